What follows belongs to an exercise in optimizing a design on an open flow for small area, a short achievable clock period and few clock cycles; a production flow would make more cautious choices.
Function was checked by simulation only, so behaviour that the tests miss may differ from the original.
Runs are listed by start time; runs that overlapped did not see each other's results, and the first one shown may already differ from the original design.
Some runs may be left out. An edit can pass the tests and still lose a function that they never use.

==> design.v <==
package ssd_pkg;
    localparam int AXIS_WINDOW = 6;
    localparam int MAG_WINDOW  = 16;
    localparam int ACCEL_W    = 13;
    localparam int MAG_W      = 13;
    localparam int THR_W      = 13;
    localparam int CD_W       = 8;
    localparam int CFG_IDX_W  = 1;
    localparam int CFG_DATA_W = 13;
    localparam int AXES       = 3;
    localparam int AXIS_IDX_W = 2;
    localparam int ABS_MAX    = 4096;
    localparam int MAG_MAX    = 7094;
    localparam int SUM_W  = $clog2(AXIS_WINDOW * ABS_MAX + 1);
    localparam int APOS_W = (AXIS_WINDOW > 1) ? $clog2(AXIS_WINDOW) : 1;
    localparam int MSUM_W = $clog2(MAG_WINDOW * MAG_MAX + 1);
    localparam int MPOS_W = (MAG_WINDOW > 1) ? $clog2(MAG_WINDOW) : 1;
    localparam int K_A     = SUM_W + $clog2(AXIS_WINDOW) + 1;
    localparam int RECIP_A = ((2 ** K_A) + AXIS_WINDOW - 1) / AXIS_WINDOW;
    localparam int RA_W    = K_A + 1;
    localparam int K_M     = MSUM_W + $clog2(MAG_WINDOW) + 1;
    localparam int RECIP_M = ((2 ** K_M) + MAG_WINDOW - 1) / MAG_WINDOW;
    localparam int RM_W    = K_M + 1;
    localparam int SQ_W   = 26;
    localparam int ROOT_W = SQ_W / 2;
    localparam int RCNT_W = $clog2(ROOT_W + 1);
    localparam int MA_W0 = (SUM_W > MSUM_W) ? SUM_W : MSUM_W;
    localparam int MA_W  = (MA_W0 > MAG_W) ? MA_W0 : MAG_W;
    localparam int MB_W0 = (RA_W > RM_W) ? RA_W : RM_W;
    localparam int MB_W  = (MB_W0 > MAG_W) ? MB_W0 : MAG_W;
    localparam int P_W   = MA_W + MB_W;
    localparam logic [THR_W-1:0] THR_RESET = 13'd100;
    localparam logic [CD_W-1:0]  CD_RESET  = 8'd10;
    typedef enum logic [CFG_IDX_W-1:0] {
        CFG_PEAK_THRESHOLD,
        CFG_COOLDOWN_RELOAD
    } t_cfg_idx;
    typedef enum logic {
        OP_PUSH,
        OP_EVAL
    } t_op;
    typedef logic signed [ACCEL_W-1:0] t_accel;
    typedef logic [MAG_W-1:0]          t_mag;
    typedef logic [SUM_W-1:0]          t_axis_sum;
    typedef logic [APOS_W-1:0]         t_apos;
    typedef logic [MSUM_W-1:0]         t_msum;
    typedef logic [MPOS_W-1:0]         t_mpos;
    typedef logic [SQ_W-1:0]           t_sumsq;
    typedef logic [ROOT_W-1:0]         t_root;
    typedef logic [MA_W-1:0]           t_mul_a;
    typedef logic [MB_W-1:0]           t_mul_b;
    typedef logic [P_W-1:0]            t_prod;
    typedef struct packed {
        logic   en;
        t_accel x;
        t_accel y;
        t_accel z;
    } t_push;
endpackage
module ssd_axis_store (
    input  logic               i_clk,
    input  logic               i_rst_n,
    input  ssd_pkg::t_push     i_push,
    output ssd_pkg::t_axis_sum [ssd_pkg::AXES-1:0] o_sums
);
    ssd_pkg::t_mag      r_win [ssd_pkg::AXES][ssd_pkg::AXIS_WINDOW];
    ssd_pkg::t_axis_sum r_sum [ssd_pkg::AXES];
    ssd_pkg::t_apos     r_pos;
    ssd_pkg::t_apos     n_pos;
    ssd_pkg::t_mag      w_abs [ssd_pkg::AXES];
    function automatic ssd_pkg::t_mag abs13(input ssd_pkg::t_accel v);
        abs13 = v[ssd_pkg::ACCEL_W-1] ? ssd_pkg::t_mag'(~v + 1'b1) : ssd_pkg::t_mag'(v);
    endfunction
    always_comb begin
        w_abs[0] = abs13(i_push.x);
        w_abs[1] = abs13(i_push.y);
        w_abs[2] = abs13(i_push.z);
        n_pos    = (r_pos == ssd_pkg::t_apos'(ssd_pkg::AXIS_WINDOW - 1)) ? '0 : r_pos + 1'b1;
    end
    always_ff @(posedge i_clk) begin
        if (!i_rst_n) begin
            r_pos <= '0;
            for (int a = 0; a < ssd_pkg::AXES; a++) begin
                r_sum[a] <= '0;
                for (int i = 0; i < ssd_pkg::AXIS_WINDOW; i++) begin
                    r_win[a][i] <= '0;
                end
            end
        end else if (i_push.en) begin
            r_pos <= n_pos;
            for (int a = 0; a < ssd_pkg::AXES; a++) begin
                r_win[a][r_pos] <= w_abs[a];
                r_sum[a]        <= r_sum[a] - ssd_pkg::t_axis_sum'(r_win[a][r_pos])
                                   + ssd_pkg::t_axis_sum'(w_abs[a]);
            end
        end
    end
    always_comb begin
        for (int a = 0; a < ssd_pkg::AXES; a++) o_sums[a] = r_sum[a];
    end
endmodule
module ssd_mul (
    input  logic            i_clk,
    input  ssd_pkg::t_mul_a i_a,
    input  ssd_pkg::t_mul_b i_b,
    output ssd_pkg::t_prod  o_prod
);
    ssd_pkg::t_prod r_prod;
    always_ff @(posedge i_clk) begin
        r_prod <= ssd_pkg::t_prod'(i_a) * ssd_pkg::t_prod'(i_b);
    end
    assign o_prod = r_prod;
endmodule
module ssd_isqrt (
    input  logic            i_clk,
    input  logic            i_rst_n,
    input  logic            i_start,
    input  ssd_pkg::t_sumsq i_radicand,
    output logic            o_done,
    output ssd_pkg::t_root  o_root
);
    localparam int RW = ssd_pkg::ROOT_W + 2;
    logic [RW-1:0]                 r_rem;
    ssd_pkg::t_root                r_root;
    ssd_pkg::t_sumsq               r_x;
    logic [ssd_pkg::RCNT_W-1:0]    r_cnt;
    logic                          r_done;
    logic [RW-1:0]                 w_rem_sh;
    logic [RW-1:0]                 w_trial;
    logic                          w_fit;
    always_comb begin
        w_rem_sh = {r_rem[RW-3:0], r_x[ssd_pkg::SQ_W-1 -: 2]};
        w_trial  = {r_root, 2'b01};
        w_fit    = (w_rem_sh >= w_trial);
    end
    always_ff @(posedge i_clk) begin
        if (!i_rst_n) begin
            r_cnt  <= '0;
            r_done <= 1'b0;
        end else begin
            if (i_start) begin
                r_rem  <= '0;
                r_root <= '0;
                r_x    <= i_radicand;
                r_cnt  <= ssd_pkg::RCNT_W'(ssd_pkg::ROOT_W);
                r_done <= 1'b0;
            end else if (r_cnt != '0) begin
                r_rem  <= w_fit ? (w_rem_sh - w_trial) : w_rem_sh;
                r_root <= {r_root[ssd_pkg::ROOT_W-2:0], w_fit};
                r_x    <= {r_x[ssd_pkg::SQ_W-3:0], 2'b00};
                r_cnt  <= r_cnt - 1'b1;
                r_done <= (r_cnt == ssd_pkg::RCNT_W'(1));
            end else begin
                r_done <= 1'b0;
            end
        end
    end
    assign o_done = r_done;
    assign o_root = r_root;
endmodule
module step_spike_detector (
    input  logic                           i_clk,
    input  logic                           i_rst_n,
    input  logic                           i_in_valid,
    output logic                           o_in_ready,
    input  logic                           i_in_operation,
    input  ssd_pkg::t_accel                i_in_accel_x,
    input  ssd_pkg::t_accel                i_in_accel_y,
    input  ssd_pkg::t_accel                i_in_accel_z,
    output logic                           o_out_valid,
    input  logic                           i_out_ready,
    output logic                           o_out_step_detected,
    output ssd_pkg::t_mag                  o_out_current_magnitude,
    output ssd_pkg::t_mag                  o_out_baseline_magnitude,
    input  logic                           i_cfg_we,
    input  ssd_pkg::t_cfg_idx              i_cfg_idx,
    input  logic [ssd_pkg::CFG_DATA_W-1:0] i_cfg_data
);
    typedef enum logic [3:0] {
        S_IDLE,
        S_DIV,
        S_SQ,
        S_ACC,
        S_SQRT_GO,
        S_SQRT,
        S_MAG,
        S_MDIV,
        S_MRES
    } t_state;
    t_state                         r_state, n_state;
    logic [ssd_pkg::AXIS_IDX_W-1:0] r_axis_idx, n_axis_idx;
    ssd_pkg::t_sumsq                r_sumsq, n_sumsq;
    ssd_pkg::t_mag                  r_mag, n_mag;
    ssd_pkg::t_msum                 r_msum, n_msum;
    ssd_pkg::t_mpos                 r_mpos, n_mpos;
    logic                           r_was_over, n_was_over;
    logic [ssd_pkg::CD_W-1:0]       r_cooldown, n_cooldown;
    logic                           r_out_valid, n_out_valid;
    logic                           r_out_step, n_out_step;
    ssd_pkg::t_mag                  r_out_mag, n_out_mag;
    ssd_pkg::t_mag                  r_out_base, n_out_base;
    logic [ssd_pkg::THR_W-1:0]      r_thr;
    logic [ssd_pkg::CD_W-1:0]       r_reload;
    ssd_pkg::t_mag                  r_mwin [ssd_pkg::MAG_WINDOW];
    ssd_pkg::t_push                 w_push;
    ssd_pkg::t_axis_sum [ssd_pkg::AXES-1:0] w_sums;
    ssd_pkg::t_axis_sum             w_sum_sel;
    ssd_pkg::t_mul_a                w_mul_a;
    ssd_pkg::t_mul_b                w_mul_b;
    ssd_pkg::t_prod                 w_prod;
    ssd_pkg::t_mag                  w_mean;
    ssd_pkg::t_mag                  w_base;
    ssd_pkg::t_root                 w_root;
    logic                           w_sqrt_start;
    logic                           w_sqrt_done;
    logic                           w_out_free;
    logic                           w_accept;
    logic                           w_over;
    logic [ssd_pkg::CD_W-1:0]       w_cd_dec;
    logic                           w_step;
    ssd_axis_store u_store (
        .i_clk   (i_clk),
        .i_rst_n (i_rst_n),
        .i_push  (w_push),
        .o_sums  (w_sums)
    );
    ssd_mul u_mul (
        .i_clk  (i_clk),
        .i_a    (w_mul_a),
        .i_b    (w_mul_b),
        .o_prod (w_prod)
    );
    ssd_isqrt u_isqrt (
        .i_clk      (i_clk),
        .i_rst_n    (i_rst_n),
        .i_start    (w_sqrt_start),
        .i_radicand (r_sumsq),
        .o_done     (w_sqrt_done),
        .o_root     (w_root)
    );
    always_comb begin
        w_out_free   = !r_out_valid || i_out_ready;
        o_in_ready   = (r_state == S_IDLE) && w_out_free;
        w_accept     = i_in_valid && o_in_ready;
        w_push.en    = w_accept && (i_in_operation == ssd_pkg::OP_PUSH);
        w_push.x     = i_in_accel_x;
        w_push.y     = i_in_accel_y;
        w_push.z     = i_in_accel_z;
        w_sqrt_start = (r_state == S_SQRT_GO);
        case (r_axis_idx)
            2'd0:    w_sum_sel = w_sums[0];
            2'd1:    w_sum_sel = w_sums[1];
            2'd2:    w_sum_sel = w_sums[2];
            default: w_sum_sel = '0;
        endcase
        w_mean = w_prod[ssd_pkg::K_A +: ssd_pkg::MAG_W];
        w_base = w_prod[ssd_pkg::K_M +: ssd_pkg::MAG_W];
        case (r_state)
            S_DIV: begin
                w_mul_a = ssd_pkg::t_mul_a'(w_sum_sel);
                w_mul_b = ssd_pkg::t_mul_b'(ssd_pkg::RECIP_A);
            end
            S_SQ: begin
                w_mul_a = ssd_pkg::t_mul_a'(w_mean);
                w_mul_b = ssd_pkg::t_mul_b'(w_mean);
            end
            S_MDIV: begin
                w_mul_a = ssd_pkg::t_mul_a'(r_msum);
                w_mul_b = ssd_pkg::t_mul_b'(ssd_pkg::RECIP_M);
            end
            default: begin
                w_mul_a = '0;
                w_mul_b = '0;
            end
        endcase
        w_over   = {1'b0, r_mag} > ({1'b0, w_base} + {1'b0, r_thr});
        w_cd_dec = (r_cooldown != '0) ? r_cooldown - 1'b1 : r_cooldown;
        w_step   = w_over && !r_was_over && (w_cd_dec == '0);
    end
    always_comb begin
        n_state     = r_state;
        n_axis_idx  = r_axis_idx;
        n_sumsq     = r_sumsq;
        n_mag       = r_mag;
        n_msum      = r_msum;
        n_mpos      = r_mpos;
        n_was_over  = r_was_over;
        n_cooldown  = r_cooldown;
        n_out_valid = r_out_valid && !i_out_ready;
        n_out_step  = r_out_step;
        n_out_mag   = r_out_mag;
        n_out_base  = r_out_base;
        case (r_state)
            S_IDLE: begin
                if (w_accept) begin
                    if (i_in_operation == ssd_pkg::OP_PUSH) begin
                        n_out_valid = 1'b1;
                        n_out_step  = 1'b0;
                        n_out_mag   = '0;
                        n_out_base  = '0;
                    end else begin
                        n_state    = S_DIV;
                        n_axis_idx = '0;
                        n_sumsq    = '0;
                    end
                end
            end
            S_DIV: n_state = S_SQ;
            S_SQ:  n_state = S_ACC;
            S_ACC: begin
                n_sumsq = r_sumsq + w_prod[ssd_pkg::SQ_W-1:0];
                if (r_axis_idx == ssd_pkg::AXIS_IDX_W'(ssd_pkg::AXES - 1)) begin
                    n_state = S_SQRT_GO;
                end else begin
                    n_axis_idx = r_axis_idx + 1'b1;
                    n_state    = S_DIV;
                end
            end
            S_SQRT_GO: n_state = S_SQRT;
            S_SQRT: begin
                if (w_sqrt_done) begin
                    n_mag   = ssd_pkg::t_mag'(w_root);
                    n_state = S_MAG;
                end
            end
            S_MAG: begin
                n_msum  = r_msum - ssd_pkg::t_msum'(r_mwin[r_mpos])
                          + ssd_pkg::t_msum'(r_mag);
                n_mpos  = (r_mpos == ssd_pkg::t_mpos'(ssd_pkg::MAG_WINDOW - 1)) ?
                          '0 : r_mpos + 1'b1;
                n_state = S_MDIV;
            end
            S_MDIV: n_state = S_MRES;
            S_MRES: begin
                if (w_out_free) begin
                    n_out_valid = 1'b1;
                    n_out_step  = w_step;
                    n_out_mag   = r_mag;
                    n_out_base  = w_base;
                    n_was_over  = w_over;
                    n_cooldown  = w_step ? r_reload : w_cd_dec;
                    n_state     = S_IDLE;
                end
            end
            default: n_state = S_IDLE;
        endcase
    end
    always_ff @(posedge i_clk) begin
        if (!i_rst_n) begin
            r_state     <= S_IDLE;
            r_axis_idx  <= '0;
            r_msum      <= '0;
            r_mpos      <= '0;
            r_was_over  <= 1'b0;
            r_cooldown  <= ssd_pkg::CD_RESET;
            r_out_valid <= 1'b0;
        end else begin
            r_state     <= n_state;
            r_axis_idx  <= n_axis_idx;
            r_msum      <= n_msum;
            r_mpos      <= n_mpos;
            r_was_over  <= n_was_over;
            r_cooldown  <= n_cooldown;
            r_out_valid <= n_out_valid;
        end
        r_sumsq    <= n_sumsq;
        r_mag      <= n_mag;
        r_out_step <= n_out_step;
        r_out_mag  <= n_out_mag;
        r_out_base <= n_out_base;
    end
    always_ff @(posedge i_clk) begin
        if (!i_rst_n) begin
            for (int i = 0; i < ssd_pkg::MAG_WINDOW; i++) begin
                r_mwin[i] <= '0;
            end
        end else if (r_state == S_MAG) begin
            r_mwin[r_mpos] <= r_mag;
        end
    end
    always_ff @(posedge i_clk) begin
        if (!i_rst_n) begin
            r_thr    <= ssd_pkg::THR_RESET;
            r_reload <= ssd_pkg::CD_RESET;
        end else if (i_cfg_we) begin
            case (i_cfg_idx)
                ssd_pkg::CFG_PEAK_THRESHOLD:  r_thr    <= i_cfg_data;
                ssd_pkg::CFG_COOLDOWN_RELOAD: r_reload <= i_cfg_data[ssd_pkg::CD_W-1:0];
                default: ;
            endcase
        end
    end
    assign o_out_valid = r_out_valid;
    assign o_out_step_detected = r_out_step;
    assign o_out_current_magnitude = r_out_mag;
    assign o_out_baseline_magnitude = r_out_base;
endmodule
==> run.sh <==
#!/bin/bash
# synth_recipe.tcl (not shown) runs the flow's synth.tcl, then flattens the netlist and writes it again
# the make line also repeats each setting of config.mk as NAME=value (left out here)
make -C /OpenROAD-flow-scripts/flow DESIGN_CONFIG=/design/flow/config.mk WORK_HOME=/design/flow/orfs CLKGATE_MAP_FILE= SYNTH_SCRIPT=/design/flow/synth_recipe.tcl finish
==> config.mk <==
export PLATFORM = sky130hd
export DESIGN_NAME = step_spike_detector
export DESIGN_NICKNAME = step_spike_detector
export VERILOG_FILES = /design/flow/design.v
export SDC_FILE = /design/flow/constraint.sdc
export NUM_CORES = 4
export LEC_CHECK = 0
export CAP_MARGIN = 20
export CORE_MARGIN = 2
export CORE_UTILIZATION = 40
export SLEW_MARGIN = 20
==> constraint.sdc <==
create_clock -name core_clock -period 10.0 [get_ports {i_clk}]
set_input_delay 2.0000 -clock core_clock [delete_from_list [all_inputs] [get_ports {i_clk}]]
set_output_delay 2.0000 -clock core_clock [all_outputs]
set_load 0.01 [all_outputs]
==> results_dict.tcl, run 1 <==
set metrics [dict create \
    async_flop_share 0 \
    vias_per_cell 5.64 \
    cp-end-kind "register" \
    antenna_cells 0 \
    fin_ws_ps 1240 \
    post_drt_wl_per_cell_um 23.3 \
    ys_warn_count 6 \
    cp_max_fo 25 \
    core_mm2 0.121 \
    antenna_found_initial 2 \
    cts_buffers 89 \
    start_util 0.402 \
    max_freq_mhz 114 \
    ctsLongestPathBuffers 3 \
    io_buffers 87 \
    cts.clk_slew.worst_paths_ps 60 \
    crit_type "reg2reg" \
    synth_edf_count 586 \
    post-route-period-util 0.876 \
    grt_max_degree 104 \
    ant_nets 0 \
    grt-ovfl-total 0 \
    setup_viol 0 \
    place_inst 5969 \
    syn_area_per_cell_um2 11.1 \
    chipHeight_um 353 \
    skew_ps 58.9 \
    cts-htree-levels 3 \
    post_cts_resized 0 \
    final_cells 6134 \
    final_layout_size_suffix_gt1_frac 0.108 \
    nets 5033 \
    slew_viol_final 0 \
    hold_buffers 0 \
    slew_headroom 0.211 \
    drv_cap 0 \
    clockRootBuffer "clkbuf_16" \
    ys_types 83 \
    hold_class "reg2reg" \
    cp-start-kind "register" \
    grt_pass1_wl_um 215000 \
    status "timing/DRC/antenna clean" \
    finalHoldViolCount 0 \
    first_global_vias 34400 \
    die_area_mm2 0.125 \
    cp.required_ps 10540 \
    pin_count 88 \
    syn_inst 4388 \
    pre_cts_ws_ps 1390 \
    synth.yosys.seq_area_share 0.423 \
    cp_slowest_stage_delay_ps 590 \
    drtIter0Drc 3748 \
    drc_errors 0 \
    dieWidth_um 353 \
    postCtsSetupRepairBufs 0 \
    firstDrtPassIters 6 \
    synth_ff_type "edfxtp_1" \
    rows 128 \
    worst_slew_pin_slew_ps 1180 \
    fin_setup_tns_ps 0 \
    ys_ff_latch 739 \
    via_count 34600 \
    arrival_ps 9290 \
    syn_to_final_growth_pct 11.6 \
    whs_ps 444 \
    cts_tree "done" \
    syn_area_mm2 0.0488 \
    period_needed_ps 8760 \
    rsz0062_at_grt "false" \
    slowest_stage "nand2b_1" \
    cpMostUsedCell "fa_1" \
    place_hpwl_um 102000 \
    globalplace.congestion 0.958 \
    grt_use_total 0.226 \
    routed_wl_um 143000 \
    clk_latency_ps 700 \
    clock-sinks 739 \
]
## routing by layer
layer	wire, um	track usage	up-vias
li1	-	-	15700
met1	59100	0.304	17000
met2	66300	0.366	1517
met3	11800	0.0402	288
met4	5640	0.0843	2
met5	13	0	-
## metrics by stage
step / area [um2] / utilization
after floorplan: 49000 / -
after global placement: 51600 / 0.425
after detailed placement: 51600 / 0.425
after CTS: 54500 / 0.449
after global routing: 54500 / 0.449
final: 54500 / 0.449
## worst max-delay path: cells and delay by family, from the launching register on
kind | cells | cell delay (ps)
AOI/OAI and AO/OA | 8 | 1940
xor gates and xnor gates | 1 | 160
adders and majority gates | 7 | 3310
buffers and inverters | 4 | 300
DFF | 1 | 550
and+or+nand+nor | 6 | 2330
## state kept, by name, indices dropped and copies added, names as in the netlist, 8 cells and up, named ones only
| name | count |
|---|---|
| u_isqrt.r_root | 13 |
| u_isqrt.r_x | 26 |
| r_msum | 17 |
| u_mul.r_prod | 35 |
| r_cooldown | 8 |
| r_sumsq | 26 |
| r_out_mag | 13 |
| r_thr | 13 |
| u_isqrt.r_rem | 13 |
| u_store.r_sum | 45 |
| u_store.r_win | 260 |
| r_reload | 8 |
| r_mwin | 208 |
| r_out_base | 13 |
| r_mag | 13 |
## final cells by class
| type | count | area [um2] |
|---|---|---|
| Clock inverter | 54 | 493 |
| Fill cell | 11500 | 66900 |
| Multi-Input combinational cell | 2949 | 25600 |
| Tap cell | 1625 | 2030 |
| Clock buffer | 111 | 2360 |
| Sequential cell | 739 | 20700 |
| Inverter | 487 | 1830 |
| Timing Repair Buffer | 169 | 1510 |
## Yosys cell counts (133+ instances only)
| cell type | number | share of area |
|---|---|---|
| o21ai_0 | 136 | 0.014 |
| dfxtp_1 | 153 | 0.063 |
| mux4_2 | 182 | 0.084 |
| a21oi_1 | 133 | 0.014 |
| fa_1 | 258 | 0.11 |
| nand2_1 | 350 | 0.027 |
| inv_1 | 468 | 0.036 |
| clkbuf_1 | 200 | 0.015 |
| nor3_1 | 215 | 0.022 |
| edfxtp_1 | 586 | 0.36 |
| o22ai_1 | 141 | 0.018 |
| ha_1 | 281 | 0.072 |
| nor2_1 | 335 | 0.026 |
## cell usage in the layout (no fill, tap or decap), drive strengths merged, types with 83 or more instances in the layout
cell type	count
edfxtp	586
o21ai	139
mux4	182
o22ai	141
nor2	336
buf	83
clkbuf	111
ha	281
fa	258
clkdlybuf4s50	86
a21oi	136
nor3	216
inv	478
nand2	350
dfxtp	153
## final timing paths
kind,slack [ps],end,cells after the start,startpoint
max,1240,u_mul.r_prod[33],26,r_state[0]
min,440,r_mag[5],0,u_isqrt.r_root[5]
max reg2reg,1240,u_mul.r_prod[33],26,r_state[0]
min reg2reg,440,r_mag[5],0,u_isqrt.r_root[5]
## kinds of logic (layout without fill, tap and decap cells)
family	Yosys count	count (layout)	share of synthesized area
compound gates	694	694	0.0927
xor+xnor	153	153	0.0276
fa+ha+maj	539	539	0.178
buf+inv	740	821	0.0578
flops	739	739	0.423
mux	247	247	0.0980
other cells	2	42	0.000154
simple gates	1274	1274	0.123
Testbench counts, summed over its fixed seeds: cycles 73,124.
Power of run 1 is not shown: the default activity estimate is doubtful for this run.
==> run 2: changes to the inputs <==
==> design.v (replaced) <==
package ssd_pkg;
    localparam int AXIS_WINDOW = 6;
    localparam int MAG_WINDOW  = 16;
    localparam int ACCEL_W    = 13;
    localparam int MAG_W      = 13;
    localparam int THR_W      = 13;
    localparam int CD_W       = 8;
    localparam int CFG_DATA_W = 13;
    localparam int SUM_W  = 15;    
    localparam int MSUM_W = 17;    
    localparam int SQ_W   = 26;    
    localparam int ROOT_W = 13;
    localparam logic [THR_W-1:0] THR_RESET = 13'd100;
    localparam logic [CD_W-1:0]  CD_RESET  = 8'd10;
endpackage
module ssd_div6 (
    input  logic [14:0] i_s,
    output logic [12:0] o_q
);
    function automatic logic [1:0] m3(input logic [1:0] d);
        case (d)
            2'd0:    m3 = 2'd0;
            2'd1:    m3 = 2'd1;
            2'd2:    m3 = 2'd2;
            default: m3 = 2'd0;
        endcase
    endfunction
    function automatic logic [1:0] m3add(input logic [1:0] a, input logic [1:0] b);
        case ({a, b})
            4'b00_00: m3add = 2'd0;
            4'b00_01: m3add = 2'd1;
            4'b00_10: m3add = 2'd2;
            4'b01_00: m3add = 2'd1;
            4'b01_01: m3add = 2'd2;
            4'b01_10: m3add = 2'd0;
            4'b10_00: m3add = 2'd2;
            4'b10_01: m3add = 2'd0;
            4'b10_10: m3add = 2'd1;
            default:  m3add = 2'bxx;
        endcase
    endfunction
    function automatic logic [1:0] qd(input logic [1:0] r, input logic [1:0] d);
        case ({r, d})
            4'b00_00, 4'b00_01, 4'b00_10: qd = 2'd0;
            4'b00_11, 4'b01_00, 4'b01_01: qd = 2'd1;
            4'b01_10, 4'b01_11, 4'b10_00: qd = 2'd2;
            4'b10_01, 4'b10_10, 4'b10_11: qd = 2'd3;
            default:                      qd = 2'bxx;
        endcase
    endfunction
    logic [1:0] d [7];
    logic [1:0] e [7];
    logic [1:0] a65, a43, a21, a64, a63, a62, a61;
    always_comb begin
        for (int k = 0; k < 7; k++) begin
            d[k] = i_s[2*k+1 +: 2];
            e[k] = m3(d[k]);
        end
        a65 = m3add(e[6], e[5]);
        a43 = m3add(e[4], e[3]);
        a21 = m3add(e[2], e[1]);
        a64 = m3add(a65, e[4]);
        a63 = m3add(a65, a43);
        a62 = m3add(a63, e[2]);
        a61 = m3add(a63, a21);
        o_q = {qd(2'd0, d[6]) == 2'd0 ? 1'b0 : 1'b1, qd(e[6], d[5]), qd(a65, d[4]),
               qd(a64, d[3]), qd(a63, d[2]), qd(a62, d[1]), qd(a61, d[0])};
    end
endmodule
module ssd_sumsq (
    input  logic [12:0] i_a,
    input  logic [12:0] i_b,
    input  logic [12:0] i_c,
    output logic [25:0] o_sum
);
    logic pa_0_1, pa_0_2, pa_0_3, pa_0_4, pa_0_5, pa_0_6, pa_0_7, pa_0_8, pa_0_9, pa_0_10, pa_0_11, pa_1_2, pa_1_3, pa_1_4, pa_1_5, pa_1_6, pa_1_7, pa_1_8, pa_1_9, pa_1_10, pa_1_11, pa_2_3, pa_2_4, pa_2_5, pa_2_6, pa_2_7, pa_2_8, pa_2_9, pa_2_10, pa_2_11, pa_3_4, pa_3_5, pa_3_6, pa_3_7, pa_3_8, pa_3_9, pa_3_10, pa_3_11, pa_4_5, pa_4_6, pa_4_7, pa_4_8, pa_4_9, pa_4_10, pa_4_11, pa_5_6, pa_5_7, pa_5_8, pa_5_9, pa_5_10, pa_5_11, pa_6_7, pa_6_8, pa_6_9, pa_6_10, pa_6_11, pa_7_8, pa_7_9, pa_7_10, pa_7_11, pa_8_9, pa_8_10, pa_8_11, pa_9_10, pa_9_11, pa_10_11, pb_0_1, pb_0_2, pb_0_3, pb_0_4, pb_0_5, pb_0_6, pb_0_7, pb_0_8, pb_0_9, pb_0_10, pb_0_11, pb_1_2, pb_1_3, pb_1_4, pb_1_5, pb_1_6, pb_1_7, pb_1_8, pb_1_9, pb_1_10, pb_1_11, pb_2_3, pb_2_4, pb_2_5, pb_2_6, pb_2_7, pb_2_8, pb_2_9, pb_2_10, pb_2_11, pb_3_4, pb_3_5, pb_3_6, pb_3_7, pb_3_8, pb_3_9, pb_3_10, pb_3_11, pb_4_5, pb_4_6, pb_4_7, pb_4_8, pb_4_9, pb_4_10, pb_4_11, pb_5_6, pb_5_7, pb_5_8, pb_5_9, pb_5_10, pb_5_11, pb_6_7, pb_6_8, pb_6_9, pb_6_10, pb_6_11, pb_7_8, pb_7_9, pb_7_10, pb_7_11, pb_8_9, pb_8_10, pb_8_11, pb_9_10, pb_9_11, pb_10_11, pc_0_1, pc_0_2, pc_0_3, pc_0_4, pc_0_5, pc_0_6, pc_0_7, pc_0_8, pc_0_9, pc_0_10, pc_0_11, pc_1_2, pc_1_3, pc_1_4, pc_1_5, pc_1_6, pc_1_7, pc_1_8, pc_1_9, pc_1_10, pc_1_11, pc_2_3, pc_2_4, pc_2_5, pc_2_6, pc_2_7, pc_2_8, pc_2_9, pc_2_10, pc_2_11, pc_3_4, pc_3_5, pc_3_6, pc_3_7, pc_3_8, pc_3_9, pc_3_10, pc_3_11, pc_4_5, pc_4_6, pc_4_7, pc_4_8, pc_4_9, pc_4_10, pc_4_11, pc_5_6, pc_5_7, pc_5_8, pc_5_9, pc_5_10, pc_5_11, pc_6_7, pc_6_8, pc_6_9, pc_6_10, pc_6_11, pc_7_8, pc_7_9, pc_7_10, pc_7_11, pc_8_9, pc_8_10, pc_8_11, pc_9_10, pc_9_11, pc_10_11, s0, c0, s1, c1, s2, c2, s3, c3, s4, c4, s5, c5, s6, c6, s7, c7, s8, c8, s9, c9, s10, c10, s11, c11, s12, c12, s13, c13, s14, c14, s15, c15, s16, c16, s17, c17, s18, c18, s19, c19, s20, c20, s21, c21, s22, c22, s23, c23, s24, c24, s25, c25, s26, c26, s27, c27, s28, c28, s29, c29, s30, c30, s31, c31, s32, c32, s33, c33, s34, c34, s35, c35, s36, c36, s37, c37, s38, c38, s39, c39, s40, c40, s41, c41, s42, c42, s43, c43, s44, c44, s45, c45, s46, c46, s47, c47, s48, c48, s49, c49, s50, c50, s51, c51, s52, c52, s53, c53, s54, c54, s55, c55, s56, c56, s57, c57, s58, c58, s59, c59, s60, c60, s61, c61, s62, c62, s63, c63, s64, c64, s65, c65, s66, c66, s67, c67, s68, c68, s69, c69, s70, c70, s71, c71, s72, c72, s73, c73, s74, c74, s75, c75, s76, c76, s77, c77, s78, c78, s79, c79, s80, c80, s81, c81, s82, c82, s83, c83, s84, c84, s85, c85, s86, c86, s87, c87, s88, c88, s89, c89, s90, c90, s91, c91, s92, c92, s93, c93, s94, c94, s95, c95, s96, c96, s97, c97, s98, c98, s99, c99, s100, c100, s101, c101, s102, c102, s103, c103, s104, c104, s105, c105, s106, c106, s107, c107, s108, c108, s109, c109, s110, c110, s111, c111, s112, c112, s113, c113, s114, c114, s115, c115, s116, c116, s117, c117, s118, c118, s119, c119, s120, c120, s121, c121, s122, c122, s123, c123, s124, c124, s125, c125, s126, c126, s127, c127, s128, c128, s129, c129, s130, c130, s131, c131, s132, c132, s133, c133, s134, c134, s135, c135, s136, c136, s137, c137, s138, c138, s139, c139, s140, c140, s141, c141, s142, c142, s143, c143, s144, c144, s145, c145, s146, c146, s147, c147, s148, c148, s149, c149, s150, c150, s151, c151, s152, c152, s153, c153, s154, c154, s155, c155, s156, c156, s157, c157, s158, c158, s159, c159, s160, c160, s161, c161, s162, c162, s163, c163, s164, c164, s165, c165, s166, c166, s167, c167, s168, c168, s169, c169, s170, c170, s171, c171, s172, c172, s173, c173, s174, c174, s175, c175, s176, c176, s177, c177, s178, c178, s179, c179, s180, c180, s181, c181, s182, c182, s183, c183, s184, c184, s185, c185, s186, c186, s187, c187, s188, c188, s189, c189, s190, c190, s191, c191, s192, c192, s193, c193, s194, c194, s195, c195, s196, c196, s197, c197, s198, c198, s199, c199;
    logic [25:0] w_r0, w_r1;
    assign pa_0_1 = i_a[0] & i_a[1];
    assign pa_0_2 = i_a[0] & i_a[2];
    assign pa_0_3 = i_a[0] & i_a[3];
    assign pa_0_4 = i_a[0] & i_a[4];
    assign pa_0_5 = i_a[0] & i_a[5];
    assign pa_0_6 = i_a[0] & i_a[6];
    assign pa_0_7 = i_a[0] & i_a[7];
    assign pa_0_8 = i_a[0] & i_a[8];
    assign pa_0_9 = i_a[0] & i_a[9];
    assign pa_0_10 = i_a[0] & i_a[10];
    assign pa_0_11 = i_a[0] & i_a[11];
    assign pa_1_2 = i_a[1] & i_a[2];
    assign pa_1_3 = i_a[1] & i_a[3];
    assign pa_1_4 = i_a[1] & i_a[4];
    assign pa_1_5 = i_a[1] & i_a[5];
    assign pa_1_6 = i_a[1] & i_a[6];
    assign pa_1_7 = i_a[1] & i_a[7];
    assign pa_1_8 = i_a[1] & i_a[8];
    assign pa_1_9 = i_a[1] & i_a[9];
    assign pa_1_10 = i_a[1] & i_a[10];
    assign pa_1_11 = i_a[1] & i_a[11];
    assign pa_2_3 = i_a[2] & i_a[3];
    assign pa_2_4 = i_a[2] & i_a[4];
    assign pa_2_5 = i_a[2] & i_a[5];
    assign pa_2_6 = i_a[2] & i_a[6];
    assign pa_2_7 = i_a[2] & i_a[7];
    assign pa_2_8 = i_a[2] & i_a[8];
    assign pa_2_9 = i_a[2] & i_a[9];
    assign pa_2_10 = i_a[2] & i_a[10];
    assign pa_2_11 = i_a[2] & i_a[11];
    assign pa_3_4 = i_a[3] & i_a[4];
    assign pa_3_5 = i_a[3] & i_a[5];
    assign pa_3_6 = i_a[3] & i_a[6];
    assign pa_3_7 = i_a[3] & i_a[7];
    assign pa_3_8 = i_a[3] & i_a[8];
    assign pa_3_9 = i_a[3] & i_a[9];
    assign pa_3_10 = i_a[3] & i_a[10];
    assign pa_3_11 = i_a[3] & i_a[11];
    assign pa_4_5 = i_a[4] & i_a[5];
    assign pa_4_6 = i_a[4] & i_a[6];
    assign pa_4_7 = i_a[4] & i_a[7];
    assign pa_4_8 = i_a[4] & i_a[8];
    assign pa_4_9 = i_a[4] & i_a[9];
    assign pa_4_10 = i_a[4] & i_a[10];
    assign pa_4_11 = i_a[4] & i_a[11];
    assign pa_5_6 = i_a[5] & i_a[6];
    assign pa_5_7 = i_a[5] & i_a[7];
    assign pa_5_8 = i_a[5] & i_a[8];
    assign pa_5_9 = i_a[5] & i_a[9];
    assign pa_5_10 = i_a[5] & i_a[10];
    assign pa_5_11 = i_a[5] & i_a[11];
    assign pa_6_7 = i_a[6] & i_a[7];
    assign pa_6_8 = i_a[6] & i_a[8];
    assign pa_6_9 = i_a[6] & i_a[9];
    assign pa_6_10 = i_a[6] & i_a[10];
    assign pa_6_11 = i_a[6] & i_a[11];
    assign pa_7_8 = i_a[7] & i_a[8];
    assign pa_7_9 = i_a[7] & i_a[9];
    assign pa_7_10 = i_a[7] & i_a[10];
    assign pa_7_11 = i_a[7] & i_a[11];
    assign pa_8_9 = i_a[8] & i_a[9];
    assign pa_8_10 = i_a[8] & i_a[10];
    assign pa_8_11 = i_a[8] & i_a[11];
    assign pa_9_10 = i_a[9] & i_a[10];
    assign pa_9_11 = i_a[9] & i_a[11];
    assign pa_10_11 = i_a[10] & i_a[11];
    assign pb_0_1 = i_b[0] & i_b[1];
    assign pb_0_2 = i_b[0] & i_b[2];
    assign pb_0_3 = i_b[0] & i_b[3];
    assign pb_0_4 = i_b[0] & i_b[4];
    assign pb_0_5 = i_b[0] & i_b[5];
    assign pb_0_6 = i_b[0] & i_b[6];
    assign pb_0_7 = i_b[0] & i_b[7];
    assign pb_0_8 = i_b[0] & i_b[8];
    assign pb_0_9 = i_b[0] & i_b[9];
    assign pb_0_10 = i_b[0] & i_b[10];
    assign pb_0_11 = i_b[0] & i_b[11];
    assign pb_1_2 = i_b[1] & i_b[2];
    assign pb_1_3 = i_b[1] & i_b[3];
    assign pb_1_4 = i_b[1] & i_b[4];
    assign pb_1_5 = i_b[1] & i_b[5];
    assign pb_1_6 = i_b[1] & i_b[6];
    assign pb_1_7 = i_b[1] & i_b[7];
    assign pb_1_8 = i_b[1] & i_b[8];
    assign pb_1_9 = i_b[1] & i_b[9];
    assign pb_1_10 = i_b[1] & i_b[10];
    assign pb_1_11 = i_b[1] & i_b[11];
    assign pb_2_3 = i_b[2] & i_b[3];
    assign pb_2_4 = i_b[2] & i_b[4];
    assign pb_2_5 = i_b[2] & i_b[5];
    assign pb_2_6 = i_b[2] & i_b[6];
    assign pb_2_7 = i_b[2] & i_b[7];
    assign pb_2_8 = i_b[2] & i_b[8];
    assign pb_2_9 = i_b[2] & i_b[9];
    assign pb_2_10 = i_b[2] & i_b[10];
    assign pb_2_11 = i_b[2] & i_b[11];
    assign pb_3_4 = i_b[3] & i_b[4];
    assign pb_3_5 = i_b[3] & i_b[5];
    assign pb_3_6 = i_b[3] & i_b[6];
    assign pb_3_7 = i_b[3] & i_b[7];
    assign pb_3_8 = i_b[3] & i_b[8];
    assign pb_3_9 = i_b[3] & i_b[9];
    assign pb_3_10 = i_b[3] & i_b[10];
    assign pb_3_11 = i_b[3] & i_b[11];
    assign pb_4_5 = i_b[4] & i_b[5];
    assign pb_4_6 = i_b[4] & i_b[6];
    assign pb_4_7 = i_b[4] & i_b[7];
    assign pb_4_8 = i_b[4] & i_b[8];
    assign pb_4_9 = i_b[4] & i_b[9];
    assign pb_4_10 = i_b[4] & i_b[10];
    assign pb_4_11 = i_b[4] & i_b[11];
    assign pb_5_6 = i_b[5] & i_b[6];
    assign pb_5_7 = i_b[5] & i_b[7];
    assign pb_5_8 = i_b[5] & i_b[8];
    assign pb_5_9 = i_b[5] & i_b[9];
    assign pb_5_10 = i_b[5] & i_b[10];
    assign pb_5_11 = i_b[5] & i_b[11];
    assign pb_6_7 = i_b[6] & i_b[7];
    assign pb_6_8 = i_b[6] & i_b[8];
    assign pb_6_9 = i_b[6] & i_b[9];
    assign pb_6_10 = i_b[6] & i_b[10];
    assign pb_6_11 = i_b[6] & i_b[11];
    assign pb_7_8 = i_b[7] & i_b[8];
    assign pb_7_9 = i_b[7] & i_b[9];
    assign pb_7_10 = i_b[7] & i_b[10];
    assign pb_7_11 = i_b[7] & i_b[11];
    assign pb_8_9 = i_b[8] & i_b[9];
    assign pb_8_10 = i_b[8] & i_b[10];
    assign pb_8_11 = i_b[8] & i_b[11];
    assign pb_9_10 = i_b[9] & i_b[10];
    assign pb_9_11 = i_b[9] & i_b[11];
    assign pb_10_11 = i_b[10] & i_b[11];
    assign pc_0_1 = i_c[0] & i_c[1];
    assign pc_0_2 = i_c[0] & i_c[2];
    assign pc_0_3 = i_c[0] & i_c[3];
    assign pc_0_4 = i_c[0] & i_c[4];
    assign pc_0_5 = i_c[0] & i_c[5];
    assign pc_0_6 = i_c[0] & i_c[6];
    assign pc_0_7 = i_c[0] & i_c[7];
    assign pc_0_8 = i_c[0] & i_c[8];
    assign pc_0_9 = i_c[0] & i_c[9];
    assign pc_0_10 = i_c[0] & i_c[10];
    assign pc_0_11 = i_c[0] & i_c[11];
    assign pc_1_2 = i_c[1] & i_c[2];
    assign pc_1_3 = i_c[1] & i_c[3];
    assign pc_1_4 = i_c[1] & i_c[4];
    assign pc_1_5 = i_c[1] & i_c[5];
    assign pc_1_6 = i_c[1] & i_c[6];
    assign pc_1_7 = i_c[1] & i_c[7];
    assign pc_1_8 = i_c[1] & i_c[8];
    assign pc_1_9 = i_c[1] & i_c[9];
    assign pc_1_10 = i_c[1] & i_c[10];
    assign pc_1_11 = i_c[1] & i_c[11];
    assign pc_2_3 = i_c[2] & i_c[3];
    assign pc_2_4 = i_c[2] & i_c[4];
    assign pc_2_5 = i_c[2] & i_c[5];
    assign pc_2_6 = i_c[2] & i_c[6];
    assign pc_2_7 = i_c[2] & i_c[7];
    assign pc_2_8 = i_c[2] & i_c[8];
    assign pc_2_9 = i_c[2] & i_c[9];
    assign pc_2_10 = i_c[2] & i_c[10];
    assign pc_2_11 = i_c[2] & i_c[11];
    assign pc_3_4 = i_c[3] & i_c[4];
    assign pc_3_5 = i_c[3] & i_c[5];
    assign pc_3_6 = i_c[3] & i_c[6];
    assign pc_3_7 = i_c[3] & i_c[7];
    assign pc_3_8 = i_c[3] & i_c[8];
    assign pc_3_9 = i_c[3] & i_c[9];
    assign pc_3_10 = i_c[3] & i_c[10];
    assign pc_3_11 = i_c[3] & i_c[11];
    assign pc_4_5 = i_c[4] & i_c[5];
    assign pc_4_6 = i_c[4] & i_c[6];
    assign pc_4_7 = i_c[4] & i_c[7];
    assign pc_4_8 = i_c[4] & i_c[8];
    assign pc_4_9 = i_c[4] & i_c[9];
    assign pc_4_10 = i_c[4] & i_c[10];
    assign pc_4_11 = i_c[4] & i_c[11];
    assign pc_5_6 = i_c[5] & i_c[6];
    assign pc_5_7 = i_c[5] & i_c[7];
    assign pc_5_8 = i_c[5] & i_c[8];
    assign pc_5_9 = i_c[5] & i_c[9];
    assign pc_5_10 = i_c[5] & i_c[10];
    assign pc_5_11 = i_c[5] & i_c[11];
    assign pc_6_7 = i_c[6] & i_c[7];
    assign pc_6_8 = i_c[6] & i_c[8];
    assign pc_6_9 = i_c[6] & i_c[9];
    assign pc_6_10 = i_c[6] & i_c[10];
    assign pc_6_11 = i_c[6] & i_c[11];
    assign pc_7_8 = i_c[7] & i_c[8];
    assign pc_7_9 = i_c[7] & i_c[9];
    assign pc_7_10 = i_c[7] & i_c[10];
    assign pc_7_11 = i_c[7] & i_c[11];
    assign pc_8_9 = i_c[8] & i_c[9];
    assign pc_8_10 = i_c[8] & i_c[10];
    assign pc_8_11 = i_c[8] & i_c[11];
    assign pc_9_10 = i_c[9] & i_c[10];
    assign pc_9_11 = i_c[9] & i_c[11];
    assign pc_10_11 = i_c[10] & i_c[11];
    assign s0 = pa_0_11 ^ pa_1_10 ^ pa_2_9;
    assign c0 = (pa_0_11 & pa_1_10) | (pa_0_11 & pa_2_9) | (pa_1_10 & pa_2_9);
    assign s1 = pa_0_7 ^ pa_1_6 ^ pa_2_5;
    assign c1 = (pa_0_7 & pa_1_6) | (pa_0_7 & pa_2_5) | (pa_1_6 & pa_2_5);
    assign s2 = pa_0_9 ^ pa_1_8 ^ pa_2_7;
    assign c2 = (pa_0_9 & pa_1_8) | (pa_0_9 & pa_2_7) | (pa_1_8 & pa_2_7);
    assign s3 = pa_3_6 ^ pa_4_5 ^ i_a[5];
    assign c3 = (pa_3_6 & pa_4_5) | (pa_3_6 & i_a[5]) | (pa_4_5 & i_a[5]);
    assign s4 = pb_0_9 ^ pb_1_8;
    assign c4 = pb_0_9 & pb_1_8;
    assign s5 = pa_0_10 ^ pa_1_9 ^ pa_2_8;
    assign c5 = (pa_0_10 & pa_1_9) | (pa_0_10 & pa_2_8) | (pa_1_9 & pa_2_8);
    assign s6 = pa_3_7 ^ pa_4_6 ^ pb_0_10;
    assign c6 = (pa_3_7 & pa_4_6) | (pa_3_7 & pb_0_10) | (pa_4_6 & pb_0_10);
    assign s7 = pb_1_9 ^ pb_2_8;
    assign c7 = pb_1_9 & pb_2_8;
    assign s8 = pa_3_8 ^ pa_4_7 ^ pa_5_6;
    assign c8 = (pa_3_8 & pa_4_7) | (pa_3_8 & pa_5_6) | (pa_4_7 & pa_5_6);
    assign s9 = i_a[6] ^ pb_0_11 ^ pb_1_10;
    assign c9 = (i_a[6] & pb_0_11) | (i_a[6] & pb_1_10) | (pb_0_11 & pb_1_10);
    assign s10 = pb_2_9 ^ pb_3_8 ^ pb_4_7;
    assign c10 = (pb_2_9 & pb_3_8) | (pb_2_9 & pb_4_7) | (pb_3_8 & pb_4_7);
    assign s11 = pb_5_6 ^ i_b[6] ^ pc_0_11;
    assign c11 = (pb_5_6 & i_b[6]) | (pb_5_6 & pc_0_11) | (i_b[6] & pc_0_11);
    assign s12 = pc_1_10 ^ pc_2_9;
    assign c12 = pc_1_10 & pc_2_9;
    assign s13 = pa_1_11 ^ pa_2_10 ^ pa_3_9;
    assign c13 = (pa_1_11 & pa_2_10) | (pa_1_11 & pa_3_9) | (pa_2_10 & pa_3_9);
    assign s14 = pa_4_8 ^ pa_5_7 ^ pb_1_11;
    assign c14 = (pa_4_8 & pa_5_7) | (pa_4_8 & pb_1_11) | (pa_5_7 & pb_1_11);
    assign s15 = pb_2_10 ^ pb_3_9 ^ pb_4_8;
    assign c15 = (pb_2_10 & pb_3_9) | (pb_2_10 & pb_4_8) | (pb_3_9 & pb_4_8);
    assign s16 = pb_5_7 ^ pc_1_11 ^ pc_2_10;
    assign c16 = (pb_5_7 & pc_1_11) | (pb_5_7 & pc_2_10) | (pc_1_11 & pc_2_10);
    assign s17 = pa_2_11 ^ pa_3_10 ^ pa_4_9;
    assign c17 = (pa_2_11 & pa_3_10) | (pa_2_11 & pa_4_9) | (pa_3_10 & pa_4_9);
    assign s18 = pa_5_8 ^ pa_6_7 ^ i_a[7];
    assign c18 = (pa_5_8 & pa_6_7) | (pa_5_8 & i_a[7]) | (pa_6_7 & i_a[7]);
    assign s19 = pb_2_11 ^ pb_3_10 ^ pb_4_9;
    assign c19 = (pb_2_11 & pb_3_10) | (pb_2_11 & pb_4_9) | (pb_3_10 & pb_4_9);
    assign s20 = pb_5_8 ^ pb_6_7 ^ i_b[7];
    assign c20 = (pb_5_8 & pb_6_7) | (pb_5_8 & i_b[7]) | (pb_6_7 & i_b[7]);
    assign s21 = pc_2_11 ^ pc_3_10;
    assign c21 = pc_2_11 & pc_3_10;
    assign s22 = pa_3_11 ^ pa_4_10 ^ pa_5_9;
    assign c22 = (pa_3_11 & pa_4_10) | (pa_3_11 & pa_5_9) | (pa_4_10 & pa_5_9);
    assign s23 = pa_6_8 ^ pb_3_11 ^ pb_4_10;
    assign c23 = (pa_6_8 & pb_3_11) | (pa_6_8 & pb_4_10) | (pb_3_11 & pb_4_10);
    assign s24 = pa_4_11 ^ pa_5_10 ^ pa_6_9;
    assign c24 = (pa_4_11 & pa_5_10) | (pa_4_11 & pa_6_9) | (pa_5_10 & pa_6_9);
    assign s25 = pa_7_8 ^ i_a[8] ^ pb_4_11;
    assign c25 = (pa_7_8 & i_a[8]) | (pa_7_8 & pb_4_11) | (i_a[8] & pb_4_11);
    assign s26 = pa_0_5 ^ pa_1_4 ^ pa_2_3;
    assign c26 = (pa_0_5 & pa_1_4) | (pa_0_5 & pa_2_3) | (pa_1_4 & pa_2_3);
    assign s27 = i_a[3] ^ pb_0_5;
    assign c27 = i_a[3] & pb_0_5;
    assign s28 = pa_0_6 ^ pa_1_5 ^ pa_2_4;
    assign c28 = (pa_0_6 & pa_1_5) | (pa_0_6 & pa_2_4) | (pa_1_5 & pa_2_4);
    assign s29 = pa_3_4 ^ i_a[4] ^ pb_0_7;
    assign c29 = (pa_3_4 & i_a[4]) | (pa_3_4 & pb_0_7) | (i_a[4] & pb_0_7);
    assign s30 = pb_1_6 ^ pb_2_5 ^ pb_3_4;
    assign c30 = (pb_1_6 & pb_2_5) | (pb_1_6 & pb_3_4) | (pb_2_5 & pb_3_4);
    assign s31 = i_b[4] ^ pc_0_7;
    assign c31 = i_b[4] & pc_0_7;
    assign s32 = pa_0_8 ^ pa_1_7 ^ pa_2_6;
    assign c32 = (pa_0_8 & pa_1_7) | (pa_0_8 & pa_2_6) | (pa_1_7 & pa_2_6);
    assign s33 = pa_3_5 ^ pb_0_8 ^ pb_1_7;
    assign c33 = (pa_3_5 & pb_0_8) | (pa_3_5 & pb_1_7) | (pb_0_8 & pb_1_7);
    assign s34 = pb_2_6 ^ pb_3_5 ^ pc_0_8;
    assign c34 = (pb_2_6 & pb_3_5) | (pb_2_6 & pc_0_8) | (pb_3_5 & pc_0_8);
    assign s35 = pc_1_7 ^ pc_2_6;
    assign c35 = pc_1_7 & pc_2_6;
    assign s36 = pb_2_7 ^ pb_3_6 ^ pb_4_5;
    assign c36 = (pb_2_7 & pb_3_6) | (pb_2_7 & pb_4_5) | (pb_3_6 & pb_4_5);
    assign s37 = i_b[5] ^ pc_0_9 ^ pc_1_8;
    assign c37 = (i_b[5] & pc_0_9) | (i_b[5] & pc_1_8) | (pc_0_9 & pc_1_8);
    assign s38 = pc_2_7 ^ pc_3_6 ^ pc_4_5;
    assign c38 = (pc_2_7 & pc_3_6) | (pc_2_7 & pc_4_5) | (pc_3_6 & pc_4_5);
    assign s39 = i_c[5] ^ s2 ^ s3;
    assign c39 = (i_c[5] & s2) | (i_c[5] & s3) | (s2 & s3);
    assign s40 = pb_3_7 ^ pb_4_6 ^ pc_0_10;
    assign c40 = (pb_3_7 & pb_4_6) | (pb_3_7 & pc_0_10) | (pb_4_6 & pc_0_10);
    assign s41 = pc_1_9 ^ pc_2_8 ^ pc_3_7;
    assign c41 = (pc_1_9 & pc_2_8) | (pc_1_9 & pc_3_7) | (pc_2_8 & pc_3_7);
    assign s42 = pc_4_6 ^ s5 ^ s6;
    assign c42 = (pc_4_6 & s5) | (pc_4_6 & s6) | (s5 & s6);
    assign s43 = s7 ^ c2 ^ c3;
    assign c43 = (s7 & c2) | (s7 & c3) | (c2 & c3);
    assign s44 = pc_3_8 ^ pc_4_7 ^ pc_5_6;
    assign c44 = (pc_3_8 & pc_4_7) | (pc_3_8 & pc_5_6) | (pc_4_7 & pc_5_6);
    assign s45 = i_c[6] ^ s0 ^ s8;
    assign c45 = (i_c[6] & s0) | (i_c[6] & s8) | (s0 & s8);
    assign s46 = s9 ^ s10 ^ s11;
    assign c46 = (s9 & s10) | (s9 & s11) | (s10 & s11);
    assign s47 = s12 ^ c5 ^ c6;
    assign c47 = (s12 & c5) | (s12 & c6) | (c5 & c6);
    assign s48 = pc_3_9 ^ pc_4_8 ^ pc_5_7;
    assign c48 = (pc_3_9 & pc_4_8) | (pc_3_9 & pc_5_7) | (pc_4_8 & pc_5_7);
    assign s49 = c0 ^ s13 ^ s14;
    assign c49 = (c0 & s13) | (c0 & s14) | (s13 & s14);
    assign s50 = s15 ^ s16 ^ c8;
    assign c50 = (s15 & s16) | (s15 & c8) | (s16 & c8);
    assign s51 = c9 ^ c10 ^ c11;
    assign c51 = (c9 & c10) | (c9 & c11) | (c10 & c11);
    assign s52 = pc_4_9 ^ pc_5_8 ^ pc_6_7;
    assign c52 = (pc_4_9 & pc_5_8) | (pc_4_9 & pc_6_7) | (pc_5_8 & pc_6_7);
    assign s53 = i_c[7] ^ s17 ^ s18;
    assign c53 = (i_c[7] & s17) | (i_c[7] & s18) | (s17 & s18);
    assign s54 = s19 ^ s20 ^ s21;
    assign c54 = (s19 & s20) | (s19 & s21) | (s20 & s21);
    assign s55 = c13 ^ c14 ^ c15;
    assign c55 = (c13 & c14) | (c13 & c15) | (c14 & c15);
    assign s56 = pb_5_9 ^ pb_6_8 ^ pc_3_11;
    assign c56 = (pb_5_9 & pb_6_8) | (pb_5_9 & pc_3_11) | (pb_6_8 & pc_3_11);
    assign s57 = pc_4_10 ^ pc_5_9 ^ pc_6_8;
    assign c57 = (pc_4_10 & pc_5_9) | (pc_4_10 & pc_6_8) | (pc_5_9 & pc_6_8);
    assign s58 = s22 ^ s23 ^ c17;
    assign c58 = (s22 & s23) | (s22 & c17) | (s23 & c17);
    assign s59 = c18 ^ c19 ^ c20;
    assign c59 = (c18 & c19) | (c18 & c20) | (c19 & c20);
    assign s60 = pb_5_10 ^ pb_6_9 ^ pb_7_8;
    assign c60 = (pb_5_10 & pb_6_9) | (pb_5_10 & pb_7_8) | (pb_6_9 & pb_7_8);
    assign s61 = i_b[8] ^ pc_4_11 ^ pc_5_10;
    assign c61 = (i_b[8] & pc_4_11) | (i_b[8] & pc_5_10) | (pc_4_11 & pc_5_10);
    assign s62 = pc_6_9 ^ pc_7_8 ^ i_c[8];
    assign c62 = (pc_6_9 & pc_7_8) | (pc_6_9 & i_c[8]) | (pc_7_8 & i_c[8]);
    assign s63 = s24 ^ s25 ^ c22;
    assign c63 = (s24 & s25) | (s24 & c22) | (s25 & c22);
    assign s64 = pa_5_11 ^ pa_6_10 ^ pa_7_9;
    assign c64 = (pa_5_11 & pa_6_10) | (pa_5_11 & pa_7_9) | (pa_6_10 & pa_7_9);
    assign s65 = pb_5_11 ^ pb_6_10 ^ pb_7_9;
    assign c65 = (pb_5_11 & pb_6_10) | (pb_5_11 & pb_7_9) | (pb_6_10 & pb_7_9);
    assign s66 = pc_5_11 ^ pc_6_10 ^ pc_7_9;
    assign c66 = (pc_5_11 & pc_6_10) | (pc_5_11 & pc_7_9) | (pc_6_10 & pc_7_9);
    assign s67 = pa_6_11 ^ pa_7_10 ^ pa_8_9;
    assign c67 = (pa_6_11 & pa_7_10) | (pa_6_11 & pa_8_9) | (pa_7_10 & pa_8_9);
    assign s68 = i_a[9] ^ pb_6_11 ^ pb_7_10;
    assign c68 = (i_a[9] & pb_6_11) | (i_a[9] & pb_7_10) | (pb_6_11 & pb_7_10);
    assign s69 = pb_8_9 ^ i_b[9] ^ pc_6_11;
    assign c69 = (pb_8_9 & i_b[9]) | (pb_8_9 & pc_6_11) | (i_b[9] & pc_6_11);
    assign s70 = pa_0_3 ^ pa_1_2 ^ i_a[2];
    assign c70 = (pa_0_3 & pa_1_2) | (pa_0_3 & i_a[2]) | (pa_1_2 & i_a[2]);
    assign s71 = pb_0_3 ^ pb_1_2;
    assign c71 = pb_0_3 & pb_1_2;
    assign s72 = pa_0_4 ^ pa_1_3 ^ pb_0_4;
    assign c72 = (pa_0_4 & pa_1_3) | (pa_0_4 & pb_0_4) | (pa_1_3 & pb_0_4);
    assign s73 = pb_1_4 ^ pb_2_3 ^ i_b[3];
    assign c73 = (pb_1_4 & pb_2_3) | (pb_1_4 & i_b[3]) | (pb_2_3 & i_b[3]);
    assign s74 = pc_0_5 ^ pc_1_4 ^ pc_2_3;
    assign c74 = (pc_0_5 & pc_1_4) | (pc_0_5 & pc_2_3) | (pc_1_4 & pc_2_3);
    assign s75 = pb_0_6 ^ pb_1_5 ^ pb_2_4;
    assign c75 = (pb_0_6 & pb_1_5) | (pb_0_6 & pb_2_4) | (pb_1_5 & pb_2_4);
    assign s76 = pc_0_6 ^ pc_1_5 ^ pc_2_4;
    assign c76 = (pc_0_6 & pc_1_5) | (pc_0_6 & pc_2_4) | (pc_1_5 & pc_2_4);
    assign s77 = s28 ^ c26;
    assign c77 = s28 & c26;
    assign s78 = pc_1_6 ^ pc_2_5 ^ pc_3_4;
    assign c78 = (pc_1_6 & pc_2_5) | (pc_1_6 & pc_3_4) | (pc_2_5 & pc_3_4);
    assign s79 = i_c[4] ^ s1 ^ s29;
    assign c79 = (i_c[4] & s1) | (i_c[4] & s29) | (s1 & s29);
    assign s80 = s30 ^ s31 ^ c28;
    assign c80 = (s30 & s31) | (s30 & c28) | (s31 & c28);
    assign s81 = pc_3_5 ^ c1 ^ s32;
    assign c81 = (pc_3_5 & c1) | (pc_3_5 & s32) | (c1 & s32);
    assign s82 = s33 ^ s34 ^ s35;
    assign c82 = (s33 & s34) | (s33 & s35) | (s34 & s35);
    assign s83 = c29 ^ c30 ^ c31;
    assign c83 = (c29 & c30) | (c29 & c31) | (c30 & c31);
    assign s84 = s4 ^ s36 ^ s37;
    assign c84 = (s4 & s36) | (s4 & s37) | (s36 & s37);
    assign s85 = s38 ^ s39 ^ c32;
    assign c85 = (s38 & s39) | (s38 & c32) | (s39 & c32);
    assign s86 = c33 ^ c34 ^ c35;
    assign c86 = (c33 & c34) | (c33 & c35) | (c34 & c35);
    assign s87 = c4 ^ s40 ^ s41;
    assign c87 = (c4 & s40) | (c4 & s41) | (s40 & s41);
    assign s88 = s42 ^ s43 ^ c36;
    assign c88 = (s42 & s43) | (s42 & c36) | (s43 & c36);
    assign s89 = c37 ^ c38 ^ c39;
    assign c89 = (c37 & c38) | (c37 & c39) | (c38 & c39);
    assign s90 = c7 ^ s44 ^ s45;
    assign c90 = (c7 & s44) | (c7 & s45) | (s44 & s45);
    assign s91 = s46 ^ s47 ^ c40;
    assign c91 = (s46 & s47) | (s46 & c40) | (s47 & c40);
    assign s92 = c41 ^ c42 ^ c43;
    assign c92 = (c41 & c42) | (c41 & c43) | (c42 & c43);
    assign s93 = c12 ^ s48 ^ s49;
    assign c93 = (c12 & s48) | (c12 & s49) | (s48 & s49);
    assign s94 = s50 ^ s51 ^ c44;
    assign c94 = (s50 & s51) | (s50 & c44) | (s51 & c44);
    assign s95 = c45 ^ c46 ^ c47;
    assign c95 = (c45 & c46) | (c45 & c47) | (c46 & c47);
    assign s96 = c16 ^ s52 ^ s53;
    assign c96 = (c16 & s52) | (c16 & s53) | (s52 & s53);
    assign s97 = s54 ^ s55 ^ c48;
    assign c97 = (s54 & s55) | (s54 & c48) | (s55 & c48);
    assign s98 = c49 ^ c50 ^ c51;
    assign c98 = (c49 & c50) | (c49 & c51) | (c50 & c51);
    assign s99 = c21 ^ s56 ^ s57;
    assign c99 = (c21 & s56) | (c21 & s57) | (s56 & s57);
    assign s100 = s58 ^ s59 ^ c52;
    assign c100 = (s58 & s59) | (s58 & c52) | (s59 & c52);
    assign s101 = c53 ^ c54 ^ c55;
    assign c101 = (c53 & c54) | (c53 & c55) | (c54 & c55);
    assign s102 = c23 ^ s60 ^ s61;
    assign c102 = (c23 & s60) | (c23 & s61) | (s60 & s61);
    assign s103 = s62 ^ s63 ^ c56;
    assign c103 = (s62 & s63) | (s62 & c56) | (s63 & c56);
    assign s104 = c57 ^ c58 ^ c59;
    assign c104 = (c57 & c58) | (c57 & c59) | (c58 & c59);
    assign s105 = c24 ^ c25 ^ s64;
    assign c105 = (c24 & c25) | (c24 & s64) | (c25 & s64);
    assign s106 = s65 ^ s66 ^ c60;
    assign c106 = (s65 & s66) | (s65 & c60) | (s66 & c60);
    assign s107 = c61 ^ c62 ^ c63;
    assign c107 = (c61 & c62) | (c61 & c63) | (c62 & c63);
    assign s108 = pc_7_10 ^ pc_8_9 ^ i_c[9];
    assign c108 = (pc_7_10 & pc_8_9) | (pc_7_10 & i_c[9]) | (pc_8_9 & i_c[9]);
    assign s109 = s67 ^ s68 ^ s69;
    assign c109 = (s67 & s68) | (s67 & s69) | (s68 & s69);
    assign s110 = c64 ^ c65 ^ c66;
    assign c110 = (c64 & c65) | (c64 & c66) | (c65 & c66);
    assign s111 = pa_7_11 ^ pa_8_10 ^ pb_7_11;
    assign c111 = (pa_7_11 & pa_8_10) | (pa_7_11 & pb_7_11) | (pa_8_10 & pb_7_11);
    assign s112 = pb_8_10 ^ pc_7_11 ^ pc_8_10;
    assign c112 = (pb_8_10 & pc_7_11) | (pb_8_10 & pc_8_10) | (pc_7_11 & pc_8_10);
    assign s113 = c67 ^ c68 ^ c69;
    assign c113 = (c67 & c68) | (c67 & c69) | (c68 & c69);
    assign s114 = pa_8_11 ^ pa_9_10 ^ i_a[10];
    assign c114 = (pa_8_11 & pa_9_10) | (pa_8_11 & i_a[10]) | (pa_9_10 & i_a[10]);
    assign s115 = pb_8_11 ^ pb_9_10 ^ i_b[10];
    assign c115 = (pb_8_11 & pb_9_10) | (pb_8_11 & i_b[10]) | (pb_9_10 & i_b[10]);
    assign s116 = pc_8_11 ^ pc_9_10 ^ i_c[10];
    assign c116 = (pc_8_11 & pc_9_10) | (pc_8_11 & i_c[10]) | (pc_9_10 & i_c[10]);
    assign s117 = pa_0_1 ^ i_a[1] ^ pb_0_1;
    assign c117 = (pa_0_1 & i_a[1]) | (pa_0_1 & pb_0_1) | (i_a[1] & pb_0_1);
    assign s118 = i_b[2] ^ pc_0_3 ^ pc_1_2;
    assign c118 = (i_b[2] & pc_0_3) | (i_b[2] & pc_1_2) | (pc_0_3 & pc_1_2);
    assign s119 = pb_1_3 ^ pc_0_4 ^ pc_1_3;
    assign c119 = (pb_1_3 & pc_0_4) | (pb_1_3 & pc_1_3) | (pc_0_4 & pc_1_3);
    assign s120 = s72 ^ c70;
    assign c120 = s72 & c70;
    assign s121 = i_c[3] ^ s26 ^ s27;
    assign c121 = (i_c[3] & s26) | (i_c[3] & s27) | (s26 & s27);
    assign s122 = s73 ^ s74 ^ c72;
    assign c122 = (s73 & s74) | (s73 & c72) | (s74 & c72);
    assign s123 = c27 ^ s75 ^ s76;
    assign c123 = (c27 & s75) | (c27 & s76) | (s75 & s76);
    assign s124 = s77 ^ c73 ^ c74;
    assign c124 = (s77 & c73) | (s77 & c74) | (c73 & c74);
    assign s125 = s78 ^ s79 ^ s80;
    assign c125 = (s78 & s79) | (s78 & s80) | (s79 & s80);
    assign s126 = c75 ^ c76 ^ c77;
    assign c126 = (c75 & c76) | (c75 & c77) | (c76 & c77);
    assign s127 = s81 ^ s82 ^ s83;
    assign c127 = (s81 & s82) | (s81 & s83) | (s82 & s83);
    assign s128 = c78 ^ c79 ^ c80;
    assign c128 = (c78 & c79) | (c78 & c80) | (c79 & c80);
    assign s129 = s84 ^ s85 ^ s86;
    assign c129 = (s84 & s85) | (s84 & s86) | (s85 & s86);
    assign s130 = c81 ^ c82 ^ c83;
    assign c130 = (c81 & c82) | (c81 & c83) | (c82 & c83);
    assign s131 = s87 ^ s88 ^ s89;
    assign c131 = (s87 & s88) | (s87 & s89) | (s88 & s89);
    assign s132 = c84 ^ c85 ^ c86;
    assign c132 = (c84 & c85) | (c84 & c86) | (c85 & c86);
    assign s133 = s90 ^ s91 ^ s92;
    assign c133 = (s90 & s91) | (s90 & s92) | (s91 & s92);
    assign s134 = c87 ^ c88 ^ c89;
    assign c134 = (c87 & c88) | (c87 & c89) | (c88 & c89);
    assign s135 = s93 ^ s94 ^ s95;
    assign c135 = (s93 & s94) | (s93 & s95) | (s94 & s95);
    assign s136 = c90 ^ c91 ^ c92;
    assign c136 = (c90 & c91) | (c90 & c92) | (c91 & c92);
    assign s137 = s96 ^ s97 ^ s98;
    assign c137 = (s96 & s97) | (s96 & s98) | (s97 & s98);
    assign s138 = c93 ^ c94 ^ c95;
    assign c138 = (c93 & c94) | (c93 & c95) | (c94 & c95);
    assign s139 = s99 ^ s100 ^ s101;
    assign c139 = (s99 & s100) | (s99 & s101) | (s100 & s101);
    assign s140 = c96 ^ c97 ^ c98;
    assign c140 = (c96 & c97) | (c96 & c98) | (c97 & c98);
    assign s141 = s102 ^ s103 ^ s104;
    assign c141 = (s102 & s103) | (s102 & s104) | (s103 & s104);
    assign s142 = c99 ^ c100 ^ c101;
    assign c142 = (c99 & c100) | (c99 & c101) | (c100 & c101);
    assign s143 = s105 ^ s106 ^ s107;
    assign c143 = (s105 & s106) | (s105 & s107) | (s106 & s107);
    assign s144 = c102 ^ c103 ^ c104;
    assign c144 = (c102 & c103) | (c102 & c104) | (c103 & c104);
    assign s145 = s108 ^ s109 ^ s110;
    assign c145 = (s108 & s109) | (s108 & s110) | (s109 & s110);
    assign s146 = c105 ^ c106 ^ c107;
    assign c146 = (c105 & c106) | (c105 & c107) | (c106 & c107);
    assign s147 = s111 ^ s112 ^ s113;
    assign c147 = (s111 & s112) | (s111 & s113) | (s112 & s113);
    assign s148 = c108 ^ c109 ^ c110;
    assign c148 = (c108 & c109) | (c108 & c110) | (c109 & c110);
    assign s149 = s114 ^ s115 ^ s116;
    assign c149 = (s114 & s115) | (s114 & s116) | (s115 & s116);
    assign s150 = c111 ^ c112 ^ c113;
    assign c150 = (c111 & c112) | (c111 & c113) | (c112 & c113);
    assign s151 = pa_9_11 ^ pb_9_11 ^ pc_9_11;
    assign c151 = (pa_9_11 & pb_9_11) | (pa_9_11 & pc_9_11) | (pb_9_11 & pc_9_11);
    assign s152 = c114 ^ c115 ^ c116;
    assign c152 = (c114 & c115) | (c114 & c116) | (c115 & c116);
    assign s153 = pa_10_11 ^ i_a[11] ^ pb_10_11;
    assign c153 = (pa_10_11 & i_a[11]) | (pa_10_11 & pb_10_11) | (i_a[11] & pb_10_11);
    assign s154 = i_b[11] ^ pc_10_11 ^ i_c[11];
    assign c154 = (i_b[11] & pc_10_11) | (i_b[11] & i_c[11]) | (pc_10_11 & i_c[11]);
    assign s155 = i_b[1] ^ pc_0_1;
    assign c155 = i_b[1] & pc_0_1;
    assign s156 = pa_0_2 ^ pb_0_2 ^ pc_0_2;
    assign c156 = (pa_0_2 & pb_0_2) | (pa_0_2 & pc_0_2) | (pb_0_2 & pc_0_2);
    assign s157 = i_c[2] ^ s70 ^ s71;
    assign c157 = (i_c[2] & s70) | (i_c[2] & s71) | (s70 & s71);
    assign s158 = c71 ^ s119 ^ s120;
    assign c158 = (c71 & s119) | (c71 & s120) | (s119 & s120);
    assign s159 = s121 ^ s122 ^ c119;
    assign c159 = (s121 & s122) | (s121 & c119) | (s122 & c119);
    assign s160 = s123 ^ s124 ^ c121;
    assign c160 = (s123 & s124) | (s123 & c121) | (s124 & c121);
    assign s161 = s125 ^ s126 ^ c123;
    assign c161 = (s125 & s126) | (s125 & c123) | (s126 & c123);
    assign s162 = s127 ^ s128 ^ c125;
    assign c162 = (s127 & s128) | (s127 & c125) | (s128 & c125);
    assign s163 = s129 ^ s130 ^ c127;
    assign c163 = (s129 & s130) | (s129 & c127) | (s130 & c127);
    assign s164 = s131 ^ s132 ^ c129;
    assign c164 = (s131 & s132) | (s131 & c129) | (s132 & c129);
    assign s165 = s133 ^ s134 ^ c131;
    assign c165 = (s133 & s134) | (s133 & c131) | (s134 & c131);
    assign s166 = s135 ^ s136 ^ c133;
    assign c166 = (s135 & s136) | (s135 & c133) | (s136 & c133);
    assign s167 = s137 ^ s138 ^ c135;
    assign c167 = (s137 & s138) | (s137 & c135) | (s138 & c135);
    assign s168 = s139 ^ s140 ^ c137;
    assign c168 = (s139 & s140) | (s139 & c137) | (s140 & c137);
    assign s169 = s141 ^ s142 ^ c139;
    assign c169 = (s141 & s142) | (s141 & c139) | (s142 & c139);
    assign s170 = s143 ^ s144 ^ c141;
    assign c170 = (s143 & s144) | (s143 & c141) | (s144 & c141);
    assign s171 = s145 ^ s146 ^ c143;
    assign c171 = (s145 & s146) | (s145 & c143) | (s146 & c143);
    assign s172 = s147 ^ s148 ^ c145;
    assign c172 = (s147 & s148) | (s147 & c145) | (s148 & c145);
    assign s173 = s149 ^ s150 ^ c147;
    assign c173 = (s149 & s150) | (s149 & c147) | (s150 & c147);
    assign s174 = s151 ^ s152 ^ c149;
    assign c174 = (s151 & s152) | (s151 & c149) | (s152 & c149);
    assign s175 = s153 ^ s154 ^ c151;
    assign c175 = (s153 & s154) | (s153 & c151) | (s154 & c151);
    assign s176 = i_a[0] ^ i_b[0];
    assign c176 = i_a[0] & i_b[0];
    assign s177 = i_c[1] ^ s117;
    assign c177 = i_c[1] & s117;
    assign s178 = c117 ^ s156 ^ c155;
    assign c178 = (c117 & s156) | (c117 & c155) | (s156 & c155);
    assign s179 = s118 ^ s157 ^ c156;
    assign c179 = (s118 & s157) | (s118 & c156) | (s157 & c156);
    assign s180 = c118 ^ s158 ^ c157;
    assign c180 = (c118 & s158) | (c118 & c157) | (s158 & c157);
    assign s181 = c120 ^ s159 ^ c158;
    assign c181 = (c120 & s159) | (c120 & c158) | (s159 & c158);
    assign s182 = c122 ^ s160 ^ c159;
    assign c182 = (c122 & s160) | (c122 & c159) | (s160 & c159);
    assign s183 = c124 ^ s161 ^ c160;
    assign c183 = (c124 & s161) | (c124 & c160) | (s161 & c160);
    assign s184 = c126 ^ s162 ^ c161;
    assign c184 = (c126 & s162) | (c126 & c161) | (s162 & c161);
    assign s185 = c128 ^ s163 ^ c162;
    assign c185 = (c128 & s163) | (c128 & c162) | (s163 & c162);
    assign s186 = c130 ^ s164 ^ c163;
    assign c186 = (c130 & s164) | (c130 & c163) | (s164 & c163);
    assign s187 = c132 ^ s165 ^ c164;
    assign c187 = (c132 & s165) | (c132 & c164) | (s165 & c164);
    assign s188 = c134 ^ s166 ^ c165;
    assign c188 = (c134 & s166) | (c134 & c165) | (s166 & c165);
    assign s189 = c136 ^ s167 ^ c166;
    assign c189 = (c136 & s167) | (c136 & c166) | (s167 & c166);
    assign s190 = c138 ^ s168 ^ c167;
    assign c190 = (c138 & s168) | (c138 & c167) | (s168 & c167);
    assign s191 = c140 ^ s169 ^ c168;
    assign c191 = (c140 & s169) | (c140 & c168) | (s169 & c168);
    assign s192 = c142 ^ s170 ^ c169;
    assign c192 = (c142 & s170) | (c142 & c169) | (s170 & c169);
    assign s193 = c144 ^ s171 ^ c170;
    assign c193 = (c144 & s171) | (c144 & c170) | (s171 & c170);
    assign s194 = c146 ^ s172 ^ c171;
    assign c194 = (c146 & s172) | (c146 & c171) | (s172 & c171);
    assign s195 = c148 ^ s173 ^ c172;
    assign c195 = (c148 & s173) | (c148 & c172) | (s173 & c172);
    assign s196 = c150 ^ s174 ^ c173;
    assign c196 = (c150 & s174) | (c150 & c173) | (s174 & c173);
    assign s197 = c152 ^ s175 ^ c174;
    assign c197 = (c152 & s175) | (c152 & c174) | (s175 & c174);
    assign s198 = c153 ^ c154 ^ c175;
    assign c198 = (c153 & c154) | (c153 & c175) | (c154 & c175);
    assign s199 = i_a[12] ^ i_b[12] ^ i_c[12];
    assign c199 = (i_a[12] & i_b[12]) | (i_a[12] & i_c[12]) | (i_b[12] & i_c[12]);
    assign w_r0 = {c199, s199, s198, s197, s196, s195, s194, s193, s192, s191, s190, s189, s188, s187, s186, s185, s184, s183, s182, s181, s180, s179, s178, s155, c176, i_c[0]};
    assign w_r1 = {1'b0, c198, c197, c196, c195, c194, c193, c192, c191, c190, c189, c188, c187, c186, c185, c184, c183, c182, c181, c180, c179, c178, c177, s177, 1'b0, s176};
    assign o_sum = w_r0 + w_r1;
endmodule
module ssd_sqrt_row #(
    parameter int K = 0
) (
    input  logic [K:0]   i_rem,
    input  logic [12:0]  i_root,    
    input  logic [1:0]   i_bits,
    output logic [K+1:0] o_rem,
    output logic         o_fit
);
    logic [K+2:0] w_sh;
    logic [K+2:0] w_trial;
    logic [K+2:0] w_diff;
    logic         w_bo;
    always_comb begin
        w_sh    = {i_rem, i_bits};
        w_trial = (K+3)'(((16'(i_root) & 16'((1 << K) - 1)) << 2) | 16'd1);
        {w_bo, w_diff} = {1'b0, w_sh} - {1'b0, w_trial};
        o_fit   = !w_bo;
        o_rem   = o_fit ? w_diff[K+1:0] : w_sh[K+1:0];
    end
endmodule
module step_spike_detector #(
    parameter logic [12:0] SQRT_CUT = 13'b1_0100_1001_0000
) (
    input  logic        i_clk,
    input  logic        i_rst_n,
    input  logic        i_in_valid,
    output logic        o_in_ready,
    input  logic        i_in_operation,
    input  logic [12:0] i_in_accel_x,
    input  logic [12:0] i_in_accel_y,
    input  logic [12:0] i_in_accel_z,
    output logic        o_out_valid,
    input  logic        i_out_ready,
    output logic        o_out_step_detected,
    output logic [12:0] o_out_current_magnitude,
    output logic [12:0] o_out_baseline_magnitude,
    input  logic        i_cfg_we,
    input  logic [0:0]  i_cfg_idx,
    input  logic [12:0] i_cfg_data
);
    logic        r_rdy;         
    logic        r_t_v;         
    logic        w_adv;
    logic        w_pop;
    assign w_adv      = !r_t_v;
    assign w_pop      = o_out_valid && i_out_ready;
    assign o_in_ready = r_rdy;
    logic        r_f_v, r_f_op;
    logic [12:0] r_f_x, r_f_y, r_f_z;
    always_ff @(posedge i_clk) begin
        if (!i_rst_n) r_f_v <= 1'b0;
        else if (w_adv) r_f_v <= i_in_valid && r_rdy;
        if (w_adv) begin
            r_f_op <= i_in_operation;
            r_f_x  <= i_in_accel_x;
            r_f_y  <= i_in_accel_y;
            r_f_z  <= i_in_accel_z;
        end
    end
    logic [12:0] r_win [3][6];
    logic [14:0] r_sum [3];
    logic [2:0]  r_acnt;        
    logic [12:0] w_abs [3];
    logic [12:0] w_old [3];
    logic        w_push;
    function automatic logic [12:0] abs13(input logic [12:0] v);
        abs13 = v[12] ? 13'(~v + 13'd1) : v;
    endfunction
    always_comb begin
        w_abs[0] = abs13(r_f_x);
        w_abs[1] = abs13(r_f_y);
        w_abs[2] = abs13(r_f_z);
        for (int a = 0; a < 3; a++) w_old[a] = (r_acnt == 3'd6) ? r_win[a][5] : 13'd0;
        w_push = w_adv && r_f_v && !r_f_op;
    end
    always_ff @(posedge i_clk) begin
        if (w_push) begin
            for (int a = 0; a < 3; a++) begin
                r_win[a][0] <= w_abs[a];
                for (int i = 1; i < 6; i++) r_win[a][i] <= r_win[a][i-1];
            end
        end
        if (!i_rst_n) begin
            r_acnt <= '0;
            for (int a = 0; a < 3; a++) r_sum[a] <= '0;
        end else if (w_push) begin
            if (r_acnt != 3'd6) r_acnt <= r_acnt + 3'd1;
            for (int a = 0; a < 3; a++)
                r_sum[a] <= r_sum[a] + 15'(w_abs[a]) - 15'(w_old[a]);
        end
    end
    logic [12:0] w_mean [3];
    logic [12:0] r_m [3];
    logic        r_v1, r_e1;
    ssd_div6 u_div_x (.i_s(r_sum[0]), .o_q(w_mean[0]));
    ssd_div6 u_div_y (.i_s(r_sum[1]), .o_q(w_mean[1]));
    ssd_div6 u_div_z (.i_s(r_sum[2]), .o_q(w_mean[2]));
    always_ff @(posedge i_clk) begin
        if (!i_rst_n) r_v1 <= 1'b0;
        else if (w_adv) r_v1 <= r_f_v;
        if (w_adv) begin
            r_e1 <= r_f_op;
            for (int a = 0; a < 3; a++) r_m[a] <= w_mean[a];
        end
    end
    logic [25:0] w_sq;
    logic [25:0] r_q;
    logic        r_v2, r_e2;
    ssd_sumsq u_sq (.i_a(r_m[0]), .i_b(r_m[1]), .i_c(r_m[2]), .o_sum(w_sq));
    always_ff @(posedge i_clk) begin
        if (!i_rst_n) r_v2 <= 1'b0;
        else if (w_adv) r_v2 <= r_v1;
        if (w_adv) begin
            r_e2 <= r_e1;
            r_q  <= w_sq;
        end
    end
    logic [14*16-1:0] c_rem;
    logic [14*13-1:0] c_root;
    logic [14*26-1:0] c_q;
    logic [13:0]      c_v, c_e;
    assign c_rem[15:0]  = '0;
    assign c_root[12:0] = '0;
    assign c_q[25:0]    = r_q;
    assign c_v[0]       = r_v2;
    assign c_e[0]       = r_e2;
    for (genvar k = 0; k < 13; k++) begin : g_row
        logic [k+1:0] w_rem;
        logic         w_fit;
        logic [15:0]  n_rem;
        logic [12:0]  n_root;
        ssd_sqrt_row #(.K(k)) u_row (
            .i_rem  (c_rem[16*k +: k+1]),
            .i_root (c_root[13*k +: 13]),
            .i_bits (c_q[26*k + 24 - 2*k +: 2]),
            .o_rem  (w_rem),
            .o_fit  (w_fit)
        );
        assign n_rem  = 16'(w_rem);
        assign n_root = 13'({c_root[13*k +: 13], w_fit});
        if (SQRT_CUT[k]) begin : g_reg
            logic [15:0] r_rem;
            logic [12:0] r_root;
            logic [25:0] r_qq;
            logic        r_v, r_e;
            always_ff @(posedge i_clk) begin
                if (!i_rst_n) r_v <= 1'b0;
                else if (w_adv) r_v <= c_v[k];
                if (w_adv) begin
                    r_e    <= c_e[k];
                    r_rem  <= n_rem;
                    r_root <= n_root;
                    r_qq   <= c_q[26*k +: 26];
                end
            end
            assign c_rem[16*(k+1) +: 16]  = r_rem;
            assign c_root[13*(k+1) +: 13] = r_root;
            assign c_q[26*(k+1) +: 26]    = r_qq;
            assign c_v[k+1]               = r_v;
            assign c_e[k+1]               = r_e;
        end else begin : g_wire
            assign c_rem[16*(k+1) +: 16]  = n_rem;
            assign c_root[13*(k+1) +: 13] = n_root;
            assign c_q[26*(k+1) +: 26]    = c_q[26*k +: 26];
            assign c_v[k+1]               = c_v[k];
            assign c_e[k+1]               = c_e[k];
        end
    end
    logic [12:0] w_mag;
    logic        w_mag_v, w_mag_e, w_mpush;
    logic [12:0] r_mwin [16];
    logic [16:0] r_msum;
    logic [4:0]  r_mcnt;        
    logic [12:0] w_mold;
    logic [12:0] r_p_mag;
    logic        r_p_v, r_p_e;
    assign w_mag   = c_root[13*13 +: 13];
    assign w_mag_v = c_v[13];
    assign w_mag_e = c_e[13];
    assign w_mpush = w_adv && w_mag_v && w_mag_e;
    assign w_mold  = r_mcnt[4] ? r_mwin[15] : 13'd0;
    always_ff @(posedge i_clk) begin
        if (w_mpush) begin
            r_mwin[0] <= w_mag;
            for (int i = 1; i < 16; i++) r_mwin[i] <= r_mwin[i-1];
        end
        if (!i_rst_n) begin
            r_mcnt <= '0;
            r_msum <= '0;
            r_p_v  <= 1'b0;
        end else if (w_adv) begin
            r_p_v <= w_mag_v;
            if (w_mpush) begin
                if (!r_mcnt[4]) r_mcnt <= r_mcnt + 5'd1;
                r_msum <= r_msum + 17'(w_mag) - 17'(w_mold);
            end
        end
        if (w_adv) begin
            r_p_e   <= w_mag_e;
            r_p_mag <= w_mag;
        end
    end
    logic [12:0] r_thr;
    logic [7:0]  r_reload;
    logic [7:0]  r_cd;
    logic        r_prev_over;
    logic [12:0] w_base;
    logic        w_over, w_step;
    logic [7:0]  w_cd_dec;
    logic [26:0] w_res;
    logic [26:0] r_tail;
    logic        w_t_v_n;
    always_comb begin
        w_base   = r_msum[16:4];
        w_over   = {1'b0, r_p_mag} > ({1'b0, w_base} + {1'b0, r_thr});
        w_cd_dec = (r_cd != 8'd0) ? r_cd - 8'd1 : r_cd;
        w_step   = w_over && !r_prev_over && (w_cd_dec == 8'd0);
        w_res    = r_p_e ? {w_step, r_p_mag, w_base} : 27'd0;
        w_t_v_n  = r_t_v ? !i_out_ready : (o_out_valid && !i_out_ready && r_p_v);
    end
    always_ff @(posedge i_clk) begin
        if (!i_rst_n) begin
            r_thr       <= ssd_pkg::THR_RESET;
            r_reload    <= ssd_pkg::CD_RESET;
        end else if (i_cfg_we) begin
            if (i_cfg_idx) r_reload <= i_cfg_data[7:0];
            else           r_thr    <= i_cfg_data;
        end
        if (!i_rst_n) begin
            r_cd        <= ssd_pkg::CD_RESET;
            r_prev_over <= 1'b0;
        end else if (w_adv && r_p_v && r_p_e) begin
            r_cd        <= w_step ? r_reload : w_cd_dec;
            r_prev_over <= w_over;
        end
        if (!i_rst_n) begin
            r_t_v       <= 1'b0;
            r_rdy       <= 1'b1;
            o_out_valid <= 1'b0;
        end else begin
            r_t_v <= w_t_v_n;
            r_rdy <= !w_t_v_n;
            if (!r_t_v && !(o_out_valid && !i_out_ready)) o_out_valid <= r_p_v;
        end
        if (r_t_v) begin
            if (i_out_ready)
                {o_out_step_detected, o_out_current_magnitude, o_out_baseline_magnitude} <= r_tail;
        end else if (!(o_out_valid && !i_out_ready)) begin
            {o_out_step_detected, o_out_current_magnitude, o_out_baseline_magnitude} <= w_res;
        end
        if (!r_t_v) r_tail <= w_res;
    end
endmodule
==> run 2 against run 1 <==
  * Worst setup slack improved by 2100 ps
  * Clock skew fell by 31 ps
  * Die area down 7.6%
  * Sequential cell count increased by 87
  * Still clean on timing, DRC and antenna
  * Via count fell by 24%
  * Non-clock buffer count is 70 lower
  * Register-to-register slack better by 2100 ps
  * Critical path depth shrank 1
==> results_dict.tcl, run 2 <==
set metrics [dict create \
    synth.yosys.seq_area_share 0.526 \
    fin_setup_tns_ps 0 \
    postLayoutCoreUtil 0.450 \
    io_buffers 87 \
    grt-ovfl-total 0 \
    place_hpwl_um 59000 \
    max_freq_mhz 151 \
    postCtsSetupRepairBufs 0 \
    post-route-period-util 0.663 \
    post_cts_resized 0 \
    cts_tree "done" \
    synth_most_common_cell "edfxtp_1" \
    nets 4435 \
    syn_inst 3756 \
    cts.clk_slew.worst_paths_ps 60 \
    syn_to_final_growth_pct 12.1 \
    chipHeight_um 340 \
    start_util 0.402 \
    cp-end-kind "register" \
    r2r_slack_ps 3370 \
    synth_edf_count 715 \
    worst_slew_pin_slew_ps 1050 \
    grt_pass1_wl_um 135000 \
    hold_depth 0 \
    syn_area_mm2 0.0451 \
    top_regs "r_win x234, r_mwin x208, r_sum x45" \
    crit_start "g_row[4].g_reg.r_root[0]" \
    core_mm2 0.112 \
    holdPathEnd "r_mwin[14][12]" \
    top_register "r_win" \
    pin_count 88 \
    via_count 26400 \
    reg2reg_from "g_row[4].g_reg.r_root[0]" \
    grt_max_degree 183 \
    cts-htree-levels 3 \
    post_drt_wl_per_cell_um 15.2 \
    async_flop_share 0 \
    slew_viol_final 0 \
    period_needed_ps 6630 \
    finalHoldViolCount 0 \
    final_cell_mix "edfxtp_1 (715), inv_1 (419), nand2_1 (388)" \
    skew_ps 27.9 \
    mostFrequentLayoutCell "edfxtp_1" \
    r2r_end "g_row[7].g_reg.r_rem[7]" \
    rr_worst_depth 25 \
    rows 123 \
    ant_nets 0 \
    yosysTopAreaCell "edfxtp_1" \
    final_layout_size_suffix_gt1_frac 0.0584 \
    synth_area_leaders "edfxtp_1 (48%), fa_1 (10%), ha_1 (8.5%)" \
    ys_warn_count 30 \
    largest_register_ffs 234 \
    first_global_vias 26300 \
    placed_area_mm2 0.0476 \
    cp_max_fo 13 \
    fin_area_mm2 0.0505 \
    arrival_ps 7040 \
    synth_top_area_share 0.476 \
    firstDrtPassIters 5 \
    min_from "r_mwin[13][12]" \
    die_area_mm2 0.115 \
    ys_types 78 \
    path_delay_family "simple AND/OR/NAND/NOR gates" \
    cts_buffers 89 \
    cp_slowest_stage_delay_ps 500 \
    clk_latency_ps 670 \
    cp.required_ps 10410 \
    globalplace.congestion 0.834 \
    vias_per_cell 4.87 \
    setup_viol 0 \
    drc_errors 0 \
    rsz0062_at_grt "false" \
    dieWidth_um 340 \
    clockRootBuffer "clkbuf_16" \
    synthTopCellsByCount "edfxtp_1 (715), inv_1 (420), nand2_1 (388)" \
    slowest_stage "a2111oi_0" \
    ys_ff_latch 826 \
    crit_buf_inv 2 \
    cp-start-kind "register" \
    synth_ff_type "edfxtp_1" \
    status "timing/DRC/antenna clean" \
    hold_class "reg2reg" \
    cpMostUsedCell "nand2_1" \
    slew_headroom 0.298 \
    syn_area_per_cell_um2 12.0 \
    clock-sinks 826 \
    ctsLongestPathBuffers 3 \
    hold_buffers 0 \
    routed_wl_um 82400 \
    grt_use_total 0.144 \
    drtIter0Drc 1371 \
    antenna_cells 0 \
    antenna_found_initial 0 \
    drv_cap 0 \
    crit_type "reg2reg" \
]
-- run 2: cell types whose count changed after synthesis, moves of 110 or more --
cell,change
nor2_1,-180
mux4_2,-182
edfxtp_1,+129
o22ai_1,-139
nor3_1,-173
a21oi_1,+110
clkbuf_1,-110
-- run 2: routing by layer --
layer  track usage  share of wire  up-vias
met5             0              0        -
li1              -              -    13200
met1         0.188           0.46    12800
met2         0.245           0.48      307
met3        0.0218          0.030      140
met4        0.0476          0.028        0
-- run 2: logic make-up (layout without fill, tap and decap cells) --
kind of cell / count (synthesis) / count (layout) / share of synthesized area
compound gates: 635 / 635 / 0.0870
xor+xnor: 187 / 187 / 0.0363
fa+ha+maj: 530 / 530 / 0.184
buf+inv: 526 / 690 / 0.0440
flops: 826 / 826 / 0.526
mux: 85 / 85 / 0.0202
simple gates: 967 / 967 / 0.102
-- run 2: final cells by class --
type | instances | area, um2
Clock buffer | 113 | 2440
Clock inverter | 52 | 503
Fill cell | 10200 | 61700
Multi-Input combinational cell | 2404 | 19400
Inverter | 426 | 1630
Tap cell | 1500 | 1880
Sequential cell | 826 | 23700
Timing Repair Buffer | 99 | 977
-- run 2: worst max-delay path by stage --
stage	cells after the start	slack, ps	end
floorplan	3	1500	o_out_baseline_magnitude[10]
global placement	19	3460	r_q[25]
detailed placement	25	3340	g_row[7].g_reg.r_rem[7]
CTS	25	3330	g_row[7].g_reg.r_rem[7]
global route	25	2840	g_row[7].g_reg.r_rem[7]
finish	25	3370	g_row[7].g_reg.r_rem[7]
-- run 2: worst reg2reg max path, cell delays in order (launching register included) --
cell and delay (ps):
edfxtp_1 380, inv_1 140, ha_1 280, nor2b_1 140
o21a_1 180, o21a_1 200, o21a_1 190, o21ai_1 200
nand2_1 160, inv_2 230, nand2_1 90, o31ai_1 100
ha_1 340, a21o_1 180, a21o_1 180, a31oi_1 300
nand2_1 410, nand2_1 180, xor2_1 230, ha_1 260
nand2_1 120, a2111oi_0 500, nor3b_1 150, or3_1 390
nand3_1 440, mux2_2 410
-- run 2: per-stage QoR --
| step | instances | worst slack [ps] | hold WS [ps] |
|---|---|---|---|
| after floorplan | 3756 | 1500 | 400 |
| after global placement | 5255 | 3460 | 401 |
| after detailed placement | 5255 | 3340 | 405 |
| after CTS | 5420 | 3330 | 402 |
| after global routing | 5420 | 2840 | 406 |
| final | 5420 | 3370 | 405 |
Testbench counts for the RTL of run 2, summed over its fixed seeds: cycles 8,388.
Power of run 2 is not shown: the default activity estimate is doubtful for this run.
==> run 3: changes to the inputs <==
--- a/config.mk
+++ b/config.mk
@@ -8,4 +8,5 @@
 export CAP_MARGIN = 20
 export CORE_MARGIN = 2
 export CORE_UTILIZATION = 40
+export SETUP_SLACK_MARGIN = 5
 export SLEW_MARGIN = 20
==> run 3 against run 2 <==
  * Still clean
  * Fmax increased by 11%
  * Final area increased by 6.0%
  * Critical path depth decreased by 6
  * Clock skew decreased by 3.8 ps
  * Worst setup slack improved by 670 ps
  * Via count increased by 4.6%
  * Sequential cell count unchanged
==> results_dict.tcl, run 3 <==
set metrics [dict create \
    status "timing/DRC/antenna clean" \
    post-route-period-util 0.596 \
    grt_pass1_wl_um 145000 \
    max_freq_mhz 168 \
    placed_area_mm2 0.0478 \
    firstDrtPassIters 5 \
    slowest_stage "fa_1" \
    antenna_cells 0 \
    cts_tree "done" \
    rows 123 \
    cp_max_fo 5 \
    slew_headroom 0.301 \
    reg2reg_from "r_m[0][4]" \
    synth_edf_count 715 \
    clock-sinks 826 \
    cts.clk_slew.worst_paths_ps 60 \
    crit_type "reg2reg" \
    finalHoldViolCount 0 \
    largest_register_ffs 234 \
    final_cell_mix "edfxtp_1 (715), inv_1 (409), nand2_1 (373)" \
    drv_cap 0 \
    ys_ff_latch 826 \
    syn_to_final_growth_pct 18.8 \
    post_drt_wl_per_cell_um 15.9 \
    cts-htree-levels 3 \
    top_regs "r_win x234, r_mwin x208, r_sum x45" \
    grt_max_degree 180 \
    mostFrequentLayoutCell "edfxtp_1" \
    worst_slew_pin_slew_ps 1050 \
    skew_ps 24.2 \
    ys_types 78 \
    path_delay_family "adder cells" \
    synth_ff_type "edfxtp_1" \
    ys_warn_count 30 \
    cts_buffers 89 \
    crit_start "r_m[0][4]" \
    whs_ps 409 \
    yosysTopAreaCell "edfxtp_1" \
    via_count 27600 \
    slew_viol_final 0 \
    cp.required_ps 10420 \
    die_area_mm2 0.115 \
    dieWidth_um 340 \
    vias_per_cell 4.91 \
    fin_area_mm2 0.0535 \
    crit_chain "buf_4, and2_4, ha_1, xnor2_2, fa_1, fa_2, inv_2, fa_1, fa_1, fa_1, ha_4, a211oi_2, nand2_2, a31oi_2, a31o_2, o211ai_1, o41a_1, a211o_1, xor2_1" \
    routed_wl_um 89600 \
    synth.yosys.seq_area_share 0.526 \
    grt-ovfl-total 0 \
    setup_viol 0 \
    cp-end-kind "register" \
    syn_area_mm2 0.0451 \
    fill_cells 9889 \
    nets 4638 \
    synth_most_common_cell "edfxtp_1" \
    synth_area_leaders "edfxtp_1 (48%), fa_1 (10%), ha_1 (8.5%)" \
    grt_use_total 0.155 \
    top_register "r_win" \
    syn_area_per_cell_um2 12.0 \
    period_needed_ps 5960 \
    final_layout_size_suffix_gt1_frac 0.148 \
    first_global_vias 27600 \
    cpMostUsedCell "fa_1" \
    synth_top_area_share 0.476 \
    hold_class "reg2reg" \
    ant_nets 0 \
    synthTopCellsByCount "edfxtp_1 (715), inv_1 (420), nand2_1 (388)" \
    place_hpwl_um 61200 \
    globalplace.congestion 0.843 \
    place_inst 5255 \
    start_util 0.402 \
    antenna_found_initial 0 \
    core_mm2 0.112 \
    rsz0062_at_grt "true" \
    clk_latency_ps 670 \
    async_flop_share 0 \
    crit_buf_inv 2 \
    io_buffers 87 \
    chipHeight_um 340 \
    final_cells 5623 \
    drtIter0Drc 1497 \
    drc_errors 0 \
    min_from "r_win[16][11]" \
    cp_slowest_stage_delay_ps 600 \
    pin_count 88 \
    cp-start-kind "register" \
    clockRootBuffer "clkbuf_16" \
    syn_inst 3756 \
    arrival_ps 6380 \
    ctsLongestPathBuffers 3 \
    fin_setup_tns_ps 0 \
]
## run 3: changes by cell type in the layout (fill, tap and decap cells not counted), moves of 10 or more
| cell | before | now |
|---|---|---|
| buf_4 | 10 | 180 |
| o21ai_0 | 140 | 127 |
| ha_4 | 0 | 28 |
| inv_1 | 419 | 409 |
| nor2_1 | 155 | 136 |
| nor2_4 | 0 | 12 |
| nand2_1 | 388 | 373 |
| ha_1 | 306 | 274 |
| a21oi_2 | 0 | 31 |
| a21oi_1 | 243 | 206 |
| buf_6 | 1 | 24 |
| and2_1 | 167 | 153 |
| and2_4 | 0 | 13 |
## run 3: kinds of logic after synthesis
family | after synthesis | synth area share
AO/OA/AOI/OAI | 635 | 0.0870
XOR/XNOR | 187 | 0.0363
adder cells (fa/ha/maj) | 530 | 0.184
buffers and inverters | 526 | 0.0440
flip-flops | 826 | 0.526
multiplexers | 85 | 0.0202
AND/OR/NAND/NOR | 967 | 0.102
## run 3: worst paths after layout
check                           cells past startpoint             to  slack [ps]
worst max register to register                     19        r_q[24]        4040
worst min register to register                      0  r_win[17][11]         410
worst max-delay path                               19        r_q[24]        4040
worst min-delay path                                0  r_win[17][11]         410
## run 3: what timing repair did
| item | CTS | global route |
|---|---|---|
| setup endpoints to repair | 49 | 58 |
| setup buffers | 144 | 54 |
| gates resized for setup | 129 | 119 |
| hold buffers | 0 | 0 |
| pin swaps | 90 | 87 |
| endpoints found under the hold margin | 0 | 0 |
| gates cloned | 3 | 1 |
## run 3: through the flow
| step | setup slack, ps | util |
|---|---|---|
| 2_1_floorplan | 4270 | - |
| 3_3_place_gp | 3890 | 0.426 |
| 3_5_place_dp | 3840 | 0.426 |
| 4_1_cts | 4150 | 0.469 |
| 5_1_grt | 3840 | 0.477 |
| 6_report | 4040 | 0.477 |
## run 3: final cells by class
class | instances | area [um2] | area share
Clock buffer | 113 | 2380 | 0.0444
Clock inverter | 52 | 593 | 0.0111
Inverter | 426 | 1640 | 0.0307
Multi-Input combinational cell | 2405 | 20700 | 0.387
Sequential cell | 826 | 23700 | 0.443
Tap cell | 1500 | 1880 | 0.0351
Timing Repair Buffer | 300 | 2630 | 0.0492
Timing Repair inverter | 1 | 6.26 | 0.000117
## run 3: metal layers
metal / share of wire / global-route usage / vias up
met1: 0.44 / 0.199 / 13500
met2: 0.50 / 0.271 / 424
met3: 0.030 / 0.0213 / 155
met4: 0.028 / 0.0516 / 0
met5: 0 / 0 / -
li1: - / - / 13600
Power of run 3 is not shown: the default activity estimate is doubtful for this run.
==> run 4: changes to the inputs <==
--- a/design.v
+++ b/design.v
@@ -71,7 +71,8 @@
     input  logic [12:0] i_a,
     input  logic [12:0] i_b,
     input  logic [12:0] i_c,
-    output logic [25:0] o_sum
+    output logic [25:0] o_r0,
+    output logic [25:0] o_r1
 );
     logic pa_0_1, pa_0_2, pa_0_3, pa_0_4, pa_0_5, pa_0_6, pa_0_7, pa_0_8, pa_0_9, pa_0_10, pa_0_11, pa_1_2, pa_1_3, pa_1_4, pa_1_5, pa_1_6, pa_1_7, pa_1_8, pa_1_9, pa_1_10, pa_1_11, pa_2_3, pa_2_4, pa_2_5, pa_2_6, pa_2_7, pa_2_8, pa_2_9, pa_2_10, pa_2_11, pa_3_4, pa_3_5, pa_3_6, pa_3_7, pa_3_8, pa_3_9, pa_3_10, pa_3_11, pa_4_5, pa_4_6, pa_4_7, pa_4_8, pa_4_9, pa_4_10, pa_4_11, pa_5_6, pa_5_7, pa_5_8, pa_5_9, pa_5_10, pa_5_11, pa_6_7, pa_6_8, pa_6_9, pa_6_10, pa_6_11, pa_7_8, pa_7_9, pa_7_10, pa_7_11, pa_8_9, pa_8_10, pa_8_11, pa_9_10, pa_9_11, pa_10_11, pb_0_1, pb_0_2, pb_0_3, pb_0_4, pb_0_5, pb_0_6, pb_0_7, pb_0_8, pb_0_9, pb_0_10, pb_0_11, pb_1_2, pb_1_3, pb_1_4, pb_1_5, pb_1_6, pb_1_7, pb_1_8, pb_1_9, pb_1_10, pb_1_11, pb_2_3, pb_2_4, pb_2_5, pb_2_6, pb_2_7, pb_2_8, pb_2_9, pb_2_10, pb_2_11, pb_3_4, pb_3_5, pb_3_6, pb_3_7, pb_3_8, pb_3_9, pb_3_10, pb_3_11, pb_4_5, pb_4_6, pb_4_7, pb_4_8, pb_4_9, pb_4_10, pb_4_11, pb_5_6, pb_5_7, pb_5_8, pb_5_9, pb_5_10, pb_5_11, pb_6_7, pb_6_8, pb_6_9, pb_6_10, pb_6_11, pb_7_8, pb_7_9, pb_7_10, pb_7_11, pb_8_9, pb_8_10, pb_8_11, pb_9_10, pb_9_11, pb_10_11, pc_0_1, pc_0_2, pc_0_3, pc_0_4, pc_0_5, pc_0_6, pc_0_7, pc_0_8, pc_0_9, pc_0_10, pc_0_11, pc_1_2, pc_1_3, pc_1_4, pc_1_5, pc_1_6, pc_1_7, pc_1_8, pc_1_9, pc_1_10, pc_1_11, pc_2_3, pc_2_4, pc_2_5, pc_2_6, pc_2_7, pc_2_8, pc_2_9, pc_2_10, pc_2_11, pc_3_4, pc_3_5, pc_3_6, pc_3_7, pc_3_8, pc_3_9, pc_3_10, pc_3_11, pc_4_5, pc_4_6, pc_4_7, pc_4_8, pc_4_9, pc_4_10, pc_4_11, pc_5_6, pc_5_7, pc_5_8, pc_5_9, pc_5_10, pc_5_11, pc_6_7, pc_6_8, pc_6_9, pc_6_10, pc_6_11, pc_7_8, pc_7_9, pc_7_10, pc_7_11, pc_8_9, pc_8_10, pc_8_11, pc_9_10, pc_9_11, pc_10_11, s0, c0, s1, c1, s2, c2, s3, c3, s4, c4, s5, c5, s6, c6, s7, c7, s8, c8, s9, c9, s10, c10, s11, c11, s12, c12, s13, c13, s14, c14, s15, c15, s16, c16, s17, c17, s18, c18, s19, c19, s20, c20, s21, c21, s22, c22, s23, c23, s24, c24, s25, c25, s26, c26, s27, c27, s28, c28, s29, c29, s30, c30, s31, c31, s32, c32, s33, c33, s34, c34, s35, c35, s36, c36, s37, c37, s38, c38, s39, c39, s40, c40, s41, c41, s42, c42, s43, c43, s44, c44, s45, c45, s46, c46, s47, c47, s48, c48, s49, c49, s50, c50, s51, c51, s52, c52, s53, c53, s54, c54, s55, c55, s56, c56, s57, c57, s58, c58, s59, c59, s60, c60, s61, c61, s62, c62, s63, c63, s64, c64, s65, c65, s66, c66, s67, c67, s68, c68, s69, c69, s70, c70, s71, c71, s72, c72, s73, c73, s74, c74, s75, c75, s76, c76, s77, c77, s78, c78, s79, c79, s80, c80, s81, c81, s82, c82, s83, c83, s84, c84, s85, c85, s86, c86, s87, c87, s88, c88, s89, c89, s90, c90, s91, c91, s92, c92, s93, c93, s94, c94, s95, c95, s96, c96, s97, c97, s98, c98, s99, c99, s100, c100, s101, c101, s102, c102, s103, c103, s104, c104, s105, c105, s106, c106, s107, c107, s108, c108, s109, c109, s110, c110, s111, c111, s112, c112, s113, c113, s114, c114, s115, c115, s116, c116, s117, c117, s118, c118, s119, c119, s120, c120, s121, c121, s122, c122, s123, c123, s124, c124, s125, c125, s126, c126, s127, c127, s128, c128, s129, c129, s130, c130, s131, c131, s132, c132, s133, c133, s134, c134, s135, c135, s136, c136, s137, c137, s138, c138, s139, c139, s140, c140, s141, c141, s142, c142, s143, c143, s144, c144, s145, c145, s146, c146, s147, c147, s148, c148, s149, c149, s150, c150, s151, c151, s152, c152, s153, c153, s154, c154, s155, c155, s156, c156, s157, c157, s158, c158, s159, c159, s160, c160, s161, c161, s162, c162, s163, c163, s164, c164, s165, c165, s166, c166, s167, c167, s168, c168, s169, c169, s170, c170, s171, c171, s172, c172, s173, c173, s174, c174, s175, c175, s176, c176, s177, c177, s178, c178, s179, c179, s180, c180, s181, c181, s182, c182, s183, c183, s184, c184, s185, c185, s186, c186, s187, c187, s188, c188, s189, c189, s190, c190, s191, c191, s192, c192, s193, c193, s194, c194, s195, c195, s196, c196, s197, c197, s198, c198, s199, c199;
     logic [25:0] w_r0, w_r1;
@@ -675,32 +676,298 @@
     assign c199 = (i_a[12] & i_b[12]) | (i_a[12] & i_c[12]) | (i_b[12] & i_c[12]);
     assign w_r0 = {c199, s199, s198, s197, s196, s195, s194, s193, s192, s191, s190, s189, s188, s187, s186, s185, s184, s183, s182, s181, s180, s179, s178, s155, c176, i_c[0]};
     assign w_r1 = {1'b0, c198, c197, c196, c195, c194, c193, c192, c191, c190, c189, c188, c187, c186, c185, c184, c183, c182, c181, c180, c179, c178, c177, s177, 1'b0, s176};
-    assign o_sum = w_r0 + w_r1;
+    assign o_r0 = w_r0;
+    assign o_r1 = w_r1;
+endmodule
+module ssd_sqrt_top4 (
+    input  logic [7:0] i_x,
+    output logic [3:0] o_q,
+    output logic [4:0] o_rem
+);
+    logic [8:0] o_qr;
+    always_comb begin
+        case (i_x)
+            8'd0: o_qr = {4'd0, 5'd0};
+            8'd1: o_qr = {4'd1, 5'd0};
+            8'd2: o_qr = {4'd1, 5'd1};
+            8'd3: o_qr = {4'd1, 5'd2};
+            8'd4: o_qr = {4'd2, 5'd0};
+            8'd5: o_qr = {4'd2, 5'd1};
+            8'd6: o_qr = {4'd2, 5'd2};
+            8'd7: o_qr = {4'd2, 5'd3};
+            8'd8: o_qr = {4'd2, 5'd4};
+            8'd9: o_qr = {4'd3, 5'd0};
+            8'd10: o_qr = {4'd3, 5'd1};
+            8'd11: o_qr = {4'd3, 5'd2};
+            8'd12: o_qr = {4'd3, 5'd3};
+            8'd13: o_qr = {4'd3, 5'd4};
+            8'd14: o_qr = {4'd3, 5'd5};
+            8'd15: o_qr = {4'd3, 5'd6};
+            8'd16: o_qr = {4'd4, 5'd0};
+            8'd17: o_qr = {4'd4, 5'd1};
+            8'd18: o_qr = {4'd4, 5'd2};
+            8'd19: o_qr = {4'd4, 5'd3};
+            8'd20: o_qr = {4'd4, 5'd4};
+            8'd21: o_qr = {4'd4, 5'd5};
+            8'd22: o_qr = {4'd4, 5'd6};
+            8'd23: o_qr = {4'd4, 5'd7};
+            8'd24: o_qr = {4'd4, 5'd8};
+            8'd25: o_qr = {4'd5, 5'd0};
+            8'd26: o_qr = {4'd5, 5'd1};
+            8'd27: o_qr = {4'd5, 5'd2};
+            8'd28: o_qr = {4'd5, 5'd3};
+            8'd29: o_qr = {4'd5, 5'd4};
+            8'd30: o_qr = {4'd5, 5'd5};
+            8'd31: o_qr = {4'd5, 5'd6};
+            8'd32: o_qr = {4'd5, 5'd7};
+            8'd33: o_qr = {4'd5, 5'd8};
+            8'd34: o_qr = {4'd5, 5'd9};
+            8'd35: o_qr = {4'd5, 5'd10};
+            8'd36: o_qr = {4'd6, 5'd0};
+            8'd37: o_qr = {4'd6, 5'd1};
+            8'd38: o_qr = {4'd6, 5'd2};
+            8'd39: o_qr = {4'd6, 5'd3};
+            8'd40: o_qr = {4'd6, 5'd4};
+            8'd41: o_qr = {4'd6, 5'd5};
+            8'd42: o_qr = {4'd6, 5'd6};
+            8'd43: o_qr = {4'd6, 5'd7};
+            8'd44: o_qr = {4'd6, 5'd8};
+            8'd45: o_qr = {4'd6, 5'd9};
+            8'd46: o_qr = {4'd6, 5'd10};
+            8'd47: o_qr = {4'd6, 5'd11};
+            8'd48: o_qr = {4'd6, 5'd12};
+            8'd49: o_qr = {4'd7, 5'd0};
+            8'd50: o_qr = {4'd7, 5'd1};
+            8'd51: o_qr = {4'd7, 5'd2};
+            8'd52: o_qr = {4'd7, 5'd3};
+            8'd53: o_qr = {4'd7, 5'd4};
+            8'd54: o_qr = {4'd7, 5'd5};
+            8'd55: o_qr = {4'd7, 5'd6};
+            8'd56: o_qr = {4'd7, 5'd7};
+            8'd57: o_qr = {4'd7, 5'd8};
+            8'd58: o_qr = {4'd7, 5'd9};
+            8'd59: o_qr = {4'd7, 5'd10};
+            8'd60: o_qr = {4'd7, 5'd11};
+            8'd61: o_qr = {4'd7, 5'd12};
+            8'd62: o_qr = {4'd7, 5'd13};
+            8'd63: o_qr = {4'd7, 5'd14};
+            8'd64: o_qr = {4'd8, 5'd0};
+            8'd65: o_qr = {4'd8, 5'd1};
+            8'd66: o_qr = {4'd8, 5'd2};
+            8'd67: o_qr = {4'd8, 5'd3};
+            8'd68: o_qr = {4'd8, 5'd4};
+            8'd69: o_qr = {4'd8, 5'd5};
+            8'd70: o_qr = {4'd8, 5'd6};
+            8'd71: o_qr = {4'd8, 5'd7};
+            8'd72: o_qr = {4'd8, 5'd8};
+            8'd73: o_qr = {4'd8, 5'd9};
+            8'd74: o_qr = {4'd8, 5'd10};
+            8'd75: o_qr = {4'd8, 5'd11};
+            8'd76: o_qr = {4'd8, 5'd12};
+            8'd77: o_qr = {4'd8, 5'd13};
+            8'd78: o_qr = {4'd8, 5'd14};
+            8'd79: o_qr = {4'd8, 5'd15};
+            8'd80: o_qr = {4'd8, 5'd16};
+            8'd81: o_qr = {4'd9, 5'd0};
+            8'd82: o_qr = {4'd9, 5'd1};
+            8'd83: o_qr = {4'd9, 5'd2};
+            8'd84: o_qr = {4'd9, 5'd3};
+            8'd85: o_qr = {4'd9, 5'd4};
+            8'd86: o_qr = {4'd9, 5'd5};
+            8'd87: o_qr = {4'd9, 5'd6};
+            8'd88: o_qr = {4'd9, 5'd7};
+            8'd89: o_qr = {4'd9, 5'd8};
+            8'd90: o_qr = {4'd9, 5'd9};
+            8'd91: o_qr = {4'd9, 5'd10};
+            8'd92: o_qr = {4'd9, 5'd11};
+            8'd93: o_qr = {4'd9, 5'd12};
+            8'd94: o_qr = {4'd9, 5'd13};
+            8'd95: o_qr = {4'd9, 5'd14};
+            8'd96: o_qr = {4'd9, 5'd15};
+            8'd97: o_qr = {4'd9, 5'd16};
+            8'd98: o_qr = {4'd9, 5'd17};
+            8'd99: o_qr = {4'd9, 5'd18};
+            8'd100: o_qr = {4'd10, 5'd0};
+            8'd101: o_qr = {4'd10, 5'd1};
+            8'd102: o_qr = {4'd10, 5'd2};
+            8'd103: o_qr = {4'd10, 5'd3};
+            8'd104: o_qr = {4'd10, 5'd4};
+            8'd105: o_qr = {4'd10, 5'd5};
+            8'd106: o_qr = {4'd10, 5'd6};
+            8'd107: o_qr = {4'd10, 5'd7};
+            8'd108: o_qr = {4'd10, 5'd8};
+            8'd109: o_qr = {4'd10, 5'd9};
+            8'd110: o_qr = {4'd10, 5'd10};
+            8'd111: o_qr = {4'd10, 5'd11};
+            8'd112: o_qr = {4'd10, 5'd12};
+            8'd113: o_qr = {4'd10, 5'd13};
+            8'd114: o_qr = {4'd10, 5'd14};
+            8'd115: o_qr = {4'd10, 5'd15};
+            8'd116: o_qr = {4'd10, 5'd16};
+            8'd117: o_qr = {4'd10, 5'd17};
+            8'd118: o_qr = {4'd10, 5'd18};
+            8'd119: o_qr = {4'd10, 5'd19};
+            8'd120: o_qr = {4'd10, 5'd20};
+            8'd121: o_qr = {4'd11, 5'd0};
+            8'd122: o_qr = {4'd11, 5'd1};
+            8'd123: o_qr = {4'd11, 5'd2};
+            8'd124: o_qr = {4'd11, 5'd3};
+            8'd125: o_qr = {4'd11, 5'd4};
+            8'd126: o_qr = {4'd11, 5'd5};
+            8'd127: o_qr = {4'd11, 5'd6};
+            8'd128: o_qr = {4'd11, 5'd7};
+            8'd129: o_qr = {4'd11, 5'd8};
+            8'd130: o_qr = {4'd11, 5'd9};
+            8'd131: o_qr = {4'd11, 5'd10};
+            8'd132: o_qr = {4'd11, 5'd11};
+            8'd133: o_qr = {4'd11, 5'd12};
+            8'd134: o_qr = {4'd11, 5'd13};
+            8'd135: o_qr = {4'd11, 5'd14};
+            8'd136: o_qr = {4'd11, 5'd15};
+            8'd137: o_qr = {4'd11, 5'd16};
+            8'd138: o_qr = {4'd11, 5'd17};
+            8'd139: o_qr = {4'd11, 5'd18};
+            8'd140: o_qr = {4'd11, 5'd19};
+            8'd141: o_qr = {4'd11, 5'd20};
+            8'd142: o_qr = {4'd11, 5'd21};
+            8'd143: o_qr = {4'd11, 5'd22};
+            8'd144: o_qr = {4'd12, 5'd0};
+            8'd145: o_qr = {4'd12, 5'd1};
+            8'd146: o_qr = {4'd12, 5'd2};
+            8'd147: o_qr = {4'd12, 5'd3};
+            8'd148: o_qr = {4'd12, 5'd4};
+            8'd149: o_qr = {4'd12, 5'd5};
+            8'd150: o_qr = {4'd12, 5'd6};
+            8'd151: o_qr = {4'd12, 5'd7};
+            8'd152: o_qr = {4'd12, 5'd8};
+            8'd153: o_qr = {4'd12, 5'd9};
+            8'd154: o_qr = {4'd12, 5'd10};
+            8'd155: o_qr = {4'd12, 5'd11};
+            8'd156: o_qr = {4'd12, 5'd12};
+            8'd157: o_qr = {4'd12, 5'd13};
+            8'd158: o_qr = {4'd12, 5'd14};
+            8'd159: o_qr = {4'd12, 5'd15};
+            8'd160: o_qr = {4'd12, 5'd16};
+            8'd161: o_qr = {4'd12, 5'd17};
+            8'd162: o_qr = {4'd12, 5'd18};
+            8'd163: o_qr = {4'd12, 5'd19};
+            8'd164: o_qr = {4'd12, 5'd20};
+            8'd165: o_qr = {4'd12, 5'd21};
+            8'd166: o_qr = {4'd12, 5'd22};
+            8'd167: o_qr = {4'd12, 5'd23};
+            8'd168: o_qr = {4'd12, 5'd24};
+            8'd169: o_qr = {4'd13, 5'd0};
+            8'd170: o_qr = {4'd13, 5'd1};
+            8'd171: o_qr = {4'd13, 5'd2};
+            8'd172: o_qr = {4'd13, 5'd3};
+            8'd173: o_qr = {4'd13, 5'd4};
+            8'd174: o_qr = {4'd13, 5'd5};
+            8'd175: o_qr = {4'd13, 5'd6};
+            8'd176: o_qr = {4'd13, 5'd7};
+            8'd177: o_qr = {4'd13, 5'd8};
+            8'd178: o_qr = {4'd13, 5'd9};
+            8'd179: o_qr = {4'd13, 5'd10};
+            8'd180: o_qr = {4'd13, 5'd11};
+            8'd181: o_qr = {4'd13, 5'd12};
+            8'd182: o_qr = {4'd13, 5'd13};
+            8'd183: o_qr = {4'd13, 5'd14};
+            8'd184: o_qr = {4'd13, 5'd15};
+            8'd185: o_qr = {4'd13, 5'd16};
+            8'd186: o_qr = {4'd13, 5'd17};
+            8'd187: o_qr = {4'd13, 5'd18};
+            8'd188: o_qr = {4'd13, 5'd19};
+            8'd189: o_qr = {4'd13, 5'd20};
+            8'd190: o_qr = {4'd13, 5'd21};
+            8'd191: o_qr = {4'd13, 5'd22};
+            8'd192: o_qr = {4'd13, 5'd23};
+            8'd193: o_qr = {4'd13, 5'd24};
+            8'd194: o_qr = {4'd13, 5'd25};
+            8'd195: o_qr = {4'd13, 5'd26};
+            8'd196: o_qr = {4'd14, 5'd0};
+            8'd197: o_qr = {4'd14, 5'd1};
+            8'd198: o_qr = {4'd14, 5'd2};
+            8'd199: o_qr = {4'd14, 5'd3};
+            8'd200: o_qr = {4'd14, 5'd4};
+            8'd201: o_qr = {4'd14, 5'd5};
+            8'd202: o_qr = {4'd14, 5'd6};
+            8'd203: o_qr = {4'd14, 5'd7};
+            8'd204: o_qr = {4'd14, 5'd8};
+            8'd205: o_qr = {4'd14, 5'd9};
+            8'd206: o_qr = {4'd14, 5'd10};
+            8'd207: o_qr = {4'd14, 5'd11};
+            8'd208: o_qr = {4'd14, 5'd12};
+            8'd209: o_qr = {4'd14, 5'd13};
+            8'd210: o_qr = {4'd14, 5'd14};
+            8'd211: o_qr = {4'd14, 5'd15};
+            8'd212: o_qr = {4'd14, 5'd16};
+            8'd213: o_qr = {4'd14, 5'd17};
+            8'd214: o_qr = {4'd14, 5'd18};
+            8'd215: o_qr = {4'd14, 5'd19};
+            8'd216: o_qr = {4'd14, 5'd20};
+            8'd217: o_qr = {4'd14, 5'd21};
+            8'd218: o_qr = {4'd14, 5'd22};
+            8'd219: o_qr = {4'd14, 5'd23};
+            8'd220: o_qr = {4'd14, 5'd24};
+            8'd221: o_qr = {4'd14, 5'd25};
+            8'd222: o_qr = {4'd14, 5'd26};
+            8'd223: o_qr = {4'd14, 5'd27};
+            8'd224: o_qr = {4'd14, 5'd28};
+            8'd225: o_qr = {4'd15, 5'd0};
+            8'd226: o_qr = {4'd15, 5'd1};
+            8'd227: o_qr = {4'd15, 5'd2};
+            8'd228: o_qr = {4'd15, 5'd3};
+            8'd229: o_qr = {4'd15, 5'd4};
+            8'd230: o_qr = {4'd15, 5'd5};
+            8'd231: o_qr = {4'd15, 5'd6};
+            8'd232: o_qr = {4'd15, 5'd7};
+            8'd233: o_qr = {4'd15, 5'd8};
+            8'd234: o_qr = {4'd15, 5'd9};
+            8'd235: o_qr = {4'd15, 5'd10};
+            8'd236: o_qr = {4'd15, 5'd11};
+            8'd237: o_qr = {4'd15, 5'd12};
+            8'd238: o_qr = {4'd15, 5'd13};
+            8'd239: o_qr = {4'd15, 5'd14};
+            8'd240: o_qr = {4'd15, 5'd15};
+            8'd241: o_qr = {4'd15, 5'd16};
+            8'd242: o_qr = {4'd15, 5'd17};
+            8'd243: o_qr = {4'd15, 5'd18};
+            8'd244: o_qr = {4'd15, 5'd19};
+            8'd245: o_qr = {4'd15, 5'd20};
+            8'd246: o_qr = {4'd15, 5'd21};
+            8'd247: o_qr = {4'd15, 5'd22};
+            8'd248: o_qr = {4'd15, 5'd23};
+            8'd249: o_qr = {4'd15, 5'd24};
+            8'd250: o_qr = {4'd15, 5'd25};
+            8'd251: o_qr = {4'd15, 5'd26};
+            8'd252: o_qr = {4'd15, 5'd27};
+            8'd253: o_qr = {4'd15, 5'd28};
+            8'd254: o_qr = {4'd15, 5'd29};
+            8'd255: o_qr = {4'd15, 5'd30};
+            default: o_qr = 9'd0;
+        endcase
+    end
+    assign o_q   = o_qr[8:5];
+    assign o_rem = o_qr[4:0];
 endmodule
 module ssd_sqrt_row #(
-    parameter int K = 0
+    parameter int W = 8
 ) (
-    input  logic [K:0]   i_rem,
-    input  logic [12:0]  i_root,    
+    input  logic [W-3:0] i_rem,
+    input  logic [W-5:0] i_root,
     input  logic [1:0]   i_bits,
-    output logic [K+1:0] o_rem,
-    output logic         o_fit
+    output logic [W-2:0] o_rem,
+    output logic         o_pos
 );
-    logic [K+2:0] w_sh;
-    logic [K+2:0] w_trial;
-    logic [K+2:0] w_diff;
-    logic         w_bo;
+    logic         w_pos;
+    logic [W-1:0] w_sum;
     always_comb begin
-        w_sh    = {i_rem, i_bits};
-        w_trial = (K+3)'(((16'(i_root) & 16'((1 << K) - 1)) << 2) | 16'd1);
-        {w_bo, w_diff} = {1'b0, w_sh} - {1'b0, w_trial};
-        o_fit   = !w_bo;
-        o_rem   = o_fit ? w_diff[K+1:0] : w_sh[K+1:0];
+        w_pos = !i_rem[W-3];
+        w_sum = {i_rem, i_bits} + {w_pos, w_pos, i_root ^ {(W-4){w_pos}}, 2'b11};
+        o_rem = w_sum[W-2:0];
+        o_pos = !w_sum[W-2];
     end
 endmodule
-module step_spike_detector #(
-    parameter logic [12:0] SQRT_CUT = 13'b1_0100_1001_0000
-) (
+module step_spike_detector (
     input  logic        i_clk,
     input  logic        i_rst_n,
     input  logic        i_in_valid,
@@ -718,200 +985,237 @@
     input  logic [0:0]  i_cfg_idx,
     input  logic [12:0] i_cfg_data
 );
-    logic        r_rdy;         
-    logic        r_t_v;         
-    logic        w_adv;
-    logic        w_pop;
+    localparam int NT = 15;         
+    logic          r_rdy;           
+    logic          r_t_v;           
+    logic          w_adv;           
+    logic          w_hz;            
+    logic          w_fadv;          
+    logic          w_acc;
+    logic [NT:1]   r_tv, r_te;      
+    logic          r_f_v, r_f_op;
+    logic [12:0]   r_f_abs [3];
     assign w_adv      = !r_t_v;
-    assign w_pop      = o_out_valid && i_out_ready;
+    assign w_hz       = r_f_v && r_f_op && r_tv[1] && r_te[1];
+    assign w_fadv     = w_adv && !w_hz;
+    assign w_acc      = i_in_valid && r_rdy;
     assign o_in_ready = r_rdy;
-    logic        r_f_v, r_f_op;
-    logic [12:0] r_f_x, r_f_y, r_f_z;
+    function automatic logic is_ev(input int j);
+        is_ev = r_tv[j] && r_te[j];
+    endfunction
+    function automatic logic [12:0] abs13(input logic [12:0] v);
+        abs13 = v[12] ? 13'(~v + 13'd1) : v;
+    endfunction
     always_ff @(posedge i_clk) begin
         if (!i_rst_n) r_f_v <= 1'b0;
-        else if (w_adv) r_f_v <= i_in_valid && r_rdy;
-        if (w_adv) begin
-            r_f_op <= i_in_operation;
-            r_f_x  <= i_in_accel_x;
-            r_f_y  <= i_in_accel_y;
-            r_f_z  <= i_in_accel_z;
+        else if (w_fadv) r_f_v <= w_acc;
+        if (w_fadv) begin
+            r_f_op     <= i_in_operation;
+            r_f_abs[0] <= abs13(i_in_accel_x);
+            r_f_abs[1] <= abs13(i_in_accel_y);
+            r_f_abs[2] <= abs13(i_in_accel_z);
         end
+        if (!i_rst_n) r_tv <= '0;
+        else if (w_adv) r_tv <= {r_tv[NT-1:1], r_f_v && !w_hz};
+        if (w_adv) r_te <= {r_te[NT-1:1], r_f_op};
     end
     logic [12:0] r_win [3][6];
     logic [14:0] r_sum [3];
     logic [2:0]  r_acnt;        
-    logic [12:0] w_abs [3];
-    logic [12:0] w_old [3];
+    logic        r_afull;       
+    logic [14:0] w_old [3];
+    logic [14:0] w_cs_s [3], w_cs_c [3];
     logic        w_push;
-    function automatic logic [12:0] abs13(input logic [12:0] v);
-        abs13 = v[12] ? 13'(~v + 13'd1) : v;
-    endfunction
     always_comb begin
-        w_abs[0] = abs13(r_f_x);
-        w_abs[1] = abs13(r_f_y);
-        w_abs[2] = abs13(r_f_z);
-        for (int a = 0; a < 3; a++) w_old[a] = (r_acnt == 3'd6) ? r_win[a][5] : 13'd0;
-        w_push = w_adv && r_f_v && !r_f_op;
+        w_push = w_fadv && r_f_v && !r_f_op;
+        for (int a = 0; a < 3; a++) begin
+            w_old[a]  = ~(r_afull ? 15'(r_win[a][5]) : 15'd0);
+            w_cs_s[a] = r_sum[a] ^ 15'(r_f_abs[a]) ^ w_old[a];
+            w_cs_c[a] = {(r_sum[a][13:0] & 14'(r_f_abs[a])) | (r_sum[a][13:0] & w_old[a][13:0])
+                         | (14'(r_f_abs[a]) & w_old[a][13:0]), 1'b1};
+        end
     end
     always_ff @(posedge i_clk) begin
         if (w_push) begin
             for (int a = 0; a < 3; a++) begin
-                r_win[a][0] <= w_abs[a];
+                r_win[a][0] <= r_f_abs[a];
                 for (int i = 1; i < 6; i++) r_win[a][i] <= r_win[a][i-1];
             end
         end
         if (!i_rst_n) begin
-            r_acnt <= '0;
+            r_acnt  <= '0;
+            r_afull <= 1'b0;
             for (int a = 0; a < 3; a++) r_sum[a] <= '0;
         end else if (w_push) begin
-            if (r_acnt != 3'd6) r_acnt <= r_acnt + 3'd1;
-            for (int a = 0; a < 3; a++)
-                r_sum[a] <= r_sum[a] + 15'(w_abs[a]) - 15'(w_old[a]);
+            if (!r_afull) r_acnt <= r_acnt + 3'd1;
+            if (r_acnt == 3'd5) r_afull <= 1'b1;
+            for (int a = 0; a < 3; a++) r_sum[a] <= w_cs_s[a] + w_cs_c[a];
         end
     end
     logic [12:0] w_mean [3];
     logic [12:0] r_m [3];
-    logic        r_v1, r_e1;
     ssd_div6 u_div_x (.i_s(r_sum[0]), .o_q(w_mean[0]));
     ssd_div6 u_div_y (.i_s(r_sum[1]), .o_q(w_mean[1]));
     ssd_div6 u_div_z (.i_s(r_sum[2]), .o_q(w_mean[2]));
     always_ff @(posedge i_clk) begin
-        if (!i_rst_n) r_v1 <= 1'b0;
-        else if (w_adv) r_v1 <= r_f_v;
+        for (int a = 0; a < 3; a++) r_m[a] <= w_mean[a];
+    end
+    logic [25:0] w_r0, w_r1;
+    logic [25:0] r_r0, r_r1;
+    ssd_sumsq u_sq (.i_a(r_m[0]), .i_b(r_m[1]), .i_c(r_m[2]), .o_r0(w_r0), .o_r1(w_r1));
+    always_ff @(posedge i_clk) begin
         if (w_adv) begin
-            r_e1 <= r_f_op;
-            for (int a = 0; a < 3; a++) r_m[a] <= w_mean[a];
+            r_r0 <= w_r0;
+            r_r1 <= w_r1;
         end
     end
-    logic [25:0] w_sq;
-    logic [25:0] r_q;
-    logic        r_v2, r_e2;
-    ssd_sumsq u_sq (.i_a(r_m[0]), .i_b(r_m[1]), .i_c(r_m[2]), .o_sum(w_sq));
+    logic [25:0] w_q;
+    logic [3:0]  w_q4;
+    logic [4:0]  w_rem4;
+    logic [5:0]  r_rem3;
+    logic [3:0]  r_root3;
+    logic [17:0] r_qlo3;
+    assign w_q = r_r0 + r_r1;
+    ssd_sqrt_top4 u_top4 (.i_x(w_q[25:18]), .o_q(w_q4), .o_rem(w_rem4));
     always_ff @(posedge i_clk) begin
-        if (!i_rst_n) r_v2 <= 1'b0;
-        else if (w_adv) r_v2 <= r_v1;
         if (w_adv) begin
-            r_e2 <= r_e1;
-            r_q  <= w_sq;
+            r_rem3  <= {1'b0, w_rem4};
+            r_root3 <= w_q4;
+            r_qlo3  <= w_q[17:0];
         end
     end
-    logic [14*16-1:0] c_rem;
-    logic [14*13-1:0] c_root;
-    logic [14*26-1:0] c_q;
-    logic [13:0]      c_v, c_e;
-    assign c_rem[15:0]  = '0;
-    assign c_root[12:0] = '0;
-    assign c_q[25:0]    = r_q;
-    assign c_v[0]       = r_v2;
-    assign c_e[0]       = r_e2;
-    for (genvar k = 0; k < 13; k++) begin : g_row
-        logic [k+1:0] w_rem;
-        logic         w_fit;
-        logic [15:0]  n_rem;
-        logic [12:0]  n_root;
-        ssd_sqrt_row #(.K(k)) u_row (
-            .i_rem  (c_rem[16*k +: k+1]),
-            .i_root (c_root[13*k +: 13]),
-            .i_bits (c_q[26*k + 24 - 2*k +: 2]),
+    logic [5*20-1:0] c_rem;      
+    logic [5*13-1:0] c_root;
+    logic [5*18-1:0] c_q;
+    assign c_rem[19:0]  = 20'(signed'(r_rem3));
+    assign c_root[12:0] = 13'(r_root3);
+    assign c_q[17:0]    = r_qlo3;
+    for (genvar k = 1; k <= 4; k++) begin : g_slot
+        localparam int K  = 2 * k + 2;
+        localparam int WQ = 2 * (13 - K);
+        logic [K+2:0]  r_rem;
+        logic [K:0]    r_root;
+        logic [WQ-1:0] r_q;
+        logic          w_ph1;
+        logic [K+3:0]  w_rem;
+        logic          w_pos;
+        assign w_ph1 = is_ev(2 * k + 3);
+        ssd_sqrt_row #(.W(K + 5)) u_row (
+            .i_rem  (r_rem),
+            .i_root (r_root),
+            .i_bits (w_ph1 ? r_q[WQ-3 -: 2] : r_q[WQ-1 -: 2]),
             .o_rem  (w_rem),
-            .o_fit  (w_fit)
+            .o_pos  (w_pos)
         );
-        assign n_rem  = 16'(w_rem);
-        assign n_root = 13'({c_root[13*k +: 13], w_fit});
-        if (SQRT_CUT[k]) begin : g_reg
-            logic [15:0] r_rem;
-            logic [12:0] r_root;
-            logic [25:0] r_qq;
-            logic        r_v, r_e;
-            always_ff @(posedge i_clk) begin
-                if (!i_rst_n) r_v <= 1'b0;
-                else if (w_adv) r_v <= c_v[k];
-                if (w_adv) begin
-                    r_e    <= c_e[k];
-                    r_rem  <= n_rem;
-                    r_root <= n_root;
-                    r_qq   <= c_q[26*k +: 26];
+        always_ff @(posedge i_clk) begin
+            if (w_adv) begin
+                if (is_ev(2 * k + 2)) begin
+                    r_rem  <= w_rem[K+2:0];
+                    r_root <= {r_root[K-1:0], w_pos};
+                end else begin
+                    r_rem  <= (K+3)'(signed'(c_rem[20*(k-1) +: K+2]));
+                    r_root <= (K+1)'(c_root[13*(k-1) +: K]);
+                    r_q    <= c_q[18*(k-1) +: WQ];
                 end
             end
-            assign c_rem[16*(k+1) +: 16]  = r_rem;
-            assign c_root[13*(k+1) +: 13] = r_root;
-            assign c_q[26*(k+1) +: 26]    = r_qq;
-            assign c_v[k+1]               = r_v;
-            assign c_e[k+1]               = r_e;
-        end else begin : g_wire
-            assign c_rem[16*(k+1) +: 16]  = n_rem;
-            assign c_root[13*(k+1) +: 13] = n_root;
-            assign c_q[26*(k+1) +: 26]    = c_q[26*k +: 26];
-            assign c_v[k+1]               = c_v[k];
-            assign c_e[k+1]               = c_e[k];
+        end
+        assign c_rem[20*k +: 20]  = 20'(signed'(w_rem));
+        assign c_root[13*k +: 13] = 13'({r_root, w_pos});
+        assign c_q[18*k +: 18]    = 18'(r_q[WQ-5:0]);
+    end
+    logic [13:0] r_rem12;
+    logic [11:0] r_root12;
+    logic [1:0]  r_q12;
+    logic [14:0] w_rem13;
+    logic        w_pos13;
+    logic [12:0] r_mg;
+    always_ff @(posedge i_clk) begin
+        if (w_adv) begin
+            r_rem12  <= c_rem[20*4 +: 14];
+            r_root12 <= c_root[13*4 +: 12];
+            r_q12    <= c_q[18*4 +: 2];
         end
     end
-    logic [12:0] w_mag;
-    logic        w_mag_v, w_mag_e, w_mpush;
+    ssd_sqrt_row #(.W(16)) u_row12 (
+        .i_rem  (r_rem12),
+        .i_root (r_root12),
+        .i_bits (r_q12),
+        .o_rem  (w_rem13),
+        .o_pos  (w_pos13)
+    );
+    always_ff @(posedge i_clk) begin
+        if (w_adv) r_mg <= {r_root12, w_pos13};
+    end
     logic [12:0] r_mwin [16];
     logic [16:0] r_msum;
-    logic [4:0]  r_mcnt;        
-    logic [12:0] w_mold;
+    logic [3:0]  r_mcnt;        
+    logic        r_mfull;       
+    logic [16:0] w_mold, w_ms_s, w_ms_c;
+    logic        w_mpush;
     logic [12:0] r_p_mag;
-    logic        r_p_v, r_p_e;
-    assign w_mag   = c_root[13*13 +: 13];
-    assign w_mag_v = c_v[13];
-    assign w_mag_e = c_e[13];
-    assign w_mpush = w_adv && w_mag_v && w_mag_e;
-    assign w_mold  = r_mcnt[4] ? r_mwin[15] : 13'd0;
+    always_comb begin
+        w_mpush = w_adv && is_ev(13);
+        w_mold  = ~(r_mfull ? 17'(r_mwin[15]) : 17'd0);
+        w_ms_s  = r_msum ^ 17'(r_mg) ^ w_mold;
+        w_ms_c  = {(r_msum[15:0] & 16'(r_mg)) | (r_msum[15:0] & w_mold[15:0])
+                   | (16'(r_mg) & w_mold[15:0]), 1'b1};
+    end
     always_ff @(posedge i_clk) begin
         if (w_mpush) begin
-            r_mwin[0] <= w_mag;
+            r_mwin[0] <= r_mg;
             for (int i = 1; i < 16; i++) r_mwin[i] <= r_mwin[i-1];
+            r_p_mag <= r_mg;
         end
         if (!i_rst_n) begin
-            r_mcnt <= '0;
-            r_msum <= '0;
-            r_p_v  <= 1'b0;
-        end else if (w_adv) begin
-            r_p_v <= w_mag_v;
-            if (w_mpush) begin
-                if (!r_mcnt[4]) r_mcnt <= r_mcnt + 5'd1;
-                r_msum <= r_msum + 17'(w_mag) - 17'(w_mold);
-            end
-        end
-        if (w_adv) begin
-            r_p_e   <= w_mag_e;
-            r_p_mag <= w_mag;
+            r_mcnt  <= '0;
+            r_mfull <= 1'b0;
+            r_msum  <= '0;
+        end else if (w_mpush) begin
+            r_mcnt <= r_mcnt + 4'd1;
+            if (r_mcnt == 4'd15) r_mfull <= 1'b1;
+            r_msum <= w_ms_s + w_ms_c;
         end
     end
     logic [12:0] r_thr;
     logic [7:0]  r_reload;
     logic [7:0]  r_cd;
     logic        r_prev_over;
+    logic        r_over;
     logic [12:0] w_base;
-    logic        w_over, w_step;
+    logic [14:0] w_cmp;
+    logic        w_step;
     logic [7:0]  w_cd_dec;
     logic [26:0] w_res;
     logic [26:0] r_tail;
     logic        w_t_v_n;
+    logic        w_f_v_n, w_f_op_n, w_tv1_n, w_te1_n;
     always_comb begin
         w_base   = r_msum[16:4];
-        w_over   = {1'b0, r_p_mag} > ({1'b0, w_base} + {1'b0, r_thr});
+        w_cmp    = {2'b00, r_p_mag} + {2'b00, ~w_base} + {2'b00, ~r_thr} + 15'd1;
         w_cd_dec = (r_cd != 8'd0) ? r_cd - 8'd1 : r_cd;
-        w_step   = w_over && !r_prev_over && (w_cd_dec == 8'd0);
-        w_res    = r_p_e ? {w_step, r_p_mag, w_base} : 27'd0;
-        w_t_v_n  = r_t_v ? !i_out_ready : (o_out_valid && !i_out_ready && r_p_v);
+        w_step   = r_over && !r_prev_over && (w_cd_dec == 8'd0);
+        w_res    = r_te[15] ? {w_step, r_p_mag, w_base} : 27'd0;
+        w_t_v_n  = r_t_v ? !i_out_ready : (o_out_valid && !i_out_ready && r_tv[15]);
+        w_f_v_n  = w_fadv ? w_acc : r_f_v;
+        w_f_op_n = w_fadv ? i_in_operation : r_f_op;
+        w_tv1_n  = w_adv ? (r_f_v && !w_hz) : r_tv[1];
+        w_te1_n  = w_adv ? r_f_op : r_te[1];
     end
     always_ff @(posedge i_clk) begin
+        if (w_adv && is_ev(14)) r_over <= w_cmp[14];
         if (!i_rst_n) begin
-            r_thr       <= ssd_pkg::THR_RESET;
-            r_reload    <= ssd_pkg::CD_RESET;
+            r_thr    <= ssd_pkg::THR_RESET;
+            r_reload <= ssd_pkg::CD_RESET;
         end else if (i_cfg_we) begin
-            if (i_cfg_idx) r_reload <= i_cfg_data[7:0];
-            else           r_thr    <= i_cfg_data;
+            if (i_cfg_idx[0]) r_reload <= i_cfg_data[7:0];
+            else              r_thr    <= i_cfg_data;
         end
         if (!i_rst_n) begin
             r_cd        <= ssd_pkg::CD_RESET;
             r_prev_over <= 1'b0;
-        end else if (w_adv && r_p_v && r_p_e) begin
+        end else if (w_adv && is_ev(15)) begin
             r_cd        <= w_step ? r_reload : w_cd_dec;
-            r_prev_over <= w_over;
+            r_prev_over <= r_over;
         end
         if (!i_rst_n) begin
             r_t_v       <= 1'b0;
@@ -919,8 +1223,8 @@
             o_out_valid <= 1'b0;
         end else begin
             r_t_v <= w_t_v_n;
-            r_rdy <= !w_t_v_n;
-            if (!r_t_v && !(o_out_valid && !i_out_ready)) o_out_valid <= r_p_v;
+            r_rdy <= !w_t_v_n && !(w_f_v_n && w_f_op_n && w_tv1_n && w_te1_n);
+            if (!r_t_v && !(o_out_valid && !i_out_ready)) o_out_valid <= r_tv[15];
         end
         if (r_t_v) begin
             if (i_out_ready)
--- a/config.mk
+++ b/config.mk
@@ -8,5 +8,4 @@
 export CAP_MARGIN = 20
 export CORE_MARGIN = 2
 export CORE_UTILIZATION = 40
-export SETUP_SLACK_MARGIN = 5
 export SLEW_MARGIN = 20
==> run 4 against run 3 <==
  * Hold slack got worse by 34 ps
  * Register-to-register slack improved by 1700 ps
  * Via count increased by 0.20%
  * First-iteration DRC count increased by 1.4%
  * Die area increased by 8.4%
  * Synthesized cell count increased by 3.7%
  * Non-clock buffer count decreased by 195
  * Routed wire length increased by 0.68%
  * Synthesized area increased by 8.5%
  * Global-route usage decreased by 0.99 points
  * Clock skew increased by 28 ps
==> results_dict.tcl, run 4 <==
set metrics [dict create \
    cts.clk_slew.worst_paths_ps 60 \
    slew_headroom 0.301 \
    start_util 0.402 \
    chipHeight_um 354 \
    grt-ovfl-total 0 \
    max_freq_mhz 236 \
    r2r_end "r_sum[0][14]" \
    hold_class "reg2reg" \
    grt_max_degree 131 \
    antenna_found_initial 0 \
    syn_area_per_cell_um2 12.6 \
    die_area_mm2 0.125 \
    post-route-period-util 0.423 \
    period_needed_ps 4230 \
    synth_mux_area_frac 0.0292 \
    drv_cap 0 \
    io_buffers 87 \
    syn_area_mm2 0.0489 \
    path_delay_family "compound AO/OA/AOI/OAI gates" \
    synth_area_leaders "edfxtp_1 (48%), fa_1 (9.7%), dfxtp_1 (6.6%)" \
    synth_comb_area_leader "adder cells" \
    mostFrequentLayoutCell "edfxtp_1" \
    holdPathEnd "g_slot[1].r_q[10]" \
    synthSimpleGateAreaFrac 0.103 \
    synth_xor_area_frac 0.0361 \
    rsz0062_at_grt "false" \
    yosysTopAreaCell "edfxtp_1" \
    reg2reg_from "r_afull" \
    final_cell_mix "edfxtp_1 (789), inv_1 (427), nand2_1 (315)" \
    cts_buffers 96 \
    firstDrtPassIters 5 \
    post_cts_resized 0 \
    grt_use_total 0.145 \
    nets 4517 \
    synth_fa_ha_area_frac 0.163 \
    cp-start-kind "register" \
    status "timing/DRC/antenna clean" \
    syn_inst 3895 \
    fin_setup_tns_ps 0 \
    ctsLongestPathBuffers 3 \
    setup_viol 0 \
    synth_most_common_cell "edfxtp_1" \
    cp.required_ps 10540 \
    core_mm2 0.122 \
    cp-end-kind "register" \
    rr_worst_depth 16 \
    finalHoldViolCount 0 \
    synth.yosys.seq_area_share 0.550 \
    worst_slew_pin_slew_ps 1050 \
    min_from "r_qlo3[10]" \
    hold_buffers 0 \
    cts_tree "done" \
    grt_pass1_wl_um 148000 \
    vias_per_cell 4.87 \
    top_register "r_win" \
    synth_ff_type "edfxtp_1" \
    drc_errors 0 \
    final_layout_size_suffix_gt1_frac 0.0684 \
    async_flop_share 0 \
    ys_types 85 \
    r2r_slack_ps 5770 \
    syn_to_final_growth_pct 12.2 \
    clockRootBuffer "clkbuf_16" \
    globalplace.congestion 0.792 \
    ant_nets 0 \
    synth_top_area_share 0.485 \
    dieWidth_um 354 \
    cp_slowest_stage_delay_ps 590 \
    via_count 27700 \
    ys_ff_latch 949 \
    first_global_vias 27900 \
    postCtsSetupRepairBufs 0 \
    top_regs "r_win x234, r_mwin x208, g_slot.r_q x48" \
    place_hpwl_um 63300 \
    crit_chain "buf_4, and2_1, fa_1, inv_1, fa_1, a21o_1, a21oi_1, o21ai_0, a21oi_1, nor2b_1, o21a_1, o31a_1, o41ai_1, o21ai_0, nand4b_1, o221ai_1" \
    post_drt_wl_per_cell_um 15.9 \
    ys_warn_count 27 \
    largest_register_ffs 234 \
    synthTopCellsByCount "edfxtp_1 (789), inv_1 (428), nand2_1 (316)" \
    hold_depth 0 \
    drtIter0Drc 1518 \
    skew_ps 52.5 \
    crit_buf_inv 2 \
    slew_viol_final 0 \
    synth_edf_count 789 \
    routed_wl_um 90200 \
    critical_path_depth 16 \
    clock-sinks 949 \
    pin_count 88 \
    slowest_stage "fa_1" \
    arrival_ps 4780 \
    cp_max_fo 28 \
    clk_latency_ps 720 \
    rows 128 \
    synth_compound_area_frac 0.0760 \
    cts-htree-levels 3 \
    antenna_cells 0 \
    crit_type "reg2reg" \
]
run 4: cell types whose count changed after synthesis, sizes merged, moves of 49 or more:
cell / before / now
nand2: 388 / 317
edfxtp: 715 / 789
and2: 167 / 278
a21oi: 243 / 118
dfxtp: 111 / 160
ha: 306 / 253
run 4: final cells by class:
type	count	area [um2]
Clock buffer	125	2650
Clock inverter	55	717
Fill cell	11000	66700
Inverter	432	1640
Multi-Input combinational cell	2383	19900
Sequential cell	949	26900
Tap cell	1625	2030
Timing Repair Buffer	105	1010
run 4: worst max path at each step:
stage	start	to	slack [ps]
2_1_floorplan	r_t_v	r_sum[0][14]	1760
3_3_place_gp	r_afull	r_sum[0][14]	5790
3_5_place_dp	r_afull	r_sum[0][14]	5730
6_report	r_afull	r_sum[0][14]	5770
5_1_grt	r_afull	r_sum[0][14]	5450
4_1_cts	r_afull	r_sum[0][14]	5690
run 4: metrics by stage:
step	util	setup slack [ps]	area, um2	instances	hold WS, ps
final	0.451	5770	54900	5674	374
after floorplan	-	1760	48900	3895	400
after global placement	0.424	5790	51500	5494	400
after global routing	0.451	5450	54900	5674	392
after CTS	0.451	5690	54900	5674	366
after detailed placement	0.424	5730	51500	5494	405
run 4: logic make-up after synthesis:
kind of cell | Yosys count
and+or+nand+nor | 978
xor gates and xnor gates | 200
AOI/OAI and AO/OA | 578
muxes | 134
buffers and inverters | 563
adders and majority gates | 493
DFF | 949
run 4: per-layer routing:
metal	GRT usage	part of all wire	vias to the layer above
li1	-	-	13600
met4	0.0375	0.022	0
met5	0	0	-
met3	0.0242	0.031	135
met1	0.191	0.46	13600
met2	0.250	0.48	348
Testbench counts for the RTL of run 4, summed over its fixed seeds: cycles 8,452.
Power of run 4 is not shown: the default activity estimate is doubtful for this run.
==> run 5: changes to the inputs <==
==> design.v (replaced) <==
package ssd_pkg;
    localparam int AXIS_WINDOW = 6;
    localparam int MAG_WINDOW  = 16;
    localparam int ACCEL_W    = 13;
    localparam int MAG_W      = 13;
    localparam int THR_W      = 13;
    localparam int CD_W       = 8;
    localparam int CFG_DATA_W = 13;
    localparam int SUM_W  = 15;    
    localparam int MSUM_W = 17;    
    localparam int SQ_W   = 26;    
    localparam int ROOT_W = 13;
    localparam logic [THR_W-1:0] THR_RESET = 13'd100;
    localparam logic [CD_W-1:0]  CD_RESET  = 8'd10;
endpackage
module ssd_div6 (
    input  logic [14:0] i_s,
    output logic [12:0] o_q
);
    function automatic logic [1:0] m3(input logic [1:0] d);
        case (d)
            2'd0:    m3 = 2'd0;
            2'd1:    m3 = 2'd1;
            2'd2:    m3 = 2'd2;
            default: m3 = 2'd0;
        endcase
    endfunction
    function automatic logic [1:0] m3add(input logic [1:0] a, input logic [1:0] b);
        case ({a, b})
            4'b00_00: m3add = 2'd0;
            4'b00_01: m3add = 2'd1;
            4'b00_10: m3add = 2'd2;
            4'b01_00: m3add = 2'd1;
            4'b01_01: m3add = 2'd2;
            4'b01_10: m3add = 2'd0;
            4'b10_00: m3add = 2'd2;
            4'b10_01: m3add = 2'd0;
            4'b10_10: m3add = 2'd1;
            default:  m3add = 2'bxx;
        endcase
    endfunction
    function automatic logic [1:0] qd(input logic [1:0] r, input logic [1:0] d);
        case ({r, d})
            4'b00_00, 4'b00_01, 4'b00_10: qd = 2'd0;
            4'b00_11, 4'b01_00, 4'b01_01: qd = 2'd1;
            4'b01_10, 4'b01_11, 4'b10_00: qd = 2'd2;
            4'b10_01, 4'b10_10, 4'b10_11: qd = 2'd3;
            default:                      qd = 2'bxx;
        endcase
    endfunction
    logic [1:0] d [7];
    logic [1:0] e [7];
    logic [1:0] a65, a43, a21, a64, a63, a62, a61;
    always_comb begin
        for (int k = 0; k < 7; k++) begin
            d[k] = i_s[2*k+1 +: 2];
            e[k] = m3(d[k]);
        end
        a65 = m3add(e[6], e[5]);
        a43 = m3add(e[4], e[3]);
        a21 = m3add(e[2], e[1]);
        a64 = m3add(a65, e[4]);
        a63 = m3add(a65, a43);
        a62 = m3add(a63, e[2]);
        a61 = m3add(a63, a21);
        o_q = {qd(2'd0, d[6]) == 2'd0 ? 1'b0 : 1'b1, qd(e[6], d[5]), qd(a65, d[4]),
               qd(a64, d[3]), qd(a63, d[2]), qd(a62, d[1]), qd(a61, d[0])};
    end
endmodule
module ssd_sq2 (
    input  logic [12:0] i_a,
    input  logic [12:0] i_b,
    output logic [25:0] o_r0,
    output logic [25:0] o_r1
);
    logic pa_0_1, pa_0_2, pa_0_3, pa_0_4, pa_0_5, pa_0_6, pa_0_7, pa_0_8, pa_0_9, pa_0_10, pa_0_11, pa_1_2, pa_1_3, pa_1_4, pa_1_5, pa_1_6, pa_1_7, pa_1_8, pa_1_9, pa_1_10, pa_1_11, pa_2_3, pa_2_4, pa_2_5, pa_2_6, pa_2_7, pa_2_8, pa_2_9, pa_2_10, pa_2_11, pa_3_4, pa_3_5, pa_3_6, pa_3_7, pa_3_8, pa_3_9, pa_3_10, pa_3_11, pa_4_5, pa_4_6, pa_4_7, pa_4_8, pa_4_9, pa_4_10, pa_4_11, pa_5_6, pa_5_7, pa_5_8, pa_5_9, pa_5_10, pa_5_11, pa_6_7, pa_6_8, pa_6_9, pa_6_10, pa_6_11, pa_7_8, pa_7_9, pa_7_10, pa_7_11, pa_8_9, pa_8_10, pa_8_11, pa_9_10, pa_9_11, pa_10_11, pb_0_1, pb_0_2, pb_0_3, pb_0_4, pb_0_5, pb_0_6, pb_0_7, pb_0_8, pb_0_9, pb_0_10, pb_0_11, pb_1_2, pb_1_3, pb_1_4, pb_1_5, pb_1_6, pb_1_7, pb_1_8, pb_1_9, pb_1_10, pb_1_11, pb_2_3, pb_2_4, pb_2_5, pb_2_6, pb_2_7, pb_2_8, pb_2_9, pb_2_10, pb_2_11, pb_3_4, pb_3_5, pb_3_6, pb_3_7, pb_3_8, pb_3_9, pb_3_10, pb_3_11, pb_4_5, pb_4_6, pb_4_7, pb_4_8, pb_4_9, pb_4_10, pb_4_11, pb_5_6, pb_5_7, pb_5_8, pb_5_9, pb_5_10, pb_5_11, pb_6_7, pb_6_8, pb_6_9, pb_6_10, pb_6_11, pb_7_8, pb_7_9, pb_7_10, pb_7_11, pb_8_9, pb_8_10, pb_8_11, pb_9_10, pb_9_11, pb_10_11, s0, c0, s1, c1, s2, c2, s3, c3, s4, c4, s5, c5, s6, c6, s7, c7, s8, c8, s9, c9, s10, c10, s11, c11, s12, c12, s13, c13, s14, c14, s15, c15, s16, c16, s17, c17, s18, c18, s19, c19, s20, c20, s21, c21, s22, c22, s23, c23, s24, c24, s25, c25, s26, c26, s27, c27, s28, c28, s29, c29, s30, c30, s31, c31, s32, c32, s33, c33, s34, c34, s35, c35, s36, c36, s37, c37, s38, c38, s39, c39, s40, c40, s41, c41, s42, c42, s43, c43, s44, c44, s45, c45, s46, c46, s47, c47, s48, c48, s49, c49, s50, c50, s51, c51, s52, c52, s53, c53, s54, c54, s55, c55, s56, c56, s57, c57, s58, c58, s59, c59, s60, c60, s61, c61, s62, c62, s63, c63, s64, c64, s65, c65, s66, c66, s67, c67, s68, c68, s69, c69, s70, c70, s71, c71, s72, c72, s73, c73, s74, c74, s75, c75, s76, c76, s77, c77, s78, c78, s79, c79, s80, c80, s81, c81, s82, c82, s83, c83, s84, c84, s85, c85, s86, c86, s87, c87, s88, c88, s89, c89, s90, c90, s91, c91, s92, c92, s93, c93, s94, c94, s95, c95, s96, c96, s97, c97, s98, c98, s99, c99, s100, c100, s101, c101, s102, c102, s103, c103, s104, c104, s105, c105, s106, c106, s107, c107, s108, c108, s109, c109, s110, c110, s111, c111, s112, c112, s113, c113, s114, c114, s115, c115, s116, c116, s117, c117, s118, c118, s119, c119, s120, c120, s121, c121;
    assign pa_0_1 = i_a[0] & i_a[1];
    assign pa_0_2 = i_a[0] & i_a[2];
    assign pa_0_3 = i_a[0] & i_a[3];
    assign pa_0_4 = i_a[0] & i_a[4];
    assign pa_0_5 = i_a[0] & i_a[5];
    assign pa_0_6 = i_a[0] & i_a[6];
    assign pa_0_7 = i_a[0] & i_a[7];
    assign pa_0_8 = i_a[0] & i_a[8];
    assign pa_0_9 = i_a[0] & i_a[9];
    assign pa_0_10 = i_a[0] & i_a[10];
    assign pa_0_11 = i_a[0] & i_a[11];
    assign pa_1_2 = i_a[1] & i_a[2];
    assign pa_1_3 = i_a[1] & i_a[3];
    assign pa_1_4 = i_a[1] & i_a[4];
    assign pa_1_5 = i_a[1] & i_a[5];
    assign pa_1_6 = i_a[1] & i_a[6];
    assign pa_1_7 = i_a[1] & i_a[7];
    assign pa_1_8 = i_a[1] & i_a[8];
    assign pa_1_9 = i_a[1] & i_a[9];
    assign pa_1_10 = i_a[1] & i_a[10];
    assign pa_1_11 = i_a[1] & i_a[11];
    assign pa_2_3 = i_a[2] & i_a[3];
    assign pa_2_4 = i_a[2] & i_a[4];
    assign pa_2_5 = i_a[2] & i_a[5];
    assign pa_2_6 = i_a[2] & i_a[6];
    assign pa_2_7 = i_a[2] & i_a[7];
    assign pa_2_8 = i_a[2] & i_a[8];
    assign pa_2_9 = i_a[2] & i_a[9];
    assign pa_2_10 = i_a[2] & i_a[10];
    assign pa_2_11 = i_a[2] & i_a[11];
    assign pa_3_4 = i_a[3] & i_a[4];
    assign pa_3_5 = i_a[3] & i_a[5];
    assign pa_3_6 = i_a[3] & i_a[6];
    assign pa_3_7 = i_a[3] & i_a[7];
    assign pa_3_8 = i_a[3] & i_a[8];
    assign pa_3_9 = i_a[3] & i_a[9];
    assign pa_3_10 = i_a[3] & i_a[10];
    assign pa_3_11 = i_a[3] & i_a[11];
    assign pa_4_5 = i_a[4] & i_a[5];
    assign pa_4_6 = i_a[4] & i_a[6];
    assign pa_4_7 = i_a[4] & i_a[7];
    assign pa_4_8 = i_a[4] & i_a[8];
    assign pa_4_9 = i_a[4] & i_a[9];
    assign pa_4_10 = i_a[4] & i_a[10];
    assign pa_4_11 = i_a[4] & i_a[11];
    assign pa_5_6 = i_a[5] & i_a[6];
    assign pa_5_7 = i_a[5] & i_a[7];
    assign pa_5_8 = i_a[5] & i_a[8];
    assign pa_5_9 = i_a[5] & i_a[9];
    assign pa_5_10 = i_a[5] & i_a[10];
    assign pa_5_11 = i_a[5] & i_a[11];
    assign pa_6_7 = i_a[6] & i_a[7];
    assign pa_6_8 = i_a[6] & i_a[8];
    assign pa_6_9 = i_a[6] & i_a[9];
    assign pa_6_10 = i_a[6] & i_a[10];
    assign pa_6_11 = i_a[6] & i_a[11];
    assign pa_7_8 = i_a[7] & i_a[8];
    assign pa_7_9 = i_a[7] & i_a[9];
    assign pa_7_10 = i_a[7] & i_a[10];
    assign pa_7_11 = i_a[7] & i_a[11];
    assign pa_8_9 = i_a[8] & i_a[9];
    assign pa_8_10 = i_a[8] & i_a[10];
    assign pa_8_11 = i_a[8] & i_a[11];
    assign pa_9_10 = i_a[9] & i_a[10];
    assign pa_9_11 = i_a[9] & i_a[11];
    assign pa_10_11 = i_a[10] & i_a[11];
    assign pb_0_1 = i_b[0] & i_b[1];
    assign pb_0_2 = i_b[0] & i_b[2];
    assign pb_0_3 = i_b[0] & i_b[3];
    assign pb_0_4 = i_b[0] & i_b[4];
    assign pb_0_5 = i_b[0] & i_b[5];
    assign pb_0_6 = i_b[0] & i_b[6];
    assign pb_0_7 = i_b[0] & i_b[7];
    assign pb_0_8 = i_b[0] & i_b[8];
    assign pb_0_9 = i_b[0] & i_b[9];
    assign pb_0_10 = i_b[0] & i_b[10];
    assign pb_0_11 = i_b[0] & i_b[11];
    assign pb_1_2 = i_b[1] & i_b[2];
    assign pb_1_3 = i_b[1] & i_b[3];
    assign pb_1_4 = i_b[1] & i_b[4];
    assign pb_1_5 = i_b[1] & i_b[5];
    assign pb_1_6 = i_b[1] & i_b[6];
    assign pb_1_7 = i_b[1] & i_b[7];
    assign pb_1_8 = i_b[1] & i_b[8];
    assign pb_1_9 = i_b[1] & i_b[9];
    assign pb_1_10 = i_b[1] & i_b[10];
    assign pb_1_11 = i_b[1] & i_b[11];
    assign pb_2_3 = i_b[2] & i_b[3];
    assign pb_2_4 = i_b[2] & i_b[4];
    assign pb_2_5 = i_b[2] & i_b[5];
    assign pb_2_6 = i_b[2] & i_b[6];
    assign pb_2_7 = i_b[2] & i_b[7];
    assign pb_2_8 = i_b[2] & i_b[8];
    assign pb_2_9 = i_b[2] & i_b[9];
    assign pb_2_10 = i_b[2] & i_b[10];
    assign pb_2_11 = i_b[2] & i_b[11];
    assign pb_3_4 = i_b[3] & i_b[4];
    assign pb_3_5 = i_b[3] & i_b[5];
    assign pb_3_6 = i_b[3] & i_b[6];
    assign pb_3_7 = i_b[3] & i_b[7];
    assign pb_3_8 = i_b[3] & i_b[8];
    assign pb_3_9 = i_b[3] & i_b[9];
    assign pb_3_10 = i_b[3] & i_b[10];
    assign pb_3_11 = i_b[3] & i_b[11];
    assign pb_4_5 = i_b[4] & i_b[5];
    assign pb_4_6 = i_b[4] & i_b[6];
    assign pb_4_7 = i_b[4] & i_b[7];
    assign pb_4_8 = i_b[4] & i_b[8];
    assign pb_4_9 = i_b[4] & i_b[9];
    assign pb_4_10 = i_b[4] & i_b[10];
    assign pb_4_11 = i_b[4] & i_b[11];
    assign pb_5_6 = i_b[5] & i_b[6];
    assign pb_5_7 = i_b[5] & i_b[7];
    assign pb_5_8 = i_b[5] & i_b[8];
    assign pb_5_9 = i_b[5] & i_b[9];
    assign pb_5_10 = i_b[5] & i_b[10];
    assign pb_5_11 = i_b[5] & i_b[11];
    assign pb_6_7 = i_b[6] & i_b[7];
    assign pb_6_8 = i_b[6] & i_b[8];
    assign pb_6_9 = i_b[6] & i_b[9];
    assign pb_6_10 = i_b[6] & i_b[10];
    assign pb_6_11 = i_b[6] & i_b[11];
    assign pb_7_8 = i_b[7] & i_b[8];
    assign pb_7_9 = i_b[7] & i_b[9];
    assign pb_7_10 = i_b[7] & i_b[10];
    assign pb_7_11 = i_b[7] & i_b[11];
    assign pb_8_9 = i_b[8] & i_b[9];
    assign pb_8_10 = i_b[8] & i_b[10];
    assign pb_8_11 = i_b[8] & i_b[11];
    assign pb_9_10 = i_b[9] & i_b[10];
    assign pb_9_11 = i_b[9] & i_b[11];
    assign pb_10_11 = i_b[10] & i_b[11];
    assign s0 = pa_0_11 ^ pa_1_10;
    assign c0 = pa_0_11 & pa_1_10;
    assign s1 = pa_0_7 ^ pa_1_6;
    assign c1 = pa_0_7 & pa_1_6;
    assign s2 = pa_0_9 ^ pa_1_8 ^ pa_2_7;
    assign c2 = (pa_0_9 & pa_1_8) | (pa_0_9 & pa_2_7) | (pa_1_8 & pa_2_7);
    assign s3 = pa_3_6 ^ pa_4_5;
    assign c3 = pa_3_6 & pa_4_5;
    assign s4 = pa_0_10 ^ pa_1_9 ^ pa_2_8;
    assign c4 = (pa_0_10 & pa_1_9) | (pa_0_10 & pa_2_8) | (pa_1_9 & pa_2_8);
    assign s5 = pa_3_7 ^ pa_4_6;
    assign c5 = pa_3_7 & pa_4_6;
    assign s6 = pa_2_9 ^ pa_3_8 ^ pa_4_7;
    assign c6 = (pa_2_9 & pa_3_8) | (pa_2_9 & pa_4_7) | (pa_3_8 & pa_4_7);
    assign s7 = pa_5_6 ^ i_a[6] ^ pb_0_11;
    assign c7 = (pa_5_6 & i_a[6]) | (pa_5_6 & pb_0_11) | (i_a[6] & pb_0_11);
    assign s8 = pb_1_10 ^ pb_2_9 ^ pb_3_8;
    assign c8 = (pb_1_10 & pb_2_9) | (pb_1_10 & pb_3_8) | (pb_2_9 & pb_3_8);
    assign s9 = pa_1_11 ^ pa_2_10 ^ pa_3_9;
    assign c9 = (pa_1_11 & pa_2_10) | (pa_1_11 & pa_3_9) | (pa_2_10 & pa_3_9);
    assign s10 = pa_4_8 ^ pa_5_7 ^ pb_1_11;
    assign c10 = (pa_4_8 & pa_5_7) | (pa_4_8 & pb_1_11) | (pa_5_7 & pb_1_11);
    assign s11 = pb_2_10 ^ pb_3_9;
    assign c11 = pb_2_10 & pb_3_9;
    assign s12 = pa_2_11 ^ pa_3_10 ^ pa_4_9;
    assign c12 = (pa_2_11 & pa_3_10) | (pa_2_11 & pa_4_9) | (pa_3_10 & pa_4_9);
    assign s13 = pa_5_8 ^ pa_6_7 ^ i_a[7];
    assign c13 = (pa_5_8 & pa_6_7) | (pa_5_8 & i_a[7]) | (pa_6_7 & i_a[7]);
    assign s14 = pb_2_11 ^ pb_3_10 ^ pb_4_9;
    assign c14 = (pb_2_11 & pb_3_10) | (pb_2_11 & pb_4_9) | (pb_3_10 & pb_4_9);
    assign s15 = pa_3_11 ^ pa_4_10 ^ pa_5_9;
    assign c15 = (pa_3_11 & pa_4_10) | (pa_3_11 & pa_5_9) | (pa_4_10 & pa_5_9);
    assign s16 = pa_4_11 ^ pa_5_10 ^ pa_6_9;
    assign c16 = (pa_4_11 & pa_5_10) | (pa_4_11 & pa_6_9) | (pa_5_10 & pa_6_9);
    assign s17 = pa_0_5 ^ pa_1_4 ^ pa_2_3;
    assign c17 = (pa_0_5 & pa_1_4) | (pa_0_5 & pa_2_3) | (pa_1_4 & pa_2_3);
    assign s18 = pa_0_6 ^ pa_1_5;
    assign c18 = pa_0_6 & pa_1_5;
    assign s19 = pa_2_5 ^ pa_3_4 ^ i_a[4];
    assign c19 = (pa_2_5 & pa_3_4) | (pa_2_5 & i_a[4]) | (pa_3_4 & i_a[4]);
    assign s20 = pb_0_7 ^ pb_1_6 ^ pb_2_5;
    assign c20 = (pb_0_7 & pb_1_6) | (pb_0_7 & pb_2_5) | (pb_1_6 & pb_2_5);
    assign s21 = pa_0_8 ^ pa_1_7 ^ pa_2_6;
    assign c21 = (pa_0_8 & pa_1_7) | (pa_0_8 & pa_2_6) | (pa_1_7 & pa_2_6);
    assign s22 = pa_3_5 ^ pb_0_8 ^ pb_1_7;
    assign c22 = (pa_3_5 & pb_0_8) | (pa_3_5 & pb_1_7) | (pb_0_8 & pb_1_7);
    assign s23 = pb_2_6 ^ pb_3_5;
    assign c23 = pb_2_6 & pb_3_5;
    assign s24 = i_a[5] ^ pb_0_9 ^ pb_1_8;
    assign c24 = (i_a[5] & pb_0_9) | (i_a[5] & pb_1_8) | (pb_0_9 & pb_1_8);
    assign s25 = pb_2_7 ^ pb_3_6 ^ pb_4_5;
    assign c25 = (pb_2_7 & pb_3_6) | (pb_2_7 & pb_4_5) | (pb_3_6 & pb_4_5);
    assign s26 = i_b[5] ^ s2 ^ s3;
    assign c26 = (i_b[5] & s2) | (i_b[5] & s3) | (s2 & s3);
    assign s27 = pb_0_10 ^ pb_1_9 ^ pb_2_8;
    assign c27 = (pb_0_10 & pb_1_9) | (pb_0_10 & pb_2_8) | (pb_1_9 & pb_2_8);
    assign s28 = pb_3_7 ^ pb_4_6 ^ s4;
    assign c28 = (pb_3_7 & pb_4_6) | (pb_3_7 & s4) | (pb_4_6 & s4);
    assign s29 = s5 ^ c2 ^ c3;
    assign c29 = (s5 & c2) | (s5 & c3) | (c2 & c3);
    assign s30 = pb_4_7 ^ pb_5_6 ^ i_b[6];
    assign c30 = (pb_4_7 & pb_5_6) | (pb_4_7 & i_b[6]) | (pb_5_6 & i_b[6]);
    assign s31 = s0 ^ s6 ^ s7;
    assign c31 = (s0 & s6) | (s0 & s7) | (s6 & s7);
    assign s32 = s8 ^ c4 ^ c5;
    assign c32 = (s8 & c4) | (s8 & c5) | (c4 & c5);
    assign s33 = pb_4_8 ^ pb_5_7 ^ c0;
    assign c33 = (pb_4_8 & pb_5_7) | (pb_4_8 & c0) | (pb_5_7 & c0);
    assign s34 = s9 ^ s10 ^ s11;
    assign c34 = (s9 & s10) | (s9 & s11) | (s10 & s11);
    assign s35 = c6 ^ c7 ^ c8;
    assign c35 = (c6 & c7) | (c6 & c8) | (c7 & c8);
    assign s36 = pb_5_8 ^ pb_6_7 ^ i_b[7];
    assign c36 = (pb_5_8 & pb_6_7) | (pb_5_8 & i_b[7]) | (pb_6_7 & i_b[7]);
    assign s37 = s12 ^ s13 ^ s14;
    assign c37 = (s12 & s13) | (s12 & s14) | (s13 & s14);
    assign s38 = c9 ^ c10 ^ c11;
    assign c38 = (c9 & c10) | (c9 & c11) | (c10 & c11);
    assign s39 = pa_6_8 ^ pb_3_11 ^ pb_4_10;
    assign c39 = (pa_6_8 & pb_3_11) | (pa_6_8 & pb_4_10) | (pb_3_11 & pb_4_10);
    assign s40 = pb_5_9 ^ pb_6_8 ^ s15;
    assign c40 = (pb_5_9 & pb_6_8) | (pb_5_9 & s15) | (pb_6_8 & s15);
    assign s41 = c12 ^ c13 ^ c14;
    assign c41 = (c12 & c13) | (c12 & c14) | (c13 & c14);
    assign s42 = pa_7_8 ^ i_a[8] ^ pb_4_11;
    assign c42 = (pa_7_8 & i_a[8]) | (pa_7_8 & pb_4_11) | (i_a[8] & pb_4_11);
    assign s43 = pb_5_10 ^ pb_6_9 ^ pb_7_8;
    assign c43 = (pb_5_10 & pb_6_9) | (pb_5_10 & pb_7_8) | (pb_6_9 & pb_7_8);
    assign s44 = i_b[8] ^ s16 ^ c15;
    assign c44 = (i_b[8] & s16) | (i_b[8] & c15) | (s16 & c15);
    assign s45 = pa_5_11 ^ pa_6_10 ^ pa_7_9;
    assign c45 = (pa_5_11 & pa_6_10) | (pa_5_11 & pa_7_9) | (pa_6_10 & pa_7_9);
    assign s46 = pb_5_11 ^ pb_6_10 ^ pb_7_9;
    assign c46 = (pb_5_11 & pb_6_10) | (pb_5_11 & pb_7_9) | (pb_6_10 & pb_7_9);
    assign s47 = pa_6_11 ^ pa_7_10 ^ pa_8_9;
    assign c47 = (pa_6_11 & pa_7_10) | (pa_6_11 & pa_8_9) | (pa_7_10 & pa_8_9);
    assign s48 = i_a[9] ^ pb_6_11 ^ pb_7_10;
    assign c48 = (i_a[9] & pb_6_11) | (i_a[9] & pb_7_10) | (pb_6_11 & pb_7_10);
    assign s49 = pa_0_3 ^ pa_1_2 ^ i_a[2];
    assign c49 = (pa_0_3 & pa_1_2) | (pa_0_3 & i_a[2]) | (pa_1_2 & i_a[2]);
    assign s50 = pa_0_4 ^ pa_1_3;
    assign c50 = pa_0_4 & pa_1_3;
    assign s51 = i_a[3] ^ pb_0_5 ^ pb_1_4;
    assign c51 = (i_a[3] & pb_0_5) | (i_a[3] & pb_1_4) | (pb_0_5 & pb_1_4);
    assign s52 = pb_2_3 ^ i_b[3];
    assign c52 = pb_2_3 & i_b[3];
    assign s53 = pa_2_4 ^ pb_0_6 ^ pb_1_5;
    assign c53 = (pa_2_4 & pb_0_6) | (pa_2_4 & pb_1_5) | (pb_0_6 & pb_1_5);
    assign s54 = pb_2_4 ^ s18 ^ c17;
    assign c54 = (pb_2_4 & s18) | (pb_2_4 & c17) | (s18 & c17);
    assign s55 = pb_3_4 ^ i_b[4] ^ s1;
    assign c55 = (pb_3_4 & i_b[4]) | (pb_3_4 & s1) | (i_b[4] & s1);
    assign s56 = s19 ^ s20 ^ c18;
    assign c56 = (s19 & s20) | (s19 & c18) | (s20 & c18);
    assign s57 = c1 ^ s21 ^ s22;
    assign c57 = (c1 & s21) | (c1 & s22) | (s21 & s22);
    assign s58 = s23 ^ c19 ^ c20;
    assign c58 = (s23 & c19) | (s23 & c20) | (c19 & c20);
    assign s59 = s24 ^ s25 ^ s26;
    assign c59 = (s24 & s25) | (s24 & s26) | (s25 & s26);
    assign s60 = c21 ^ c22 ^ c23;
    assign c60 = (c21 & c22) | (c21 & c23) | (c22 & c23);
    assign s61 = s27 ^ s28 ^ s29;
    assign c61 = (s27 & s28) | (s27 & s29) | (s28 & s29);
    assign s62 = c24 ^ c25 ^ c26;
    assign c62 = (c24 & c25) | (c24 & c26) | (c25 & c26);
    assign s63 = s30 ^ s31 ^ s32;
    assign c63 = (s30 & s31) | (s30 & s32) | (s31 & s32);
    assign s64 = c27 ^ c28 ^ c29;
    assign c64 = (c27 & c28) | (c27 & c29) | (c28 & c29);
    assign s65 = s33 ^ s34 ^ s35;
    assign c65 = (s33 & s34) | (s33 & s35) | (s34 & s35);
    assign s66 = c30 ^ c31 ^ c32;
    assign c66 = (c30 & c31) | (c30 & c32) | (c31 & c32);
    assign s67 = s36 ^ s37 ^ s38;
    assign c67 = (s36 & s37) | (s36 & s38) | (s37 & s38);
    assign s68 = c33 ^ c34 ^ c35;
    assign c68 = (c33 & c34) | (c33 & c35) | (c34 & c35);
    assign s69 = s39 ^ s40 ^ s41;
    assign c69 = (s39 & s40) | (s39 & s41) | (s40 & s41);
    assign s70 = c36 ^ c37 ^ c38;
    assign c70 = (c36 & c37) | (c36 & c38) | (c37 & c38);
    assign s71 = s42 ^ s43 ^ s44;
    assign c71 = (s42 & s43) | (s42 & s44) | (s43 & s44);
    assign s72 = c39 ^ c40 ^ c41;
    assign c72 = (c39 & c40) | (c39 & c41) | (c40 & c41);
    assign s73 = c16 ^ s45 ^ s46;
    assign c73 = (c16 & s45) | (c16 & s46) | (s45 & s46);
    assign s74 = c42 ^ c43 ^ c44;
    assign c74 = (c42 & c43) | (c42 & c44) | (c43 & c44);
    assign s75 = pb_8_9 ^ i_b[9] ^ s47;
    assign c75 = (pb_8_9 & i_b[9]) | (pb_8_9 & s47) | (i_b[9] & s47);
    assign s76 = s48 ^ c45 ^ c46;
    assign c76 = (s48 & c45) | (s48 & c46) | (c45 & c46);
    assign s77 = pa_7_11 ^ pa_8_10 ^ pb_7_11;
    assign c77 = (pa_7_11 & pa_8_10) | (pa_7_11 & pb_7_11) | (pa_8_10 & pb_7_11);
    assign s78 = pb_8_10 ^ c47 ^ c48;
    assign c78 = (pb_8_10 & c47) | (pb_8_10 & c48) | (c47 & c48);
    assign s79 = pa_8_11 ^ pa_9_10 ^ i_a[10];
    assign c79 = (pa_8_11 & pa_9_10) | (pa_8_11 & i_a[10]) | (pa_9_10 & i_a[10]);
    assign s80 = pb_8_11 ^ pb_9_10 ^ i_b[10];
    assign c80 = (pb_8_11 & pb_9_10) | (pb_8_11 & i_b[10]) | (pb_9_10 & i_b[10]);
    assign s81 = pa_0_1 ^ i_a[1];
    assign c81 = pa_0_1 & i_a[1];
    assign s82 = pb_0_3 ^ pb_1_2;
    assign c82 = pb_0_3 & pb_1_2;
    assign s83 = pb_0_4 ^ pb_1_3 ^ s50;
    assign c83 = (pb_0_4 & pb_1_3) | (pb_0_4 & s50) | (pb_1_3 & s50);
    assign s84 = s17 ^ s51 ^ s52;
    assign c84 = (s17 & s51) | (s17 & s52) | (s51 & s52);
    assign s85 = s53 ^ s54 ^ c51;
    assign c85 = (s53 & s54) | (s53 & c51) | (s54 & c51);
    assign s86 = s55 ^ s56 ^ c53;
    assign c86 = (s55 & s56) | (s55 & c53) | (s56 & c53);
    assign s87 = s57 ^ s58 ^ c55;
    assign c87 = (s57 & s58) | (s57 & c55) | (s58 & c55);
    assign s88 = s59 ^ s60 ^ c57;
    assign c88 = (s59 & s60) | (s59 & c57) | (s60 & c57);
    assign s89 = s61 ^ s62 ^ c59;
    assign c89 = (s61 & s62) | (s61 & c59) | (s62 & c59);
    assign s90 = s63 ^ s64 ^ c61;
    assign c90 = (s63 & s64) | (s63 & c61) | (s64 & c61);
    assign s91 = s65 ^ s66 ^ c63;
    assign c91 = (s65 & s66) | (s65 & c63) | (s66 & c63);
    assign s92 = s67 ^ s68 ^ c65;
    assign c92 = (s67 & s68) | (s67 & c65) | (s68 & c65);
    assign s93 = s69 ^ s70 ^ c67;
    assign c93 = (s69 & s70) | (s69 & c67) | (s70 & c67);
    assign s94 = s71 ^ s72 ^ c69;
    assign c94 = (s71 & s72) | (s71 & c69) | (s72 & c69);
    assign s95 = s73 ^ s74 ^ c71;
    assign c95 = (s73 & s74) | (s73 & c71) | (s74 & c71);
    assign s96 = s75 ^ s76 ^ c73;
    assign c96 = (s75 & s76) | (s75 & c73) | (s76 & c73);
    assign s97 = s77 ^ s78 ^ c75;
    assign c97 = (s77 & s78) | (s77 & c75) | (s78 & c75);
    assign s98 = s79 ^ s80 ^ c77;
    assign c98 = (s79 & s80) | (s79 & c77) | (s80 & c77);
    assign s99 = pa_9_11 ^ pb_9_11 ^ c79;
    assign c99 = (pa_9_11 & pb_9_11) | (pa_9_11 & c79) | (pb_9_11 & c79);
    assign s100 = pa_10_11 ^ i_a[11] ^ pb_10_11;
    assign c100 = (pa_10_11 & i_a[11]) | (pa_10_11 & pb_10_11) | (i_a[11] & pb_10_11);
    assign s101 = pb_0_1 ^ i_b[1];
    assign c101 = pb_0_1 & i_b[1];
    assign s102 = pa_0_2 ^ pb_0_2 ^ c81;
    assign c102 = (pa_0_2 & pb_0_2) | (pa_0_2 & c81) | (pb_0_2 & c81);
    assign s103 = i_b[2] ^ s49 ^ s82;
    assign c103 = (i_b[2] & s49) | (i_b[2] & s82) | (s49 & s82);
    assign s104 = c49 ^ s83 ^ c82;
    assign c104 = (c49 & s83) | (c49 & c82) | (s83 & c82);
    assign s105 = c50 ^ s84 ^ c83;
    assign c105 = (c50 & s84) | (c50 & c83) | (s84 & c83);
    assign s106 = c52 ^ s85 ^ c84;
    assign c106 = (c52 & s85) | (c52 & c84) | (s85 & c84);
    assign s107 = c54 ^ s86 ^ c85;
    assign c107 = (c54 & s86) | (c54 & c85) | (s86 & c85);
    assign s108 = c56 ^ s87 ^ c86;
    assign c108 = (c56 & s87) | (c56 & c86) | (s87 & c86);
    assign s109 = c58 ^ s88 ^ c87;
    assign c109 = (c58 & s88) | (c58 & c87) | (s88 & c87);
    assign s110 = c60 ^ s89 ^ c88;
    assign c110 = (c60 & s89) | (c60 & c88) | (s89 & c88);
    assign s111 = c62 ^ s90 ^ c89;
    assign c111 = (c62 & s90) | (c62 & c89) | (s90 & c89);
    assign s112 = c64 ^ s91 ^ c90;
    assign c112 = (c64 & s91) | (c64 & c90) | (s91 & c90);
    assign s113 = c66 ^ s92 ^ c91;
    assign c113 = (c66 & s92) | (c66 & c91) | (s92 & c91);
    assign s114 = c68 ^ s93 ^ c92;
    assign c114 = (c68 & s93) | (c68 & c92) | (s93 & c92);
    assign s115 = c70 ^ s94 ^ c93;
    assign c115 = (c70 & s94) | (c70 & c93) | (s94 & c93);
    assign s116 = c72 ^ s95 ^ c94;
    assign c116 = (c72 & s95) | (c72 & c94) | (s95 & c94);
    assign s117 = c74 ^ s96 ^ c95;
    assign c117 = (c74 & s96) | (c74 & c95) | (s96 & c95);
    assign s118 = c76 ^ s97 ^ c96;
    assign c118 = (c76 & s97) | (c76 & c96) | (s97 & c96);
    assign s119 = c78 ^ s98 ^ c97;
    assign c119 = (c78 & s98) | (c78 & c97) | (s98 & c97);
    assign s120 = c80 ^ s99 ^ c98;
    assign c120 = (c80 & s99) | (c80 & c98) | (s99 & c98);
    assign s121 = i_b[11] ^ s100 ^ c99;
    assign c121 = (i_b[11] & s100) | (i_b[11] & c99) | (s100 & c99);
    assign o_r0 = {1'b0, i_a[12], c100, s121, s120, s119, s118, s117, s116, s115, s114, s113, s112, s111, s110, s109, s108, s107, s106, s105, s104, s103, s102, s81, 1'b0, i_a[0]};
    assign o_r1 = {1'b0, i_b[12], c121, c120, c119, c118, c117, c116, c115, c114, c113, c112, c111, c110, c109, c108, c107, c106, c105, c104, c103, c102, c101, s101, 1'b0, i_b[0]};
endmodule
module ssd_sq1 (
    input  logic [25:0] i_r0,
    input  logic [25:0] i_r1,
    input  logic [12:0] i_c,
    output logic [25:0] o_r0,
    output logic [25:0] o_r1
);
    logic pc_0_1, pc_0_2, pc_0_3, pc_0_4, pc_0_5, pc_0_6, pc_0_7, pc_0_8, pc_0_9, pc_0_10, pc_0_11, pc_1_2, pc_1_3, pc_1_4, pc_1_5, pc_1_6, pc_1_7, pc_1_8, pc_1_9, pc_1_10, pc_1_11, pc_2_3, pc_2_4, pc_2_5, pc_2_6, pc_2_7, pc_2_8, pc_2_9, pc_2_10, pc_2_11, pc_3_4, pc_3_5, pc_3_6, pc_3_7, pc_3_8, pc_3_9, pc_3_10, pc_3_11, pc_4_5, pc_4_6, pc_4_7, pc_4_8, pc_4_9, pc_4_10, pc_4_11, pc_5_6, pc_5_7, pc_5_8, pc_5_9, pc_5_10, pc_5_11, pc_6_7, pc_6_8, pc_6_9, pc_6_10, pc_6_11, pc_7_8, pc_7_9, pc_7_10, pc_7_11, pc_8_9, pc_8_10, pc_8_11, pc_9_10, pc_9_11, pc_10_11, s0, c0, s1, c1, s2, c2, s3, c3, s4, c4, s5, c5, s6, c6, s7, c7, s8, c8, s9, c9, s10, c10, s11, c11, s12, c12, s13, c13, s14, c14, s15, c15, s16, c16, s17, c17, s18, c18, s19, c19, s20, c20, s21, c21, s22, c22, s23, c23, s24, c24, s25, c25, s26, c26, s27, c27, s28, c28, s29, c29, s30, c30, s31, c31, s32, c32, s33, c33, s34, c34, s35, c35, s36, c36, s37, c37, s38, c38, s39, c39, s40, c40, s41, c41, s42, c42, s43, c43, s44, c44, s45, c45, s46, c46, s47, c47, s48, c48, s49, c49, s50, c50, s51, c51, s52, c52, s53, c53, s54, c54, s55, c55, s56, c56, s57, c57, s58, c58, s59, c59, s60, c60, s61, c61, s62, c62, s63, c63, s64, c64, s65, c65, s66, c66, s67, c67, s68, c68, s69, c69, s70, c70, s71, c71, s72, c72, s73, c73, s74, c74, s75, c75, s76, c76, s77, c77, s78, c78, s79, c79, s80, c80, s81, c81, s82, c82, s83, c83, s84, c84, s85, c85, s86, c86, s87, c87, s88, c88, s89, c89, s90, c90, s91, c91;
    assign pc_0_1 = i_c[0] & i_c[1];
    assign pc_0_2 = i_c[0] & i_c[2];
    assign pc_0_3 = i_c[0] & i_c[3];
    assign pc_0_4 = i_c[0] & i_c[4];
    assign pc_0_5 = i_c[0] & i_c[5];
    assign pc_0_6 = i_c[0] & i_c[6];
    assign pc_0_7 = i_c[0] & i_c[7];
    assign pc_0_8 = i_c[0] & i_c[8];
    assign pc_0_9 = i_c[0] & i_c[9];
    assign pc_0_10 = i_c[0] & i_c[10];
    assign pc_0_11 = i_c[0] & i_c[11];
    assign pc_1_2 = i_c[1] & i_c[2];
    assign pc_1_3 = i_c[1] & i_c[3];
    assign pc_1_4 = i_c[1] & i_c[4];
    assign pc_1_5 = i_c[1] & i_c[5];
    assign pc_1_6 = i_c[1] & i_c[6];
    assign pc_1_7 = i_c[1] & i_c[7];
    assign pc_1_8 = i_c[1] & i_c[8];
    assign pc_1_9 = i_c[1] & i_c[9];
    assign pc_1_10 = i_c[1] & i_c[10];
    assign pc_1_11 = i_c[1] & i_c[11];
    assign pc_2_3 = i_c[2] & i_c[3];
    assign pc_2_4 = i_c[2] & i_c[4];
    assign pc_2_5 = i_c[2] & i_c[5];
    assign pc_2_6 = i_c[2] & i_c[6];
    assign pc_2_7 = i_c[2] & i_c[7];
    assign pc_2_8 = i_c[2] & i_c[8];
    assign pc_2_9 = i_c[2] & i_c[9];
    assign pc_2_10 = i_c[2] & i_c[10];
    assign pc_2_11 = i_c[2] & i_c[11];
    assign pc_3_4 = i_c[3] & i_c[4];
    assign pc_3_5 = i_c[3] & i_c[5];
    assign pc_3_6 = i_c[3] & i_c[6];
    assign pc_3_7 = i_c[3] & i_c[7];
    assign pc_3_8 = i_c[3] & i_c[8];
    assign pc_3_9 = i_c[3] & i_c[9];
    assign pc_3_10 = i_c[3] & i_c[10];
    assign pc_3_11 = i_c[3] & i_c[11];
    assign pc_4_5 = i_c[4] & i_c[5];
    assign pc_4_6 = i_c[4] & i_c[6];
    assign pc_4_7 = i_c[4] & i_c[7];
    assign pc_4_8 = i_c[4] & i_c[8];
    assign pc_4_9 = i_c[4] & i_c[9];
    assign pc_4_10 = i_c[4] & i_c[10];
    assign pc_4_11 = i_c[4] & i_c[11];
    assign pc_5_6 = i_c[5] & i_c[6];
    assign pc_5_7 = i_c[5] & i_c[7];
    assign pc_5_8 = i_c[5] & i_c[8];
    assign pc_5_9 = i_c[5] & i_c[9];
    assign pc_5_10 = i_c[5] & i_c[10];
    assign pc_5_11 = i_c[5] & i_c[11];
    assign pc_6_7 = i_c[6] & i_c[7];
    assign pc_6_8 = i_c[6] & i_c[8];
    assign pc_6_9 = i_c[6] & i_c[9];
    assign pc_6_10 = i_c[6] & i_c[10];
    assign pc_6_11 = i_c[6] & i_c[11];
    assign pc_7_8 = i_c[7] & i_c[8];
    assign pc_7_9 = i_c[7] & i_c[9];
    assign pc_7_10 = i_c[7] & i_c[10];
    assign pc_7_11 = i_c[7] & i_c[11];
    assign pc_8_9 = i_c[8] & i_c[9];
    assign pc_8_10 = i_c[8] & i_c[10];
    assign pc_8_11 = i_c[8] & i_c[11];
    assign pc_9_10 = i_c[9] & i_c[10];
    assign pc_9_11 = i_c[9] & i_c[11];
    assign pc_10_11 = i_c[10] & i_c[11];
    assign s0 = i_r0[8] ^ i_r1[8];
    assign c0 = i_r0[8] & i_r1[8];
    assign s1 = i_r0[9] ^ i_r1[9];
    assign c1 = i_r0[9] & i_r1[9];
    assign s2 = i_r0[10] ^ i_r1[10] ^ pc_0_9;
    assign c2 = (i_r0[10] & i_r1[10]) | (i_r0[10] & pc_0_9) | (i_r1[10] & pc_0_9);
    assign s3 = pc_1_8 ^ pc_2_7;
    assign c3 = pc_1_8 & pc_2_7;
    assign s4 = i_r0[11] ^ i_r1[11] ^ pc_0_10;
    assign c4 = (i_r0[11] & i_r1[11]) | (i_r0[11] & pc_0_10) | (i_r1[11] & pc_0_10);
    assign s5 = pc_1_9 ^ pc_2_8;
    assign c5 = pc_1_9 & pc_2_8;
    assign s6 = i_r0[12] ^ i_r1[12] ^ pc_0_11;
    assign c6 = (i_r0[12] & i_r1[12]) | (i_r0[12] & pc_0_11) | (i_r1[12] & pc_0_11);
    assign s7 = pc_1_10 ^ pc_2_9 ^ pc_3_8;
    assign c7 = (pc_1_10 & pc_2_9) | (pc_1_10 & pc_3_8) | (pc_2_9 & pc_3_8);
    assign s8 = pc_4_7 ^ pc_5_6;
    assign c8 = pc_4_7 & pc_5_6;
    assign s9 = i_r0[13] ^ i_r1[13] ^ pc_1_11;
    assign c9 = (i_r0[13] & i_r1[13]) | (i_r0[13] & pc_1_11) | (i_r1[13] & pc_1_11);
    assign s10 = pc_2_10 ^ pc_3_9 ^ pc_4_8;
    assign c10 = (pc_2_10 & pc_3_9) | (pc_2_10 & pc_4_8) | (pc_3_9 & pc_4_8);
    assign s11 = i_r0[14] ^ i_r1[14] ^ pc_2_11;
    assign c11 = (i_r0[14] & i_r1[14]) | (i_r0[14] & pc_2_11) | (i_r1[14] & pc_2_11);
    assign s12 = pc_3_10 ^ pc_4_9 ^ pc_5_8;
    assign c12 = (pc_3_10 & pc_4_9) | (pc_3_10 & pc_5_8) | (pc_4_9 & pc_5_8);
    assign s13 = i_r0[15] ^ i_r1[15] ^ pc_3_11;
    assign c13 = (i_r0[15] & i_r1[15]) | (i_r0[15] & pc_3_11) | (i_r1[15] & pc_3_11);
    assign s14 = i_r0[16] ^ i_r1[16] ^ pc_4_11;
    assign c14 = (i_r0[16] & i_r1[16]) | (i_r0[16] & pc_4_11) | (i_r1[16] & pc_4_11);
    assign s15 = i_r0[4] ^ i_r1[4];
    assign c15 = i_r0[4] & i_r1[4];
    assign s16 = i_r0[5] ^ i_r1[5];
    assign c16 = i_r0[5] & i_r1[5];
    assign s17 = i_r0[6] ^ i_r1[6] ^ pc_0_5;
    assign c17 = (i_r0[6] & i_r1[6]) | (i_r0[6] & pc_0_5) | (i_r1[6] & pc_0_5);
    assign s18 = pc_1_4 ^ pc_2_3;
    assign c18 = pc_1_4 & pc_2_3;
    assign s19 = i_r0[7] ^ i_r1[7] ^ pc_0_6;
    assign c19 = (i_r0[7] & i_r1[7]) | (i_r0[7] & pc_0_6) | (i_r1[7] & pc_0_6);
    assign s20 = pc_1_5 ^ pc_2_4;
    assign c20 = pc_1_5 & pc_2_4;
    assign s21 = pc_0_7 ^ pc_1_6 ^ pc_2_5;
    assign c21 = (pc_0_7 & pc_1_6) | (pc_0_7 & pc_2_5) | (pc_1_6 & pc_2_5);
    assign s22 = pc_3_4 ^ i_c[4] ^ s0;
    assign c22 = (pc_3_4 & i_c[4]) | (pc_3_4 & s0) | (i_c[4] & s0);
    assign s23 = pc_0_8 ^ pc_1_7 ^ pc_2_6;
    assign c23 = (pc_0_8 & pc_1_7) | (pc_0_8 & pc_2_6) | (pc_1_7 & pc_2_6);
    assign s24 = pc_3_5 ^ s1 ^ c0;
    assign c24 = (pc_3_5 & s1) | (pc_3_5 & c0) | (s1 & c0);
    assign s25 = pc_3_6 ^ pc_4_5 ^ i_c[5];
    assign c25 = (pc_3_6 & pc_4_5) | (pc_3_6 & i_c[5]) | (pc_4_5 & i_c[5]);
    assign s26 = s2 ^ s3 ^ c1;
    assign c26 = (s2 & s3) | (s2 & c1) | (s3 & c1);
    assign s27 = pc_3_7 ^ pc_4_6 ^ s4;
    assign c27 = (pc_3_7 & pc_4_6) | (pc_3_7 & s4) | (pc_4_6 & s4);
    assign s28 = s5 ^ c2 ^ c3;
    assign c28 = (s5 & c2) | (s5 & c3) | (c2 & c3);
    assign s29 = i_c[6] ^ s6 ^ s7;
    assign c29 = (i_c[6] & s6) | (i_c[6] & s7) | (s6 & s7);
    assign s30 = s8 ^ c4 ^ c5;
    assign c30 = (s8 & c4) | (s8 & c5) | (c4 & c5);
    assign s31 = pc_5_7 ^ s9 ^ s10;
    assign c31 = (pc_5_7 & s9) | (pc_5_7 & s10) | (s9 & s10);
    assign s32 = c6 ^ c7 ^ c8;
    assign c32 = (c6 & c7) | (c6 & c8) | (c7 & c8);
    assign s33 = pc_6_7 ^ i_c[7] ^ s11;
    assign c33 = (pc_6_7 & i_c[7]) | (pc_6_7 & s11) | (i_c[7] & s11);
    assign s34 = s12 ^ c9 ^ c10;
    assign c34 = (s12 & c9) | (s12 & c10) | (c9 & c10);
    assign s35 = pc_4_10 ^ pc_5_9 ^ pc_6_8;
    assign c35 = (pc_4_10 & pc_5_9) | (pc_4_10 & pc_6_8) | (pc_5_9 & pc_6_8);
    assign s36 = s13 ^ c11 ^ c12;
    assign c36 = (s13 & c11) | (s13 & c12) | (c11 & c12);
    assign s37 = pc_5_10 ^ pc_6_9 ^ pc_7_8;
    assign c37 = (pc_5_10 & pc_6_9) | (pc_5_10 & pc_7_8) | (pc_6_9 & pc_7_8);
    assign s38 = i_c[8] ^ s14 ^ c13;
    assign c38 = (i_c[8] & s14) | (i_c[8] & c13) | (s14 & c13);
    assign s39 = i_r0[17] ^ i_r1[17] ^ pc_5_11;
    assign c39 = (i_r0[17] & i_r1[17]) | (i_r0[17] & pc_5_11) | (i_r1[17] & pc_5_11);
    assign s40 = pc_6_10 ^ pc_7_9 ^ c14;
    assign c40 = (pc_6_10 & pc_7_9) | (pc_6_10 & c14) | (pc_7_9 & c14);
    assign s41 = i_r0[18] ^ i_r1[18] ^ pc_6_11;
    assign c41 = (i_r0[18] & i_r1[18]) | (i_r0[18] & pc_6_11) | (i_r1[18] & pc_6_11);
    assign s42 = pc_7_10 ^ pc_8_9 ^ i_c[9];
    assign c42 = (pc_7_10 & pc_8_9) | (pc_7_10 & i_c[9]) | (pc_8_9 & i_c[9]);
    assign s43 = i_r0[19] ^ i_r1[19] ^ pc_7_11;
    assign c43 = (i_r0[19] & i_r1[19]) | (i_r0[19] & pc_7_11) | (i_r1[19] & pc_7_11);
    assign s44 = i_r0[20] ^ i_r1[20] ^ pc_8_11;
    assign c44 = (i_r0[20] & i_r1[20]) | (i_r0[20] & pc_8_11) | (i_r1[20] & pc_8_11);
    assign s45 = i_r0[2] ^ i_r1[2];
    assign c45 = i_r0[2] & i_r1[2];
    assign s46 = i_r0[3] ^ i_r1[3];
    assign c46 = i_r0[3] & i_r1[3];
    assign s47 = pc_0_3 ^ pc_1_2 ^ i_c[2];
    assign c47 = (pc_0_3 & pc_1_2) | (pc_0_3 & i_c[2]) | (pc_1_2 & i_c[2]);
    assign s48 = pc_0_4 ^ pc_1_3 ^ s16;
    assign c48 = (pc_0_4 & pc_1_3) | (pc_0_4 & s16) | (pc_1_3 & s16);
    assign s49 = i_c[3] ^ s17 ^ s18;
    assign c49 = (i_c[3] & s17) | (i_c[3] & s18) | (s17 & s18);
    assign s50 = s19 ^ s20 ^ c17;
    assign c50 = (s19 & s20) | (s19 & c17) | (s20 & c17);
    assign s51 = s21 ^ s22 ^ c19;
    assign c51 = (s21 & s22) | (s21 & c19) | (s22 & c19);
    assign s52 = s23 ^ s24 ^ c21;
    assign c52 = (s23 & s24) | (s23 & c21) | (s24 & c21);
    assign s53 = s25 ^ s26 ^ c23;
    assign c53 = (s25 & s26) | (s25 & c23) | (s26 & c23);
    assign s54 = s27 ^ s28 ^ c25;
    assign c54 = (s27 & s28) | (s27 & c25) | (s28 & c25);
    assign s55 = s29 ^ s30 ^ c27;
    assign c55 = (s29 & s30) | (s29 & c27) | (s30 & c27);
    assign s56 = s31 ^ s32 ^ c29;
    assign c56 = (s31 & s32) | (s31 & c29) | (s32 & c29);
    assign s57 = s33 ^ s34 ^ c31;
    assign c57 = (s33 & s34) | (s33 & c31) | (s34 & c31);
    assign s58 = s35 ^ s36 ^ c33;
    assign c58 = (s35 & s36) | (s35 & c33) | (s36 & c33);
    assign s59 = s37 ^ s38 ^ c35;
    assign c59 = (s37 & s38) | (s37 & c35) | (s38 & c35);
    assign s60 = s39 ^ s40 ^ c37;
    assign c60 = (s39 & s40) | (s39 & c37) | (s40 & c37);
    assign s61 = s41 ^ s42 ^ c39;
    assign c61 = (s41 & s42) | (s41 & c39) | (s42 & c39);
    assign s62 = pc_8_10 ^ s43 ^ c41;
    assign c62 = (pc_8_10 & s43) | (pc_8_10 & c41) | (s43 & c41);
    assign s63 = pc_9_10 ^ i_c[10] ^ s44;
    assign c63 = (pc_9_10 & i_c[10]) | (pc_9_10 & s44) | (i_c[10] & s44);
    assign s64 = i_r0[21] ^ i_r1[21] ^ pc_9_11;
    assign c64 = (i_r0[21] & i_r1[21]) | (i_r0[21] & pc_9_11) | (i_r1[21] & pc_9_11);
    assign s65 = i_r0[22] ^ i_r1[22] ^ pc_10_11;
    assign c65 = (i_r0[22] & i_r1[22]) | (i_r0[22] & pc_10_11) | (i_r1[22] & pc_10_11);
    assign s66 = i_r0[0] ^ i_r1[0];
    assign c66 = i_r0[0] & i_r1[0];
    assign s67 = i_r0[1] ^ i_r1[1];
    assign c67 = i_r0[1] & i_r1[1];
    assign s68 = pc_0_1 ^ i_c[1] ^ s45;
    assign c68 = (pc_0_1 & i_c[1]) | (pc_0_1 & s45) | (i_c[1] & s45);
    assign s69 = pc_0_2 ^ s46 ^ c45;
    assign c69 = (pc_0_2 & s46) | (pc_0_2 & c45) | (s46 & c45);
    assign s70 = s15 ^ s47 ^ c46;
    assign c70 = (s15 & s47) | (s15 & c46) | (s47 & c46);
    assign s71 = c15 ^ s48 ^ c47;
    assign c71 = (c15 & s48) | (c15 & c47) | (s48 & c47);
    assign s72 = c16 ^ s49 ^ c48;
    assign c72 = (c16 & s49) | (c16 & c48) | (s49 & c48);
    assign s73 = c18 ^ s50 ^ c49;
    assign c73 = (c18 & s50) | (c18 & c49) | (s50 & c49);
    assign s74 = c20 ^ s51 ^ c50;
    assign c74 = (c20 & s51) | (c20 & c50) | (s51 & c50);
    assign s75 = c22 ^ s52 ^ c51;
    assign c75 = (c22 & s52) | (c22 & c51) | (s52 & c51);
    assign s76 = c24 ^ s53 ^ c52;
    assign c76 = (c24 & s53) | (c24 & c52) | (s53 & c52);
    assign s77 = c26 ^ s54 ^ c53;
    assign c77 = (c26 & s54) | (c26 & c53) | (s54 & c53);
    assign s78 = c28 ^ s55 ^ c54;
    assign c78 = (c28 & s55) | (c28 & c54) | (s55 & c54);
    assign s79 = c30 ^ s56 ^ c55;
    assign c79 = (c30 & s56) | (c30 & c55) | (s56 & c55);
    assign s80 = c32 ^ s57 ^ c56;
    assign c80 = (c32 & s57) | (c32 & c56) | (s57 & c56);
    assign s81 = c34 ^ s58 ^ c57;
    assign c81 = (c34 & s58) | (c34 & c57) | (s58 & c57);
    assign s82 = c36 ^ s59 ^ c58;
    assign c82 = (c36 & s59) | (c36 & c58) | (s59 & c58);
    assign s83 = c38 ^ s60 ^ c59;
    assign c83 = (c38 & s60) | (c38 & c59) | (s60 & c59);
    assign s84 = c40 ^ s61 ^ c60;
    assign c84 = (c40 & s61) | (c40 & c60) | (s61 & c60);
    assign s85 = c42 ^ s62 ^ c61;
    assign c85 = (c42 & s62) | (c42 & c61) | (s62 & c61);
    assign s86 = c43 ^ s63 ^ c62;
    assign c86 = (c43 & s63) | (c43 & c62) | (s63 & c62);
    assign s87 = c44 ^ s64 ^ c63;
    assign c87 = (c44 & s64) | (c44 & c63) | (s64 & c63);
    assign s88 = i_c[11] ^ s65 ^ c64;
    assign c88 = (i_c[11] & s65) | (i_c[11] & c64) | (s65 & c64);
    assign s89 = i_r0[23] ^ i_r1[23] ^ c65;
    assign c89 = (i_r0[23] & i_r1[23]) | (i_r0[23] & c65) | (i_r1[23] & c65);
    assign s90 = i_r0[24] ^ i_r1[24] ^ i_c[12];
    assign c90 = (i_r0[24] & i_r1[24]) | (i_r0[24] & i_c[12]) | (i_r1[24] & i_c[12]);
    assign s91 = i_r0[25] ^ i_r1[25];
    assign c91 = i_r0[25] & i_r1[25];
    assign o_r0 = {s91, s90, s89, s88, s87, s86, s85, s84, s83, s82, s81, s80, s79, s78, s77, s76, s75, s74, s73, s72, s71, s70, s69, s68, s67, i_c[0]};
    assign o_r1 = {c90, c89, c88, c87, c86, c85, c84, c83, c82, c81, c80, c79, c78, c77, c76, c75, c74, c73, c72, c71, c70, c69, c68, c67, c66, s66};
endmodule
module ssd_sqrt_top4 (
    input  logic [7:0] i_x,
    output logic [3:0] o_q,
    output logic [4:0] o_rem
);
    logic [8:0] o_qr;
    always_comb begin
        case (i_x)
            8'd0: o_qr = {4'd0, 5'd0};
            8'd1: o_qr = {4'd1, 5'd0};
            8'd2: o_qr = {4'd1, 5'd1};
            8'd3: o_qr = {4'd1, 5'd2};
            8'd4: o_qr = {4'd2, 5'd0};
            8'd5: o_qr = {4'd2, 5'd1};
            8'd6: o_qr = {4'd2, 5'd2};
            8'd7: o_qr = {4'd2, 5'd3};
            8'd8: o_qr = {4'd2, 5'd4};
            8'd9: o_qr = {4'd3, 5'd0};
            8'd10: o_qr = {4'd3, 5'd1};
            8'd11: o_qr = {4'd3, 5'd2};
            8'd12: o_qr = {4'd3, 5'd3};
            8'd13: o_qr = {4'd3, 5'd4};
            8'd14: o_qr = {4'd3, 5'd5};
            8'd15: o_qr = {4'd3, 5'd6};
            8'd16: o_qr = {4'd4, 5'd0};
            8'd17: o_qr = {4'd4, 5'd1};
            8'd18: o_qr = {4'd4, 5'd2};
            8'd19: o_qr = {4'd4, 5'd3};
            8'd20: o_qr = {4'd4, 5'd4};
            8'd21: o_qr = {4'd4, 5'd5};
            8'd22: o_qr = {4'd4, 5'd6};
            8'd23: o_qr = {4'd4, 5'd7};
            8'd24: o_qr = {4'd4, 5'd8};
            8'd25: o_qr = {4'd5, 5'd0};
            8'd26: o_qr = {4'd5, 5'd1};
            8'd27: o_qr = {4'd5, 5'd2};
            8'd28: o_qr = {4'd5, 5'd3};
            8'd29: o_qr = {4'd5, 5'd4};
            8'd30: o_qr = {4'd5, 5'd5};
            8'd31: o_qr = {4'd5, 5'd6};
            8'd32: o_qr = {4'd5, 5'd7};
            8'd33: o_qr = {4'd5, 5'd8};
            8'd34: o_qr = {4'd5, 5'd9};
            8'd35: o_qr = {4'd5, 5'd10};
            8'd36: o_qr = {4'd6, 5'd0};
            8'd37: o_qr = {4'd6, 5'd1};
            8'd38: o_qr = {4'd6, 5'd2};
            8'd39: o_qr = {4'd6, 5'd3};
            8'd40: o_qr = {4'd6, 5'd4};
            8'd41: o_qr = {4'd6, 5'd5};
            8'd42: o_qr = {4'd6, 5'd6};
            8'd43: o_qr = {4'd6, 5'd7};
            8'd44: o_qr = {4'd6, 5'd8};
            8'd45: o_qr = {4'd6, 5'd9};
            8'd46: o_qr = {4'd6, 5'd10};
            8'd47: o_qr = {4'd6, 5'd11};
            8'd48: o_qr = {4'd6, 5'd12};
            8'd49: o_qr = {4'd7, 5'd0};
            8'd50: o_qr = {4'd7, 5'd1};
            8'd51: o_qr = {4'd7, 5'd2};
            8'd52: o_qr = {4'd7, 5'd3};
            8'd53: o_qr = {4'd7, 5'd4};
            8'd54: o_qr = {4'd7, 5'd5};
            8'd55: o_qr = {4'd7, 5'd6};
            8'd56: o_qr = {4'd7, 5'd7};
            8'd57: o_qr = {4'd7, 5'd8};
            8'd58: o_qr = {4'd7, 5'd9};
            8'd59: o_qr = {4'd7, 5'd10};
            8'd60: o_qr = {4'd7, 5'd11};
            8'd61: o_qr = {4'd7, 5'd12};
            8'd62: o_qr = {4'd7, 5'd13};
            8'd63: o_qr = {4'd7, 5'd14};
            8'd64: o_qr = {4'd8, 5'd0};
            8'd65: o_qr = {4'd8, 5'd1};
            8'd66: o_qr = {4'd8, 5'd2};
            8'd67: o_qr = {4'd8, 5'd3};
            8'd68: o_qr = {4'd8, 5'd4};
            8'd69: o_qr = {4'd8, 5'd5};
            8'd70: o_qr = {4'd8, 5'd6};
            8'd71: o_qr = {4'd8, 5'd7};
            8'd72: o_qr = {4'd8, 5'd8};
            8'd73: o_qr = {4'd8, 5'd9};
            8'd74: o_qr = {4'd8, 5'd10};
            8'd75: o_qr = {4'd8, 5'd11};
            8'd76: o_qr = {4'd8, 5'd12};
            8'd77: o_qr = {4'd8, 5'd13};
            8'd78: o_qr = {4'd8, 5'd14};
            8'd79: o_qr = {4'd8, 5'd15};
            8'd80: o_qr = {4'd8, 5'd16};
            8'd81: o_qr = {4'd9, 5'd0};
            8'd82: o_qr = {4'd9, 5'd1};
            8'd83: o_qr = {4'd9, 5'd2};
            8'd84: o_qr = {4'd9, 5'd3};
            8'd85: o_qr = {4'd9, 5'd4};
            8'd86: o_qr = {4'd9, 5'd5};
            8'd87: o_qr = {4'd9, 5'd6};
            8'd88: o_qr = {4'd9, 5'd7};
            8'd89: o_qr = {4'd9, 5'd8};
            8'd90: o_qr = {4'd9, 5'd9};
            8'd91: o_qr = {4'd9, 5'd10};
            8'd92: o_qr = {4'd9, 5'd11};
            8'd93: o_qr = {4'd9, 5'd12};
            8'd94: o_qr = {4'd9, 5'd13};
            8'd95: o_qr = {4'd9, 5'd14};
            8'd96: o_qr = {4'd9, 5'd15};
            8'd97: o_qr = {4'd9, 5'd16};
            8'd98: o_qr = {4'd9, 5'd17};
            8'd99: o_qr = {4'd9, 5'd18};
            8'd100: o_qr = {4'd10, 5'd0};
            8'd101: o_qr = {4'd10, 5'd1};
            8'd102: o_qr = {4'd10, 5'd2};
            8'd103: o_qr = {4'd10, 5'd3};
            8'd104: o_qr = {4'd10, 5'd4};
            8'd105: o_qr = {4'd10, 5'd5};
            8'd106: o_qr = {4'd10, 5'd6};
            8'd107: o_qr = {4'd10, 5'd7};
            8'd108: o_qr = {4'd10, 5'd8};
            8'd109: o_qr = {4'd10, 5'd9};
            8'd110: o_qr = {4'd10, 5'd10};
            8'd111: o_qr = {4'd10, 5'd11};
            8'd112: o_qr = {4'd10, 5'd12};
            8'd113: o_qr = {4'd10, 5'd13};
            8'd114: o_qr = {4'd10, 5'd14};
            8'd115: o_qr = {4'd10, 5'd15};
            8'd116: o_qr = {4'd10, 5'd16};
            8'd117: o_qr = {4'd10, 5'd17};
            8'd118: o_qr = {4'd10, 5'd18};
            8'd119: o_qr = {4'd10, 5'd19};
            8'd120: o_qr = {4'd10, 5'd20};
            8'd121: o_qr = {4'd11, 5'd0};
            8'd122: o_qr = {4'd11, 5'd1};
            8'd123: o_qr = {4'd11, 5'd2};
            8'd124: o_qr = {4'd11, 5'd3};
            8'd125: o_qr = {4'd11, 5'd4};
            8'd126: o_qr = {4'd11, 5'd5};
            8'd127: o_qr = {4'd11, 5'd6};
            8'd128: o_qr = {4'd11, 5'd7};
            8'd129: o_qr = {4'd11, 5'd8};
            8'd130: o_qr = {4'd11, 5'd9};
            8'd131: o_qr = {4'd11, 5'd10};
            8'd132: o_qr = {4'd11, 5'd11};
            8'd133: o_qr = {4'd11, 5'd12};
            8'd134: o_qr = {4'd11, 5'd13};
            8'd135: o_qr = {4'd11, 5'd14};
            8'd136: o_qr = {4'd11, 5'd15};
            8'd137: o_qr = {4'd11, 5'd16};
            8'd138: o_qr = {4'd11, 5'd17};
            8'd139: o_qr = {4'd11, 5'd18};
            8'd140: o_qr = {4'd11, 5'd19};
            8'd141: o_qr = {4'd11, 5'd20};
            8'd142: o_qr = {4'd11, 5'd21};
            8'd143: o_qr = {4'd11, 5'd22};
            8'd144: o_qr = {4'd12, 5'd0};
            8'd145: o_qr = {4'd12, 5'd1};
            8'd146: o_qr = {4'd12, 5'd2};
            8'd147: o_qr = {4'd12, 5'd3};
            8'd148: o_qr = {4'd12, 5'd4};
            8'd149: o_qr = {4'd12, 5'd5};
            8'd150: o_qr = {4'd12, 5'd6};
            8'd151: o_qr = {4'd12, 5'd7};
            8'd152: o_qr = {4'd12, 5'd8};
            8'd153: o_qr = {4'd12, 5'd9};
            8'd154: o_qr = {4'd12, 5'd10};
            8'd155: o_qr = {4'd12, 5'd11};
            8'd156: o_qr = {4'd12, 5'd12};
            8'd157: o_qr = {4'd12, 5'd13};
            8'd158: o_qr = {4'd12, 5'd14};
            8'd159: o_qr = {4'd12, 5'd15};
            8'd160: o_qr = {4'd12, 5'd16};
            8'd161: o_qr = {4'd12, 5'd17};
            8'd162: o_qr = {4'd12, 5'd18};
            8'd163: o_qr = {4'd12, 5'd19};
            8'd164: o_qr = {4'd12, 5'd20};
            8'd165: o_qr = {4'd12, 5'd21};
            8'd166: o_qr = {4'd12, 5'd22};
            8'd167: o_qr = {4'd12, 5'd23};
            8'd168: o_qr = {4'd12, 5'd24};
            8'd169: o_qr = {4'd13, 5'd0};
            8'd170: o_qr = {4'd13, 5'd1};
            8'd171: o_qr = {4'd13, 5'd2};
            8'd172: o_qr = {4'd13, 5'd3};
            8'd173: o_qr = {4'd13, 5'd4};
            8'd174: o_qr = {4'd13, 5'd5};
            8'd175: o_qr = {4'd13, 5'd6};
            8'd176: o_qr = {4'd13, 5'd7};
            8'd177: o_qr = {4'd13, 5'd8};
            8'd178: o_qr = {4'd13, 5'd9};
            8'd179: o_qr = {4'd13, 5'd10};
            8'd180: o_qr = {4'd13, 5'd11};
            8'd181: o_qr = {4'd13, 5'd12};
            8'd182: o_qr = {4'd13, 5'd13};
            8'd183: o_qr = {4'd13, 5'd14};
            8'd184: o_qr = {4'd13, 5'd15};
            8'd185: o_qr = {4'd13, 5'd16};
            8'd186: o_qr = {4'd13, 5'd17};
            8'd187: o_qr = {4'd13, 5'd18};
            8'd188: o_qr = {4'd13, 5'd19};
            8'd189: o_qr = {4'd13, 5'd20};
            8'd190: o_qr = {4'd13, 5'd21};
            8'd191: o_qr = {4'd13, 5'd22};
            8'd192: o_qr = {4'd13, 5'd23};
            8'd193: o_qr = {4'd13, 5'd24};
            8'd194: o_qr = {4'd13, 5'd25};
            8'd195: o_qr = {4'd13, 5'd26};
            8'd196: o_qr = {4'd14, 5'd0};
            8'd197: o_qr = {4'd14, 5'd1};
            8'd198: o_qr = {4'd14, 5'd2};
            8'd199: o_qr = {4'd14, 5'd3};
            8'd200: o_qr = {4'd14, 5'd4};
            8'd201: o_qr = {4'd14, 5'd5};
            8'd202: o_qr = {4'd14, 5'd6};
            8'd203: o_qr = {4'd14, 5'd7};
            8'd204: o_qr = {4'd14, 5'd8};
            8'd205: o_qr = {4'd14, 5'd9};
            8'd206: o_qr = {4'd14, 5'd10};
            8'd207: o_qr = {4'd14, 5'd11};
            8'd208: o_qr = {4'd14, 5'd12};
            8'd209: o_qr = {4'd14, 5'd13};
            8'd210: o_qr = {4'd14, 5'd14};
            8'd211: o_qr = {4'd14, 5'd15};
            8'd212: o_qr = {4'd14, 5'd16};
            8'd213: o_qr = {4'd14, 5'd17};
            8'd214: o_qr = {4'd14, 5'd18};
            8'd215: o_qr = {4'd14, 5'd19};
            8'd216: o_qr = {4'd14, 5'd20};
            8'd217: o_qr = {4'd14, 5'd21};
            8'd218: o_qr = {4'd14, 5'd22};
            8'd219: o_qr = {4'd14, 5'd23};
            8'd220: o_qr = {4'd14, 5'd24};
            8'd221: o_qr = {4'd14, 5'd25};
            8'd222: o_qr = {4'd14, 5'd26};
            8'd223: o_qr = {4'd14, 5'd27};
            8'd224: o_qr = {4'd14, 5'd28};
            8'd225: o_qr = {4'd15, 5'd0};
            8'd226: o_qr = {4'd15, 5'd1};
            8'd227: o_qr = {4'd15, 5'd2};
            8'd228: o_qr = {4'd15, 5'd3};
            8'd229: o_qr = {4'd15, 5'd4};
            8'd230: o_qr = {4'd15, 5'd5};
            8'd231: o_qr = {4'd15, 5'd6};
            8'd232: o_qr = {4'd15, 5'd7};
            8'd233: o_qr = {4'd15, 5'd8};
            8'd234: o_qr = {4'd15, 5'd9};
            8'd235: o_qr = {4'd15, 5'd10};
            8'd236: o_qr = {4'd15, 5'd11};
            8'd237: o_qr = {4'd15, 5'd12};
            8'd238: o_qr = {4'd15, 5'd13};
            8'd239: o_qr = {4'd15, 5'd14};
            8'd240: o_qr = {4'd15, 5'd15};
            8'd241: o_qr = {4'd15, 5'd16};
            8'd242: o_qr = {4'd15, 5'd17};
            8'd243: o_qr = {4'd15, 5'd18};
            8'd244: o_qr = {4'd15, 5'd19};
            8'd245: o_qr = {4'd15, 5'd20};
            8'd246: o_qr = {4'd15, 5'd21};
            8'd247: o_qr = {4'd15, 5'd22};
            8'd248: o_qr = {4'd15, 5'd23};
            8'd249: o_qr = {4'd15, 5'd24};
            8'd250: o_qr = {4'd15, 5'd25};
            8'd251: o_qr = {4'd15, 5'd26};
            8'd252: o_qr = {4'd15, 5'd27};
            8'd253: o_qr = {4'd15, 5'd28};
            8'd254: o_qr = {4'd15, 5'd29};
            8'd255: o_qr = {4'd15, 5'd30};
            default: o_qr = 9'd0;
        endcase
    end
    assign o_q   = o_qr[8:5];
    assign o_rem = o_qr[4:0];
endmodule
module ssd_sqrt_row #(
    parameter int W = 8
) (
    input  logic [W-3:0] i_rem,
    input  logic [W-5:0] i_root,
    input  logic [1:0]   i_bits,
    output logic [W-2:0] o_rem,
    output logic         o_pos
);
    logic         w_pos;
    logic [W-1:0] w_sum;
    always_comb begin
        w_pos = !i_rem[W-3];
        w_sum = {i_rem, i_bits} + {w_pos, w_pos, i_root ^ {(W-4){w_pos}}, 2'b11};
        o_rem = w_sum[W-2:0];
        o_pos = !w_sum[W-2];
    end
endmodule
module step_spike_detector (
    input  logic        i_clk,
    input  logic        i_rst_n,
    input  logic        i_in_valid,
    output logic        o_in_ready,
    input  logic        i_in_operation,
    input  logic [12:0] i_in_accel_x,
    input  logic [12:0] i_in_accel_y,
    input  logic [12:0] i_in_accel_z,
    output logic        o_out_valid,
    input  logic        i_out_ready,
    output logic        o_out_step_detected,
    output logic [12:0] o_out_current_magnitude,
    output logic [12:0] o_out_baseline_magnitude,
    input  logic        i_cfg_we,
    input  logic [0:0]  i_cfg_idx,
    input  logic [12:0] i_cfg_data
);
    localparam int NT = 15;         
    logic          r_rdy;           
    logic          r_t_v;           
    logic          w_adv;           
    logic          w_hz;            
    logic          w_fadv;          
    logic          w_acc;
    logic [NT:1]   r_tv, r_te;      
    logic          r_f_v, r_f_op;
    logic [12:0]   r_f_abs [3];
    assign w_adv      = !r_t_v;
    assign w_hz       = r_f_v && r_f_op && r_tv[1] && r_te[1];
    assign w_fadv     = w_adv && !w_hz;
    assign w_acc      = i_in_valid && r_rdy;
    assign o_in_ready = r_rdy;
    function automatic logic is_ev(input int j);
        is_ev = r_tv[j] && r_te[j];
    endfunction
    function automatic logic [12:0] abs13(input logic [12:0] v);
        abs13 = v[12] ? 13'(~v + 13'd1) : v;
    endfunction
    always_ff @(posedge i_clk) begin
        if (!i_rst_n) r_f_v <= 1'b0;
        else if (w_fadv) r_f_v <= w_acc;
        if (w_fadv) begin
            r_f_op     <= i_in_operation;
            r_f_abs[0] <= abs13(i_in_accel_x);
            r_f_abs[1] <= abs13(i_in_accel_y);
            r_f_abs[2] <= abs13(i_in_accel_z);
        end
        if (!i_rst_n) r_tv <= '0;
        else if (w_adv) r_tv <= {r_tv[NT-1:1], r_f_v && !w_hz};
        if (w_adv) r_te <= {r_te[NT-1:1], r_f_op};
    end
    logic [12:0] r_win [3][6];
    logic [14:0] r_sum [3];
    logic [2:0]  r_acnt;        
    logic        r_afull;       
    logic [14:0] w_old [3];
    logic [14:0] w_cs_s [3], w_cs_c [3];
    logic        w_push;
    always_comb begin
        w_push = w_fadv && r_f_v && !r_f_op;
        for (int a = 0; a < 3; a++) begin
            w_old[a]  = ~(r_afull ? 15'(r_win[a][5]) : 15'd0);
            w_cs_s[a] = r_sum[a] ^ 15'(r_f_abs[a]) ^ w_old[a];
            w_cs_c[a] = {(r_sum[a][13:0] & 14'(r_f_abs[a])) | (r_sum[a][13:0] & w_old[a][13:0])
                         | (14'(r_f_abs[a]) & w_old[a][13:0]), 1'b1};
        end
    end
    always_ff @(posedge i_clk) begin
        if (w_push) begin
            for (int a = 0; a < 3; a++) begin
                r_win[a][0] <= r_f_abs[a];
                for (int i = 1; i < 6; i++) r_win[a][i] <= r_win[a][i-1];
            end
        end
        if (!i_rst_n) begin
            r_acnt  <= '0;
            r_afull <= 1'b0;
            for (int a = 0; a < 3; a++) r_sum[a] <= '0;
        end else if (w_push) begin
            if (!r_afull) r_acnt <= r_acnt + 3'd1;
            if (r_acnt == 3'd5) r_afull <= 1'b1;
            for (int a = 0; a < 3; a++) r_sum[a] <= w_cs_s[a] + w_cs_c[a];
        end
    end
    logic [12:0] w_mean0, w_mean1;
    logic [12:0] r_m [3];
    ssd_div6 u_div0 (.i_s(is_ev(1) ? r_sum[2] : r_sum[0]), .o_q(w_mean0));
    ssd_div6 u_div1 (.i_s(r_sum[1]), .o_q(w_mean1));
    always_ff @(posedge i_clk) begin
        if (w_fadv && r_f_v && r_f_op) begin
            r_m[0] <= w_mean0;
            r_m[1] <= w_mean1;
        end
        if (w_adv && is_ev(1)) r_m[2] <= w_mean0;
    end
    logic [25:0] w_a0, w_a1, w_b0, w_b1;
    logic [25:0] r_r0, r_r1;
    ssd_sq2 u_sq2 (.i_a(r_m[0]), .i_b(r_m[1]), .o_r0(w_a0), .o_r1(w_a1));
    ssd_sq1 u_sq1 (.i_r0(r_r0), .i_r1(r_r1), .i_c(r_m[2]), .o_r0(w_b0), .o_r1(w_b1));
    always_ff @(posedge i_clk) begin
        if (w_adv) begin
            r_r0 <= is_ev(1) ? w_a0 : w_b0;
            r_r1 <= is_ev(1) ? w_a1 : w_b1;
        end
    end
    logic [25:0] r_q;
    logic [3:0]  w_q4;
    logic [4:0]  w_rem4;
    logic [6:0]  w_rem5;
    logic        w_pos5;
    always_ff @(posedge i_clk) begin
        if (w_adv) r_q <= r_r0 + r_r1;
    end
    ssd_sqrt_top4 u_top4 (.i_x(r_q[25:18]), .o_q(w_q4), .o_rem(w_rem4));
    ssd_sqrt_row #(.W(8)) u_row4 (
        .i_rem  ({1'b0, w_rem4}),
        .i_root (w_q4),
        .i_bits (r_q[17:16]),
        .o_rem  (w_rem5),
        .o_pos  (w_pos5)
    );
    logic [5*20-1:0] c_rem;      
    logic [5*13-1:0] c_root;
    logic [5*18-1:0] c_q;
    assign c_rem[19:0]  = 20'(signed'(w_rem5));
    assign c_root[12:0] = 13'({w_q4, w_pos5});
    assign c_q[17:0]    = 18'(r_q[15:0]);
    for (genvar k = 1; k <= 4; k++) begin : g_slot
        localparam int K  = 2 * k + 3;
        localparam int WQ = 2 * (13 - K);
        logic [K+2:0]  r_rem;
        logic [K:0]    r_root;
        logic [WQ-1:0] r_qq;
        logic          w_ph1;
        logic [K+3:0]  w_rem;
        logic          w_pos;
        assign w_ph1 = is_ev(2 * k + 4);
        ssd_sqrt_row #(.W(K + 5)) u_row (
            .i_rem  (r_rem),
            .i_root (r_root),
            .i_bits (w_ph1 ? r_qq[WQ-3 -: 2] : r_qq[WQ-1 -: 2]),
            .o_rem  (w_rem),
            .o_pos  (w_pos)
        );
        always_ff @(posedge i_clk) begin
            if (w_adv) begin
                if (is_ev(2 * k + 3)) begin
                    r_rem  <= w_rem[K+2:0];
                    r_root <= {r_root[K-1:0], w_pos};
                end else begin
                    r_rem  <= (K+3)'(signed'(c_rem[20*(k-1) +: K+2]));
                    r_root <= (K+1)'(c_root[13*(k-1) +: K]);
                    r_qq   <= c_q[18*(k-1) +: WQ];
                end
            end
        end
        assign c_rem[20*k +: 20]  = 20'(signed'(w_rem));
        assign c_root[13*k +: 13] = 13'({r_root, w_pos});
        if (k < 4) begin : g_qn
            assign c_q[18*k +: 18] = 18'(r_qq[WQ-5:0]);
        end else begin : g_qe
            assign c_q[18*k +: 18] = '0;
        end
    end
    logic [12:0] r_mg;
    always_ff @(posedge i_clk) begin
        if (w_adv) r_mg <= c_root[13*4 +: 13];
    end
    logic [12:0] r_mwin [16];
    logic [16:0] r_msum;
    logic [3:0]  r_mcnt;        
    logic        r_mfull;       
    logic [16:0] w_mold, w_ms_s, w_ms_c;
    logic        w_mpush;
    logic [12:0] r_p_mag;
    always_comb begin
        w_mpush = w_adv && is_ev(13);
        w_mold  = ~(r_mfull ? 17'(r_mwin[15]) : 17'd0);
        w_ms_s  = r_msum ^ 17'(r_mg) ^ w_mold;
        w_ms_c  = {(r_msum[15:0] & 16'(r_mg)) | (r_msum[15:0] & w_mold[15:0])
                   | (16'(r_mg) & w_mold[15:0]), 1'b1};
    end
    always_ff @(posedge i_clk) begin
        if (w_mpush) begin
            r_mwin[0] <= r_mg;
            for (int i = 1; i < 16; i++) r_mwin[i] <= r_mwin[i-1];
            r_p_mag <= r_mg;
        end
        if (!i_rst_n) begin
            r_mcnt  <= '0;
            r_mfull <= 1'b0;
            r_msum  <= '0;
        end else if (w_mpush) begin
            r_mcnt <= r_mcnt + 4'd1;
            if (r_mcnt == 4'd15) r_mfull <= 1'b1;
            r_msum <= w_ms_s + w_ms_c;
        end
    end
    logic [12:0] r_thr;
    logic [7:0]  r_reload;
    logic [7:0]  r_cd;
    logic        r_prev_over;
    logic        r_over;
    logic [12:0] w_base;
    logic [14:0] w_cmp;
    logic        w_step;
    logic [7:0]  w_cd_dec;
    logic [26:0] w_res;
    logic [26:0] r_tail;
    logic        w_t_v_n;
    logic        w_f_v_n, w_f_op_n, w_tv1_n, w_te1_n;
    always_comb begin
        w_base   = r_msum[16:4];
        w_cmp    = {2'b00, r_p_mag} + {2'b00, ~w_base} + {2'b00, ~r_thr} + 15'd1;
        w_cd_dec = (r_cd != 8'd0) ? r_cd - 8'd1 : r_cd;
        w_step   = r_over && !r_prev_over && (w_cd_dec == 8'd0);
        w_res    = r_te[15] ? {w_step, r_p_mag, w_base} : 27'd0;
        w_t_v_n  = r_t_v ? !i_out_ready : (o_out_valid && !i_out_ready && r_tv[15]);
        w_f_v_n  = w_fadv ? w_acc : r_f_v;
        w_f_op_n = w_fadv ? i_in_operation : r_f_op;
        w_tv1_n  = w_adv ? (r_f_v && !w_hz) : r_tv[1];
        w_te1_n  = w_adv ? r_f_op : r_te[1];
    end
    always_ff @(posedge i_clk) begin
        if (w_adv && is_ev(14)) r_over <= w_cmp[14];
        if (!i_rst_n) begin
            r_thr    <= ssd_pkg::THR_RESET;
            r_reload <= ssd_pkg::CD_RESET;
        end else if (i_cfg_we) begin
            if (i_cfg_idx[0]) r_reload <= i_cfg_data[7:0];
            else              r_thr    <= i_cfg_data;
        end
        if (!i_rst_n) begin
            r_cd        <= ssd_pkg::CD_RESET;
            r_prev_over <= 1'b0;
        end else if (w_adv && is_ev(15)) begin
            r_cd        <= w_step ? r_reload : w_cd_dec;
            r_prev_over <= r_over;
        end
        if (!i_rst_n) begin
            r_t_v       <= 1'b0;
            r_rdy       <= 1'b1;
            o_out_valid <= 1'b0;
        end else begin
            r_t_v <= w_t_v_n;
            r_rdy <= !w_t_v_n && !(w_f_v_n && w_f_op_n && w_tv1_n && w_te1_n);
            if (!r_t_v && !(o_out_valid && !i_out_ready)) o_out_valid <= r_tv[15];
        end
        if (r_t_v) begin
            if (i_out_ready)
                {o_out_step_detected, o_out_current_magnitude, o_out_baseline_magnitude} <= r_tail;
        end else if (!(o_out_valid && !i_out_ready)) begin
            {o_out_step_detected, o_out_current_magnitude, o_out_baseline_magnitude} <= w_res;
        end
        if (!r_t_v) r_tail <= w_res;
    end
endmodule
==> run 5 against run 4 <==
  * Routed wire length increased by 7.0%
  * Fmax decreased by 7.8%
  * Core utilization about the same
  * Register-to-register slack got worse by 360 ps
  * Highest routed layer is now met5
  * Largest cell class unchanged
  * Final area increased by 0.34%
  * Still clean
==> results_dict.tcl, run 5 <==
set metrics [dict create \
    globalplace.congestion 0.835 \
    postCtsSetupRepairBufs 0 \
    grt_pass1_wl_um 156000 \
    syn_inst 4121 \
    drv_cap 0 \
    r2r_slack_ps 5410 \
    start_util 0.404 \
    rows 128 \
    clk_latency_ps 690 \
    async_flop_share 0 \
    final_cell_mix "edfxtp_1 (801), inv_1 (485), nand2_1 (466)" \
    syn_area_per_cell_um2 12.0 \
    cts.clk_slew.worst_paths_ps 60 \
    hold_depth 0 \
    multi_input_area_mm2 0.0202 \
    worst_slew_pin_slew_ps 1040 \
    die_area_mm2 0.126 \
    slew_viol_final 0 \
    post-route-period-util 0.459 \
    mostFrequentLayoutCell "edfxtp_1" \
    ys_ff_latch 931 \
    reg2reg_from "r_r0[0]" \
    postLayoutCoreUtil 0.451 \
    skew_ps 32.4 \
    top_regs "r_win x234, r_mwin x208, r_sum x45" \
    vias_per_cell 4.96 \
    synth_comb_area_leader "adder cells" \
    clock-sinks 931 \
    cp-start-kind "register" \
    fill_cells 11100 \
    slew_headroom 0.305 \
    place_hpwl_um 67900 \
    ys_types 98 \
    synth_area_leaders "edfxtp_1 (49%), fa_1 (9.7%), ha_1 (5.6%)" \
    fin_setup_tns_ps 0 \
    pre_cts_ws_ps 5510 \
    cts_buffers 98 \
    grt_use_total 0.154 \
    antenna_found_initial 2 \
    post_cts_resized 0 \
    synth_edf_count 801 \
    post_drt_wl_per_cell_um 16.4 \
    r2r_end "u_top4.o_qr[2]" \
    arrival_ps 5180 \
    first_global_vias 29300 \
    nets 4693 \
    via_count 29200 \
    ant_nets 0 \
    drc_errors 0 \
    max_freq_mhz 218 \
    drt-met1-wl_um 43600 \
    largest_register_ffs 234 \
    cp.required_ps 10590 \
    setup_viol 0 \
    fin_ws_ps 5410 \
    wl_met3_um 3640 \
    grt-ovfl-total 0 \
    hold_class "reg2reg" \
    synth_compound_area_frac 0.0826 \
    clockRootBuffer "clkbuf_16" \
    ys_warn_count 26 \
    firstDrtPassIters 5 \
    period_needed_ps 4590 \
    cp_max_fo 15 \
    rr_worst_depth 14 \
    synth.yosys.seq_area_share 0.541 \
    min_from "r_mwin[10][11]" \
    ctsLongestPathBuffers 3 \
    status "timing/DRC/antenna clean" \
    synth_xor_area_frac 0.0338 \
    synthTopCellsByCount "edfxtp_1 (801), inv_1 (488), nand2_1 (468)" \
    synth_mux_area_frac 0.0267 \
    dr_wl_met2_um 47400 \
    antenna_cells 0 \
    final_layout_size_suffix_gt1_frac 0.0630 \
    holdPathEnd "r_mwin[11][11]" \
    yosysTopAreaCell "edfxtp_1" \
    rsz0062_at_grt "false" \
    finalHoldViolCount 0 \
    synth_top_area_share 0.488 \
    core_mm2 0.122 \
    synth_most_common_cell "edfxtp_1" \
    syn_to_final_growth_pct 11.7 \
    synth_ff_type "edfxtp_1" \
    io_buffers 87 \
    chipHeight_um 355 \
    crit_type "reg2reg" \
    cts_tree "done" \
    maxUsedRoutingLayer "met5" \
    syn_area_mm2 0.0493 \
    hold_buffers 0 \
    dieWidth_um 355 \
    cp-end-kind "register" \
    grt_max_degree 135 \
    whs_ps 405 \
    synth_fa_ha_area_frac 0.153 \
    top_register "r_win" \
    drtIter0Drc 1970 \
    synthSimpleGateAreaFrac 0.113 \
    seq_area_mm2 0.0267 \
    pin_count 88 \
    routed_wl_um 96500 \
    cts-htree-levels 3 \
]
==> run 5: cell count changes after synthesis, sizes merged, moves of 15 or more <==
cell	delta
a21oi	+39
and2	-27
dfxtp	-30
ha	-31
inv	+62
nand2	+151
nand2b	-15
nor2	+41
==> run 5: area by class of cell <==
class | count | share of cell area
clock inverter | 54 | 0.0106
tap | 1625 | 0.0369
multi-input combinational | 2541 | 0.367
inverter | 493 | 0.0340
sequential | 931 | 0.484
timing repair buffer | 109 | 0.0193
clock buffer | 127 | 0.0478
==> run 5: worst max-delay path, cell delays in order (launching register included) <==
cell and delay (ps):
edfxtp_1 370, ha_1 270, fa_1 440, a211oi_2 270, o21ai_1 170, a41oi_1 320
nor3_1 120, nor3_1 220, o31a_1 580, ha_1 540, and2_0 460, a21oi_1 110
o21ai_0 200, a21oi_1 70, nor4_1 320
==> run 5: kinds of logic after synthesis <==
family,after synthesis
AND/OR/NAND/NOR,1143
XOR/XNOR,190
adder cells (fa/ha/maj),462
AO/OA/AOI/OAI,624
buffers and inverters,649
flip-flops,931
multiplexers,122
==> run 5: per-stage QoR <==
| step | cells | cell area [um2] |
|---|---|---|
| 3_5_place_dp | 5698 | 51800 |
| 4_1_cts | 5879 | 55000 |
| 6_report | 5880 | 55000 |
| 5_1_grt | 5880 | 55000 |
| 2_1_floorplan | 4121 | 49300 |
| 3_3_place_gp | 5698 | 51800 |
==> run 5: worst max path at each step <==
stage,depth (start not counted),slack [ps],endpoint,start
after floorplan,6,1400,r_m[2][0],r_t_v
after global placement,8,5600,r_msum[2],r_t_v
after detailed placement,14,5510,u_top4.o_qr[2],r_r0[0]
after CTS,14,5470,u_top4.o_qr[2],r_r0[0]
after global routing,14,5140,u_top4.o_qr[3],r_r0[0]
final,14,5410,u_top4.o_qr[2],r_r0[0]
==> run 5: layer usage <==
layer  global-route usage  vias up
met3               0.0256      142
met4               0.0386        2
li1                     -    14200
met5                    0        -
met1                0.202    14300
met2                0.264      528
Testbench counts for the RTL of run 5, summed over its fixed seeds: cycles 8,452.
Power of run 5 is not shown: the default activity estimate is doubtful for this run.
==> run 6: changes to the inputs <==
--- a/config.mk
+++ b/config.mk
@@ -7,5 +7,5 @@
 export LEC_CHECK = 0
 export CAP_MARGIN = 20
 export CORE_MARGIN = 2
-export CORE_UTILIZATION = 40
+export CORE_UTILIZATION = 70
 export SLEW_MARGIN = 20
==> run 6 against run 5 <==
  * Non-clock buffer count is 1 lower
  * Critical path depth is the same
  * Largest cell class unchanged
  * Worst setup slack better by 68 ps
  * Still clean on timing, DRC and antenna
  * Final area fell by 1.9%
  * Via count up 2.0%
  * Fmax up 1.5%
  * Die area is 42% lower
  * Routed wire length grew 0.20%
  * Count of clock-buffer cells in the layout down 20
  * Synthesized area is the same
  * Sequential share of layout area grew 0.93 points
==> results_dict.tcl, run 6 <==
set metrics [dict create \
    ys_ff_latch 931 \
    skew_ps 30.4 \
    synth.yosys.seq_area_share 0.541 \
    io_buffers 87 \
    rsz0062_at_grt "false" \
    endpoint "u_top4.o_qr[3]" \
    routed_wl_um 96700 \
    drtIter0Drc 2352 \
    post_drt_wl_per_cell_um 18.7 \
    cp-start-kind "register" \
    whs_ps 396 \
    synth_top_area_share 0.488 \
    ys_warn_count 26 \
    clk_latency_ps 650 \
    antenna_cells 0 \
    syn_to_final_growth_pct 9.55 \
    chipHeight_um 269 \
    async_flop_share 0 \
    clockRootBuffer "clkbuf_16" \
    hold_buffers 0 \
    syn_inst 4121 \
    max_freq_mhz 221 \
    status "timing/DRC/antenna clean" \
    slew_headroom 0.294 \
    cts-htree-levels 3 \
    largest_register_ffs 234 \
    vias_per_cell 5.74 \
    period_needed_ps 4520 \
    top_register "r_win" \
    worst_slew_pin_slew_ps 1060 \
    top_regs "r_win x234, r_mwin x208, r_sum x45" \
    ys_types 98 \
    r2r_end "u_top4.o_qr[3]" \
    syn_area_mm2 0.0493 \
    nets 4684 \
    cp.required_ps 10560 \
    slew_viol_final 0 \
    globalplace.congestion 0.892 \
    syn_area_per_cell_um2 12.0 \
    synthTopCellsByCount "edfxtp_1 (801), inv_1 (488), nand2_1 (468)" \
    crit_type "reg2reg" \
    post-route-period-util 0.452 \
    yosysTopAreaCell "edfxtp_1" \
    grt-ovfl-total 0 \
    via_count 29800 \
    grt_use_total 0.273 \
    drv_cap 0 \
    cts_buffers 90 \
    drc_errors 0 \
    placed_area_mm2 0.0509 \
    mostFrequentLayoutCell "edfxtp_1" \
    setup_viol 0 \
    firstDrtPassIters 6 \
    start_util 0.705 \
    synth_most_common_cell "edfxtp_1" \
    core_mm2 0.0699 \
    grt_pass1_wl_um 158000 \
    die_area_mm2 0.0726 \
    fin_area_mm2 0.0540 \
    cts_tree "done" \
    place_hpwl_um 66400 \
    final_cell_mix "edfxtp_1 (801), inv_1 (485), nand2_1 (466)" \
    synth_area_leaders "edfxtp_1 (49%), fa_1 (9.7%), ha_1 (5.6%)" \
    grt_max_degree 136 \
    cp_max_fo 15 \
    arrival_ps 5080 \
    cts.clk_slew.worst_paths_ps 60 \
    dieWidth_um 269 \
    first_global_vias 29700 \
    hold_class "reg2reg" \
    post_cts_resized 0 \
    fin_setup_tns_ps 0 \
    cp-end-kind "register" \
    postCtsSetupRepairBufs 0 \
    r2r_slack_ps 5480 \
    final_layout_size_suffix_gt1_frac 0.0632 \
    antenna_found_initial 1 \
    synth_edf_count 801 \
    reg2reg_from "r_r0[0]" \
    hold_depth 0 \
    synth_ff_type "edfxtp_1" \
    finalHoldViolCount 0 \
    clock-sinks 931 \
    ctsLongestPathBuffers 3 \
    crit_start "r_r0[0]" \
    rows 97 \
    ant_nets 0 \
    pin_count 88 \
    rr_worst_depth 14 \
    postLayoutCoreUtil 0.773 \
]
## run 6: cell counts after synthesis
Identical to the previous run, type by type.
## run 6: cells by family after synthesis
group           after synthesis  synth area share
buf+inv                     649            0.0501
simple gates               1143             0.113
mux                         122            0.0267
fa+ha+maj                   462             0.153
flops                       931             0.541
xor+xnor                    190            0.0338
compound gates              624            0.0826
## run 6: worst max-delay path, cell delays in order, from the launching register on
cell and delay, ps:
edfxtp_1 360, ha_1 270, fa_1 440, a211oi_2 310, o21ai_1 160, a41oi_1 320
nor3_1 120, nor3_1 250, o31a_1 570, ha_1 520, and2_0 470, o32ai_1 130
a31oi_1 180, nand4_1 120, a211oi_1 210
## run 6: worst min-delay path by stage
stage	from	end	slack, ps
6_report	g_slot[1].r_qq[8]	g_slot[2].r_qq[8]	400
5_1_grt	r_te[3]	r_te[4]	400
4_1_cts	r_q[1]	g_slot[1].r_qq[1]	390
3_5_place_dp	r_q[1]	g_slot[1].r_qq[1]	400
3_3_place_gp	r_mwin[11][9]	r_mwin[12][9]	400
2_1_floorplan	r_q[0]	g_slot[1].r_qq[0]	400
## run 6: area by class of cell
type	count	area [um2]
Timing Repair Buffer	108	1020
Inverter	493	1870
Clock buffer	107	2370
Clock inverter	62	706
Sequential cell	931	26700
Fill cell	4470	15900
Tap cell	940	1180
Multi-Input combinational cell	2541	20200
## run 6: metrics by stage
| stage | cells | worst slack (ps) |
|---|---|---|
| finish | 5182 | 5480 |
| global route | 5182 | 5140 |
| CTS | 5182 | 5580 |
| detailed placement | 5013 | 5570 |
| global placement | 5013 | 5640 |
| floorplan | 4121 | 1400 |
## run 6: layer usage
metal / vias up / GRT usage / wire (um)
met5: - / 0 / 13
met1: 14600 / 0.390 / 43400
met4: 2 / 0.0715 / 2240
met2: 824 / 0.446 / 45900
met3: 147 / 0.0423 / 5130
li1: 14200 / - / -
Power of run 6 is not shown: the default activity estimate is doubtful for this run.
==> run 7: changes to the inputs <==
--- a/design.v
+++ b/design.v
@@ -720,267 +720,24 @@
     output logic [4:0] o_rem
 );
     logic [8:0] o_qr;
-    always_comb begin
-        case (i_x)
-            8'd0: o_qr = {4'd0, 5'd0};
-            8'd1: o_qr = {4'd1, 5'd0};
-            8'd2: o_qr = {4'd1, 5'd1};
-            8'd3: o_qr = {4'd1, 5'd2};
-            8'd4: o_qr = {4'd2, 5'd0};
-            8'd5: o_qr = {4'd2, 5'd1};
-            8'd6: o_qr = {4'd2, 5'd2};
-            8'd7: o_qr = {4'd2, 5'd3};
-            8'd8: o_qr = {4'd2, 5'd4};
-            8'd9: o_qr = {4'd3, 5'd0};
-            8'd10: o_qr = {4'd3, 5'd1};
-            8'd11: o_qr = {4'd3, 5'd2};
-            8'd12: o_qr = {4'd3, 5'd3};
-            8'd13: o_qr = {4'd3, 5'd4};
-            8'd14: o_qr = {4'd3, 5'd5};
-            8'd15: o_qr = {4'd3, 5'd6};
-            8'd16: o_qr = {4'd4, 5'd0};
-            8'd17: o_qr = {4'd4, 5'd1};
-            8'd18: o_qr = {4'd4, 5'd2};
-            8'd19: o_qr = {4'd4, 5'd3};
-            8'd20: o_qr = {4'd4, 5'd4};
-            8'd21: o_qr = {4'd4, 5'd5};
-            8'd22: o_qr = {4'd4, 5'd6};
-            8'd23: o_qr = {4'd4, 5'd7};
-            8'd24: o_qr = {4'd4, 5'd8};
-            8'd25: o_qr = {4'd5, 5'd0};
-            8'd26: o_qr = {4'd5, 5'd1};
-            8'd27: o_qr = {4'd5, 5'd2};
-            8'd28: o_qr = {4'd5, 5'd3};
-            8'd29: o_qr = {4'd5, 5'd4};
-            8'd30: o_qr = {4'd5, 5'd5};
-            8'd31: o_qr = {4'd5, 5'd6};
-            8'd32: o_qr = {4'd5, 5'd7};
-            8'd33: o_qr = {4'd5, 5'd8};
-            8'd34: o_qr = {4'd5, 5'd9};
-            8'd35: o_qr = {4'd5, 5'd10};
-            8'd36: o_qr = {4'd6, 5'd0};
-            8'd37: o_qr = {4'd6, 5'd1};
-            8'd38: o_qr = {4'd6, 5'd2};
-            8'd39: o_qr = {4'd6, 5'd3};
-            8'd40: o_qr = {4'd6, 5'd4};
-            8'd41: o_qr = {4'd6, 5'd5};
-            8'd42: o_qr = {4'd6, 5'd6};
-            8'd43: o_qr = {4'd6, 5'd7};
-            8'd44: o_qr = {4'd6, 5'd8};
-            8'd45: o_qr = {4'd6, 5'd9};
-            8'd46: o_qr = {4'd6, 5'd10};
-            8'd47: o_qr = {4'd6, 5'd11};
-            8'd48: o_qr = {4'd6, 5'd12};
-            8'd49: o_qr = {4'd7, 5'd0};
-            8'd50: o_qr = {4'd7, 5'd1};
-            8'd51: o_qr = {4'd7, 5'd2};
-            8'd52: o_qr = {4'd7, 5'd3};
-            8'd53: o_qr = {4'd7, 5'd4};
-            8'd54: o_qr = {4'd7, 5'd5};
-            8'd55: o_qr = {4'd7, 5'd6};
-            8'd56: o_qr = {4'd7, 5'd7};
-            8'd57: o_qr = {4'd7, 5'd8};
-            8'd58: o_qr = {4'd7, 5'd9};
-            8'd59: o_qr = {4'd7, 5'd10};
-            8'd60: o_qr = {4'd7, 5'd11};
-            8'd61: o_qr = {4'd7, 5'd12};
-            8'd62: o_qr = {4'd7, 5'd13};
-            8'd63: o_qr = {4'd7, 5'd14};
-            8'd64: o_qr = {4'd8, 5'd0};
-            8'd65: o_qr = {4'd8, 5'd1};
-            8'd66: o_qr = {4'd8, 5'd2};
-            8'd67: o_qr = {4'd8, 5'd3};
-            8'd68: o_qr = {4'd8, 5'd4};
-            8'd69: o_qr = {4'd8, 5'd5};
-            8'd70: o_qr = {4'd8, 5'd6};
-            8'd71: o_qr = {4'd8, 5'd7};
-            8'd72: o_qr = {4'd8, 5'd8};
-            8'd73: o_qr = {4'd8, 5'd9};
-            8'd74: o_qr = {4'd8, 5'd10};
-            8'd75: o_qr = {4'd8, 5'd11};
-            8'd76: o_qr = {4'd8, 5'd12};
-            8'd77: o_qr = {4'd8, 5'd13};
-            8'd78: o_qr = {4'd8, 5'd14};
-            8'd79: o_qr = {4'd8, 5'd15};
-            8'd80: o_qr = {4'd8, 5'd16};
-            8'd81: o_qr = {4'd9, 5'd0};
-            8'd82: o_qr = {4'd9, 5'd1};
-            8'd83: o_qr = {4'd9, 5'd2};
-            8'd84: o_qr = {4'd9, 5'd3};
-            8'd85: o_qr = {4'd9, 5'd4};
-            8'd86: o_qr = {4'd9, 5'd5};
-            8'd87: o_qr = {4'd9, 5'd6};
-            8'd88: o_qr = {4'd9, 5'd7};
-            8'd89: o_qr = {4'd9, 5'd8};
-            8'd90: o_qr = {4'd9, 5'd9};
-            8'd91: o_qr = {4'd9, 5'd10};
-            8'd92: o_qr = {4'd9, 5'd11};
-            8'd93: o_qr = {4'd9, 5'd12};
-            8'd94: o_qr = {4'd9, 5'd13};
-            8'd95: o_qr = {4'd9, 5'd14};
-            8'd96: o_qr = {4'd9, 5'd15};
-            8'd97: o_qr = {4'd9, 5'd16};
-            8'd98: o_qr = {4'd9, 5'd17};
-            8'd99: o_qr = {4'd9, 5'd18};
-            8'd100: o_qr = {4'd10, 5'd0};
-            8'd101: o_qr = {4'd10, 5'd1};
-            8'd102: o_qr = {4'd10, 5'd2};
-            8'd103: o_qr = {4'd10, 5'd3};
-            8'd104: o_qr = {4'd10, 5'd4};
-            8'd105: o_qr = {4'd10, 5'd5};
-            8'd106: o_qr = {4'd10, 5'd6};
-            8'd107: o_qr = {4'd10, 5'd7};
-            8'd108: o_qr = {4'd10, 5'd8};
-            8'd109: o_qr = {4'd10, 5'd9};
-            8'd110: o_qr = {4'd10, 5'd10};
-            8'd111: o_qr = {4'd10, 5'd11};
-            8'd112: o_qr = {4'd10, 5'd12};
-            8'd113: o_qr = {4'd10, 5'd13};
-            8'd114: o_qr = {4'd10, 5'd14};
-            8'd115: o_qr = {4'd10, 5'd15};
-            8'd116: o_qr = {4'd10, 5'd16};
-            8'd117: o_qr = {4'd10, 5'd17};
-            8'd118: o_qr = {4'd10, 5'd18};
-            8'd119: o_qr = {4'd10, 5'd19};
-            8'd120: o_qr = {4'd10, 5'd20};
-            8'd121: o_qr = {4'd11, 5'd0};
-            8'd122: o_qr = {4'd11, 5'd1};
-            8'd123: o_qr = {4'd11, 5'd2};
-            8'd124: o_qr = {4'd11, 5'd3};
-            8'd125: o_qr = {4'd11, 5'd4};
-            8'd126: o_qr = {4'd11, 5'd5};
-            8'd127: o_qr = {4'd11, 5'd6};
-            8'd128: o_qr = {4'd11, 5'd7};
-            8'd129: o_qr = {4'd11, 5'd8};
-            8'd130: o_qr = {4'd11, 5'd9};
-            8'd131: o_qr = {4'd11, 5'd10};
-            8'd132: o_qr = {4'd11, 5'd11};
-            8'd133: o_qr = {4'd11, 5'd12};
-            8'd134: o_qr = {4'd11, 5'd13};
-            8'd135: o_qr = {4'd11, 5'd14};
-            8'd136: o_qr = {4'd11, 5'd15};
-            8'd137: o_qr = {4'd11, 5'd16};
-            8'd138: o_qr = {4'd11, 5'd17};
-            8'd139: o_qr = {4'd11, 5'd18};
-            8'd140: o_qr = {4'd11, 5'd19};
-            8'd141: o_qr = {4'd11, 5'd20};
-            8'd142: o_qr = {4'd11, 5'd21};
-            8'd143: o_qr = {4'd11, 5'd22};
-            8'd144: o_qr = {4'd12, 5'd0};
-            8'd145: o_qr = {4'd12, 5'd1};
-            8'd146: o_qr = {4'd12, 5'd2};
-            8'd147: o_qr = {4'd12, 5'd3};
-            8'd148: o_qr = {4'd12, 5'd4};
-            8'd149: o_qr = {4'd12, 5'd5};
-            8'd150: o_qr = {4'd12, 5'd6};
-            8'd151: o_qr = {4'd12, 5'd7};
-            8'd152: o_qr = {4'd12, 5'd8};
-            8'd153: o_qr = {4'd12, 5'd9};
-            8'd154: o_qr = {4'd12, 5'd10};
-            8'd155: o_qr = {4'd12, 5'd11};
-            8'd156: o_qr = {4'd12, 5'd12};
-            8'd157: o_qr = {4'd12, 5'd13};
-            8'd158: o_qr = {4'd12, 5'd14};
-            8'd159: o_qr = {4'd12, 5'd15};
-            8'd160: o_qr = {4'd12, 5'd16};
-            8'd161: o_qr = {4'd12, 5'd17};
-            8'd162: o_qr = {4'd12, 5'd18};
-            8'd163: o_qr = {4'd12, 5'd19};
-            8'd164: o_qr = {4'd12, 5'd20};
-            8'd165: o_qr = {4'd12, 5'd21};
-            8'd166: o_qr = {4'd12, 5'd22};
-            8'd167: o_qr = {4'd12, 5'd23};
-            8'd168: o_qr = {4'd12, 5'd24};
-            8'd169: o_qr = {4'd13, 5'd0};
-            8'd170: o_qr = {4'd13, 5'd1};
-            8'd171: o_qr = {4'd13, 5'd2};
-            8'd172: o_qr = {4'd13, 5'd3};
-            8'd173: o_qr = {4'd13, 5'd4};
-            8'd174: o_qr = {4'd13, 5'd5};
-            8'd175: o_qr = {4'd13, 5'd6};
-            8'd176: o_qr = {4'd13, 5'd7};
-            8'd177: o_qr = {4'd13, 5'd8};
-            8'd178: o_qr = {4'd13, 5'd9};
-            8'd179: o_qr = {4'd13, 5'd10};
-            8'd180: o_qr = {4'd13, 5'd11};
-            8'd181: o_qr = {4'd13, 5'd12};
-            8'd182: o_qr = {4'd13, 5'd13};
-            8'd183: o_qr = {4'd13, 5'd14};
-            8'd184: o_qr = {4'd13, 5'd15};
-            8'd185: o_qr = {4'd13, 5'd16};
-            8'd186: o_qr = {4'd13, 5'd17};
-            8'd187: o_qr = {4'd13, 5'd18};
-            8'd188: o_qr = {4'd13, 5'd19};
-            8'd189: o_qr = {4'd13, 5'd20};
-            8'd190: o_qr = {4'd13, 5'd21};
-            8'd191: o_qr = {4'd13, 5'd22};
-            8'd192: o_qr = {4'd13, 5'd23};
-            8'd193: o_qr = {4'd13, 5'd24};
-            8'd194: o_qr = {4'd13, 5'd25};
-            8'd195: o_qr = {4'd13, 5'd26};
-            8'd196: o_qr = {4'd14, 5'd0};
-            8'd197: o_qr = {4'd14, 5'd1};
-            8'd198: o_qr = {4'd14, 5'd2};
-            8'd199: o_qr = {4'd14, 5'd3};
-            8'd200: o_qr = {4'd14, 5'd4};
-            8'd201: o_qr = {4'd14, 5'd5};
-            8'd202: o_qr = {4'd14, 5'd6};
-            8'd203: o_qr = {4'd14, 5'd7};
-            8'd204: o_qr = {4'd14, 5'd8};
-            8'd205: o_qr = {4'd14, 5'd9};
-            8'd206: o_qr = {4'd14, 5'd10};
-            8'd207: o_qr = {4'd14, 5'd11};
-            8'd208: o_qr = {4'd14, 5'd12};
-            8'd209: o_qr = {4'd14, 5'd13};
-            8'd210: o_qr = {4'd14, 5'd14};
-            8'd211: o_qr = {4'd14, 5'd15};
-            8'd212: o_qr = {4'd14, 5'd16};
-            8'd213: o_qr = {4'd14, 5'd17};
-            8'd214: o_qr = {4'd14, 5'd18};
-            8'd215: o_qr = {4'd14, 5'd19};
-            8'd216: o_qr = {4'd14, 5'd20};
-            8'd217: o_qr = {4'd14, 5'd21};
-            8'd218: o_qr = {4'd14, 5'd22};
-            8'd219: o_qr = {4'd14, 5'd23};
-            8'd220: o_qr = {4'd14, 5'd24};
-            8'd221: o_qr = {4'd14, 5'd25};
-            8'd222: o_qr = {4'd14, 5'd26};
-            8'd223: o_qr = {4'd14, 5'd27};
-            8'd224: o_qr = {4'd14, 5'd28};
-            8'd225: o_qr = {4'd15, 5'd0};
-            8'd226: o_qr = {4'd15, 5'd1};
-            8'd227: o_qr = {4'd15, 5'd2};
-            8'd228: o_qr = {4'd15, 5'd3};
-            8'd229: o_qr = {4'd15, 5'd4};
-            8'd230: o_qr = {4'd15, 5'd5};
-            8'd231: o_qr = {4'd15, 5'd6};
-            8'd232: o_qr = {4'd15, 5'd7};
-            8'd233: o_qr = {4'd15, 5'd8};
-            8'd234: o_qr = {4'd15, 5'd9};
-            8'd235: o_qr = {4'd15, 5'd10};
-            8'd236: o_qr = {4'd15, 5'd11};
-            8'd237: o_qr = {4'd15, 5'd12};
-            8'd238: o_qr = {4'd15, 5'd13};
-            8'd239: o_qr = {4'd15, 5'd14};
-            8'd240: o_qr = {4'd15, 5'd15};
-            8'd241: o_qr = {4'd15, 5'd16};
-            8'd242: o_qr = {4'd15, 5'd17};
-            8'd243: o_qr = {4'd15, 5'd18};
-            8'd244: o_qr = {4'd15, 5'd19};
-            8'd245: o_qr = {4'd15, 5'd20};
-            8'd246: o_qr = {4'd15, 5'd21};
-            8'd247: o_qr = {4'd15, 5'd22};
-            8'd248: o_qr = {4'd15, 5'd23};
-            8'd249: o_qr = {4'd15, 5'd24};
-            8'd250: o_qr = {4'd15, 5'd25};
-            8'd251: o_qr = {4'd15, 5'd26};
-            8'd252: o_qr = {4'd15, 5'd27};
-            8'd253: o_qr = {4'd15, 5'd28};
-            8'd254: o_qr = {4'd15, 5'd29};
-            8'd255: o_qr = {4'd15, 5'd30};
-            default: o_qr = 9'd0;
-        endcase
-    end
+    localparam logic [255:0] T0 = 256'h55555554aaaaaaa5555554aaaaaa555554aaaaa55554aaaa5554aaa554aa54a4;
+    localparam logic [255:0] T1 = 256'h99999998ccccccc9999998cccccc999998ccccc99998cccc9998ccc998cc98c8;
+    localparam logic [255:0] T2 = 256'he1e1e1e10f0f0f01e1e1e0f0f0f0e1e1e10f0f01e1e0f0f0e1e10f01e0f0e100;
+    localparam logic [255:0] T3 = 256'hfe01fe01f00ff00e01fe0100ff0001fe000ff001fe00ff00fe01f00e01000000;
+    localparam logic [255:0] T4 = 256'hfffe0001fff0000ffe0001ff0000fe0001f0000e000100000000000000000000;
+    localparam logic [255:0] T5 = 256'hfffffffe0000000ffffffe000000fffffe00000ffffe0000fffe000ffe00fe0e;
+    localparam logic [255:0] T6 = 256'hfffffffffffffff0000000000000fffffffffff000000000fffffff00000fff0;
+    localparam logic [255:0] T7 = 256'hffffffffffffffffffffffffffff00000000000000000000ffffffffffff0000;
+    localparam logic [255:0] T8 = 256'hffffffffffffffffffffffffffffffffffffffffffffffff0000000000000000;
+    assign o_qr[0] = T0[i_x];
+    assign o_qr[1] = T1[i_x];
+    assign o_qr[2] = T2[i_x];
+    assign o_qr[3] = T3[i_x];
+    assign o_qr[4] = T4[i_x];
+    assign o_qr[5] = T5[i_x];
+    assign o_qr[6] = T6[i_x];
+    assign o_qr[7] = T7[i_x];
+    assign o_qr[8] = T8[i_x];
     assign o_q   = o_qr[8:5];
     assign o_rem = o_qr[4:0];
 endmodule
--- a/config.mk
+++ b/config.mk
@@ -7,5 +7,5 @@
 export LEC_CHECK = 0
 export CAP_MARGIN = 20
 export CORE_MARGIN = 2
-export CORE_UTILIZATION = 70
+export CORE_UTILIZATION = 40
 export SLEW_MARGIN = 20
==> run 7 against run 6 <==
  * Hold slack improved by 2.2 ps
  * Register-to-register slack improved by 80 ps
  * Critical path type unchanged
  * Core utilization decreased by 32 points
  * Via count decreased by 6.0%
  * Highest routed layer is now met4
  * Sequential share of layout area decreased by 0.73 points
  * Cell count increased by 11%
==> results_dict.tcl, run 7 <==
set metrics [dict create \
    cts-htree-levels 3 \
    cp-end-kind "register" \
    final_cell_mix "edfxtp_1 (801), nand2_1 (489), inv_1 (458)" \
    use_met2 0.257 \
    slew_headroom 0.340 \
    clockRootBuffer "clkbuf_16" \
    grt_use_total 0.150 \
    r2r_slack_ps 5560 \
    syn_inst 3996 \
    drv_cap 0 \
    pin_count 88 \
    drc_errors 0 \
    via_count 28000 \
    core_mm2 0.120 \
    holdPathEnd "r_win[9][1]" \
    rsz0062_at_grt "false" \
    clock-sinks 922 \
    arrival_ps 4840 \
    hold_depth 0 \
    met3_usage 0.0240 \
    ys_ff_latch 922 \
    cts_tree "done" \
    postLayoutCoreUtil 0.453 \
    place_hpwl_um 65200 \
    routed_wl_um 93200 \
    hold_class "reg2reg" \
    yosysTopAreaCell "edfxtp_1" \
    syn_to_final_growth_pct 12.3 \
    firstDrtPassIters 7 \
    fin_setup_tns_ps 0 \
    r2r_end "g_slot[1].r_root[0]" \
    ys_types 84 \
    synthTopCellsByCount "edfxtp_1 (801), nand2_1 (490), inv_1 (460)" \
    antenna_cells 0 \
    setup_viol 0 \
    cts.clk_slew.worst_paths_ps 70 \
    met1_usage 0.197 \
    reg2reg_from "r_q[20]" \
    busiest_layer "met2" \
    cp_max_fo 18 \
    drtIter0Drc 1654 \
    final_layout_size_suffix_gt1_frac 0.0599 \
    vias_per_cell 4.85 \
    top_register "r_win" \
    hold_buffers 0 \
    ant_nets 0 \
    cp.required_ps 10400 \
    cp-start-kind "register" \
    grt_max_degree 139 \
    synth_edf_count 801 \
    post-route-period-util 0.444 \
    cts_buffers 101 \
    ys_warn_count 25 \
    clk_latency_ps 710 \
    io_buffers 87 \
    top_regs "r_win x234, r_mwin x208, r_sum x45" \
    period_needed_ps 4440 \
    skew_ps 45.2 \
    die_area_mm2 0.124 \
    dieWidth_um 352 \
    slew_viol_final 0 \
    min_from "r_win[8][1]" \
    syn_area_mm2 0.0485 \
    syn_area_per_cell_um2 12.1 \
    largest_register_ffs 234 \
    synth_area_leaders "edfxtp_1 (50%), fa_1 (9.8%), ha_1 (5.8%)" \
    crit_type "reg2reg" \
    synth_ff_type "edfxtp_1" \
    async_flop_share 0 \
    rr_worst_depth 17 \
    synth.yosys.seq_area_share 0.546 \
    synth_most_common_cell "edfxtp_1" \
    status "timing/DRC/antenna clean" \
    rows 127 \
    postCtsSetupRepairBufs 0 \
    worst_slew_pin_slew_ps 991 \
    fill_cells 11000 \
    nets 4588 \
    max_freq_mhz 225 \
    grt_pass1_wl_um 152000 \
    start_util 0.404 \
    post_cts_resized 0 \
    synth_top_area_share 0.496 \
    finalHoldViolCount 0 \
    first_global_vias 28400 \
    post_drt_wl_per_cell_um 16.2 \
    globalplace.congestion 0.825 \
    antenna_found_initial 2 \
    grt-ovfl-total 0 \
    chipHeight_um 352 \
    ctsLongestPathBuffers 3 \
    mostFrequentLayoutCell "edfxtp_1" \
]
run 7: cell type report:
class,instances,area [um2],area share
clock buffers,127,2710,0.0497
clock inverters,64,701,0.0129
inverters,463,1760,0.0323
multi-input cells,2471,19800,0.363
flip-flops and latches,922,26500,0.486
well taps,1612,2020,0.0370
repair buffers,107,1020,0.0187
run 7: how the worst max path moves through the flow:
stage | from | endpoint | slack, ps | depth (start not counted)
after floorplan | r_t_v | r_win[0][0] | 1910 | 5
after global placement | r_q[20] | g_slot[1].r_root[0] | 5740 | 17
after detailed placement | r_q[20] | g_slot[1].r_root[0] | 5670 | 17
after CTS | r_q[20] | g_slot[1].r_root[0] | 5660 | 17
after global routing | r_q[20] | g_slot[1].r_root[0] | 5200 | 17
final | r_q[20] | g_slot[1].r_root[0] | 5560 | 17
run 7: logic make-up (layout without fill, tap and decap cells):
kind of cell / count (synthesis) / after routing / synth area share
buffers and inverters: 603 / 761 / 0.0468
adders and majority gates: 466 / 466 / 0.157
AOI/OAI and AO/OA: 585 / 585 / 0.0770
xor gates and xnor gates: 212 / 212 / 0.0383
and+or+nand+nor: 1097 / 1097 / 0.110
muxes: 111 / 111 / 0.0243
DFF: 922 / 922 / 0.546
run 7: stage by stage:
stage | cells | area (um2) | worst slack, ps | hold WS (ps)
3_3_place_gp | 5575 | 51000 | 5740 | 400
5_1_grt | 5766 | 54400 | 5200 | 409
3_5_place_dp | 5575 | 51000 | 5670 | 405
6_report | 5766 | 54400 | 5560 | 398
4_1_cts | 5766 | 54400 | 5660 | 400
2_1_floorplan | 3996 | 48500 | 1910 | 400
run 7: per-layer routing:
metal	part of all wire	vias up	routed length (um)
met4	0.024	0	2240
met5	0	-	0
met2	0.49	362	45300
met1	0.46	13700	42900
li1	-	13800	-
met3	0.029	143	2740
run 7: critical path, cell delays in order, from the launching register on:
cell and delay [ps]:
edfxtp_1 730, clkinv_1 470, ha_1 350, a21oi_1 200
nor3b_1 290, a211oi_1 80, or3_1 330, o21ai_0 80
o21ai_0 100, ha_1 350, nor2b_1 140, o21ai_0 160
nand2b_1 110, a21o_1 190, a21oi_1 170, xnor2_1 140
nand2_1 110, a21boi_0 150
Testbench counts for the RTL of run 7, summed over its fixed seeds: cycles 8,452.
Power of run 7 is not shown: the default activity estimate is doubtful for this run.
==> run 8: changes to the inputs <==
==> flow/run.sh (new file) <==
#!/bin/bash
set -euo pipefail
bash standard.sh SETUP_SLACK_MARGIN=7.0 finish > standard_flow.log 2>&1
==> standard.sh (new file) <==
#!/bin/bash
# synth_recipe.tcl (not shown) runs the flow's synth.tcl, then flattens the netlist and writes it again
# the make line also repeats each setting of config.mk as NAME=value (left out here)
make -C /OpenROAD-flow-scripts/flow DESIGN_CONFIG=/design/flow/config.mk WORK_HOME=/design/flow/orfs CLKGATE_MAP_FILE= SYNTH_SCRIPT=/design/flow/synth_recipe.tcl "${@:-finish}"
--- a/config.mk
+++ b/config.mk
@@ -7,5 +7,5 @@
 export LEC_CHECK = 0
 export CAP_MARGIN = 20
 export CORE_MARGIN = 2
-export CORE_UTILIZATION = 40
+export CORE_UTILIZATION = 60
 export SLEW_MARGIN = 20
removed: run.sh
==> run 8 against run 7 <==
  * Worst setup slack improved by 690 ps
  * Clock skew shrank 7.8 ps
  * Sequential share of layout area shrank 2.9 points
  * Count of clock-buffer cells in the layout decreased by 9
  * Highest routed layer unchanged
  * Critical path depth is 4 lower
  * Synthesized area stayed put
  * Sequential cell count unchanged
  * Hold slack barely moved
  * Cell count is 5.3% lower
  * Global-route usage rose by 11 points
  * Routed wire length is 14% higher
==> results_dict.tcl, run 8 <==
set metrics [dict create \
    status "timing/DRC/antenna clean" \
    arrival_ps 4170 \
    clock-sinks 922 \
    finalHoldViolCount 0 \
    seq_area_mm2 0.0265 \
    die_area_mm2 0.0831 \
    r2r_slack_ps 6250 \
    met1_usage 0.347 \
    start_util 0.604 \
    syn_area_per_cell_um2 12.1 \
    ys_ff_latch 922 \
    synth_top_area_share 0.496 \
    cp-start-kind "register" \
    cts.clk_slew.worst_paths_ps 60 \
    ys_types 84 \
    syn_area_mm2 0.0485 \
    crit_type "reg2reg" \
    grt_max_degree 123 \
    via_count 30400 \
    final_layout_size_suffix_gt1_frac 0.210 \
    slowest_stage "fa_2" \
    multi_input_area_mm2 0.0218 \
    hold_depth 0 \
    skew_ps 37.3 \
    pin_count 88 \
    critical_path_depth 13 \
    post-route-period-util 0.375 \
    rr_worst_depth 13 \
    slew_headroom 0.289 \
    worst_slew_pin_slew_ps 1060 \
    top_regs "r_win x234, r_mwin x208, r_sum x45" \
    slew_viol_final 0 \
    drc_errors 0 \
    ant_nets 0 \
    synth_area_leaders "edfxtp_1 (50%), fa_1 (9.8%), ha_1 (5.8%)" \
    antenna_found_initial 0 \
    io_buffers 87 \
    cp.required_ps 10420 \
    rsz0062_at_grt "true" \
    met3_usage 0.0355 \
    cp_max_fo 9 \
    synth_ff_type "edfxtp_1" \
    use_met2 0.434 \
    syn_to_final_growth_pct 19.5 \
    crit_start "r_m[0][8]" \
    globalplace.congestion 0.872 \
    ctsLongestPathBuffers 3 \
    drv_cap 0 \
    syn_inst 3996 \
    cp_slowest_stage_delay_ps 550 \
    hold_buffers 0 \
    final_cell_mix "edfxtp_1 (801), nand2_1 (449), inv_1 (414)" \
    rows 104 \
    max_freq_mhz 267 \
    crit_chain "buf_12, and2_4, fa_2, inv_1, fa_1, inv_1, fa_1, inv_2, fa_2, inv_2, fa_2, nand2_1, nand2_1" \
    mostFrequentLayoutCell "edfxtp_1" \
    nets 4842 \
    place_hpwl_um 68600 \
    post_drt_wl_per_cell_um 19.5 \
    cpMostUsedCell "fa_2" \
    min_from "r_win[10][12]" \
    fill_cells 5443 \
    top_register "r_win" \
    clockRootBuffer "clkbuf_16" \
    routed_wl_um 106000 \
    yosysTopAreaCell "edfxtp_1" \
    grt_pass1_wl_um 167000 \
    synth_most_common_cell "edfxtp_1" \
    vias_per_cell 5.57 \
    grt-ovfl-total 0 \
    drtIter0Drc 1857 \
    core_mm2 0.0803 \
    synthTopCellsByCount "edfxtp_1 (801), nand2_1 (490), inv_1 (460)" \
    first_global_vias 31000 \
    cts_buffers 95 \
    async_flop_share 0 \
    setup_viol 0 \
    cts-htree-levels 3 \
    clk_latency_ps 670 \
    antenna_cells 0 \
    reg2reg_from "r_m[0][8]" \
    largest_register_ffs 234 \
    ys_warn_count 25 \
    hold_class "reg2reg" \
    fin_setup_tns_ps 0 \
    chipHeight_um 288 \
    period_needed_ps 3750 \
    crit_buf_inv 5 \
    firstDrtPassIters 5 \
    dieWidth_um 288 \
    path_delay_family "adder cells" \
    busiest_layer "met2" \
    synth_edf_count 801 \
    grt_use_total 0.257 \
    synth.yosys.seq_area_share 0.546 \
    cts_tree "done" \
    cp-end-kind "register" \
]
-- run 8: routing by layer --
layer	wire length [um]	vias up
li1	-	14300
met1	45800	15200
met2	52800	739
met3	4620	201
met4	3150	0
met5	0	-
-- run 8: logic make-up after synthesis --
family          synth area share
buf+inv                   0.0468
fa+ha+maj                  0.157
compound gates            0.0770
mux                       0.0243
xor+xnor                  0.0383
simple gates               0.110
flops                      0.546
-- run 8: what timing repair did --
action,in CTS,in global routing
pin swaps,142,128
endpoints found under the setup margin,544,158
gates resized for setup,440,209
gates cloned,7,0
setup buffers,199,57
-- run 8: path summary, 6_finish.rpt --
kind | end
worst max-delay path | r_r0[11]
worst min register to register | r_win[11][12]
worst max register to register | r_r0[11]
worst min-delay path | r_win[11][12]
-- run 8: final cells by class --
type                       count  share of cell area
clock inverter                61              0.0121
tap                         1060              0.0229
clock buffer                 118              0.0436
inverter                     463              0.0315
sequential                   922               0.457
timing repair inverter         2            0.000302
multi-input combinational   2472               0.375
timing repair buffer         364              0.0570
-- run 8: stage by stage --
stage / instances / util / area (um2) / hold WS (ps) / setup WS [ps]
2_1_floorplan: 3996 / - / 49200 / 400 / 6360
3_3_place_gp: 5020 / 0.632 / 50800 / 400 / 5280
3_5_place_dp: 5020 / 0.632 / 50800 / 405 / 5210
4_1_cts: 5405 / 0.706 / 56700 / 386 / 6300
5_1_grt: 5462 / 0.722 / 58000 / 388 / 6160
6_report: 5462 / 0.722 / 58000 / 398 / 6250
-- run 8: worst reg2reg max path: stages (launching register included) --
cell and delay (ps):
edfxtp_1 430, buf_12 170, and2_4 150, fa_2 550, inv_1 50, fa_1 480, inv_1 50, fa_1 490
inv_2 50, fa_2 540, inv_2 40, fa_2 410, nand2_1 70, nand2_1 40
Power of run 8 is not shown: the default activity estimate is doubtful for this run.
==> run 9: changes to the inputs <==
==> flow/run.sh (replaced) <==
#!/bin/bash
set -euo pipefail
bash standard.sh SETUP_SLACK_MARGIN=6.4 finish > standard_flow.log 2>&1
--- a/config.mk
+++ b/config.mk
@@ -7,5 +7,5 @@
 export LEC_CHECK = 0
 export CAP_MARGIN = 20
 export CORE_MARGIN = 2
-export CORE_UTILIZATION = 60
+export CORE_UTILIZATION = 40
 export SLEW_MARGIN = 20
==> run 9 against run 8 <==
  * Core utilization fell by 26 points
  * Cell count is 7.3% higher
  * Routed wire length fell by 11%
  * Synthesized cell count is the same
  * Non-clock buffer count down 154
  * Register-to-register slack worse by 30 ps
  * Critical path depth shrank 1
  * Highest routed layer unchanged
  * Via count is 6.7% lower
  * Sequential cell count did not move
==> results_dict.tcl, run 9 <==
set metrics [dict create \
    start_util 0.404 \
    worst_slew_pin_slew_ps 1010 \
    crit_chain "buf_6, buf_6, buf_6, nand2_4, fa_2, fa_2, fa_1, inv_1, fa_1, fa_2, nand2_1, nand2_1" \
    routed_wl_um 94200 \
    via_count 28400 \
    vias_per_cell 4.84 \
    syn_inst 3996 \
    drc_errors 0 \
    hold_class "reg2reg" \
    rsz0062_at_grt "true" \
    synth_edf_count 801 \
    top_regs "r_win x234, r_mwin x208, r_sum x45" \
    arrival_ps 4210 \
    syn_to_final_growth_pct 14.8 \
    synth_top_area_share 0.496 \
    cts-htree-levels 3 \
    syn_area_mm2 0.0485 \
    mostFrequentLayoutCell "edfxtp_1" \
    whs_ps 396 \
    yosysTopAreaCell "edfxtp_1" \
    max_freq_mhz 265 \
    ant_nets 0 \
    first_global_vias 28700 \
    dieWidth_um 352 \
    clockRootBuffer "clkbuf_16" \
    final_layout_size_suffix_gt1_frac 0.105 \
    cp_slowest_stage_delay_ps 540 \
    min_from "r_q[11]" \
    synthTopCellsByCount "edfxtp_1 (801), nand2_1 (490), inv_1 (460)" \
    synth.yosys.seq_area_share 0.546 \
    fin_setup_tns_ps 0 \
    cts.clk_slew.worst_paths_ps 60 \
    slew_viol_final 0 \
    grt_max_degree 154 \
    ys_warn_count 25 \
    fill_cells 10900 \
    drv_cap 0 \
    reg2reg_from "r_m[0][9]" \
    slew_headroom 0.327 \
    ys_types 84 \
    grt_pass1_wl_um 152000 \
    setup_viol 0 \
    synth_ff_type "edfxtp_1" \
    cp-end-kind "register" \
    core_mm2 0.120 \
    synth_area_leaders "edfxtp_1 (50%), fa_1 (9.8%), ha_1 (5.8%)" \
    antenna_cells 0 \
    finalHoldViolCount 0 \
    largest_register_ffs 234 \
    cp-start-kind "register" \
    clock-sinks 922 \
    status "timing/DRC/antenna clean" \
    ys_ff_latch 922 \
    rows 127 \
    chipHeight_um 352 \
    nets 4687 \
    hold_buffers 0 \
    cts_tree "done" \
    skew_ps 33.4 \
    cts_buffers 97 \
    crit_start "r_m[0][9]" \
    ctsLongestPathBuffers 3 \
    drtIter0Drc 1626 \
    final_cell_mix "edfxtp_1 (801), nand2_1 (481), inv_1 (440)" \
    clk_latency_ps 690 \
    async_flop_share 0 \
    synth_most_common_cell "edfxtp_1" \
    grt_use_total 0.151 \
    grt-ovfl-total 0 \
    r2r_slack_ps 6220 \
    post-route-period-util 0.378 \
    die_area_mm2 0.124 \
    pin_count 88 \
    slowest_stage "fa_1" \
    period_needed_ps 3780 \
    top_register "r_win" \
    globalplace.congestion 0.825 \
    cp_max_fo 4 \
    firstDrtPassIters 5 \
    crit_type "reg2reg" \
    io_buffers 87 \
    syn_area_per_cell_um2 12.1 \
    antenna_found_initial 0 \
    place_hpwl_um 63700 \
    post_drt_wl_per_cell_um 16.1 \
    cp.required_ps 10430 \
]
==> run 9: worst max-delay path, delay by kind of cell, from the launching register on <==
family,cells,cell delay (ps)
adders and majority gates,5,2440
and+or+nand+nor,3,170
DFF,1,470
buffers and inverters,4,450
==> run 9: layout make-up <==
type	count	area, um2	area share
inverter	463	1770	0.0318
timing repair buffer	210	1950	0.0350
sequential	922	26500	0.476
clock inverter	53	647	0.0116
multi-input combinational	2471	20100	0.361
clock buffer	130	2680	0.0482
tap	1612	2020	0.0362
==> run 9: what timing repair did <==
item / CTS / global route
endpoints found under the setup margin: 71 / 113
pin swaps: 38 / 58
setup buffers: 61 / 38
gates cloned: 2 / 1
gates resized for setup: 76 / 100
==> run 9: layer usage <==
| layer | global-route usage | routed length [um] | vias to the layer above |
|---|---|---|---|
| met5 | 0 | 0 | - |
| met4 | 0.0453 | 2530 | 0 |
| met3 | 0.0235 | 2880 | 166 |
| met2 | 0.255 | 45600 | 446 |
| met1 | 0.201 | 43200 | 13800 |
| li1 | - | - | 14000 |
==> run 9: cell families (layout without fill, tap and decap cells) <==
kind of cell               after synthesis  count (layout)  synth area share
and+or+nand+nor                       1097            1097             0.110
muxes                                  111             111            0.0243
adders and majority gates              466             466             0.157
xor gates and xnor gates               212             212            0.0383
buffers and inverters                  603             856            0.0468
DFF                                    922             922             0.546
AOI/OAI and AO/OA                      585             585            0.0770
==> run 9: metrics by stage <==
stage | utilization | cell area [um2] | std cells | worst slack [ps]
6_report | 0.463 | 55700 | 5861 | 6220
5_1_grt | 0.463 | 55700 | 5861 | 6120
4_1_cts | 0.458 | 55100 | 5822 | 6240
3_5_place_dp | 0.425 | 51100 | 5576 | 5750
3_3_place_gp | 0.425 | 51100 | 5576 | 5890
2_1_floorplan | - | 48600 | 3996 | 6390
==> run 9: worst paths after layout <==
check	endpoint	cells past startpoint
worst max-delay path	r_r0[10]	12
worst min-delay path	g_slot[1].r_qq[11]	0
worst max register to register	r_r0[10]	12
worst min register to register	g_slot[1].r_qq[11]	0
Power of run 9 is not shown: the default activity estimate is doubtful for this run.
==> run 10: changes to the inputs <==
--- a/design.v
+++ b/design.v
@@ -71,9 +71,10 @@
     input  logic [12:0] i_a,
     input  logic [12:0] i_b,
     output logic [25:0] o_r0,
-    output logic [25:0] o_r1
+    output logic [25:0] o_r1,
+    output logic [25:0] o_r2
 );
-    logic pa_0_1, pa_0_2, pa_0_3, pa_0_4, pa_0_5, pa_0_6, pa_0_7, pa_0_8, pa_0_9, pa_0_10, pa_0_11, pa_1_2, pa_1_3, pa_1_4, pa_1_5, pa_1_6, pa_1_7, pa_1_8, pa_1_9, pa_1_10, pa_1_11, pa_2_3, pa_2_4, pa_2_5, pa_2_6, pa_2_7, pa_2_8, pa_2_9, pa_2_10, pa_2_11, pa_3_4, pa_3_5, pa_3_6, pa_3_7, pa_3_8, pa_3_9, pa_3_10, pa_3_11, pa_4_5, pa_4_6, pa_4_7, pa_4_8, pa_4_9, pa_4_10, pa_4_11, pa_5_6, pa_5_7, pa_5_8, pa_5_9, pa_5_10, pa_5_11, pa_6_7, pa_6_8, pa_6_9, pa_6_10, pa_6_11, pa_7_8, pa_7_9, pa_7_10, pa_7_11, pa_8_9, pa_8_10, pa_8_11, pa_9_10, pa_9_11, pa_10_11, pb_0_1, pb_0_2, pb_0_3, pb_0_4, pb_0_5, pb_0_6, pb_0_7, pb_0_8, pb_0_9, pb_0_10, pb_0_11, pb_1_2, pb_1_3, pb_1_4, pb_1_5, pb_1_6, pb_1_7, pb_1_8, pb_1_9, pb_1_10, pb_1_11, pb_2_3, pb_2_4, pb_2_5, pb_2_6, pb_2_7, pb_2_8, pb_2_9, pb_2_10, pb_2_11, pb_3_4, pb_3_5, pb_3_6, pb_3_7, pb_3_8, pb_3_9, pb_3_10, pb_3_11, pb_4_5, pb_4_6, pb_4_7, pb_4_8, pb_4_9, pb_4_10, pb_4_11, pb_5_6, pb_5_7, pb_5_8, pb_5_9, pb_5_10, pb_5_11, pb_6_7, pb_6_8, pb_6_9, pb_6_10, pb_6_11, pb_7_8, pb_7_9, pb_7_10, pb_7_11, pb_8_9, pb_8_10, pb_8_11, pb_9_10, pb_9_11, pb_10_11, s0, c0, s1, c1, s2, c2, s3, c3, s4, c4, s5, c5, s6, c6, s7, c7, s8, c8, s9, c9, s10, c10, s11, c11, s12, c12, s13, c13, s14, c14, s15, c15, s16, c16, s17, c17, s18, c18, s19, c19, s20, c20, s21, c21, s22, c22, s23, c23, s24, c24, s25, c25, s26, c26, s27, c27, s28, c28, s29, c29, s30, c30, s31, c31, s32, c32, s33, c33, s34, c34, s35, c35, s36, c36, s37, c37, s38, c38, s39, c39, s40, c40, s41, c41, s42, c42, s43, c43, s44, c44, s45, c45, s46, c46, s47, c47, s48, c48, s49, c49, s50, c50, s51, c51, s52, c52, s53, c53, s54, c54, s55, c55, s56, c56, s57, c57, s58, c58, s59, c59, s60, c60, s61, c61, s62, c62, s63, c63, s64, c64, s65, c65, s66, c66, s67, c67, s68, c68, s69, c69, s70, c70, s71, c71, s72, c72, s73, c73, s74, c74, s75, c75, s76, c76, s77, c77, s78, c78, s79, c79, s80, c80, s81, c81, s82, c82, s83, c83, s84, c84, s85, c85, s86, c86, s87, c87, s88, c88, s89, c89, s90, c90, s91, c91, s92, c92, s93, c93, s94, c94, s95, c95, s96, c96, s97, c97, s98, c98, s99, c99, s100, c100, s101, c101, s102, c102, s103, c103, s104, c104, s105, c105, s106, c106, s107, c107, s108, c108, s109, c109, s110, c110, s111, c111, s112, c112, s113, c113, s114, c114, s115, c115, s116, c116, s117, c117, s118, c118, s119, c119, s120, c120, s121, c121;
+    logic pa_0_1, pa_0_2, pa_0_3, pa_0_4, pa_0_5, pa_0_6, pa_0_7, pa_0_8, pa_0_9, pa_0_10, pa_0_11, pa_1_2, pa_1_3, pa_1_4, pa_1_5, pa_1_6, pa_1_7, pa_1_8, pa_1_9, pa_1_10, pa_1_11, pa_2_3, pa_2_4, pa_2_5, pa_2_6, pa_2_7, pa_2_8, pa_2_9, pa_2_10, pa_2_11, pa_3_4, pa_3_5, pa_3_6, pa_3_7, pa_3_8, pa_3_9, pa_3_10, pa_3_11, pa_4_5, pa_4_6, pa_4_7, pa_4_8, pa_4_9, pa_4_10, pa_4_11, pa_5_6, pa_5_7, pa_5_8, pa_5_9, pa_5_10, pa_5_11, pa_6_7, pa_6_8, pa_6_9, pa_6_10, pa_6_11, pa_7_8, pa_7_9, pa_7_10, pa_7_11, pa_8_9, pa_8_10, pa_8_11, pa_9_10, pa_9_11, pa_10_11, pb_0_1, pb_0_2, pb_0_3, pb_0_4, pb_0_5, pb_0_6, pb_0_7, pb_0_8, pb_0_9, pb_0_10, pb_0_11, pb_1_2, pb_1_3, pb_1_4, pb_1_5, pb_1_6, pb_1_7, pb_1_8, pb_1_9, pb_1_10, pb_1_11, pb_2_3, pb_2_4, pb_2_5, pb_2_6, pb_2_7, pb_2_8, pb_2_9, pb_2_10, pb_2_11, pb_3_4, pb_3_5, pb_3_6, pb_3_7, pb_3_8, pb_3_9, pb_3_10, pb_3_11, pb_4_5, pb_4_6, pb_4_7, pb_4_8, pb_4_9, pb_4_10, pb_4_11, pb_5_6, pb_5_7, pb_5_8, pb_5_9, pb_5_10, pb_5_11, pb_6_7, pb_6_8, pb_6_9, pb_6_10, pb_6_11, pb_7_8, pb_7_9, pb_7_10, pb_7_11, pb_8_9, pb_8_10, pb_8_11, pb_9_10, pb_9_11, pb_10_11, s0, c0, s1, c1, s2, c2, s3, c3, s4, c4, s5, c5, s6, c6, s7, c7, s8, c8, s9, c9, s10, c10, s11, c11, s12, c12, s13, c13, s14, c14, s15, c15, s16, c16, s17, c17, s18, c18, s19, c19, s20, c20, s21, c21, s22, c22, s23, c23, s24, c24, s25, c25, s26, c26, s27, c27, s28, c28, s29, c29, s30, c30, s31, c31, s32, c32, s33, c33, s34, c34, s35, c35, s36, c36, s37, c37, s38, c38, s39, c39, s40, c40, s41, c41, s42, c42, s43, c43, s44, c44, s45, c45, s46, c46, s47, c47, s48, c48, s49, c49, s50, c50, s51, c51, s52, c52, s53, c53, s54, c54, s55, c55, s56, c56, s57, c57, s58, c58, s59, c59, s60, c60, s61, c61, s62, c62, s63, c63, s64, c64, s65, c65, s66, c66, s67, c67, s68, c68, s69, c69, s70, c70, s71, c71, s72, c72, s73, c73, s74, c74, s75, c75, s76, c76, s77, c77, s78, c78, s79, c79, s80, c80, s81, c81, s82, c82, s83, c83, s84, c84, s85, c85, s86, c86, s87, c87, s88, c88, s89, c89, s90, c90, s91, c91, s92, c92, s93, c93, s94, c94, s95, c95, s96, c96, s97, c97, s98, c98, s99, c99, s100, c100;
     assign pa_0_1 = i_a[0] & i_a[1];
     assign pa_0_2 = i_a[0] & i_a[2];
     assign pa_0_3 = i_a[0] & i_a[3];
@@ -408,57 +409,18 @@
     assign c99 = (pa_9_11 & pb_9_11) | (pa_9_11 & c79) | (pb_9_11 & c79);
     assign s100 = pa_10_11 ^ i_a[11] ^ pb_10_11;
     assign c100 = (pa_10_11 & i_a[11]) | (pa_10_11 & pb_10_11) | (i_a[11] & pb_10_11);
-    assign s101 = pb_0_1 ^ i_b[1];
-    assign c101 = pb_0_1 & i_b[1];
-    assign s102 = pa_0_2 ^ pb_0_2 ^ c81;
-    assign c102 = (pa_0_2 & pb_0_2) | (pa_0_2 & c81) | (pb_0_2 & c81);
-    assign s103 = i_b[2] ^ s49 ^ s82;
-    assign c103 = (i_b[2] & s49) | (i_b[2] & s82) | (s49 & s82);
-    assign s104 = c49 ^ s83 ^ c82;
-    assign c104 = (c49 & s83) | (c49 & c82) | (s83 & c82);
-    assign s105 = c50 ^ s84 ^ c83;
-    assign c105 = (c50 & s84) | (c50 & c83) | (s84 & c83);
-    assign s106 = c52 ^ s85 ^ c84;
-    assign c106 = (c52 & s85) | (c52 & c84) | (s85 & c84);
-    assign s107 = c54 ^ s86 ^ c85;
-    assign c107 = (c54 & s86) | (c54 & c85) | (s86 & c85);
-    assign s108 = c56 ^ s87 ^ c86;
-    assign c108 = (c56 & s87) | (c56 & c86) | (s87 & c86);
-    assign s109 = c58 ^ s88 ^ c87;
-    assign c109 = (c58 & s88) | (c58 & c87) | (s88 & c87);
-    assign s110 = c60 ^ s89 ^ c88;
-    assign c110 = (c60 & s89) | (c60 & c88) | (s89 & c88);
-    assign s111 = c62 ^ s90 ^ c89;
-    assign c111 = (c62 & s90) | (c62 & c89) | (s90 & c89);
-    assign s112 = c64 ^ s91 ^ c90;
-    assign c112 = (c64 & s91) | (c64 & c90) | (s91 & c90);
-    assign s113 = c66 ^ s92 ^ c91;
-    assign c113 = (c66 & s92) | (c66 & c91) | (s92 & c91);
-    assign s114 = c68 ^ s93 ^ c92;
-    assign c114 = (c68 & s93) | (c68 & c92) | (s93 & c92);
-    assign s115 = c70 ^ s94 ^ c93;
-    assign c115 = (c70 & s94) | (c70 & c93) | (s94 & c93);
-    assign s116 = c72 ^ s95 ^ c94;
-    assign c116 = (c72 & s95) | (c72 & c94) | (s95 & c94);
-    assign s117 = c74 ^ s96 ^ c95;
-    assign c117 = (c74 & s96) | (c74 & c95) | (s96 & c95);
-    assign s118 = c76 ^ s97 ^ c96;
-    assign c118 = (c76 & s97) | (c76 & c96) | (s97 & c96);
-    assign s119 = c78 ^ s98 ^ c97;
-    assign c119 = (c78 & s98) | (c78 & c97) | (s98 & c97);
-    assign s120 = c80 ^ s99 ^ c98;
-    assign c120 = (c80 & s99) | (c80 & c98) | (s99 & c98);
-    assign s121 = i_b[11] ^ s100 ^ c99;
-    assign c121 = (i_b[11] & s100) | (i_b[11] & c99) | (s100 & c99);
-    assign o_r0 = {1'b0, i_a[12], c100, s121, s120, s119, s118, s117, s116, s115, s114, s113, s112, s111, s110, s109, s108, s107, s106, s105, s104, s103, s102, s81, 1'b0, i_a[0]};
-    assign o_r1 = {1'b0, i_b[12], c121, c120, c119, c118, c117, c116, c115, c114, c113, c112, c111, c110, c109, c108, c107, c106, c105, c104, c103, c102, c101, s101, 1'b0, i_b[0]};
+    assign o_r0 = {1'b0, i_a[12], c100, i_b[11], c80, c78, c76, c74, c72, c70, c68, c66, c64, c62, c60, c58, c56, c54, c52, c50, c49, i_b[2], pa_0_2, pb_0_1, 1'b0, i_a[0]};
+    assign o_r1 = {1'b0, i_b[12], 1'b0, s100, s99, s98, s97, s96, s95, s94, s93, s92, s91, s90, s89, s88, s87, s86, s85, s84, s83, s49, pb_0_2, i_b[1], 1'b0, i_b[0]};
+    assign o_r2 = {1'b0, 1'b0, 1'b0, c99, c98, c97, c96, c95, c94, c93, c92, c91, c90, c89, c88, c87, c86, c85, c84, c83, c82, s82, c81, s81, 1'b0, 1'b0};
 endmodule
 module ssd_sq1 (
     input  logic [25:0] i_r0,
     input  logic [25:0] i_r1,
+    input  logic [25:0] i_r2,
     input  logic [12:0] i_c,
     output logic [25:0] o_r0,
-    output logic [25:0] o_r1
+    output logic [25:0] o_r1,
+    output logic [25:0] o_r2
 );
     logic pc_0_1, pc_0_2, pc_0_3, pc_0_4, pc_0_5, pc_0_6, pc_0_7, pc_0_8, pc_0_9, pc_0_10, pc_0_11, pc_1_2, pc_1_3, pc_1_4, pc_1_5, pc_1_6, pc_1_7, pc_1_8, pc_1_9, pc_1_10, pc_1_11, pc_2_3, pc_2_4, pc_2_5, pc_2_6, pc_2_7, pc_2_8, pc_2_9, pc_2_10, pc_2_11, pc_3_4, pc_3_5, pc_3_6, pc_3_7, pc_3_8, pc_3_9, pc_3_10, pc_3_11, pc_4_5, pc_4_6, pc_4_7, pc_4_8, pc_4_9, pc_4_10, pc_4_11, pc_5_6, pc_5_7, pc_5_8, pc_5_9, pc_5_10, pc_5_11, pc_6_7, pc_6_8, pc_6_9, pc_6_10, pc_6_11, pc_7_8, pc_7_9, pc_7_10, pc_7_11, pc_8_9, pc_8_10, pc_8_11, pc_9_10, pc_9_11, pc_10_11, s0, c0, s1, c1, s2, c2, s3, c3, s4, c4, s5, c5, s6, c6, s7, c7, s8, c8, s9, c9, s10, c10, s11, c11, s12, c12, s13, c13, s14, c14, s15, c15, s16, c16, s17, c17, s18, c18, s19, c19, s20, c20, s21, c21, s22, c22, s23, c23, s24, c24, s25, c25, s26, c26, s27, c27, s28, c28, s29, c29, s30, c30, s31, c31, s32, c32, s33, c33, s34, c34, s35, c35, s36, c36, s37, c37, s38, c38, s39, c39, s40, c40, s41, c41, s42, c42, s43, c43, s44, c44, s45, c45, s46, c46, s47, c47, s48, c48, s49, c49, s50, c50, s51, c51, s52, c52, s53, c53, s54, c54, s55, c55, s56, c56, s57, c57, s58, c58, s59, c59, s60, c60, s61, c61, s62, c62, s63, c63, s64, c64, s65, c65, s66, c66, s67, c67, s68, c68, s69, c69, s70, c70, s71, c71, s72, c72, s73, c73, s74, c74, s75, c75, s76, c76, s77, c77, s78, c78, s79, c79, s80, c80, s81, c81, s82, c82, s83, c83, s84, c84, s85, c85, s86, c86, s87, c87, s88, c88, s89, c89, s90, c90, s91, c91;
     assign pc_0_1 = i_c[0] & i_c[1];
@@ -527,192 +489,193 @@
     assign pc_9_10 = i_c[9] & i_c[10];
     assign pc_9_11 = i_c[9] & i_c[11];
     assign pc_10_11 = i_c[10] & i_c[11];
-    assign s0 = i_r0[8] ^ i_r1[8];
-    assign c0 = i_r0[8] & i_r1[8];
-    assign s1 = i_r0[9] ^ i_r1[9];
-    assign c1 = i_r0[9] & i_r1[9];
-    assign s2 = i_r0[10] ^ i_r1[10] ^ pc_0_9;
-    assign c2 = (i_r0[10] & i_r1[10]) | (i_r0[10] & pc_0_9) | (i_r1[10] & pc_0_9);
-    assign s3 = pc_1_8 ^ pc_2_7;
-    assign c3 = pc_1_8 & pc_2_7;
-    assign s4 = i_r0[11] ^ i_r1[11] ^ pc_0_10;
-    assign c4 = (i_r0[11] & i_r1[11]) | (i_r0[11] & pc_0_10) | (i_r1[11] & pc_0_10);
-    assign s5 = pc_1_9 ^ pc_2_8;
-    assign c5 = pc_1_9 & pc_2_8;
-    assign s6 = i_r0[12] ^ i_r1[12] ^ pc_0_11;
-    assign c6 = (i_r0[12] & i_r1[12]) | (i_r0[12] & pc_0_11) | (i_r1[12] & pc_0_11);
-    assign s7 = pc_1_10 ^ pc_2_9 ^ pc_3_8;
-    assign c7 = (pc_1_10 & pc_2_9) | (pc_1_10 & pc_3_8) | (pc_2_9 & pc_3_8);
-    assign s8 = pc_4_7 ^ pc_5_6;
-    assign c8 = pc_4_7 & pc_5_6;
-    assign s9 = i_r0[13] ^ i_r1[13] ^ pc_1_11;
-    assign c9 = (i_r0[13] & i_r1[13]) | (i_r0[13] & pc_1_11) | (i_r1[13] & pc_1_11);
-    assign s10 = pc_2_10 ^ pc_3_9 ^ pc_4_8;
-    assign c10 = (pc_2_10 & pc_3_9) | (pc_2_10 & pc_4_8) | (pc_3_9 & pc_4_8);
-    assign s11 = i_r0[14] ^ i_r1[14] ^ pc_2_11;
-    assign c11 = (i_r0[14] & i_r1[14]) | (i_r0[14] & pc_2_11) | (i_r1[14] & pc_2_11);
-    assign s12 = pc_3_10 ^ pc_4_9 ^ pc_5_8;
-    assign c12 = (pc_3_10 & pc_4_9) | (pc_3_10 & pc_5_8) | (pc_4_9 & pc_5_8);
-    assign s13 = i_r0[15] ^ i_r1[15] ^ pc_3_11;
-    assign c13 = (i_r0[15] & i_r1[15]) | (i_r0[15] & pc_3_11) | (i_r1[15] & pc_3_11);
-    assign s14 = i_r0[16] ^ i_r1[16] ^ pc_4_11;
-    assign c14 = (i_r0[16] & i_r1[16]) | (i_r0[16] & pc_4_11) | (i_r1[16] & pc_4_11);
-    assign s15 = i_r0[4] ^ i_r1[4];
-    assign c15 = i_r0[4] & i_r1[4];
-    assign s16 = i_r0[5] ^ i_r1[5];
-    assign c16 = i_r0[5] & i_r1[5];
-    assign s17 = i_r0[6] ^ i_r1[6] ^ pc_0_5;
-    assign c17 = (i_r0[6] & i_r1[6]) | (i_r0[6] & pc_0_5) | (i_r1[6] & pc_0_5);
-    assign s18 = pc_1_4 ^ pc_2_3;
-    assign c18 = pc_1_4 & pc_2_3;
-    assign s19 = i_r0[7] ^ i_r1[7] ^ pc_0_6;
-    assign c19 = (i_r0[7] & i_r1[7]) | (i_r0[7] & pc_0_6) | (i_r1[7] & pc_0_6);
-    assign s20 = pc_1_5 ^ pc_2_4;
-    assign c20 = pc_1_5 & pc_2_4;
-    assign s21 = pc_0_7 ^ pc_1_6 ^ pc_2_5;
-    assign c21 = (pc_0_7 & pc_1_6) | (pc_0_7 & pc_2_5) | (pc_1_6 & pc_2_5);
-    assign s22 = pc_3_4 ^ i_c[4] ^ s0;
-    assign c22 = (pc_3_4 & i_c[4]) | (pc_3_4 & s0) | (i_c[4] & s0);
-    assign s23 = pc_0_8 ^ pc_1_7 ^ pc_2_6;
-    assign c23 = (pc_0_8 & pc_1_7) | (pc_0_8 & pc_2_6) | (pc_1_7 & pc_2_6);
-    assign s24 = pc_3_5 ^ s1 ^ c0;
-    assign c24 = (pc_3_5 & s1) | (pc_3_5 & c0) | (s1 & c0);
-    assign s25 = pc_3_6 ^ pc_4_5 ^ i_c[5];
-    assign c25 = (pc_3_6 & pc_4_5) | (pc_3_6 & i_c[5]) | (pc_4_5 & i_c[5]);
-    assign s26 = s2 ^ s3 ^ c1;
-    assign c26 = (s2 & s3) | (s2 & c1) | (s3 & c1);
-    assign s27 = pc_3_7 ^ pc_4_6 ^ s4;
-    assign c27 = (pc_3_7 & pc_4_6) | (pc_3_7 & s4) | (pc_4_6 & s4);
-    assign s28 = s5 ^ c2 ^ c3;
-    assign c28 = (s5 & c2) | (s5 & c3) | (c2 & c3);
-    assign s29 = i_c[6] ^ s6 ^ s7;
-    assign c29 = (i_c[6] & s6) | (i_c[6] & s7) | (s6 & s7);
-    assign s30 = s8 ^ c4 ^ c5;
-    assign c30 = (s8 & c4) | (s8 & c5) | (c4 & c5);
-    assign s31 = pc_5_7 ^ s9 ^ s10;
-    assign c31 = (pc_5_7 & s9) | (pc_5_7 & s10) | (s9 & s10);
-    assign s32 = c6 ^ c7 ^ c8;
-    assign c32 = (c6 & c7) | (c6 & c8) | (c7 & c8);
-    assign s33 = pc_6_7 ^ i_c[7] ^ s11;
-    assign c33 = (pc_6_7 & i_c[7]) | (pc_6_7 & s11) | (i_c[7] & s11);
-    assign s34 = s12 ^ c9 ^ c10;
-    assign c34 = (s12 & c9) | (s12 & c10) | (c9 & c10);
-    assign s35 = pc_4_10 ^ pc_5_9 ^ pc_6_8;
-    assign c35 = (pc_4_10 & pc_5_9) | (pc_4_10 & pc_6_8) | (pc_5_9 & pc_6_8);
-    assign s36 = s13 ^ c11 ^ c12;
-    assign c36 = (s13 & c11) | (s13 & c12) | (c11 & c12);
-    assign s37 = pc_5_10 ^ pc_6_9 ^ pc_7_8;
-    assign c37 = (pc_5_10 & pc_6_9) | (pc_5_10 & pc_7_8) | (pc_6_9 & pc_7_8);
-    assign s38 = i_c[8] ^ s14 ^ c13;
-    assign c38 = (i_c[8] & s14) | (i_c[8] & c13) | (s14 & c13);
-    assign s39 = i_r0[17] ^ i_r1[17] ^ pc_5_11;
-    assign c39 = (i_r0[17] & i_r1[17]) | (i_r0[17] & pc_5_11) | (i_r1[17] & pc_5_11);
-    assign s40 = pc_6_10 ^ pc_7_9 ^ c14;
-    assign c40 = (pc_6_10 & pc_7_9) | (pc_6_10 & c14) | (pc_7_9 & c14);
-    assign s41 = i_r0[18] ^ i_r1[18] ^ pc_6_11;
-    assign c41 = (i_r0[18] & i_r1[18]) | (i_r0[18] & pc_6_11) | (i_r1[18] & pc_6_11);
-    assign s42 = pc_7_10 ^ pc_8_9 ^ i_c[9];
-    assign c42 = (pc_7_10 & pc_8_9) | (pc_7_10 & i_c[9]) | (pc_8_9 & i_c[9]);
-    assign s43 = i_r0[19] ^ i_r1[19] ^ pc_7_11;
-    assign c43 = (i_r0[19] & i_r1[19]) | (i_r0[19] & pc_7_11) | (i_r1[19] & pc_7_11);
-    assign s44 = i_r0[20] ^ i_r1[20] ^ pc_8_11;
-    assign c44 = (i_r0[20] & i_r1[20]) | (i_r0[20] & pc_8_11) | (i_r1[20] & pc_8_11);
-    assign s45 = i_r0[2] ^ i_r1[2];
-    assign c45 = i_r0[2] & i_r1[2];
-    assign s46 = i_r0[3] ^ i_r1[3];
-    assign c46 = i_r0[3] & i_r1[3];
-    assign s47 = pc_0_3 ^ pc_1_2 ^ i_c[2];
-    assign c47 = (pc_0_3 & pc_1_2) | (pc_0_3 & i_c[2]) | (pc_1_2 & i_c[2]);
-    assign s48 = pc_0_4 ^ pc_1_3 ^ s16;
-    assign c48 = (pc_0_4 & pc_1_3) | (pc_0_4 & s16) | (pc_1_3 & s16);
-    assign s49 = i_c[3] ^ s17 ^ s18;
-    assign c49 = (i_c[3] & s17) | (i_c[3] & s18) | (s17 & s18);
-    assign s50 = s19 ^ s20 ^ c17;
-    assign c50 = (s19 & s20) | (s19 & c17) | (s20 & c17);
-    assign s51 = s21 ^ s22 ^ c19;
-    assign c51 = (s21 & s22) | (s21 & c19) | (s22 & c19);
-    assign s52 = s23 ^ s24 ^ c21;
-    assign c52 = (s23 & s24) | (s23 & c21) | (s24 & c21);
-    assign s53 = s25 ^ s26 ^ c23;
-    assign c53 = (s25 & s26) | (s25 & c23) | (s26 & c23);
-    assign s54 = s27 ^ s28 ^ c25;
-    assign c54 = (s27 & s28) | (s27 & c25) | (s28 & c25);
-    assign s55 = s29 ^ s30 ^ c27;
-    assign c55 = (s29 & s30) | (s29 & c27) | (s30 & c27);
-    assign s56 = s31 ^ s32 ^ c29;
-    assign c56 = (s31 & s32) | (s31 & c29) | (s32 & c29);
-    assign s57 = s33 ^ s34 ^ c31;
-    assign c57 = (s33 & s34) | (s33 & c31) | (s34 & c31);
-    assign s58 = s35 ^ s36 ^ c33;
-    assign c58 = (s35 & s36) | (s35 & c33) | (s36 & c33);
-    assign s59 = s37 ^ s38 ^ c35;
-    assign c59 = (s37 & s38) | (s37 & c35) | (s38 & c35);
-    assign s60 = s39 ^ s40 ^ c37;
-    assign c60 = (s39 & s40) | (s39 & c37) | (s40 & c37);
-    assign s61 = s41 ^ s42 ^ c39;
-    assign c61 = (s41 & s42) | (s41 & c39) | (s42 & c39);
-    assign s62 = pc_8_10 ^ s43 ^ c41;
-    assign c62 = (pc_8_10 & s43) | (pc_8_10 & c41) | (s43 & c41);
-    assign s63 = pc_9_10 ^ i_c[10] ^ s44;
-    assign c63 = (pc_9_10 & i_c[10]) | (pc_9_10 & s44) | (i_c[10] & s44);
-    assign s64 = i_r0[21] ^ i_r1[21] ^ pc_9_11;
-    assign c64 = (i_r0[21] & i_r1[21]) | (i_r0[21] & pc_9_11) | (i_r1[21] & pc_9_11);
-    assign s65 = i_r0[22] ^ i_r1[22] ^ pc_10_11;
-    assign c65 = (i_r0[22] & i_r1[22]) | (i_r0[22] & pc_10_11) | (i_r1[22] & pc_10_11);
+    assign s0 = i_r0[12] ^ i_r1[12];
+    assign c0 = i_r0[12] & i_r1[12];
+    assign s1 = i_r0[6] ^ i_r1[6];
+    assign c1 = i_r0[6] & i_r1[6];
+    assign s2 = i_r0[7] ^ i_r1[7];
+    assign c2 = i_r0[7] & i_r1[7];
+    assign s3 = i_r0[8] ^ i_r1[8] ^ i_r2[8];
+    assign c3 = (i_r0[8] & i_r1[8]) | (i_r0[8] & i_r2[8]) | (i_r1[8] & i_r2[8]);
+    assign s4 = pc_0_7 ^ pc_1_6;
+    assign c4 = pc_0_7 & pc_1_6;
+    assign s5 = i_r0[9] ^ i_r1[9] ^ i_r2[9];
+    assign c5 = (i_r0[9] & i_r1[9]) | (i_r0[9] & i_r2[9]) | (i_r1[9] & i_r2[9]);
+    assign s6 = pc_0_8 ^ pc_1_7;
+    assign c6 = pc_0_8 & pc_1_7;
+    assign s7 = i_r0[10] ^ i_r1[10] ^ i_r2[10];
+    assign c7 = (i_r0[10] & i_r1[10]) | (i_r0[10] & i_r2[10]) | (i_r1[10] & i_r2[10]);
+    assign s8 = pc_0_9 ^ pc_1_8 ^ pc_2_7;
+    assign c8 = (pc_0_9 & pc_1_8) | (pc_0_9 & pc_2_7) | (pc_1_8 & pc_2_7);
+    assign s9 = pc_3_6 ^ pc_4_5;
+    assign c9 = pc_3_6 & pc_4_5;
+    assign s10 = i_r0[11] ^ i_r1[11] ^ i_r2[11];
+    assign c10 = (i_r0[11] & i_r1[11]) | (i_r0[11] & i_r2[11]) | (i_r1[11] & i_r2[11]);
+    assign s11 = pc_0_10 ^ pc_1_9 ^ pc_2_8;
+    assign c11 = (pc_0_10 & pc_1_9) | (pc_0_10 & pc_2_8) | (pc_1_9 & pc_2_8);
+    assign s12 = pc_3_7 ^ pc_4_6;
+    assign c12 = pc_3_7 & pc_4_6;
+    assign s13 = i_r2[12] ^ pc_0_11 ^ pc_1_10;
+    assign c13 = (i_r2[12] & pc_0_11) | (i_r2[12] & pc_1_10) | (pc_0_11 & pc_1_10);
+    assign s14 = pc_2_9 ^ pc_3_8 ^ pc_4_7;
+    assign c14 = (pc_2_9 & pc_3_8) | (pc_2_9 & pc_4_7) | (pc_3_8 & pc_4_7);
+    assign s15 = pc_5_6 ^ i_c[6] ^ s0;
+    assign c15 = (pc_5_6 & i_c[6]) | (pc_5_6 & s0) | (i_c[6] & s0);
+    assign s16 = i_r0[13] ^ i_r1[13] ^ i_r2[13];
+    assign c16 = (i_r0[13] & i_r1[13]) | (i_r0[13] & i_r2[13]) | (i_r1[13] & i_r2[13]);
+    assign s17 = pc_1_11 ^ pc_2_10 ^ pc_3_9;
+    assign c17 = (pc_1_11 & pc_2_10) | (pc_1_11 & pc_3_9) | (pc_2_10 & pc_3_9);
+    assign s18 = pc_4_8 ^ pc_5_7 ^ c0;
+    assign c18 = (pc_4_8 & pc_5_7) | (pc_4_8 & c0) | (pc_5_7 & c0);
+    assign s19 = i_r0[14] ^ i_r1[14] ^ i_r2[14];
+    assign c19 = (i_r0[14] & i_r1[14]) | (i_r0[14] & i_r2[14]) | (i_r1[14] & i_r2[14]);
+    assign s20 = pc_2_11 ^ pc_3_10 ^ pc_4_9;
+    assign c20 = (pc_2_11 & pc_3_10) | (pc_2_11 & pc_4_9) | (pc_3_10 & pc_4_9);
+    assign s21 = pc_5_8 ^ pc_6_7 ^ i_c[7];
+    assign c21 = (pc_5_8 & pc_6_7) | (pc_5_8 & i_c[7]) | (pc_6_7 & i_c[7]);
+    assign s22 = i_r0[15] ^ i_r1[15] ^ i_r2[15];
+    assign c22 = (i_r0[15] & i_r1[15]) | (i_r0[15] & i_r2[15]) | (i_r1[15] & i_r2[15]);
+    assign s23 = pc_3_11 ^ pc_4_10 ^ pc_5_9;
+    assign c23 = (pc_3_11 & pc_4_10) | (pc_3_11 & pc_5_9) | (pc_4_10 & pc_5_9);
+    assign s24 = i_r0[16] ^ i_r1[16] ^ i_r2[16];
+    assign c24 = (i_r0[16] & i_r1[16]) | (i_r0[16] & i_r2[16]) | (i_r1[16] & i_r2[16]);
+    assign s25 = pc_4_11 ^ pc_5_10 ^ pc_6_9;
+    assign c25 = (pc_4_11 & pc_5_10) | (pc_4_11 & pc_6_9) | (pc_5_10 & pc_6_9);
+    assign s26 = i_r0[17] ^ i_r1[17] ^ i_r2[17];
+    assign c26 = (i_r0[17] & i_r1[17]) | (i_r0[17] & i_r2[17]) | (i_r1[17] & i_r2[17]);
+    assign s27 = i_r0[18] ^ i_r1[18] ^ i_r2[18];
+    assign c27 = (i_r0[18] & i_r1[18]) | (i_r0[18] & i_r2[18]) | (i_r1[18] & i_r2[18]);
+    assign s28 = i_r0[2] ^ i_r1[2];
+    assign c28 = i_r0[2] & i_r1[2];
+    assign s29 = i_r0[3] ^ i_r1[3];
+    assign c29 = i_r0[3] & i_r1[3];
+    assign s30 = i_r0[4] ^ i_r1[4] ^ i_r2[4];
+    assign c30 = (i_r0[4] & i_r1[4]) | (i_r0[4] & i_r2[4]) | (i_r1[4] & i_r2[4]);
+    assign s31 = pc_0_3 ^ pc_1_2;
+    assign c31 = pc_0_3 & pc_1_2;
+    assign s32 = i_r0[5] ^ i_r1[5] ^ i_r2[5];
+    assign c32 = (i_r0[5] & i_r1[5]) | (i_r0[5] & i_r2[5]) | (i_r1[5] & i_r2[5]);
+    assign s33 = pc_0_4 ^ pc_1_3;
+    assign c33 = pc_0_4 & pc_1_3;
+    assign s34 = i_r2[6] ^ pc_0_5 ^ pc_1_4;
+    assign c34 = (i_r2[6] & pc_0_5) | (i_r2[6] & pc_1_4) | (pc_0_5 & pc_1_4);
+    assign s35 = pc_2_3 ^ i_c[3] ^ s1;
+    assign c35 = (pc_2_3 & i_c[3]) | (pc_2_3 & s1) | (i_c[3] & s1);
+    assign s36 = i_r2[7] ^ pc_0_6 ^ pc_1_5;
+    assign c36 = (i_r2[7] & pc_0_6) | (i_r2[7] & pc_1_5) | (pc_0_6 & pc_1_5);
+    assign s37 = pc_2_4 ^ s2 ^ c1;
+    assign c37 = (pc_2_4 & s2) | (pc_2_4 & c1) | (s2 & c1);
+    assign s38 = pc_2_5 ^ pc_3_4 ^ i_c[4];
+    assign c38 = (pc_2_5 & pc_3_4) | (pc_2_5 & i_c[4]) | (pc_3_4 & i_c[4]);
+    assign s39 = s3 ^ s4 ^ c2;
+    assign c39 = (s3 & s4) | (s3 & c2) | (s4 & c2);
+    assign s40 = pc_2_6 ^ pc_3_5 ^ s5;
+    assign c40 = (pc_2_6 & pc_3_5) | (pc_2_6 & s5) | (pc_3_5 & s5);
+    assign s41 = s6 ^ c3 ^ c4;
+    assign c41 = (s6 & c3) | (s6 & c4) | (c3 & c4);
+    assign s42 = i_c[5] ^ s7 ^ s8;
+    assign c42 = (i_c[5] & s7) | (i_c[5] & s8) | (s7 & s8);
+    assign s43 = s9 ^ c5 ^ c6;
+    assign c43 = (s9 & c5) | (s9 & c6) | (c5 & c6);
+    assign s44 = s10 ^ s11 ^ s12;
+    assign c44 = (s10 & s11) | (s10 & s12) | (s11 & s12);
+    assign s45 = c7 ^ c8 ^ c9;
+    assign c45 = (c7 & c8) | (c7 & c9) | (c8 & c9);
+    assign s46 = s13 ^ s14 ^ s15;
+    assign c46 = (s13 & s14) | (s13 & s15) | (s14 & s15);
+    assign s47 = c10 ^ c11 ^ c12;
+    assign c47 = (c10 & c11) | (c10 & c12) | (c11 & c12);
+    assign s48 = s16 ^ s17 ^ s18;
+    assign c48 = (s16 & s17) | (s16 & s18) | (s17 & s18);
+    assign s49 = c13 ^ c14 ^ c15;
+    assign c49 = (c13 & c14) | (c13 & c15) | (c14 & c15);
+    assign s50 = s19 ^ s20 ^ s21;
+    assign c50 = (s19 & s20) | (s19 & s21) | (s20 & s21);
+    assign s51 = c16 ^ c17 ^ c18;
+    assign c51 = (c16 & c17) | (c16 & c18) | (c17 & c18);
+    assign s52 = pc_6_8 ^ s22 ^ s23;
+    assign c52 = (pc_6_8 & s22) | (pc_6_8 & s23) | (s22 & s23);
+    assign s53 = c19 ^ c20 ^ c21;
+    assign c53 = (c19 & c20) | (c19 & c21) | (c20 & c21);
+    assign s54 = pc_7_8 ^ i_c[8] ^ s24;
+    assign c54 = (pc_7_8 & i_c[8]) | (pc_7_8 & s24) | (i_c[8] & s24);
+    assign s55 = s25 ^ c22 ^ c23;
+    assign c55 = (s25 & c22) | (s25 & c23) | (c22 & c23);
+    assign s56 = pc_5_11 ^ pc_6_10 ^ pc_7_9;
+    assign c56 = (pc_5_11 & pc_6_10) | (pc_5_11 & pc_7_9) | (pc_6_10 & pc_7_9);
+    assign s57 = s26 ^ c24 ^ c25;
+    assign c57 = (s26 & c24) | (s26 & c25) | (c24 & c25);
+    assign s58 = pc_6_11 ^ pc_7_10 ^ pc_8_9;
+    assign c58 = (pc_6_11 & pc_7_10) | (pc_6_11 & pc_8_9) | (pc_7_10 & pc_8_9);
+    assign s59 = i_c[9] ^ s27 ^ c26;
+    assign c59 = (i_c[9] & s27) | (i_c[9] & c26) | (s27 & c26);
+    assign s60 = i_r0[19] ^ i_r1[19] ^ i_r2[19];
+    assign c60 = (i_r0[19] & i_r1[19]) | (i_r0[19] & i_r2[19]) | (i_r1[19] & i_r2[19]);
+    assign s61 = pc_7_11 ^ pc_8_10 ^ c27;
+    assign c61 = (pc_7_11 & pc_8_10) | (pc_7_11 & c27) | (pc_8_10 & c27);
+    assign s62 = i_r0[20] ^ i_r1[20] ^ i_r2[20];
+    assign c62 = (i_r0[20] & i_r1[20]) | (i_r0[20] & i_r2[20]) | (i_r1[20] & i_r2[20]);
+    assign s63 = pc_8_11 ^ pc_9_10 ^ i_c[10];
+    assign c63 = (pc_8_11 & pc_9_10) | (pc_8_11 & i_c[10]) | (pc_9_10 & i_c[10]);
+    assign s64 = i_r0[21] ^ i_r1[21] ^ i_r2[21];
+    assign c64 = (i_r0[21] & i_r1[21]) | (i_r0[21] & i_r2[21]) | (i_r1[21] & i_r2[21]);
+    assign s65 = i_r0[22] ^ i_r1[22] ^ i_r2[22];
+    assign c65 = (i_r0[22] & i_r1[22]) | (i_r0[22] & i_r2[22]) | (i_r1[22] & i_r2[22]);
     assign s66 = i_r0[0] ^ i_r1[0];
     assign c66 = i_r0[0] & i_r1[0];
     assign s67 = i_r0[1] ^ i_r1[1];
     assign c67 = i_r0[1] & i_r1[1];
-    assign s68 = pc_0_1 ^ i_c[1] ^ s45;
-    assign c68 = (pc_0_1 & i_c[1]) | (pc_0_1 & s45) | (i_c[1] & s45);
-    assign s69 = pc_0_2 ^ s46 ^ c45;
-    assign c69 = (pc_0_2 & s46) | (pc_0_2 & c45) | (s46 & c45);
-    assign s70 = s15 ^ s47 ^ c46;
-    assign c70 = (s15 & s47) | (s15 & c46) | (s47 & c46);
-    assign s71 = c15 ^ s48 ^ c47;
-    assign c71 = (c15 & s48) | (c15 & c47) | (s48 & c47);
-    assign s72 = c16 ^ s49 ^ c48;
-    assign c72 = (c16 & s49) | (c16 & c48) | (s49 & c48);
-    assign s73 = c18 ^ s50 ^ c49;
-    assign c73 = (c18 & s50) | (c18 & c49) | (s50 & c49);
-    assign s74 = c20 ^ s51 ^ c50;
-    assign c74 = (c20 & s51) | (c20 & c50) | (s51 & c50);
-    assign s75 = c22 ^ s52 ^ c51;
-    assign c75 = (c22 & s52) | (c22 & c51) | (s52 & c51);
-    assign s76 = c24 ^ s53 ^ c52;
-    assign c76 = (c24 & s53) | (c24 & c52) | (s53 & c52);
-    assign s77 = c26 ^ s54 ^ c53;
-    assign c77 = (c26 & s54) | (c26 & c53) | (s54 & c53);
-    assign s78 = c28 ^ s55 ^ c54;
-    assign c78 = (c28 & s55) | (c28 & c54) | (s55 & c54);
-    assign s79 = c30 ^ s56 ^ c55;
-    assign c79 = (c30 & s56) | (c30 & c55) | (s56 & c55);
-    assign s80 = c32 ^ s57 ^ c56;
-    assign c80 = (c32 & s57) | (c32 & c56) | (s57 & c56);
-    assign s81 = c34 ^ s58 ^ c57;
-    assign c81 = (c34 & s58) | (c34 & c57) | (s58 & c57);
-    assign s82 = c36 ^ s59 ^ c58;
-    assign c82 = (c36 & s59) | (c36 & c58) | (s59 & c58);
-    assign s83 = c38 ^ s60 ^ c59;
-    assign c83 = (c38 & s60) | (c38 & c59) | (s60 & c59);
-    assign s84 = c40 ^ s61 ^ c60;
-    assign c84 = (c40 & s61) | (c40 & c60) | (s61 & c60);
-    assign s85 = c42 ^ s62 ^ c61;
-    assign c85 = (c42 & s62) | (c42 & c61) | (s62 & c61);
-    assign s86 = c43 ^ s63 ^ c62;
-    assign c86 = (c43 & s63) | (c43 & c62) | (s63 & c62);
-    assign s87 = c44 ^ s64 ^ c63;
-    assign c87 = (c44 & s64) | (c44 & c63) | (s64 & c63);
-    assign s88 = i_c[11] ^ s65 ^ c64;
-    assign c88 = (i_c[11] & s65) | (i_c[11] & c64) | (s65 & c64);
-    assign s89 = i_r0[23] ^ i_r1[23] ^ c65;
-    assign c89 = (i_r0[23] & i_r1[23]) | (i_r0[23] & c65) | (i_r1[23] & c65);
-    assign s90 = i_r0[24] ^ i_r1[24] ^ i_c[12];
-    assign c90 = (i_r0[24] & i_r1[24]) | (i_r0[24] & i_c[12]) | (i_r1[24] & i_c[12]);
+    assign s68 = i_r2[2] ^ pc_0_1 ^ i_c[1];
+    assign c68 = (i_r2[2] & pc_0_1) | (i_r2[2] & i_c[1]) | (pc_0_1 & i_c[1]);
+    assign s69 = i_r2[3] ^ pc_0_2 ^ s29;
+    assign c69 = (i_r2[3] & pc_0_2) | (i_r2[3] & s29) | (pc_0_2 & s29);
+    assign s70 = i_c[2] ^ s30 ^ s31;
+    assign c70 = (i_c[2] & s30) | (i_c[2] & s31) | (s30 & s31);
+    assign s71 = s32 ^ s33 ^ c30;
+    assign c71 = (s32 & s33) | (s32 & c30) | (s33 & c30);
+    assign s72 = s34 ^ s35 ^ c32;
+    assign c72 = (s34 & s35) | (s34 & c32) | (s35 & c32);
+    assign s73 = s36 ^ s37 ^ c34;
+    assign c73 = (s36 & s37) | (s36 & c34) | (s37 & c34);
+    assign s74 = s38 ^ s39 ^ c36;
+    assign c74 = (s38 & s39) | (s38 & c36) | (s39 & c36);
+    assign s75 = s40 ^ s41 ^ c38;
+    assign c75 = (s40 & s41) | (s40 & c38) | (s41 & c38);
+    assign s76 = s42 ^ s43 ^ c40;
+    assign c76 = (s42 & s43) | (s42 & c40) | (s43 & c40);
+    assign s77 = s44 ^ s45 ^ c42;
+    assign c77 = (s44 & s45) | (s44 & c42) | (s45 & c42);
+    assign s78 = s46 ^ s47 ^ c44;
+    assign c78 = (s46 & s47) | (s46 & c44) | (s47 & c44);
+    assign s79 = s48 ^ s49 ^ c46;
+    assign c79 = (s48 & s49) | (s48 & c46) | (s49 & c46);
+    assign s80 = s50 ^ s51 ^ c48;
+    assign c80 = (s50 & s51) | (s50 & c48) | (s51 & c48);
+    assign s81 = s52 ^ s53 ^ c50;
+    assign c81 = (s52 & s53) | (s52 & c50) | (s53 & c50);
+    assign s82 = s54 ^ s55 ^ c52;
+    assign c82 = (s54 & s55) | (s54 & c52) | (s55 & c52);
+    assign s83 = s56 ^ s57 ^ c54;
+    assign c83 = (s56 & s57) | (s56 & c54) | (s57 & c54);
+    assign s84 = s58 ^ s59 ^ c56;
+    assign c84 = (s58 & s59) | (s58 & c56) | (s59 & c56);
+    assign s85 = s60 ^ s61 ^ c58;
+    assign c85 = (s60 & s61) | (s60 & c58) | (s61 & c58);
+    assign s86 = s62 ^ s63 ^ c60;
+    assign c86 = (s62 & s63) | (s62 & c60) | (s63 & c60);
+    assign s87 = pc_9_11 ^ s64 ^ c62;
+    assign c87 = (pc_9_11 & s64) | (pc_9_11 & c62) | (s64 & c62);
+    assign s88 = pc_10_11 ^ i_c[11] ^ s65;
+    assign c88 = (pc_10_11 & i_c[11]) | (pc_10_11 & s65) | (i_c[11] & s65);
+    assign s89 = i_r0[23] ^ i_r1[23] ^ i_r2[23];
+    assign c89 = (i_r0[23] & i_r1[23]) | (i_r0[23] & i_r2[23]) | (i_r1[23] & i_r2[23]);
+    assign s90 = i_r0[24] ^ i_r1[24] ^ i_r2[24];
+    assign c90 = (i_r0[24] & i_r1[24]) | (i_r0[24] & i_r2[24]) | (i_r1[24] & i_r2[24]);
     assign s91 = i_r0[25] ^ i_r1[25];
     assign c91 = i_r0[25] & i_r1[25];
-    assign o_r0 = {s91, s90, s89, s88, s87, s86, s85, s84, s83, s82, s81, s80, s79, s78, s77, s76, s75, s74, s73, s72, s71, s70, s69, s68, s67, i_c[0]};
-    assign o_r1 = {c90, c89, c88, c87, c86, c85, c84, c83, c82, c81, c80, c79, c78, c77, c76, c75, c74, c73, c72, c71, c70, c69, c68, c67, c66, s66};
+    assign o_r0 = {i_r2[25], i_c[12], c65, c64, c63, c61, c59, c57, c55, c53, c51, c49, c47, c45, c43, c41, c39, c37, c35, c33, c31, c29, c28, s28, i_r2[1], i_r2[0]};
+    assign o_r1 = {s91, s90, s89, s88, s87, s86, s85, s84, s83, s82, s81, s80, s79, s78, s77, s76, s75, s74, s73, s72, s71, s70, s69, s68, s67, i_c[0]};
+    assign o_r2 = {c90, c89, c88, c87, c86, c85, c84, c83, c82, c81, c80, c79, c78, c77, c76, c75, c74, c73, c72, c71, c70, c69, c68, c67, c66, s66};
 endmodule
 module ssd_sqrt_top4 (
     input  logic [7:0] i_x,
@@ -855,14 +818,16 @@
         end
         if (w_adv && is_ev(1)) r_m[2] <= w_mean0;
     end
-    logic [25:0] w_a0, w_a1, w_b0, w_b1;
-    logic [25:0] r_r0, r_r1;
-    ssd_sq2 u_sq2 (.i_a(r_m[0]), .i_b(r_m[1]), .o_r0(w_a0), .o_r1(w_a1));
-    ssd_sq1 u_sq1 (.i_r0(r_r0), .i_r1(r_r1), .i_c(r_m[2]), .o_r0(w_b0), .o_r1(w_b1));
+    logic [25:0] w_a0, w_a1, w_a2, w_b0, w_b1, w_b2;
+    logic [25:0] r_r0, r_r1, r_r2;
+    ssd_sq2 u_sq2 (.i_a(r_m[0]), .i_b(r_m[1]), .o_r0(w_a0), .o_r1(w_a1), .o_r2(w_a2));
+    ssd_sq1 u_sq1 (.i_r0(r_r0), .i_r1(r_r1), .i_r2(r_r2), .i_c(r_m[2]),
+                   .o_r0(w_b0), .o_r1(w_b1), .o_r2(w_b2));
     always_ff @(posedge i_clk) begin
         if (w_adv) begin
             r_r0 <= is_ev(1) ? w_a0 : w_b0;
             r_r1 <= is_ev(1) ? w_a1 : w_b1;
+            r_r2 <= is_ev(1) ? w_a2 : w_b2;
         end
     end
     logic [25:0] r_q;
@@ -871,7 +836,7 @@
     logic [6:0]  w_rem5;
     logic        w_pos5;
     always_ff @(posedge i_clk) begin
-        if (w_adv) r_q <= r_r0 + r_r1;
+        if (w_adv) r_q <= (r_r0 ^ r_r1 ^ r_r2) + {(r_r0[24:0] & r_r1[24:0]) | (r_r0[24:0] & r_r2[24:0]) | (r_r1[24:0] & r_r2[24:0]), 1'b0};
     end
     ssd_sqrt_top4 u_top4 (.i_x(r_q[25:18]), .o_q(w_q4), .o_rem(w_rem4));
     ssd_sqrt_row #(.W(8)) u_row4 (
==> run 10 against run 9 <==
  * Sequential cell count up 26
  * Routed wire length is 3.5% higher
  * Via count grew 2.4%
  * Highest routed layer is now met5
==> results_dict.tcl, run 10 <==
set metrics [dict create \
    via_count 29100 \
    cts_tree "done" \
    place_hpwl_um 67100 \
    final_cell_mix "edfxtp_1 (827), nand2_1 (500), inv_1 (451)" \
    period_needed_ps 3520 \
    syn_area_per_cell_um2 12.0 \
    grt_use_total 0.155 \
    largest_register_ffs 234 \
    clk_latency_ps 730 \
    start_util 0.403 \
    cp_max_fo 7 \
    top_register "r_win" \
    globalplace.congestion 0.804 \
    cts_buffers 104 \
    dieWidth_um 355 \
    synthSimpleGateAreaFrac 0.111 \
    grt-ovfl-total 0 \
    holdPathEnd "r_win[2][10]" \
    synth_ff_type "edfxtp_1" \
    die_area_mm2 0.126 \
    synth.yosys.seq_area_share 0.555 \
    final_layout_size_suffix_gt1_frac 0.0841 \
    grt_pass1_wl_um 157000 \
    ys_types 87 \
    max_freq_mhz 284 \
    synth_area_leaders "edfxtp_1 (51%), fa_1 (9.1%), ha_1 (5.9%)" \
    firstDrtPassIters 5 \
    antenna_cells 0 \
    ys_ff_latch 948 \
    cts-htree-levels 3 \
    chipHeight_um 355 \
    yosysTopAreaCell "edfxtp_1" \
    synth_mux_area_frac 0.0246 \
    setup_viol 0 \
    drv_cap 0 \
    rows 128 \
    fin_setup_tns_ps 0 \
    cp-start-kind "register" \
    synth_compound_area_frac 0.0759 \
    slew_headroom 0.305 \
    synth_top_area_share 0.505 \
    finalHoldViolCount 0 \
    r2r_slack_ps 6480 \
    cp.required_ps 10410 \
    post_drt_wl_per_cell_um 16.5 \
    mostFrequentLayoutCell "edfxtp_1" \
    worst_slew_pin_slew_ps 1040 \
    skew_ps 67.5 \
    nets 4719 \
    rsz0062_at_grt "true" \
    seq_area_mm2 0.0273 \
    slew_viol_final 0 \
    rr_worst_depth 17 \
    multi_input_area_mm2 0.0201 \
    hold_depth 0 \
    synth_edf_count 827 \
    post-route-period-util 0.352 \
    synth_most_common_cell "edfxtp_1" \
    synth_fa_ha_area_frac 0.151 \
    fill_cells 11000 \
    hold_class "reg2reg" \
    syn_inst 4081 \
    synth_comb_area_leader "adder cells" \
    synthTopCellsByCount "edfxtp_1 (827), nand2_1 (503), inv_1 (455)" \
    ys_warn_count 25 \
    drc_errors 0 \
    crit_start "r_q[18]" \
    arrival_ps 3930 \
    first_global_vias 29300 \
    pin_count 88 \
    synth_xor_area_frac 0.0364 \
    cp-end-kind "register" \
    ant_nets 0 \
    core_mm2 0.122 \
    routed_wl_um 97500 \
    grt_max_degree 145 \
    drtIter0Drc 1838 \
    syn_to_final_growth_pct 13.9 \
    async_flop_share 0 \
    top_regs "r_win x234, r_mwin x208, r_sum x45" \
    clockRootBuffer "clkbuf_16" \
    cts.clk_slew.worst_paths_ps 60 \
    status "timing/DRC/antenna clean" \
    clock-sinks 948 \
    ctsLongestPathBuffers 3 \
    antenna_found_initial 2 \
    min_from "r_win[1][10]" \
    crit_type "reg2reg" \
    reg2reg_from "r_q[18]" \
    vias_per_cell 4.91 \
    r2r_end "g_slot[1].r_root[0]" \
    io_buffers 87 \
    syn_area_mm2 0.0491 \
]
[run 10: changes by cell type in the layout (fill, tap and decap cells not counted), sizes merged, moves of 11 or more]
cell         before  now
buf             122   72
edfxtp          801  827
nor2b            61   31
a21boi           51   15
dlygate4sd2      16   29
a21oi           122  189
fa              238  224
or3              17   28
nand2           490  505
a21o             45   33
nor2            120  161
clkinv           36   59
[run 10: how the worst max path moves through the flow]
stage                                to  slack [ps]  cells past startpoint
floorplan                     r_m[0][2]        6440                     16
CTS                 g_slot[1].r_root[0]        6280                     18
global placement    g_slot[1].r_root[0]        5620                     15
finish              g_slot[1].r_root[0]        6480                     17
global route        g_slot[1].r_root[0]        6220                     17
detailed placement  g_slot[1].r_root[0]        5610                     15
[run 10: worst max-delay path: stages, from the launching register on]
cell and delay (ps):
edfxtp_1 420, inv_2 160, ha_4 190, a211oi_1 80, nor2_1 220, mux2i_1 110
a21oi_1 140, o21ai_1 80, a222oi_1 440, ha_1 320, nor2b_1 130, o21ai_1 140
nand2b_1 90, a21o_1 180, a21oi_2 150, xnor2_1 130, nand2_1 90, a21boi_2 180
[run 10: layer usage]
metal  vias up  track usage  share of wire
met1     14300        0.205           0.45
met4         4       0.0438          0.022
met5         -            0        0.00035
met3       137       0.0220          0.031
met2       439        0.266           0.49
li1      14200            -              -
[run 10: stage by stage]
stage	util	worst slack [ps]	std cells	hold WS, ps	cell area, um2
global route	0.459	6220	5918	397	56000
floorplan	-	6440	4081	400	49200
CTS	0.454	6280	5886	394	55300
finish	0.459	6480	5918	399	56000
detailed placement	0.424	5610	5668	405	51700
global placement	0.424	5620	5668	400	51700
[run 10: logic make-up after synthesis]
family | after synthesis
AOI/OAI and AO/OA | 610
adders and majority gates | 458
muxes | 113
buffers and inverters | 602
and+or+nand+nor | 1146
xor gates and xnor gates | 204
DFF | 948
[run 10: what timing repair did]
| item | CTS | global route |
|---|---|---|
| pin swaps | 18 | 34 |
| cloned | 1 | 2 |
| endpoints found under the setup margin | 61 | 124 |
| setup buffers | 23 | 29 |
| hold buffers | 0 | 0 |
| resized for setup | 74 | 70 |
[run 10: layout make-up]
class	count	share of cell area
timing repair buffer	160	0.0261
multi-input combinational	2533	0.359
sequential	948	0.487
clock buffer	123	0.0483
tap	1625	0.0363
inverter	458	0.0313
clock inverter	71	0.0116
Testbench counts for the RTL of run 10, summed over its fixed seeds: cycles 8,452.
Power of run 10 is not shown: the default activity estimate is doubtful for this run.
==> run 11: changes to the inputs <==
==> flow/run.sh (replaced) <==
#!/bin/bash
set -euo pipefail
bash standard.sh SETUP_SLACK_MARGIN=6.7 finish > standard_flow.log 2>&1
==> run 11 against run 10 <==
  * Hold slack lost 19 ps
  * Clock skew shrank 11 ps
  * Final area grew 2.4%
  * Cell count grew 1.5%
  * Fmax grew 2.2%
  * Count of clock-buffer cells in the layout grew 2
  * Sequential cell count is the same
  * Die area is the same
  * Global-route usage grew 0.47 points
==> results_dict.tcl, run 11 <==
set metrics [dict create \
    crit_type "reg2reg" \
    busiest_layer "met2" \
    hold_class "reg2reg" \
    arrival_ps 4090 \
    cts_buffers 101 \
    clock-sinks 948 \
    top_regs "r_win x234, r_mwin x208, r_sum x45" \
    syn_to_final_growth_pct 16.5 \
    path_delay_family "compound AO/OA/AOI/OAI gates" \
    rr_worst_depth 17 \
    start_util 0.403 \
    routed_wl_um 101000 \
    drv_cap 0 \
    fill_cells 10900 \
    rsz0062_at_grt "true" \
    vias_per_cell 4.95 \
    seq_area_mm2 0.0273 \
    grt_use_total 0.160 \
    rows 128 \
    via_count 29800 \
    antenna_found_initial 3 \
    synth_area_leaders "edfxtp_1 (51%), fa_1 (9.1%), ha_1 (5.9%)" \
    pin_count 88 \
    chipHeight_um 355 \
    post-route-period-util 0.345 \
    synth_ff_type "edfxtp_1" \
    top_register "r_win" \
    ys_types 87 \
    clk_latency_ps 730 \
    syn_area_mm2 0.0491 \
    final_cell_mix "edfxtp_1 (827), nand2_1 (493), inv_1 (444)" \
    io_buffers 87 \
    nets 4808 \
    worst_slew_pin_slew_ps 1010 \
    grt-ovfl-total 0 \
    r2r_end "r_sum[2][12]" \
    final_layout_size_suffix_gt1_frac 0.137 \
    ys_warn_count 25 \
    cp.required_ps 10650 \
    dieWidth_um 355 \
    first_global_vias 29600 \
    min_from "r_mwin[2][9]" \
    multi_input_area_mm2 0.0207 \
    cts-htree-levels 3 \
    syn_inst 4081 \
    cts.clk_slew.worst_paths_ps 60 \
    cp-end-kind "register" \
    die_area_mm2 0.126 \
    r2r_slack_ps 6550 \
    largest_register_ffs 234 \
    slew_headroom 0.325 \
    synth_edf_count 827 \
    cp_max_fo 8 \
    yosysTopAreaCell "edfxtp_1" \
    cp_slowest_stage_delay_ps 520 \
    max_freq_mhz 290 \
    met3_usage 0.0253 \
    met1_usage 0.213 \
    fin_setup_tns_ps 0 \
    drtIter0Drc 1795 \
    ctsLongestPathBuffers 3 \
    setup_viol 0 \
    cp-start-kind "register" \
    ys_ff_latch 948 \
    globalplace.congestion 0.824 \
    period_needed_ps 3450 \
    use_met2 0.272 \
    core_mm2 0.122 \
    grt_pass1_wl_um 161000 \
    reg2reg_from "r_afull" \
    drc_errors 0 \
    syn_area_per_cell_um2 12.0 \
    skew_ps 56.3 \
    grt_max_degree 154 \
    firstDrtPassIters 5 \
    mostFrequentLayoutCell "edfxtp_1" \
    slowest_stage "fa_1" \
    synth_most_common_cell "edfxtp_1" \
    synth_top_area_share 0.505 \
    finalHoldViolCount 0 \
    clockRootBuffer "clkbuf_16" \
    slew_viol_final 0 \
    cts_tree "done" \
    ant_nets 0 \
    async_flop_share 0 \
    post_drt_wl_per_cell_um 16.8 \
    holdPathEnd "r_mwin[3][9]" \
    crit_chain "buf_12, and2_4, fa_1, inv_2, fa_2, nand2_2, nand2_4, a2111oi_4, o31ai_2, o41ai_2, buf_4, buf_6, buf_6, buf_6, xnor2_2, nand2_1, a21oi_1" \
    synth.yosys.seq_area_share 0.555 \
    cpMostUsedCell "buf_6" \
    crit_start "r_afull" \
    crit_buf_inv 6 \
    synthTopCellsByCount "edfxtp_1 (827), nand2_1 (503), inv_1 (455)" \
    place_hpwl_um 66800 \
    hold_depth 0 \
    status "timing/DRC/antenna clean" \
]
run 11: cell type report:
class	instances	share of cell area
flip-flops and latches	948	0.476
well taps	1625	0.0355
clock buffers	125	0.0460
clock inverters	67	0.0132
multi-input cells	2535	0.361
inverters	458	0.0310
diodes	1	0.0000437
repair buffers	250	0.0372
run 11: per-stage QoR:
step / area, um2 / cells / hold slack (ps) / setup WS, ps / utilization
2_1_floorplan: 49300 / 4081 / 400 / 6640 / -
3_3_place_gp: 51800 / 5666 / 400 / 5810 / 0.425
3_5_place_dp: 51800 / 5666 / 405 / 5720 / 0.425
4_1_cts: 56100 / 5953 / 370 / 6550 / 0.461
5_1_grt: 57300 / 6008 / 395 / 6390 / 0.470
6_report: 57300 / 6009 / 380 / 6550 / 0.470
run 11: how the worst max path moves through the flow:
stage / depth (start not counted) / slack [ps] / end
after detailed placement: 15 / 5720 / g_slot[1].r_root[0]
final: 17 / 6550 / r_sum[2][12]
after global routing: 17 / 6390 / r_sum[2][12]
after global placement: 6 / 5810 / r_sum[1][14]
after CTS: 14 / 6550 / r_sum[2][14]
after floorplan: 4 / 6640 / r_m[0][0]
run 11: layer usage:
| layer | routed length (um) | share of wire | vias up |
|---|---|---|---|
| met4 | 2380 | 0.024 | 2 |
| met3 | 4190 | 0.041 | 149 |
| li1 | - | - | 14400 |
| met5 | 11 | 0.00011 | - |
| met1 | 45100 | 0.45 | 14700 |
| met2 | 49300 | 0.49 | 550 |
run 11: worst reg2reg max path: cells and delay by family (launching register included):
| family | cells | cell delay [ps] |
|---|---|---|
| xor+xnor | 1 | 100 |
| simple gates | 4 | 380 |
| buf+inv | 6 | 630 |
| fa+ha+maj | 2 | 880 |
| compound gates | 4 | 1020 |
| flops | 1 | 360 |
run 11: logic make-up (layout without fill, tap and decap cells):
group | Yosys count | in the layout | synth area share
AOI/OAI and AO/OA | 610 | 610 | 0.0759
DFF | 948 | 948 | 0.555
other | 0 | 1 | 0
and+or+nand+nor | 1146 | 1150 | 0.111
xor gates and xnor gates | 204 | 204 | 0.0364
muxes | 113 | 113 | 0.0246
buffers and inverters | 602 | 900 | 0.0464
adders and majority gates | 458 | 458 | 0.151
run 11: repair_timing:
action | 4_1_cts | 5_1_grt
pin swaps | 64 | 89
setup endpoints to repair | 332 | 308
cloned | 4 | 2
hold buffers | 0 | 0
setup buffers | 91 | 52
gates resized for setup | 205 | 165
Power of run 11 is not shown: the default activity estimate is doubtful for this run.
==> run 12: changes to the inputs <==
--- a/config.mk
+++ b/config.mk
@@ -5,6 +5,7 @@
 export SDC_FILE = /design/flow/constraint.sdc
 export NUM_CORES = 4
 export LEC_CHECK = 0
+export ABC_AREA = 1
 export CAP_MARGIN = 20
 export CORE_MARGIN = 2
 export CORE_UTILIZATION = 40
==> run 12 against run 11 <==
  * Highest routed layer is now met4
  * Worst setup slack lost 9.5 ps
  * Critical path depth grew 1
  * Fmax shrank 0.28%
  * Non-clock buffer count shrank 69
  * Sequential share of layout area grew 0.50 points
  * Core utilization shrank 1.2 points
  * Routed wire length grew 4.5%
==> results_dict.tcl, run 12 <==
set metrics [dict create \
    status "timing/DRC/antenna clean" \
    synth_edf_count 827 \
    mostFrequentLayoutCell "nand2_1" \
    grt_pass1_wl_um 169000 \
    holdPathEnd "g_slot[3].r_qq[7]" \
    clock-sinks 948 \
    drc_errors 0 \
    rows 129 \
    cp_slowest_stage_delay_ps 380 \
    grt-ovfl-total 0 \
    cp.required_ps 10450 \
    ant_nets 0 \
    clk_latency_ps 710 \
    crit_type "reg2reg" \
    syn_area_mm2 0.0498 \
    rr_worst_depth 18 \
    ys_types 60 \
    vias_per_cell 4.83 \
    ctsLongestPathBuffers 3 \
    slew_headroom 0.309 \
    hold_depth 0 \
    synth_top_area_share 0.499 \
    ys_warn_count 25 \
    first_global_vias 31600 \
    min_from "g_slot[2].r_qq[7]" \
    cp_max_fo 6 \
    finalHoldViolCount 0 \
    cts_buffers 101 \
    placed_area_mm2 0.0524 \
    period_needed_ps 3450 \
    final_layout_size_suffix_gt1_frac 0.0829 \
    fin_area_mm2 0.0567 \
    io_buffers 87 \
    path_delay_family "compound AO/OA/AOI/OAI gates" \
    chipHeight_um 357 \
    via_count 31800 \
    arrival_ps 3900 \
    pin_count 88 \
    antenna_cells 0 \
    antenna_found_initial 1 \
    cts.clk_slew.worst_paths_ps 60 \
    cts_tree "done" \
    drv_cap 0 \
    reg2reg_from "r_q[21]" \
    start_util 0.403 \
    drtIter0Drc 2170 \
    routed_wl_um 106000 \
    synth_area_leaders "edfxtp_1 (50%), fa_1 (9.0%), nand2_1 (7.0%)" \
    ys_ff_latch 948 \
    skew_ps 12.0 \
    place_hpwl_um 73900 \
    hold_class "reg2reg" \
    postLayoutCoreUtil 0.458 \
    r2r_slack_ps 6550 \
    max_freq_mhz 289 \
    worst_slew_pin_slew_ps 1040 \
    yosysTopAreaCell "edfxtp_1" \
    cp-end-kind "register" \
    grt_max_degree 126 \
    top_regs "r_win x234, r_mwin x208, r_sum x45" \
    final_cell_mix "nand2_1 (922), inv_1 (883), edfxtp_1 (827)" \
    synth_most_common_cell "nand2_1" \
    rsz0062_at_grt "true" \
    async_flop_share 0 \
    cp-start-kind "register" \
    syn_area_per_cell_um2 10.6 \
    top_register "r_win" \
    crit_chain "buf_6, nor2_4, clkinvlp_4, buf_4, nor2_1, o21ai_0, o32ai_1, a211oi_2, ha_1, inv_1, o31ai_2, and2_1, or2_4, a21oi_4, buf_4, nand2_2, nand3_2, a21boi_2" \
    slowest_stage "edfxtp_1" \
    pre_cts_ws_ps 5390 \
    cts-htree-levels 3 \
    nets 5376 \
    setup_viol 0 \
    firstDrtPassIters 5 \
    clockRootBuffer "clkbuf_16" \
    post_drt_wl_per_cell_um 16.0 \
    post-route-period-util 0.345 \
    syn_to_final_growth_pct 13.8 \
    globalplace.congestion 0.877 \
    syn_inst 4706 \
    fin_setup_tns_ps 0 \
    crit_buf_inv 5 \
    synth.yosys.seq_area_share 0.548 \
    synth_ff_type "edfxtp_1" \
    largest_register_ffs 234 \
    core_mm2 0.124 \
    cpMostUsedCell "buf_4" \
    r2r_end "g_slot[1].r_root[0]" \
    grt_use_total 0.167 \
    die_area_mm2 0.127 \
    dieWidth_um 357 \
    fin_ws_ps 6550 \
    slew_viol_final 0 \
    synthTopCellsByCount "nand2_1 (924), inv_1 (894), edfxtp_1 (827)" \
]
## run 12: cell count changes after synthesis, sizes merged, moves of 33 or more
cell    change
nand2b     -33
o21ai     +133
xnor2      -59
mux2       -38
nor2       +50
nand3      +71
inv       +444
and2      -247
xor2       +47
nand2     +436
a21oi      +60
mux2i      -65
## run 12: final cells by class
cell class / count / area [um2]
clock buffer: 128 / 2690
tap: 1637 / 2050
timing repair buffer: 181 / 1590
inverter: 905 / 3440
clock inverter: 61 / 696
sequential: 948 / 27300
fill: 11500 / 67000
timing repair inverter: 3 / 17.5
multi-input combinational: 2722 / 18900
## run 12: worst max-delay path by stage
stage	slack, ps	cells past startpoint	start	end
final	6550	18	r_q[21]	g_slot[1].r_root[0]
after global routing	6370	20	r_q[19]	g_slot[1].r_root[0]
after CTS	6590	3	r_t_v	r_mwin[13][9]
after detailed placement	5390	5	r_t_v	r_mwin[14][1]
after global placement	5550	5	r_t_v	r_mwin[10][1]
after floorplan	5930	3	r_t_v	r_mwin[0][0]
## run 12: metrics by stage
stage,std cells,hold WS (ps)
6_report,6585,410
5_1_grt,6585,412
4_1_cts,6558,404
3_3_place_gp,6323,400
2_1_floorplan,4706,400
3_5_place_dp,6323,405
## run 12: layer usage
layer  track usage  vias up  routed length [um]
met3        0.0288      204                4610
met5             0        -                   0
met2         0.283      665               50600
li1              -    15700                   -
met1         0.215    15300               46600
met4        0.0601        0                3750
## run 12: logic make-up after synthesis
logic type | count (synthesis) | share of synthesized area
buffers and inverters | 1036 | 0.0785
AND/OR/NAND/NOR | 1355 | 0.111
XOR/XNOR | 192 | 0.0338
adder cells (fa/ha/maj) | 455 | 0.148
multiplexers | 9 | 0.00181
AO/OA/AOI/OAI | 711 | 0.0791
flip-flops | 948 | 0.548
## run 12: worst reg2reg max path, delay by kind of cell, from the launching register on
kind,cells,cell delay (ps)
adders and majority gates,1,330
AOI/OAI and AO/OA,6,860
DFF,1,380
buffers and inverters,5,800
and+or+nand+nor,6,840
## run 12: repair_timing
action / in CTS / in global routing
hold buffers: 0 / 0
endpoints found under the setup margin: 399 / 350
setup buffers: 43 / 27
endpoints found under the hold margin: 0 / 0
pin swaps: 16 / 32
gates cloned: 3 / 0
gates resized for setup: 186 / 64
Power of run 12 is not shown: the default activity estimate is doubtful for this run.
==> run 13: changes to the inputs <==
--- a/design.v
+++ b/design.v
@@ -748,6 +748,7 @@
     logic          w_fadv;          
     logic          w_acc;
     logic [NT:1]   r_tv, r_te;      
+    logic          r_ev1;           
     logic          r_f_v, r_f_op;
     logic [12:0]   r_f_abs [3];
     assign w_adv      = !r_t_v;
@@ -772,6 +773,8 @@
         end
         if (!i_rst_n) r_tv <= '0;
         else if (w_adv) r_tv <= {r_tv[NT-1:1], r_f_v && !w_hz};
+        if (!i_rst_n) r_ev1 <= 1'b0;
+        else if (w_adv) r_ev1 <= r_f_v && !w_hz && r_f_op;
         if (w_adv) r_te <= {r_te[NT-1:1], r_f_op};
     end
     logic [12:0] r_win [3][6];
@@ -784,7 +787,7 @@
     always_comb begin
         w_push = w_fadv && r_f_v && !r_f_op;
         for (int a = 0; a < 3; a++) begin
-            w_old[a]  = ~(r_afull ? 15'(r_win[a][5]) : 15'd0);
+            w_old[a]  = ~{2'b00, r_win[a][5]};
             w_cs_s[a] = r_sum[a] ^ 15'(r_f_abs[a]) ^ w_old[a];
             w_cs_c[a] = {(r_sum[a][13:0] & 14'(r_f_abs[a])) | (r_sum[a][13:0] & w_old[a][13:0])
                          | (14'(r_f_abs[a]) & w_old[a][13:0]), 1'b1};
@@ -794,10 +797,16 @@
         if (w_push) begin
             for (int a = 0; a < 3; a++) begin
                 r_win[a][0] <= r_f_abs[a];
-                for (int i = 1; i < 6; i++) r_win[a][i] <= r_win[a][i-1];
+                for (int i = 1; i < 5; i++) r_win[a][i] <= r_win[a][i-1];
             end
         end
         if (!i_rst_n) begin
+            for (int a = 0; a < 3; a++) r_win[a][5] <= '0;
+        end else if (w_push) begin
+            for (int a = 0; a < 3; a++)
+                r_win[a][5] <= (r_afull || r_acnt == 3'd5) ? r_win[a][4] : 13'd0;
+        end
+        if (!i_rst_n) begin
             r_acnt  <= '0;
             r_afull <= 1'b0;
             for (int a = 0; a < 3; a++) r_sum[a] <= '0;
@@ -809,14 +818,14 @@
     end
     logic [12:0] w_mean0, w_mean1;
     logic [12:0] r_m [3];
-    ssd_div6 u_div0 (.i_s(is_ev(1) ? r_sum[2] : r_sum[0]), .o_q(w_mean0));
+    ssd_div6 u_div0 (.i_s(r_ev1 ? r_sum[2] : r_sum[0]), .o_q(w_mean0));
     ssd_div6 u_div1 (.i_s(r_sum[1]), .o_q(w_mean1));
     always_ff @(posedge i_clk) begin
         if (w_fadv && r_f_v && r_f_op) begin
             r_m[0] <= w_mean0;
             r_m[1] <= w_mean1;
         end
-        if (w_adv && is_ev(1)) r_m[2] <= w_mean0;
+        if (w_adv && r_ev1) r_m[2] <= w_mean0;
     end
     logic [25:0] w_a0, w_a1, w_a2, w_b0, w_b1, w_b2;
     logic [25:0] r_r0, r_r1, r_r2;
@@ -825,9 +834,9 @@
                    .o_r0(w_b0), .o_r1(w_b1), .o_r2(w_b2));
     always_ff @(posedge i_clk) begin
         if (w_adv) begin
-            r_r0 <= is_ev(1) ? w_a0 : w_b0;
-            r_r1 <= is_ev(1) ? w_a1 : w_b1;
-            r_r2 <= is_ev(1) ? w_a2 : w_b2;
+            r_r0 <= r_ev1 ? w_a0 : w_b0;
+            r_r1 <= r_ev1 ? w_a1 : w_b1;
+            r_r2 <= r_ev1 ? w_a2 : w_b2;
         end
     end
     logic [25:0] r_q;
@@ -902,7 +911,7 @@
     logic [12:0] r_p_mag;
     always_comb begin
         w_mpush = w_adv && is_ev(13);
-        w_mold  = ~(r_mfull ? 17'(r_mwin[15]) : 17'd0);
+        w_mold  = ~{4'b0000, r_mwin[15]};
         w_ms_s  = r_msum ^ 17'(r_mg) ^ w_mold;
         w_ms_c  = {(r_msum[15:0] & 16'(r_mg)) | (r_msum[15:0] & w_mold[15:0])
                    | (16'(r_mg) & w_mold[15:0]), 1'b1};
@@ -910,9 +919,11 @@
     always_ff @(posedge i_clk) begin
         if (w_mpush) begin
             r_mwin[0] <= r_mg;
-            for (int i = 1; i < 16; i++) r_mwin[i] <= r_mwin[i-1];
+            for (int i = 1; i < 15; i++) r_mwin[i] <= r_mwin[i-1];
             r_p_mag <= r_mg;
         end
+        if (!i_rst_n) r_mwin[15] <= '0;
+        else if (w_mpush) r_mwin[15] <= (r_mfull || r_mcnt == 4'd15) ? r_mwin[14] : 13'd0;
         if (!i_rst_n) begin
             r_mcnt  <= '0;
             r_mfull <= 1'b0;
--- a/config.mk
+++ b/config.mk
@@ -5,7 +5,6 @@
 export SDC_FILE = /design/flow/constraint.sdc
 export NUM_CORES = 4
 export LEC_CHECK = 0
-export ABC_AREA = 1
 export CAP_MARGIN = 20
 export CORE_MARGIN = 2
 export CORE_UTILIZATION = 40
==> run 13 against run 12 <==
  * Register-to-register slack better by 60 ps
  * Final area up 0.66%
  * Count of clock-buffer cells in the layout up 13
  * Synthesized area down 0.70%
  * Hold slack worse by 0.54 ps
  * Critical path depth down 10
  * Critical path type unchanged
==> results_dict.tcl, run 13 <==
set metrics [dict create \
    fin_ws_ps 6600 \
    slew_viol_final 0 \
    rows 128 \
    finalHoldViolCount 0 \
    clockRootBuffer "clkbuf_16" \
    final_cell_mix "edfxtp_1 (775), inv_1 (436), nand2_1 (403)" \
    vias_per_cell 4.93 \
    ys_ff_latch 949 \
    antenna_cells 0 \
    dieWidth_um 356 \
    drtIter0Drc 1859 \
    hold_buffers 0 \
    first_global_vias 29800 \
    place_hpwl_um 68100 \
    arrival_ps 3860 \
    cp-start-kind "register" \
    slew_headroom 0.302 \
    setup_viol 0 \
    synth_edf_count 775 \
    largest_register_ffs 234 \
    ys_warn_count 25 \
    postLayoutCoreUtil 0.467 \
    via_count 29600 \
    reg2reg_from "r_m[0][3]" \
    globalplace.congestion 0.820 \
    cp.required_ps 10470 \
    pin_count 88 \
    synth_top_area_share 0.471 \
    pre_cts_ws_ps 5810 \
    synth.yosys.seq_area_share 0.541 \
    grt-ovfl-total 0 \
    core_mm2 0.122 \
    crit_type "reg2reg" \
    final_layout_size_suffix_gt1_frac 0.129 \
    mostFrequentLayoutCell "edfxtp_1" \
    period_needed_ps 3400 \
    drv_cap 0 \
    ant_nets 0 \
    fin_setup_tns_ps 0 \
    nets 4792 \
    io_buffers 87 \
    routed_wl_um 100000 \
    final_cells 5991 \
    synthTopCellsByCount "edfxtp_1 (775), inv_1 (451), nand2_1 (404)" \
    synth_ff_type "edfxtp_1" \
    place_inst 5690 \
    synth_most_common_cell "edfxtp_1" \
    cts_buffers 101 \
    endpoint "r_r1[12]" \
    clk_latency_ps 710 \
    skew_ps 68.8 \
    grt_use_total 0.159 \
    syn_area_mm2 0.0494 \
    status "timing/DRC/antenna clean" \
    syn_area_per_cell_um2 12.0 \
    crit_start "r_m[0][3]" \
    ctsLongestPathBuffers 3 \
    cts-htree-levels 3 \
    syn_inst 4105 \
    max_freq_mhz 294 \
    r2r_slack_ps 6600 \
    grt_max_degree 119 \
    synth_area_leaders "edfxtp_1 (47%), fa_1 (9.1%), dfxtp_1 (7.0%)" \
    cp_max_fo 5 \
    top_register "r_win" \
    antenna_found_initial 2 \
    cts_tree "done" \
    chipHeight_um 356 \
    firstDrtPassIters 5 \
    top_regs "r_win x234, r_mwin x208, r_sum x45" \
    post-route-period-util 0.340 \
    clock-sinks 949 \
    post_drt_wl_per_cell_um 16.7 \
    grt_pass1_wl_um 161000 \
    ys_types 92 \
    worst_slew_pin_slew_ps 1040 \
    async_flop_share 0 \
    syn_to_final_growth_pct 15.4 \
    r2r_end "r_r1[12]" \
    start_util 0.405 \
    die_area_mm2 0.126 \
    cts.clk_slew.worst_paths_ps 70 \
    hold_class "reg2reg" \
    rsz0062_at_grt "true" \
    cp-end-kind "register" \
    drc_errors 0 \
    yosysTopAreaCell "edfxtp_1" \
    rr_worst_depth 8 \
]
==> run 13: changes by cell type in the layout (fill, tap and decap cells not counted), moves of 73 or more <==
cell,before,now
nand2_1,922,403
o21ai_0,295,158
mux2i_1,9,82
inv_1,883,436
and2_1,2,214
a21oi_1,232,145
==> run 13: layout make-up <==
| class | instances | area, um2 |
|---|---|---|
| clock buffer | 141 | 2860 |
| clock inverter | 50 | 664 |
| fill | 10900 | 65200 |
| inverter | 455 | 1750 |
| multi-input combinational | 2551 | 21100 |
| sequential | 949 | 26800 |
| tap | 1625 | 2030 |
| timing repair buffer | 220 | 1880 |
==> run 13: logic make-up (layout without fill, tap and decap cells) <==
logic type	Yosys count	after routing	synth area share
DFF	949	949	0.541
muxes	159	159	0.0346
AOI/OAI and AO/OA	658	659	0.0852
adders and majority gates	457	457	0.150
and+or+nand+nor	1070	1070	0.106
xor gates and xnor gates	206	206	0.0365
buffers and inverters	606	866	0.0467
==> run 13: worst max-delay path, cell delays in order (launching register included) <==
cell	delay [ps]
edfxtp_1	540
and2_4	210
fa_1	540
inv_2	40
fa_2	530
inv_2	40
fa_2	540
fa_2	440
mux2_2	270
==> run 13: how the worst min path moves through the flow <==
stage / slack, ps / cells past startpoint / endpoint / startpoint
2_1_floorplan: 400 / 0 / g_slot[1].r_qq[0] / r_q[0]
3_3_place_gp: 400 / 0 / r_win[10][9] / r_win[9][9]
3_5_place_dp: 400 / 0 / g_slot[2].r_qq[5] / g_slot[1].r_qq[5]
4_1_cts: 410 / 0 / g_slot[1].r_qq[4] / r_q[4]
5_1_grt: 420 / 0 / g_slot[1].r_qq[5] / r_q[5]
6_report: 410 / 0 / g_slot[2].r_qq[7] / g_slot[1].r_qq[7]
==> run 13: per-stage QoR <==
step                      hold slack (ps)  instance area (um2)
final                                 410                57000
after global routing                  415                57000
after CTS                             409                56300
after detailed placement              405                52000
after global placement                401                52000
after floorplan                       400                49500
==> run 13: metal layers <==
metal  vias up  global-route usage  routed length, um
li1      14500                   -                  -
met1     14500               0.212              45800
met2       472               0.269              48700
met3       151              0.0244               3350
met4         2              0.0449               2420
met5         -                   0                 20
==> run 13: repair_timing <==
| item | 4_1_cts | 5_1_grt |
|---|---|---|
| setup buffers | 63 | 44 |
| endpoints found under the setup margin | 341 | 327 |
| resized for setup | 198 | 109 |
| gates cloned | 2 | 0 |
| pin swaps | 44 | 73 |
Testbench counts for the RTL of run 13, summed over its fixed seeds: cycles 8,452.
Power of run 13 is not shown: the default activity estimate is doubtful for this run.
==> run 14: changes to the inputs <==
==> flow/run.sh (replaced) <==
#!/bin/bash
set -euo pipefail
bash standard.sh SETUP_SLACK_MARGIN=6.95 finish > standard_flow.log 2>&1
==> run 14 against run 13 <==
  * Clock skew fell by 10 ps
  * Fmax shrank 0.58%
  * Die area stayed put
  * Synthesized cell count did not move
  * Critical path depth rose by 1
  * First-iteration DRC count down 4.0%
  * Global-route usage rose by 0.16 points
  * Hold slack worse by 20 ps
  * Non-clock buffer count is 68 higher
  * Final area grew 1.9%
  * Core utilization increased by 0.89 points
  * Via count grew 1.5%
==> results_dict.tcl, run 14 <==
set metrics [dict create \
    path_delay_family "adder cells" \
    synth.yosys.seq_area_share 0.541 \
    place_hpwl_um 68300 \
    fin_setup_tns_ps 0 \
    status "timing/DRC/antenna clean" \
    io_buffers 87 \
    ant_nets 0 \
    antenna_found_initial 2 \
    rows 128 \
    slew_viol_final 0 \
    syn_area_per_cell_um2 12.0 \
    period_needed_ps 3420 \
    max_freq_mhz 293 \
    via_count 30000 \
    synth_ff_type "edfxtp_1" \
    cp_max_fo 7 \
    arrival_ps 3840 \
    ys_ff_latch 949 \
    yosysTopAreaCell "edfxtp_1" \
    cts-htree-levels 3 \
    synth_most_common_cell "edfxtp_1" \
    ctsLongestPathBuffers 3 \
    clk_latency_ps 720 \
    top_register "r_win" \
    globalplace.congestion 0.828 \
    drv_cap 0 \
    syn_area_mm2 0.0494 \
    largest_register_ffs 234 \
    critical_path_depth 9 \
    crit_type "reg2reg" \
    grt_max_degree 179 \
    synth_edf_count 775 \
    vias_per_cell 4.95 \
    antenna_cells 0 \
    r2r_slack_ps 6580 \
    mostFrequentLayoutCell "edfxtp_1" \
    finalHoldViolCount 0 \
    cp_slowest_stage_delay_ps 550 \
    pin_count 88 \
    first_global_vias 30000 \
    syn_inst 4105 \
    clock-sinks 949 \
    ys_types 92 \
    cp-end-kind "register" \
    firstDrtPassIters 7 \
    final_cell_mix "edfxtp_1 (775), inv_1 (413), nand2_1 (398)" \
    die_area_mm2 0.126 \
    cts_buffers 104 \
    post_drt_wl_per_cell_um 16.9 \
    synth_area_leaders "edfxtp_1 (47%), fa_1 (9.1%), dfxtp_1 (7.0%)" \
    r2r_end "r_r1[12]" \
    reg2reg_from "r_m[0][9]" \
    slew_headroom 0.301 \
    skew_ps 58.4 \
    cp.required_ps 10420 \
    crit_buf_inv 3 \
    cts_tree "done" \
    synth_top_area_share 0.471 \
    cp-start-kind "register" \
    crit_chain "buf_12, and2_4, fa_1, inv_2, fa_2, inv_2, fa_1, fa_2, mux2_2" \
    nets 4863 \
    worst_slew_pin_slew_ps 1050 \
    grt_pass1_wl_um 163000 \
    dieWidth_um 356 \
    chipHeight_um 356 \
    drc_errors 0 \
    grt-ovfl-total 0 \
    syn_to_final_growth_pct 17.6 \
    rsz0062_at_grt "true" \
    hold_class "reg2reg" \
    slowest_stage "fa_1" \
    clockRootBuffer "clkbuf_16" \
    drtIter0Drc 1785 \
    min_from "r_q[6]" \
    ys_warn_count 25 \
    core_mm2 0.122 \
    post-route-period-util 0.342 \
    cts.clk_slew.worst_paths_ps 60 \
    holdPathEnd "g_slot[1].r_qq[6]" \
    async_flop_share 0 \
    routed_wl_um 102000 \
    setup_viol 0 \
    start_util 0.405 \
    synthTopCellsByCount "edfxtp_1 (775), inv_1 (451), nand2_1 (404)" \
    grt_use_total 0.161 \
    hold_depth 0 \
    rr_worst_depth 9 \
    final_layout_size_suffix_gt1_frac 0.167 \
    top_regs "r_win x234, r_mwin x208, r_sum x45" \
]
-- run 14: cell type report --
type | instances | area, um2
clock buffer | 140 | 2800
clock inverter | 55 | 602
fill | 10900 | 64100
inverter | 455 | 1750
multi-input combinational | 2550 | 21600
sequential | 949 | 26800
tap | 1625 | 2030
timing repair buffer | 288 | 2480
timing repair inverter | 1 | 8.76
-- run 14: worst max path at each step --
| stage | start | endpoint | slack, ps |
|---|---|---|---|
| 2_1_floorplan | r_m[1][2] | r_r1[14] | 6730 |
| 3_3_place_gp | r_q[23] | g_slot[1].r_root[0] | 5920 |
| 3_5_place_dp | r_q[23] | g_slot[1].r_root[0] | 5840 |
| 4_1_cts | o_out_current_magnitude[1] | o_out_current_magnitude[1] | 6610 |
| 5_1_grt | r_q[18] | g_slot[1].r_root[0] | 6510 |
| 6_report | r_m[0][9] | r_r1[12] | 6580 |
-- run 14: cell families (layout without fill, tap and decap cells) --
kind of cell,Yosys count,in the layout,share of synthesized area
and+or+nand+nor,1070,1070,0.106
DFF,949,949,0.541
AOI/OAI and AO/OA,658,658,0.0852
buffers and inverters,606,939,0.0467
adders and majority gates,457,457,0.150
xor gates and xnor gates,206,206,0.0365
muxes,159,159,0.0346
-- run 14: per-stage QoR --
step / cells / hold WS [ps] / utilization / setup slack, ps / area [um2]
global route: 6063 / 392 / 0.476 / 6510 / 58100
global placement: 5689 / 400 / 0.427 / 5920 / 52100
finish: 6063 / 390 / 0.476 / 6580 / 58100
detailed placement: 5689 / 405 / 0.427 / 5840 / 52100
CTS: 5991 / 393 / 0.465 / 6610 / 56800
floorplan: 4105 / 400 / - / 6730 / 49700
-- run 14: per-layer routing --
layer,part of all wire,vias to the layer above,track usage
met3,0.033,186,0.0246
met4,0.029,0,0.0478
met5,0,-,0
met1,0.45,14800,0.213
met2,0.49,435,0.272
li1,-,14600,-
-- run 14: timing repair --
item                       CTS  global route
cloned                       2             3
setup endpoints to repair  357           247
setup buffers              105            69
pin swaps                   73            94
resized for setup          264           193
hold buffers                 0             0
Power of run 14 is not shown: the default activity estimate is doubtful for this run.
==> run 15: changes to the inputs <==
==> flow/run.sh (replaced) <==
#!/bin/bash
set -euo pipefail
bash standard.sh SETUP_SLACK_MARGIN=6.7 finish > standard_flow.log 2>&1
--- a/config.mk
+++ b/config.mk
@@ -8,4 +8,6 @@
 export CAP_MARGIN = 20
 export CORE_MARGIN = 2
 export CORE_UTILIZATION = 40
+export CTS_BUF_LIST = sky130_fd_sc_hd__clkbuf_8
+export CTS_CLUSTER_SIZE = 25
 export SLEW_MARGIN = 20
==> run 15 against run 14 <==
  * Still clean on timing, DRC and antenna
  * Synthesized cell count unchanged
  * Cell count rose by 0.49%
  * Sequential share of layout area is 1.1 points higher
  * Core utilization decreased by 1.1 points
  * Hold slack better by 13 ps
  * Register-to-register slack gained 30 ps
  * Final area down 2.4%
  * Worst setup slack worse by 83 ps
  * Global-route usage about the same
==> results_dict.tcl, run 15 <==
set metrics [dict create \
    cp_slowest_stage_delay_ps 450 \
    start_util 0.405 \
    post-route-period-util 0.350 \
    rsz0062_at_grt "true" \
    synth_most_common_cell "edfxtp_1" \
    synth.yosys.seq_area_share 0.541 \
    clk_latency_ps 880 \
    drtIter0Drc 1906 \
    grt_max_degree 119 \
    setup_viol 0 \
    cp-end-kind "primary output" \
    synth_top_area_share 0.471 \
    final_layout_size_suffix_gt1_frac 0.135 \
    yosysTopAreaCell "edfxtp_1" \
    grt_pass1_wl_um 162000 \
    async_flop_share 0 \
    path_delay_family "flip-flops" \
    fin_setup_tns_ps 0 \
    syn_area_per_cell_um2 12.0 \
    largest_register_ffs 234 \
    finalHoldViolCount 0 \
    place_inst 5690 \
    synth_area_leaders "edfxtp_1 (47%), fa_1 (9.1%), dfxtp_1 (7.0%)" \
    place_hpwl_um 68100 \
    hold_depth 0 \
    grt-ovfl-total 0 \
    crit_type "reg2out" \
    mostFrequentLayoutCell "edfxtp_1" \
    cp-start-kind "register" \
    antenna_found_initial 6 \
    hold_class "reg2reg" \
    clockRootBuffer "clkbuf_8" \
    firstDrtPassIters 8 \
    ys_warn_count 25 \
    nets 4845 \
    drc_errors 0 \
    ctsLongestPathBuffers 3 \
    cp_max_fo 1 \
    pin_count 88 \
    cts-htree-levels 4 \
    syn_area_mm2 0.0494 \
    die_area_mm2 0.126 \
    core_mm2 0.122 \
    vias_per_cell 4.93 \
    routed_wl_um 101000 \
    io_buffers 87 \
    synth_ff_type "edfxtp_1" \
    rows 128 \
    ys_ff_latch 949 \
    hold_buffers 0 \
    final_cell_mix "edfxtp_1 (775), inv_1 (490), nand2_1 (403)" \
    syn_to_final_growth_pct 14.8 \
    synthTopCellsByCount "edfxtp_1 (775), inv_1 (451), nand2_1 (404)" \
    final_cells 6093 \
    ys_types 92 \
    cts_buffers 161 \
    arrival_ps 1500 \
    via_count 30000 \
    chipHeight_um 356 \
    globalplace.congestion 0.820 \
    top_register "r_win" \
    cts_tree "done" \
    drv_cap 0 \
    skew_ps 45.3 \
    first_global_vias 30300 \
    max_freq_mhz 286 \
    cp.required_ps 8000 \
    crit_chain "buf_2" \
    status "timing/DRC/antenna clean" \
    period_needed_ps 3500 \
    synth_edf_count 775 \
    slew_viol_final 0 \
    critical_path_depth 1 \
    dieWidth_um 356 \
    syn_inst 4105 \
    worst_slew_pin_slew_ps 1040 \
    rr_worst_depth 9 \
    slew_headroom 0.302 \
    slowest_stage "edfxtp_1" \
    top_regs "r_win x234, r_mwin x208, r_sum x45" \
    cts.clk_slew.worst_paths_ps 60 \
    clock-sinks 949 \
    post_drt_wl_per_cell_um 16.6 \
    grt_use_total 0.161 \
    ant_nets 0 \
    crit_buf_inv 1 \
]
-- run 15: cell counts after synthesis --
Identical to the previous run, type by type.
-- run 15: area by class of cell --
type,instances,area (um2)
antenna,5,12.5
clock buffer,173,2380
clock inverter,122,942
fill,11000,65400
inverter,455,1740
multi-input combinational,2551,21000
sequential,949,26800
tap,1625,2030
timing repair buffer,213,1830
-- run 15: cell families after synthesis --
logic type,synth area share
AOI/OAI and AO/OA,0.0852
xor gates and xnor gates,0.0365
adders and majority gates,0.150
buffers and inverters,0.0467
DFF,0.541
muxes,0.0346
and+or+nand+nor,0.106
-- run 15: what timing repair did --
| action | in CTS | in global routing |
|---|---|---|
| gates resized for setup | 199 | 94 |
| gates cloned | 1 | 1 |
| setup buffers | 62 | 38 |
| pin swaps | 28 | 77 |
| endpoints found under the setup margin | 330 | 323 |
-- run 15: path summary, 6_finish.rpt --
kind,end,start,slack [ps]
min,r_mwin[9][9],r_mwin[8][9],400
min reg2reg,r_mwin[9][9],r_mwin[8][9],400
max,o_out_current_magnitude[0],o_out_current_magnitude[0],6500
max reg2reg,r_r1[12],r_m[0][9],6610
-- run 15: metrics by stage --
stage	util	setup slack [ps]	hold slack (ps)	area [um2]
floorplan	-	6710	400	49500
global placement	0.425	5850	401	52000
detailed placement	0.425	5810	405	52000
CTS	0.459	6390	395	56100
global route	0.464	6420	392	56800
finish	0.464	6500	403	56800
-- run 15: routing by layer --
layer / vias up / global-route usage / part of all wire
li1: 14600 / - / -
met3: 169 / 0.0290 / 0.039
met2: 556 / 0.268 / 0.48
met4: 0 / 0.0527 / 0.024
met1: 14700 / 0.211 / 0.45
met5: - / 0 / 0
Power of run 15 is not shown: the default activity estimate is doubtful for this run.
==> run 16: changes to the inputs <==
--- a/config.mk
+++ b/config.mk
@@ -8,6 +8,7 @@
 export CAP_MARGIN = 20
 export CORE_MARGIN = 2
 export CORE_UTILIZATION = 40
-export CTS_BUF_LIST = sky130_fd_sc_hd__clkbuf_8
-export CTS_CLUSTER_SIZE = 25
+export CTS_BUF_LIST = sky130_fd_sc_hd__clkbuf_16
+export CTS_CLUSTER_DIAMETER = 100
+export CTS_CLUSTER_SIZE = 30
 export SLEW_MARGIN = 20
==> run 16 against run 15 <==
  * First-iteration DRC count shrank 8.7%
  * Critical endpoint is now r_r1[12]
  * Cell count fell by 3.6%
  * Synthesized area stayed put
  * Global-route usage down 0.52 points
  * Still clean
  * Sequential cell count is the same
  * Routed wire length is 2.2% lower
==> results_dict.tcl, run 16 <==
set metrics [dict create \
    top_register "r_win" \
    rsz0062_at_grt "true" \
    cts.clk_slew.worst_paths_ps 120 \
    clock-sinks 949 \
    ys_warn_count 25 \
    routed_wl_um 98900 \
    cp_max_fo 5 \
    grt-ovfl-total 0 \
    fill_cells 11100 \
    clockRootBuffer "clkbuf_16" \
    use_met2 0.268 \
    syn_area_mm2 0.0494 \
    synth_most_common_cell "edfxtp_1" \
    grt_max_degree 119 \
    antenna_cells 0 \
    finalHoldViolCount 0 \
    syn_to_final_growth_pct 11.0 \
    async_flop_share 0 \
    mostFrequentLayoutCell "edfxtp_1" \
    final_cell_mix "edfxtp_1 (775), inv_1 (455), nand2_1 (402)" \
    start_util 0.405 \
    cts-htree-levels 2 \
    cts_tree "done" \
    max_freq_mhz 290 \
    fin_setup_tns_ps 0 \
    rows 128 \
    syn_area_per_cell_um2 12.0 \
    crit_type "reg2reg" \
    postLayoutCoreUtil 0.449 \
    synth_area_leaders "edfxtp_1 (47%), fa_1 (9.1%), dfxtp_1 (7.0%)" \
    busiest_layer "met2" \
    yosysTopAreaCell "edfxtp_1" \
    cp_slowest_stage_delay_ps 560 \
    hold_buffers 0 \
    vias_per_cell 4.95 \
    ys_types 92 \
    place_hpwl_um 68100 \
    grt_pass1_wl_um 158000 \
    post_drt_wl_per_cell_um 16.8 \
    ant_nets 0 \
    drv_cap 0 \
    post-route-period-util 0.345 \
    antenna_found_initial 2 \
    placed_area_mm2 0.0520 \
    synth.yosys.seq_area_share 0.541 \
    pre_cts_ws_ps 5810 \
    ctsLongestPathBuffers 3 \
    syn_inst 4105 \
    clk_latency_ps 670 \
    via_count 29100 \
    slew_viol_final 0 \
    fin_area_mm2 0.0549 \
    slowest_stage "edfxtp_1" \
    final_layout_size_suffix_gt1_frac 0.109 \
    period_needed_ps 3450 \
    synthTopCellsByCount "edfxtp_1 (775), inv_1 (451), nand2_1 (404)" \
    skew_ps 30.0 \
    cp-start-kind "register" \
    crit_chain "and2_4, fa_1, inv_2, fa_2, inv_2, fa_1, fa_2, mux2_2" \
    ys_ff_latch 949 \
    largest_register_ffs 234 \
    cts_buffers 42 \
    worst_slew_pin_slew_ps 1040 \
    first_global_vias 29000 \
    fin_ws_ps 6550 \
    synth_edf_count 775 \
    drtIter0Drc 1740 \
    cp-end-kind "register" \
    grt_use_total 0.155 \
    setup_viol 0 \
    cp.required_ps 10410 \
    io_buffers 87 \
    arrival_ps 3860 \
    status "timing/DRC/antenna clean" \
    slew_headroom 0.304 \
    dieWidth_um 356 \
    drc_errors 0 \
    nets 4729 \
    die_area_mm2 0.126 \
    synth_top_area_share 0.471 \
    hold_class "reg2reg" \
    met3_usage 0.0182 \
    chipHeight_um 356 \
    met1_usage 0.211 \
    globalplace.congestion 0.820 \
    core_mm2 0.122 \
    firstDrtPassIters 5 \
    synth_ff_type "edfxtp_1" \
    pin_count 88 \
    top_regs "r_win x234, r_mwin x208, r_sum x45" \
]
==> run 16: cell count changes in the layout (fill, tap and decap cells not counted), sizes merged <==
cell,change
diode,-5
clkbuf,-132
bufbuf,+1
bufinv,-10
inv,-28
clkinv,-47
clkinvlp,-1
buf,+3
==> run 16: logic make-up after synthesis <==
| family | Yosys count | synth area share |
|---|---|---|
| muxes | 159 | 0.0346 |
| adders and majority gates | 457 | 0.150 |
| AOI/OAI and AO/OA | 658 | 0.0852 |
| DFF | 949 | 0.541 |
| buffers and inverters | 606 | 0.0467 |
| xor gates and xnor gates | 206 | 0.0365 |
| and+or+nand+nor | 1070 | 0.106 |
==> run 16: path summary, 6_finish.rpt <==
path / startpoint / to / slack, ps / cells past startpoint
max: r_m[0][7] / r_r1[12] / 6550 / 8
min: g_slot[2].r_qq[4] / g_slot[3].r_qq[4] / 410 / 0
max reg2reg: r_m[0][7] / r_r1[12] / 6550 / 8
min reg2reg: g_slot[2].r_qq[4] / g_slot[3].r_qq[4] / 410 / 0
==> run 16: what timing repair did <==
action,in CTS,in global routing
setup buffers,65,38
hold endpoints to repair,0,0
gates cloned,2,0
pin swaps,37,75
setup endpoints to repair,344,323
gates resized for setup,203,107
==> run 16: layout make-up <==
class	count	area [um2]	area share
repair buffers	216	1850	0.0337
multi-input cells	2551	21100	0.385
flip-flops and latches	949	26800	0.488
clock buffers	42	1050	0.0192
well taps	1625	2030	0.0371
clock inverters	36	307	0.00559
inverters	455	1750	0.0318
==> run 16: critical path: cells and delay by family, from the launching register on <==
family        cells  cell delay (ps)
simple gates      1              230
buf+inv           2               90
fa+ha+maj         4             2050
flops             1              560
mux               1              270
==> run 16: per-layer routing <==
layer,wire length (um),vias up
li1,-,14300
met1,45800,14300
met2,48400,399
met3,2950,97
met4,1770,0
met5,0,-
==> run 16: stage by stage <==
step,cells,hold slack (ps)
floorplan,4105,400
global placement,5690,401
detailed placement,5690,405
CTS,5835,416
global route,5874,414
finish,5874,414
Power of run 16 is not shown: the default activity estimate is doubtful for this run.
==> run 17: changes to the inputs <==
--- a/config.mk
+++ b/config.mk
@@ -8,7 +8,7 @@
 export CAP_MARGIN = 20
 export CORE_MARGIN = 2
 export CORE_UTILIZATION = 40
-export CTS_BUF_LIST = sky130_fd_sc_hd__clkbuf_16
-export CTS_CLUSTER_DIAMETER = 100
-export CTS_CLUSTER_SIZE = 30
+export CTS_BUF_LIST = sky130_fd_sc_hd__clkbuf_8 sky130_fd_sc_hd__clkbuf_16
+export CTS_CLUSTER_DIAMETER = 80
+export CTS_CLUSTER_SIZE = 20
 export SLEW_MARGIN = 20
==> run 17 against run 16 <==
  * Fmax increased by 1.6%
  * Clock skew increased by 2.6 ps
  * First-iteration DRC count is 4.1% lower
  * Critical endpoint is now r_r1[14]
  * Still clean on timing, DRC and antenna
  * Core utilization increased by 0.31 points
  * Critical path type unchanged
  * Non-clock buffer count decreased by 2
  * Worst setup slack gained 54 ps
  * Global-route usage hardly changed
  * Register-to-register slack improved by 50 ps
==> results_dict.tcl, run 17 <==
set metrics [dict create \
    wl_met3_um 3170 \
    rsz0062_at_grt "true" \
    drv_cap 0 \
    synth_ff_type "edfxtp_1" \
    first_global_vias 29100 \
    grt_max_degree 119 \
    status "timing/DRC/antenna clean" \
    ys_ff_latch 949 \
    max_freq_mhz 294 \
    syn_area_mm2 0.0494 \
    pin_count 88 \
    cts_tree "done" \
    drt-met1-wl_um 45500 \
    ys_warn_count 25 \
    drc_errors 0 \
    chipHeight_um 356 \
    place_hpwl_um 68100 \
    vias_per_cell 4.95 \
    antenna_cells 0 \
    clock-sinks 949 \
    globalplace.congestion 0.820 \
    fin_setup_tns_ps 0 \
    hold_class "reg2reg" \
    syn_inst 4105 \
    grt-ovfl-total 0 \
    firstDrtPassIters 5 \
    final_layout_size_suffix_gt1_frac 0.110 \
    core_mm2 0.122 \
    antenna_found_initial 3 \
    ctsLongestPathBuffers 3 \
    synthTopCellsByCount "edfxtp_1 (775), inv_1 (451), nand2_1 (404)" \
    ant_nets 0 \
    top_regs "r_win x234, r_mwin x208, r_sum x45" \
    synth_top_area_share 0.471 \
    clockRootBuffer "clkbuf_16" \
    arrival_ps 3820 \
    cts_buffers 58 \
    synth_most_common_cell "edfxtp_1" \
    routed_wl_um 98900 \
    via_count 29200 \
    cp-start-kind "register" \
    async_flop_share 0 \
    synth.yosys.seq_area_share 0.541 \
    syn_area_per_cell_um2 12.0 \
    cp.required_ps 10420 \
    yosysTopAreaCell "edfxtp_1" \
    dr_wl_met2_um 48300 \
    synth_area_leaders "edfxtp_1 (47%), fa_1 (9.1%), dfxtp_1 (7.0%)" \
    io_buffers 87 \
    slew_headroom 0.292 \
    skew_ps 32.6 \
    period_needed_ps 3400 \
    post_drt_wl_per_cell_um 16.8 \
    cp_max_fo 5 \
    synth_edf_count 775 \
    grt_use_total 0.156 \
    largest_register_ffs 234 \
    start_util 0.405 \
    grt_pass1_wl_um 159000 \
    nets 4743 \
    crit_type "reg2reg" \
    maxUsedRoutingLayer "met5" \
    die_area_mm2 0.126 \
    dieWidth_um 356 \
    mostFrequentLayoutCell "edfxtp_1" \
    cts.clk_slew.worst_paths_ps 90 \
    finalHoldViolCount 0 \
    rows 128 \
    clk_latency_ps 700 \
    post-route-period-util 0.340 \
    drtIter0Drc 1669 \
    ys_types 92 \
    worst_slew_pin_slew_ps 1060 \
    syn_to_final_growth_pct 11.8 \
    cts-htree-levels 2 \
    top_register "r_win" \
    cp-end-kind "register" \
    final_cell_mix "edfxtp_1 (775), inv_1 (473), nand2_1 (402)" \
    slew_viol_final 0 \
    setup_viol 0 \
]
## run 17: metrics by stage
stage / setup WS (ps) / area [um2] / utilization / hold slack (ps) / cells
floorplan: 6710 / 49500 / - / 400 / 4105
global placement: 5850 / 52000 / 0.425 / 401 / 5690
detailed placement: 5810 / 52000 / 0.425 / 405 / 5690
CTS: 6590 / 54600 / 0.446 / 411 / 5862
global route: 6490 / 55300 / 0.452 / 420 / 5903
finish: 6600 / 55300 / 0.452 / 412 / 5903
## run 17: worst paths after layout
| kind | start | endpoint | depth (start not counted) | slack, ps |
|---|---|---|---|---|
| max | r_m[0][3] | r_r1[14] | 8 | 6600 |
| min reg2reg | r_win[2][1] | r_win[3][1] | 0 | 410 |
| min | r_win[2][1] | r_win[3][1] | 0 | 410 |
| max reg2reg | r_m[0][3] | r_r1[14] | 8 | 6600 |
## run 17: critical path: stages (launching register included)
cell and delay [ps]:
edfxtp_1 550, and2_4 210, fa_1 510, inv_1 60
fa_2 550, inv_1 50, fa_1 510, fa_2 430
mux2_2 260
## run 17: layout make-up
type	instances	area, um2
clock buffer	59	1470
clock inverter	50	357
fill	11100	66900
inverter	455	1750
multi-input combinational	2551	21100
sequential	949	26800
tap	1625	2030
timing repair buffer	214	1820
## run 17: layer usage
layer | up-vias | GRT usage
met5 | - | 0
met4 | 2 | 0.0334
met3 | 115 | 0.0199
met2 | 447 | 0.267
met1 | 14400 | 0.212
li1 | 14300 | -
## run 17: logic make-up after synthesis
family / after synthesis / synth area share
XOR/XNOR: 206 / 0.0365
AND/OR/NAND/NOR: 1070 / 0.106
multiplexers: 159 / 0.0346
AO/OA/AOI/OAI: 658 / 0.0852
adder cells (fa/ha/maj): 457 / 0.150
buffers and inverters: 606 / 0.0467
flip-flops: 949 / 0.541
## run 17: timing repair
action	CTS	global route
gates cloned	1	1
hold buffers	0	0
hold endpoints to repair	0	0
setup buffers	62	39
pin swaps	33	67
resized for setup	192	104
setup endpoints to repair	332	327
Power of run 17 is not shown: the default activity estimate is doubtful for this run.
==> run 18: changes to the inputs <==
--- a/config.mk
+++ b/config.mk
@@ -9,6 +9,6 @@
 export CORE_MARGIN = 2
 export CORE_UTILIZATION = 40
 export CTS_BUF_LIST = sky130_fd_sc_hd__clkbuf_8 sky130_fd_sc_hd__clkbuf_16
-export CTS_CLUSTER_DIAMETER = 80
-export CTS_CLUSTER_SIZE = 20
+export CTS_CLUSTER_DIAMETER = 100
+export CTS_CLUSTER_SIZE = 25
 export SLEW_MARGIN = 20
==> run 18 against run 17 <==
  * Count of clock-buffer cells in the layout fell by 11
  * Largest cell class unchanged
  * Global-route usage hardly changed
  * Core utilization fell by 0.30 points
  * Worst setup slack better by 7.3 ps
  * Fmax is 0.22% higher
  * Critical path type unchanged
  * Cell count decreased by 0.46%
  * Synthesized area stayed put
  * Critical endpoint unchanged
  * Non-clock buffer count shrank 3
  * Hold slack worse by 9.3 ps
  * Sequential share of layout area is 0.33 points higher
  * Critical path depth up 1
  * Die area did not move
==> results_dict.tcl, run 18 <==
set metrics [dict create \
    drc_errors 0 \
    firstDrtPassIters 5 \
    period_needed_ps 3390 \
    mostFrequentLayoutCell "edfxtp_1" \
    antenna_found_initial 1 \
    fin_area_mm2 0.0549 \
    crit_chain "buf_12, and2_4, fa_1, inv_1, fa_2, inv_2, fa_2, fa_2, mux2_4" \
    cp_max_fo 12 \
    core_mm2 0.122 \
    cpMostUsedCell "fa_2" \
    chipHeight_um 356 \
    final_cell_mix "edfxtp_1 (775), inv_1 (461), nand2_1 (402)" \
    async_flop_share 0 \
    syn_to_final_growth_pct 11.0 \
    dieWidth_um 356 \
    synth_area_leaders "edfxtp_1 (47%), fa_1 (9.1%), dfxtp_1 (7.0%)" \
    cts.clk_slew.worst_paths_ps 100 \
    drtIter0Drc 1831 \
    setup_viol 0 \
    grt_use_total 0.156 \
    clk_latency_ps 670 \
    clock-sinks 949 \
    post-route-period-util 0.339 \
    synth_most_common_cell "edfxtp_1" \
    drv_cap 0 \
    grt-ovfl-total 0 \
    first_global_vias 29100 \
    ys_warn_count 25 \
    slowest_stage "fa_2" \
    grt_max_degree 119 \
    grt_pass1_wl_um 159000 \
    via_count 29100 \
    finalHoldViolCount 0 \
    ys_types 92 \
    synthTopCellsByCount "edfxtp_1 (775), inv_1 (451), nand2_1 (404)" \
    synth.yosys.seq_area_share 0.541 \
    skew_ps 42.1 \
    max_freq_mhz 295 \
    hold_buffers 0 \
    routed_wl_um 99200 \
    cts_buffers 47 \
    cp-start-kind "register" \
    synth_edf_count 775 \
    ctsLongestPathBuffers 3 \
    slew_headroom 0.284 \
    syn_area_mm2 0.0494 \
    ant_nets 0 \
    cp-end-kind "register" \
    ys_ff_latch 949 \
    slew_viol_final 0 \
    post_drt_wl_per_cell_um 16.9 \
    yosysTopAreaCell "edfxtp_1" \
    top_regs "r_win x234, r_mwin x208, r_sum x45" \
    fin_setup_tns_ps 0 \
    syn_inst 4105 \
    synth_top_area_share 0.471 \
    start_util 0.405 \
    final_layout_size_suffix_gt1_frac 0.106 \
    place_hpwl_um 68100 \
    rows 128 \
    cts_tree "done" \
    io_buffers 87 \
    vias_per_cell 4.95 \
    die_area_mm2 0.126 \
    nets 4730 \
    status "timing/DRC/antenna clean" \
    rsz0062_at_grt "true" \
    cts-htree-levels 2 \
    globalplace.congestion 0.820 \
    worst_slew_pin_slew_ps 1070 \
    largest_register_ffs 234 \
    top_register "r_win" \
    cp_slowest_stage_delay_ps 570 \
    clockRootBuffer "clkbuf_16" \
    antenna_cells 0 \
    arrival_ps 3800 \
    synth_ff_type "edfxtp_1" \
    placed_area_mm2 0.0520 \
    syn_area_per_cell_um2 12.0 \
    cp.required_ps 10410 \
    crit_type "reg2reg" \
    pin_count 88 \
    hold_class "reg2reg" \
]
[run 18: area by class of cell]
class | count | area (um2)
Clock buffer | 48 | 1190
Clock inverter | 36 | 314
Fill cell | 11100 | 67300
Inverter | 455 | 1740
Multi-Input combinational cell | 2552 | 21100
Sequential cell | 949 | 26800
Tap cell | 1625 | 2030
Timing Repair Buffer | 211 | 1770
[run 18: worst max-delay path: cells and delay by family (launching register included)]
family / cells / cell delay, ps
fa+ha+maj: 4 / 2020
buf+inv: 3 / 270
flops: 1 / 430
mux: 1 / 260
simple gates: 1 / 160
[run 18: repair_timing]
| action | in CTS | in global routing |
|---|---|---|
| setup buffers | 63 | 36 |
| pin swaps | 38 | 65 |
| resized for setup | 201 | 89 |
| cloned | 2 | 1 |
| endpoints found under the setup margin | 345 | 323 |
[run 18: path summary, 6_finish.rpt]
path	startpoint	end	slack (ps)	depth (start not counted)
worst max register to register	r_m[0][9]	r_r1[14]	6610	9
worst max-delay path	r_m[0][9]	r_r1[14]	6610	9
worst min-delay path	r_mwin[10][10]	r_mwin[11][10]	400	0
worst min register to register	r_mwin[10][10]	r_mwin[11][10]	400	0
[run 18: routing by layer]
layer	vias up	share of wire	track usage
li1	14300	-	-
met1	14300	0.46	0.213
met2	393	0.48	0.267
met3	123	0.030	0.0191
met4	0	0.022	0.0351
met5	-	0	0
[run 18: per-stage QoR]
step	utilization	setup WS, ps	std cells	hold slack [ps]
floorplan	-	6710	4105	400
global placement	0.425	5850	5690	401
detailed placement	0.425	5810	5690	405
CTS	0.444	6590	5839	401
global route	0.449	6500	5876	417
finish	0.449	6610	5876	403
[run 18: cells by family after synthesis]
family / Yosys count / share of synthesized area
mux: 159 / 0.0346
flops: 949 / 0.541
fa+ha+maj: 457 / 0.150
buf+inv: 606 / 0.0467
compound gates: 658 / 0.0852
simple gates: 1070 / 0.106
xor+xnor: 206 / 0.0365
Power of run 18 is not shown: the default activity estimate is doubtful for this run.
==> run 19: changes to the inputs <==
--- a/config.mk
+++ b/config.mk
@@ -9,6 +9,6 @@
 export CORE_MARGIN = 2
 export CORE_UTILIZATION = 40
 export CTS_BUF_LIST = sky130_fd_sc_hd__clkbuf_8 sky130_fd_sc_hd__clkbuf_16
-export CTS_CLUSTER_DIAMETER = 100
-export CTS_CLUSTER_SIZE = 25
+export CTS_CLUSTER_DIAMETER = 120
+export CTS_CLUSTER_SIZE = 30
 export SLEW_MARGIN = 20
==> run 19 against run 18 <==
  * Core utilization decreased by 0.13 points
  * Fmax grew 0.55%
  * Routed wire length increased by 0.11%
  * Critical endpoint unchanged
==> results_dict.tcl, run 19 <==
set metrics [dict create \
    via_count 29200 \
    ys_warn_count 25 \
    cts-htree-levels 2 \
    setup_viol 0 \
    nets 4732 \
    dieWidth_um 356 \
    cts_tree "done" \
    clockRootBuffer "clkbuf_16" \
    synth_edf_count 775 \
    hold_class "reg2reg" \
    post_drt_wl_per_cell_um 16.9 \
    top_register "r_win" \
    postLayoutCoreUtil 0.448 \
    arrival_ps 3810 \
    cts_buffers 39 \
    rsz0062_at_grt "true" \
    synth_ff_type "edfxtp_1" \
    io_buffers 87 \
    drv_cap 0 \
    grt_use_total 0.156 \
    slew_viol_final 0 \
    chipHeight_um 356 \
    die_area_mm2 0.126 \
    syn_to_final_growth_pct 10.7 \
    place_hpwl_um 68100 \
    clk_latency_ps 670 \
    grt-ovfl-total 0 \
    core_mm2 0.122 \
    synth.yosys.seq_area_share 0.541 \
    pre_cts_ws_ps 5810 \
    cp-end-kind "register" \
    final_cell_mix "edfxtp_1 (775), inv_1 (463), nand2_1 (401)" \
    cp.required_ps 10440 \
    globalplace.congestion 0.820 \
    ant_nets 0 \
    finalHoldViolCount 0 \
    status "timing/DRC/antenna clean" \
    syn_area_per_cell_um2 12.0 \
    async_flop_share 0 \
    antenna_found_initial 1 \
    firstDrtPassIters 5 \
    slew_headroom 0.290 \
    fin_setup_tns_ps 0 \
    grt_max_degree 119 \
    post-route-period-util 0.337 \
    endpoint "r_r1[14]" \
    synth_most_common_cell "edfxtp_1" \
    reg2reg_from "r_m[0][9]" \
    syn_inst 4105 \
    cts.clk_slew.worst_paths_ps 120 \
    first_global_vias 29100 \
    crit_start "r_m[0][9]" \
    final_layout_size_suffix_gt1_frac 0.108 \
    cp-start-kind "register" \
    routed_wl_um 99300 \
    clock-sinks 949 \
    r2r_end "r_r1[14]" \
    yosysTopAreaCell "edfxtp_1" \
    cp_max_fo 6 \
    ctsLongestPathBuffers 3 \
    drc_errors 0 \
    drtIter0Drc 1796 \
    ys_types 92 \
    pin_count 88 \
    ys_ff_latch 949 \
    fill_cells 11100 \
    period_needed_ps 3370 \
    synth_area_leaders "edfxtp_1 (47%), fa_1 (9.1%), dfxtp_1 (7.0%)" \
    grt_pass1_wl_um 159000 \
    vias_per_cell 4.96 \
    synth_top_area_share 0.471 \
    mostFrequentLayoutCell "edfxtp_1" \
    rr_worst_depth 9 \
    worst_slew_pin_slew_ps 1060 \
    r2r_slack_ps 6630 \
    crit_type "reg2reg" \
    skew_ps 46.5 \
    max_freq_mhz 297 \
    rows 128 \
    largest_register_ffs 234 \
    hold_buffers 0 \
    start_util 0.405 \
    syn_area_mm2 0.0494 \
    whs_ps 398 \
    fin_ws_ps 6630 \
    antenna_cells 0 \
    synthTopCellsByCount "edfxtp_1 (775), inv_1 (451), nand2_1 (404)" \
    top_regs "r_win x234, r_mwin x208, r_sum x45" \
]
run 19: changes by cell type in the layout (fill, tap and decap cells not counted), sizes merged:
cell,delta
buf,+9
bufinv,-3
clkbuf,-6
clkinv,-2
run 19: worst min path at each step:
| stage | from | end | slack (ps) | depth (start not counted) |
|---|---|---|---|---|
| floorplan | r_q[0] | g_slot[1].r_qq[0] | 400 | 0 |
| global placement | r_win[9][9] | r_win[10][9] | 400 | 0 |
| detailed placement | g_slot[1].r_qq[5] | g_slot[2].r_qq[5] | 400 | 0 |
| CTS | r_win[1][4] | r_win[2][4] | 400 | 0 |
| global route | r_win[1][4] | r_win[2][4] | 400 | 0 |
| finish | r_mwin[13][6] | r_mwin[14][6] | 400 | 0 |
run 19: area by class of cell:
class                           count  area [um2]  area share
Multi-Input combinational cell   2552       21100       0.386
Timing Repair Buffer              221        1860      0.0340
Inverter                          455        1740      0.0319
Clock inverter                     31         189     0.00345
Clock buffer                       41        1010      0.0185
Sequential cell                   949       26800       0.489
Tap cell                         1625        2030      0.0372
run 19: layer usage:
metal | vias to the layer above | routed length, um | part of all wire | track usage
met5 | - | 0 | 0 | 0
met4 | 0 | 1900 | 0.019 | 0.0336
met3 | 111 | 2920 | 0.029 | 0.0184
met2 | 446 | 48500 | 0.49 | 0.269
met1 | 14300 | 46000 | 0.46 | 0.212
li1 | 14300 | - | - | -
run 19: timing repair:
action,4_1_cts,5_1_grt
endpoints found under the setup margin,342,306
gates resized for setup,195,114
cloned,1,2
pin swaps,34,78
setup buffers,65,44
run 19: per-stage QoR:
stage	std cells	instance area, um2
4_1_cts	5828	53900
2_1_floorplan	4105	49500
6_report	5874	54700
3_5_place_dp	5690	52000
5_1_grt	5874	54700
3_3_place_gp	5690	52000
run 19: logic make-up (layout without fill, tap and decap cells):
| group | count (synthesis) | after routing | share of synthesized area |
|---|---|---|---|
| multiplexers | 159 | 159 | 0.0346 |
| buffers and inverters | 606 | 748 | 0.0467 |
| flip-flops | 949 | 949 | 0.541 |
| AND/OR/NAND/NOR | 1070 | 1071 | 0.106 |
| adder cells (fa/ha/maj) | 457 | 457 | 0.150 |
| AO/OA/AOI/OAI | 658 | 659 | 0.0852 |
| XOR/XNOR | 206 | 206 | 0.0365 |
run 19: critical path, cell delays in order (launching register included):
cell,delay [ps]
edfxtp_1,460
buf_12,170
and2_4,160
fa_1,520
inv_2,40
fa_2,520
inv_2,40
fa_1,540
fa_2,420
mux2_4,260
Power of run 19 is not shown: the default activity estimate is doubtful for this run.
==> run 20: changes to the inputs <==
==> flow/run.sh (replaced) <==
#!/bin/bash
set -euo pipefail
bash standard.sh SETUP_SLACK_MARGIN=6.55 finish > standard_flow.log 2>&1
--- a/config.mk
+++ b/config.mk
@@ -9,6 +9,6 @@
 export CORE_MARGIN = 2
 export CORE_UTILIZATION = 40
 export CTS_BUF_LIST = sky130_fd_sc_hd__clkbuf_8 sky130_fd_sc_hd__clkbuf_16
-export CTS_CLUSTER_DIAMETER = 120
-export CTS_CLUSTER_SIZE = 30
+export CTS_CLUSTER_DIAMETER = 100
+export CTS_CLUSTER_SIZE = 25
 export SLEW_MARGIN = 20
==> run 20 against run 19 <==
  * Hold slack better by 6.6 ps
  * Core utilization is 0.12 points lower
  * Sequential share of layout area is 0.12 points higher
  * Routed wire length up 0.32%
  * Critical path depth down 2
  * Global-route usage grew 0.083 points
  * Clock skew fell by 21 ps
  * Critical endpoint is now r_r1[13]
  * Worst setup slack got worse by 26 ps
  * Cell count shrank 0.12%
  * Via count barely moved
  * Fmax decreased by 0.78%
==> results_dict.tcl, run 20 <==
set metrics [dict create \
    fin_area_mm2 0.0546 \
    final_layout_size_suffix_gt1_frac 0.0842 \
    syn_to_final_growth_pct 10.4 \
    yosysTopAreaCell "edfxtp_1" \
    r2r_end "r_r1[13]" \
    grt_max_degree 118 \
    clockRootBuffer "clkbuf_16" \
    cts_tree "done" \
    slowest_stage "fa_1" \
    chipHeight_um 356 \
    grt-ovfl-total 0 \
    clk_latency_ps 670 \
    ys_types 92 \
    synth_mux_area_frac 0.0346 \
    ctsLongestPathBuffers 3 \
    post_drt_wl_per_cell_um 17.0 \
    min_from "r_win[1][6]" \
    synth_area_leaders "edfxtp_1 (47%), fa_1 (9.1%), dfxtp_1 (7.0%)" \
    synth_xor_area_frac 0.0365 \
    grt_use_total 0.157 \
    rr_worst_depth 7 \
    routed_wl_um 99600 \
    core_mm2 0.122 \
    fill_cells 11100 \
    largest_register_ffs 234 \
    nets 4718 \
    top_register "r_win" \
    synth_top_area_share 0.471 \
    r2r_slack_ps 6600 \
    grt_pass1_wl_um 160000 \
    ys_ff_latch 949 \
    rsz0062_at_grt "true" \
    drv_cap 0 \
    cp_max_fo 4 \
    setup_viol 0 \
    cp_slowest_stage_delay_ps 590 \
    maxUsedRoutingLayer "met5" \
    cp.required_ps 10430 \
    ant_nets 0 \
    syn_area_per_cell_um2 12.0 \
    final_cells 5867 \
    reg2reg_from "r_m[0][2]" \
    fin_setup_tns_ps 0 \
    drtIter0Drc 1935 \
    rows 128 \
    async_flop_share 0 \
    synthTopCellsByCount "edfxtp_1 (775), inv_1 (451), nand2_1 (404)" \
    antenna_found_initial 3 \
    period_needed_ps 3400 \
    mostFrequentLayoutCell "edfxtp_1" \
    cts.clk_slew.worst_paths_ps 100 \
    holdPathEnd "r_win[2][6]" \
    die_area_mm2 0.126 \
    synthSimpleGateAreaFrac 0.106 \
    postLayoutCoreUtil 0.447 \
    hold_buffers 0 \
    finalHoldViolCount 0 \
    firstDrtPassIters 7 \
    synth_compound_area_frac 0.0852 \
    place_hpwl_um 68700 \
    max_freq_mhz 294 \
    cp-start-kind "register" \
    slew_viol_final 0 \
    final_cell_mix "edfxtp_1 (775), inv_1 (473), nand2_1 (403)" \
    clock-sinks 949 \
    syn_inst 4105 \
    synth_ff_type "edfxtp_1" \
    crit_type "reg2reg" \
    synth_fa_ha_area_frac 0.150 \
    vias_per_cell 4.97 \
    crit_start "r_m[0][2]" \
    drt-met1-wl_um 45600 \
    top_regs "r_win x234, r_mwin x208, r_sum x45" \
    arrival_ps 3820 \
    post-route-period-util 0.340 \
    synth_edf_count 775 \
    status "timing/DRC/antenna clean" \
    pin_count 88 \
    skew_ps 25.9 \
    wl_met3_um 3000 \
    synth_most_common_cell "edfxtp_1" \
    ys_warn_count 25 \
    worst_slew_pin_slew_ps 1030 \
    dr_wl_met2_um 49000 \
    place_inst 5687 \
    slew_headroom 0.311 \
    globalplace.congestion 0.842 \
    hold_depth 0 \
    placed_area_mm2 0.0520 \
    antenna_cells 0 \
    start_util 0.405 \
    synth_comb_area_leader "adder cells" \
    drc_errors 0 \
    crit_chain "buf_6, and2_1, fa_1, fa_1, fa_1, fa_1, mux2_2" \
    io_buffers 87 \
    dieWidth_um 356 \
    cts-htree-levels 2 \
    cts_buffers 46 \
    hold_class "reg2reg" \
    first_global_vias 29200 \
    cp-end-kind "register" \
    synth.yosys.seq_area_share 0.541 \
    via_count 29200 \
    syn_area_mm2 0.0494 \
    cpMostUsedCell "fa_1" \
]
[run 20: cell counts after synthesis]
Identical to the previous run, type by type.
[run 20: layer usage]
| layer | GRT usage | vias to the layer above |
|---|---|---|
| li1 | - | 14300 |
| met1 | 0.212 | 14400 |
| met2 | 0.272 | 385 |
| met3 | 0.0159 | 101 |
| met4 | 0.0369 | 2 |
| met5 | 0 | - |
[run 20: how the worst max path moves through the flow]
stage	end	slack (ps)	cells past startpoint
after floorplan	r_r1[14]	6640	9
after global placement	r_win[6][7]	5830	7
after detailed placement	r_win[10][7]	5760	7
after CTS	g_slot[1].r_root[0]	6460	16
after global routing	g_slot[1].r_root[0]	6420	14
final	r_r1[13]	6600	7
[run 20: repair_timing]
item / 4_1_cts / 5_1_grt
setup buffers: 52 / 39
pin swaps: 9 / 35
gates cloned: 1 / 2
endpoints found under the setup margin: 326 / 318
gates resized for setup: 78 / 67
[run 20: cell families after synthesis]
group / Yosys count
simple gates: 1070
flops: 949
compound gates: 658
buf+inv: 606
fa+ha+maj: 457
xor+xnor: 206
mux: 159
[run 20: area by class of cell]
| cell class | count | area (um2) | share of cell area |
|---|---|---|---|
| Timing Repair Buffer | 201 | 1810 | 0.0332 |
| Sequential cell | 949 | 26800 | 0.491 |
| Timing Repair inverter | 1 | 8.76 | 0.000161 |
| Multi-Input combinational cell | 2550 | 20700 | 0.380 |
| Clock inverter | 37 | 216 | 0.00397 |
| Inverter | 455 | 1750 | 0.0320 |
| Tap cell | 1625 | 2030 | 0.0373 |
| Clock buffer | 49 | 1230 | 0.0225 |
[run 20: critical path: cells and delay by family (launching register included)]
kind,cells,cell delay (ps)
flip-flops,1,500
buffers and inverters,1,180
adder cells (fa/ha/maj),4,2040
multiplexers,1,280
AND/OR/NAND/NOR,1,170
[run 20: metrics by stage]
step / hold WS (ps) / setup WS, ps
3_3_place_gp: 401 / 5830
5_1_grt: 407 / 6420
2_1_floorplan: 400 / 6640
4_1_cts: 406 / 6460
3_5_place_dp: 405 / 5760
6_report: 405 / 6600
Power of run 20 is not shown: the default activity estimate is doubtful for this run.
==> run 21: changes to the inputs <==
==> flow/run.sh (replaced) <==
#!/bin/bash
set -euo pipefail
bash standard.sh SETUP_SLACK_MARGIN=6.85 finish > standard_flow.log 2>&1
==> run 21 against run 20 <==
  * Clock skew increased by 15 ps
  * Sequential cell count unchanged
  * Hold slack improved by 2.5 ps
  * Cell count increased by 1.3%
  * Sequential share of layout area decreased by 1.2 points
  * Fmax decreased by 0.81%
  * First-iteration DRC count decreased by 5.5%
  * Worst setup slack got worse by 28 ps
  * Critical path depth increased by 3
  * Still clean on timing, DRC and antenna
==> results_dict.tcl, run 21 <==
set metrics [dict create \
    ys_types 92 \
    cp-end-kind "register" \
    ctsLongestPathBuffers 3 \
    largest_register_ffs 234 \
    place_hpwl_um 67900 \
    rows 128 \
    dieWidth_um 356 \
    synth_top_area_share 0.471 \
    firstDrtPassIters 5 \
    post_drt_wl_per_cell_um 16.9 \
    cp_max_fo 4 \
    syn_area_mm2 0.0494 \
    pin_count 88 \
    first_global_vias 29200 \
    die_area_mm2 0.126 \
    hold_class "reg2reg" \
    rsz0062_at_grt "true" \
    clockRootBuffer "clkbuf_16" \
    globalplace.congestion 0.836 \
    hold_buffers 0 \
    ys_warn_count 25 \
    top_regs "r_win x234, r_mwin x208, r_sum x45" \
    nets 4795 \
    arrival_ps 3840 \
    cts_tree "done" \
    period_needed_ps 3420 \
    core_mm2 0.122 \
    syn_to_final_growth_pct 13.2 \
    clock-sinks 949 \
    ant_nets 0 \
    slew_headroom 0.352 \
    post-route-period-util 0.342 \
    top_register "r_win" \
    grt-ovfl-total 0 \
    synthTopCellsByCount "edfxtp_1 (775), inv_1 (451), nand2_1 (404)" \
    yosysTopAreaCell "edfxtp_1" \
    synth.yosys.seq_area_share 0.541 \
    grt_pass1_wl_um 160000 \
    cts-htree-levels 2 \
    ys_ff_latch 949 \
    antenna_cells 0 \
    grt_max_degree 161 \
    async_flop_share 0 \
    fill_cells 11000 \
    drtIter0Drc 1829 \
    cts_buffers 46 \
    place_inst 5686 \
    io_buffers 87 \
    setup_viol 0 \
    final_cell_mix "edfxtp_1 (775), inv_1 (446), nand2_1 (399)" \
    drc_errors 0 \
    antenna_found_initial 2 \
    drv_cap 0 \
    via_count 29500 \
    final_cells 5944 \
    synth_area_leaders "edfxtp_1 (47%), fa_1 (9.1%), dfxtp_1 (7.0%)" \
    final_layout_size_suffix_gt1_frac 0.142 \
    clk_latency_ps 670 \
    syn_inst 4105 \
    cts.clk_slew.worst_paths_ps 100 \
    mostFrequentLayoutCell "edfxtp_1" \
    chipHeight_um 356 \
    synth_ff_type "edfxtp_1" \
    slew_viol_final 0 \
    skew_ps 41.1 \
    worst_slew_pin_slew_ps 970 \
    synth_most_common_cell "edfxtp_1" \
    status "timing/DRC/antenna clean" \
    start_util 0.405 \
    grt_use_total 0.158 \
    cp.required_ps 10410 \
    crit_type "reg2reg" \
    max_freq_mhz 292 \
    cp-start-kind "register" \
    routed_wl_um 101000 \
    fin_setup_tns_ps 0 \
    finalHoldViolCount 0 \
    synth_edf_count 775 \
    syn_area_per_cell_um2 12.0 \
    vias_per_cell 4.95 \
]
-- run 21: path summary, 6_finish.rpt --
path	start	to	slack (ps)	cells past startpoint
worst min-delay path	r_win[7][10]	r_win[8][10]	410	0
worst max-delay path	r_m[0][9]	r_r1[14]	6580	10
worst min register to register	r_win[7][10]	r_win[8][10]	410	0
worst max register to register	r_m[0][9]	r_r1[14]	6580	10
-- run 21: through the flow --
step,setup WS [ps],hold slack (ps),area (um2),util
after global placement,5150,400,52100,0.426
after floorplan,6730,400,49600,-
after CTS,6630,411,54900,0.449
after detailed placement,5070,405,52100,0.426
after global routing,6470,418,55900,0.458
final,6580,407,55900,0.458
-- run 21: final cells by class --
class                   instances  area, um2  share of cell area
clock buffers                  52       1270              0.0227
clock inverters                34        199             0.00356
inverters                     455       1770              0.0316
multi-input cells            2552      21500               0.384
flip-flops and latches        949      26800               0.479
well taps                    1625       2030              0.0363
repair buffers                275       2380              0.0426
repair inverters                2       17.5            0.000313
-- run 21: layer usage --
metal,GRT usage,vias up,wire length (um)
li1,-,14400,-
met1,0.213,14500,45700
met2,0.270,453,49300
met3,0.0175,118,3280
met4,0.0431,2,2460
met5,0,-,13
-- run 21: logic make-up after synthesis --
family | Yosys count | synth area share
flip-flops | 949 | 0.541
buffers and inverters | 606 | 0.0467
XOR/XNOR | 206 | 0.0365
adder cells (fa/ha/maj) | 457 | 0.150
AO/OA/AOI/OAI | 658 | 0.0852
AND/OR/NAND/NOR | 1070 | 0.106
multiplexers | 159 | 0.0346
-- run 21: critical path: stages (launching register included) --
cell and delay, ps:
edfxtp_1 460, buf_4 180, clkbuf_16 160, and2_1 140, fa_1 480, inv_1 50, fa_1 480, inv_1 50
fa_1 490, fa_1 420, mux2_4 260
-- run 21: timing repair --
action / in CTS / in global routing
setup buffers: 111 / 55
setup endpoints to repair: 415 / 272
resized for setup: 250 / 186
cloned: 4 / 2
pin swaps: 60 / 86
Power of run 21 is not shown: the default activity estimate is doubtful for this run.

static timing again, ports no longer ideal:
No port has a modelled driver above. Below, the same layouts with a new extraction and two added sets of constraints.
Step 1 sets driving cells, clkbuf_16 on the clock port and buf_2 on the other inputs (assumed; they add their load-dependent delay and slew).
Step 2 times the ports against the registers' clock, not the clock port: input delays grow and output delays shrink by t, the midpoint of the rising clock arrivals with the driver on.
Three values: no drivers, after step 1, after step 2; two values: the first two.
| run | shift t [ns] | setup WS [ns] | worst hold slack (ns) |
|---|---|---|---|
| run 1 | 0.746 | 1.244 / 1.244 / 1.244 | 0.444 / 0.444 / 0.444 |
| run 2 | 0.722 | 3.370 / 3.370 / 3.370 | 0.405 / 0.405 / 0.405 |
| run 3 | 0.722 | 4.039 / 4.039 / 4.039 | 0.409 / 0.409 / 0.409 |
| run 4 | 0.759 | 5.767 / 5.767 / 5.767 | 0.374 / 0.374 / 0.374 |
| run 5 | 0.757 | 5.410 / 5.410 / 5.410 | 0.405 / 0.405 / 0.405 |
| run 6 | 0.706 | 5.478 / 5.478 / 5.478 | 0.396 / 0.396 / 0.396 |
| run 7 | 0.759 | 5.558 / 5.558 / 5.558 | 0.398 / 0.398 / 0.398 |
| run 8 | 0.728 | 6.249 / 6.249 / 6.249 | 0.398 / 0.398 / 0.398 |
| run 9 | 0.751 | 6.223 / 6.223 / 6.012 | 0.396 / 0.396 / 0.396 |
| run 10 | 0.770 | 6.479 / 6.479 / 5.900 | 0.399 / 0.399 / 0.399 |
| run 11 | 0.766 | 6.555 / 6.555 / 5.971 | 0.380 / 0.380 / 0.380 |
| run 12 | 0.778 | 6.545 / 6.545 / 6.083 | 0.410 / 0.410 / 0.410 |
| run 13 | 0.755 | 6.602 / 6.602 / 6.149 | 0.410 / 0.410 / 0.410 |
| run 14 | 0.762 | 6.582 / 6.582 / 6.260 | 0.390 / 0.390 / 0.390 |
| run 15 | 0.928 | 6.499 / 6.432 / 5.987 | 0.403 / 0.403 / 0.403 |
| run 16 | 0.733 | 6.550 / 6.550 / 6.186 | 0.414 / 0.414 / 0.414 |
| run 17 | 0.753 | 6.604 / 6.604 / 6.154 | 0.412 / 0.412 / 0.412 |
| run 18 | 0.728 | 6.611 / 6.611 / 6.140 | 0.403 / 0.403 / 0.403 |
| run 19 | 0.724 | 6.629 / 6.621 / 6.140 | 0.398 / 0.398 / 0.398 |
| run 20 | 0.728 | 6.603 / 6.549 / 6.195 | 0.405 / 0.405 / 0.405 |
| run 21 | 0.720 | 6.575 / 6.575 / 6.267 | 0.407 / 0.407 / 0.407 |
After both steps every run listed still meets setup and hold. The setup slack of run 11, which loses most, moves by 0.000 ns with the drivers and by -0.584 ns with both steps.
